Background: an optimization exercise with open tools, aiming at small area, a short achievable clock period and few clock cycles per item. Do not read the settings as production practice.
RTL that was checked went through simulation tests only; none was proved equivalent to the original.
Order is by start time. A run may have started before the one above it ended, and the first run may already hold edits.
Some runs may be left out. An edit can pass the tests and still lose a function that they never use.
No functional check of the RTL was part of runs 4 and 5.

--- flow/run.sh ---
#!/bin/bash
# synth_recipe.tcl (not shown) runs the flow's synth.tcl, then flattens the netlist and writes it again
# the make line also repeats each setting of config.mk as NAME=value (left out here)
make -C /OpenROAD-flow-scripts/flow DESIGN_CONFIG=/design/flow/config.mk WORK_HOME=/design/flow/orfs CLKGATE_MAP_FILE= SYNTH_SCRIPT=/design/flow/synth_recipe.tcl finish
--- flow/config.mk ---
export PLATFORM = sky130hd
export DESIGN_NAME = hsv2rgb_top
export DESIGN_NICKNAME = hsv2rgb_top
export VERILOG_FILES = /design/flow/design.v
export SDC_FILE = /design/flow/constraint.sdc
export NUM_CORES = 4
export LEC_CHECK = 0
export CAP_MARGIN = 20
export CORE_MARGIN = 2
export CORE_UTILIZATION = 40
export SLEW_MARGIN = 20
--- flow/constraint.sdc ---
create_clock -name core_clock -period 7.5 [get_ports {clk}]
set_input_delay 1.5000 -clock core_clock [delete_from_list [all_inputs] [get_ports {clk}]]
set_output_delay 1.5000 -clock core_clock [all_outputs]
set_load 0.01 [all_outputs]
--- flow/design.v ---
package hsv2rgb_pkg;
	localparam int HUE_W = 13;
	localparam int PCT_W = 7;
	localparam int CH_W  = 8;
	localparam logic [PCT_W-1:0] PCT_MAX = 7'd100;
	localparam int V255_W = 15;
	localparam int ZN_W = 22;
	localparam int XM_W = 28;
	localparam int FULL_DIV = 100;
	localparam int ZERO_DIV = 10000;
	localparam int X_DIV    = 600000;
	localparam logic [8:0] FULL_REC = 9'd327;
	localparam int         FULL_SH  = 15;
	localparam logic [8:0] ZERO_REC = 9'd419;
	localparam int         ZERO_SH  = 22;
	localparam logic [8:0] X_REC    = 9'd447;
	localparam int         X_SH     = 28;
	typedef struct packed {
		logic [HUE_W-1:0] hue;
		logic [PCT_W-1:0] saturation;
		logic [PCT_W-1:0] brightness;
	} hsv_t;
	typedef struct packed {
		logic [CH_W-1:0] red;
		logic [CH_W-1:0] green;
		logic [CH_W-1:0] blue;
		logic            in_range;
	} rgb_t;
endpackage
import hsv2rgb_pkg::*;
module hsv_to_rgb_converter_core #(
	parameter int HUE_FRAC_BITS = 4
) (
	input  logic               clk,
	input  logic               arst_n,
	input  logic               start,
	output logic               busy,
	input  hsv2rgb_pkg::hsv_t  hsv,
	output logic               done,
	output hsv2rgb_pkg::rgb_t  rgb
);
	localparam int SIXTY   = 60 << HUE_FRAC_BITS;
	localparam int HUE_TOP = 360 << HUE_FRAC_BITS;
	localparam int DIST_W  = $clog2(SIXTY + 1);
	localparam int T_W     = $clog2(100 * SIXTY + 1);
	localparam int SD_W    = PCT_W + DIST_W;
	localparam int N_W     = V255_W + T_W;
	localparam int FP_W = V255_W + 9;
	localparam int ZP_W = ZN_W + 9;
	localparam int XP_W = XM_W + 9;
	assign busy = 1'b0;
	logic take;
	assign take = start & ~busy;
	logic valid_s1, valid_s2, valid_s3, valid_s4, valid_s5;
	always_ff @(posedge clk or negedge arst_n) begin
		if (!arst_n) begin
			valid_s1 <= 1'b0;
			valid_s2 <= 1'b0;
			valid_s3 <= 1'b0;
			valid_s4 <= 1'b0;
			valid_s5 <= 1'b0;
		end else begin
			valid_s1 <= take;
			valid_s2 <= valid_s1;
			valid_s3 <= valid_s2;
			valid_s4 <= valid_s3;
			valid_s5 <= valid_s4;
		end
	end
	logic [31:0]        hue_c;
	logic [2:0]         sec_c;
	logic [31:0]        base_c;
	logic [31:0]        hm_c;
	logic [DIST_W-1:0]  dist_c;
	logic               ok_c;
	assign hue_c = 32'(hsv.hue);
	assign ok_c  = (hue_c <= 32'(HUE_TOP)) && (hsv.saturation <= PCT_MAX)
		&& (hsv.brightness <= PCT_MAX);
	always_comb begin
		sec_c = 3'd0;
		for (int k = 1; k <= 5; k++) begin
			if (hue_c >= 32'(k * SIXTY)) begin
				sec_c = 3'(k);
			end
		end
	end
	always_comb begin
		unique case (sec_c)
			3'd0, 3'd1: base_c = 32'd0;
			3'd2, 3'd3: base_c = 32'(2 * SIXTY);
			default:    base_c = 32'(4 * SIXTY);
		endcase
	end
	assign hm_c   = hue_c - base_c;
	assign dist_c = (hm_c >= 32'(SIXTY)) ? DIST_W'(hm_c - 32'(SIXTY))
		: DIST_W'(32'(SIXTY) - hm_c);
	logic [2:0]         sec_s1;
	logic               ok_s1;
	logic [DIST_W-1:0]  dist_s1;
	logic [PCT_W-1:0]   sat_s1;
	logic [V255_W-1:0]  v255_s1;
	always_ff @(posedge clk) begin
		sec_s1  <= sec_c;
		ok_s1   <= ok_c;
		dist_s1 <= dist_c;
		sat_s1  <= hsv.saturation;
		v255_s1 <= (V255_W'(hsv.brightness) << 8) - V255_W'(hsv.brightness);
	end
	logic [SD_W-1:0]   sd_c;
	logic [T_W-1:0]    t_c;
	logic [PCT_W-1:0]  sc_c;
	logic [ZN_W-1:0]   zn_c;
	assign sd_c = SD_W'(sat_s1) * SD_W'(dist_s1);
	assign t_c  = T_W'(100 * SIXTY) - T_W'(sd_c);
	assign sc_c = PCT_MAX - sat_s1;
	assign zn_c = ZN_W'(v255_s1) * ZN_W'(sc_c);
	logic [2:0]         sec_s2;
	logic               ok_s2;
	logic [V255_W-1:0]  v255_s2;
	logic [T_W-1:0]     t_s2;
	logic [ZN_W-1:0]    zn_s2;
	always_ff @(posedge clk) begin
		sec_s2  <= sec_s1;
		ok_s2   <= ok_s1;
		v255_s2 <= v255_s1;
		t_s2    <= t_c;
		zn_s2   <= zn_c;
	end
	logic [N_W-1:0]             n_c;
	logic [FP_W-1:0]            fp_c;
	logic [ZP_W-1:0]            zp_c;
	assign n_c  = N_W'(v255_s2) * N_W'(t_s2);
	assign fp_c = FP_W'(v255_s2) * FP_W'(FULL_REC);
	assign zp_c = ZP_W'(zn_s2) * ZP_W'(ZERO_REC);
	logic [2:0]         sec_s3;
	logic               ok_s3;
	logic [V255_W-1:0]  v255_s3;
	logic [ZN_W-1:0]    zn_s3;
	logic [XM_W-1:0]    m_s3;
	logic [CH_W-1:0]    fe_s3;
	logic [CH_W-1:0]    ze_s3;
	always_ff @(posedge clk) begin
		sec_s3  <= sec_s2;
		ok_s3   <= ok_s2;
		v255_s3 <= v255_s2;
		zn_s3   <= zn_s2;
		m_s3    <= XM_W'(n_c >> HUE_FRAC_BITS);
		fe_s3   <= fp_c[FULL_SH +: CH_W];
		ze_s3   <= zp_c[ZERO_SH +: CH_W];
	end
	logic [V255_W-1:0]   fm_c;
	logic [V255_W-1:0]   fr_c;
	logic [ZN_W-1:0]     zm_c;
	logic [ZN_W-1:0]     zr_c;
	logic [XP_W-1:0]     xp_c;
	assign fm_c = V255_W'(fe_s3) * V255_W'(FULL_DIV);
	assign fr_c = v255_s3 - fm_c;
	assign zm_c = ZN_W'(ze_s3) * ZN_W'(ZERO_DIV);
	assign zr_c = zn_s3 - zm_c;
	assign xp_c = XP_W'(m_s3) * XP_W'(X_REC);
	logic [2:0]       sec_s4;
	logic             ok_s4;
	logic [XM_W-1:0]  m_s4;
	logic [CH_W-1:0]  full_s4;
	logic [CH_W-1:0]  zero_s4;
	logic [CH_W-1:0]  xe_s4;
	always_ff @(posedge clk) begin
		sec_s4  <= sec_s3;
		ok_s4   <= ok_s3;
		m_s4    <= m_s3;
		full_s4 <= fe_s3 + CH_W'(fr_c >= V255_W'(FULL_DIV));
		zero_s4 <= ze_s3 + CH_W'(zr_c >= ZN_W'(ZERO_DIV));
		xe_s4   <= xp_c[X_SH +: CH_W];
	end
	logic [XM_W-1:0]  xm_c;
	logic [XM_W-1:0]  xr_c;
	logic [CH_W-1:0]  x_c;
	hsv2rgb_pkg::rgb_t             pix_c;
	assign xm_c = XM_W'(xe_s4) * XM_W'(X_DIV);
	assign xr_c = m_s4 - xm_c;
	assign x_c  = xe_s4 + CH_W'(xr_c >= XM_W'(X_DIV));
	always_comb begin
		pix_c.in_range = ok_s4;
		unique case (sec_s4)
			3'd0: begin
				pix_c.red = full_s4; pix_c.green = x_c;     pix_c.blue = zero_s4;
			end
			3'd1: begin
				pix_c.red = x_c;     pix_c.green = full_s4; pix_c.blue = zero_s4;
			end
			3'd2: begin
				pix_c.red = zero_s4; pix_c.green = full_s4; pix_c.blue = x_c;
			end
			3'd3: begin
				pix_c.red = zero_s4; pix_c.green = x_c;     pix_c.blue = full_s4;
			end
			3'd4: begin
				pix_c.red = x_c;     pix_c.green = zero_s4; pix_c.blue = full_s4;
			end
			default: begin
				pix_c.red = full_s4; pix_c.green = zero_s4; pix_c.blue = x_c;
			end
		endcase
		if (!ok_s4) begin
			pix_c.red   = '0;
			pix_c.green = '0;
			pix_c.blue  = '0;
		end
	end
	hsv2rgb_pkg::rgb_t pix_s5;
	always_ff @(posedge clk) begin
		pix_s5 <= pix_c;
	end
	assign done = valid_s5;
	assign rgb  = pix_s5;
endmodule
module hsv2rgb_top (
	input  logic        clk,
	input  logic        arst_n,
	input  logic        start,
	output logic        busy,
	input  logic [12:0] hue,
	input  logic [6:0]  saturation,
	input  logic [6:0]  brightness,
	output logic        done,
	output logic [7:0]  red,
	output logic [7:0]  green,
	output logic [7:0]  blue,
	output logic        in_range
);
	hsv2rgb_pkg::hsv_t px;
	hsv2rgb_pkg::rgb_t pix;
	assign px.hue        = hue;
	assign px.saturation = saturation;
	assign px.brightness = brightness;
	hsv_to_rgb_converter_core #(
		.HUE_FRAC_BITS(4)
	) u_core (
		.clk   (clk),
		.arst_n(arst_n),
		.start (start),
		.busy  (busy),
		.hsv   (px),
		.done  (done),
		.rgb   (pix)
	);
	assign red      = pix.red;
	assign green    = pix.green;
	assign blue     = pix.blue;
	assign in_range = pix.in_range;
endmodule
==> results.txt, run 1 <==
- The run finished with no timing, DRC or antenna violations.
- Number of synthesized flops with an enable pin: 0
* Max Clock Skew: 0.02718 ns
* Post-route clock period utilization: 95.03%
- Global-route wire length before repair: 131.0 mm
* Cell type with the highest aggregate area in the netlist: sky130_fd_sc_hd__fa_1
- The first routing iteration left a little over 900 violations.
- R2R setup slack: 0.37 ns
* Mapped Avg Cell Area: between 9 and 10 µm²
- Setup repair after global routing missed its margin: no
- Placed inst area: 38,110 µm²
- Syn-to-layout area delta: 9.302%
- In this run the count of I/O pins placed on the die edge is between 50 and 60.
- By area the synthesized netlist is led by sky130_fd_sc_hd__fa_1, sky130_fd_sc_hd__ha_1, sky130_fd_sc_hd__dfxtp_1.
- Area enclosed by the die boundary: between 90,000 and 100,000 µm²
- The worst setup path is launched from a flip-flop.
- The floorplan has 109 rows.
- DRT Wirelength: 77.04 mm
* Worst slew pin tran: 1.010 ns
- Headroom to the max-slew limit: 32.60%
- STA classifies the critical path endpoint as a flip-flop.
* Max Freq: 0.1403 GHz
- The most numerous cell type found on the critical path is sky130_fd_sc_hd__fa_1.
- For this run, the leading register cell type out of synthesis is sky130_fd_sc_hd__dfxtp_1.
- The congestion estimate from routability-driven global placement came to between 0.8 and 0.9.
- In this run the tool buffered the top-level ports with 55 buffer cells.
* Number of nets with antenna violations after detailed routing: 0
- For this run, design rule violations remaining after detail routing come to 0.
- The smallest clock period supported by the final layout is computed as around 7 ns.
- TritonCTS clock tree: done
- Clock latency on the worst-skew pair, taken at its later pin, is 0.54 ns.
- Synthesized netlist net count: 4,977
* Hold path cells: 0
- On the worst path, the slowest cell contributes a delay of 0.56 ns.
- Width of the chip: 303.9 µm
- Combined area of the multi-input logic cells: 27,630 µm²
- The detailed router placed roughly 25,000 vias in this run.
* Startpoint of the worst register-to-register path: u_core.xe_s4[7]
- The finished layout holds about 5,000 standard cells, fillers aside.
* Share of cells above drive strength 1: 3.977%
- For this design, the sink count on the clock tree is 253.
- Hold repair after CTS inserted 0 buffers.
* Core footprint: 88,780 µm²
- The longest clock path from root to sink contains 3 buffers.
* Worst setup path startpoint: u_core.xe_s4[7]
* Detail-routed via count per cell: 4.927
- Largest net degree at the start of global routing: 29
* Starting utilization of the core area: 40.51%
- Number of nets at the end of the flow: 5,053
- The worst setup path is of the reg2reg kind.
- The first detailed-routing pass took 5 iterations.
- Cell with the biggest individual delay on the critical path: sky130_fd_sc_hd__fa_1
* Y dimension of the die: about 300 µm
* Synth warnings: 1
- The share of the Yosys chip area taken by registers is 14.15%.
* Area share of the leading cell type in the synthesized netlist: 30.50%
* Worst hold start: u_core.ok_s1
* Final count of negative-setup-slack endpoints: 0
- Antenna violations before repair: 2
* Final count of pins violating max slew: 0
- The tree is rooted in a sky130_fd_sc_hd__clkbuf_16.
- The number of clock buffers added by TritonCTS is 34.
* CP endpoint: u_core.pix_s5[15]
- After technology mapping, the gate count stands at 3,800.
* Vias in the first global route: roughly 26,000
- Top fanout value on the critical path: 5
- The repair_antennas step left the layout with diodes totalling 0.
* Total Routing Usage GR: between 10% and 20%
- For the worst setup path, the data required time is 7.92 ns.
* H-Tree Level Count: 2
- Post-synthesis instance area: around 36,000 µm²
- For the worst flop-to-flop path, the logic depth is 31.
- Placed instance count: 5,004
- Placed wire-length estimate after detailed placement: 65.03 mm
- After clock tree synthesis, the clock-pin slew on the worst setup and hold paths is 0.06 ns.
- Register cell area after layout: 5091 µm²
- Reg-to-reg endpoint: u_core.pix_s5[15]
- In the synthesized netlist the async set-or-reset flop fraction comes to 1.976%.
- After detailed routing, the average wire length per cell comes to 15.22 µm.
* Count of max-cap constraint violations: 0
- The finished cells cover between 30,000 and 40,000 µm².
- Post-route core utilization: 44.28%
- Worst EP arrival: 7.55 ns
* HP Class: reg2reg
* Total count of hold-check failures in the final report: 0
* Count of distinct cell types in the synthesized netlist: 84
- Number of filler cells placed in the layout: approximately 8,600
* Leftover overflow at the end of global routing: 0
* Post-synthesis register bit count: 253
-- metrics by stage --
stage / setup WS [ns] / hold slack, ns / TNS [ns]
3_3_place_gp: 0.002653 / 0.3130 / 0
5_1_grt: 0.002937 / 0.3391 / 0
6_report: 0.3724 / 0.3300 / 0
2_1_floorplan: 0.2893 / 0.3096 / 0
4_1_cts: 0.01737 / 0.3321 / 0
3_5_place_dp: -0.08127 / 0.3185 / -0.1651
-- what timing repair did --
action,CTS,global route
setup buffers,0,1
pin swaps,0,13
resized for setup,5,13
cloned,0,0
endpoints found under the setup margin,7,22
-- cells in the mapped netlist (all sizes together) (6+ instances only) --
cell type / count
a2111oi: 6
a211oi: 17
a21boi: 15
a21o: 54
a21oi: 130
a221oi: 13
a22oi: 7
a31o: 8
a31oi: 15
and2: 204
and3: 18
clkbuf: 67
dfxtp: 248
fa: 548
ha: 599
inv: 817
mux2i: 8
nand2: 332
nand2b: 25
nand3: 29
nand4: 13
nor2: 99
nor2b: 32
nor3: 37
nor4: 8
o2111ai: 6
o211ai: 10
o21a: 24
o21ai: 89
o21bai: 13
o22ai: 11
o31ai: 10
o41ai: 7
or2: 12
or3: 9
xnor2: 121
xor2: 60
-- final cells by class --
type,count,share of cell area (%)
inverter,818,7.810
tap,1165,3.708
multi-input combinational,2659,70.27
timing repair buffer,110,2.451
sequential,253,12.95
clock buffer,40,2.327
clock inverter,17,0.4806
-- worst min path at each step --
stage / to / slack, ns
2_1_floorplan: u_core.ok_s2 / 0.31
3_3_place_gp: u_core.ok_s2 / 0.31
3_5_place_dp: u_core.ok_s4 / 0.32
4_1_cts: u_core.ok_s4 / 0.33
5_1_grt: u_core.sec_s3[1] / 0.34
6_report: u_core.ok_s2 / 0.33
-- placed cells by master (no fill, tap or decap), types with 8 or more instances in the layout --
cell type / netlist / routed
sky130_fd_sc_hd__a221oi_1: 12 / 11
sky130_fd_sc_hd__fa_1: 548 / 547
sky130_fd_sc_hd__nor2b_1: 32 / 31
sky130_fd_sc_hd__and2_1: 204 / 204
sky130_fd_sc_hd__a21boi_0: 14 / 14
sky130_fd_sc_hd__mux2i_1: 8 / 8
sky130_fd_sc_hd__nand3_1: 29 / 29
sky130_fd_sc_hd__clkdlybuf4s50_1: 0 / 55
sky130_fd_sc_hd__o21bai_1: 13 / 13
sky130_fd_sc_hd__xnor2_1: 121 / 118
sky130_fd_sc_hd__a31oi_1: 14 / 14
sky130_fd_sc_hd__nor2_1: 99 / 99
sky130_fd_sc_hd__clkbuf_16: 0 / 35
sky130_fd_sc_hd__o211ai_1: 10 / 10
sky130_fd_sc_hd__nand4_1: 13 / 13
sky130_fd_sc_hd__ha_1: 599 / 596
sky130_fd_sc_hd__o31ai_1: 10 / 10
sky130_fd_sc_hd__o22ai_1: 11 / 11
sky130_fd_sc_hd__or2_2: 12 / 12
sky130_fd_sc_hd__dfxtp_1: 248 / 247
sky130_fd_sc_hd__buf_4: 1 / 55
sky130_fd_sc_hd__a211oi_1: 16 / 16
sky130_fd_sc_hd__o21ai_0: 81 / 80
sky130_fd_sc_hd__nand2b_1: 25 / 25
sky130_fd_sc_hd__nand2_1: 332 / 332
sky130_fd_sc_hd__a21o_1: 54 / 54
sky130_fd_sc_hd__a21oi_1: 128 / 126
sky130_fd_sc_hd__o21ai_1: 8 / 9
sky130_fd_sc_hd__or3_1: 9 / 9
sky130_fd_sc_hd__inv_1: 817 / 817
sky130_fd_sc_hd__and3_1: 18 / 18
sky130_fd_sc_hd__nor3_1: 36 / 36
sky130_fd_sc_hd__o21a_1: 24 / 24
sky130_fd_sc_hd__xor2_1: 60 / 59
-- per-layer routing --
metal	global-route usage, %	part of all wire, %	vias up
met5	0	0.017	-
met4	4.906	2.6	2
met1	23.46	47	12160
met2	28.62	46	445
li1	-	-	12240
met3	2.312	4.3	95
-- registers in the layout, indices dropped and copies added, names as in the netlist, 3 cells and up --
signal          count
u_core.fe_s3        8
u_core.m_s4        22
u_core.m_s3        28
u_core.t_s2        17
u_core.v255_s3     13
u_core.sat_s1       7
u_core.zn_s2       22
u_core.full_s4      8
u_core.v255_s2     15
u_core.sec_s1       3
u_core.v255_s1     15
u_core.sec_s2       3
u_core.sec_s4       3
u_core.zero_s4      8
u_core.dist_s1     10
u_core.ze_s3        8
u_core.zn_s3       18
u_core.sec_s3       3
u_core.xe_s4        8
u_core.pix_s5      25
-- worst max-delay path: cells and delay by family, from the launching register on --
family | cells | cell delay [ns]
AO/OA/AOI/OAI | 11 | 1.78
AND/OR/NAND/NOR | 6 | 1.17
XOR/XNOR | 2 | 0.27
adder cells (fa/ha/maj) | 8 | 3.05
buffers and inverters | 3 | 0.28
multiplexers | 1 | 0.13
flip-flops | 1 | 0.33
-- kinds of logic after synthesis --
logic type	Yosys count	share of synthesized area, %
other	1	0.01043
muxes	9	0.2540
AOI/OAI and AO/OA	479	8.909
xor gates and xnor gates	183	4.533
buffers and inverters	888	9.278
and+or+nand+nor	839	11.50
DFF	253	14.15
adders and majority gates	1148	51.37
Testbench counts, summed over its fixed seeds: cycles 16,040, items 16,000.
Power of run 1 is left out: the tool's default activity adds up to more than one toggle a clock period on the data nets, which glitch-free logic cannot reach.
==> run 2: changes to the inputs <==
==> flow/design.v (replaced) <==
package hsv2rgb_pkg;
	localparam int HUE_W = 13;
	localparam int PCT_W = 7;
	localparam int CH_W  = 8;
	typedef struct packed {
		logic [HUE_W-1:0] hue;
		logic [PCT_W-1:0] saturation;
		logic [PCT_W-1:0] brightness;
	} hsv_t;
	typedef struct packed {
		logic [CH_W-1:0] red;
		logic [CH_W-1:0] green;
		logic [CH_W-1:0] blue;
		logic            in_range;
	} rgb_t;
endpackage
import hsv2rgb_pkg::*;
module hsv_to_rgb_converter_core #(
	parameter int HUE_FRAC_BITS = 4
) (
	input  logic               clk,
	input  logic               arst_n,
	input  logic               start,
	output logic               busy,
	input  hsv2rgb_pkg::hsv_t  hsv,
	output logic               done,
	output hsv2rgb_pkg::rgb_t  rgb
);
	assign busy = 1'b0;
	logic [6:1] valid;
	always_ff @(posedge clk or negedge arst_n) begin
		if (!arst_n) begin
			valid <= '0;
		end else begin
			valid <= {valid[5:1], start};
		end
	end
	function automatic logic [7:0] full_rom(input logic [6:0] v);
		case (v)
			7'd0: full_rom = 8'd0;
			7'd1: full_rom = 8'd2;
			7'd2: full_rom = 8'd5;
			7'd3: full_rom = 8'd7;
			7'd4: full_rom = 8'd10;
			7'd5: full_rom = 8'd12;
			7'd6: full_rom = 8'd15;
			7'd7: full_rom = 8'd17;
			7'd8: full_rom = 8'd20;
			7'd9: full_rom = 8'd22;
			7'd10: full_rom = 8'd25;
			7'd11: full_rom = 8'd28;
			7'd12: full_rom = 8'd30;
			7'd13: full_rom = 8'd33;
			7'd14: full_rom = 8'd35;
			7'd15: full_rom = 8'd38;
			7'd16: full_rom = 8'd40;
			7'd17: full_rom = 8'd43;
			7'd18: full_rom = 8'd45;
			7'd19: full_rom = 8'd48;
			7'd20: full_rom = 8'd51;
			7'd21: full_rom = 8'd53;
			7'd22: full_rom = 8'd56;
			7'd23: full_rom = 8'd58;
			7'd24: full_rom = 8'd61;
			7'd25: full_rom = 8'd63;
			7'd26: full_rom = 8'd66;
			7'd27: full_rom = 8'd68;
			7'd28: full_rom = 8'd71;
			7'd29: full_rom = 8'd73;
			7'd30: full_rom = 8'd76;
			7'd31: full_rom = 8'd79;
			7'd32: full_rom = 8'd81;
			7'd33: full_rom = 8'd84;
			7'd34: full_rom = 8'd86;
			7'd35: full_rom = 8'd89;
			7'd36: full_rom = 8'd91;
			7'd37: full_rom = 8'd94;
			7'd38: full_rom = 8'd96;
			7'd39: full_rom = 8'd99;
			7'd40: full_rom = 8'd102;
			7'd41: full_rom = 8'd104;
			7'd42: full_rom = 8'd107;
			7'd43: full_rom = 8'd109;
			7'd44: full_rom = 8'd112;
			7'd45: full_rom = 8'd114;
			7'd46: full_rom = 8'd117;
			7'd47: full_rom = 8'd119;
			7'd48: full_rom = 8'd122;
			7'd49: full_rom = 8'd124;
			7'd50: full_rom = 8'd127;
			7'd51: full_rom = 8'd130;
			7'd52: full_rom = 8'd132;
			7'd53: full_rom = 8'd135;
			7'd54: full_rom = 8'd137;
			7'd55: full_rom = 8'd140;
			7'd56: full_rom = 8'd142;
			7'd57: full_rom = 8'd145;
			7'd58: full_rom = 8'd147;
			7'd59: full_rom = 8'd150;
			7'd60: full_rom = 8'd153;
			7'd61: full_rom = 8'd155;
			7'd62: full_rom = 8'd158;
			7'd63: full_rom = 8'd160;
			7'd64: full_rom = 8'd163;
			7'd65: full_rom = 8'd165;
			7'd66: full_rom = 8'd168;
			7'd67: full_rom = 8'd170;
			7'd68: full_rom = 8'd173;
			7'd69: full_rom = 8'd175;
			7'd70: full_rom = 8'd178;
			7'd71: full_rom = 8'd181;
			7'd72: full_rom = 8'd183;
			7'd73: full_rom = 8'd186;
			7'd74: full_rom = 8'd188;
			7'd75: full_rom = 8'd191;
			7'd76: full_rom = 8'd193;
			7'd77: full_rom = 8'd196;
			7'd78: full_rom = 8'd198;
			7'd79: full_rom = 8'd201;
			7'd80: full_rom = 8'd204;
			7'd81: full_rom = 8'd206;
			7'd82: full_rom = 8'd209;
			7'd83: full_rom = 8'd211;
			7'd84: full_rom = 8'd214;
			7'd85: full_rom = 8'd216;
			7'd86: full_rom = 8'd219;
			7'd87: full_rom = 8'd221;
			7'd88: full_rom = 8'd224;
			7'd89: full_rom = 8'd226;
			7'd90: full_rom = 8'd229;
			7'd91: full_rom = 8'd232;
			7'd92: full_rom = 8'd234;
			7'd93: full_rom = 8'd237;
			7'd94: full_rom = 8'd239;
			7'd95: full_rom = 8'd242;
			7'd96: full_rom = 8'd244;
			7'd97: full_rom = 8'd247;
			7'd98: full_rom = 8'd249;
			7'd99: full_rom = 8'd252;
			7'd100: full_rom = 8'd255;
			default: full_rom = 8'd0;
		endcase
	endfunction
	logic [12:0] h1;
	logic [6:0]  s1, v1;
	always_ff @(posedge clk) begin
		h1 <= hsv.hue;
		s1 <= hsv.saturation;
		v1 <= hsv.brightness;
	end
	logic [1:0]  j_c;
	logic [10:0] hm_c;
	logic        up_c;
	assign j_c  = (h1 >= 13'd3840) ? 2'd2 : (h1 >= 13'd1920) ? 2'd1 : 2'd0;
	assign hm_c = 11'(h1 - 13'(j_c) * 13'd1920);
	assign up_c = (hm_c >= 11'd960);
	logic        ok2;
	logic [2:0]  k2;
	logic [9:0]  c2;
	logic [13:0] vs2;
	logic [6:0]  v2;
	always_ff @(posedge clk) begin
		ok2 <= (h1 <= 13'd5760) && (s1 <= 7'd100) && (v1 <= 7'd100);
		k2  <= {j_c, up_c};
		c2  <= up_c ? 10'(11'd1920 - hm_c) : 10'(hm_c);
		vs2 <= 14'(v1) * 14'(s1);
		v2  <= v1;
	end
	logic        ok3;
	logic [2:0]  k3;
	logic [13:0] q3;
	logic [18:0] ra3, rb3;
	logic [7:0]  full3;
	always_ff @(posedge clk) begin
		ok3   <= ok2;
		k3    <= k2;
		q3    <= 14'(v2) * 14'd100 - vs2;
		ra3   <= 19'(vs2) * 19'(c2[4:0]);
		rb3   <= 19'(vs2) * 19'(c2[9:5]);
		full3 <= full_rom(v2);
	end
	logic [9:0]  zt_c;
	logic [18:0] ze_c;
	logic [14:0] z255_c;
	assign zt_c   = q3[13:4];
	assign ze_c   = {zt_c, 8'd0} + {zt_c, 7'd0} + {zt_c, 5'd0} + 19'(zt_c);
	assign z255_c = {q3[6:0], 8'd0} - 15'(q3);
	logic        ok4;
	logic [2:0]  k4;
	logic [23:0] p4;
	logic [7:0]  full4, zq4;
	logic [10:0] zn4;
	always_ff @(posedge clk) begin
		ok4   <= ok3;
		k4    <= k3;
		p4    <= {q3, 10'd0} - {4'd0, q3, 6'd0} + 24'(ra3) + {rb3, 5'd0};
		full4 <= full3;
		zq4   <= ze_c[17:10];
		zn4   <= z255_c[14:4];
	end
	logic [9:0]  pt_c;
	logic [19:0] qm_c;
	logic [20:0] p17_c;
	logic [10:0] zd_c;
	assign pt_c  = p4[23:14];
	assign qm_c  = {pt_c, 9'd0} - {pt_c, 6'd0} - {pt_c, 2'd0} + 20'(pt_c);
	assign p17_c = {p4[16:0], 4'd0} + p4[20:0];
	assign zd_c  = zn4 - ({zq4[1:0], 9'd0} + {zq4[3:0], 7'd0} - {zq4[6:0], 4'd0} + 11'(zq4));
	logic        ok5;
	logic [2:0]  k5;
	logic [7:0]  full5, zero5, xq5;
	logic [10:0] xn5;
	always_ff @(posedge clk) begin
		ok5   <= ok4;
		k5    <= k4;
		full5 <= full4;
		zero5 <= zq4 + 8'(zd_c >= 11'd625);
		xq5   <= qm_c[17:10];
		xn5   <= p17_c[20:10];
	end
	logic [10:0] xd_c;
	logic [7:0]  x_c;
	assign xd_c = xn5 - ({xq5[1:0], 9'd0} + {xq5[3:0], 7'd0} - {xq5[6:0], 4'd0} + 11'(xq5));
	assign x_c  = xq5 + 8'(xd_c >= 11'd625);
	hsv2rgb_pkg::rgb_t pix_c;
	always_comb begin
		pix_c.in_range = ok5;
		unique case (k5)
			3'd0: begin
				pix_c.red = full5; pix_c.green = x_c;   pix_c.blue = zero5;
			end
			3'd1: begin
				pix_c.red = x_c;   pix_c.green = full5; pix_c.blue = zero5;
			end
			3'd2: begin
				pix_c.red = zero5; pix_c.green = full5; pix_c.blue = x_c;
			end
			3'd3: begin
				pix_c.red = zero5; pix_c.green = x_c;   pix_c.blue = full5;
			end
			3'd4: begin
				pix_c.red = x_c;   pix_c.green = zero5; pix_c.blue = full5;
			end
			default: begin
				pix_c.red = full5; pix_c.green = zero5; pix_c.blue = x_c;
			end
		endcase
		if (!ok5) begin
			pix_c.red   = '0;
			pix_c.green = '0;
			pix_c.blue  = '0;
		end
	end
	hsv2rgb_pkg::rgb_t pix6;
	always_ff @(posedge clk) begin
		pix6 <= pix_c;
	end
	assign done = valid[6];
	assign rgb  = pix6;
endmodule
module hsv2rgb_top (
	input  logic        clk,
	input  logic        arst_n,
	input  logic        start,
	output logic        busy,
	input  logic [12:0] hue,
	input  logic [6:0]  saturation,
	input  logic [6:0]  brightness,
	output logic        done,
	output logic [7:0]  red,
	output logic [7:0]  green,
	output logic [7:0]  blue,
	output logic        in_range
);
	hsv2rgb_pkg::hsv_t px;
	hsv2rgb_pkg::rgb_t pix;
	assign px.hue        = hue;
	assign px.saturation = saturation;
	assign px.brightness = brightness;
	hsv_to_rgb_converter_core #(
		.HUE_FRAC_BITS(4)
	) u_core (
		.clk   (clk),
		.arst_n(arst_n),
		.start (start),
		.busy  (busy),
		.hsv   (px),
		.done  (done),
		.rgb   (pix)
	);
	assign red      = pix.red;
	assign green    = pix.green;
	assign blue     = pix.blue;
	assign in_range = pix.in_range;
endmodule
==> run 2 against run 1 <==
Compared with the run above: flip-flop and latch count fell by 2; count of clock-buffer cells in the layout rose by 1; clock skew is 0.013 ns lower; critical path depth shrank 15; first-iteration DRC count shrank 23%; final cell count fell by 43%; sequential share of layout area is 9.5 points higher; global-route usage decreased by 0.79 points; area after synthesis fell by 44%; via count is 42% lower; register-to-register slack better by 2.6 ns; routed wire length fell by 44%; critical path type unchanged; highest routed layer is now met4.
==> results.txt, run 2 <==
* Mapped Avg Cell Area: 9.344 µm² (was 9.465 µm²)
- The critical path endpoint category was a flip-flop (unchanged).
- The total iterations of the first detailed-routing run was 5 (unchanged).
- The proportion of register bits with asynchronous set or reset after synthesis was 2.390% (was 1.976%).
* Required time of the critical path: 8.01 ns (was 7.92 ns)
- The clock transition time at the flip-flop clock pins of the worst setup and hold paths was 0.06 ns (about the same).
- Worst EP arrival: 5.04 ns (was 7.55 ns)
* ANT cells: 0 (unchanged)
- The number of nets with antenna violations after routing came to 0 (unchanged).
* Most frequent cells after synthesis: sky130_fd_sc_hd__inv_1, sky130_fd_sc_hd__ha_1, sky130_fd_sc_hd__dfxtp_1, sky130_fd_sc_hd__nand2_1, sky130_fd_sc_hd__fa_1 (was sky130_fd_sc_hd__inv_1, sky130_fd_sc_hd__ha_1, sky130_fd_sc_hd__fa_1, sky130_fd_sc_hd__nand2_1, sky130_fd_sc_hd__dfxtp_1)
- Post-route clock period utilization: 60.44% (was 95.03%)
- The count of synthesis-stage warnings from yosys was 1 (unchanged).
- The fraction of final layout cells sized beyond drive strength 1 was 3.858% (was 3.977%).
- The hold buffer count at CTS is 0 (unchanged).
- Synthesized netlist net count: 2,659 (was 4,977)
* DRT Wirelength: 43.07 mm (was 77.04 mm)
- HP Class: reg2reg (unchanged)
* Most used routing layer in global routing: met2 (unchanged)
* TritonCTS clock tree: done (unchanged)
- The fraction of the mapped netlist area in adder cells was 34.22% (was 51.37%).
- Setup fix buffers added after clock tree synthesis: 0 (unchanged)
- Result of the run: timing/DRC/antenna clean (unchanged).
- Combined area of the multi-input logic cells: 13,810 µm² (was 27,630 µm²)
- Fraction of met3 tracks used by global routing: 2.179% (was 2.312%)
- The count of buffers from port buffering was 55 (unchanged).
- Number of standard cells after synthesis: 2,170 (was 3,800)
* Final count of pins violating max slew: 0 (unchanged)
- Largest net degree at the start of global routing: 45 (was 29)
- Compound-gate portion of the synthesized area: 14.23% (was 8.909%)
- The flip-flop count of the largest register after layout is 25 (was 28).
* Global-route wire length before repair: 72.29 mm (was 131.0 mm)
- The clock skew after layout was 0.01422 ns (was 0.02718 ns).
- Worst hold margin: 0.3243 ns (was 0.3300 ns)
* Count leader, synth: sky130_fd_sc_hd__inv_1 (unchanged)
* Detailed-route DRC error count: 0 (unchanged)
- Leftover overflow at the end of global routing: 0 (unchanged)
- Headroom to the max-slew limit: 38.26% (was 32.60%)
- Path type of the worst setup path: reg2reg (unchanged)
* Dominant combinational cell family by area after synthesis: adder cells (unchanged)
- Final weighted congestion in routability-driven placement: 0.8535 (was 0.8335)
* Number of buffers on the longest clock path: 3 (unchanged)
- Fraction of synthesized cell area in xor and xnor cells: 6.825% (was 4.533%)
- The dominant register cell in the synthesized netlist is sky130_fd_sc_hd__dfxtp_1 (unchanged).
- The cell accounting for the most synthesized area is sky130_fd_sc_hd__dfxtp_1 (was sky130_fd_sc_hd__fa_1).
- The global-route met1 utilization is 21.08% (was 23.46%).
* Boundary pin count: 57 (unchanged)
- The cell at the root of the clock tree was sky130_fd_sc_hd__clkbuf_16 (unchanged).
* Count of instances resized after the clock tree is built: 0 (was 5)
* Clock tree sinks: 251 (was 253)
- The largest register by flop count was u_core.pix6 (was u_core.m_s3).
- Standard-cell row count: 82 (was 109)
* Final count of negative-setup-slack endpoints: 0 (unchanged)
- Number of filler cells placed in the layout: 4,963 (was 8,606)
- The number of max-capacitance violations reported came to 0 (unchanged).
- The first-iteration detailed-routing DRC count came to 695 (was 908).
* Worst slew pin tran: 0.9248 ns (was 1.010 ns)
- The effective utilization at floorplan was 40.50% (was 40.51%).
- The floorplan die area was 52,510 µm² (was 92,330 µm²).
- The clock latency on the worst-skew pair is 0.59 ns (was 0.54 ns).
* Post-synthesis instance area: 20,280 µm² (was 35,970 µm²)
* Synthesized-area fraction occupied by and/or/nand/nor cells: 11.89% (was 11.50%)
- Top fanout value on the critical path: 25 (was 5)
- Commonest non-fill, non-tap cell in the layout: sky130_fd_sc_hd__inv_1 (unchanged)
* Area share of the leading cell type in the synthesized netlist: 24.19% (was 30.50%)
- Width of the chip: 229.1 µm (was 303.9 µm)
- Setup repair after global routing missed its margin: no (unchanged)
- The area occupied by registers is 5055 µm² (was 5091 µm²).
* Startpoint Class: flip-flop (unchanged)
- The placeable core area came to 50,070 µm² (was 88,780 µm²).
- The fraction of the yosys area taken by sequential cells is 24.93% (was 14.15%).
- The ratio of routed vias to standard cells is 5.017 (was 4.927).
- Dominant cells by area after synthesis: sky130_fd_sc_hd__dfxtp_1, sky130_fd_sc_hd__ha_1, sky130_fd_sc_hd__fa_1 (was sky130_fd_sc_hd__fa_1, sky130_fd_sc_hd__ha_1, sky130_fd_sc_hd__dfxtp_1).
- The via count of the first global-routing pass came to 14,880 (was 26,400).
- The layout overhead on the synthesized area came to 11.22% (was 9.302%).
- The final net count was 2,693 (was 5,053).
- Minimum period implied by the final worst setup slack: 4.533 ns (was 7.128 ns)
- The number of antenna violations at the first check in global routing was 0 (was 2).
- Minimum setup slack in the final design: 2.967 ns (was 0.3724 ns)
- The number of H-tree branching levels is 1 (was 2).
- Placed wire-length estimate after detailed placement: 34.65 mm (was 65.03 mm)
- The global router's overall resource usage is 16.43% (was 17.22%).
- The number of cells after detailed placement was 2,843 (was 5,004).
- Post-synthesis register bit count: 251 (was 253)
- The floorplan die height was 229.1 µm (was 303.9 µm).
* Fraction of synthesized area in multiplexers: 0.9010% (was 0.2539%)
* Pre-CTS WS: 3.022 ns (was -0.08127 ns)
- Count of distinct cell types in the synthesized netlist: 80 (was 84)
- The per-cell routed wire length was 14.85 µm (was 15.22 µm).
* Most frequent cells in the layout: sky130_fd_sc_hd__inv_1, sky130_fd_sc_hd__ha_1, sky130_fd_sc_hd__dfxtp_1, sky130_fd_sc_hd__nand2_1, sky130_fd_sc_hd__fa_1 (was sky130_fd_sc_hd__inv_1, sky130_fd_sc_hd__ha_1, sky130_fd_sc_hd__fa_1, sky130_fd_sc_hd__nand2_1, sky130_fd_sc_hd__dfxtp_1)
- Met2 capacity usage during global routing: 28.81% (was 28.62%)
* Number of synthesized flops with an enable pin: 0 (unchanged)
* Total count of hold-check failures in the final report: 0 (unchanged)
* Max Freq: 0.2206 GHz (was 0.1403 GHz)
* Inserted Clock Buffers: 31 (was 34)
- DR vias: 14,550 (was 24,940)
- The filler-free cell count of the finished design came to 2,901 (was 5,062).
* Total Neg Setup Slack: 0 ns (unchanged)
- Registers with the most flip-flops: u_core.pix6: 25 flops, u_core.p4: 24 flops (was u_core.m_s3: 28 flops, u_core.pix_s5: 25 flops)
[run 2: cell count changes in the layout (fill, tap and decap cells not counted), sizes merged, moves of 24 or more]
cell,before,now
inv,819,319
fa,548,158
ha,599,301
nand2,332,173
and2,204,99
buf,55,3
nor3,37,13
[run 2: through the flow]
stage                     util, %  area, µm²
final                       45.04      22550
after global routing        45.04      22550
after CTS                   45.02      22540
after detailed placement    42.87      21460
after global placement      42.87      21460
after floorplan                 -      20280
[run 2: cells by family (layout without fill, tap and decap cells)]
kind of cell,Yosys count,count (layout)
multiplexers,13,13
buffers and inverters,374,433
AND/OR/NAND/NOR,493,493
adder cells (fa/ha/maj),460,460
XOR/XNOR,158,158
other,1,1
AO/OA/AOI/OAI,420,420
flip-flops,251,251
[run 2: layout make-up]
| class | instances | area share, % |
|---|---|---|
| Multi-Input combinational cell | 1545 | 61.25 |
| Sequential cell | 251 | 22.42 |
| Inverter | 317 | 5.277 |
| Clock buffer | 41 | 3.784 |
| Tap cell | 672 | 3.729 |
| Timing Repair Buffer | 58 | 2.541 |
| Clock inverter | 17 | 1.004 |
[run 2: worst max-delay path: stages, from the launching register on]
cell                      delay, ns
sky130_fd_sc_hd__dfxtp_1       0.86
sky130_fd_sc_hd__buf_4         0.38
sky130_fd_sc_hd__ha_1          0.27
sky130_fd_sc_hd__ha_1          0.28
sky130_fd_sc_hd__inv_1         0.05
sky130_fd_sc_hd__fa_1          0.50
sky130_fd_sc_hd__inv_1         0.05
sky130_fd_sc_hd__ha_1          0.32
sky130_fd_sc_hd__a21o_1        0.17
sky130_fd_sc_hd__a21oi_1       0.22
sky130_fd_sc_hd__xnor2_1       0.16
sky130_fd_sc_hd__ha_1          0.31
sky130_fd_sc_hd__a21o_1        0.18
sky130_fd_sc_hd__a21o_1        0.17
sky130_fd_sc_hd__a41o_1        0.21
sky130_fd_sc_hd__a21oi_1       0.18
sky130_fd_sc_hd__xnor2_1       0.14
[run 2: worst paths after layout]
check / slack, ns / to / from / depth (start not counted)
worst max-delay path: 2.97 / u_core.q3[13] / u_core.v2[2] / 16
worst min-delay path: 0.32 / u_core.k3[2] / u_core.k2[2] / 0
worst max register to register: 2.97 / u_core.q3[13] / u_core.v2[2] / 16
worst min register to register: 0.32 / u_core.k3[2] / u_core.k2[2] / 0
max in group asynchronous: 6.16 / u_core.valid[3] / arst_n / 1
min in group asynchronous: 1.14 / u_core.valid[5] / arst_n / 1
[run 2: per-layer routing]
layer	vias to the layer above	share of wire, %
met3	64	3.8
met5	-	0
li1	7307	-
met1	6896	46
met2	287	48
met4	0	2.7
Testbench counts for the RTL of run 2, summed over its fixed seeds: cycles 16,048, items 16,000.
Power of run 2 is left out for the same reason.
==> run 3: changes to the inputs <==
--- a/flow/design.v
+++ b/flow/design.v
@@ -29,3 +29,3 @@
 	assign busy = 1'b0;
-	logic [6:1] valid;
+	logic [8:1] valid;
 	always_ff @(posedge clk or negedge arst_n) begin
@@ -34,3 +34,3 @@
 		end else begin
-			valid <= {valid[5:1], start};
+			valid <= {valid[7:1], start};
 		end
@@ -150,42 +150,653 @@
 	end
+	logic hs1;
+	logic hc2;
+	logic hs3;
+	logic hc4;
+	logic hs5;
+	logic hc6;
+	logic fs7;
+	logic fc8;
+	logic hs9;
+	logic hc10;
+	logic fs11;
+	logic fc12;
+	logic fs13;
+	logic fc14;
+	logic fs15;
+	logic fc16;
+	logic fs17;
+	logic fc18;
+	logic fs19;
+	logic fc20;
+	logic fs21;
+	logic fc22;
+	logic fs23;
+	logic fc24;
+	logic hs25;
+	logic hc26;
+	logic fs27;
+	logic fc28;
+	logic fs29;
+	logic fc30;
+	logic fs31;
+	logic fc32;
+	logic fs33;
+	logic fc34;
+	logic fs35;
+	logic fc36;
+	logic fs37;
+	logic fc38;
+	logic fs39;
+	logic fc40;
+	logic hs41;
+	logic hc42;
+	logic fs43;
+	logic fc44;
+	logic fs45;
+	logic fc46;
+	logic fs47;
+	logic fc48;
+	logic fs49;
+	logic fc50;
+	logic fs51;
+	logic fc52;
+	logic fs53;
+	logic fc54;
+	logic fs55;
+	logic fc56;
+	logic fs57;
+	logic fc58;
+	logic fs59;
+	logic fc60;
+	logic [24:0] vs2_d;
+	logic [13:0] vs_c_a61;
+	logic [13:0] vs_c_b62;
+	logic [13:0] vs_c;
+	logic hs63;
+	logic hc64;
+	logic hs65;
+	logic hc66;
+	logic hs67;
+	logic hc68;
+	logic hs69;
+	logic hc70;
+	logic hs71;
+	logic hc72;
+	logic hs73;
+	logic hc74;
+	logic hs75;
+	logic hc76;
+	logic hs77;
+	logic hc78;
+	logic hs79;
+	logic hc80;
+	logic hs81;
+	logic hc82;
+	logic hs83;
+	logic hc84;
+	logic hs85;
+	logic hc86;
+	logic hs87;
+	logic hc88;
+	logic fs89;
+	logic fc90;
+	logic fs91;
+	logic fc92;
+	logic fs93;
+	logic fc94;
+	logic fs95;
+	logic fc96;
+	logic fs97;
+	logic fc98;
+	logic fs99;
+	logic fc100;
+	logic fs101;
+	logic fc102;
+	logic fs103;
+	logic fc104;
+	logic fs105;
+	logic fc106;
+	logic fs107;
+	logic fc108;
+	logic fs109;
+	logic fc110;
+	logic fs111;
+	logic fc112;
+	logic hs113;
+	logic hc114;
+	logic [13:0] q_c_a115;
+	logic [13:0] q_c_b116;
+	logic [13:0] q_c;
+	logic hs117;
+	logic hc118;
+	logic hs119;
+	logic hc120;
+	logic hs121;
+	logic hc122;
+	logic hs123;
+	logic hc124;
+	logic hs125;
+	logic hc126;
+	logic fs127;
+	logic fc128;
+	logic fs129;
+	logic fc130;
+	logic hs131;
+	logic hc132;
+	logic fs133;
+	logic fc134;
+	logic fs135;
+	logic fc136;
+	logic hs137;
+	logic hc138;
+	logic fs139;
+	logic fc140;
+	logic fs141;
+	logic fc142;
+	logic fs143;
+	logic fc144;
+	logic hs145;
+	logic hc146;
+	logic fs147;
+	logic fc148;
+	logic fs149;
+	logic fc150;
+	logic fs151;
+	logic fc152;
+	logic fs153;
+	logic fc154;
+	logic fs155;
+	logic fc156;
+	logic fs157;
+	logic fc158;
+	logic fs159;
+	logic fc160;
+	logic fs161;
+	logic fc162;
+	logic fs163;
+	logic fc164;
+	logic fs165;
+	logic fc166;
+	logic fs167;
+	logic fc168;
+	logic fs169;
+	logic fc170;
+	logic fs171;
+	logic fc172;
+	logic fs173;
+	logic fc174;
+	logic fs175;
+	logic fc176;
+	logic hs177;
+	logic hc178;
+	logic fs179;
+	logic fc180;
+	logic fs181;
+	logic fc182;
+	logic hs183;
+	logic hc184;
+	logic fs185;
+	logic fc186;
+	logic hs187;
+	logic hc188;
+	logic hs189;
+	logic hc190;
+	logic hs191;
+	logic hc192;
+	logic fs193;
+	logic fc194;
+	logic fs195;
+	logic fc196;
+	logic fs197;
+	logic fc198;
+	logic fs199;
+	logic fc200;
+	logic hs201;
+	logic hc202;
+	logic fs203;
+	logic fc204;
+	logic fs205;
+	logic fc206;
+	logic fs207;
+	logic fc208;
+	logic fs209;
+	logic fc210;
+	logic fs211;
+	logic fc212;
+	logic fs213;
+	logic fc214;
+	logic fs215;
+	logic fc216;
+	logic fs217;
+	logic fc218;
+	logic fs219;
+	logic fc220;
+	logic fs221;
+	logic fc222;
+	logic fs223;
+	logic fc224;
+	logic fs225;
+	logic fc226;
+	logic fs227;
+	logic fc228;
+	logic fs229;
+	logic fc230;
+	logic fs231;
+	logic fc232;
+	logic fs233;
+	logic fc234;
+	logic fs235;
+	logic fc236;
+	logic fs237;
+	logic fc238;
+	logic fs239;
+	logic fc240;
+	logic fs241;
+	logic fc242;
+	logic fs243;
+	logic fc244;
+	logic fs245;
+	logic fc246;
+	logic fs247;
+	logic fc248;
+	logic fs249;
+	logic fc250;
+	logic fs251;
+	logic fc252;
+	logic fs253;
+	logic fc254;
+	logic fs255;
+	logic fc256;
+	logic fs257;
+	logic fc258;
+	logic fs259;
+	logic fc260;
+	logic fs261;
+	logic fc262;
+	logic fs263;
+	logic fc264;
+	logic fs265;
+	logic fc266;
+	logic hs267;
+	logic hc268;
+	logic fs269;
+	logic fc270;
+	logic hs271;
+	logic hc272;
+	logic hs273;
+	logic hc274;
+	logic hs275;
+	logic hc276;
+	logic fs277;
+	logic fc278;
+	logic hs279;
+	logic hc280;
+	logic fs281;
+	logic fc282;
+	logic fs283;
+	logic fc284;
+	logic fs285;
+	logic fc286;
+	logic fs287;
+	logic fc288;
+	logic fs289;
+	logic fc290;
+	logic fs291;
+	logic fc292;
+	logic fs293;
+	logic fc294;
+	logic fs295;
+	logic fc296;
+	logic fs297;
+	logic fc298;
+	logic fs299;
+	logic fc300;
+	logic fs301;
+	logic fc302;
+	logic fs303;
+	logic fc304;
+	logic fs305;
+	logic fc306;
+	logic fs307;
+	logic fc308;
+	logic fs309;
+	logic fc310;
+	logic fs311;
+	logic fc312;
+	logic fs313;
+	logic fc314;
+	logic fs315;
+	logic fc316;
+	logic fs317;
+	logic fc318;
+	logic fs319;
+	logic fc320;
+	logic fs321;
+	logic fc322;
+	logic fs323;
+	logic fc324;
+	logic fs325;
+	logic fc326;
+	logic fs327;
+	logic fc328;
+	logic fs329;
+	logic fc330;
+	logic fs331;
+	logic fc332;
+	logic fs333;
+	logic fc334;
+	logic fs335;
+	logic fc336;
+	logic fs337;
+	logic fc338;
+	logic fs339;
+	logic fc340;
+	logic fs341;
+	logic fc342;
+	logic fs343;
+	logic fc344;
+	logic fs345;
+	logic fc346;
+	logic hs347;
+	logic hc348;
+	logic hs349;
+	logic hc350;
+	logic [89:0] p4_d;
+	logic hs351;
+	logic hc352;
+	logic fs353;
+	logic fc354;
+	logic hs355;
+	logic hc356;
+	logic hs357;
+	logic hc358;
+	logic hs359;
+	logic hc360;
+	logic hs361;
+	logic hc362;
+	logic hs363;
+	logic hc364;
+	logic hs365;
+	logic hc366;
+	logic fs367;
+	logic fc368;
+	logic fs369;
+	logic fc370;
+	logic fs371;
+	logic fc372;
+	logic fs373;
+	logic fc374;
+	logic fs375;
+	logic fc376;
+	logic fs377;
+	logic fc378;
+	logic fs379;
+	logic fc380;
+	logic fs381;
+	logic fc382;
+	logic hs383;
+	logic hc384;
+	logic [18:0] ze_c_a385;
+	logic [18:0] ze_c_b386;
+	logic [18:0] ze_c;
+	logic [14:0] zn_c_a387;
+	logic [14:0] zn_c_b388;
+	logic [14:0] zn_c;
+	logic hs389;
+	logic hc390;
+	logic fs391;
+	logic fc392;
+	logic fs393;
+	logic fc394;
+	logic fs395;
+	logic fc396;
+	logic fs397;
+	logic fc398;
+	logic fs399;
+	logic fc400;
+	logic fs401;
+	logic fc402;
+	logic fs403;
+	logic fc404;
+	logic fs405;
+	logic fc406;
+	logic fs407;
+	logic fc408;
+	logic fs409;
+	logic fc410;
+	logic fs411;
+	logic fc412;
+	logic fs413;
+	logic fc414;
+	logic fs415;
+	logic fc416;
+	logic fs417;
+	logic fc418;
+	logic fs419;
+	logic fc420;
+	logic fs421;
+	logic fc422;
+	logic fs423;
+	logic fc424;
+	logic fs425;
+	logic fc426;
+	logic fs427;
+	logic fc428;
+	logic fs429;
+	logic fc430;
+	logic hs431;
+	logic hc432;
+	logic hs433;
+	logic hc434;
+	logic fs435;
+	logic fc436;
+	logic fs437;
+	logic fc438;
+	logic fs439;
+	logic fc440;
+	logic fs441;
+	logic fc442;
+	logic fs443;
+	logic fc444;
+	logic fs445;
+	logic fc446;
+	logic fs447;
+	logic fc448;
+	logic fs449;
+	logic fc450;
+	logic fs451;
+	logic fc452;
+	logic fs453;
+	logic fc454;
+	logic fs455;
+	logic fc456;
+	logic fs457;
+	logic fc458;
+	logic fs459;
+	logic fc460;
+	logic fs461;
+	logic fc462;
+	logic fs463;
+	logic fc464;
+	logic fs465;
+	logic fc466;
+	logic fs467;
+	logic fc468;
+	logic fs469;
+	logic fc470;
+	logic fs471;
+	logic fc472;
+	logic fs473;
+	logic fc474;
+	logic fs475;
+	logic fc476;
+	logic fs477;
+	logic fc478;
+	logic [23:0] p_c_a479;
+	logic [23:0] p_c_b480;
+	logic [23:0] p_c;
+	logic hs481;
+	logic hc482;
+	logic fs483;
+	logic fc484;
+	logic hs485;
+	logic hc486;
+	logic hs487;
+	logic hc488;
+	logic hs489;
+	logic hc490;
+	logic fs491;
+	logic fc492;
+	logic fs493;
+	logic fc494;
+	logic fs495;
+	logic fc496;
+	logic fs497;
+	logic fc498;
+	logic hs499;
+	logic hc500;
+	logic fs501;
+	logic fc502;
+	logic fs503;
+	logic fc504;
+	logic fs505;
+	logic fc506;
+	logic fs507;
+	logic fc508;
+	logic fs509;
+	logic fc510;
+	logic fs511;
+	logic fc512;
+	logic [10:0] zd_c_a513;
+	logic [10:0] zd_c_b514;
+	logic [10:0] zd_c;
+	logic hs515;
+	logic hc516;
+	logic hs517;
+	logic hc518;
+	logic hs519;
+	logic hc520;
+	logic fs521;
+	logic fc522;
+	logic hs523;
+	logic hc524;
+	logic hs525;
+	logic hc526;
+	logic hs527;
+	logic hc528;
+	logic hs529;
+	logic hc530;
+	logic hs531;
+	logic hc532;
+	logic hs533;
+	logic hc534;
+	logic hs535;
+	logic hc536;
+	logic hs537;
+	logic hc538;
+	logic hs539;
+	logic hc540;
+	logic hs541;
+	logic hc542;
+	logic fs543;
+	logic fc544;
+	logic fs545;
+	logic fc546;
+	logic fs547;
+	logic fc548;
+	logic fs549;
+	logic fc550;
+	logic fs551;
+	logic fc552;
+	logic fs553;
+	logic fc554;
+	logic fs555;
+	logic fc556;
+	logic fs557;
+	logic fc558;
+	logic fs559;
+	logic fc560;
+	logic fs561;
+	logic fc562;
+	logic hs563;
+	logic hc564;
+	logic hs565;
+	logic hc566;
+	logic hs567;
+	logic hc568;
+	logic [19:0] xe_c_a569;
+	logic [19:0] xe_c_b570;
+	logic [19:0] xe_c;
+	logic [20:0] xn_c_a571;
+	logic [20:0] xn_c_b572;
+	logic [20:0] xn_c;
+	logic hs573;
+	logic hc574;
+	logic fs575;
+	logic fc576;
+	logic hs577;
+	logic hc578;
+	logic hs579;
+	logic hc580;
+	logic hs581;
+	logic hc582;
+	logic fs583;
+	logic fc584;
+	logic fs585;
+	logic fc586;
+	logic fs587;
+	logic fc588;
+	logic fs589;
+	logic fc590;
+	logic hs591;
+	logic hc592;
+	logic fs593;
+	logic fc594;
+	logic fs595;
+	logic fc596;
+	logic fs597;
+	logic fc598;
+	logic fs599;
+	logic fc600;
+	logic fs601;
+	logic fc602;
+	logic fs603;
+	logic fc604;
+	logic [10:0] xd_c_a605;
+	logic [10:0] xd_c_b606;
+	logic [10:0] xd_c;
 	logic [1:0]  j_c;
-	logic [10:0] hm_c;
-	logic        up_c;
-	assign j_c  = (h1 >= 13'd3840) ? 2'd2 : (h1 >= 13'd1920) ? 2'd1 : 2'd0;
-	assign hm_c = 11'(h1 - 13'(j_c) * 13'd1920);
-	assign up_c = (hm_c >= 11'd960);
-	logic        ok2;
+	logic [12:0] e_c;
+	assign j_c = (h1 >= 13'd3840) ? 2'd2 : (h1 >= 13'd1920) ? 2'd1 : 2'd0;
+	assign e_c = h1 - ((j_c == 2'd2) ? 13'd4800 : (j_c == 2'd1) ? 13'd2880 : 13'd960);
+	logic        ok2, sgn2;
 	logic [2:0]  k2;
-	logic [9:0]  c2;
-	logic [13:0] vs2;
-	logic [6:0]  v2;
-	always_ff @(posedge clk) begin
-		ok2 <= (h1 <= 13'd5760) && (s1 <= 7'd100) && (v1 <= 7'd100);
-		k2  <= {j_c, up_c};
-		c2  <= up_c ? 10'(11'd1920 - hm_c) : 10'(hm_c);
-		vs2 <= 14'(v1) * 14'(s1);
-		v2  <= v1;
+	logic [9:0]  distp2;
+	logic [13:0] w2;
+	logic [7:0]  full2;
+	always_ff @(posedge clk) begin
+		ok2    <= (h1 <= 13'd5760) && (s1 <= 7'd100) && (v1 <= 7'd100);
+		k2     <= {j_c, ~e_c[12]};
+		sgn2   <= e_c[12];
+		distp2 <= e_c[9:0] ^ {10{e_c[12]}};
+		w2     <= 14'(v1) * 14'd100;
+		full2  <= full_rom(v1);
 	end
-	logic        ok3;
+	logic        ok3, sgn3;
 	logic [2:0]  k3;
-	logic [13:0] q3;
-	logic [18:0] ra3, rb3;
+	logic [9:0]  distp3;
+	logic [13:0] w3, vs3, q3;
 	logic [7:0]  full3;
 	always_ff @(posedge clk) begin
-		ok3   <= ok2;
-		k3    <= k2;
-		q3    <= 14'(v2) * 14'd100 - vs2;
-		ra3   <= 19'(vs2) * 19'(c2[4:0]);
-		rb3   <= 19'(vs2) * 19'(c2[9:5]);
-		full3 <= full_rom(v2);
+		ok3    <= ok2;
+		k3     <= k2;
+		sgn3   <= sgn2;
+		distp3 <= distp2;
+		w3     <= w2;
+		vs3    <= vs_c;
+		q3     <= q_c;
+		full3  <= full2;
 	end
-	logic [9:0]  zt_c;
-	logic [18:0] ze_c;
-	logic [14:0] z255_c;
-	assign zt_c   = q3[13:4];
-	assign ze_c   = {zt_c, 8'd0} + {zt_c, 7'd0} + {zt_c, 5'd0} + 19'(zt_c);
-	assign z255_c = {q3[6:0], 8'd0} - 15'(q3);
 	logic        ok4;
 	logic [2:0]  k4;
-	logic [23:0] p4;
 	logic [7:0]  full4, zq4;
@@ -195,19 +806,10 @@
 		k4    <= k3;
-		p4    <= {q3, 10'd0} - {4'd0, q3, 6'd0} + 24'(ra3) + {rb3, 5'd0};
 		full4 <= full3;
 		zq4   <= ze_c[17:10];
-		zn4   <= z255_c[14:4];
+		zn4   <= zn_c[14:4];
 	end
-	logic [9:0]  pt_c;
-	logic [19:0] qm_c;
-	logic [20:0] p17_c;
-	logic [10:0] zd_c;
-	assign pt_c  = p4[23:14];
-	assign qm_c  = {pt_c, 9'd0} - {pt_c, 6'd0} - {pt_c, 2'd0} + 20'(pt_c);
-	assign p17_c = {p4[16:0], 4'd0} + p4[20:0];
-	assign zd_c  = zn4 - ({zq4[1:0], 9'd0} + {zq4[3:0], 7'd0} - {zq4[6:0], 4'd0} + 11'(zq4));
 	logic        ok5;
 	logic [2:0]  k5;
-	logic [7:0]  full5, zero5, xq5;
-	logic [10:0] xn5;
+	logic [7:0]  full5, zero5;
+	logic [23:0] p5;
 	always_ff @(posedge clk) begin
@@ -216,34 +818,783 @@
 		full5 <= full4;
-		zero5 <= zq4 + 8'(zd_c >= 11'd625);
-		xq5   <= qm_c[17:10];
-		xn5   <= p17_c[20:10];
+		zero5 <= zq4 + {7'd0, ~zd_c[10]};
+		p5    <= p_c;
+	end
+	logic        ok6;
+	logic [2:0]  k6;
+	logic [7:0]  full6, zero6, xq6;
+	logic [10:0] xn6;
+	always_ff @(posedge clk) begin
+		ok6   <= ok5;
+		k6    <= k5;
+		full6 <= full5;
+		zero6 <= zero5;
+		xq6   <= xe_c[17:10];
+		xn6   <= xn_c[20:10];
+	end
+	logic        ok7;
+	logic [2:0]  k7;
+	logic [7:0]  full7, zero7, x7;
+	always_ff @(posedge clk) begin
+		ok7   <= ok6;
+		k7    <= k6;
+		full7 <= full6;
+		zero7 <= zero6;
+		x7    <= xq6 + {7'd0, ~xd_c[10]};
+	end
+	assign hs1 = (v1[6] & s1[0]) ^ (v1[5] & s1[1]);
+	assign hc2 = (v1[6] & s1[0]) & (v1[5] & s1[1]);
+	assign hs3 = (v1[6] & s1[1]) ^ (v1[5] & s1[2]);
+	assign hc4 = (v1[6] & s1[1]) & (v1[5] & s1[2]);
+	assign hs5 = (v1[4] & s1[0]) ^ (v1[3] & s1[1]);
+	assign hc6 = (v1[4] & s1[0]) & (v1[3] & s1[1]);
+	assign fs7 = (v1[5] & s1[0]) ^ (v1[4] & s1[1]) ^ (v1[3] & s1[2]);
+	assign fc8 = ((v1[5] & s1[0]) & (v1[4] & s1[1])) | ((v1[3] & s1[2]) & ((v1[5] & s1[0]) ^ (v1[4] & s1[1])));
+	assign hs9 = (v1[2] & s1[3]) ^ (v1[1] & s1[4]);
+	assign hc10 = (v1[2] & s1[3]) & (v1[1] & s1[4]);
+	assign fs11 = hs1 ^ (v1[4] & s1[2]) ^ (v1[3] & s1[3]);
+	assign fc12 = (hs1 & (v1[4] & s1[2])) | ((v1[3] & s1[3]) & (hs1 ^ (v1[4] & s1[2])));
+	assign fs13 = (v1[2] & s1[4]) ^ (v1[1] & s1[5]) ^ (v1[0] & s1[6]);
+	assign fc14 = ((v1[2] & s1[4]) & (v1[1] & s1[5])) | ((v1[0] & s1[6]) & ((v1[2] & s1[4]) ^ (v1[1] & s1[5])));
+	assign fs15 = hc2 ^ hs3 ^ (v1[4] & s1[3]);
+	assign fc16 = (hc2 & hs3) | ((v1[4] & s1[3]) & (hc2 ^ hs3));
+	assign fs17 = (v1[3] & s1[4]) ^ (v1[2] & s1[5]) ^ (v1[1] & s1[6]);
+	assign fc18 = ((v1[3] & s1[4]) & (v1[2] & s1[5])) | ((v1[1] & s1[6]) & ((v1[3] & s1[4]) ^ (v1[2] & s1[5])));
+	assign fs19 = hc4 ^ (v1[6] & s1[2]) ^ (v1[5] & s1[3]);
+	assign fc20 = (hc4 & (v1[6] & s1[2])) | ((v1[5] & s1[3]) & (hc4 ^ (v1[6] & s1[2])));
+	assign fs21 = (v1[4] & s1[4]) ^ (v1[3] & s1[5]) ^ (v1[2] & s1[6]);
+	assign fc22 = ((v1[4] & s1[4]) & (v1[3] & s1[5])) | ((v1[2] & s1[6]) & ((v1[4] & s1[4]) ^ (v1[3] & s1[5])));
+	assign fs23 = (v1[6] & s1[3]) ^ (v1[5] & s1[4]) ^ (v1[4] & s1[5]);
+	assign fc24 = ((v1[6] & s1[3]) & (v1[5] & s1[4])) | ((v1[4] & s1[5]) & ((v1[6] & s1[3]) ^ (v1[5] & s1[4])));
+	assign hs25 = (v1[3] & s1[0]) ^ (v1[2] & s1[1]);
+	assign hc26 = (v1[3] & s1[0]) & (v1[2] & s1[1]);
+	assign fs27 = hs5 ^ (v1[2] & s1[2]) ^ (v1[1] & s1[3]);
+	assign fc28 = (hs5 & (v1[2] & s1[2])) | ((v1[1] & s1[3]) & (hs5 ^ (v1[2] & s1[2])));
+	assign fs29 = hc6 ^ fs7 ^ hs9;
+	assign fc30 = (hc6 & fs7) | (hs9 & (hc6 ^ fs7));
+	assign fs31 = fc8 ^ hc10 ^ fs11;
+	assign fc32 = (fc8 & hc10) | (fs11 & (fc8 ^ hc10));
+	assign fs33 = fc12 ^ fc14 ^ fs15;
+	assign fc34 = (fc12 & fc14) | (fs15 & (fc12 ^ fc14));
+	assign fs35 = fc16 ^ fc18 ^ fs19;
+	assign fc36 = (fc16 & fc18) | (fs19 & (fc16 ^ fc18));
+	assign fs37 = fc20 ^ fc22 ^ fs23;
+	assign fc38 = (fc20 & fc22) | (fs23 & (fc20 ^ fc22));
+	assign fs39 = fc24 ^ (v1[6] & s1[4]) ^ (v1[5] & s1[5]);
+	assign fc40 = (fc24 & (v1[6] & s1[4])) | ((v1[5] & s1[5]) & (fc24 ^ (v1[6] & s1[4])));
+	assign hs41 = (v1[2] & s1[0]) ^ (v1[1] & s1[1]);
+	assign hc42 = (v1[2] & s1[0]) & (v1[1] & s1[1]);
+	assign fs43 = hs25 ^ (v1[1] & s1[2]) ^ (v1[0] & s1[3]);
+	assign fc44 = (hs25 & (v1[1] & s1[2])) | ((v1[0] & s1[3]) & (hs25 ^ (v1[1] & s1[2])));
+	assign fs45 = hc26 ^ fs27 ^ (v1[0] & s1[4]);
+	assign fc46 = (hc26 & fs27) | ((v1[0] & s1[4]) & (hc26 ^ fs27));
+	assign fs47 = fc28 ^ fs29 ^ (v1[0] & s1[5]);
+	assign fc48 = (fc28 & fs29) | ((v1[0] & s1[5]) & (fc28 ^ fs29));
+	assign fs49 = fc30 ^ fs31 ^ fs13;
+	assign fc50 = (fc30 & fs31) | (fs13 & (fc30 ^ fs31));
+	assign fs51 = fc32 ^ fs33 ^ fs17;
+	assign fc52 = (fc32 & fs33) | (fs17 & (fc32 ^ fs33));
+	assign fs53 = fc34 ^ fs35 ^ fs21;
+	assign fc54 = (fc34 & fs35) | (fs21 & (fc34 ^ fs35));
+	assign fs55 = fc36 ^ fs37 ^ (v1[3] & s1[6]);
+	assign fc56 = (fc36 & fs37) | ((v1[3] & s1[6]) & (fc36 ^ fs37));
+	assign fs57 = fc38 ^ fs39 ^ (v1[4] & s1[6]);
+	assign fc58 = (fc38 & fs39) | ((v1[4] & s1[6]) & (fc38 ^ fs39));
+	assign fs59 = fc40 ^ (v1[6] & s1[5]) ^ (v1[5] & s1[6]);
+	assign fc60 = (fc40 & (v1[6] & s1[5])) | ((v1[5] & s1[6]) & (fc40 ^ (v1[6] & s1[5])));
+	assign vs_c_a61 = {1'b0, vs2_d[23], vs2_d[21], vs2_d[19], vs2_d[17], vs2_d[15], vs2_d[13], vs2_d[11], vs2_d[9], vs2_d[7], vs2_d[5], vs2_d[3], vs2_d[1], vs2_d[0]};
+	assign vs_c_b62 = {1'b0, vs2_d[24], vs2_d[22], vs2_d[20], vs2_d[18], vs2_d[16], vs2_d[14], vs2_d[12], vs2_d[10], vs2_d[8], vs2_d[6], vs2_d[4], vs2_d[2], 1'b0};
+	assign vs_c = vs_c_a61 + vs_c_b62;
+	assign hs63 = w2[1] ^ ~vs2_d[1];
+	assign hc64 = w2[1] & ~vs2_d[1];
+	assign hs65 = w2[2] ^ ~vs2_d[3];
+	assign hc66 = w2[2] & ~vs2_d[3];
+	assign hs67 = w2[3] ^ ~vs2_d[5];
+	assign hc68 = w2[3] & ~vs2_d[5];
+	assign hs69 = w2[4] ^ ~vs2_d[7];
+	assign hc70 = w2[4] & ~vs2_d[7];
+	assign hs71 = w2[5] ^ ~vs2_d[9];
+	assign hc72 = w2[5] & ~vs2_d[9];
+	assign hs73 = w2[6] ^ ~vs2_d[11];
+	assign hc74 = w2[6] & ~vs2_d[11];
+	assign hs75 = w2[7] ^ ~vs2_d[13];
+	assign hc76 = w2[7] & ~vs2_d[13];
+	assign hs77 = w2[8] ^ ~vs2_d[15];
+	assign hc78 = w2[8] & ~vs2_d[15];
+	assign hs79 = w2[9] ^ ~vs2_d[17];
+	assign hc80 = w2[9] & ~vs2_d[17];
+	assign hs81 = w2[10] ^ ~vs2_d[19];
+	assign hc82 = w2[10] & ~vs2_d[19];
+	assign hs83 = w2[11] ^ ~vs2_d[21];
+	assign hc84 = w2[11] & ~vs2_d[21];
+	assign hs85 = w2[12] ^ ~vs2_d[23];
+	assign hc86 = w2[12] & ~vs2_d[23];
+	assign hs87 = w2[0] ^ ~vs2_d[0];
+	assign hc88 = w2[0] & ~vs2_d[0];
+	assign fs89 = hs63 ^ ~vs2_d[2] ^ 1'b1;
+	assign fc90 = (hs63 & ~vs2_d[2]) | (1'b1 & (hs63 ^ ~vs2_d[2]));
+	assign fs91 = hc64 ^ hs65 ^ ~vs2_d[4];
+	assign fc92 = (hc64 & hs65) | (~vs2_d[4] & (hc64 ^ hs65));
+	assign fs93 = hc66 ^ hs67 ^ ~vs2_d[6];
+	assign fc94 = (hc66 & hs67) | (~vs2_d[6] & (hc66 ^ hs67));
+	assign fs95 = hc68 ^ hs69 ^ ~vs2_d[8];
+	assign fc96 = (hc68 & hs69) | (~vs2_d[8] & (hc68 ^ hs69));
+	assign fs97 = hc70 ^ hs71 ^ ~vs2_d[10];
+	assign fc98 = (hc70 & hs71) | (~vs2_d[10] & (hc70 ^ hs71));
+	assign fs99 = hc72 ^ hs73 ^ ~vs2_d[12];
+	assign fc100 = (hc72 & hs73) | (~vs2_d[12] & (hc72 ^ hs73));
+	assign fs101 = hc74 ^ hs75 ^ ~vs2_d[14];
+	assign fc102 = (hc74 & hs75) | (~vs2_d[14] & (hc74 ^ hs75));
+	assign fs103 = hc76 ^ hs77 ^ ~vs2_d[16];
+	assign fc104 = (hc76 & hs77) | (~vs2_d[16] & (hc76 ^ hs77));
+	assign fs105 = hc78 ^ hs79 ^ ~vs2_d[18];
+	assign fc106 = (hc78 & hs79) | (~vs2_d[18] & (hc78 ^ hs79));
+	assign fs107 = hc80 ^ hs81 ^ ~vs2_d[20];
+	assign fc108 = (hc80 & hs81) | (~vs2_d[20] & (hc80 ^ hs81));
+	assign fs109 = hc82 ^ hs83 ^ ~vs2_d[22];
+	assign fc110 = (hc82 & hs83) | (~vs2_d[22] & (hc82 ^ hs83));
+	assign fs111 = hc84 ^ hs85 ^ ~vs2_d[24];
+	assign fc112 = (hc84 & hs85) | (~vs2_d[24] & (hc84 ^ hs85));
+	assign hs113 = hc86 ^ w2[13];
+	assign hc114 = hc86 & w2[13];
+	assign q_c_a115 = {fc112, fc110, fc108, fc106, fc104, fc102, fc100, fc98, fc96, fc94, fc92, fc90, hc88, hs87};
+	assign q_c_b116 = {hs113, fs111, fs109, fs107, fs105, fs103, fs101, fs99, fs97, fs95, fs93, fs91, fs89, 1'b1};
+	assign q_c = q_c_a115 + q_c_b116;
+	assign hs117 = w3[0] ^ ~w3[4];
+	assign hc118 = w3[0] & ~w3[4];
+	assign hs119 = w3[1] ^ ~w3[5];
+	assign hc120 = w3[1] & ~w3[5];
+	assign hs121 = w3[2] ^ ~w3[6];
+	assign hc122 = w3[2] & ~w3[6];
+	assign hs123 = w3[3] ^ ~w3[7];
+	assign hc124 = w3[3] & ~w3[7];
+	assign hs125 = ~w3[0] ^ ~((vs3[6] & distp3[0]));
+	assign hc126 = ~w3[0] & ~((vs3[6] & distp3[0]));
+	assign fs127 = ~w3[1] ^ ~((vs3[7] & distp3[0])) ^ ~((vs3[6] & distp3[1]));
+	assign fc128 = (~w3[1] & ~((vs3[7] & distp3[0]))) | (~((vs3[6] & distp3[1])) & (~w3[1] ^ ~((vs3[7] & distp3[0]))));
+	assign fs129 = ~w3[2] ^ ~((vs3[8] & distp3[0])) ^ ~((vs3[7] & distp3[1]));
+	assign fc130 = (~w3[2] & ~((vs3[8] & distp3[0]))) | (~((vs3[7] & distp3[1])) & (~w3[2] ^ ~((vs3[8] & distp3[0]))));
+	assign hs131 = ~((vs3[6] & distp3[2])) ^ ~((vs3[5] & distp3[3]));
+	assign hc132 = ~((vs3[6] & distp3[2])) & ~((vs3[5] & distp3[3]));
+	assign fs133 = ~w3[3] ^ ~((vs3[9] & distp3[0])) ^ ~((vs3[8] & distp3[1]));
+	assign fc134 = (~w3[3] & ~((vs3[9] & distp3[0]))) | (~((vs3[8] & distp3[1])) & (~w3[3] ^ ~((vs3[9] & distp3[0]))));
+	assign fs135 = ~((vs3[7] & distp3[2])) ^ ~((vs3[6] & distp3[3])) ^ ~((vs3[5] & distp3[4]));
+	assign fc136 = (~((vs3[7] & distp3[2])) & ~((vs3[6] & distp3[3]))) | (~((vs3[5] & distp3[4])) & (~((vs3[7] & distp3[2])) ^ ~((vs3[6] & distp3[3]))));
+	assign hs137 = ~((vs3[4] & distp3[5])) ^ ~((vs3[3] & distp3[6]));
+	assign hc138 = ~((vs3[4] & distp3[5])) & ~((vs3[3] & distp3[6]));
+	assign fs139 = hs117 ^ ~((vs3[10] & distp3[0])) ^ ~((vs3[9] & distp3[1]));
+	assign fc140 = (hs117 & ~((vs3[10] & distp3[0]))) | (~((vs3[9] & distp3[1])) & (hs117 ^ ~((vs3[10] & distp3[0]))));
+	assign fs141 = ~((vs3[8] & distp3[2])) ^ ~((vs3[7] & distp3[3])) ^ ~((vs3[6] & distp3[4]));
+	assign fc142 = (~((vs3[8] & distp3[2])) & ~((vs3[7] & distp3[3]))) | (~((vs3[6] & distp3[4])) & (~((vs3[8] & distp3[2])) ^ ~((vs3[7] & distp3[3]))));
+	assign fs143 = ~((vs3[5] & distp3[5])) ^ ~((vs3[4] & distp3[6])) ^ ~((vs3[3] & distp3[7]));
+	assign fc144 = (~((vs3[5] & distp3[5])) & ~((vs3[4] & distp3[6]))) | (~((vs3[3] & distp3[7])) & (~((vs3[5] & distp3[5])) ^ ~((vs3[4] & distp3[6]))));
+	assign hs145 = ~((vs3[2] & distp3[8])) ^ ~((vs3[1] & distp3[9]));
+	assign hc146 = ~((vs3[2] & distp3[8])) & ~((vs3[1] & distp3[9]));
+	assign fs147 = hc118 ^ hs119 ^ ~((vs3[11] & distp3[0]));
+	assign fc148 = (hc118 & hs119) | (~((vs3[11] & distp3[0])) & (hc118 ^ hs119));
+	assign fs149 = ~((vs3[10] & distp3[1])) ^ ~((vs3[9] & distp3[2])) ^ ~((vs3[8] & distp3[3]));
+	assign fc150 = (~((vs3[10] & distp3[1])) & ~((vs3[9] & distp3[2]))) | (~((vs3[8] & distp3[3])) & (~((vs3[10] & distp3[1])) ^ ~((vs3[9] & distp3[2]))));
+	assign fs151 = ~((vs3[7] & distp3[4])) ^ ~((vs3[6] & distp3[5])) ^ ~((vs3[5] & distp3[6]));
+	assign fc152 = (~((vs3[7] & distp3[4])) & ~((vs3[6] & distp3[5]))) | (~((vs3[5] & distp3[6])) & (~((vs3[7] & distp3[4])) ^ ~((vs3[6] & distp3[5]))));
+	assign fs153 = ~((vs3[4] & distp3[7])) ^ ~((vs3[3] & distp3[8])) ^ ~((vs3[2] & distp3[9]));
+	assign fc154 = (~((vs3[4] & distp3[7])) & ~((vs3[3] & distp3[8]))) | (~((vs3[2] & distp3[9])) & (~((vs3[4] & distp3[7])) ^ ~((vs3[3] & distp3[8]))));
+	assign fs155 = hc120 ^ hs121 ^ ~((vs3[12] & distp3[0]));
+	assign fc156 = (hc120 & hs121) | (~((vs3[12] & distp3[0])) & (hc120 ^ hs121));
+	assign fs157 = ~((vs3[11] & distp3[1])) ^ ~((vs3[10] & distp3[2])) ^ ~((vs3[9] & distp3[3]));
+	assign fc158 = (~((vs3[11] & distp3[1])) & ~((vs3[10] & distp3[2]))) | (~((vs3[9] & distp3[3])) & (~((vs3[11] & distp3[1])) ^ ~((vs3[10] & distp3[2]))));
+	assign fs159 = ~((vs3[8] & distp3[4])) ^ ~((vs3[7] & distp3[5])) ^ ~((vs3[6] & distp3[6]));
+	assign fc160 = (~((vs3[8] & distp3[4])) & ~((vs3[7] & distp3[5]))) | (~((vs3[6] & distp3[6])) & (~((vs3[8] & distp3[4])) ^ ~((vs3[7] & distp3[5]))));
+	assign fs161 = ~((vs3[5] & distp3[7])) ^ ~((vs3[4] & distp3[8])) ^ ~((vs3[3] & distp3[9]));
+	assign fc162 = (~((vs3[5] & distp3[7])) & ~((vs3[4] & distp3[8]))) | (~((vs3[3] & distp3[9])) & (~((vs3[5] & distp3[7])) ^ ~((vs3[4] & distp3[8]))));
+	assign fs163 = hc122 ^ hs123 ^ ~((vs3[13] & distp3[0]));
+	assign fc164 = (hc122 & hs123) | (~((vs3[13] & distp3[0])) & (hc122 ^ hs123));
+	assign fs165 = ~((vs3[12] & distp3[1])) ^ ~((vs3[11] & distp3[2])) ^ ~((vs3[10] & distp3[3]));
+	assign fc166 = (~((vs3[12] & distp3[1])) & ~((vs3[11] & distp3[2]))) | (~((vs3[10] & distp3[3])) & (~((vs3[12] & distp3[1])) ^ ~((vs3[11] & distp3[2]))));
+	assign fs167 = ~((vs3[9] & distp3[4])) ^ ~((vs3[8] & distp3[5])) ^ ~((vs3[7] & distp3[6]));
+	assign fc168 = (~((vs3[9] & distp3[4])) & ~((vs3[8] & distp3[5]))) | (~((vs3[7] & distp3[6])) & (~((vs3[9] & distp3[4])) ^ ~((vs3[8] & distp3[5]))));
+	assign fs169 = ~((vs3[6] & distp3[7])) ^ ~((vs3[5] & distp3[8])) ^ ~((vs3[4] & distp3[9]));
+	assign fc170 = (~((vs3[6] & distp3[7])) & ~((vs3[5] & distp3[8]))) | (~((vs3[4] & distp3[9])) & (~((vs3[6] & distp3[7])) ^ ~((vs3[5] & distp3[8]))));
+	assign fs171 = hc124 ^ w3[4] ^ ~w3[8];
+	assign fc172 = (hc124 & w3[4]) | (~w3[8] & (hc124 ^ w3[4]));
+	assign fs173 = ~((vs3[13] & distp3[1])) ^ ~((vs3[12] & distp3[2])) ^ ~((vs3[11] & distp3[3]));
+	assign fc174 = (~((vs3[13] & distp3[1])) & ~((vs3[12] & distp3[2]))) | (~((vs3[11] & distp3[3])) & (~((vs3[13] & distp3[1])) ^ ~((vs3[12] & distp3[2]))));
+	assign fs175 = ~((vs3[10] & distp3[4])) ^ ~((vs3[9] & distp3[5])) ^ ~((vs3[8] & distp3[6]));
+	assign fc176 = (~((vs3[10] & distp3[4])) & ~((vs3[9] & distp3[5]))) | (~((vs3[8] & distp3[6])) & (~((vs3[10] & distp3[4])) ^ ~((vs3[9] & distp3[5]))));
+	assign hs177 = ~((vs3[7] & distp3[7])) ^ ~((vs3[6] & distp3[8]));
+	assign hc178 = ~((vs3[7] & distp3[7])) & ~((vs3[6] & distp3[8]));
+	assign fs179 = w3[5] ^ ~w3[9] ^ ~((vs3[13] & distp3[2]));
+	assign fc180 = (w3[5] & ~w3[9]) | (~((vs3[13] & distp3[2])) & (w3[5] ^ ~w3[9]));
+	assign fs181 = ~((vs3[12] & distp3[3])) ^ ~((vs3[11] & distp3[4])) ^ ~((vs3[10] & distp3[5]));
+	assign fc182 = (~((vs3[12] & distp3[3])) & ~((vs3[11] & distp3[4]))) | (~((vs3[10] & distp3[5])) & (~((vs3[12] & distp3[3])) ^ ~((vs3[11] & distp3[4]))));
+	assign hs183 = ~((vs3[9] & distp3[6])) ^ ~((vs3[8] & distp3[7]));
+	assign hc184 = ~((vs3[9] & distp3[6])) & ~((vs3[8] & distp3[7]));
+	assign fs185 = w3[6] ^ ~w3[10] ^ ~((vs3[13] & distp3[3]));
+	assign fc186 = (w3[6] & ~w3[10]) | (~((vs3[13] & distp3[3])) & (w3[6] ^ ~w3[10]));
+	assign hs187 = ~((vs3[12] & distp3[4])) ^ ~((vs3[11] & distp3[5]));
+	assign hc188 = ~((vs3[12] & distp3[4])) & ~((vs3[11] & distp3[5]));
+	assign hs189 = w3[7] ^ ~w3[11];
+	assign hc190 = w3[7] & ~w3[11];
+	assign hs191 = ~((vs3[5] & distp3[0])) ^ ~((vs3[4] & distp3[1]));
+	assign hc192 = ~((vs3[5] & distp3[0])) & ~((vs3[4] & distp3[1]));
+	assign fs193 = hs125 ^ ~((vs3[5] & distp3[1])) ^ ~((vs3[4] & distp3[2]));
+	assign fc194 = (hs125 & ~((vs3[5] & distp3[1]))) | (~((vs3[4] & distp3[2])) & (hs125 ^ ~((vs3[5] & distp3[1]))));
+	assign fs195 = ~((vs3[3] & distp3[3])) ^ ~((vs3[2] & distp3[4])) ^ ~((vs3[1] & distp3[5]));
+	assign fc196 = (~((vs3[3] & distp3[3])) & ~((vs3[2] & distp3[4]))) | (~((vs3[1] & distp3[5])) & (~((vs3[3] & distp3[3])) ^ ~((vs3[2] & distp3[4]))));
+	assign fs197 = hc126 ^ fs127 ^ ~((vs3[5] & distp3[2]));
+	assign fc198 = (hc126 & fs127) | (~((vs3[5] & distp3[2])) & (hc126 ^ fs127));
+	assign fs199 = ~((vs3[4] & distp3[3])) ^ ~((vs3[3] & distp3[4])) ^ ~((vs3[2] & distp3[5]));
+	assign fc200 = (~((vs3[4] & distp3[3])) & ~((vs3[3] & distp3[4]))) | (~((vs3[2] & distp3[5])) & (~((vs3[4] & distp3[3])) ^ ~((vs3[3] & distp3[4]))));
+	assign hs201 = ~((vs3[1] & distp3[6])) ^ ~((vs3[0] & distp3[7]));
+	assign hc202 = ~((vs3[1] & distp3[6])) & ~((vs3[0] & distp3[7]));
+	assign fs203 = fc128 ^ fs129 ^ hs131;
+	assign fc204 = (fc128 & fs129) | (hs131 & (fc128 ^ fs129));
+	assign fs205 = ~((vs3[4] & distp3[4])) ^ ~((vs3[3] & distp3[5])) ^ ~((vs3[2] & distp3[6]));
+	assign fc206 = (~((vs3[4] & distp3[4])) & ~((vs3[3] & distp3[5]))) | (~((vs3[2] & distp3[6])) & (~((vs3[4] & distp3[4])) ^ ~((vs3[3] & distp3[5]))));
+	assign fs207 = ~((vs3[1] & distp3[7])) ^ ~((vs3[0] & distp3[8])) ^ ~((vs3[8] & sgn3));
+	assign fc208 = (~((vs3[1] & distp3[7])) & ~((vs3[0] & distp3[8]))) | (~((vs3[8] & sgn3)) & (~((vs3[1] & distp3[7])) ^ ~((vs3[0] & distp3[8]))));
+	assign fs209 = fc130 ^ hc132 ^ fs133;
+	assign fc210 = (fc130 & hc132) | (fs133 & (fc130 ^ hc132));
+	assign fs211 = fs135 ^ hs137 ^ ~((vs3[2] & distp3[7]));
+	assign fc212 = (fs135 & hs137) | (~((vs3[2] & distp3[7])) & (fs135 ^ hs137));
+	assign fs213 = ~((vs3[1] & distp3[8])) ^ ~((vs3[0] & distp3[9])) ^ ~((vs3[9] & sgn3));
+	assign fc214 = (~((vs3[1] & distp3[8])) & ~((vs3[0] & distp3[9]))) | (~((vs3[9] & sgn3)) & (~((vs3[1] & distp3[8])) ^ ~((vs3[0] & distp3[9]))));
+	assign fs215 = fc134 ^ fc136 ^ hc138;
+	assign fc216 = (fc134 & fc136) | (hc138 & (fc134 ^ fc136));
+	assign fs217 = fs139 ^ fs141 ^ fs143;
+	assign fc218 = (fs139 & fs141) | (fs143 & (fs139 ^ fs141));
+	assign fs219 = hs145 ^ ~((vs3[10] & sgn3)) ^ 1'b1;
+	assign fc220 = (hs145 & ~((vs3[10] & sgn3))) | (1'b1 & (hs145 ^ ~((vs3[10] & sgn3))));
+	assign fs221 = fc140 ^ fc142 ^ fc144;
+	assign fc222 = (fc140 & fc142) | (fc144 & (fc140 ^ fc142));
+	assign fs223 = hc146 ^ fs147 ^ fs149;
+	assign fc224 = (hc146 & fs147) | (fs149 & (hc146 ^ fs147));
+	assign fs225 = fs151 ^ fs153 ^ ~((vs3[11] & sgn3));
+	assign fc226 = (fs151 & fs153) | (~((vs3[11] & sgn3)) & (fs151 ^ fs153));
+	assign fs227 = fc148 ^ fc150 ^ fc152;
+	assign fc228 = (fc148 & fc150) | (fc152 & (fc148 ^ fc150));
+	assign fs229 = fc154 ^ fs155 ^ fs157;
+	assign fc230 = (fc154 & fs155) | (fs157 & (fc154 ^ fs155));
+	assign fs231 = fs159 ^ fs161 ^ ~((vs3[12] & sgn3));
+	assign fc232 = (fs159 & fs161) | (~((vs3[12] & sgn3)) & (fs159 ^ fs161));
+	assign fs233 = fc156 ^ fc158 ^ fc160;
+	assign fc234 = (fc156 & fc158) | (fc160 & (fc156 ^ fc158));
+	assign fs235 = fc162 ^ fs163 ^ fs165;
+	assign fc236 = (fc162 & fs163) | (fs165 & (fc162 ^ fs163));
+	assign fs237 = fs167 ^ fs169 ^ ~((vs3[13] & sgn3));
+	assign fc238 = (fs167 & fs169) | (~((vs3[13] & sgn3)) & (fs167 ^ fs169));
+	assign fs239 = fc164 ^ fc166 ^ fc168;
+	assign fc240 = (fc164 & fc166) | (fc168 & (fc164 ^ fc166));
+	assign fs241 = fc170 ^ fs171 ^ fs173;
+	assign fc242 = (fc170 & fs171) | (fs173 & (fc170 ^ fs171));
+	assign fs243 = fs175 ^ hs177 ^ ~((vs3[5] & distp3[9]));
+	assign fc244 = (fs175 & hs177) | (~((vs3[5] & distp3[9])) & (fs175 ^ hs177));
+	assign fs245 = fc172 ^ fc174 ^ fc176;
+	assign fc246 = (fc172 & fc174) | (fc176 & (fc172 ^ fc174));
+	assign fs247 = hc178 ^ fs179 ^ fs181;
+	assign fc248 = (hc178 & fs179) | (fs181 & (hc178 ^ fs179));
+	assign fs249 = hs183 ^ ~((vs3[7] & distp3[8])) ^ ~((vs3[6] & distp3[9]));
+	assign fc250 = (hs183 & ~((vs3[7] & distp3[8]))) | (~((vs3[6] & distp3[9])) & (hs183 ^ ~((vs3[7] & distp3[8]))));
+	assign fs251 = fc180 ^ fc182 ^ hc184;
+	assign fc252 = (fc180 & fc182) | (hc184 & (fc180 ^ fc182));
+	assign fs253 = fs185 ^ hs187 ^ ~((vs3[10] & distp3[6]));
+	assign fc254 = (fs185 & hs187) | (~((vs3[10] & distp3[6])) & (fs185 ^ hs187));
+	assign fs255 = ~((vs3[9] & distp3[7])) ^ ~((vs3[8] & distp3[8])) ^ ~((vs3[7] & distp3[9]));
+	assign fc256 = (~((vs3[9] & distp3[7])) & ~((vs3[8] & distp3[8]))) | (~((vs3[7] & distp3[9])) & (~((vs3[9] & distp3[7])) ^ ~((vs3[8] & distp3[8]))));
+	assign fs257 = fc186 ^ hc188 ^ hs189;
+	assign fc258 = (fc186 & hc188) | (hs189 & (fc186 ^ hc188));
+	assign fs259 = ~((vs3[13] & distp3[4])) ^ ~((vs3[12] & distp3[5])) ^ ~((vs3[11] & distp3[6]));
+	assign fc260 = (~((vs3[13] & distp3[4])) & ~((vs3[12] & distp3[5]))) | (~((vs3[11] & distp3[6])) & (~((vs3[13] & distp3[4])) ^ ~((vs3[12] & distp3[5]))));
+	assign fs261 = ~((vs3[10] & distp3[7])) ^ ~((vs3[9] & distp3[8])) ^ ~((vs3[8] & distp3[9]));
+	assign fc262 = (~((vs3[10] & distp3[7])) & ~((vs3[9] & distp3[8]))) | (~((vs3[8] & distp3[9])) & (~((vs3[10] & distp3[7])) ^ ~((vs3[9] & distp3[8]))));
+	assign fs263 = hc190 ^ w3[8] ^ ~w3[12];
+	assign fc264 = (hc190 & w3[8]) | (~w3[12] & (hc190 ^ w3[8]));
+	assign fs265 = ~((vs3[13] & distp3[5])) ^ ~((vs3[12] & distp3[6])) ^ ~((vs3[11] & distp3[7]));
+	assign fc266 = (~((vs3[13] & distp3[5])) & ~((vs3[12] & distp3[6]))) | (~((vs3[11] & distp3[7])) & (~((vs3[13] & distp3[5])) ^ ~((vs3[12] & distp3[6]))));
+	assign hs267 = ~((vs3[10] & distp3[8])) ^ ~((vs3[9] & distp3[9]));
+	assign hc268 = ~((vs3[10] & distp3[8])) & ~((vs3[9] & distp3[9]));
+	assign fs269 = w3[9] ^ ~w3[13] ^ ~((vs3[13] & distp3[6]));
+	assign fc270 = (w3[9] & ~w3[13]) | (~((vs3[13] & distp3[6])) & (w3[9] ^ ~w3[13]));
+	assign hs271 = ~((vs3[12] & distp3[7])) ^ ~((vs3[11] & distp3[8]));
+	assign hc272 = ~((vs3[12] & distp3[7])) & ~((vs3[11] & distp3[8]));
+	assign hs273 = w3[10] ^ ~((vs3[13] & distp3[7]));
+	assign hc274 = w3[10] & ~((vs3[13] & distp3[7]));
+	assign hs275 = ~((vs3[3] & distp3[0])) ^ ~((vs3[2] & distp3[1]));
+	assign hc276 = ~((vs3[3] & distp3[0])) & ~((vs3[2] & distp3[1]));
+	assign fs277 = ~((vs3[4] & distp3[0])) ^ ~((vs3[3] & distp3[1])) ^ ~((vs3[2] & distp3[2]));
+	assign fc278 = (~((vs3[4] & distp3[0])) & ~((vs3[3] & distp3[1]))) | (~((vs3[2] & distp3[2])) & (~((vs3[4] & distp3[0])) ^ ~((vs3[3] & distp3[1]))));
+	assign hs279 = ~((vs3[1] & distp3[3])) ^ ~((vs3[0] & distp3[4]));
+	assign hc280 = ~((vs3[1] & distp3[3])) & ~((vs3[0] & distp3[4]));
+	assign fs281 = hs191 ^ ~((vs3[3] & distp3[2])) ^ ~((vs3[2] & distp3[3]));
+	assign fc282 = (hs191 & ~((vs3[3] & distp3[2]))) | (~((vs3[2] & distp3[3])) & (hs191 ^ ~((vs3[3] & distp3[2]))));
+	assign fs283 = ~((vs3[1] & distp3[4])) ^ ~((vs3[0] & distp3[5])) ^ ~((vs3[5] & sgn3));
+	assign fc284 = (~((vs3[1] & distp3[4])) & ~((vs3[0] & distp3[5]))) | (~((vs3[5] & sgn3)) & (~((vs3[1] & distp3[4])) ^ ~((vs3[0] & distp3[5]))));
+	assign fs285 = hc192 ^ fs193 ^ fs195;
+	assign fc286 = (hc192 & fs193) | (fs195 & (hc192 ^ fs193));
+	assign fs287 = ~((vs3[0] & distp3[6])) ^ ~((vs3[6] & sgn3)) ^ 1'b1;
+	assign fc288 = (~((vs3[0] & distp3[6])) & ~((vs3[6] & sgn3))) | (1'b1 & (~((vs3[0] & distp3[6])) ^ ~((vs3[6] & sgn3))));
+	assign fs289 = fc194 ^ fc196 ^ fs197;
+	assign fc290 = (fc194 & fc196) | (fs197 & (fc194 ^ fc196));
+	assign fs291 = fs199 ^ hs201 ^ ~((vs3[7] & sgn3));
+	assign fc292 = (fs199 & hs201) | (~((vs3[7] & sgn3)) & (fs199 ^ hs201));
+	assign fs293 = fc198 ^ fc200 ^ hc202;
+	assign fc294 = (fc198 & fc200) | (hc202 & (fc198 ^ fc200));
+	assign fs295 = fs203 ^ fs205 ^ fs207;
+	assign fc296 = (fs203 & fs205) | (fs207 & (fs203 ^ fs205));
+	assign fs297 = fc204 ^ fc206 ^ fc208;
+	assign fc298 = (fc204 & fc206) | (fc208 & (fc204 ^ fc206));
+	assign fs299 = fs209 ^ fs211 ^ fs213;
+	assign fc300 = (fs209 & fs211) | (fs213 & (fs209 ^ fs211));
+	assign fs301 = fc210 ^ fc212 ^ fc214;
+	assign fc302 = (fc210 & fc212) | (fc214 & (fc210 ^ fc212));
+	assign fs303 = fs215 ^ fs217 ^ fs219;
+	assign fc304 = (fs215 & fs217) | (fs219 & (fs215 ^ fs217));
+	assign fs305 = fc216 ^ fc218 ^ fc220;
+	assign fc306 = (fc216 & fc218) | (fc220 & (fc216 ^ fc218));
+	assign fs307 = fs221 ^ fs223 ^ fs225;
+	assign fc308 = (fs221 & fs223) | (fs225 & (fs221 ^ fs223));
+	assign fs309 = fc222 ^ fc224 ^ fc226;
+	assign fc310 = (fc222 & fc224) | (fc226 & (fc222 ^ fc224));
+	assign fs311 = fs227 ^ fs229 ^ fs231;
+	assign fc312 = (fs227 & fs229) | (fs231 & (fs227 ^ fs229));
+	assign fs313 = fc228 ^ fc230 ^ fc232;
+	assign fc314 = (fc228 & fc230) | (fc232 & (fc228 ^ fc230));
+	assign fs315 = fs233 ^ fs235 ^ fs237;
+	assign fc316 = (fs233 & fs235) | (fs237 & (fs233 ^ fs235));
+	assign fs317 = fc234 ^ fc236 ^ fc238;
+	assign fc318 = (fc234 & fc236) | (fc238 & (fc234 ^ fc236));
+	assign fs319 = fs239 ^ fs241 ^ fs243;
+	assign fc320 = (fs239 & fs241) | (fs243 & (fs239 ^ fs241));
+	assign fs321 = fc240 ^ fc242 ^ fc244;
+	assign fc322 = (fc240 & fc242) | (fc244 & (fc240 ^ fc242));
+	assign fs323 = fs245 ^ fs247 ^ fs249;
+	assign fc324 = (fs245 & fs247) | (fs249 & (fs245 ^ fs247));
+	assign fs325 = fc246 ^ fc248 ^ fc250;
+	assign fc326 = (fc246 & fc248) | (fc250 & (fc246 ^ fc248));
+	assign fs327 = fs251 ^ fs253 ^ fs255;
+	assign fc328 = (fs251 & fs253) | (fs255 & (fs251 ^ fs253));
+	assign fs329 = fc252 ^ fc254 ^ fc256;
+	assign fc330 = (fc252 & fc254) | (fc256 & (fc252 ^ fc254));
+	assign fs331 = fs257 ^ fs259 ^ fs261;
+	assign fc332 = (fs257 & fs259) | (fs261 & (fs257 ^ fs259));
+	assign fs333 = fc258 ^ fc260 ^ fc262;
+	assign fc334 = (fc258 & fc260) | (fc262 & (fc258 ^ fc260));
+	assign fs335 = fs263 ^ fs265 ^ hs267;
+	assign fc336 = (fs263 & fs265) | (hs267 & (fs263 ^ fs265));
+	assign fs337 = fc264 ^ fc266 ^ hc268;
+	assign fc338 = (fc264 & fc266) | (hc268 & (fc264 ^ fc266));
+	assign fs339 = fs269 ^ hs271 ^ ~((vs3[10] & distp3[9]));
+	assign fc340 = (fs269 & hs271) | (~((vs3[10] & distp3[9])) & (fs269 ^ hs271));
+	assign fs341 = fc270 ^ hc272 ^ hs273;
+	assign fc342 = (fc270 & hc272) | (hs273 & (fc270 ^ hc272));
+	assign fs343 = ~((vs3[12] & distp3[8])) ^ ~((vs3[11] & distp3[9])) ^ 1'b1;
+	assign fc344 = (~((vs3[12] & distp3[8])) & ~((vs3[11] & distp3[9]))) | (1'b1 & (~((vs3[12] & distp3[8])) ^ ~((vs3[11] & distp3[9]))));
+	assign fs345 = hc274 ^ w3[11] ^ ~((vs3[13] & distp3[8]));
+	assign fc346 = (hc274 & w3[11]) | (~((vs3[13] & distp3[8])) & (hc274 ^ w3[11]));
+	assign hs347 = ~((vs3[12] & distp3[9])) ^ 1'b1;
+	assign hc348 = ~((vs3[12] & distp3[9])) & 1'b1;
+	assign hs349 = w3[12] ^ ~((vs3[13] & distp3[9]));
+	assign hc350 = w3[12] & ~((vs3[13] & distp3[9]));
+	assign hs351 = q3[4] ^ q3[5];
+	assign hc352 = q3[4] & q3[5];
+	assign fs353 = q3[5] ^ q3[6] ^ q3[8];
+	assign fc354 = (q3[5] & q3[6]) | (q3[8] & (q3[5] ^ q3[6]));
+	assign hs355 = q3[6] ^ q3[7];
+	assign hc356 = q3[6] & q3[7];
+	assign hs357 = q3[7] ^ q3[8];
+	assign hc358 = q3[7] & q3[8];
+	assign hs359 = q3[8] ^ q3[9];
+	assign hc360 = q3[8] & q3[9];
+	assign hs361 = q3[9] ^ q3[10];
+	assign hc362 = q3[9] & q3[10];
+	assign hs363 = q3[10] ^ q3[11];
+	assign hc364 = q3[10] & q3[11];
+	assign hs365 = q3[4] ^ q3[6];
+	assign hc366 = q3[4] & q3[6];
+	assign fs367 = hs351 ^ q3[7] ^ q3[12];
+	assign fc368 = (hs351 & q3[7]) | (q3[12] & (hs351 ^ q3[7]));
+	assign fs369 = hc352 ^ fs353 ^ q3[13];
+	assign fc370 = (hc352 & fs353) | (q3[13] & (hc352 ^ fs353));
+	assign fs371 = fc354 ^ hs355 ^ q3[9];
+	assign fc372 = (fc354 & hs355) | (q3[9] & (fc354 ^ hs355));
+	assign fs373 = hc356 ^ hs357 ^ q3[10];
+	assign fc374 = (hc356 & hs357) | (q3[10] & (hc356 ^ hs357));
+	assign fs375 = hc358 ^ hs359 ^ q3[11];
+	assign fc376 = (hc358 & hs359) | (q3[11] & (hc358 ^ hs359));
+	assign fs377 = hc360 ^ hs361 ^ q3[12];
+	assign fc378 = (hc360 & hs361) | (q3[12] & (hc360 ^ hs361));
+	assign fs379 = hc362 ^ hs363 ^ q3[13];
+	assign fc380 = (hc362 & hs363) | (q3[13] & (hc362 ^ hs363));
+	assign fs381 = hc364 ^ q3[11] ^ q3[12];
+	assign fc382 = (hc364 & q3[11]) | (q3[12] & (hc364 ^ q3[11]));
+	assign hs383 = q3[12] ^ q3[13];
+	assign hc384 = q3[12] & q3[13];
+	assign ze_c_a385 = {1'b0, hc384, fc382, fc380, fc378, fc376, fc374, fc372, fc370, fc368, hc366, hs365, q3[5], q3[4], q3[8], q3[7], q3[6], q3[5], q3[4]};
+	assign ze_c_b386 = {1'b0, q3[13], hs383, fs381, fs379, fs377, fs375, fs373, fs371, fs369, fs367, q3[11], q3[10], q3[9], 1'b0, 1'b0, 1'b0, 1'b0, 1'b0};
+	assign ze_c = ze_c_a385 + ze_c_b386;
+	assign zn_c_a387 = {q3[6], q3[5], q3[4], q3[3], q3[2], q3[1], q3[0], ~q3[7], ~q3[6], ~q3[5], ~q3[4], ~q3[3], ~q3[2], ~q3[1], ~q3[0]};
+	assign zn_c_b388 = {1'b1, ~q3[13], ~q3[12], ~q3[11], ~q3[10], ~q3[9], ~q3[8], 1'b0, 1'b0, 1'b0, 1'b0, 1'b0, 1'b0, 1'b0, 1'b1};
+	assign zn_c = zn_c_a387 + zn_c_b388;
+	assign hs389 = p4_d[5] ^ p4_d[6];
+	assign hc390 = p4_d[5] & p4_d[6];
+	assign fs391 = p4_d[9] ^ p4_d[10] ^ p4_d[11];
+	assign fc392 = (p4_d[9] & p4_d[10]) | (p4_d[11] & (p4_d[9] ^ p4_d[10]));
+	assign fs393 = p4_d[13] ^ p4_d[14] ^ p4_d[15];
+	assign fc394 = (p4_d[13] & p4_d[14]) | (p4_d[15] & (p4_d[13] ^ p4_d[14]));
+	assign fs395 = p4_d[17] ^ p4_d[18] ^ p4_d[19];
+	assign fc396 = (p4_d[17] & p4_d[18]) | (p4_d[19] & (p4_d[17] ^ p4_d[18]));
+	assign fs397 = p4_d[21] ^ p4_d[22] ^ p4_d[23];
+	assign fc398 = (p4_d[21] & p4_d[22]) | (p4_d[23] & (p4_d[21] ^ p4_d[22]));
+	assign fs399 = p4_d[25] ^ p4_d[26] ^ p4_d[27];
+	assign fc400 = (p4_d[25] & p4_d[26]) | (p4_d[27] & (p4_d[25] ^ p4_d[26]));
+	assign fs401 = p4_d[29] ^ p4_d[30] ^ p4_d[31];
+	assign fc402 = (p4_d[29] & p4_d[30]) | (p4_d[31] & (p4_d[29] ^ p4_d[30]));
+	assign fs403 = p4_d[33] ^ p4_d[34] ^ p4_d[35];
+	assign fc404 = (p4_d[33] & p4_d[34]) | (p4_d[35] & (p4_d[33] ^ p4_d[34]));
+	assign fs405 = p4_d[37] ^ p4_d[38] ^ p4_d[39];
+	assign fc406 = (p4_d[37] & p4_d[38]) | (p4_d[39] & (p4_d[37] ^ p4_d[38]));
+	assign fs407 = p4_d[41] ^ p4_d[42] ^ p4_d[43];
+	assign fc408 = (p4_d[41] & p4_d[42]) | (p4_d[43] & (p4_d[41] ^ p4_d[42]));
+	assign fs409 = p4_d[45] ^ p4_d[46] ^ p4_d[47];
+	assign fc410 = (p4_d[45] & p4_d[46]) | (p4_d[47] & (p4_d[45] ^ p4_d[46]));
+	assign fs411 = p4_d[49] ^ p4_d[50] ^ p4_d[51];
+	assign fc412 = (p4_d[49] & p4_d[50]) | (p4_d[51] & (p4_d[49] ^ p4_d[50]));
+	assign fs413 = p4_d[53] ^ p4_d[54] ^ p4_d[55];
+	assign fc414 = (p4_d[53] & p4_d[54]) | (p4_d[55] & (p4_d[53] ^ p4_d[54]));
+	assign fs415 = p4_d[57] ^ p4_d[58] ^ p4_d[59];
+	assign fc416 = (p4_d[57] & p4_d[58]) | (p4_d[59] & (p4_d[57] ^ p4_d[58]));
+	assign fs417 = p4_d[61] ^ p4_d[62] ^ p4_d[63];
+	assign fc418 = (p4_d[61] & p4_d[62]) | (p4_d[63] & (p4_d[61] ^ p4_d[62]));
+	assign fs419 = p4_d[65] ^ p4_d[66] ^ p4_d[67];
+	assign fc420 = (p4_d[65] & p4_d[66]) | (p4_d[67] & (p4_d[65] ^ p4_d[66]));
+	assign fs421 = p4_d[69] ^ p4_d[70] ^ p4_d[71];
+	assign fc422 = (p4_d[69] & p4_d[70]) | (p4_d[71] & (p4_d[69] ^ p4_d[70]));
+	assign fs423 = p4_d[73] ^ p4_d[74] ^ p4_d[75];
+	assign fc424 = (p4_d[73] & p4_d[74]) | (p4_d[75] & (p4_d[73] ^ p4_d[74]));
+	assign fs425 = p4_d[77] ^ p4_d[78] ^ p4_d[79];
+	assign fc426 = (p4_d[77] & p4_d[78]) | (p4_d[79] & (p4_d[77] ^ p4_d[78]));
+	assign fs427 = p4_d[81] ^ p4_d[82] ^ p4_d[83];
+	assign fc428 = (p4_d[81] & p4_d[82]) | (p4_d[83] & (p4_d[81] ^ p4_d[82]));
+	assign fs429 = 1'b1 ^ p4_d[85] ^ p4_d[86];
+	assign fc430 = (1'b1 & p4_d[85]) | (p4_d[86] & (1'b1 ^ p4_d[85]));
+	assign hs431 = 1'b1 ^ p4_d[88];
+	assign hc432 = 1'b1 & p4_d[88];
+	assign hs433 = p4_d[2] ^ p4_d[3];
+	assign hc434 = p4_d[2] & p4_d[3];
+	assign fs435 = hs389 ^ p4_d[7] ^ p4_d[8];
+	assign fc436 = (hs389 & p4_d[7]) | (p4_d[8] & (hs389 ^ p4_d[7]));
+	assign fs437 = hc390 ^ fs391 ^ p4_d[12];
+	assign fc438 = (hc390 & fs391) | (p4_d[12] & (hc390 ^ fs391));
+	assign fs439 = fc392 ^ fs393 ^ p4_d[16];
+	assign fc440 = (fc392 & fs393) | (p4_d[16] & (fc392 ^ fs393));
+	assign fs441 = fc394 ^ fs395 ^ p4_d[20];
+	assign fc442 = (fc394 & fs395) | (p4_d[20] & (fc394 ^ fs395));
+	assign fs443 = fc396 ^ fs397 ^ p4_d[24];
+	assign fc444 = (fc396 & fs397) | (p4_d[24] & (fc396 ^ fs397));
+	assign fs445 = fc398 ^ fs399 ^ p4_d[28];
+	assign fc446 = (fc398 & fs399) | (p4_d[28] & (fc398 ^ fs399));
+	assign fs447 = fc400 ^ fs401 ^ p4_d[32];
+	assign fc448 = (fc400 & fs401) | (p4_d[32] & (fc400 ^ fs401));
+	assign fs449 = fc402 ^ fs403 ^ p4_d[36];
+	assign fc450 = (fc402 & fs403) | (p4_d[36] & (fc402 ^ fs403));
+	assign fs451 = fc404 ^ fs405 ^ p4_d[40];
+	assign fc452 = (fc404 & fs405) | (p4_d[40] & (fc404 ^ fs405));
+	assign fs453 = fc406 ^ fs407 ^ p4_d[44];
+	assign fc454 = (fc406 & fs407) | (p4_d[44] & (fc406 ^ fs407));
+	assign fs455 = fc408 ^ fs409 ^ p4_d[48];
+	assign fc456 = (fc408 & fs409) | (p4_d[48] & (fc408 ^ fs409));
+	assign fs457 = fc410 ^ fs411 ^ p4_d[52];
+	assign fc458 = (fc410 & fs411) | (p4_d[52] & (fc410 ^ fs411));
+	assign fs459 = fc412 ^ fs413 ^ p4_d[56];
+	assign fc460 = (fc412 & fs413) | (p4_d[56] & (fc412 ^ fs413));
+	assign fs461 = fc414 ^ fs415 ^ p4_d[60];
+	assign fc462 = (fc414 & fs415) | (p4_d[60] & (fc414 ^ fs415));
+	assign fs463 = fc416 ^ fs417 ^ p4_d[64];
+	assign fc464 = (fc416 & fs417) | (p4_d[64] & (fc416 ^ fs417));
+	assign fs465 = fc418 ^ fs419 ^ p4_d[68];
+	assign fc466 = (fc418 & fs419) | (p4_d[68] & (fc418 ^ fs419));
+	assign fs467 = fc420 ^ fs421 ^ p4_d[72];
+	assign fc468 = (fc420 & fs421) | (p4_d[72] & (fc420 ^ fs421));
+	assign fs469 = fc422 ^ fs423 ^ p4_d[76];
+	assign fc470 = (fc422 & fs423) | (p4_d[76] & (fc422 ^ fs423));
+	assign fs471 = fc424 ^ fs425 ^ p4_d[80];
+	assign fc472 = (fc424 & fs425) | (p4_d[80] & (fc424 ^ fs425));
+	assign fs473 = fc426 ^ fs427 ^ p4_d[84];
+	assign fc474 = (fc426 & fs427) | (p4_d[84] & (fc426 ^ fs427));
+	assign fs475 = fc428 ^ fs429 ^ p4_d[87];
+	assign fc476 = (fc428 & fs429) | (p4_d[87] & (fc428 ^ fs429));
+	assign fs477 = fc430 ^ hs431 ^ p4_d[89];
+	assign fc478 = (fc430 & hs431) | (p4_d[89] & (fc430 ^ hs431));
+	assign p_c_a479 = {fc476, fc474, fc472, fc470, fc468, fc466, fc464, fc462, fc460, fc458, fc456, fc454, fc452, fc450, fc448, fc446, fc444, fc442, fc440, fc438, fc436, hc434, hs433, p4_d[0]};
+	assign p_c_b480 = {fs477, fs475, fs473, fs471, fs469, fs467, fs465, fs463, fs461, fs459, fs457, fs455, fs453, fs451, fs449, fs447, fs445, fs443, fs441, fs439, fs437, fs435, p4_d[4], p4_d[1]};
+	assign p_c = p_c_a479 + p_c_b480;
+	assign hs481 = zn4[9] ^ ~zq4[0];
+	assign hc482 = zn4[9] & ~zq4[0];
+	assign fs483 = zn4[10] ^ ~zq4[1] ^ ~zq4[3];
+	assign fc484 = (zn4[10] & ~zq4[1]) | (~zq4[3] & (zn4[10] ^ ~zq4[1]));
+	assign hs485 = zn4[4] ^ zq4[0];
+	assign hc486 = zn4[4] & zq4[0];
+	assign hs487 = zn4[5] ^ zq4[1];
+	assign hc488 = zn4[5] & zq4[1];
+	assign hs489 = zn4[6] ^ zq4[2];
+	assign hc490 = zn4[6] & zq4[2];
+	assign fs491 = zn4[7] ^ ~zq4[0] ^ zq4[3];
+	assign fc492 = (zn4[7] & ~zq4[0]) | (zq4[3] & (zn4[7] ^ ~zq4[0]));
+	assign fs493 = zn4[8] ^ ~zq4[1] ^ zq4[4];
+	assign fc494 = (zn4[8] & ~zq4[1]) | (zq4[4] & (zn4[8] ^ ~zq4[1]));
+	assign fs495 = hs481 ^ ~zq4[2] ^ zq4[5];
+	assign fc496 = (hs481 & ~zq4[2]) | (zq4[5] & (hs481 ^ ~zq4[2]));
+	assign fs497 = hc482 ^ fs483 ^ zq4[6];
+	assign fc498 = (hc482 & fs483) | (zq4[6] & (hc482 ^ fs483));
+	assign hs499 = hs485 ^ ~zq4[4];
+	assign hc500 = hs485 & ~zq4[4];
+	assign fs501 = hc486 ^ hs487 ^ ~zq4[5];
+	assign fc502 = (hc486 & hs487) | (~zq4[5] & (hc486 ^ hs487));
+	assign fs503 = hc488 ^ hs489 ^ ~zq4[6];
+	assign fc504 = (hc488 & hs489) | (~zq4[6] & (hc488 ^ hs489));
+	assign fs505 = hc490 ^ fs491 ^ ~zq4[7];
+	assign fc506 = (hc490 & fs491) | (~zq4[7] & (hc490 ^ fs491));
+	assign fs507 = fc492 ^ fs493 ^ 1'b1;
+	assign fc508 = (fc492 & fs493) | (1'b1 & (fc492 ^ fs493));
+	assign fs509 = fc494 ^ fs495 ^ 1'b1;
+	assign fc510 = (fc494 & fs495) | (1'b1 & (fc494 ^ fs495));
+	assign fs511 = fc496 ^ fs497 ^ 1'b1;
+	assign fc512 = (fc496 & fs497) | (1'b1 & (fc496 ^ fs497));
+	assign zd_c_a513 = {fc510, fc508, fc506, fc504, fc502, hc500, hs499, zn4[3], zn4[2], zn4[1], zn4[0]};
+	assign zd_c_b514 = {fs511, fs509, fs507, fs505, fs503, fs501, 1'b1, ~zq4[3], ~zq4[2], ~zq4[1], ~zq4[0]};
+	assign zd_c = zd_c_a513 + zd_c_b514;
+	assign hs515 = ~p5[14] ^ ~p5[18];
+	assign hc516 = ~p5[14] & ~p5[18];
+	assign hs517 = ~p5[15] ^ ~p5[19];
+	assign hc518 = ~p5[15] & ~p5[19];
+	assign hs519 = ~p5[16] ^ ~p5[20];
+	assign hc520 = ~p5[16] & ~p5[20];
+	assign fs521 = p5[14] ^ ~p5[17] ^ ~p5[21];
+	assign fc522 = (p5[14] & ~p5[17]) | (~p5[21] & (p5[14] ^ ~p5[17]));
+	assign hs523 = p5[15] ^ ~p5[18];
+	assign hc524 = p5[15] & ~p5[18];
+	assign hs525 = p5[16] ^ ~p5[19];
+	assign hc526 = p5[16] & ~p5[19];
+	assign hs527 = p5[17] ^ ~p5[20];
+	assign hc528 = p5[17] & ~p5[20];
+	assign hs529 = p5[18] ^ ~p5[21];
+	assign hc530 = p5[18] & ~p5[21];
+	assign hs531 = p5[19] ^ ~p5[22];
+	assign hc532 = p5[19] & ~p5[22];
+	assign hs533 = p5[20] ^ ~p5[23];
+	assign hc534 = p5[20] & ~p5[23];
+	assign hs535 = ~p5[14] ^ p5[16];
+	assign hc536 = ~p5[14] & p5[16];
+	assign hs537 = ~p5[15] ^ p5[17];
+	assign hc538 = ~p5[15] & p5[17];
+	assign hs539 = ~p5[16] ^ p5[18];
+	assign hc540 = ~p5[16] & p5[18];
+	assign hs541 = ~p5[17] ^ p5[19];
+	assign hc542 = ~p5[17] & p5[19];
+	assign fs543 = hs515 ^ p5[20] ^ 1'b1;
+	assign fc544 = (hs515 & p5[20]) | (1'b1 & (hs515 ^ p5[20]));
+	assign fs545 = hc516 ^ hs517 ^ p5[21];
+	assign fc546 = (hc516 & hs517) | (p5[21] & (hc516 ^ hs517));
+	assign fs547 = hc518 ^ hs519 ^ p5[22];
+	assign fc548 = (hc518 & hs519) | (p5[22] & (hc518 ^ hs519));
+	assign fs549 = hc520 ^ fs521 ^ p5[23];
+	assign fc550 = (hc520 & fs521) | (p5[23] & (hc520 ^ fs521));
+	assign fs551 = fc522 ^ hs523 ^ ~p5[22];
+	assign fc552 = (fc522 & hs523) | (~p5[22] & (fc522 ^ hs523));
+	assign fs553 = hc524 ^ hs525 ^ ~p5[23];
+	assign fc554 = (hc524 & hs525) | (~p5[23] & (hc524 ^ hs525));
+	assign fs555 = hc526 ^ hs527 ^ 1'b1;
+	assign fc556 = (hc526 & hs527) | (1'b1 & (hc526 ^ hs527));
+	assign fs557 = hc528 ^ hs529 ^ 1'b1;
+	assign fc558 = (hc528 & hs529) | (1'b1 & (hc528 ^ hs529));
+	assign fs559 = hc530 ^ hs531 ^ 1'b1;
+	assign fc560 = (hc530 & hs531) | (1'b1 & (hc530 ^ hs531));
+	assign fs561 = hc532 ^ hs533 ^ 1'b1;
+	assign fc562 = (hc532 & hs533) | (1'b1 & (hc532 ^ hs533));
+	assign hs563 = hc534 ^ p5[21];
+	assign hc564 = hc534 & p5[21];
+	assign hs565 = p5[22] ^ 1'b1;
+	assign hc566 = p5[22] & 1'b1;
+	assign hs567 = p5[23] ^ 1'b1;
+	assign hc568 = p5[23] & 1'b1;
+	assign xe_c_a569 = {hc568, hc566, hc564, fc562, fc560, fc558, fc556, fc554, fc552, fc550, fc548, fc546, fc544, hc542, hc540, hc538, hc536, hs535, p5[15], p5[14]};
+	assign xe_c_b570 = {1'b1, hs567, hs565, hs563, fs561, fs559, fs557, fs555, fs553, fs551, fs549, fs547, fs545, fs543, hs541, hs539, hs537, 1'b1, 1'b0, 1'b0};
+	assign xe_c = xe_c_a569 + xe_c_b570;
+	assign xn_c_a571 = {p5[16], p5[15], p5[14], p5[13], p5[12], p5[11], p5[10], p5[9], p5[8], p5[7], p5[6], p5[5], p5[4], p5[3], p5[2], p5[1], p5[0], p5[3], p5[2], p5[1], p5[0]};
+	assign xn_c_b572 = {p5[20], p5[19], p5[18], p5[17], p5[16], p5[15], p5[14], p5[13], p5[12], p5[11], p5[10], p5[9], p5[8], p5[7], p5[6], p5[5], p5[4], 1'b0, 1'b0, 1'b0, 1'b0};
+	assign xn_c = xn_c_a571 + xn_c_b572;
+	assign hs573 = xn6[9] ^ ~xq6[0];
+	assign hc574 = xn6[9] & ~xq6[0];
+	assign fs575 = xn6[10] ^ ~xq6[1] ^ ~xq6[3];
+	assign fc576 = (xn6[10] & ~xq6[1]) | (~xq6[3] & (xn6[10] ^ ~xq6[1]));
+	assign hs577 = xn6[4] ^ xq6[0];
+	assign hc578 = xn6[4] & xq6[0];
+	assign hs579 = xn6[5] ^ xq6[1];
+	assign hc580 = xn6[5] & xq6[1];
+	assign hs581 = xn6[6] ^ xq6[2];
+	assign hc582 = xn6[6] & xq6[2];
+	assign fs583 = xn6[7] ^ ~xq6[0] ^ xq6[3];
+	assign fc584 = (xn6[7] & ~xq6[0]) | (xq6[3] & (xn6[7] ^ ~xq6[0]));
+	assign fs585 = xn6[8] ^ ~xq6[1] ^ xq6[4];
+	assign fc586 = (xn6[8] & ~xq6[1]) | (xq6[4] & (xn6[8] ^ ~xq6[1]));
+	assign fs587 = hs573 ^ ~xq6[2] ^ xq6[5];
+	assign fc588 = (hs573 & ~xq6[2]) | (xq6[5] & (hs573 ^ ~xq6[2]));
+	assign fs589 = hc574 ^ fs575 ^ xq6[6];
+	assign fc590 = (hc574 & fs575) | (xq6[6] & (hc574 ^ fs575));
+	assign hs591 = hs577 ^ ~xq6[4];
+	assign hc592 = hs577 & ~xq6[4];
+	assign fs593 = hc578 ^ hs579 ^ ~xq6[5];
+	assign fc594 = (hc578 & hs579) | (~xq6[5] & (hc578 ^ hs579));
+	assign fs595 = hc580 ^ hs581 ^ ~xq6[6];
+	assign fc596 = (hc580 & hs581) | (~xq6[6] & (hc580 ^ hs581));
+	assign fs597 = hc582 ^ fs583 ^ ~xq6[7];
+	assign fc598 = (hc582 & fs583) | (~xq6[7] & (hc582 ^ fs583));
+	assign fs599 = fc584 ^ fs585 ^ 1'b1;
+	assign fc600 = (fc584 & fs585) | (1'b1 & (fc584 ^ fs585));
+	assign fs601 = fc586 ^ fs587 ^ 1'b1;
+	assign fc602 = (fc586 & fs587) | (1'b1 & (fc586 ^ fs587));
+	assign fs603 = fc588 ^ fs589 ^ 1'b1;
+	assign fc604 = (fc588 & fs589) | (1'b1 & (fc588 ^ fs589));
+	assign xd_c_a605 = {fc602, fc600, fc598, fc596, fc594, hc592, hs591, xn6[3], xn6[2], xn6[1], xn6[0]};
+	assign xd_c_b606 = {fs603, fs601, fs599, fs597, fs595, fs593, 1'b1, ~xq6[3], ~xq6[2], ~xq6[1], ~xq6[0]};
+	assign xd_c = xd_c_a605 + xd_c_b606;
+	always_ff @(posedge clk) begin
+		vs2_d[0] <= (v1[0] & s1[0]);
+		vs2_d[1] <= (v1[1] & s1[0]);
+		vs2_d[2] <= (v1[0] & s1[1]);
+		vs2_d[3] <= hs41;
+		vs2_d[4] <= (v1[0] & s1[2]);
+		vs2_d[5] <= hc42;
+		vs2_d[6] <= fs43;
+		vs2_d[7] <= fc44;
+		vs2_d[8] <= fs45;
+		vs2_d[9] <= fc46;
+		vs2_d[10] <= fs47;
+		vs2_d[11] <= fc48;
+		vs2_d[12] <= fs49;
+		vs2_d[13] <= fc50;
+		vs2_d[14] <= fs51;
+		vs2_d[15] <= fc52;
+		vs2_d[16] <= fs53;
+		vs2_d[17] <= fc54;
+		vs2_d[18] <= fs55;
+		vs2_d[19] <= fc56;
+		vs2_d[20] <= fs57;
+		vs2_d[21] <= fc58;
+		vs2_d[22] <= fs59;
+		vs2_d[23] <= fc60;
+		vs2_d[24] <= (v1[6] & s1[6]);
+		p4_d[0] <= ~((vs3[0] & distp3[0]));
+		p4_d[1] <= ~((vs3[0] & sgn3));
+		p4_d[2] <= ~((vs3[1] & distp3[0]));
+		p4_d[3] <= ~((vs3[0] & distp3[1]));
+		p4_d[4] <= ~((vs3[1] & sgn3));
+		p4_d[5] <= ~((vs3[2] & distp3[0]));
+		p4_d[6] <= ~((vs3[1] & distp3[1]));
+		p4_d[7] <= ~((vs3[0] & distp3[2]));
+		p4_d[8] <= ~((vs3[2] & sgn3));
+		p4_d[9] <= hs275;
+		p4_d[10] <= ~((vs3[1] & distp3[2]));
+		p4_d[11] <= ~((vs3[0] & distp3[3]));
+		p4_d[12] <= ~((vs3[3] & sgn3));
+		p4_d[13] <= hc276;
+		p4_d[14] <= fs277;
+		p4_d[15] <= hs279;
+		p4_d[16] <= ~((vs3[4] & sgn3));
+		p4_d[17] <= fc278;
+		p4_d[18] <= hc280;
+		p4_d[19] <= fs281;
+		p4_d[20] <= fs283;
+		p4_d[21] <= fc282;
+		p4_d[22] <= fc284;
+		p4_d[23] <= fs285;
+		p4_d[24] <= fs287;
+		p4_d[25] <= fc286;
+		p4_d[26] <= fc288;
+		p4_d[27] <= fs289;
+		p4_d[28] <= fs291;
+		p4_d[29] <= fc290;
+		p4_d[30] <= fc292;
+		p4_d[31] <= fs293;
+		p4_d[32] <= fs295;
+		p4_d[33] <= fc294;
+		p4_d[34] <= fc296;
+		p4_d[35] <= fs297;
+		p4_d[36] <= fs299;
+		p4_d[37] <= fc298;
+		p4_d[38] <= fc300;
+		p4_d[39] <= fs301;
+		p4_d[40] <= fs303;
+		p4_d[41] <= fc302;
+		p4_d[42] <= fc304;
+		p4_d[43] <= fs305;
+		p4_d[44] <= fs307;
+		p4_d[45] <= fc306;
+		p4_d[46] <= fc308;
+		p4_d[47] <= fs309;
+		p4_d[48] <= fs311;
+		p4_d[49] <= fc310;
+		p4_d[50] <= fc312;
+		p4_d[51] <= fs313;
+		p4_d[52] <= fs315;
+		p4_d[53] <= fc314;
+		p4_d[54] <= fc316;
+		p4_d[55] <= fs317;
+		p4_d[56] <= fs319;
+		p4_d[57] <= fc318;
+		p4_d[58] <= fc320;
+		p4_d[59] <= fs321;
+		p4_d[60] <= fs323;
+		p4_d[61] <= fc322;
+		p4_d[62] <= fc324;
+		p4_d[63] <= fs325;
+		p4_d[64] <= fs327;
+		p4_d[65] <= fc326;
+		p4_d[66] <= fc328;
+		p4_d[67] <= fs329;
+		p4_d[68] <= fs331;
+		p4_d[69] <= fc330;
+		p4_d[70] <= fc332;
+		p4_d[71] <= fs333;
+		p4_d[72] <= fs335;
+		p4_d[73] <= fc334;
+		p4_d[74] <= fc336;
+		p4_d[75] <= fs337;
+		p4_d[76] <= fs339;
+		p4_d[77] <= fc338;
+		p4_d[78] <= fc340;
+		p4_d[79] <= fs341;
+		p4_d[80] <= fs343;
+		p4_d[81] <= fc342;
+		p4_d[82] <= fc344;
+		p4_d[83] <= fs345;
+		p4_d[84] <= hs347;
+		p4_d[85] <= fc346;
+		p4_d[86] <= hc348;
+		p4_d[87] <= hs349;
+		p4_d[88] <= hc350;
+		p4_d[89] <= w3[13];
 	end
-	logic [10:0] xd_c;
-	logic [7:0]  x_c;
-	assign xd_c = xn5 - ({xq5[1:0], 9'd0} + {xq5[3:0], 7'd0} - {xq5[6:0], 4'd0} + 11'(xq5));
-	assign x_c  = xq5 + 8'(xd_c >= 11'd625);
 	hsv2rgb_pkg::rgb_t pix_c;
 	always_comb begin
-		pix_c.in_range = ok5;
-		unique case (k5)
+		pix_c.in_range = ok7;
+		unique case (k7)
 			3'd0: begin
-				pix_c.red = full5; pix_c.green = x_c;   pix_c.blue = zero5;
+				pix_c.red = full7; pix_c.green = x7;    pix_c.blue = zero7;
 			end
 			3'd1: begin
-				pix_c.red = x_c;   pix_c.green = full5; pix_c.blue = zero5;
+				pix_c.red = x7;    pix_c.green = full7; pix_c.blue = zero7;
 			end
 			3'd2: begin
-				pix_c.red = zero5; pix_c.green = full5; pix_c.blue = x_c;
+				pix_c.red = zero7; pix_c.green = full7; pix_c.blue = x7;
 			end
 			3'd3: begin
-				pix_c.red = zero5; pix_c.green = x_c;   pix_c.blue = full5;
+				pix_c.red = zero7; pix_c.green = x7;    pix_c.blue = full7;
 			end
 			3'd4: begin
-				pix_c.red = x_c;   pix_c.green = zero5; pix_c.blue = full5;
+				pix_c.red = x7;    pix_c.green = zero7; pix_c.blue = full7;
 			end
 			default: begin
-				pix_c.red = full5; pix_c.green = zero5; pix_c.blue = x_c;
+				pix_c.red = full7; pix_c.green = zero7; pix_c.blue = x7;
 			end
 		endcase
-		if (!ok5) begin
+		if (!ok7) begin
 			pix_c.red   = '0;
@@ -253,8 +1604,8 @@
 	end
-	hsv2rgb_pkg::rgb_t pix6;
+	hsv2rgb_pkg::rgb_t pix8;
 	always_ff @(posedge clk) begin
-		pix6 <= pix_c;
+		pix8 <= pix_c;
 	end
-	assign done = valid[6];
-	assign rgb  = pix6;
+	assign done = valid[8];
+	assign rgb  = pix8;
 endmodule
==> run 3 against run 2 <==
Compared with the run above: critical endpoint is now u_core.w2[13]; synthesized cell count grew 8.8%; still clean on timing, DRC and antenna; hold slack lost 0.0042 ns; die area grew 15%; worst setup slack gained 0.44 ns; core utilization grew 0.74 points; fmax grew 11%; routed wire length grew 11%; global-route usage grew 0.051 points; register-to-register slack gained 0.44 ns; clock skew grew 0.017 ns; flip-flop and latch count grew 163; sequential share of layout area grew 9.1 points.
==> results.txt, run 3 <==
- The total iterations of the first detailed-routing run was 5 (unchanged).
- Cell chain of the critical path: buf_4 -> inv_2 -> ha_1 -> ha_1 -> ha_1 -> ha_1 -> a21o_1 -> a21oi_1 -> nor2b_1 -> o21a_1 -> o41a_1 -> xnor2_1 (was buf_4 -> ha_1 -> ha_1 -> inv_1 -> fa_1 -> inv_1 -> ha_1 -> a21o_1 -> a21oi_1 -> xnor2_1 -> ha_1 -> a21o_1 -> a21o_1 -> a41o_1 -> a21oi_1 -> xnor2_1).
- Area enclosed by the die boundary: 60,530 µm² (was 52,510 µm²)
* Global-route wire length before repair: 81.32 mm (was 72.29 mm)
- Setup repair after global routing missed its margin: no (unchanged).
- Registers with the most flip-flops: u_core.p4_d: 90 flops, u_core.pix8: 25 flops, u_core.vs2_d: 25 flops (was u_core.pix6: 25 flops, u_core.p4: 24 flops).
* Number of nets with antenna violations after detailed routing: 0 (unchanged)
- The floorplan die height is 246.0 µm (was 229.1 µm).
- The filler-free cell count of the finished design came to 3,205 (was 2,901).
- Inserted Clock Buffers: 46 (was 31)
- The global router's overall resource usage was 16.48% (was 16.43%).
- Most common cell type on the critical path: sky130_fd_sc_hd__ha_1 (unchanged)
- The post-synthesis area per instance was 9.925 µm² (was 9.344 µm²).
- The post-detailed-routing wire length was 47.87 mm (was 43.07 mm).
- Element type at the critical path end: flip-flop (unchanged)
* Count leader, synth: sky130_fd_sc_hd__inv_1 (unchanged)
- The overall overflow remaining after global route was 0 (unchanged).
- Placed instance count: 3,120 (was 2,843)
- Root Driver: sky130_fd_sc_hd__clkbuf_16 (unchanged)
* Count of max-cap constraint violations: 0 (unchanged)
- Placed inst area: 24,720 µm² (was 21,460 µm²)
* Largest net degree at the start of global routing: 55 (was 45)
- The smallest hold slack came to 0.3201 ns (was 0.3243 ns).
- Max Clock Skew: 0.03161 ns (was 0.01422 ns)
- Cell with the biggest individual delay on the critical path: sky130_fd_sc_hd__dfxtp_1 (unchanged)
* Number of nets at the end of the flow: 2,874 (was 2,693)
- Area share of the leading cell type in the synthesized netlist: 34.69% (was 24.19%)
* Detail-routed via count per cell: 4.823 (was 5.017)
- The achievable frequency was 0.2446 GHz (was 0.2206 GHz).
* Total Neg Setup Slack: 0 ns (unchanged)
- The cell accounting for the most synthesized area was sky130_fd_sc_hd__dfxtp_1 (unchanged).
- Dominant cells by area after synthesis: sky130_fd_sc_hd__dfxtp_1, sky130_fd_sc_hd__fa_1, sky130_fd_sc_hd__ha_1 (was sky130_fd_sc_hd__dfxtp_1, sky130_fd_sc_hd__ha_1, sky130_fd_sc_hd__fa_1).
- The detailed route wirelength on metal2 came to 23.02 mm (was 20.67 mm).
* Width of the chip: 246.0 µm (was 229.1 µm)
* Antenna violations before repair: 1 (was 0)
* Placed wire-length estimate after detailed placement: 36.65 mm (was 34.65 mm)
- Most frequent cells after synthesis: sky130_fd_sc_hd__inv_1, sky130_fd_sc_hd__dfxtp_1, sky130_fd_sc_hd__ha_1, sky130_fd_sc_hd__fa_1, sky130_fd_sc_hd__nand2_1 (was sky130_fd_sc_hd__inv_1, sky130_fd_sc_hd__ha_1, sky130_fd_sc_hd__dfxtp_1, sky130_fd_sc_hd__nand2_1, sky130_fd_sc_hd__fa_1)
- Most frequent cells in the layout: sky130_fd_sc_hd__inv_1, sky130_fd_sc_hd__dfxtp_1, sky130_fd_sc_hd__ha_1, sky130_fd_sc_hd__fa_1, sky130_fd_sc_hd__nand2_1 (was sky130_fd_sc_hd__inv_1, sky130_fd_sc_hd__ha_1, sky130_fd_sc_hd__dfxtp_1, sky130_fd_sc_hd__nand2_1, sky130_fd_sc_hd__fa_1).
- Post-synthesis register bit count: 414 (was 251)
* Path type of the worst setup path: reg2reg (unchanged)
* Starting utilization of the core area: 40.54% (was 40.50%)
- Number of buffers inserted for hold repair after clock tree synthesis: 0 (unchanged)
* Number of synthesized flops with an enable pin: 0 (unchanged)
* Clock edge transition at the registers on the reported setup and hold paths: 0.06 ns (about the same)
* Minimum period implied by the final worst setup slack: 4.089 ns (was 4.533 ns)
* Detailed-route DRC error count: 0 (unchanged)
- The layout overhead on the synthesized area came to 12.94% (was 11.22%).
- The via count of the first global-routing pass came to 16,470 (was 14,880).
- The headroom to the max-slew limit is 27.56% (was 38.26%).
* Largest reg by FF count: u_core.p4_d (was u_core.pix6)
* Number of flip-flops in the largest register: 90 (was 25)
- Routed length per instance: 14.94 µm (was 14.85 µm)
- The maximum number of buffers from clock root to sink was 3 (unchanged).
- The worst endpoint required time is 7.98 ns (was 8.01 ns).
* H-Tree Level Count: 2 (was 1)
- The number of endpoints with negative hold slack in the final report came to 0 (unchanged).
- Final weighted congestion in routability-driven placement: 0.8233 (was 0.8535)
- Final count of pins violating max slew: 0 (unchanged)
* TritonCTS clock tree: done (unchanged)
- Worst slew pin tran: 1.085 ns (was 0.9248 ns)
* Post-synthesis instance area: 23,430 µm² (was 20,280 µm²)
- The final number of setup-violating endpoints is 0 (unchanged).
* Detailed-route wire length on metal 1: 21.79 mm (was 19.63 mm)
- Fraction of synthesis flops using an asynchronous set or reset pin: 1.932% (was 2.390%)
* Commonest non-fill, non-tap cell in the layout: sky130_fd_sc_hd__inv_1 (unchanged)
- The element type at the critical path start is a flip-flop (unchanged).
* Share of cells above drive strength 1: 4.508% (was 3.858%)
- Top fanout value on the critical path: 28 (was 25)
- The length of routed met3 wiring was 1.991 mm (was 1.622 mm).
* Count of instances resized after the clock tree is built: 0 (unchanged)
* Clock latency reported for the late side of the worst-skew pair: 0.60 ns (was 0.59 ns)
* Number of standard cells after synthesis: 2,361 (was 2,170)
- HP Class: reg2reg (unchanged)
* Slowest stage delay, CP: 0.95 ns (was 0.86 ns)
* ANT cells: 0 (unchanged)
- The total number of vias came to 15,460 (was 14,550).
- Core footprint: 57,810 µm² (was 50,070 µm²)
- The dominant register cell in the synthesized netlist was sky130_fd_sc_hd__dfxtp_1 (unchanged).
- Boundary pin count: 57 (unchanged)
- Setup fix buffers added after clock tree synthesis: 0 (unchanged)
- The portion of the clock cycle consumed by the worst path in the final layout came to 54.52% (was 60.44%).
- The post-layout instance area came to 26,460 µm² (was 22,550 µm²).
- The fraction of the yosys area taken by sequential cells came to 35.54% (was 24.93%).
- The uppermost layer routed is met4 (unchanged).
- Synth warnings: 1 (unchanged)
- WP buf/inv: 2 (was 3)
* Clock tree sinks: 414 (was 251)
* Starting DRT DRC Count: 678 (was 695)
- Count of distinct cell types in the synthesized netlist: 80 (unchanged)
- Standard-cell row count: 88 (was 82)
- The arrival time reported for the critical path endpoint is 4.56 ns (was 5.04 ns).
- Input/output buffers: 55 (unchanged)
* Result of the run: timing/DRC/antenna clean (unchanged)
- The cell family with the largest share of critical-path delay is adder cells (unchanged).
- The number of nets in the synthesized netlist was 2,832 (was 2,659).
-- run 3: cell types whose count changed in the layout (fill, tap and decap cells not counted), sizes merged, moves of 37 or more --
cell / delta
dfxtp: +161
ha: -55
nor2: -47
and2: +38
inv: +164
fa: +37
-- run 3: cell type report --
class	instances	area (µm²)
well taps	765	957.2
clock buffers	59	1290
multi-input cells	1404	13060
fillers	5451	31340
inverters	478	1794
repair buffers	59	580.6
flip-flops and latches	414	8328
clock inverters	26	452.9
-- run 3: worst register-to-register path, delay by kind of cell, from the launching register on --
kind | cells | cell delay [ns]
XOR/XNOR | 1 | 0.13
adder cells (fa/ha/maj) | 4 | 1.30
AND/OR/NAND/NOR | 1 | 0.08
flip-flops | 1 | 0.95
buffers and inverters | 2 | 0.58
AO/OA/AOI/OAI | 4 | 0.92
-- run 3: per-layer routing --
metal | vias to the layer above | track usage (%)
li1 | 7628 | -
met1 | 7461 | 20.73
met2 | 274 | 28.95
met3 | 94 | 2.876
met4 | 0 | 4.528
met5 | - | 0
-- run 3: metrics by stage --
stage / util [%] / worst slack (ns)
final: 45.78 / 3.411
after global routing: 45.78 / 3.211
after global placement: 42.77 / 3.567
after detailed placement: 42.77 / 3.475
after CTS: 45.78 / 3.430
after floorplan: - / 4.110
-- run 3: worst paths after layout --
path	endpoint	start	cells after the start	slack [ns]
setup / recovery	u_core.w2[13]	u_core.v1[2]	12	3.41
hold / removal	u_core.ok4	u_core.ok3	0	0.32
setup reg to reg	u_core.w2[13]	u_core.v1[2]	12	3.41
hold reg to reg	u_core.ok4	u_core.ok3	0	0.32
max in group asynchronous	u_core.valid[1]	arst_n	1	6.08
min in group asynchronous	u_core.valid[8]	arst_n	1	1.17
-- run 3: cell families (layout without fill, tap and decap cells) --
logic type	after synthesis	count (layout)	share of synthesized area, %
AO/OA/AOI/OAI	359	359	10.22
XOR/XNOR	128	128	4.816
adder cells (fa/ha/maj)	442	442	29.84
buffers and inverters	543	622	8.752
flip-flops	414	414	35.54
multiplexers	16	16	0.8009
other	1	1	0.01600
AND/OR/NAND/NOR	458	458	10.02
Testbench counts for the RTL of run 3, summed over its fixed seeds: cycles 16,064, items 16,000.
Power of run 3 is left out for the same reason.
==> run 4: too many edits to list; what changed since run 3 <==
flow/design.v: 1646 -> 1618 lines; modules unchanged: 1
  hsv_to_rgb_converter_core: edited, 1594 -> 1566 lines, shown in part
==> module hsv_to_rgb_converter_core, changes in run 4, first 106 of 1900 lines <==
@@ -12,3 +12,3 @@
 	assign busy = 1'b0;
-	logic [8:1] valid;
+	logic [7:1] valid;
 	always_ff @(posedge clk or negedge arst_n) begin
@@ -17,3 +17,3 @@
 		end else begin
-			valid <= {valid[7:1], start};
+			valid <= {valid[6:1], start};
 		end
@@ -194,9 +194,8 @@
 	logic [24:0] vs2_d;
-	logic [13:0] vs_c_a61;
-	logic [13:0] vs_c_b62;
-	logic [13:0] vs_c;
-	logic hs63;
-	logic hc64;
-	logic hs65;
-	logic hc66;
+	logic hs61;
+	logic hc62;
+	logic fs63;
+	logic fc64;
+	logic fs65;
+	logic fc66;
 	logic hs67;
@@ -207,6 +206,8 @@
 	logic hc72;
-	logic hs73;
-	logic hc74;
-	logic hs75;
-	logic hc76;
+	logic [13:0] w_c_a73;
+	logic [13:0] w_c_b74;
+	logic [13:0] w_c;
+	logic [13:0] vs_c_a75;
+	logic [13:0] vs_c_b76;
+	logic [13:0] vs_c;
 	logic hs77;
@@ -223,16 +224,16 @@
 	logic hc88;
-	logic fs89;
-	logic fc90;
-	logic fs91;
-	logic fc92;
-	logic fs93;
-	logic fc94;
-	logic fs95;
-	logic fc96;
-	logic fs97;
-	logic fc98;
-	logic fs99;
-	logic fc100;
-	logic fs101;
-	logic fc102;
+	logic hs89;
+	logic hc90;
+	logic hs91;
+	logic hc92;
+	logic hs93;
+	logic hc94;
+	logic hs95;
+	logic hc96;
+	logic hs97;
+	logic hc98;
+	logic hs99;
+	logic hc100;
+	logic hs101;
+	logic hc102;
 	logic fs103;
@@ -247,31 +248,31 @@
 	logic fc112;
-	logic hs113;
-	logic hc114;
-	logic [13:0] q_c_a115;
-	logic [13:0] q_c_b116;
+	logic fs113;
+	logic fc114;
+	logic fs115;
+	logic fc116;
+	logic fs117;
+	logic fc118;
+	logic fs119;
+	logic fc120;
+	logic fs121;
+	logic fc122;
+	logic fs123;
+	logic fc124;
+	logic fs125;
+	logic fc126;
+	logic hs127;
+	logic hc128;
+	logic [13:0] q_c_a129;
+	logic [13:0] q_c_b130;
 	logic [13:0] q_c;
-	logic hs117;
-	logic hc118;
-	logic hs119;
-	logic hc120;
-	logic hs121;
-	logic hc122;
-	logic hs123;
-	logic hc124;
-	logic hs125;
-	logic hc126;
-	logic fs127;
==> run 4 against run 3 <==
Compared with the run above: routed wire length fell by 8.1%; die area fell by 9.6%; sequential share of layout area fell by 2.6 points; first-iteration DRC count rose by 25%; design area fell by 10%; critical path type is now reg2out.
==> results.txt, run 4 <==
* Fraction of met3 tracks used by global routing: 3.052% (was 2.876%)
- Dominant cells by area after synthesis: sky130_fd_sc_hd__dfxtp_1, sky130_fd_sc_hd__fa_1, sky130_fd_sc_hd__ha_1 (unchanged).
- The total clock buffers created by CTS came to 39 (was 46).
* Width of the chip: 233.9 µm (was 246.0 µm)
- The critical path start-end classification is reg2out (was reg2reg).
* Fraction of synthesized cell area in xor and xnor cells: 5.135% (was 4.816%)
- Y dimension of the die: 233.9 µm (was 246.0 µm)
* Max Freq: 0.2084 GHz (was 0.2446 GHz)
- The final weighted congestion in routability-driven placement came to 0.8829 (was 0.8233).
* Dominant combinational cell family by area after synthesis: adder cells (unchanged)
- Seq/Total Area, Yosys: 32.35% (was 35.54%)
- The detailed-route DRC error count was 0 (unchanged).
- The clock skew after layout is 0.02199 ns (was 0.03161 ns).
- The ratio of routed vias to standard cells came to 4.814 (was 4.823).
* Share of cells above drive strength 1: 4.492% (was 4.508%)
* Total Routing Usage GR: 16.72% (was 16.48%)
- The cell accounting for the most synthesized area is sky130_fd_sc_hd__dfxtp_1 (unchanged).
* Most frequent cells after synthesis: sky130_fd_sc_hd__inv_1, sky130_fd_sc_hd__dfxtp_1, sky130_fd_sc_hd__ha_1, sky130_fd_sc_hd__fa_1, sky130_fd_sc_hd__and2_1 (was sky130_fd_sc_hd__inv_1, sky130_fd_sc_hd__dfxtp_1, sky130_fd_sc_hd__ha_1, sky130_fd_sc_hd__fa_1, sky130_fd_sc_hd__nand2_1)
- The most numerous cell in the Yosys netlist was sky130_fd_sc_hd__inv_1 (unchanged).
* Synthesized netlist net count: 2,622 (was 2,832)
- Total Neg Setup Slack: 0 ns (unchanged)
* TritonCTS clock tree: done (unchanged)
- The busiest layer in global routing is met2 (unchanged).
- The number of antenna violations at the first check in global routing came to 0 (was 1).
- The post-synthesis area per instance was 9.786 µm² (was 9.925 µm²).
- The maximum number of buffers from clock root to sink was 3 (unchanged).
- Total count of hold-check failures in the final report: 0 (unchanged)
- The arrival time reported for the critical path endpoint is 3.30 ns (was 4.56 ns).
- The effective utilization at floorplan was 40.32% (was 40.54%).
- The number of H-tree branching levels is 2 (unchanged).
* Final count of negative-setup-slack endpoints: 0 (unchanged)
* Count of max-cap constraint violations: 0 (unchanged)
* First-pass iteration count of the detailed router: 6 (was 5)
* Setup fix buffers added after clock tree synthesis: 0 (unchanged)
- The count of synthesis-stage warnings from yosys is 1 (unchanged).
* Post-synthesis register bit count: 340 (was 414)
- The share of the synthesized area in the top cell type is 31.52% (was 34.69%).
* Global-route wire length before repair: 73.11 mm (was 81.32 mm)
* Post-route clock period utilization: 63.98% (was 54.52%)
- The hold buffer count at CTS is 0 (unchanged).
* Number of nets at the end of the flow: 2,659 (was 2,874)
- Met2 capacity usage during global routing: 29.58% (was 28.95%)
- DR vias: 14,030 (was 15,460)
- Post-synthesis share of cell area spent on full adders, half adders and majority gates: 32.51% (was 29.84%)
- The area share of and/or/nand/nor cells after synthesis came to 11.26% (was 10.02%).
- Dominant register cell in the synthesized netlist: sky130_fd_sc_hd__dfxtp_1 (unchanged)
- Commonest non-fill, non-tap cell in the layout: sky130_fd_sc_hd__inv_1 (unchanged)
- The headroom to the max-slew limit was 29.85% (was 27.56%).
- The number of unique standard cell types used by synthesis came to 71 (was 80).
- The post-detailed-routing wire length came to 43.98 mm (was 47.87 mm).
* Most frequent cells in the layout: sky130_fd_sc_hd__inv_1, sky130_fd_sc_hd__dfxtp_1, sky130_fd_sc_hd__ha_1, sky130_fd_sc_hd__fa_1, sky130_fd_sc_hd__and2_1 (was sky130_fd_sc_hd__inv_1, sky130_fd_sc_hd__dfxtp_1, sky130_fd_sc_hd__ha_1, sky130_fd_sc_hd__fa_1, sky130_fd_sc_hd__nand2_1)
- The clock latency on the worst-skew pair is 0.57 ns (was 0.60 ns).
- The element type at the critical path start is a flip-flop (unchanged).
- Post-synthesis instance area: 21,150 µm² (was 23,430 µm²)
- The number of gates given a new drive strength after cts came to 0 (unchanged).
- Root Driver: sky130_fd_sc_hd__clkbuf_16 (unchanged)
- ANT cells: 0 (unchanged)
* Setup repair after global routing missed its margin: no (unchanged)
* Minimum period implied by the final worst setup slack: 4.798 ns (was 4.089 ns)
- The smallest hold slack came to 0.3072 ns (was 0.3201 ns).
* Placed inst area: 22,360 µm² (was 24,720 µm²)
- Input/output buffers: 55 (unchanged)
* Result of the run: timing/DRC/antenna clean (unchanged)
* Syn-to-layout area delta: 12.18% (was 12.94%)
* Boundary pin count: 57 (unchanged)
- The via count of the first global-routing pass is 14,780 (was 16,470).
- Starting DRT DRC Count: 848 (was 678)
* Clock edge transition at the registers on the reported setup and hold paths: 0.06 ns (about the same)
- Fraction of synthesized area in multiplexers: 1.367% (was 0.8009%)
- Post-Layout Inst Area: 23,720 µm² (was 26,460 µm²)
- The count of flip-flops with a built-in enable after synthesis is 0 (unchanged).
* Number of flip-flops in the largest register: 48 (was 90)
* Final count of pins violating max slew: 0 (unchanged)
- Fraction of synthesis flops using an asynchronous set or reset pin: 2.059% (was 1.932%)
- The global-route met1 utilization is 20.65% (was 20.73%).
* Number of filler cells placed in the layout: 4,913 (was 5,451)
- Largest reg by FF count: u_core.p4_d (unchanged)
- Number of standard cells after synthesis: 2,161 (was 2,361)
* Standard-cell row count: 84 (was 88)
- The number of nets with antenna violations after routing is 0 (unchanged).
* Registers with the most flip-flops: u_core.p4_d: 48 flops, u_core.vs2_d: 25 flops, u_core.p5: 24 flops (was u_core.p4_d: 90 flops, u_core.pix8: 25 flops, u_core.vs2_d: 25 flops)
* Area enclosed by the die boundary: 54,730 µm² (was 60,530 µm²)
- The critical path endpoint category is an output pin (was flip-flop).
- The overall overflow remaining after global route was 0 (unchanged).
- The biggest fanout along the worst timing path was 24 (was 28).
* Required time of the critical path: 6.00 ns (was 7.98 ns)
- The synthesized-area fraction occupied by ao, oa, aoi and oai cells is 9.360% (was 10.22%).
- Core footprint: 52,450 µm² (was 57,810 µm²)
- The clock sink total is 340 (was 414).
- HP Class: reg2reg (unchanged)
- Worst slew pin tran: 1.051 ns (was 1.085 ns)
- The pin count of the biggest net entering global routing came to 59 (was 55).
- The detailed placer's ending HPWL came to 33.91 mm (was 36.65 mm).
- The per-cell routed wire length was 15.09 µm (was 14.94 µm).
-- run 4: cell count changes in the layout (fill, tap and decap cells not counted), sizes merged, moves of 11 or more --
| cell | delta |
|---|---|
| a211oi | -13 |
| a21o | +12 |
| clkbuf | -17 |
| dfxtp | -73 |
| ha | -11 |
| inv | -93 |
| nand2 | -14 |
| nor2 | +48 |
| o211ai | -11 |
-- run 4: kinds of logic (layout without fill, tap and decap cells) --
logic type,after synthesis,in the layout
compound gates,307,307
simple gates,479,479
fa+ha+maj,432,432
xor+xnor,124,124
mux,28,28
buf+inv,450,515
other cells,1,1
flops,340,340
-- run 4: layout make-up --
cell class | instances | area (µm²) | area share [%]
Sequential cell | 340 | 6843 | 28.84
Inverter | 384 | 1441 | 6.076
Clock inverter | 27 | 346.6 | 1.461
Timing Repair Buffer | 62 | 603.1 | 2.542
Multi-Input combinational cell | 1371 | 12620 | 53.20
Tap cell | 688 | 860.8 | 3.629
Clock buffer | 42 | 1007 | 4.246
-- run 4: final timing paths --
path                                 startpoint               to  slack [ns]  cells after the start
worst max-delay path               u_core.k7[2]         green[5]        2.70                      5
worst min-delay path            u_core.full4[4]  u_core.full5[4]        0.31                      0
worst max register to register    u_core.xq6[3]     u_core.x7[7]        3.79                     14
worst min register to register  u_core.full4[4]  u_core.full5[4]        0.31                      0
max in group asynchronous                arst_n  u_core.valid[7]        6.09                      1
min in group asynchronous                arst_n  u_core.valid[1]        1.18                      1
-- run 4: per-layer routing --
layer / up-vias / routed length [µm]
li1: 6942 / -
met1: 6713 / 19300
met2: 302 / 21430
met3: 70 / 2141
met4: 0 / 1110
met5: - / 0
-- run 4: stage by stage --
stage / instances / setup slack (ns) / utilization (%)
2_1_floorplan: 2161 / 4.186 / -
5_1_grt: 2914 / 2.362 / 45.23
6_report: 2914 / 2.702 / 45.23
4_1_cts: 2914 / 2.628 / 45.22
3_3_place_gp: 2845 / 3.296 / 42.64
3_5_place_dp: 2845 / 3.269 / 42.64
-- run 4: worst max-delay path, cell delays in order (launching register included) --
cell and delay, ns:
sky130_fd_sc_hd__dfxtp_1 0.75, sky130_fd_sc_hd__inv_1 0.52, sky130_fd_sc_hd__nor2_1 0.60, sky130_fd_sc_hd__nand2_1 0.11, sky130_fd_sc_hd__o21ai_0 0.14, sky130_fd_sc_hd__clkdlybuf4s50_1 0.59
Power of run 4 is left out for the same reason.
==> run 5: changes to the inputs <==
--- a/flow/config.mk
+++ b/flow/config.mk
@@ -10,2 +10,3 @@
 export CORE_UTILIZATION = 40
+export SETUP_SLACK_MARGIN = 4.3
 export SLEW_MARGIN = 20
==> run 5 against run 4 <==
Compared with the run above: die area is the same; clock skew shrank 0.00076 ns; hold slack better by 0.0018 ns; count of clock-buffer cells in the layout up 5; final cell count up 3.1%; via count up 2.8%; register-to-register slack better by 0.38 ns; largest cell class unchanged.
==> results.txt, run 5 <==
- The maximum number of buffers from clock root to sink came to 3 (unchanged).
- The detailed-route DRC error count came to 0 (unchanged).
* Met1 track demand over resource: 21.59% (was 20.65%)
- Placed inst area: 22,370 µm² (was 22,360 µm²)
- The beginning of the worst register-to-register path is u_core.xq6[3] (unchanged).
* Core footprint: 52,450 µm² (unchanged)
* Largest net degree at the start of global routing: 59 (unchanged)
- The number of unique standard cell types used by synthesis was 71 (unchanged).
- The area of the mapped netlist came to 21,150 µm² (unchanged).
- Startpoint Class: flip-flop (unchanged)
- Dominant register cell in the synthesized netlist: sky130_fd_sc_hd__dfxtp_1 (unchanged)
- Number of buffers inserted for hold repair after clock tree synthesis: 0 (unchanged)
* Total Routing Usage GR: 17.39% (was 16.72%)
- The achievable frequency was 0.2895 GHz (was 0.2084 GHz).
- The number of H-tree branching levels came to 2 (unchanged).
- Clock tree sinks: 340 (unchanged)
* Required time of the critical path: 6.00 ns (about the same)
- Most frequent cells after synthesis: sky130_fd_sc_hd__inv_1, sky130_fd_sc_hd__dfxtp_1, sky130_fd_sc_hd__ha_1, sky130_fd_sc_hd__fa_1, sky130_fd_sc_hd__and2_1 (unchanged)
* Antenna violations before repair: 0 (unchanged)
* Total count of hold-check failures in the final report: 0 (unchanged)
- Final count of negative-setup-slack endpoints: 0 (unchanged)
- Cell type with the highest aggregate area in the netlist: sky130_fd_sc_hd__dfxtp_1 (unchanged)
- Largest delay share family, worst path: buffers and inverters (unchanged)
- The fraction of the yosys area taken by sequential cells was 32.35% (unchanged).
- The final weighted congestion in routability-driven placement is 0.8314 (was 0.8829).
* Global-route wire length before repair: 76.13 mm (was 73.11 mm)
* Number of flip-flops in the largest register: 48 (unchanged)
- Starting utilization of the core area: 40.32% (unchanged)
- Y dimension of the die: 233.9 µm (unchanged)
- Area enclosed by the die boundary: 54,730 µm² (unchanged)
- Element type at the critical path end: output pin (unchanged)
* Area share of the leading cell type in the synthesized netlist: 31.52% (unchanged)
- The I/O pin count was 57 (unchanged).
- The global routing met2 resource utilization is 30.99% (was 29.58%).
- Worst hold start: u_core.sgn2 (was u_core.full4[4])
* Input/output buffers: 55 (unchanged)
- Setup repair after global routing missed its margin: yes (was no).
- The largest register by flop count was u_core.p4_d (unchanged).
* Post-synthesis register bit count: 340 (unchanged)
- Most frequent cells in the layout: sky130_fd_sc_hd__inv_1, sky130_fd_sc_hd__dfxtp_1, sky130_fd_sc_hd__ha_1, sky130_fd_sc_hd__fa_1, sky130_fd_sc_hd__nand2_1 (was sky130_fd_sc_hd__inv_1, sky130_fd_sc_hd__dfxtp_1, sky130_fd_sc_hd__ha_1, sky130_fd_sc_hd__fa_1, sky130_fd_sc_hd__and2_1).
- The pin slew with the least headroom to its limit is 0.8949 ns (was 1.051 ns).
- The cell at the root of the clock tree is sky130_fd_sc_hd__clkbuf_16 (unchanged).
- R2R setup slack: 4.17 ns (was 3.79 ns)
* Inserted Clock Buffers: 39 (unchanged)
- The post-layout instance area is 25,100 µm² (was 23,720 µm²).
- Final count of pins violating max slew: 0 (unchanged)
- The die span in x was 233.9 µm (unchanged).
- Count of max-cap constraint violations: 0 (unchanged)
* Cell chain of the critical path: buf_4 -> buf_6 -> mux2_4 -> nor2_1 -> o32ai_2 -> buf_2 (was inv_1 -> nor2_1 -> nand2_1 -> o21ai_0 -> clkdlybuf4s50_1)
* Max Clock Skew: 0.02123 ns (was 0.02199 ns)
- Slowest stage delay, CP: 0.39 ns (was 0.75 ns)
* Number of filler cells placed in the layout: 4,736 (was 4,913)
- Register cell area after layout: 6973 µm² (was 6843 µm²)
* Most used routing layer in global routing: met2 (unchanged)
- Fraction of synthesis flops using an asynchronous set or reset pin: 2.059% (unchanged)
- The most common library cell in the layout ignoring fill and taps is sky130_fd_sc_hd__inv_1 (unchanged).
- Worst EP arrival: 1.95 ns (was 3.30 ns)
* Detail-routed via count per cell: 4.798 (was 4.814)
* Fraction of met3 tracks used by global routing: 3.016% (was 3.052%)
- Synth warnings: 1 (unchanged)
* Registers with the most flip-flops: u_core.p4_d: 48 flops, u_core.vs2_d: 25 flops, u_core.p5: 24 flops (unchanged)
- Number of standard cells after synthesis: 2,161 (unchanged)
- The biggest fanout along the worst timing path is 7 (was 24).
* Result of the run: timing/DRC/antenna clean (unchanged)
- Clock edge transition at the registers on the reported setup and hold paths: 0.06 ns (about the same)
* Standard-cell row count: 84 (unchanged)
* Count leader, synth: sky130_fd_sc_hd__inv_1 (unchanged)
- Placed wire-length estimate after detailed placement: 33.95 mm (was 33.91 mm)
* Number of synthesized flops with an enable pin: 0 (unchanged)
- The critical path start-end classification is reg2out (unchanged).
* Post-route clock period utilization: 46.06% (was 63.98%)
- The number of cells traversed by the worst hold path is 0 (unchanged).
- Reg-to-reg endpoint: u_core.x7[6] (was u_core.x7[7])
* DR vias: 14,420 (was 14,030)
* Syn-to-layout area delta: 18.67% (was 12.18%)
* Cell with the biggest individual delay on the critical path: sky130_fd_sc_hd__dfxtp_4 (was sky130_fd_sc_hd__dfxtp_1)
- TritonCTS clock tree: done (unchanged)
- The number of nets in the synthesized netlist came to 2,622 (unchanged).
- Mapped Avg Cell Area: 9.786 µm² (unchanged)
- WP buf/inv: 3 (was 2)
* Starting DRT DRC Count: 741 (was 848)
* Number of cell instances on the worst register-to-register path: 14 (unchanged)
* DRT Wirelength: 46.23 mm (was 43.98 mm)
* HP Class: reg2reg (unchanged)
- The headroom to the max-slew limit came to 39.58% (was 29.85%).
- The worst hold path endpoint is u_core.sgn3 (was u_core.full5[4]).
- The aggregate negative setup slack was 0 ns (unchanged).
* Combined area of the multi-input logic cells: 13,190 µm² (was 12,620 µm²)
- Number of nets at the end of the flow: 2,747 (was 2,659)
- Dominant cells by area after synthesis: sky130_fd_sc_hd__dfxtp_1, sky130_fd_sc_hd__fa_1, sky130_fd_sc_hd__ha_1 (unchanged).
- The overall overflow remaining after global route is 0 (unchanged).
- Number of nets with antenna violations after detailed routing: 0 (unchanged)
- Clock latency reported for the late side of the worst-skew pair: 0.56 ns (was 0.57 ns)
* Vias in the first global route: 15,270 (was 14,780)
- The number of inserted diodes was 0 (unchanged).
* Routed length per instance: 15.38 µm (was 15.09 µm)
* Share of cells above drive strength 1: 15.75% (was 4.492%)
- First-pass iteration count of the detailed router: 5 (was 6)
- Minimum period implied by the final worst setup slack: 3.455 ns (was 4.798 ns)
==> run 5: changes by cell type in the layout (fill, tap and decap cells not counted), moves of 23 or more <==
cell / previous run / this run
sky130_fd_sc_hd__buf_4: 7 / 70
sky130_fd_sc_hd__dfxtp_1: 332 / 286
sky130_fd_sc_hd__dfxtp_4: 0 / 29
sky130_fd_sc_hd__buf_2: 0 / 24
sky130_fd_sc_hd__inv_1: 384 / 361
sky130_fd_sc_hd__clkdlybuf4s50_1: 55 / 30
==> run 5: routing by layer <==
metal	vias to the layer above	wire (µm)
met2	262	23010
met4	0	1015
met3	82	1824
met1	6950	20370
met5	-	0
li1	7123	-
==> run 5: worst reg2reg max path: stages (launching register included) <==
cell	delay [ns]
sky130_fd_sc_hd__dfxtp_4	0.37
sky130_fd_sc_hd__inv_6	0.03
sky130_fd_sc_hd__fa_1	0.46
sky130_fd_sc_hd__fa_1	0.57
sky130_fd_sc_hd__inv_2	0.05
sky130_fd_sc_hd__ha_4	0.21
sky130_fd_sc_hd__o21ai_2	0.06
sky130_fd_sc_hd__a21oi_2	0.05
sky130_fd_sc_hd__o41ai_2	0.26
sky130_fd_sc_hd__xnor2_1	0.21
sky130_fd_sc_hd__ha_2	0.27
sky130_fd_sc_hd__nand3_4	0.10
sky130_fd_sc_hd__nor4_4	0.32
sky130_fd_sc_hd__buf_4	0.16
sky130_fd_sc_hd__xor2_1	0.14
==> run 5: area by class of cell <==
type	count	area share (%)
multi-input cells	1371	52.56
flip-flops and latches	340	27.78
inverters	384	5.808
repair buffers	149	5.175
clock buffers	47	4.128
well taps	688	3.430
clock inverters	25	1.087
repair inverters	1	0.02991
==> run 5: per-stage QoR <==
| step | setup slack, ns | std cells | hold slack (ns) | utilization [%] |
|---|---|---|---|---|
| floorplan | 4.291 | 2161 | 0.3096 | - |
| global placement | 3.306 | 2845 | 0.3100 | 42.65 |
| detailed placement | 3.235 | 2845 | 0.3121 | 42.65 |
| CTS | 4.060 | 2961 | 0.3134 | 46.43 |
| global route | 3.965 | 3005 | 0.3228 | 47.85 |
| finish | 4.045 | 3005 | 0.3090 | 47.85 |
==> run 5: how the worst max path moves through the flow <==
| stage | from | endpoint | slack [ns] | cells past startpoint |
|---|---|---|---|---|
| finish | u_core.k7[0] | blue[6] | 4.05 | 6 |
| floorplan | u_core.vs3[8] | u_core.p4_d[19] | 4.29 | 9 |
| detailed placement | u_core.k7[2] | green[4] | 3.24 | 5 |
| global placement | u_core.k7[2] | green[4] | 3.31 | 5 |
| CTS | u_core.k7[0] | green[4] | 4.06 | 6 |
| global route | u_core.k7[0] | blue[6] | 3.97 | 6 |
==> run 5: logic make-up (layout without fill, tap and decap cells) <==
kind of cell / Yosys count / count (layout) / synth area share [%]
fa+ha+maj: 432 / 432 / 32.51
xor+xnor: 124 / 124 / 5.136
other cells: 1 / 1 / 0.01773
compound gates: 307 / 307 / 9.360
simple gates: 479 / 479 / 11.26
buf+inv: 450 / 606 / 8.005
mux: 28 / 28 / 1.367
flops: 340 / 340 / 32.35
==> run 5: repair_timing <==
| item | in CTS | in global routing |
|---|---|---|
| pin swaps | 25 | 67 |
| setup buffers | 43 | 44 |
| setup endpoints to repair | 65 | 63 |
| resized for setup | 252 | 106 |
| gates cloned | 1 | 0 |
Power of run 5 is left out for the same reason.
==> run 6: changes to the inputs <==
==> flow/design.v (replaced) <==
package hsv2rgb_pkg;
	localparam int HUE_W = 13;
	localparam int PCT_W = 7;
	localparam int CH_W  = 8;
	typedef struct packed {
		logic [HUE_W-1:0] hue;
		logic [PCT_W-1:0] saturation;
		logic [PCT_W-1:0] brightness;
	} hsv_t;
	typedef struct packed {
		logic [CH_W-1:0] red;
		logic [CH_W-1:0] green;
		logic [CH_W-1:0] blue;
		logic            in_range;
	} rgb_t;
endpackage
import hsv2rgb_pkg::*;
module hsv_to_rgb_converter_core #(
	parameter int HUE_FRAC_BITS = 4
) (
	input  logic               clk,
	input  logic               arst_n,
	input  logic               start,
	output logic               busy,
	input  hsv2rgb_pkg::hsv_t  hsv,
	output logic               done,
	output hsv2rgb_pkg::rgb_t  rgb
);
	assign busy = 1'b0;
	logic [7:1] valid;
	always_ff @(posedge clk or negedge arst_n) begin
		if (!arst_n) begin
			valid <= '0;
		end else begin
			valid <= {valid[6:1], start};
		end
	end
	logic [12:0] h1;
	logic [6:0]  s1, v1;
	always_ff @(posedge clk) begin
		h1 <= hsv.hue;
		s1 <= hsv.saturation;
		v1 <= hsv.brightness;
	end
	logic hs1;
	logic hc2;
	logic hs3;
	logic hc4;
	logic hs5;
	logic hc6;
	logic fs7;
	logic fc8;
	logic hs9;
	logic hc10;
	logic fs11;
	logic fc12;
	logic fs13;
	logic fc14;
	logic fs15;
	logic fc16;
	logic fs17;
	logic fc18;
	logic fs19;
	logic fc20;
	logic fs21;
	logic fc22;
	logic fs23;
	logic fc24;
	logic hs25;
	logic hc26;
	logic fs27;
	logic fc28;
	logic fs29;
	logic fc30;
	logic fs31;
	logic fc32;
	logic fs33;
	logic fc34;
	logic fs35;
	logic fc36;
	logic fs37;
	logic fc38;
	logic fs39;
	logic fc40;
	logic hs41;
	logic hc42;
	logic fs43;
	logic fc44;
	logic fs45;
	logic fc46;
	logic fs47;
	logic fc48;
	logic fs49;
	logic fc50;
	logic fs51;
	logic fc52;
	logic fs53;
	logic fc54;
	logic fs55;
	logic fc56;
	logic fs57;
	logic fc58;
	logic fs59;
	logic fc60;
	logic [24:0] vs2_d;
	logic [13:0] vs_c_a61;
	logic [13:0] vs_c_b62;
	logic [13:0] vs_c;
	logic hs63;
	logic hc64;
	logic fs65;
	logic fc66;
	logic fs67;
	logic fc68;
	logic hs69;
	logic hc70;
	logic hs71;
	logic hc72;
	logic hs73;
	logic hc74;
	logic hs75;
	logic hc76;
	logic fs77;
	logic fc78;
	logic fs79;
	logic fc80;
	logic fs81;
	logic fc82;
	logic fs83;
	logic fc84;
	logic fs85;
	logic fc86;
	logic fs87;
	logic fc88;
	logic fs89;
	logic fc90;
	logic hs91;
	logic hc92;
	logic fs93;
	logic fc94;
	logic fs95;
	logic fc96;
	logic fs97;
	logic fc98;
	logic fs99;
	logic fc100;
	logic fs101;
	logic fc102;
	logic fs103;
	logic fc104;
	logic fs105;
	logic fc106;
	logic fs107;
	logic fc108;
	logic fs109;
	logic fc110;
	logic fs111;
	logic fc112;
	logic fs113;
	logic fc114;
	logic [13:0] q_c_a115;
	logic [13:0] q_c_b116;
	logic [13:0] q_c;
	logic hs117;
	logic hc118;
	logic fs119;
	logic fc120;
	logic hs121;
	logic hc122;
	logic fs123;
	logic fc124;
	logic fs125;
	logic fc126;
	logic hs127;
	logic hc128;
	logic fs129;
	logic fc130;
	logic fs131;
	logic fc132;
	logic fs133;
	logic fc134;
	logic fs135;
	logic fc136;
	logic fs137;
	logic fc138;
	logic fs139;
	logic fc140;
	logic fs141;
	logic fc142;
	logic fs143;
	logic fc144;
	logic fs145;
	logic fc146;
	logic fs147;
	logic fc148;
	logic fs149;
	logic fc150;
	logic hs151;
	logic hc152;
	logic fs153;
	logic fc154;
	logic fs155;
	logic fc156;
	logic fs157;
	logic fc158;
	logic fs159;
	logic fc160;
	logic hs161;
	logic hc162;
	logic fs163;
	logic fc164;
	logic fs165;
	logic fc166;
	logic hs167;
	logic hc168;
	logic fs169;
	logic fc170;
	logic fs171;
	logic fc172;
	logic fs173;
	logic fc174;
	logic fs175;
	logic fc176;
	logic fs177;
	logic fc178;
	logic fs179;
	logic fc180;
	logic fs181;
	logic fc182;
	logic fs183;
	logic fc184;
	logic fs185;
	logic fc186;
	logic fs187;
	logic fc188;
	logic fs189;
	logic fc190;
	logic fs191;
	logic fc192;
	logic fs193;
	logic fc194;
	logic fs195;
	logic fc196;
	logic fs197;
	logic fc198;
	logic fs199;
	logic fc200;
	logic fs201;
	logic fc202;
	logic fs203;
	logic fc204;
	logic fs205;
	logic fc206;
	logic fs207;
	logic fc208;
	logic fs209;
	logic fc210;
	logic fs211;
	logic fc212;
	logic fs213;
	logic fc214;
	logic fs215;
	logic fc216;
	logic fs217;
	logic fc218;
	logic fs219;
	logic fc220;
	logic fs221;
	logic fc222;
	logic fs223;
	logic fc224;
	logic fs225;
	logic fc226;
	logic fs227;
	logic fc228;
	logic fs229;
	logic fc230;
	logic fs231;
	logic fc232;
	logic fs233;
	logic fc234;
	logic hs235;
	logic hc236;
	logic fs237;
	logic fc238;
	logic hs239;
	logic hc240;
	logic fs241;
	logic fc242;
	logic fs243;
	logic fc244;
	logic fs245;
	logic fc246;
	logic fs247;
	logic fc248;
	logic fs249;
	logic fc250;
	logic fs251;
	logic fc252;
	logic fs253;
	logic fc254;
	logic fs255;
	logic fc256;
	logic fs257;
	logic fc258;
	logic fs259;
	logic fc260;
	logic fs261;
	logic fc262;
	logic fs263;
	logic fc264;
	logic fs265;
	logic fc266;
	logic fs267;
	logic fc268;
	logic fs269;
	logic fc270;
	logic fs271;
	logic fc272;
	logic fs273;
	logic fc274;
	logic fs275;
	logic fc276;
	logic fs277;
	logic fc278;
	logic fs279;
	logic fc280;
	logic fs281;
	logic fc282;
	logic fs283;
	logic fc284;
	logic fs285;
	logic fc286;
	logic fs287;
	logic fc288;
	logic fs289;
	logic fc290;
	logic fs291;
	logic fc292;
	logic fs293;
	logic fc294;
	logic fs295;
	logic fc296;
	logic fs297;
	logic fc298;
	logic fs299;
	logic fc300;
	logic fs301;
	logic fc302;
	logic hs303;
	logic hc304;
	logic fs305;
	logic fc306;
	logic fs307;
	logic fc308;
	logic fs309;
	logic fc310;
	logic fs311;
	logic fc312;
	logic fs313;
	logic fc314;
	logic fs315;
	logic fc316;
	logic fs317;
	logic fc318;
	logic fs319;
	logic fc320;
	logic fs321;
	logic fc322;
	logic fs323;
	logic fc324;
	logic fs325;
	logic fc326;
	logic fs327;
	logic fc328;
	logic fs329;
	logic fc330;
	logic fs331;
	logic fc332;
	logic fs333;
	logic fc334;
	logic fs335;
	logic fc336;
	logic fs337;
	logic fc338;
	logic fs339;
	logic fc340;
	logic fs341;
	logic fc342;
	logic [65:0] p4_d;
	logic hs343;
	logic hc344;
	logic fs345;
	logic fc346;
	logic hs347;
	logic hc348;
	logic hs349;
	logic hc350;
	logic hs351;
	logic hc352;
	logic hs353;
	logic hc354;
	logic hs355;
	logic hc356;
	logic hs357;
	logic hc358;
	logic fs359;
	logic fc360;
	logic fs361;
	logic fc362;
	logic fs363;
	logic fc364;
	logic fs365;
	logic fc366;
	logic fs367;
	logic fc368;
	logic fs369;
	logic fc370;
	logic fs371;
	logic fc372;
	logic fs373;
	logic fc374;
	logic hs375;
	logic hc376;
	logic [18:0] ze_c_a377;
	logic [18:0] ze_c_b378;
	logic [18:0] ze_c;
	logic [14:0] zn_c_a379;
	logic [14:0] zn_c_b380;
	logic [14:0] zn_c;
	logic hs381;
	logic hc382;
	logic fs383;
	logic fc384;
	logic fs385;
	logic fc386;
	logic fs387;
	logic fc388;
	logic fs389;
	logic fc390;
	logic fs391;
	logic fc392;
	logic fs393;
	logic fc394;
	logic fs395;
	logic fc396;
	logic fs397;
	logic fc398;
	logic fs399;
	logic fc400;
	logic fs401;
	logic fc402;
	logic fs403;
	logic fc404;
	logic fs405;
	logic fc406;
	logic fs407;
	logic fc408;
	logic fs409;
	logic fc410;
	logic fs411;
	logic fc412;
	logic fs413;
	logic fc414;
	logic fs415;
	logic fc416;
	logic fs417;
	logic fc418;
	logic fs419;
	logic fc420;
	logic fs421;
	logic fc422;
	logic fs423;
	logic fc424;
	logic [23:0] p_c_a425;
	logic [23:0] p_c_b426;
	logic [23:0] p_c;
	logic hs427;
	logic hc428;
	logic fs429;
	logic fc430;
	logic hs431;
	logic hc432;
	logic hs433;
	logic hc434;
	logic hs435;
	logic hc436;
	logic fs437;
	logic fc438;
	logic fs439;
	logic fc440;
	logic fs441;
	logic fc442;
	logic fs443;
	logic fc444;
	logic hs445;
	logic hc446;
	logic fs447;
	logic fc448;
	logic fs449;
	logic fc450;
	logic fs451;
	logic fc452;
	logic fs453;
	logic fc454;
	logic fs455;
	logic fc456;
	logic fs457;
	logic fc458;
	logic [10:0] zd_c_a459;
	logic [10:0] zd_c_b460;
	logic [10:0] zd_c;
	logic hs461;
	logic hc462;
	logic hs463;
	logic hc464;
	logic hs465;
	logic hc466;
	logic fs467;
	logic fc468;
	logic hs469;
	logic hc470;
	logic hs471;
	logic hc472;
	logic hs473;
	logic hc474;
	logic hs475;
	logic hc476;
	logic hs477;
	logic hc478;
	logic hs479;
	logic hc480;
	logic hs481;
	logic hc482;
	logic hs483;
	logic hc484;
	logic hs485;
	logic hc486;
	logic hs487;
	logic hc488;
	logic fs489;
	logic fc490;
	logic fs491;
	logic fc492;
	logic fs493;
	logic fc494;
	logic fs495;
	logic fc496;
	logic fs497;
	logic fc498;
	logic fs499;
	logic fc500;
	logic fs501;
	logic fc502;
	logic fs503;
	logic fc504;
	logic fs505;
	logic fc506;
	logic fs507;
	logic fc508;
	logic hs509;
	logic hc510;
	logic hs511;
	logic hc512;
	logic hs513;
	logic hc514;
	logic [19:0] xe_c_a515;
	logic [19:0] xe_c_b516;
	logic [19:0] xe_c;
	logic [20:0] xn_c_a517;
	logic [20:0] xn_c_b518;
	logic [20:0] xn_c;
	logic hs519;
	logic hc520;
	logic fs521;
	logic fc522;
	logic hs523;
	logic hc524;
	logic hs525;
	logic hc526;
	logic hs527;
	logic hc528;
	logic fs529;
	logic fc530;
	logic fs531;
	logic fc532;
	logic fs533;
	logic fc534;
	logic fs535;
	logic fc536;
	logic hs537;
	logic hc538;
	logic fs539;
	logic fc540;
	logic fs541;
	logic fc542;
	logic fs543;
	logic fc544;
	logic fs545;
	logic fc546;
	logic fs547;
	logic fc548;
	logic fs549;
	logic fc550;
	logic [10:0] xd_c_a551;
	logic [10:0] xd_c_b552;
	logic [10:0] xd_c;
	logic hs553;
	logic hc554;
	logic fs555;
	logic fc556;
	logic fs557;
	logic fc558;
	logic fs559;
	logic fc560;
	logic fs561;
	logic fc562;
	logic fs563;
	logic fc564;
	logic hs565;
	logic hc566;
	logic fs567;
	logic fc568;
	logic hs569;
	logic hc570;
	logic hs571;
	logic hc572;
	logic hs573;
	logic hc574;
	logic hs575;
	logic hc576;
	logic fs577;
	logic fc578;
	logic fs579;
	logic fc580;
	logic fs581;
	logic fc582;
	logic fs583;
	logic fc584;
	logic fs585;
	logic fc586;
	logic fs587;
	logic fc588;
	logic fs589;
	logic fc590;
	logic fs591;
	logic fc592;
	logic fs593;
	logic fc594;
	logic fs595;
	logic fc596;
	logic fs597;
	logic fc598;
	logic fs599;
	logic fc600;
	logic hs601;
	logic hc602;
	logic [18:0] f_c_a603;
	logic [18:0] f_c_b604;
	logic [18:0] f_c;
	logic [1:0]  j_c;
	logic [10:0] hm_c;
	logic        up_c;
	assign j_c  = (h1 >= 13'd3840) ? 2'd2 : (h1 >= 13'd1920) ? 2'd1 : 2'd0;
	assign hm_c = 11'(h1 - ((j_c == 2'd2) ? 13'd3840 : (j_c == 2'd1) ? 13'd1920 : 13'd0));
	assign up_c = (hm_c >= 11'd960);
	logic [2:0]  kk2;
	logic [9:0]  c2;
	logic [6:0]  v2;
	always_ff @(posedge clk) begin
		kk2 <= ((h1 <= 13'd5760) && (s1 <= 7'd100) && (v1 <= 7'd100)) ? {j_c, up_c} : 3'd7;
		c2  <= up_c ? 10'(11'd1920 - hm_c) : 10'(hm_c);
		v2  <= v1;
	end
	logic [2:0]  kk3;
	logic [9:0]  c3;
	logic [6:0]  v3;
	logic [13:0] vs3, q3;
	always_ff @(posedge clk) begin
		kk3 <= kk2;
		c3  <= c2;
		v3  <= v2;
		vs3 <= vs_c;
		q3  <= q_c;
	end
	logic [2:0]  kk4;
	logic [6:0]  v4;
	logic [7:0]  zq4;
	logic [10:0] zn4;
	always_ff @(posedge clk) begin
		kk4 <= kk3;
		v4  <= v3;
		zq4 <= ze_c[17:10];
		zn4 <= zn_c[14:4];
	end
	logic [7:0]  zq4p1;
	assign zq4p1 = zq4 + 8'd1;
	logic [2:0]  kk5;
	logic [6:0]  v5;
	logic [7:0]  zero5;
	logic [23:0] p5;
	always_ff @(posedge clk) begin
		kk5   <= kk4;
		v5    <= v4;
		zero5 <= zd_c[10] ? zq4 : zq4p1;
		p5    <= p_c;
	end
	logic [2:0]  kk6;
	logic [6:0]  v6;
	logic [7:0]  zero6, xq6;
	logic [10:0] xn6;
	always_ff @(posedge clk) begin
		kk6   <= kk5;
		v6    <= v5;
		zero6 <= zero5;
		xq6   <= xe_c[17:10];
		xn6   <= xn_c[20:10];
	end
	logic [7:0] xq6p1;
	assign xq6p1 = xq6 + 8'd1;
	logic [7:0] full7, zero7, x7;
	logic       ok7;
	logic [2:0] sr7, sg7, sb7;
	always_ff @(posedge clk) begin
		zero7 <= zero6;
		x7    <= xd_c[10] ? xq6 : xq6p1;
		full7 <= f_c[18:11];
		ok7   <= (kk6 != 3'd7);
		case (kk6)
			3'd0:    begin sr7 <= 3'b100; sg7 <= 3'b010; sb7 <= 3'b001; end
			3'd1:    begin sr7 <= 3'b010; sg7 <= 3'b100; sb7 <= 3'b001; end
			3'd2:    begin sr7 <= 3'b001; sg7 <= 3'b100; sb7 <= 3'b010; end
			3'd3:    begin sr7 <= 3'b001; sg7 <= 3'b010; sb7 <= 3'b100; end
			3'd4:    begin sr7 <= 3'b010; sg7 <= 3'b001; sb7 <= 3'b100; end
			3'd5:    begin sr7 <= 3'b100; sg7 <= 3'b001; sb7 <= 3'b010; end
			default: begin sr7 <= 3'b000; sg7 <= 3'b000; sb7 <= 3'b000; end
		endcase
	end
	assign hs1 = (v1[6] & s1[0]) ^ (v1[5] & s1[1]);
	assign hc2 = (v1[6] & s1[0]) & (v1[5] & s1[1]);
	assign hs3 = (v1[6] & s1[1]) ^ (v1[5] & s1[2]);
	assign hc4 = (v1[6] & s1[1]) & (v1[5] & s1[2]);
	assign hs5 = (v1[4] & s1[0]) ^ (v1[3] & s1[1]);
	assign hc6 = (v1[4] & s1[0]) & (v1[3] & s1[1]);
	assign fs7 = (v1[5] & s1[0]) ^ (v1[4] & s1[1]) ^ (v1[3] & s1[2]);
	assign fc8 = ((v1[5] & s1[0]) & (v1[4] & s1[1])) | ((v1[3] & s1[2]) & ((v1[5] & s1[0]) ^ (v1[4] & s1[1])));
	assign hs9 = (v1[2] & s1[3]) ^ (v1[1] & s1[4]);
	assign hc10 = (v1[2] & s1[3]) & (v1[1] & s1[4]);
	assign fs11 = hs1 ^ (v1[4] & s1[2]) ^ (v1[3] & s1[3]);
	assign fc12 = (hs1 & (v1[4] & s1[2])) | ((v1[3] & s1[3]) & (hs1 ^ (v1[4] & s1[2])));
	assign fs13 = (v1[2] & s1[4]) ^ (v1[1] & s1[5]) ^ (v1[0] & s1[6]);
	assign fc14 = ((v1[2] & s1[4]) & (v1[1] & s1[5])) | ((v1[0] & s1[6]) & ((v1[2] & s1[4]) ^ (v1[1] & s1[5])));
	assign fs15 = hc2 ^ hs3 ^ (v1[4] & s1[3]);
	assign fc16 = (hc2 & hs3) | ((v1[4] & s1[3]) & (hc2 ^ hs3));
	assign fs17 = (v1[3] & s1[4]) ^ (v1[2] & s1[5]) ^ (v1[1] & s1[6]);
	assign fc18 = ((v1[3] & s1[4]) & (v1[2] & s1[5])) | ((v1[1] & s1[6]) & ((v1[3] & s1[4]) ^ (v1[2] & s1[5])));
	assign fs19 = hc4 ^ (v1[6] & s1[2]) ^ (v1[5] & s1[3]);
	assign fc20 = (hc4 & (v1[6] & s1[2])) | ((v1[5] & s1[3]) & (hc4 ^ (v1[6] & s1[2])));
	assign fs21 = (v1[4] & s1[4]) ^ (v1[3] & s1[5]) ^ (v1[2] & s1[6]);
	assign fc22 = ((v1[4] & s1[4]) & (v1[3] & s1[5])) | ((v1[2] & s1[6]) & ((v1[4] & s1[4]) ^ (v1[3] & s1[5])));
	assign fs23 = (v1[6] & s1[3]) ^ (v1[5] & s1[4]) ^ (v1[4] & s1[5]);
	assign fc24 = ((v1[6] & s1[3]) & (v1[5] & s1[4])) | ((v1[4] & s1[5]) & ((v1[6] & s1[3]) ^ (v1[5] & s1[4])));
	assign hs25 = (v1[3] & s1[0]) ^ (v1[2] & s1[1]);
	assign hc26 = (v1[3] & s1[0]) & (v1[2] & s1[1]);
	assign fs27 = hs5 ^ (v1[2] & s1[2]) ^ (v1[1] & s1[3]);
	assign fc28 = (hs5 & (v1[2] & s1[2])) | ((v1[1] & s1[3]) & (hs5 ^ (v1[2] & s1[2])));
	assign fs29 = hc6 ^ fs7 ^ hs9;
	assign fc30 = (hc6 & fs7) | (hs9 & (hc6 ^ fs7));
	assign fs31 = fc8 ^ hc10 ^ fs11;
	assign fc32 = (fc8 & hc10) | (fs11 & (fc8 ^ hc10));
	assign fs33 = fc12 ^ fc14 ^ fs15;
	assign fc34 = (fc12 & fc14) | (fs15 & (fc12 ^ fc14));
	assign fs35 = fc16 ^ fc18 ^ fs19;
	assign fc36 = (fc16 & fc18) | (fs19 & (fc16 ^ fc18));
	assign fs37 = fc20 ^ fc22 ^ fs23;
	assign fc38 = (fc20 & fc22) | (fs23 & (fc20 ^ fc22));
	assign fs39 = fc24 ^ (v1[6] & s1[4]) ^ (v1[5] & s1[5]);
	assign fc40 = (fc24 & (v1[6] & s1[4])) | ((v1[5] & s1[5]) & (fc24 ^ (v1[6] & s1[4])));
	assign hs41 = (v1[2] & s1[0]) ^ (v1[1] & s1[1]);
	assign hc42 = (v1[2] & s1[0]) & (v1[1] & s1[1]);
	assign fs43 = hs25 ^ (v1[1] & s1[2]) ^ (v1[0] & s1[3]);
	assign fc44 = (hs25 & (v1[1] & s1[2])) | ((v1[0] & s1[3]) & (hs25 ^ (v1[1] & s1[2])));
	assign fs45 = hc26 ^ fs27 ^ (v1[0] & s1[4]);
	assign fc46 = (hc26 & fs27) | ((v1[0] & s1[4]) & (hc26 ^ fs27));
	assign fs47 = fc28 ^ fs29 ^ (v1[0] & s1[5]);
	assign fc48 = (fc28 & fs29) | ((v1[0] & s1[5]) & (fc28 ^ fs29));
	assign fs49 = fc30 ^ fs31 ^ fs13;
	assign fc50 = (fc30 & fs31) | (fs13 & (fc30 ^ fs31));
	assign fs51 = fc32 ^ fs33 ^ fs17;
	assign fc52 = (fc32 & fs33) | (fs17 & (fc32 ^ fs33));
	assign fs53 = fc34 ^ fs35 ^ fs21;
	assign fc54 = (fc34 & fs35) | (fs21 & (fc34 ^ fs35));
	assign fs55 = fc36 ^ fs37 ^ (v1[3] & s1[6]);
	assign fc56 = (fc36 & fs37) | ((v1[3] & s1[6]) & (fc36 ^ fs37));
	assign fs57 = fc38 ^ fs39 ^ (v1[4] & s1[6]);
	assign fc58 = (fc38 & fs39) | ((v1[4] & s1[6]) & (fc38 ^ fs39));
	assign fs59 = fc40 ^ (v1[6] & s1[5]) ^ (v1[5] & s1[6]);
	assign fc60 = (fc40 & (v1[6] & s1[5])) | ((v1[5] & s1[6]) & (fc40 ^ (v1[6] & s1[5])));
	assign vs_c_a61 = {1'b0, vs2_d[23], vs2_d[21], vs2_d[19], vs2_d[17], vs2_d[15], vs2_d[13], vs2_d[11], vs2_d[9], vs2_d[7], vs2_d[5], vs2_d[3], vs2_d[1], vs2_d[0]};
	assign vs_c_b62 = {1'b0, vs2_d[24], vs2_d[22], vs2_d[20], vs2_d[18], vs2_d[16], vs2_d[14], vs2_d[12], vs2_d[10], vs2_d[8], vs2_d[6], vs2_d[4], vs2_d[2], 1'b0};
	assign vs_c = vs_c_a61 + vs_c_b62;
	assign hs63 = v2[0] ^ v2[1];
	assign hc64 = v2[0] & v2[1];
	assign fs65 = v2[1] ^ v2[2] ^ v2[5];
	assign fc66 = (v2[1] & v2[2]) | (v2[5] & (v2[1] ^ v2[2]));
	assign fs67 = v2[2] ^ v2[3] ^ v2[6];
	assign fc68 = (v2[2] & v2[3]) | (v2[6] & (v2[2] ^ v2[3]));
	assign hs69 = v2[3] ^ v2[4];
	assign hc70 = v2[3] & v2[4];
	assign hs71 = v2[4] ^ v2[5];
	assign hc72 = v2[4] & v2[5];
	assign hs73 = v2[5] ^ v2[6];
	assign hc74 = v2[5] & v2[6];
	assign hs75 = v2[0] ^ v2[3];
	assign hc76 = v2[0] & v2[3];
	assign fs77 = hs63 ^ v2[4] ^ ~vs2_d[11];
	assign fc78 = (hs63 & v2[4]) | (~vs2_d[11] & (hs63 ^ v2[4]));
	assign fs79 = hc64 ^ fs65 ^ ~vs2_d[13];
	assign fc80 = (hc64 & fs65) | (~vs2_d[13] & (hc64 ^ fs65));
	assign fs81 = fc66 ^ fs67 ^ ~vs2_d[15];
	assign fc82 = (fc66 & fs67) | (~vs2_d[15] & (fc66 ^ fs67));
	assign fs83 = fc68 ^ hs69 ^ ~vs2_d[17];
	assign fc84 = (fc68 & hs69) | (~vs2_d[17] & (fc68 ^ hs69));
	assign fs85 = hc70 ^ hs71 ^ ~vs2_d[19];
	assign fc86 = (hc70 & hs71) | (~vs2_d[19] & (hc70 ^ hs71));
	assign fs87 = hc72 ^ hs73 ^ ~vs2_d[21];
	assign fc88 = (hc72 & hs73) | (~vs2_d[21] & (hc72 ^ hs73));
	assign fs89 = hc74 ^ v2[6] ^ ~vs2_d[23];
	assign fc90 = (hc74 & v2[6]) | (~vs2_d[23] & (hc74 ^ v2[6]));
	assign hs91 = ~vs2_d[1] ^ ~vs2_d[2];
	assign hc92 = ~vs2_d[1] & ~vs2_d[2];
	assign fs93 = v2[0] ^ ~vs2_d[3] ^ ~vs2_d[4];
	assign fc94 = (v2[0] & ~vs2_d[3]) | (~vs2_d[4] & (v2[0] ^ ~vs2_d[3]));
	assign fs95 = v2[1] ^ ~vs2_d[5] ^ ~vs2_d[6];
	assign fc96 = (v2[1] & ~vs2_d[5]) | (~vs2_d[6] & (v2[1] ^ ~vs2_d[5]));
	assign fs97 = v2[2] ^ ~vs2_d[7] ^ ~vs2_d[8];
	assign fc98 = (v2[2] & ~vs2_d[7]) | (~vs2_d[8] & (v2[2] ^ ~vs2_d[7]));
	assign fs99 = hs75 ^ ~vs2_d[9] ^ ~vs2_d[10];
	assign fc100 = (hs75 & ~vs2_d[9]) | (~vs2_d[10] & (hs75 ^ ~vs2_d[9]));
	assign fs101 = hc76 ^ fs77 ^ ~vs2_d[12];
	assign fc102 = (hc76 & fs77) | (~vs2_d[12] & (hc76 ^ fs77));
	assign fs103 = fc78 ^ fs79 ^ ~vs2_d[14];
	assign fc104 = (fc78 & fs79) | (~vs2_d[14] & (fc78 ^ fs79));
	assign fs105 = fc80 ^ fs81 ^ ~vs2_d[16];
	assign fc106 = (fc80 & fs81) | (~vs2_d[16] & (fc80 ^ fs81));
	assign fs107 = fc82 ^ fs83 ^ ~vs2_d[18];
	assign fc108 = (fc82 & fs83) | (~vs2_d[18] & (fc82 ^ fs83));
	assign fs109 = fc84 ^ fs85 ^ ~vs2_d[20];
	assign fc110 = (fc84 & fs85) | (~vs2_d[20] & (fc84 ^ fs85));
	assign fs111 = fc86 ^ fs87 ^ ~vs2_d[22];
	assign fc112 = (fc86 & fs87) | (~vs2_d[22] & (fc86 ^ fs87));
	assign fs113 = fc88 ^ fs89 ^ ~vs2_d[24];
	assign fc114 = (fc88 & fs89) | (~vs2_d[24] & (fc88 ^ fs89));
	assign q_c_a115 = {fc114, fc112, fc110, fc108, fc106, fc104, fc102, fc100, fc98, fc96, fc94, hc92, hs91, ~vs2_d[0]};
	assign q_c_b116 = {fc90, fs113, fs111, fs109, fs107, fs105, fs103, fs101, fs99, fs97, fs95, fs93, 1'b1, 1'b1};
	assign q_c = q_c_a115 + q_c_b116;
	assign hs117 = ~q3[2] ^ (vs3[8] & c3[0]);
	assign hc118 = ~q3[2] & (vs3[8] & c3[0]);
	assign fs119 = ~q3[3] ^ (vs3[9] & c3[0]) ^ (vs3[8] & c3[1]);
	assign fc120 = (~q3[3] & (vs3[9] & c3[0])) | ((vs3[8] & c3[1]) & (~q3[3] ^ (vs3[9] & c3[0])));
	assign hs121 = (vs3[7] & c3[2]) ^ (vs3[6] & c3[3]);
	assign hc122 = (vs3[7] & c3[2]) & (vs3[6] & c3[3]);
	assign fs123 = q3[0] ^ ~q3[4] ^ (vs3[10] & c3[0]);
	assign fc124 = (q3[0] & ~q3[4]) | ((vs3[10] & c3[0]) & (q3[0] ^ ~q3[4]));
	assign fs125 = (vs3[9] & c3[1]) ^ (vs3[8] & c3[2]) ^ (vs3[7] & c3[3]);
	assign fc126 = ((vs3[9] & c3[1]) & (vs3[8] & c3[2])) | ((vs3[7] & c3[3]) & ((vs3[9] & c3[1]) ^ (vs3[8] & c3[2])));
	assign hs127 = (vs3[6] & c3[4]) ^ (vs3[5] & c3[5]);
	assign hc128 = (vs3[6] & c3[4]) & (vs3[5] & c3[5]);
	assign fs129 = q3[1] ^ ~q3[5] ^ (vs3[11] & c3[0]);
	assign fc130 = (q3[1] & ~q3[5]) | ((vs3[11] & c3[0]) & (q3[1] ^ ~q3[5]));
	assign fs131 = (vs3[10] & c3[1]) ^ (vs3[9] & c3[2]) ^ (vs3[8] & c3[3]);
	assign fc132 = ((vs3[10] & c3[1]) & (vs3[9] & c3[2])) | ((vs3[8] & c3[3]) & ((vs3[10] & c3[1]) ^ (vs3[9] & c3[2])));
	assign fs133 = (vs3[7] & c3[4]) ^ (vs3[6] & c3[5]) ^ (vs3[5] & c3[6]);
	assign fc134 = ((vs3[7] & c3[4]) & (vs3[6] & c3[5])) | ((vs3[5] & c3[6]) & ((vs3[7] & c3[4]) ^ (vs3[6] & c3[5])));
	assign fs135 = q3[2] ^ ~q3[6] ^ (vs3[12] & c3[0]);
	assign fc136 = (q3[2] & ~q3[6]) | ((vs3[12] & c3[0]) & (q3[2] ^ ~q3[6]));
	assign fs137 = (vs3[11] & c3[1]) ^ (vs3[10] & c3[2]) ^ (vs3[9] & c3[3]);
	assign fc138 = ((vs3[11] & c3[1]) & (vs3[10] & c3[2])) | ((vs3[9] & c3[3]) & ((vs3[11] & c3[1]) ^ (vs3[10] & c3[2])));
	assign fs139 = (vs3[8] & c3[4]) ^ (vs3[7] & c3[5]) ^ (vs3[6] & c3[6]);
	assign fc140 = ((vs3[8] & c3[4]) & (vs3[7] & c3[5])) | ((vs3[6] & c3[6]) & ((vs3[8] & c3[4]) ^ (vs3[7] & c3[5])));
	assign fs141 = q3[3] ^ ~q3[7] ^ (vs3[13] & c3[0]);
	assign fc142 = (q3[3] & ~q3[7]) | ((vs3[13] & c3[0]) & (q3[3] ^ ~q3[7]));
	assign fs143 = (vs3[12] & c3[1]) ^ (vs3[11] & c3[2]) ^ (vs3[10] & c3[3]);
	assign fc144 = ((vs3[12] & c3[1]) & (vs3[11] & c3[2])) | ((vs3[10] & c3[3]) & ((vs3[12] & c3[1]) ^ (vs3[11] & c3[2])));
	assign fs145 = (vs3[9] & c3[4]) ^ (vs3[8] & c3[5]) ^ (vs3[7] & c3[6]);
	assign fc146 = ((vs3[9] & c3[4]) & (vs3[8] & c3[5])) | ((vs3[7] & c3[6]) & ((vs3[9] & c3[4]) ^ (vs3[8] & c3[5])));
	assign fs147 = q3[4] ^ ~q3[8] ^ (vs3[13] & c3[1]);
	assign fc148 = (q3[4] & ~q3[8]) | ((vs3[13] & c3[1]) & (q3[4] ^ ~q3[8]));
	assign fs149 = (vs3[12] & c3[2]) ^ (vs3[11] & c3[3]) ^ (vs3[10] & c3[4]);
	assign fc150 = ((vs3[12] & c3[2]) & (vs3[11] & c3[3])) | ((vs3[10] & c3[4]) & ((vs3[12] & c3[2]) ^ (vs3[11] & c3[3])));
	assign hs151 = (vs3[9] & c3[5]) ^ (vs3[8] & c3[6]);
	assign hc152 = (vs3[9] & c3[5]) & (vs3[8] & c3[6]);
	assign fs153 = q3[5] ^ ~q3[9] ^ (vs3[13] & c3[2]);
	assign fc154 = (q3[5] & ~q3[9]) | ((vs3[13] & c3[2]) & (q3[5] ^ ~q3[9]));
	assign fs155 = (vs3[12] & c3[3]) ^ (vs3[11] & c3[4]) ^ (vs3[10] & c3[5]);
	assign fc156 = ((vs3[12] & c3[3]) & (vs3[11] & c3[4])) | ((vs3[10] & c3[5]) & ((vs3[12] & c3[3]) ^ (vs3[11] & c3[4])));
	assign fs157 = q3[6] ^ ~q3[10] ^ (vs3[13] & c3[3]);
	assign fc158 = (q3[6] & ~q3[10]) | ((vs3[13] & c3[3]) & (q3[6] ^ ~q3[10]));
	assign fs159 = ~q3[0] ^ (vs3[6] & c3[0]) ^ (vs3[5] & c3[1]);
	assign fc160 = (~q3[0] & (vs3[6] & c3[0])) | ((vs3[5] & c3[1]) & (~q3[0] ^ (vs3[6] & c3[0])));
	assign hs161 = (vs3[4] & c3[2]) ^ (vs3[3] & c3[3]);
	assign hc162 = (vs3[4] & c3[2]) & (vs3[3] & c3[3]);
	assign fs163 = ~q3[1] ^ (vs3[7] & c3[0]) ^ (vs3[6] & c3[1]);
	assign fc164 = (~q3[1] & (vs3[7] & c3[0])) | ((vs3[6] & c3[1]) & (~q3[1] ^ (vs3[7] & c3[0])));
	assign fs165 = (vs3[5] & c3[2]) ^ (vs3[4] & c3[3]) ^ (vs3[3] & c3[4]);
	assign fc166 = ((vs3[5] & c3[2]) & (vs3[4] & c3[3])) | ((vs3[3] & c3[4]) & ((vs3[5] & c3[2]) ^ (vs3[4] & c3[3])));
	assign hs167 = (vs3[2] & c3[5]) ^ (vs3[1] & c3[6]);
	assign hc168 = (vs3[2] & c3[5]) & (vs3[1] & c3[6]);
	assign fs169 = hs117 ^ (vs3[7] & c3[1]) ^ (vs3[6] & c3[2]);
	assign fc170 = (hs117 & (vs3[7] & c3[1])) | ((vs3[6] & c3[2]) & (hs117 ^ (vs3[7] & c3[1])));
	assign fs171 = (vs3[5] & c3[3]) ^ (vs3[4] & c3[4]) ^ (vs3[3] & c3[5]);
	assign fc172 = ((vs3[5] & c3[3]) & (vs3[4] & c3[4])) | ((vs3[3] & c3[5]) & ((vs3[5] & c3[3]) ^ (vs3[4] & c3[4])));
	assign fs173 = (vs3[2] & c3[6]) ^ (vs3[1] & c3[7]) ^ (vs3[0] & c3[8]);
	assign fc174 = ((vs3[2] & c3[6]) & (vs3[1] & c3[7])) | ((vs3[0] & c3[8]) & ((vs3[2] & c3[6]) ^ (vs3[1] & c3[7])));
	assign fs175 = hc118 ^ fs119 ^ hs121;
	assign fc176 = (hc118 & fs119) | (hs121 & (hc118 ^ fs119));
	assign fs177 = (vs3[5] & c3[4]) ^ (vs3[4] & c3[5]) ^ (vs3[3] & c3[6]);
	assign fc178 = ((vs3[5] & c3[4]) & (vs3[4] & c3[5])) | ((vs3[3] & c3[6]) & ((vs3[5] & c3[4]) ^ (vs3[4] & c3[5])));
	assign fs179 = (vs3[2] & c3[7]) ^ (vs3[1] & c3[8]) ^ (vs3[0] & c3[9]);
	assign fc180 = ((vs3[2] & c3[7]) & (vs3[1] & c3[8])) | ((vs3[0] & c3[9]) & ((vs3[2] & c3[7]) ^ (vs3[1] & c3[8])));
	assign fs181 = fc120 ^ hc122 ^ fs123;
	assign fc182 = (fc120 & hc122) | (fs123 & (fc120 ^ hc122));
	assign fs183 = fs125 ^ hs127 ^ (vs3[4] & c3[6]);
	assign fc184 = (fs125 & hs127) | ((vs3[4] & c3[6]) & (fs125 ^ hs127));
	assign fs185 = (vs3[3] & c3[7]) ^ (vs3[2] & c3[8]) ^ (vs3[1] & c3[9]);
	assign fc186 = ((vs3[3] & c3[7]) & (vs3[2] & c3[8])) | ((vs3[1] & c3[9]) & ((vs3[3] & c3[7]) ^ (vs3[2] & c3[8])));
	assign fs187 = fc124 ^ fc126 ^ hc128;
	assign fc188 = (fc124 & fc126) | (hc128 & (fc124 ^ fc126));
	assign fs189 = fs129 ^ fs131 ^ fs133;
	assign fc190 = (fs129 & fs131) | (fs133 & (fs129 ^ fs131));
	assign fs191 = (vs3[4] & c3[7]) ^ (vs3[3] & c3[8]) ^ (vs3[2] & c3[9]);
	assign fc192 = ((vs3[4] & c3[7]) & (vs3[3] & c3[8])) | ((vs3[2] & c3[9]) & ((vs3[4] & c3[7]) ^ (vs3[3] & c3[8])));
	assign fs193 = fc130 ^ fc132 ^ fc134;
	assign fc194 = (fc130 & fc132) | (fc134 & (fc130 ^ fc132));
	assign fs195 = fs135 ^ fs137 ^ fs139;
	assign fc196 = (fs135 & fs137) | (fs139 & (fs135 ^ fs137));
	assign fs197 = (vs3[5] & c3[7]) ^ (vs3[4] & c3[8]) ^ (vs3[3] & c3[9]);
	assign fc198 = ((vs3[5] & c3[7]) & (vs3[4] & c3[8])) | ((vs3[3] & c3[9]) & ((vs3[5] & c3[7]) ^ (vs3[4] & c3[8])));
	assign fs199 = fc136 ^ fc138 ^ fc140;
	assign fc200 = (fc136 & fc138) | (fc140 & (fc136 ^ fc138));
	assign fs201 = fs141 ^ fs143 ^ fs145;
	assign fc202 = (fs141 & fs143) | (fs145 & (fs141 ^ fs143));
	assign fs203 = (vs3[6] & c3[7]) ^ (vs3[5] & c3[8]) ^ (vs3[4] & c3[9]);
	assign fc204 = ((vs3[6] & c3[7]) & (vs3[5] & c3[8])) | ((vs3[4] & c3[9]) & ((vs3[6] & c3[7]) ^ (vs3[5] & c3[8])));
	assign fs205 = fc142 ^ fc144 ^ fc146;
	assign fc206 = (fc142 & fc144) | (fc146 & (fc142 ^ fc144));
	assign fs207 = fs147 ^ fs149 ^ hs151;
	assign fc208 = (fs147 & fs149) | (hs151 & (fs147 ^ fs149));
	assign fs209 = (vs3[7] & c3[7]) ^ (vs3[6] & c3[8]) ^ (vs3[5] & c3[9]);
	assign fc210 = ((vs3[7] & c3[7]) & (vs3[6] & c3[8])) | ((vs3[5] & c3[9]) & ((vs3[7] & c3[7]) ^ (vs3[6] & c3[8])));
	assign fs211 = fc148 ^ fc150 ^ hc152;
	assign fc212 = (fc148 & fc150) | (hc152 & (fc148 ^ fc150));
	assign fs213 = fs153 ^ fs155 ^ (vs3[9] & c3[6]);
	assign fc214 = (fs153 & fs155) | ((vs3[9] & c3[6]) & (fs153 ^ fs155));
	assign fs215 = (vs3[8] & c3[7]) ^ (vs3[7] & c3[8]) ^ (vs3[6] & c3[9]);
	assign fc216 = ((vs3[8] & c3[7]) & (vs3[7] & c3[8])) | ((vs3[6] & c3[9]) & ((vs3[8] & c3[7]) ^ (vs3[7] & c3[8])));
	assign fs217 = fc154 ^ fc156 ^ fs157;
	assign fc218 = (fc154 & fc156) | (fs157 & (fc154 ^ fc156));
	assign fs219 = (vs3[12] & c3[4]) ^ (vs3[11] & c3[5]) ^ (vs3[10] & c3[6]);
	assign fc220 = ((vs3[12] & c3[4]) & (vs3[11] & c3[5])) | ((vs3[10] & c3[6]) & ((vs3[12] & c3[4]) ^ (vs3[11] & c3[5])));
	assign fs221 = (vs3[9] & c3[7]) ^ (vs3[8] & c3[8]) ^ (vs3[7] & c3[9]);
	assign fc222 = ((vs3[9] & c3[7]) & (vs3[8] & c3[8])) | ((vs3[7] & c3[9]) & ((vs3[9] & c3[7]) ^ (vs3[8] & c3[8])));
	assign fs223 = fc158 ^ q3[7] ^ ~q3[11];
	assign fc224 = (fc158 & q3[7]) | (~q3[11] & (fc158 ^ q3[7]));
	assign fs225 = (vs3[13] & c3[4]) ^ (vs3[12] & c3[5]) ^ (vs3[11] & c3[6]);
	assign fc226 = ((vs3[13] & c3[4]) & (vs3[12] & c3[5])) | ((vs3[11] & c3[6]) & ((vs3[13] & c3[4]) ^ (vs3[12] & c3[5])));
	assign fs227 = (vs3[10] & c3[7]) ^ (vs3[9] & c3[8]) ^ (vs3[8] & c3[9]);
	assign fc228 = ((vs3[10] & c3[7]) & (vs3[9] & c3[8])) | ((vs3[8] & c3[9]) & ((vs3[10] & c3[7]) ^ (vs3[9] & c3[8])));
	assign fs229 = q3[8] ^ ~q3[12] ^ (vs3[13] & c3[5]);
	assign fc230 = (q3[8] & ~q3[12]) | ((vs3[13] & c3[5]) & (q3[8] ^ ~q3[12]));
	assign fs231 = (vs3[12] & c3[6]) ^ (vs3[11] & c3[7]) ^ (vs3[10] & c3[8]);
	assign fc232 = ((vs3[12] & c3[6]) & (vs3[11] & c3[7])) | ((vs3[10] & c3[8]) & ((vs3[12] & c3[6]) ^ (vs3[11] & c3[7])));
	assign fs233 = q3[9] ^ ~q3[13] ^ (vs3[13] & c3[6]);
	assign fc234 = (q3[9] & ~q3[13]) | ((vs3[13] & c3[6]) & (q3[9] ^ ~q3[13]));
	assign hs235 = (vs3[4] & c3[0]) ^ (vs3[3] & c3[1]);
	assign hc236 = (vs3[4] & c3[0]) & (vs3[3] & c3[1]);
	assign fs237 = (vs3[5] & c3[0]) ^ (vs3[4] & c3[1]) ^ (vs3[3] & c3[2]);
	assign fc238 = ((vs3[5] & c3[0]) & (vs3[4] & c3[1])) | ((vs3[3] & c3[2]) & ((vs3[5] & c3[0]) ^ (vs3[4] & c3[1])));
	assign hs239 = (vs3[2] & c3[3]) ^ (vs3[1] & c3[4]);
	assign hc240 = (vs3[2] & c3[3]) & (vs3[1] & c3[4]);
	assign fs241 = fs159 ^ hs161 ^ (vs3[2] & c3[4]);
	assign fc242 = (fs159 & hs161) | ((vs3[2] & c3[4]) & (fs159 ^ hs161));
	assign fs243 = (vs3[1] & c3[5]) ^ (vs3[0] & c3[6]) ^ 1'b1;
	assign fc244 = ((vs3[1] & c3[5]) & (vs3[0] & c3[6])) | (1'b1 & ((vs3[1] & c3[5]) ^ (vs3[0] & c3[6])));
	assign fs245 = fc160 ^ hc162 ^ fs163;
	assign fc246 = (fc160 & hc162) | (fs163 & (fc160 ^ hc162));
	assign fs247 = fs165 ^ hs167 ^ (vs3[0] & c3[7]);
	assign fc248 = (fs165 & hs167) | ((vs3[0] & c3[7]) & (fs165 ^ hs167));
	assign fs249 = fc164 ^ fc166 ^ hc168;
	assign fc250 = (fc164 & fc166) | (hc168 & (fc164 ^ fc166));
	assign fs251 = fs169 ^ fs171 ^ fs173;
	assign fc252 = (fs169 & fs171) | (fs173 & (fs169 ^ fs171));
	assign fs253 = fc170 ^ fc172 ^ fc174;
	assign fc254 = (fc170 & fc172) | (fc174 & (fc170 ^ fc172));
	assign fs255 = fs175 ^ fs177 ^ fs179;
	assign fc256 = (fs175 & fs177) | (fs179 & (fs175 ^ fs177));
	assign fs257 = fc176 ^ fc178 ^ fc180;
	assign fc258 = (fc176 & fc178) | (fc180 & (fc176 ^ fc178));
	assign fs259 = fs181 ^ fs183 ^ fs185;
	assign fc260 = (fs181 & fs183) | (fs185 & (fs181 ^ fs183));
	assign fs261 = fc182 ^ fc184 ^ fc186;
	assign fc262 = (fc182 & fc184) | (fc186 & (fc182 ^ fc184));
	assign fs263 = fs187 ^ fs189 ^ fs191;
	assign fc264 = (fs187 & fs189) | (fs191 & (fs187 ^ fs189));
	assign fs265 = fc188 ^ fc190 ^ fc192;
	assign fc266 = (fc188 & fc190) | (fc192 & (fc188 ^ fc190));
	assign fs267 = fs193 ^ fs195 ^ fs197;
	assign fc268 = (fs193 & fs195) | (fs197 & (fs193 ^ fs195));
	assign fs269 = fc194 ^ fc196 ^ fc198;
	assign fc270 = (fc194 & fc196) | (fc198 & (fc194 ^ fc196));
	assign fs271 = fs199 ^ fs201 ^ fs203;
	assign fc272 = (fs199 & fs201) | (fs203 & (fs199 ^ fs201));
	assign fs273 = fc200 ^ fc202 ^ fc204;
	assign fc274 = (fc200 & fc202) | (fc204 & (fc200 ^ fc202));
	assign fs275 = fs205 ^ fs207 ^ fs209;
	assign fc276 = (fs205 & fs207) | (fs209 & (fs205 ^ fs207));
	assign fs277 = fc206 ^ fc208 ^ fc210;
	assign fc278 = (fc206 & fc208) | (fc210 & (fc206 ^ fc208));
	assign fs279 = fs211 ^ fs213 ^ fs215;
	assign fc280 = (fs211 & fs213) | (fs215 & (fs211 ^ fs213));
	assign fs281 = fc212 ^ fc214 ^ fc216;
	assign fc282 = (fc212 & fc214) | (fc216 & (fc212 ^ fc214));
	assign fs283 = fs217 ^ fs219 ^ fs221;
	assign fc284 = (fs217 & fs219) | (fs221 & (fs217 ^ fs219));
	assign fs285 = fc218 ^ fc220 ^ fc222;
	assign fc286 = (fc218 & fc220) | (fc222 & (fc218 ^ fc220));
	assign fs287 = fs223 ^ fs225 ^ fs227;
	assign fc288 = (fs223 & fs225) | (fs227 & (fs223 ^ fs225));
	assign fs289 = fc224 ^ fc226 ^ fc228;
	assign fc290 = (fc224 & fc226) | (fc228 & (fc224 ^ fc226));
	assign fs291 = fs229 ^ fs231 ^ (vs3[9] & c3[9]);
	assign fc292 = (fs229 & fs231) | ((vs3[9] & c3[9]) & (fs229 ^ fs231));
	assign fs293 = fc230 ^ fc232 ^ fs233;
	assign fc294 = (fc230 & fc232) | (fs233 & (fc230 ^ fc232));
	assign fs295 = (vs3[12] & c3[7]) ^ (vs3[11] & c3[8]) ^ (vs3[10] & c3[9]);
	assign fc296 = ((vs3[12] & c3[7]) & (vs3[11] & c3[8])) | ((vs3[10] & c3[9]) & ((vs3[12] & c3[7]) ^ (vs3[11] & c3[8])));
	assign fs297 = fc234 ^ q3[10] ^ (vs3[13] & c3[7]);
	assign fc298 = (fc234 & q3[10]) | ((vs3[13] & c3[7]) & (fc234 ^ q3[10]));
	assign fs299 = (vs3[12] & c3[8]) ^ (vs3[11] & c3[9]) ^ 1'b1;
	assign fc300 = ((vs3[12] & c3[8]) & (vs3[11] & c3[9])) | (1'b1 & ((vs3[12] & c3[8]) ^ (vs3[11] & c3[9])));
	assign fs301 = q3[11] ^ (vs3[13] & c3[8]) ^ (vs3[12] & c3[9]);
	assign fc302 = (q3[11] & (vs3[13] & c3[8])) | ((vs3[12] & c3[9]) & (q3[11] ^ (vs3[13] & c3[8])));
	assign hs303 = (vs3[3] & c3[0]) ^ (vs3[2] & c3[1]);
	assign hc304 = (vs3[3] & c3[0]) & (vs3[2] & c3[1]);
	assign fs305 = hs235 ^ (vs3[2] & c3[2]) ^ (vs3[1] & c3[3]);
	assign fc306 = (hs235 & (vs3[2] & c3[2])) | ((vs3[1] & c3[3]) & (hs235 ^ (vs3[2] & c3[2])));
	assign fs307 = hc236 ^ fs237 ^ hs239;
	assign fc308 = (hc236 & fs237) | (hs239 & (hc236 ^ fs237));
	assign fs309 = fc238 ^ hc240 ^ fs241;
	assign fc310 = (fc238 & hc240) | (fs241 & (fc238 ^ hc240));
	assign fs311 = fc242 ^ fc244 ^ fs245;
	assign fc312 = (fc242 & fc244) | (fs245 & (fc242 ^ fc244));
	assign fs313 = fc246 ^ fc248 ^ fs249;
	assign fc314 = (fc246 & fc248) | (fs249 & (fc246 ^ fc248));
	assign fs315 = fc250 ^ fc252 ^ fs253;
	assign fc316 = (fc250 & fc252) | (fs253 & (fc250 ^ fc252));
	assign fs317 = fc254 ^ fc256 ^ fs257;
	assign fc318 = (fc254 & fc256) | (fs257 & (fc254 ^ fc256));
	assign fs319 = fc258 ^ fc260 ^ fs261;
	assign fc320 = (fc258 & fc260) | (fs261 & (fc258 ^ fc260));
	assign fs321 = fc262 ^ fc264 ^ fs265;
	assign fc322 = (fc262 & fc264) | (fs265 & (fc262 ^ fc264));
	assign fs323 = fc266 ^ fc268 ^ fs269;
	assign fc324 = (fc266 & fc268) | (fs269 & (fc266 ^ fc268));
	assign fs325 = fc270 ^ fc272 ^ fs273;
	assign fc326 = (fc270 & fc272) | (fs273 & (fc270 ^ fc272));
	assign fs327 = fc274 ^ fc276 ^ fs277;
	assign fc328 = (fc274 & fc276) | (fs277 & (fc274 ^ fc276));
	assign fs329 = fc278 ^ fc280 ^ fs281;
	assign fc330 = (fc278 & fc280) | (fs281 & (fc278 ^ fc280));
	assign fs331 = fc282 ^ fc284 ^ fs285;
	assign fc332 = (fc282 & fc284) | (fs285 & (fc282 ^ fc284));
	assign fs333 = fc286 ^ fc288 ^ fs289;
	assign fc334 = (fc286 & fc288) | (fs289 & (fc286 ^ fc288));
	assign fs335 = fc290 ^ fc292 ^ fs293;
	assign fc336 = (fc290 & fc292) | (fs293 & (fc290 ^ fc292));
	assign fs337 = fc294 ^ fc296 ^ fs297;
	assign fc338 = (fc294 & fc296) | (fs297 & (fc294 ^ fc296));
	assign fs339 = fc298 ^ fc300 ^ fs301;
	assign fc340 = (fc298 & fc300) | (fs301 & (fc298 ^ fc300));
	assign fs341 = fc302 ^ q3[12] ^ (vs3[13] & c3[9]);
	assign fc342 = (fc302 & q3[12]) | ((vs3[13] & c3[9]) & (fc302 ^ q3[12]));
	assign hs343 = q3[4] ^ q3[5];
	assign hc344 = q3[4] & q3[5];
	assign fs345 = q3[5] ^ q3[6] ^ q3[8];
	assign fc346 = (q3[5] & q3[6]) | (q3[8] & (q3[5] ^ q3[6]));
	assign hs347 = q3[6] ^ q3[7];
	assign hc348 = q3[6] & q3[7];
	assign hs349 = q3[7] ^ q3[8];
	assign hc350 = q3[7] & q3[8];
	assign hs351 = q3[8] ^ q3[9];
	assign hc352 = q3[8] & q3[9];
	assign hs353 = q3[9] ^ q3[10];
	assign hc354 = q3[9] & q3[10];
	assign hs355 = q3[10] ^ q3[11];
	assign hc356 = q3[10] & q3[11];
	assign hs357 = q3[4] ^ q3[6];
	assign hc358 = q3[4] & q3[6];
	assign fs359 = hs343 ^ q3[7] ^ q3[12];
	assign fc360 = (hs343 & q3[7]) | (q3[12] & (hs343 ^ q3[7]));
	assign fs361 = hc344 ^ fs345 ^ q3[13];
	assign fc362 = (hc344 & fs345) | (q3[13] & (hc344 ^ fs345));
	assign fs363 = fc346 ^ hs347 ^ q3[9];
	assign fc364 = (fc346 & hs347) | (q3[9] & (fc346 ^ hs347));
	assign fs365 = hc348 ^ hs349 ^ q3[10];
	assign fc366 = (hc348 & hs349) | (q3[10] & (hc348 ^ hs349));
	assign fs367 = hc350 ^ hs351 ^ q3[11];
	assign fc368 = (hc350 & hs351) | (q3[11] & (hc350 ^ hs351));
	assign fs369 = hc352 ^ hs353 ^ q3[12];
	assign fc370 = (hc352 & hs353) | (q3[12] & (hc352 ^ hs353));
	assign fs371 = hc354 ^ hs355 ^ q3[13];
	assign fc372 = (hc354 & hs355) | (q3[13] & (hc354 ^ hs355));
	assign fs373 = hc356 ^ q3[11] ^ q3[12];
	assign fc374 = (hc356 & q3[11]) | (q3[12] & (hc356 ^ q3[11]));
	assign hs375 = q3[12] ^ q3[13];
	assign hc376 = q3[12] & q3[13];
	assign ze_c_a377 = {1'b0, hc376, fc374, fc372, fc370, fc368, fc366, fc364, fc362, fc360, hc358, hs357, q3[5], q3[4], q3[8], q3[7], q3[6], q3[5], q3[4]};
	assign ze_c_b378 = {1'b0, q3[13], hs375, fs373, fs371, fs369, fs367, fs365, fs363, fs361, fs359, q3[11], q3[10], q3[9], 1'b0, 1'b0, 1'b0, 1'b0, 1'b0};
	assign ze_c = ze_c_a377 + ze_c_b378;
	assign zn_c_a379 = {q3[6], q3[5], q3[4], q3[3], q3[2], q3[1], q3[0], ~q3[7], ~q3[6], ~q3[5], ~q3[4], ~q3[3], ~q3[2], ~q3[1], ~q3[0]};
	assign zn_c_b380 = {1'b1, ~q3[13], ~q3[12], ~q3[11], ~q3[10], ~q3[9], ~q3[8], 1'b0, 1'b0, 1'b0, 1'b0, 1'b0, 1'b0, 1'b0, 1'b1};
	assign zn_c = zn_c_a379 + zn_c_b380;
	assign hs381 = p4_d[3] ^ p4_d[4];
	assign hc382 = p4_d[3] & p4_d[4];
	assign fs383 = p4_d[6] ^ p4_d[7] ^ p4_d[8];
	assign fc384 = (p4_d[6] & p4_d[7]) | (p4_d[8] & (p4_d[6] ^ p4_d[7]));
	assign fs385 = p4_d[9] ^ p4_d[10] ^ p4_d[11];
	assign fc386 = (p4_d[9] & p4_d[10]) | (p4_d[11] & (p4_d[9] ^ p4_d[10]));
	assign fs387 = p4_d[12] ^ p4_d[13] ^ p4_d[14];
	assign fc388 = (p4_d[12] & p4_d[13]) | (p4_d[14] & (p4_d[12] ^ p4_d[13]));
	assign fs389 = p4_d[15] ^ p4_d[16] ^ p4_d[17];
	assign fc390 = (p4_d[15] & p4_d[16]) | (p4_d[17] & (p4_d[15] ^ p4_d[16]));
	assign fs391 = p4_d[18] ^ p4_d[19] ^ p4_d[20];
	assign fc392 = (p4_d[18] & p4_d[19]) | (p4_d[20] & (p4_d[18] ^ p4_d[19]));
	assign fs393 = p4_d[21] ^ p4_d[22] ^ p4_d[23];
	assign fc394 = (p4_d[21] & p4_d[22]) | (p4_d[23] & (p4_d[21] ^ p4_d[22]));
	assign fs395 = p4_d[24] ^ p4_d[25] ^ p4_d[26];
	assign fc396 = (p4_d[24] & p4_d[25]) | (p4_d[26] & (p4_d[24] ^ p4_d[25]));
	assign fs397 = p4_d[27] ^ p4_d[28] ^ p4_d[29];
	assign fc398 = (p4_d[27] & p4_d[28]) | (p4_d[29] & (p4_d[27] ^ p4_d[28]));
	assign fs399 = p4_d[30] ^ p4_d[31] ^ p4_d[32];
	assign fc400 = (p4_d[30] & p4_d[31]) | (p4_d[32] & (p4_d[30] ^ p4_d[31]));
	assign fs401 = p4_d[33] ^ p4_d[34] ^ p4_d[35];
	assign fc402 = (p4_d[33] & p4_d[34]) | (p4_d[35] & (p4_d[33] ^ p4_d[34]));
	assign fs403 = p4_d[36] ^ p4_d[37] ^ p4_d[38];
	assign fc404 = (p4_d[36] & p4_d[37]) | (p4_d[38] & (p4_d[36] ^ p4_d[37]));
	assign fs405 = p4_d[39] ^ p4_d[40] ^ p4_d[41];
	assign fc406 = (p4_d[39] & p4_d[40]) | (p4_d[41] & (p4_d[39] ^ p4_d[40]));
	assign fs407 = p4_d[42] ^ p4_d[43] ^ p4_d[44];
	assign fc408 = (p4_d[42] & p4_d[43]) | (p4_d[44] & (p4_d[42] ^ p4_d[43]));
	assign fs409 = p4_d[45] ^ p4_d[46] ^ p4_d[47];
	assign fc410 = (p4_d[45] & p4_d[46]) | (p4_d[47] & (p4_d[45] ^ p4_d[46]));
	assign fs411 = p4_d[48] ^ p4_d[49] ^ p4_d[50];
	assign fc412 = (p4_d[48] & p4_d[49]) | (p4_d[50] & (p4_d[48] ^ p4_d[49]));
	assign fs413 = p4_d[51] ^ p4_d[52] ^ p4_d[53];
	assign fc414 = (p4_d[51] & p4_d[52]) | (p4_d[53] & (p4_d[51] ^ p4_d[52]));
	assign fs415 = p4_d[54] ^ p4_d[55] ^ p4_d[56];
	assign fc416 = (p4_d[54] & p4_d[55]) | (p4_d[56] & (p4_d[54] ^ p4_d[55]));
	assign fs417 = p4_d[57] ^ p4_d[58] ^ p4_d[59];
	assign fc418 = (p4_d[57] & p4_d[58]) | (p4_d[59] & (p4_d[57] ^ p4_d[58]));
	assign fs419 = 1'b1 ^ p4_d[60] ^ p4_d[61];
	assign fc420 = (1'b1 & p4_d[60]) | (p4_d[61] & (1'b1 ^ p4_d[60]));
	assign fs421 = 1'b1 ^ p4_d[62] ^ p4_d[63];
	assign fc422 = (1'b1 & p4_d[62]) | (p4_d[63] & (1'b1 ^ p4_d[62]));
	assign fs423 = 1'b1 ^ p4_d[64] ^ p4_d[65];
	assign fc424 = (1'b1 & p4_d[64]) | (p4_d[65] & (1'b1 ^ p4_d[64]));
	assign p_c_a425 = {fc422, fc420, fc418, fc416, fc414, fc412, fc410, fc408, fc406, fc404, fc402, fc400, fc398, fc396, fc394, fc392, fc390, fc388, fc386, fc384, hc382, hs381, p4_d[1], p4_d[0]};
	assign p_c_b426 = {fs423, fs421, fs419, fs417, fs415, fs413, fs411, fs409, fs407, fs405, fs403, fs401, fs399, fs397, fs395, fs393, fs391, fs389, fs387, fs385, fs383, p4_d[5], p4_d[2], 1'b0};
	assign p_c = p_c_a425 + p_c_b426;
	assign hs427 = zn4[9] ^ ~zq4[0];
	assign hc428 = zn4[9] & ~zq4[0];
	assign fs429 = zn4[10] ^ ~zq4[1] ^ ~zq4[3];
	assign fc430 = (zn4[10] & ~zq4[1]) | (~zq4[3] & (zn4[10] ^ ~zq4[1]));
	assign hs431 = zn4[4] ^ zq4[0];
	assign hc432 = zn4[4] & zq4[0];
	assign hs433 = zn4[5] ^ zq4[1];
	assign hc434 = zn4[5] & zq4[1];
	assign hs435 = zn4[6] ^ zq4[2];
	assign hc436 = zn4[6] & zq4[2];
	assign fs437 = zn4[7] ^ ~zq4[0] ^ zq4[3];
	assign fc438 = (zn4[7] & ~zq4[0]) | (zq4[3] & (zn4[7] ^ ~zq4[0]));
	assign fs439 = zn4[8] ^ ~zq4[1] ^ zq4[4];
	assign fc440 = (zn4[8] & ~zq4[1]) | (zq4[4] & (zn4[8] ^ ~zq4[1]));
	assign fs441 = hs427 ^ ~zq4[2] ^ zq4[5];
	assign fc442 = (hs427 & ~zq4[2]) | (zq4[5] & (hs427 ^ ~zq4[2]));
	assign fs443 = hc428 ^ fs429 ^ zq4[6];
	assign fc444 = (hc428 & fs429) | (zq4[6] & (hc428 ^ fs429));
	assign hs445 = hs431 ^ ~zq4[4];
	assign hc446 = hs431 & ~zq4[4];
	assign fs447 = hc432 ^ hs433 ^ ~zq4[5];
	assign fc448 = (hc432 & hs433) | (~zq4[5] & (hc432 ^ hs433));
	assign fs449 = hc434 ^ hs435 ^ ~zq4[6];
	assign fc450 = (hc434 & hs435) | (~zq4[6] & (hc434 ^ hs435));
	assign fs451 = hc436 ^ fs437 ^ ~zq4[7];
	assign fc452 = (hc436 & fs437) | (~zq4[7] & (hc436 ^ fs437));
	assign fs453 = fc438 ^ fs439 ^ 1'b1;
	assign fc454 = (fc438 & fs439) | (1'b1 & (fc438 ^ fs439));
	assign fs455 = fc440 ^ fs441 ^ 1'b1;
	assign fc456 = (fc440 & fs441) | (1'b1 & (fc440 ^ fs441));
	assign fs457 = fc442 ^ fs443 ^ 1'b1;
	assign fc458 = (fc442 & fs443) | (1'b1 & (fc442 ^ fs443));
	assign zd_c_a459 = {fc456, fc454, fc452, fc450, fc448, hc446, hs445, zn4[3], zn4[2], zn4[1], zn4[0]};
	assign zd_c_b460 = {fs457, fs455, fs453, fs451, fs449, fs447, 1'b1, ~zq4[3], ~zq4[2], ~zq4[1], ~zq4[0]};
	assign zd_c = zd_c_a459 + zd_c_b460;
	assign hs461 = ~p5[14] ^ ~p5[18];
	assign hc462 = ~p5[14] & ~p5[18];
	assign hs463 = ~p5[15] ^ ~p5[19];
	assign hc464 = ~p5[15] & ~p5[19];
	assign hs465 = ~p5[16] ^ ~p5[20];
	assign hc466 = ~p5[16] & ~p5[20];
	assign fs467 = p5[14] ^ ~p5[17] ^ ~p5[21];
	assign fc468 = (p5[14] & ~p5[17]) | (~p5[21] & (p5[14] ^ ~p5[17]));
	assign hs469 = p5[15] ^ ~p5[18];
	assign hc470 = p5[15] & ~p5[18];
	assign hs471 = p5[16] ^ ~p5[19];
	assign hc472 = p5[16] & ~p5[19];
	assign hs473 = p5[17] ^ ~p5[20];
	assign hc474 = p5[17] & ~p5[20];
	assign hs475 = p5[18] ^ ~p5[21];
	assign hc476 = p5[18] & ~p5[21];
	assign hs477 = p5[19] ^ ~p5[22];
	assign hc478 = p5[19] & ~p5[22];
	assign hs479 = p5[20] ^ ~p5[23];
	assign hc480 = p5[20] & ~p5[23];
	assign hs481 = ~p5[14] ^ p5[16];
	assign hc482 = ~p5[14] & p5[16];
	assign hs483 = ~p5[15] ^ p5[17];
	assign hc484 = ~p5[15] & p5[17];
	assign hs485 = ~p5[16] ^ p5[18];
	assign hc486 = ~p5[16] & p5[18];
	assign hs487 = ~p5[17] ^ p5[19];
	assign hc488 = ~p5[17] & p5[19];
	assign fs489 = hs461 ^ p5[20] ^ 1'b1;
	assign fc490 = (hs461 & p5[20]) | (1'b1 & (hs461 ^ p5[20]));
	assign fs491 = hc462 ^ hs463 ^ p5[21];
	assign fc492 = (hc462 & hs463) | (p5[21] & (hc462 ^ hs463));
	assign fs493 = hc464 ^ hs465 ^ p5[22];
	assign fc494 = (hc464 & hs465) | (p5[22] & (hc464 ^ hs465));
	assign fs495 = hc466 ^ fs467 ^ p5[23];
	assign fc496 = (hc466 & fs467) | (p5[23] & (hc466 ^ fs467));
	assign fs497 = fc468 ^ hs469 ^ ~p5[22];
	assign fc498 = (fc468 & hs469) | (~p5[22] & (fc468 ^ hs469));
	assign fs499 = hc470 ^ hs471 ^ ~p5[23];
	assign fc500 = (hc470 & hs471) | (~p5[23] & (hc470 ^ hs471));
	assign fs501 = hc472 ^ hs473 ^ 1'b1;
	assign fc502 = (hc472 & hs473) | (1'b1 & (hc472 ^ hs473));
	assign fs503 = hc474 ^ hs475 ^ 1'b1;
	assign fc504 = (hc474 & hs475) | (1'b1 & (hc474 ^ hs475));
	assign fs505 = hc476 ^ hs477 ^ 1'b1;
	assign fc506 = (hc476 & hs477) | (1'b1 & (hc476 ^ hs477));
	assign fs507 = hc478 ^ hs479 ^ 1'b1;
	assign fc508 = (hc478 & hs479) | (1'b1 & (hc478 ^ hs479));
	assign hs509 = hc480 ^ p5[21];
	assign hc510 = hc480 & p5[21];
	assign hs511 = p5[22] ^ 1'b1;
	assign hc512 = p5[22] & 1'b1;
	assign hs513 = p5[23] ^ 1'b1;
	assign hc514 = p5[23] & 1'b1;
	assign xe_c_a515 = {hc514, hc512, hc510, fc508, fc506, fc504, fc502, fc500, fc498, fc496, fc494, fc492, fc490, hc488, hc486, hc484, hc482, hs481, p5[15], p5[14]};
	assign xe_c_b516 = {1'b1, hs513, hs511, hs509, fs507, fs505, fs503, fs501, fs499, fs497, fs495, fs493, fs491, fs489, hs487, hs485, hs483, 1'b1, 1'b0, 1'b0};
	assign xe_c = xe_c_a515 + xe_c_b516;
	assign xn_c_a517 = {p5[16], p5[15], p5[14], p5[13], p5[12], p5[11], p5[10], p5[9], p5[8], p5[7], p5[6], p5[5], p5[4], p5[3], p5[2], p5[1], p5[0], p5[3], p5[2], p5[1], p5[0]};
	assign xn_c_b518 = {p5[20], p5[19], p5[18], p5[17], p5[16], p5[15], p5[14], p5[13], p5[12], p5[11], p5[10], p5[9], p5[8], p5[7], p5[6], p5[5], p5[4], 1'b0, 1'b0, 1'b0, 1'b0};
	assign xn_c = xn_c_a517 + xn_c_b518;
	assign hs519 = xn6[9] ^ ~xq6[0];
	assign hc520 = xn6[9] & ~xq6[0];
	assign fs521 = xn6[10] ^ ~xq6[1] ^ ~xq6[3];
	assign fc522 = (xn6[10] & ~xq6[1]) | (~xq6[3] & (xn6[10] ^ ~xq6[1]));
	assign hs523 = xn6[4] ^ xq6[0];
	assign hc524 = xn6[4] & xq6[0];
	assign hs525 = xn6[5] ^ xq6[1];
	assign hc526 = xn6[5] & xq6[1];
	assign hs527 = xn6[6] ^ xq6[2];
	assign hc528 = xn6[6] & xq6[2];
	assign fs529 = xn6[7] ^ ~xq6[0] ^ xq6[3];
	assign fc530 = (xn6[7] & ~xq6[0]) | (xq6[3] & (xn6[7] ^ ~xq6[0]));
	assign fs531 = xn6[8] ^ ~xq6[1] ^ xq6[4];
	assign fc532 = (xn6[8] & ~xq6[1]) | (xq6[4] & (xn6[8] ^ ~xq6[1]));
	assign fs533 = hs519 ^ ~xq6[2] ^ xq6[5];
	assign fc534 = (hs519 & ~xq6[2]) | (xq6[5] & (hs519 ^ ~xq6[2]));
	assign fs535 = hc520 ^ fs521 ^ xq6[6];
	assign fc536 = (hc520 & fs521) | (xq6[6] & (hc520 ^ fs521));
	assign hs537 = hs523 ^ ~xq6[4];
	assign hc538 = hs523 & ~xq6[4];
	assign fs539 = hc524 ^ hs525 ^ ~xq6[5];
	assign fc540 = (hc524 & hs525) | (~xq6[5] & (hc524 ^ hs525));
	assign fs541 = hc526 ^ hs527 ^ ~xq6[6];
	assign fc542 = (hc526 & hs527) | (~xq6[6] & (hc526 ^ hs527));
	assign fs543 = hc528 ^ fs529 ^ ~xq6[7];
	assign fc544 = (hc528 & fs529) | (~xq6[7] & (hc528 ^ fs529));
	assign fs545 = fc530 ^ fs531 ^ 1'b1;
	assign fc546 = (fc530 & fs531) | (1'b1 & (fc530 ^ fs531));
	assign fs547 = fc532 ^ fs533 ^ 1'b1;
	assign fc548 = (fc532 & fs533) | (1'b1 & (fc532 ^ fs533));
	assign fs549 = fc534 ^ fs535 ^ 1'b1;
	assign fc550 = (fc534 & fs535) | (1'b1 & (fc534 ^ fs535));
	assign xd_c_a551 = {fc548, fc546, fc544, fc542, fc540, hc538, hs537, xn6[3], xn6[2], xn6[1], xn6[0]};
	assign xd_c_b552 = {fs549, fs547, fs545, fs543, fs541, fs539, 1'b1, ~xq6[3], ~xq6[2], ~xq6[1], ~xq6[0]};
	assign xd_c = xd_c_a551 + xd_c_b552;
	assign hs553 = ~v6[6] ^ v6[3];
	assign hc554 = ~v6[6] & v6[3];
	assign fs555 = v6[4] ^ ~v6[2] ^ v6[0];
	assign fc556 = (v6[4] & ~v6[2]) | (v6[0] & (v6[4] ^ ~v6[2]));
	assign fs557 = v6[5] ^ ~v6[3] ^ v6[1];
	assign fc558 = (v6[5] & ~v6[3]) | (v6[1] & (v6[5] ^ ~v6[3]));
	assign fs559 = v6[6] ^ ~v6[4] ^ v6[2];
	assign fc560 = (v6[6] & ~v6[4]) | (v6[2] & (v6[6] ^ ~v6[4]));
	assign fs561 = ~v6[5] ^ v6[3] ^ v6[0];
	assign fc562 = (~v6[5] & v6[3]) | (v6[0] & (~v6[5] ^ v6[3]));
	assign fs563 = ~v6[6] ^ v6[4] ^ v6[1];
	assign fc564 = (~v6[6] & v6[4]) | (v6[1] & (~v6[6] ^ v6[4]));
	assign hs565 = v6[5] ^ v6[2];
	assign hc566 = v6[5] & v6[2];
	assign fs567 = v6[6] ^ v6[3] ^ v6[1];
	assign fc568 = (v6[6] & v6[3]) | (v6[1] & (v6[6] ^ v6[3]));
	assign hs569 = v6[4] ^ v6[2];
	assign hc570 = v6[4] & v6[2];
	assign hs571 = v6[5] ^ v6[3];
	assign hc572 = v6[5] & v6[3];
	assign hs573 = v6[6] ^ v6[4];
	assign hc574 = v6[6] & v6[4];
	assign hs575 = ~v6[5] ^ v6[2];
	assign hc576 = ~v6[5] & v6[2];
	assign fs577 = hs553 ^ ~v6[1] ^ 1'b1;
	assign fc578 = (hs553 & ~v6[1]) | (1'b1 & (hs553 ^ ~v6[1]));
	assign fs579 = hc554 ^ fs555 ^ 1'b1;
	assign fc580 = (hc554 & fs555) | (1'b1 & (hc554 ^ fs555));
	assign fs581 = fc556 ^ fs557 ^ 1'b1;
	assign fc582 = (fc556 & fs557) | (1'b1 & (fc556 ^ fs557));
	assign fs583 = fc558 ^ fs559 ^ 1'b1;
	assign fc584 = (fc558 & fs559) | (1'b1 & (fc558 ^ fs559));
	assign fs585 = fc560 ^ fs561 ^ 1'b1;
	assign fc586 = (fc560 & fs561) | (1'b1 & (fc560 ^ fs561));
	assign fs587 = fc562 ^ fs563 ^ 1'b1;
	assign fc588 = (fc562 & fs563) | (1'b1 & (fc562 ^ fs563));
	assign fs589 = fc564 ^ hs565 ^ v6[0];
	assign fc590 = (fc564 & hs565) | (v6[0] & (fc564 ^ hs565));
	assign fs591 = hc566 ^ fs567 ^ 1'b1;
	assign fc592 = (hc566 & fs567) | (1'b1 & (hc566 ^ fs567));
	assign fs593 = fc568 ^ hs569 ^ 1'b1;
	assign fc594 = (fc568 & hs569) | (1'b1 & (fc568 ^ hs569));
	assign fs595 = hc570 ^ hs571 ^ 1'b1;
	assign fc596 = (hc570 & hs571) | (1'b1 & (hc570 ^ hs571));
	assign fs597 = hc572 ^ hs573 ^ 1'b1;
	assign fc598 = (hc572 & hs573) | (1'b1 & (hc572 ^ hs573));
	assign fs599 = hc574 ^ v6[5] ^ 1'b1;
	assign fc600 = (hc574 & v6[5]) | (1'b1 & (hc574 ^ v6[5]));
	assign hs601 = v6[6] ^ 1'b1;
	assign hc602 = v6[6] & 1'b1;
	assign f_c_a603 = {fc600, fc598, fc596, fc594, fc592, fc590, fc588, fc586, fc584, fc582, fc580, fc578, hc576, hs575, 1'b0, 1'b0, 1'b0, 1'b0, 1'b0};
	assign f_c_b604 = {hs601, fs599, fs597, fs595, fs593, fs591, fs589, fs587, fs585, fs583, fs581, fs579, fs577, ~v6[0], 1'b0, 1'b0, 1'b0, 1'b0, 1'b0};
	assign f_c = f_c_a603 + f_c_b604;
	always_ff @(posedge clk) begin
		vs2_d[0] <= (v1[0] & s1[0]);
		vs2_d[1] <= (v1[1] & s1[0]);
		vs2_d[2] <= (v1[0] & s1[1]);
		vs2_d[3] <= hs41;
		vs2_d[4] <= (v1[0] & s1[2]);
		vs2_d[5] <= hc42;
		vs2_d[6] <= fs43;
		vs2_d[7] <= fc44;
		vs2_d[8] <= fs45;
		vs2_d[9] <= fc46;
		vs2_d[10] <= fs47;
		vs2_d[11] <= fc48;
		vs2_d[12] <= fs49;
		vs2_d[13] <= fc50;
		vs2_d[14] <= fs51;
		vs2_d[15] <= fc52;
		vs2_d[16] <= fs53;
		vs2_d[17] <= fc54;
		vs2_d[18] <= fs55;
		vs2_d[19] <= fc56;
		vs2_d[20] <= fs57;
		vs2_d[21] <= fc58;
		vs2_d[22] <= fs59;
		vs2_d[23] <= fc60;
		vs2_d[24] <= (v1[6] & s1[6]);
		p4_d[0] <= (vs3[0] & c3[0]);
		p4_d[1] <= (vs3[1] & c3[0]);
		p4_d[2] <= (vs3[0] & c3[1]);
		p4_d[3] <= (vs3[2] & c3[0]);
		p4_d[4] <= (vs3[1] & c3[1]);
		p4_d[5] <= (vs3[0] & c3[2]);
		p4_d[6] <= hs303;
		p4_d[7] <= (vs3[1] & c3[2]);
		p4_d[8] <= (vs3[0] & c3[3]);
		p4_d[9] <= hc304;
		p4_d[10] <= fs305;
		p4_d[11] <= (vs3[0] & c3[4]);
		p4_d[12] <= fc306;
		p4_d[13] <= fs307;
		p4_d[14] <= (vs3[0] & c3[5]);
		p4_d[15] <= fc308;
		p4_d[16] <= fs309;
		p4_d[17] <= fs243;
		p4_d[18] <= fc310;
		p4_d[19] <= fs311;
		p4_d[20] <= fs247;
		p4_d[21] <= fc312;
		p4_d[22] <= fs313;
		p4_d[23] <= fs251;
		p4_d[24] <= fc314;
		p4_d[25] <= fs315;
		p4_d[26] <= fs255;
		p4_d[27] <= fc316;
		p4_d[28] <= fs317;
		p4_d[29] <= fs259;
		p4_d[30] <= fc318;
		p4_d[31] <= fs319;
		p4_d[32] <= fs263;
		p4_d[33] <= fc320;
		p4_d[34] <= fs321;
		p4_d[35] <= fs267;
		p4_d[36] <= fc322;
		p4_d[37] <= fs323;
		p4_d[38] <= fs271;
		p4_d[39] <= fc324;
		p4_d[40] <= fs325;
		p4_d[41] <= fs275;
		p4_d[42] <= fc326;
		p4_d[43] <= fs327;
		p4_d[44] <= fs279;
		p4_d[45] <= fc328;
		p4_d[46] <= fs329;
		p4_d[47] <= fs283;
		p4_d[48] <= fc330;
		p4_d[49] <= fs331;
		p4_d[50] <= fs287;
		p4_d[51] <= fc332;
		p4_d[52] <= fs333;
		p4_d[53] <= fs291;
		p4_d[54] <= fc334;
		p4_d[55] <= fs335;
		p4_d[56] <= fs295;
		p4_d[57] <= fc336;
		p4_d[58] <= fs337;
		p4_d[59] <= fs299;
		p4_d[60] <= fc338;
		p4_d[61] <= fs339;
		p4_d[62] <= fc340;
		p4_d[63] <= fs341;
		p4_d[64] <= fc342;
		p4_d[65] <= q3[13];
	end
	function automatic logic [7:0] route(input logic [2:0] sel, input logic [7:0] f,
		input logic [7:0] x, input logic [7:0] z);
		route = ({8{sel[2]}} & f) | ({8{sel[1]}} & x) | ({8{sel[0]}} & z);
	endfunction
	assign done         = valid[7];
	assign rgb.red      = route(sr7, full7, x7, zero7);
	assign rgb.green    = route(sg7, full7, x7, zero7);
	assign rgb.blue     = route(sb7, full7, x7, zero7);
	assign rgb.in_range = ok7;
endmodule
module hsv2rgb_top (
	input  logic        clk,
	input  logic        arst_n,
	input  logic        start,
	output logic        busy,
	input  logic [12:0] hue,
	input  logic [6:0]  saturation,
	input  logic [6:0]  brightness,
	output logic        done,
	output logic [7:0]  red,
	output logic [7:0]  green,
	output logic [7:0]  blue,
	output logic        in_range
);
	hsv2rgb_pkg::hsv_t px;
	hsv2rgb_pkg::rgb_t pix;
	assign px.hue        = hue;
	assign px.saturation = saturation;
	assign px.brightness = brightness;
	hsv_to_rgb_converter_core #(
		.HUE_FRAC_BITS(4)
	) u_core (
		.clk   (clk),
		.arst_n(arst_n),
		.start (start),
		.busy  (busy),
		.hsv   (px),
		.done  (done),
		.rgb   (pix)
	);
	assign red      = pix.red;
	assign green    = pix.green;
	assign blue     = pix.blue;
	assign in_range = pix.in_range;
endmodule
==> run 6 against run 5 <==
Compared with the run above: still clean; clock skew fell by 0.0026 ns; register-to-register slack got worse by 0.34 ns; area after synthesis fell by 5.4%; core utilization fell by 0.90 points; routed wire length fell by 14%; final cell count fell by 8.5%; first-iteration DRC count fell by 19%; design area fell by 8.0%; count of clock-buffer cells in the layout rose by 4; die area fell by 5.3%; flip-flop and latch count fell by 6; critical path type is now reg2reg; highest routed layer unchanged.
==> results.txt, run 6 <==
- Result of the run: timing/DRC/antenna clean (unchanged)
* Largest delay share family, worst path: adder cells (was buffers and inverters)
- Leftover overflow at the end of global routing: 0 (unchanged)
* Final count of pins violating max slew: 0 (unchanged)
* Cell type with the highest aggregate area in the netlist: sky130_fd_sc_hd__dfxtp_1 (unchanged)
- Boundary pin count: 57 (unchanged)
- TritonCTS clock tree: done (unchanged)
- Standard-cell row count: 81 (was 84)
- Clock edge transition at the registers on the reported setup and hold paths: 0.06 ns (about the same)
- The pin count of the biggest net entering global routing was 16 (was 59).
* Y dimension of the die: 227.6 µm (was 233.9 µm)
* Count leader, synth: sky130_fd_sc_hd__inv_1 (unchanged)
* Headroom to the max-slew limit: 55.84% (was 39.58%)
* Routed length per instance: 14.44 µm (was 15.38 µm)
- Post-synthesis register bit count: 334 (was 340)
* Antenna violations before repair: 1 (was 0)
- Area share of the leading cell type in the synthesized netlist: 32.73% (was 31.52%)
* DRT Wirelength: 39.73 mm (was 46.23 mm)
- Vias in the first global route: 13,620 (was 15,270)
- Placed wire-length estimate after detailed placement: 31.06 mm (was 33.95 mm)
- Number of standard cells after synthesis: 1,963 (was 2,161)
- The capture point of the worst reg-to-reg path was u_core.q3[13] (was u_core.x7[6]).
- CP endpoint: u_core.q3[13] (was blue[6])
- The most common library cell in the layout ignoring fill and taps was sky130_fd_sc_hd__inv_1 (unchanged).
* Clock latency reported for the late side of the worst-skew pair: 0.55 ns (was 0.56 ns)
- The fraction of final layout cells sized beyond drive strength 1 is 8.864% (was 15.75%).
- Area enclosed by the die boundary: 51,810 µm² (was 54,730 µm²)
- Startpoint of the worst register-to-register path: u_core.v2[2] (was u_core.xq6[3])
- WP buf/inv: 4 (was 3)
* Stages on the worst setup path: 14 (was 6)
* DR vias: 12,800 (was 14,420)
- Largest reg by FF count: u_core.p4_d (unchanged)
- Global-route wire length before repair: 66.80 mm (was 76.13 mm)
* Dominant cells by area after synthesis: sky130_fd_sc_hd__dfxtp_1, sky130_fd_sc_hd__fa_1, sky130_fd_sc_hd__ha_1 (unchanged)
- Post-route clock period utilization: 48.93% (was 46.06%)
* Top fanout value on the critical path: 3 (was 7)
- Most frequent cells after synthesis: sky130_fd_sc_hd__inv_1, sky130_fd_sc_hd__dfxtp_1, sky130_fd_sc_hd__ha_1, sky130_fd_sc_hd__fa_1, sky130_fd_sc_hd__and2_1 (unchanged).
* Number of buffers on the longest clock path: 3 (unchanged)
- The count of flip-flops with a built-in enable after synthesis is 0 (unchanged).
- Width of the chip: 227.6 µm (was 233.9 µm)
* Total Routing Usage GR: 16.16% (was 17.39%)
* Inserted Clock Buffers: 39 (unchanged)
- The startpoint of the worst setup timing path was u_core.v2[2] (was u_core.k7[0]).
- Worst slew pin tran: 0.6615 ns (was 0.8949 ns)
- Number of filler cells placed in the layout: 4,588 (was 4,736)
* Final weighted congestion in routability-driven placement: 0.8675 (was 0.8314)
* R2R setup slack: 3.83 ns (was 4.17 ns)
- The total iterations of the first detailed-routing run is 6 (was 5).
- The minimum period implied by the final worst setup slack was 3.670 ns (was 3.455 ns).
- The first-iteration detailed-routing DRC count is 599 (was 741).
* Mapped Avg Cell Area: 10.19 µm² (was 9.786 µm²)
- The longest individual stage delay on the worst path came to 0.53 ns (was 0.39 ns).
* Root Driver: sky130_fd_sc_hd__clkbuf_16 (unchanged)
- ANT cells: 0 (unchanged)
- The area of the mapped netlist was 20,000 µm² (was 21,150 µm²).
* Most frequent cells in the layout: sky130_fd_sc_hd__inv_1, sky130_fd_sc_hd__dfxtp_1, sky130_fd_sc_hd__ha_1, sky130_fd_sc_hd__fa_1, sky130_fd_sc_hd__and2_1 (was sky130_fd_sc_hd__inv_1, sky130_fd_sc_hd__dfxtp_1, sky130_fd_sc_hd__ha_1, sky130_fd_sc_hd__fa_1, sky130_fd_sc_hd__nand2_1)
- Input/output buffers: 55 (unchanged)
- Syn-to-layout area delta: 15.39% (was 18.67%)
- The critical path endpoint category was a flip-flop (was output pin).
- The aggregate negative setup slack was 0 ns (unchanged).
- The hold buffer count at CTS is 0 (unchanged).
- The count of synthesis-stage warnings from yosys is 1 (unchanged).
- The clock sink total came to 334 (was 340).
- Cell chain of the critical path: inv_4 -> fa_1 -> inv_1 -> fa_1 -> inv_2 -> fa_2 -> inv_2 -> ha_4 -> a21oi_2 -> nor2b_1 -> nor2_1 -> or4b_4 -> a2111o_1 -> o211a_1 (was buf_4 -> buf_6 -> mux2_4 -> nor2_1 -> o32ai_2 -> buf_2).
* Core footprint: 49,150 µm² (was 52,450 µm²)
* Startpoint Class: flip-flop (unchanged)
- The flip-flop count of the largest register after layout is 66 (was 48).
- Count of distinct cell types in the synthesized netlist: 65 (was 71)
- Dominant register cell in the synthesized netlist: sky130_fd_sc_hd__dfxtp_1 (unchanged)
- Starting utilization of the core area: 40.69% (was 40.32%)
- HP Class: reg2reg (unchanged)
* Number of cell instances on the worst register-to-register path: 14 (unchanged)
* Total count of hold-check failures in the final report: 0 (unchanged)
- The number of max-capacitance violations reported is 0 (unchanged).
- The critical path start-end classification is reg2reg (was reg2out).
- The number of nets in the synthesized netlist was 2,412 (was 2,622).
- Detailed-route DRC error count: 0 (unchanged)
* H-Tree Level Count: 2 (unchanged)
- The number of nets with antenna violations after routing is 0 (unchanged).
- Worst EP arrival: 4.11 ns (was 1.95 ns)
* Final count of negative-setup-slack endpoints: 0 (unchanged)
- The achievable frequency is 0.2725 GHz (was 0.2895 GHz).
* Cell with the biggest individual delay on the critical path: sky130_fd_sc_hd__fa_1 (was sky130_fd_sc_hd__dfxtp_4)
- Max Clock Skew: 0.01863 ns (was 0.02123 ns)
- Seq/Total Area, Yosys: 33.61% (was 32.35%)
- Registers with the most flip-flops: u_core.p4_d: 66 flops, u_core.vs2_d: 25 flops, u_core.p5: 24 flops (was u_core.p4_d: 48 flops, u_core.vs2_d: 25 flops, u_core.p5: 24 flops).
* Fraction of synthesis flops using an asynchronous set or reset pin: 2.096% (was 2.059%)
- Setup repair after global routing missed its margin: yes (unchanged)
* Number of nets at the end of the flow: 2,509 (was 2,747)
- Detail-routed via count per cell: 4.654 (was 4.798)
- The worst endpoint required time came to 7.94 ns (was 6.00 ns).
## run 6: changes by cell type after synthesis, moves of 23 or more
cell,delta
sky130_fd_sc_hd__a21oi_1,-34
sky130_fd_sc_hd__a222oi_1,+24
sky130_fd_sc_hd__clkbuf_1,-39
sky130_fd_sc_hd__inv_1,+30
sky130_fd_sc_hd__nand2_1,-45
sky130_fd_sc_hd__nor2_1,-33
sky130_fd_sc_hd__o21ai_0,-23
## run 6: worst min path at each step
stage / startpoint / to / slack [ns] / cells after the start
after floorplan: u_core.c2[0] / u_core.c3[0] / 0.31 / 0
after global placement: u_core.c2[5] / u_core.c3[5] / 0.31 / 0
after detailed placement: u_core.c2[5] / u_core.c3[5] / 0.31 / 0
after CTS: u_core.v5[2] / u_core.v6[2] / 0.32 / 0
after global routing: u_core.zero5[1] / u_core.zero6[1] / 0.33 / 0
final: u_core.v5[2] / u_core.v6[2] / 0.32 / 0
## run 6: metrics by stage
step                      instance area [µm²]  setup WS, ns  std cells  hold slack (ns)  util [%]
after floorplan                         20040         3.899       1963           0.3096         -
after global placement                  21320         3.812       2656           0.3117     43.37
after detailed placement                21320         3.675       2656           0.3121     43.37
after CTS                               22750         3.867       2738           0.3175     46.28
after global routing                    23080         3.700       2751           0.3251     46.95
final                                   23080         3.830       2751           0.3163     46.95
## run 6: cells by family after synthesis
logic type | share of synthesized area, %
flip-flops | 33.61
AO/OA/AOI/OAI | 7.939
AND/OR/NAND/NOR | 11.17
multiplexers | 0.05630
buffers and inverters | 8.277
adder cells (fa/ha/maj) | 33.68
XOR/XNOR | 5.255
other | 0.01875
## run 6: what timing repair did
item,in CTS,in global routing
pin swaps,22,31
gates cloned,0,0
setup buffers,14,13
gates resized for setup,56,74
setup endpoints to repair,50,51
## run 6: area by class of cell
class	instances	area [µm²]	area share, %
clock buffers	51	1082	4.690
multi-input cells	1189	11890	51.50
well taps	664	830.8	3.600
inverters	414	1560	6.761
repair buffers	82	728.2	3.155
flip-flops and latches	334	6785	29.40
clock inverters	17	205.2	0.8891
## run 6: layer usage
layer | global-route usage [%] | share of wire, % | routed length [µm] | up-vias
li1 | - | - | - | 6395
met1 | 20.53 | 45 | 17970 | 6075
met2 | 27.43 | 47 | 18750 | 256
met3 | 2.790 | 4.4 | 1756 | 78
met4 | 6.304 | 3.1 | 1247 | 0
met5 | 0 | 0 | 0 | -
Testbench counts for the RTL of run 6, summed over its fixed seeds: cycles 16,056, items 16,000.
Power of run 6 is left out for the same reason.
==> run 7: changes to the inputs <==
--- a/flow/config.mk
+++ b/flow/config.mk
@@ -9,3 +9,4 @@
 export CORE_MARGIN = 2
-export CORE_UTILIZATION = 40
+export CORE_UTILIZATION = 60
+export PLACE_DENSITY = 0.75
 export SETUP_SLACK_MARGIN = 4.3
==> run 7 against run 6 <==
Compared with the run above: first-iteration DRC count up 18%; hold slack better by 0.0054 ns; count of clock-buffer cells in the layout down 3; area after synthesis unchanged; largest cell class unchanged.
==> results.txt, run 7 <==
- Result of the run: timing/DRC/antenna clean (unchanged)
* Dominant register cell in the synthesized netlist: sky130_fd_sc_hd__dfxtp_1 (unchanged)
- Worst slew pin tran: 0.6200 ns (was 0.6615 ns)
- Minimum period implied by the final worst setup slack: 3.697 ns (was 3.670 ns)
- Registers with the most flip-flops: u_core.p4_d: 66 flops, u_core.vs2_d: 25 flops, u_core.p5: 24 flops (unchanged).
- Most frequent cells after synthesis: sky130_fd_sc_hd__inv_1, sky130_fd_sc_hd__dfxtp_1, sky130_fd_sc_hd__ha_1, sky130_fd_sc_hd__fa_1, sky130_fd_sc_hd__and2_1 (unchanged).
* Synthesized netlist net count: 2,412 (unchanged)
- The placeable core area came to 32,700 µm² (was 49,150 µm²).
- The achievable frequency came to 0.2705 GHz (was 0.2725 GHz).
- The final net count came to 2,501 (was 2,509).
* Total Routing Usage GR: 22.55% (was 16.16%)
* ANT cells: 0 (unchanged)
* WP buf/inv: 4 (unchanged)
- The ratio of routed vias to standard cells is 5.188 (was 4.654).
- Boundary pin count: 57 (unchanged)
- Startpoint Class: flip-flop (unchanged)
* Area enclosed by the die boundary: 34,810 µm² (was 51,810 µm²)
- Seq/Total Area, Yosys: 33.61% (unchanged)
- The headroom to the max-slew limit came to 57.59% (was 55.84%).
- The post-detailed-routing wire length is 38.33 mm (was 39.73 mm).
- Detailed-route DRC error count: 0 (unchanged)
* Area share of the leading cell type in the synthesized netlist: 32.73% (unchanged)
- Final count of pins violating max slew: 0 (unchanged)
- Routed length per instance: 15.21 µm (was 14.44 µm)
- Clock latency reported for the late side of the worst-skew pair: 0.52 ns (was 0.55 ns)
- Number of filler cells placed in the layout: 2,455 (was 4,588)
* Most common cell type on the critical path: sky130_fd_sc_hd__fa_1
- Setup repair after global routing missed its margin: yes (unchanged).
* Number of synthesized flops with an enable pin: 0 (unchanged)
- Leftover overflow at the end of global routing: 0 (unchanged)
* Clock tree sinks: 334 (unchanged)
- The critical path start-end classification is reg2reg (unchanged).
* Fraction of synthesis flops using an asynchronous set or reset pin: 2.096% (unchanged)
* HP Class: reg2reg (unchanged)
- Largest net degree at the start of global routing: 16 (unchanged)
* H-Tree Level Count: 2 (unchanged)
- Global-route wire length before repair: 64.99 mm (was 66.80 mm)
- Share of cells above drive strength 1: 7.892% (was 8.864%)
- Number of buffers inserted for hold repair after clock tree synthesis: 0 (unchanged)
- The final design utilization is 69.49% (was 46.95%).
* Synth warnings: 1 (unchanged)
* Y dimension of the die: 186.6 µm (was 227.6 µm)
* Inserted Clock Buffers: 36 (was 39)
* Count of max-cap constraint violations: 0 (unchanged)
* Top fanout value on the critical path: 2 (was 3)
* Cell chain of the critical path: inv_2 -> fa_1 -> inv_1 -> fa_1 -> inv_2 -> fa_1 -> inv_1 -> ha_2 -> a21oi_2 -> nor2b_1 -> nor2_1 -> or4b_4 -> a2111o_1 -> o211a_1 (was inv_4 -> fa_1 -> inv_1 -> fa_1 -> inv_2 -> fa_2 -> inv_2 -> ha_4 -> a21oi_2 -> nor2b_1 -> nor2_1 -> or4b_4 -> a2111o_1 -> o211a_1)
- The detailed placer's ending HPWL was 29.85 mm (was 31.06 mm).
- The CTS tree is done (unchanged).
- Clock edge transition at the registers on the reported setup and hold paths: 0.06 ns (about the same)
- The maximum number of buffers from clock root to sink is 3 (unchanged).
* Number of standard cells after synthesis: 1,963 (unchanged)
- The cell at the root of the clock tree was sky130_fd_sc_hd__clkbuf_16 (unchanged).
* Number of flip-flops in the largest register: 66 (unchanged)
- The most numerous cell in the Yosys netlist is sky130_fd_sc_hd__inv_1 (unchanged).
- Total Neg Setup Slack: 0 ns (unchanged)
* Post-synthesis instance area: 20,000 µm² (unchanged)
- Starting utilization of the core area: 61.16% (was 40.69%)
- Max Clock Skew: 0.008848 ns (was 0.01863 ns)
- Slowest stage delay, CP: 0.53 ns (about the same)
- Most frequent cells in the layout: sky130_fd_sc_hd__inv_1, sky130_fd_sc_hd__dfxtp_1, sky130_fd_sc_hd__ha_1, sky130_fd_sc_hd__fa_1, sky130_fd_sc_hd__and2_1 (unchanged).
* Width of the chip: 186.6 µm (was 227.6 µm)
- Final count of negative-setup-slack endpoints: 0 (unchanged)
- Element type at the critical path end: flip-flop (unchanged)
- The layout overhead on the synthesized area is 13.61% (was 15.39%).
* Mapped Avg Cell Area: 10.19 µm² (unchanged)
* Post-route clock period utilization: 49.29% (was 48.93%)
- The cell family with the largest share of critical-path delay was adder cells (unchanged).
- Antenna violations before repair: 0 (was 1)
* Count of distinct cell types in the synthesized netlist: 65 (unchanged)
- Standard-cell row count: 66 (was 81)
* First-pass iteration count of the detailed router: 7 (was 6)
- Input/output buffers: 55 (unchanged)
* Total count of hold-check failures in the final report: 0 (unchanged)
- The number of register bits inferred by synthesis is 334 (unchanged).
- Commonest non-fill, non-tap cell in the layout: sky130_fd_sc_hd__inv_1 (unchanged)
* Cell type with the highest aggregate area in the netlist: sky130_fd_sc_hd__dfxtp_1 (unchanged)
- Dominant cells by area after synthesis: sky130_fd_sc_hd__dfxtp_1, sky130_fd_sc_hd__fa_1, sky130_fd_sc_hd__ha_1 (unchanged)
* Final weighted congestion in routability-driven placement: 0.8950 (was 0.8675)
* Vias in the first global route: 13,930 (was 13,620)
- The largest register by flop count is u_core.p4_d (unchanged).
- The worst endpoint required time is 7.91 ns (was 7.94 ns).
* Worst EP arrival: 4.11 ns (about the same)
- The first-iteration detailed-routing DRC count came to 705 (was 599).
- The total number of vias is 13,080 (was 12,800).
- The cell with the biggest individual delay on the critical path is sky130_fd_sc_hd__fa_1 (unchanged).
- The number of nets with antenna violations after routing is 0 (unchanged).
[run 7: cell type report]
class | count | area, µm² | area share [%]
clock inverters | 16 | 274.0 | 1.206
repair buffers | 77 | 694.4 | 3.056
flip-flops and latches | 334 | 6780 | 29.84
multi-input cells | 1189 | 11810 | 51.97
inverters | 414 | 1554 | 6.839
clock buffers | 48 | 1057 | 4.653
well taps | 442 | 553.0 | 2.434
[run 7: kinds of logic (layout without fill, tap and decap cells)]
logic type                 count (synthesis)  count (layout)  synth area share [%]
muxes                                      1               1               0.05630
xor gates and xnor gates                 120             120                 5.255
buffers and inverters                    440             555                 8.277
other                                      1               1               0.01875
AOI/OAI and AO/OA                        228             228                 7.939
and+or+nand+nor                          420             420                 11.17
DFF                                      334             334                 33.61
adders and majority gates                419             419                 33.68
[run 7: through the flow]
step	hold slack [ns]	setup slack, ns	instance area (µm²)	instances
after floorplan	0.3096	3.899	20040	1963
after global placement	0.3101	3.823	21040	2434
after global routing	0.3223	3.701	22720	2520
after CTS	0.3229	3.849	22510	2510
after detailed placement	0.3121	3.709	21040	2434
final	0.3217	3.803	22720	2520
[run 7: path summary, 6_finish.rpt]
check / from / end / slack [ns] / cells after the start
min in group asynchronous: arst_n / u_core.valid[5] / 1.24 / 1
worst max register to register: u_core.v2[1] / u_core.q3[13] / 3.80 / 14
worst min-delay path: u_core.zero5[3] / u_core.zero6[3] / 0.32 / 0
max in group asynchronous: arst_n / u_core.valid[2] / 6.02 / 1
worst min register to register: u_core.zero5[3] / u_core.zero6[3] / 0.32 / 0
worst max-delay path: u_core.v2[1] / u_core.q3[13] / 3.80 / 14
[run 7: per-layer routing]
layer,routed length [µm],GRT usage [%]
met1,16420,27.92
met2,19100,40.08
met3,1742,3.893
met4,1070,7.326
met5,0,0
[run 7: repair_timing]
action	4_1_cts	5_1_grt
setup buffers	12	8
gates cloned	0	2
pin swaps	17	22
endpoints found under the setup margin	49	38
resized for setup	54	47
Power of run 7 is left out for the same reason.
==> run 8: too many edits to list; what changed since run 7 <==
flow/design.v: 1490 -> 1522 lines; modules unchanged: 1
  hsv_to_rgb_converter_core: edited, 1438 -> 1470 lines, shown in part
==> module hsv_to_rgb_converter_core, changes in run 8, first 113 of 1817 lines <==
@@ -88,11 +88,10 @@
 	logic [24:0] vs2_d;
-	logic [13:0] vs_c_a61;
-	logic [13:0] vs_c_b62;
-	logic [13:0] vs_c;
-	logic hs63;
-	logic hc64;
+	logic hs61;
+	logic hc62;
+	logic fs63;
+	logic fc64;
 	logic fs65;
 	logic fc66;
-	logic fs67;
-	logic fc68;
+	logic hs67;
+	logic hc68;
 	logic hs69;
@@ -101,32 +100,34 @@
 	logic hc72;
-	logic hs73;
-	logic hc74;
-	logic hs75;
-	logic hc76;
-	logic fs77;
-	logic fc78;
-	logic fs79;
-	logic fc80;
-	logic fs81;
-	logic fc82;
-	logic fs83;
-	logic fc84;
-	logic fs85;
-	logic fc86;
-	logic fs87;
-	logic fc88;
-	logic fs89;
-	logic fc90;
+	logic [13:0] w_c_a73;
+	logic [13:0] w_c_b74;
+	logic [13:0] w_c;
+	logic [13:0] vs_c_a75;
+	logic [13:0] vs_c_b76;
+	logic [13:0] vs_c;
+	logic hs77;
+	logic hc78;
+	logic hs79;
+	logic hc80;
+	logic hs81;
+	logic hc82;
+	logic hs83;
+	logic hc84;
+	logic hs85;
+	logic hc86;
+	logic hs87;
+	logic hc88;
+	logic hs89;
+	logic hc90;
 	logic hs91;
 	logic hc92;
-	logic fs93;
-	logic fc94;
-	logic fs95;
-	logic fc96;
-	logic fs97;
-	logic fc98;
-	logic fs99;
-	logic fc100;
-	logic fs101;
-	logic fc102;
+	logic hs93;
+	logic hc94;
+	logic hs95;
+	logic hc96;
+	logic hs97;
+	logic hc98;
+	logic hs99;
+	logic hc100;
+	logic hs101;
+	logic hc102;
 	logic fs103;
@@ -143,11 +144,10 @@
 	logic fc114;
-	logic [13:0] q_c_a115;
-	logic [13:0] q_c_b116;
-	logic [13:0] q_c;
-	logic hs117;
-	logic hc118;
+	logic fs115;
+	logic fc116;
+	logic fs117;
+	logic fc118;
 	logic fs119;
 	logic fc120;
-	logic hs121;
-	logic hc122;
+	logic fs121;
+	logic fc122;
 	logic fs123;
@@ -158,10 +158,11 @@
 	logic hc128;
-	logic fs129;
-	logic fc130;
-	logic fs131;
-	logic fc132;
+	logic [13:0] q_c_a129;
+	logic [13:0] q_c_b130;
+	logic [13:0] q_c;
+	logic hs131;
+	logic hc132;
 	logic fs133;
 	logic fc134;
-	logic fs135;
--- a/flow/config.mk
+++ b/flow/config.mk
@@ -9,4 +9,3 @@
 export CORE_MARGIN = 2
-export CORE_UTILIZATION = 60
-export PLACE_DENSITY = 0.75
+export CORE_UTILIZATION = 40
 export SETUP_SLACK_MARGIN = 4.3
==> run 8 against run 7 <==
Compared with the run above: routed wire length increased by 6.6%; flip-flop and latch count up 9; die area rose by 52%; worst setup slack better by 0.54 ns; global-route usage fell by 6.5 points; hold slack worse by 0.0015 ns; fmax increased by 17%; critical path depth down 11; largest cell class unchanged; highest routed layer unchanged.
==> results.txt, run 8 <==
- The number of H-tree branching levels was 2 (unchanged).
* Minimum period implied by the final worst setup slack: 3.162 ns (was 3.697 ns)
- The number of antenna violations at the first check in global routing was 0 (unchanged).
- Cell chain of the critical path: a222oi_1 -> inv_1 -> dlygate4sd2_1 (was inv_2 -> fa_1 -> inv_1 -> fa_1 -> inv_2 -> fa_1 -> inv_1 -> ha_2 -> a21oi_2 -> nor2b_1 -> nor2_1 -> or4b_4 -> a2111o_1 -> o211a_1).
- The end point of the critical path was red[1] (was u_core.q3[13]).
- Required time of the critical path: 6.00 ns (was 7.91 ns)
* Width of the chip: 230.4 µm (was 186.6 µm)
* Inserted Clock Buffers: 40 (was 36)
* Commonest non-fill, non-tap cell in the layout: sky130_fd_sc_hd__inv_1 (unchanged)
* Leftover overflow at the end of global routing: 0 (unchanged)
- The total number of vias is 13,110 (was 13,080).
* Synthesized netlist net count: 2,480 (was 2,412)
- The portion of the clock cycle consumed by the worst path in the final layout is 42.15% (was 49.29%).
* Standard-cell row count: 82 (was 66)
* Number of buffers on the longest clock path: 3 (unchanged)
- The biggest fanout along the worst timing path came to 8 (was 2).
- The ratio of routed vias to standard cells was 4.670 (was 5.188).
- The area occupied by registers was 6960 µm² (was 6780 µm²).
* Combined area of the multi-input logic cells: 12,150 µm² (was 11,810 µm²)
* Area share of the leading cell type in the synthesized netlist: 32.81% (was 32.73%)
- Most frequent cells after synthesis: sky130_fd_sc_hd__inv_1, sky130_fd_sc_hd__dfxtp_1, sky130_fd_sc_hd__ha_1, sky130_fd_sc_hd__fa_1, sky130_fd_sc_hd__and2_1 (unchanged).
- The detailed placer's ending HPWL came to 32.42 mm (was 29.85 mm).
- Reg-to-reg endpoint: u_core.xq6[3] (was u_core.q3[13])
- The pin count of the biggest net entering global routing came to 16 (unchanged).
- Share of cells above drive strength 1: 8.060% (was 7.892%)
- Headroom to the max-slew limit: 47.33% (was 57.59%)
- R2R setup slack: 4.37 ns (was 3.80 ns)
- Number of nets at the end of the flow: 2,568 (was 2,501)
- Y dimension of the die: 230.4 µm (was 186.6 µm)
- The placeable core area was 50,380 µm² (was 32,700 µm²).
* Worst hold start: u_core.zero5[0] (was u_core.zero5[3])
* Placed instance count: 2,718 (was 2,434)
- The element type at the critical path start is a flip-flop (unchanged).
- Area enclosed by the die boundary: 53,080 µm² (was 34,810 µm²)
* Result of the run: timing/DRC/antenna clean (unchanged)
- The largest register by flop count is u_core.p4_d (unchanged).
- Setup repair after global routing missed its margin: yes (unchanged)
- WP buf/inv: 2 (was 4)
* Number of cell instances on the worst register-to-register path: 13 (was 14)
- The pin slew with the least headroom to its limit is 0.7889 ns (was 0.6200 ns).
- The flip-flop count of the largest register after layout is 66 (unchanged).
- The most numerous cell in the Yosys netlist is sky130_fd_sc_hd__inv_1 (unchanged).
- Slowest stage delay, CP: 0.39 ns (was 0.53 ns)
* Fraction of synthesis flops using an asynchronous set or reset pin: 2.041% (was 2.096%)
* Final weighted congestion in routability-driven placement: 0.8643 (was 0.8950)
* Count of max-cap constraint violations: 0 (unchanged)
- Most frequent cells in the layout: sky130_fd_sc_hd__inv_1, sky130_fd_sc_hd__dfxtp_1, sky130_fd_sc_hd__ha_1, sky130_fd_sc_hd__fa_1, sky130_fd_sc_hd__and2_1 (unchanged).
- Total count of hold-check failures in the final report: 0 (unchanged)
* Syn-to-layout area delta: 14.80% (was 13.61%)
- Dominant cells by area after synthesis: sky130_fd_sc_hd__dfxtp_1, sky130_fd_sc_hd__fa_1, sky130_fd_sc_hd__ha_1 (unchanged).
- The final number of setup-violating endpoints came to 0 (unchanged).
- Number of filler cells placed in the layout: 4,704 (was 2,455)
- Max Freq: 0.3163 GHz (was 0.2705 GHz)
- The number of max-slew violations in the final report is 0 (unchanged).
- The fraction of the yosys area taken by sequential cells is 33.66% (was 33.61%).
* Worst setup path startpoint: u_core.sr7[2] (was u_core.v2[1])
- The clock latency on the worst-skew pair is 0.56 ns (was 0.52 ns).
- The dominant register cell in the synthesized netlist is sky130_fd_sc_hd__dfxtp_1 (unchanged).
- The effective utilization at floorplan came to 40.70% (was 61.16%).
- Boundary pin count: 57 (unchanged)
- The count of buffers from port buffering is 55 (unchanged).
- Registers with the most flip-flops: u_core.p4_d: 66 flops, u_core.vs2_d: 25 flops, u_core.p5: 24 flops (unchanged).
- The post-synthesis instance total was 2,015 (was 1,963).
- Final std cells w/o fill: 2,808 (was 2,520)
- Number of synthesized flops with an enable pin: 0 (unchanged)
- Vias in the first global route: 14,180 (was 13,930)
* Stages on the worst setup path: 3 (was 14)
* Synth warnings: 1 (unchanged)
- Max Clock Skew: 0.02813 ns (was 0.008848 ns)
- The cell at the root of the clock tree is sky130_fd_sc_hd__clkbuf_16 (unchanged).
* HP Class: reg2reg (unchanged)
- The first-iteration detailed-routing DRC count was 692 (was 705).
- First-pass iteration count of the detailed router: 8 (was 7)
- Worst EP arrival: 1.66 ns (was 4.11 ns)
- The global router's overall resource usage is 16.09% (was 22.55%).
- The cell family with the largest share of critical-path delay is compound AO/OA/AOI/OAI gates (was adder cells).
- The beginning of the worst register-to-register path is u_core.p5[16] (was u_core.v2[1]).
- Clock edge transition at the registers on the reported setup and hold paths: 0.06 ns (about the same)
- The critical path start-end classification was reg2out (was reg2reg).
- Count of distinct cell types in the synthesized netlist: 65 (unchanged)
- Clock tree sinks: 343 (was 334)
- The cell with the biggest individual delay on the critical path was sky130_fd_sc_hd__a222oi_1 (was sky130_fd_sc_hd__fa_1).
- The per-cell routed wire length is 14.56 µm (was 15.21 µm).
- The detailed-route DRC error count came to 0 (unchanged).
- Cell type with the highest aggregate area in the netlist: sky130_fd_sc_hd__dfxtp_1 (unchanged)
- Number of nets with antenna violations after detailed routing: 0 (unchanged)
- The critical path endpoint category is an output pin (was flip-flop).
- The aggregate negative setup slack was 0 ns (unchanged).
- Post-synthesis register bit count: 343 (was 334)
- Mapped Avg Cell Area: 10.17 µm² (was 10.19 µm²)
* DRT Wirelength: 40.87 mm (was 38.33 mm)
- The area of the mapped netlist was 20,500 µm² (was 20,000 µm²).
- TritonCTS clock tree: done (unchanged)
- The global-route wire length before repair came to 69.39 mm (was 64.99 mm).
==> run 8: changes by cell type in the layout (fill, tap and decap cells not counted), sizes merged, moves of 7 or more <==
cell         before  now
dfxtp           327  336
a21oi            57   76
nor2             66   76
clkbuf           49   60
ha              220  242
nand2            89   98
dlygate4sd2      21   10
xnor2            87   94
==> run 8: per-layer routing <==
metal / up-vias / track usage (%) / part of all wire, %
li1: 6558 / - / -
met1: 6260 / 19.79 / 45
met2: 225 / 28.62 / 49
met3: 70 / 2.483 / 3.6
met4: 0 / 5.544 / 2.6
met5: - / 0 / 0
==> run 8: metrics by stage <==
stage               utilization, %  hold WS, ns  area, µm²  worst slack, ns
finish                       46.72       0.3202      23540            4.338
floorplan                        -       0.3096      20500            4.319
detailed placement           43.27       0.3121      21800            4.073
global placement             43.27       0.3115      21800            4.140
CTS                          46.18       0.3191      23260            4.187
global route                 46.71       0.3214      23530            4.219
==> run 8: kinds of logic after synthesis <==
group	after synthesis	share of synthesized area, %
other	1	0.01829
adders and majority gates	435	33.62
DFF	343	33.66
buffers and inverters	442	8.111
xor gates and xnor gates	126	5.420
and+or+nand+nor	426	10.98
AOI/OAI and AO/OA	242	8.190
==> run 8: cell type report <==
cell class                      count  share of cell area (%)
Inverter                          418                   6.677
Tap cell                          672                   3.573
Multi-Input combinational cell   1230                   51.63
Timing Repair Buffer               70                   2.552
Clock inverter                     19                   1.233
Clock buffer                       54                   4.737
Antenna cell                        2                 0.02127
Sequential cell                   343                   29.57
==> run 8: how the worst min path moves through the flow <==
| stage | end | slack, ns | cells past startpoint |
|---|---|---|---|
| floorplan | u_core.c3[0] | 0.31 | 0 |
| global placement | u_core.c3[3] | 0.31 | 0 |
| detailed placement | u_core.c3[4] | 0.31 | 0 |
| CTS | u_core.zero6[0] | 0.32 | 0 |
| global route | u_core.zero6[0] | 0.32 | 0 |
| finish | u_core.zero6[0] | 0.32 | 0 |
==> run 8: what timing repair did <==
item                                    CTS  global route
resized for setup                        69            64
cloned                                    0             0
pin swaps                                24            39
endpoints found under the setup margin   40            37
setup buffers                             6             9
hold buffers                              0             0
Testbench counts for the RTL of run 8, summed over its fixed seeds: cycles 16,056, items 16,000.
Power of run 8 is left out for the same reason.
==> run 9: changes to the inputs <==
--- a/flow/config.mk
+++ b/flow/config.mk
@@ -10,3 +10,3 @@
 export CORE_UTILIZATION = 40
-export SETUP_SLACK_MARGIN = 4.3
+export SETUP_SLACK_MARGIN = 4.6
 export SLEW_MARGIN = 20
==> run 9 against run 8 <==
Compared with the run above: worst setup slack better by 0.031 ns; area after synthesis is the same; synthesized cell count unchanged; clock skew fell by 0.0082 ns; still clean on timing, DRC and antenna; fmax grew 1.0%; die area is the same; design area up 3.0%; count of clock-buffer cells in the layout grew 1; flip-flop and latch count did not move; critical path depth did not move; routed wire length is 3.9% higher; non-clock buffer count increased by 32.
==> results.txt, run 9 <==
- The beginning of the worst register-to-register path is u_core.zq4[0] (was u_core.p5[16]).
- The total number of vias is 13,400 (was 13,110).
* TritonCTS clock tree: done (unchanged)
- Fraction of met3 tracks used by global routing: 2.507% (was 2.483%)
- Seq/Total Area, Yosys: 33.66% (unchanged)
* Vias in the first global route: 14,350 (was 14,180)
- The maximum number of buffers from clock root to sink came to 3 (unchanged).
- The placeable core area is 50,380 µm² (unchanged).
- Max Clock Skew: 0.01990 ns (was 0.02813 ns)
- The layout overhead on the synthesized area is 18.24% (was 14.80%).
* Synth warnings: 1 (unchanged)
* Register cell area after layout: 7043 µm² (was 6960 µm²)
- Leftover overflow at the end of global routing: 0 (unchanged)
- The type of the worst min-delay path is reg2reg (unchanged).
- The standard cell area after detailed placement is 21,890 µm² (was 21,800 µm²).
- The global-route wire length before repair is 70.70 mm (was 69.39 mm).
- The cell depth of the worst flop-to-flop path is 12 (was 13).
- The per-cell routed wire length came to 14.96 µm (was 14.56 µm).
- The portion of the clock cycle consumed by the worst path in the final layout came to 41.74% (was 42.15%).
- The global routing met2 resource utilization is 28.32% (was 28.62%).
- The global router's overall resource usage is 16.36% (was 16.09%).
- Number of filler cells placed in the layout: 4,606 (was 4,704)
- Startpoint Class: flip-flop (unchanged)
* Fraction of synthesis flops using an asynchronous set or reset pin: 2.041% (unchanged)
- Final count of pins violating max slew: 0 (unchanged)
* Post-route core utilization: 48.12% (was 46.72%)
- The number of inserted diodes is 0 (was 2).
- Post-Layout Inst Area: 24,240 µm² (was 23,540 µm²)
- The slack of the worst reg-to-reg path came to 4.48 ns (was 4.37 ns).
- Result of the run: timing/DRC/antenna clean (unchanged)
* Synthesized netlist net count: 2,480 (unchanged)
- The post-synthesis instance total is 2,015 (unchanged).
* Worst EP arrival: 1.63 ns (was 1.66 ns)
- DRT Wirelength: 42.48 mm (was 40.87 mm)
* CP endpoint: red[6] (was red[1])
- Number of nets with antenna violations after detailed routing: 0 (unchanged)
* Post-synthesis register bit count: 343 (unchanged)
- Count leader, synth: sky130_fd_sc_hd__inv_1 (unchanged)
* Final count of negative-setup-slack endpoints: 0 (unchanged)
* Cell type with the highest aggregate area in the netlist: sky130_fd_sc_hd__dfxtp_1 (unchanged)
- The pin slew with the least headroom to its limit is 0.5626 ns (was 0.7889 ns).
- Total Neg Setup Slack: 0 ns (unchanged)
- The number of unique standard cell types used by synthesis came to 65 (unchanged).
* Most frequent cells after synthesis: sky130_fd_sc_hd__inv_1, sky130_fd_sc_hd__dfxtp_1, sky130_fd_sc_hd__ha_1, sky130_fd_sc_hd__fa_1, sky130_fd_sc_hd__and2_1 (unchanged)
- The most common library cell in the layout ignoring fill and taps is sky130_fd_sc_hd__inv_1 (unchanged).
* Antenna violations before repair: 0 (unchanged)
- The detailed-route DRC error count is 0 (unchanged).
* Share of cells above drive strength 1: 15.31% (was 8.060%)
- Number of nets at the end of the flow: 2,601 (was 2,568)
- Most frequent cells in the layout: sky130_fd_sc_hd__inv_1, sky130_fd_sc_hd__dfxtp_1, sky130_fd_sc_hd__ha_1, sky130_fd_sc_hd__fa_1, sky130_fd_sc_hd__and2_1 (unchanged).
- Largest reg by FF count: u_core.p4_d (unchanged)
- The critical path endpoint category is an output pin (unchanged).
- The clock transition time at the flip-flop clock pins of the worst setup and hold paths came to 0.06 ns (about the same).
- First-pass iteration count of the detailed router: 7 (was 8)
* Inserted Clock Buffers: 41 (was 40)
- The headroom to the max-slew limit came to 61.52% (was 47.33%).
* Boundary pin count: 57 (unchanged)
- The count of flip-flops with a built-in enable after synthesis came to 0 (unchanged).
- Setup repair after global routing missed its margin: yes (unchanged)
- Max Freq: 0.3195 GHz (was 0.3163 GHz)
- The pin count of the biggest net entering global routing came to 16 (unchanged).
- The minimum period implied by the final worst setup slack was 3.130 ns (was 3.162 ns).
- The effective utilization at floorplan came to 40.70% (unchanged).
- The startpoint of the worst setup timing path was u_core.sr7[2] (unchanged).
- Placed wire-length estimate after detailed placement: 32.48 mm (was 32.42 mm)
- The clock latency on the worst-skew pair was 0.56 ns (about the same).
* Standard-cell row count: 82 (unchanged)
- H-Tree Level Count: 2 (unchanged)
* Detail-routed via count per cell: 4.719 (was 4.670)
- Registers with the most flip-flops: u_core.p4_d: 66 flops, u_core.vs2_d: 25 flops, u_core.p5: 24 flops (unchanged)
- The biggest fanout along the worst timing path was 8 (unchanged).
- The capture point of the worst reg-to-reg path was u_core.zero5[5] (was u_core.xq6[3]).
- Area share of the leading cell type in the synthesized netlist: 32.81% (unchanged)
- Width of the chip: 230.4 µm (unchanged)
- The flip-flop count of the largest register after layout was 66 (unchanged).
- Starting DRT DRC Count: 687 (was 692)
- Mapped Avg Cell Area: 10.17 µm² (unchanged)
- The area of the mapped netlist came to 20,500 µm² (unchanged).
* Required time of the critical path: 6.00 ns (about the same)
- Dominant cells by area after synthesis: sky130_fd_sc_hd__dfxtp_1, sky130_fd_sc_hd__fa_1, sky130_fd_sc_hd__ha_1 (unchanged).
- Path type of the worst setup path: reg2out (unchanged)
- The final weighted congestion in routability-driven placement was 0.8666 (was 0.8643).
- Input/output buffers: 55 (unchanged)
- Root Driver: sky130_fd_sc_hd__clkbuf_16 (unchanged)
* Area enclosed by the die boundary: 53,080 µm² (unchanged)
- Count of max-cap constraint violations: 0 (unchanged)
* Dominant register cell in the synthesized netlist: sky130_fd_sc_hd__dfxtp_1 (unchanged)
- Clock tree sinks: 343 (unchanged)
- The number of endpoints with negative hold slack in the final report is 0 (unchanged).
- Combined area of the multi-input logic cells: 12,570 µm² (was 12,150 µm²)
* Most used routing layer in global routing: met2 (unchanged)
- The global-route met1 utilization came to 20.29% (was 19.79%).
- The floorplan die height came to 230.4 µm (unchanged).
run 9: cell counts after synthesis:
Identical to the previous run, type by type.
run 9: final cells by class:
cell class              instances  share of cell area, %
well taps                     672                  3.469
clock buffers                  55                  4.790
multi-input cells            1230                  51.85
repair buffers                102                  3.381
flip-flops and latches        343                  29.05
clock inverters                20                 0.8981
inverters                     418                  6.555
run 9: metal layers:
metal / share of wire [%] / vias up
met5: 0 / -
met3: 3.7 / 91
li1: - / 6626
met2: 48 / 250
met1: 45 / 6435
met4: 3.3 / 0
run 9: worst min-delay path by stage:
| stage | start | to | depth (start not counted) |
|---|---|---|---|
| after global routing | u_core.v5[2] | u_core.v6[2] | 0 |
| after global placement | u_core.c2[3] | u_core.c3[3] | 0 |
| after CTS | u_core.c2[2] | u_core.c3[2] | 0 |
| after floorplan | u_core.c2[0] | u_core.c3[0] | 0 |
| final | u_core.v5[3] | u_core.v6[3] | 0 |
| after detailed placement | u_core.c2[4] | u_core.c3[4] | 0 |
run 9: worst max-delay path, stage by stage (launching register included):
cell and delay (ns):
sky130_fd_sc_hd__dfxtp_4 0.37, sky130_fd_sc_hd__a222oi_1 0.44, sky130_fd_sc_hd__inv_1 0.10, sky130_fd_sc_hd__buf_2 0.16
run 9: cells by family (layout without fill, tap and decap cells):
logic type	Yosys count	in the layout	synth area share, %
buf+inv	442	595	8.111
fa+ha+maj	435	435	33.62
flops	343	343	33.66
simple gates	426	426	10.98
other cells	1	1	0.01829
compound gates	242	242	8.190
xor+xnor	126	126	5.420
run 9: repair_timing:
item / 4_1_cts / 5_1_grt
setup buffers: 27 / 20
pin swaps: 65 / 72
resized for setup: 195 / 110
hold buffers: 0 / 0
setup endpoints to repair: 72 / 76
run 9: stage by stage:
step,std cells,worst slack [ns],hold WS [ns]
global route,2840,4.302,0.3262
floorplan,2015,4.473,0.3096
finish,2840,4.370,0.3212
CTS,2820,4.342,0.3223
detailed placement,2718,4.209,0.3121
global placement,2718,4.273,0.3106
Power of run 9 is left out for the same reason.
==> run 10: changes to the inputs <==
--- a/flow/config.mk
+++ b/flow/config.mk
@@ -10,2 +10,3 @@
 export CORE_UTILIZATION = 40
+export CTS_BUF_LIST = sky130_fd_sc_hd__clkbuf_4 sky130_fd_sc_hd__clkbuf_8
 export SETUP_SLACK_MARGIN = 4.6
==> run 10 against run 9 <==
Compared with the run above: critical path type unchanged; largest cell class unchanged; die area stayed put; global-route usage grew 0.053 points; fmax is 1.5% lower; still clean; clock skew grew 0.0011 ns; register-to-register slack worse by 0.05 ns.
==> results.txt, run 10 <==
- Path type of the worst setup path: reg2out (unchanged)
* Number of nets at the end of the flow: 2,619 (was 2,601)
* Startpoint Class: flip-flop (unchanged)
- The number of unique standard cell types used by synthesis was 65 (unchanged).
* Synth warnings: 1 (unchanged)
- Total count of hold-check failures in the final report: 0 (unchanged)
- The count of buffers from port buffering came to 55 (unchanged).
- The maximum number of buffers from clock root to sink is 3 (unchanged).
- Starting DRT DRC Count: 670 (was 687)
- Post-synthesis share of cell area spent on full adders, half adders and majority gates: 33.62% (unchanged)
* Largest reg by FF count: u_core.p4_d (unchanged)
- Core footprint: 50,380 µm² (unchanged)
* Detail-routed via count per cell: 4.698 (was 4.719)
* Number of cell instances on the worst register-to-register path: 13 (was 12)
- The number of nets in the synthesized netlist came to 2,480 (unchanged).
- The fraction of final layout cells sized beyond drive strength 1 was 16.37% (was 15.31%).
* Root Driver: sky130_fd_sc_hd__clkbuf_8 (was sky130_fd_sc_hd__clkbuf_16)
* Dominant cells by area after synthesis: sky130_fd_sc_hd__dfxtp_1, sky130_fd_sc_hd__fa_1, sky130_fd_sc_hd__ha_1 (unchanged)
- Most frequent cells after synthesis: sky130_fd_sc_hd__inv_1, sky130_fd_sc_hd__dfxtp_1, sky130_fd_sc_hd__ha_1, sky130_fd_sc_hd__fa_1, sky130_fd_sc_hd__and2_1 (unchanged)
- The overall overflow remaining after global route is 0 (unchanged).
- Total Routing Usage GR: 16.42% (was 16.36%)
- The pin slew with the least headroom to its limit was 0.5603 ns (was 0.5626 ns).
* Registers with the most flip-flops: u_core.p4_d: 66 flops, u_core.vs2_d: 25 flops, u_core.p5: 24 flops (unchanged)
* Boundary pin count: 57 (unchanged)
- The post-synthesis instance total was 2,015 (unchanged).
- Global-route wire length before repair: 71.03 mm (was 70.70 mm)
- The number of max-slew violations in the final report was 0 (unchanged).
- Number of nets with antenna violations after detailed routing: 0 (unchanged)
- Clock tree sinks: 343 (unchanged)
- TritonCTS clock tree: done (unchanged)
* Setup repair after global routing missed its margin: yes (unchanged)
- Commonest non-fill, non-tap cell in the layout: sky130_fd_sc_hd__inv_1 (unchanged)
* Worst hold start: u_core.kk2[0] (was u_core.v5[3])
- The number of H-tree branching levels was 2 (unchanged).
- Max Clock Skew: 0.02101 ns (was 0.01990 ns)
* Detailed-route wire length on metal 1: 19.21 mm (was 19.16 mm)
- The post-detailed-routing wire length is 42.62 mm (was 42.48 mm).
- HP Class: reg2reg (unchanged)
* DR vias: 13,490 (was 13,400)
* Standard-cell row count: 82 (unchanged)
* Cell with the biggest individual delay on the critical path: sky130_fd_sc_hd__dfxtp_4 (was sky130_fd_sc_hd__a222oi_1)
* Detailed-route DRC error count: 0 (unchanged)
* Most frequent cells in the layout: sky130_fd_sc_hd__inv_1, sky130_fd_sc_hd__dfxtp_1, sky130_fd_sc_hd__ha_1, sky130_fd_sc_hd__fa_1, sky130_fd_sc_hd__and2_1 (unchanged)
- The most numerous cell in the Yosys netlist is sky130_fd_sc_hd__inv_1 (unchanged).
- The capture point of the worst reg-to-reg path is u_core.x7[7] (was u_core.zero5[5]).
- Startpoint of the worst register-to-register path: u_core.xq6[0] (was u_core.zq4[0])
- Cell type with the highest aggregate area in the netlist: sky130_fd_sc_hd__dfxtp_1 (unchanged)
* Post-route clock period utilization: 42.38% (was 41.74%)
- The area share of and/or/nand/nor cells after synthesis is 10.98% (unchanged).
- The xor and xnor fraction of the mapped netlist area is 5.420% (unchanged).
- The total clock buffers created by CTS was 57 (was 41).
- Fraction of synthesis flops using an asynchronous set or reset pin: 2.041% (unchanged)
- The smallest hold slack was 0.3176 ns (was 0.3212 ns).
* Area share of the leading cell type in the synthesized netlist: 32.81% (unchanged)
* Met3 Routed Length: 1.560 mm (was 1.567 mm)
- Count of max-cap constraint violations: 0 (unchanged)
- The count of flip-flops with a built-in enable after synthesis was 0 (unchanged).
- The final number of setup-violating endpoints was 0 (unchanged).
- Top fanout value on the critical path: 8 (unchanged)
- Element type at the critical path end: output pin (unchanged)
* Antenna violations before repair: 0 (unchanged)
- Number of flip-flops in the largest register: 66 (unchanged)
* Dominant register cell in the synthesized netlist: sky130_fd_sc_hd__dfxtp_1 (unchanged)
- The post-synthesis area per instance is 10.17 µm² (unchanged).
- Slowest stage delay, CP: 0.37 ns (was 0.44 ns)
* Minimum period implied by the final worst setup slack: 3.179 ns (was 3.130 ns)
- The area of the mapped netlist was 20,500 µm² (unchanged).
* Metal2 WL: 20.49 mm (was 20.36 mm)
* Fraction of synthesized area in multiplexers: 0% (unchanged)
- The achievable frequency came to 0.3146 GHz (was 0.3195 GHz).
- Clock latency reported for the late side of the worst-skew pair: 0.64 ns (was 0.56 ns)
* Result of the run: timing/DRC/antenna clean (unchanged)
- The headroom to the max-slew limit came to 61.68% (was 61.52%).
- Cell chain of the critical path: a222oi_1 -> inv_1 -> dlygate4sd2_1 (was a222oi_1 -> inv_1 -> buf_2).
- The via count of the first global-routing pass came to 14,510 (was 14,350).
- The clock transition time at the flip-flop clock pins of the worst setup and hold paths is 0.07 ns (was 0.06 ns).
* Y dimension of the die: 230.4 µm (unchanged)
* Area enclosed by the die boundary: 53,080 µm² (unchanged)
* Placed wire-length estimate after detailed placement: 32.48 mm (unchanged)
- The layout overhead on the synthesized area is 17.96% (was 18.24%).
* Required time of the critical path: 6.00 ns (about the same)
- Number of buffers inserted for hold repair after clock tree synthesis: 0 (unchanged)
- The slack of the worst reg-to-reg path was 4.43 ns (was 4.48 ns).
- Total Neg Setup Slack: 0 ns (unchanged)
- Compound-gate portion of the synthesized area: 8.190% (unchanged)
- Routed length per instance: 14.84 µm (was 14.96 µm)
- The pin count of the biggest net entering global routing was 16 (unchanged).
- The combinational family with the most area after synthesis is adder cells (unchanged).
- Post-synthesis register bit count: 343 (unchanged)
* Worst EP arrival: 1.68 ns (was 1.63 ns)
- Hold path cells: 0 (unchanged)
- The uppermost layer routed was met4 (unchanged).
* Starting utilization of the core area: 40.70% (unchanged)
- The total iterations of the first detailed-routing run was 9 (was 7).
- Width of the chip: 230.4 µm (unchanged)
* Final weighted congestion in routability-driven placement: 0.8666 (unchanged)
- Seq/Total Area, Yosys: 33.66% (unchanged)
- The worst hold path endpoint is u_core.kk3[0] (was u_core.v6[3]).
run 10: cell types whose count changed in the layout (fill, tap and decap cells not counted), moves of 5 or more:
cell and change:
sky130_fd_sc_hd__clkbuf_1 -8, sky130_fd_sc_hd__clkbuf_16 -43, sky130_fd_sc_hd__dfxtp_4 -5, sky130_fd_sc_hd__clkbuf_8 +69, sky130_fd_sc_hd__clkbuf_4 +6, sky130_fd_sc_hd__clkinv_2 +6, sky130_fd_sc_hd__dfxtp_1 +5
run 10: area by class of cell:
cell class,instances,area (µm²)
Antenna cell,1,2.502
Timing Repair Buffer,104,842.1
Clock inverter,25,265.3
Fill cell,4622,26190
Inverter,418,1594
Sequential cell,343,7024
Clock buffer,79,1050
Tap cell,672,840.8
Multi-Input combinational cell,1230,12560
run 10: worst max-delay path, delay by kind of cell, from the launching register on:
| family | cells | cell delay (ns) |
|---|---|---|
| DFF | 1 | 0.37 |
| buffers and inverters | 2 | 0.35 |
| AOI/OAI and AO/OA | 1 | 0.32 |
run 10: worst max-delay path by stage:
stage                        from  slack, ns      endpoint  cells past startpoint
global route        u_core.sr7[2]       4.19        red[6]                      3
floorplan           u_core.xq6[3]       4.47  u_core.x7[7]                     12
global placement    u_core.xq6[0]       4.27  u_core.x7[7]                     14
detailed placement  u_core.xq6[0]       4.21  u_core.x7[7]                     14
CTS                 u_core.sr7[2]       4.23        red[0]                      3
finish              u_core.sr7[2]       4.32        red[1]                      3
run 10: metrics by stage:
| stage | std cells | setup slack, ns | cell area [µm²] | utilization, % |
|---|---|---|---|---|
| after floorplan | 2015 | 4.473 | 20590 | - |
| after global placement | 2718 | 4.273 | 21890 | 43.45 |
| after detailed placement | 2718 | 4.209 | 21890 | 43.45 |
| after CTS | 2850 | 4.232 | 23610 | 46.86 |
| after global routing | 2871 | 4.189 | 24180 | 48.00 |
| final | 2872 | 4.321 | 24180 | 48.01 |
run 10: logic make-up after synthesis:
family                   after synthesis
buffers and inverters                442
XOR/XNOR                             126
AND/OR/NAND/NOR                      426
other                                  1
AO/OA/AOI/OAI                        242
flip-flops                           343
adder cells (fa/ha/maj)              435
run 10: metal layers:
metal | vias up | GRT usage, %
li1 | 6665 | -
met1 | 6499 | 20.18
met2 | 236 | 28.52
met3 | 92 | 3.125
met4 | 0 | 6.149
met5 | - | 0
run 10: repair_timing:
item / CTS / global route
setup buffers: 28 / 21
gates resized for setup: 192 / 100
endpoints found under the setup margin: 72 / 76
pin swaps: 64 / 57
Power of run 10 is left out for the same reason.
==> run 11: changes to the inputs <==
==> flow/design.v (replaced) <==
package hsv2rgb_pkg;
	localparam int HUE_W = 13;
	localparam int PCT_W = 7;
	localparam int CH_W  = 8;
	typedef struct packed {
		logic [HUE_W-1:0] hue;
		logic [PCT_W-1:0] saturation;
		logic [PCT_W-1:0] brightness;
	} hsv_t;
	typedef struct packed {
		logic [CH_W-1:0] red;
		logic [CH_W-1:0] green;
		logic [CH_W-1:0] blue;
		logic            in_range;
	} rgb_t;
endpackage
import hsv2rgb_pkg::*;
module hsv_to_rgb_converter_core #(
	parameter int HUE_FRAC_BITS = 4
) (
	input  logic               clk,
	input  logic               arst_n,
	input  logic               start,
	output logic               busy,
	input  hsv2rgb_pkg::hsv_t  hsv,
	output logic               done,
	output hsv2rgb_pkg::rgb_t  rgb
);
	assign busy = 1'b0;
	logic [6:1] valid;
	always_ff @(posedge clk or negedge arst_n) begin
		if (!arst_n) begin
			valid <= '0;
		end else begin
			valid <= {valid[5:1], start};
		end
	end
	logic [12:0] h_in;
	logic [6:0]  s_in, v_in;
	assign h_in = hsv.hue;
	assign s_in = hsv.saturation;
	assign v_in = hsv.brightness;
	logic hs1;
	logic hc2;
	logic hs3;
	logic hc4;
	logic hs5;
	logic hc6;
	logic fs7;
	logic fc8;
	logic hs9;
	logic hc10;
	logic fs11;
	logic fc12;
	logic fs13;
	logic fc14;
	logic fs15;
	logic fc16;
	logic fs17;
	logic fc18;
	logic fs19;
	logic fc20;
	logic fs21;
	logic fc22;
	logic fs23;
	logic fc24;
	logic hs25;
	logic hc26;
	logic fs27;
	logic fc28;
	logic fs29;
	logic fc30;
	logic fs31;
	logic fc32;
	logic fs33;
	logic fc34;
	logic fs35;
	logic fc36;
	logic fs37;
	logic fc38;
	logic fs39;
	logic fc40;
	logic [33:0] vs1_d;
	logic hs41;
	logic hc42;
	logic fs43;
	logic fc44;
	logic fs45;
	logic fc46;
	logic fs47;
	logic fc48;
	logic fs49;
	logic fc50;
	logic fs51;
	logic fc52;
	logic fs53;
	logic fc54;
	logic fs55;
	logic fc56;
	logic fs57;
	logic fc58;
	logic fs59;
	logic fc60;
	logic [13:0] vs_c_a61;
	logic [13:0] vs_c_b62;
	logic [13:0] vs_c;
	logic hs63;
	logic hc64;
	logic fs65;
	logic fc66;
	logic fs67;
	logic fc68;
	logic hs69;
	logic hc70;
	logic hs71;
	logic hc72;
	logic hs73;
	logic hc74;
	logic [13:0] w_c_a75;
	logic [13:0] w_c_b76;
	logic [13:0] w_c;
	logic hs77;
	logic hc78;
	logic fs79;
	logic fc80;
	logic hs81;
	logic hc82;
	logic fs83;
	logic fc84;
	logic fs85;
	logic fc86;
	logic fs87;
	logic fc88;
	logic fs89;
	logic fc90;
	logic fs91;
	logic fc92;
	logic fs93;
	logic fc94;
	logic fs95;
	logic fc96;
	logic fs97;
	logic fc98;
	logic fs99;
	logic fc100;
	logic fs101;
	logic fc102;
	logic fs103;
	logic fc104;
	logic fs105;
	logic fc106;
	logic fs107;
	logic fc108;
	logic fs109;
	logic fc110;
	logic fs111;
	logic fc112;
	logic fs113;
	logic fc114;
	logic fs115;
	logic fc116;
	logic fs117;
	logic fc118;
	logic hs119;
	logic hc120;
	logic fs121;
	logic fc122;
	logic hs123;
	logic hc124;
	logic fs125;
	logic fc126;
	logic fs127;
	logic fc128;
	logic hs129;
	logic hc130;
	logic fs131;
	logic fc132;
	logic fs133;
	logic fc134;
	logic fs135;
	logic fc136;
	logic fs137;
	logic fc138;
	logic fs139;
	logic fc140;
	logic fs141;
	logic fc142;
	logic fs143;
	logic fc144;
	logic fs145;
	logic fc146;
	logic fs147;
	logic fc148;
	logic fs149;
	logic fc150;
	logic fs151;
	logic fc152;
	logic fs153;
	logic fc154;
	logic fs155;
	logic fc156;
	logic fs157;
	logic fc158;
	logic fs159;
	logic fc160;
	logic fs161;
	logic fc162;
	logic fs163;
	logic fc164;
	logic fs165;
	logic fc166;
	logic fs167;
	logic fc168;
	logic fs169;
	logic fc170;
	logic fs171;
	logic fc172;
	logic fs173;
	logic fc174;
	logic fs175;
	logic fc176;
	logic fs177;
	logic fc178;
	logic fs179;
	logic fc180;
	logic fs181;
	logic fc182;
	logic fs183;
	logic fc184;
	logic fs185;
	logic fc186;
	logic fs187;
	logic fc188;
	logic fs189;
	logic fc190;
	logic fs191;
	logic fc192;
	logic fs193;
	logic fc194;
	logic fs195;
	logic fc196;
	logic hs197;
	logic hc198;
	logic fs199;
	logic fc200;
	logic hs201;
	logic hc202;
	logic fs203;
	logic fc204;
	logic fs205;
	logic fc206;
	logic fs207;
	logic fc208;
	logic fs209;
	logic fc210;
	logic fs211;
	logic fc212;
	logic fs213;
	logic fc214;
	logic fs215;
	logic fc216;
	logic fs217;
	logic fc218;
	logic fs219;
	logic fc220;
	logic fs221;
	logic fc222;
	logic fs223;
	logic fc224;
	logic fs225;
	logic fc226;
	logic fs227;
	logic fc228;
	logic fs229;
	logic fc230;
	logic fs231;
	logic fc232;
	logic fs233;
	logic fc234;
	logic fs235;
	logic fc236;
	logic fs237;
	logic fc238;
	logic fs239;
	logic fc240;
	logic fs241;
	logic fc242;
	logic fs243;
	logic fc244;
	logic fs245;
	logic fc246;
	logic fs247;
	logic fc248;
	logic fs249;
	logic fc250;
	logic fs251;
	logic fc252;
	logic fs253;
	logic fc254;
	logic fs255;
	logic fc256;
	logic fs257;
	logic fc258;
	logic fs259;
	logic fc260;
	logic fs261;
	logic fc262;
	logic fs263;
	logic fc264;
	logic fs265;
	logic fc266;
	logic fs267;
	logic fc268;
	logic hs269;
	logic hc270;
	logic fs271;
	logic fc272;
	logic fs273;
	logic fc274;
	logic fs275;
	logic fc276;
	logic fs277;
	logic fc278;
	logic fs279;
	logic fc280;
	logic fs281;
	logic fc282;
	logic fs283;
	logic fc284;
	logic fs285;
	logic fc286;
	logic fs287;
	logic fc288;
	logic fs289;
	logic fc290;
	logic fs291;
	logic fc292;
	logic fs293;
	logic fc294;
	logic fs295;
	logic fc296;
	logic fs297;
	logic fc298;
	logic fs299;
	logic fc300;
	logic fs301;
	logic fc302;
	logic fs303;
	logic fc304;
	logic fs305;
	logic fc306;
	logic fs307;
	logic fc308;
	logic fs309;
	logic fc310;
	logic [62:0] p3_d;
	logic hs311;
	logic hc312;
	logic fs313;
	logic fc314;
	logic fs315;
	logic fc316;
	logic fs317;
	logic fc318;
	logic fs319;
	logic fc320;
	logic fs321;
	logic fc322;
	logic fs323;
	logic fc324;
	logic fs325;
	logic fc326;
	logic fs327;
	logic fc328;
	logic fs329;
	logic fc330;
	logic fs331;
	logic fc332;
	logic fs333;
	logic fc334;
	logic fs335;
	logic fc336;
	logic fs337;
	logic fc338;
	logic fs339;
	logic fc340;
	logic fs341;
	logic fc342;
	logic fs343;
	logic fc344;
	logic fs345;
	logic fc346;
	logic fs347;
	logic fc348;
	logic fs349;
	logic fc350;
	logic fs351;
	logic fc352;
	logic fs353;
	logic fc354;
	logic fs355;
	logic fc356;
	logic [23:0] p_c_a357;
	logic [23:0] p_c_b358;
	logic [23:0] p_c;
	logic hs359;
	logic hc360;
	logic fs361;
	logic fc362;
	logic hs363;
	logic hc364;
	logic hs365;
	logic hc366;
	logic hs367;
	logic hc368;
	logic hs369;
	logic hc370;
	logic hs371;
	logic hc372;
	logic hs373;
	logic hc374;
	logic fs375;
	logic fc376;
	logic fs377;
	logic fc378;
	logic fs379;
	logic fc380;
	logic fs381;
	logic fc382;
	logic fs383;
	logic fc384;
	logic fs385;
	logic fc386;
	logic fs387;
	logic fc388;
	logic fs389;
	logic fc390;
	logic hs391;
	logic hc392;
	logic [18:0] ze_c_a393;
	logic [18:0] ze_c_b394;
	logic [18:0] ze_c;
	logic [14:0] zn_c_a395;
	logic [14:0] zn_c_b396;
	logic [14:0] zn_c;
	logic hs397;
	logic hc398;
	logic hs399;
	logic hc400;
	logic hs401;
	logic hc402;
	logic fs403;
	logic fc404;
	logic hs405;
	logic hc406;
	logic hs407;
	logic hc408;
	logic hs409;
	logic hc410;
	logic hs411;
	logic hc412;
	logic hs413;
	logic hc414;
	logic hs415;
	logic hc416;
	logic hs417;
	logic hc418;
	logic hs419;
	logic hc420;
	logic hs421;
	logic hc422;
	logic hs423;
	logic hc424;
	logic fs425;
	logic fc426;
	logic fs427;
	logic fc428;
	logic fs429;
	logic fc430;
	logic fs431;
	logic fc432;
	logic fs433;
	logic fc434;
	logic fs435;
	logic fc436;
	logic fs437;
	logic fc438;
	logic fs439;
	logic fc440;
	logic fs441;
	logic fc442;
	logic fs443;
	logic fc444;
	logic hs445;
	logic hc446;
	logic hs447;
	logic hc448;
	logic hs449;
	logic hc450;
	logic [19:0] xe_c_a451;
	logic [19:0] xe_c_b452;
	logic [19:0] xe_c;
	logic [20:0] xn_c_a453;
	logic [20:0] xn_c_b454;
	logic [20:0] xn_c;
	logic hs455;
	logic hc456;
	logic fs457;
	logic fc458;
	logic hs459;
	logic hc460;
	logic hs461;
	logic hc462;
	logic hs463;
	logic hc464;
	logic fs465;
	logic fc466;
	logic fs467;
	logic fc468;
	logic fs469;
	logic fc470;
	logic fs471;
	logic fc472;
	logic hs473;
	logic hc474;
	logic fs475;
	logic fc476;
	logic fs477;
	logic fc478;
	logic fs479;
	logic fc480;
	logic fs481;
	logic fc482;
	logic fs483;
	logic fc484;
	logic fs485;
	logic fc486;
	logic [10:0] zd_c_a487;
	logic [10:0] zd_c_b488;
	logic [10:0] zd_c;
	logic hs489;
	logic hc490;
	logic fs491;
	logic fc492;
	logic fs493;
	logic fc494;
	logic fs495;
	logic fc496;
	logic fs497;
	logic fc498;
	logic fs499;
	logic fc500;
	logic hs501;
	logic hc502;
	logic fs503;
	logic fc504;
	logic hs505;
	logic hc506;
	logic hs507;
	logic hc508;
	logic hs509;
	logic hc510;
	logic hs511;
	logic hc512;
	logic fs513;
	logic fc514;
	logic fs515;
	logic fc516;
	logic fs517;
	logic fc518;
	logic fs519;
	logic fc520;
	logic fs521;
	logic fc522;
	logic fs523;
	logic fc524;
	logic fs525;
	logic fc526;
	logic fs527;
	logic fc528;
	logic fs529;
	logic fc530;
	logic fs531;
	logic fc532;
	logic fs533;
	logic fc534;
	logic fs535;
	logic fc536;
	logic hs537;
	logic hc538;
	logic [18:0] f_c_a539;
	logic [18:0] f_c_b540;
	logic [18:0] f_c;
	logic hs541;
	logic hc542;
	logic fs543;
	logic fc544;
	logic hs545;
	logic hc546;
	logic hs547;
	logic hc548;
	logic hs549;
	logic hc550;
	logic fs551;
	logic fc552;
	logic fs553;
	logic fc554;
	logic fs555;
	logic fc556;
	logic fs557;
	logic fc558;
	logic hs559;
	logic hc560;
	logic fs561;
	logic fc562;
	logic fs563;
	logic fc564;
	logic fs565;
	logic fc566;
	logic fs567;
	logic fc568;
	logic fs569;
	logic fc570;
	logic fs571;
	logic fc572;
	logic [10:0] xd_c_a573;
	logic [10:0] xd_c_b574;
	logic [10:0] xd_c;
	logic [1:0]  j_c;
	logic [10:0] hm_c;
	assign j_c  = (h_in >= 13'd3840) ? 2'd2 : (h_in >= 13'd1920) ? 2'd1 : 2'd0;
	assign hm_c = 11'(h_in - ((j_c == 2'd2) ? 13'd3840 : (j_c == 2'd1) ? 13'd1920 : 13'd0));
	logic        ok1;
	logic [1:0]  j1;
	logic [10:0] hm1;
	logic [6:0]  v1;
	always_ff @(posedge clk) begin
		ok1 <= (h_in <= 13'd5760) && (s_in <= 7'd100) && (v_in <= 7'd100);
		j1  <= j_c;
		hm1 <= hm_c;
		v1  <= v_in;
	end
	logic        up_c;
	assign up_c = (hm1 >= 11'd960);
	logic [2:0]  kk2;
	logic [9:0]  dist2;
	logic [6:0]  v2;
	logic [13:0] vs2, w2;
	always_ff @(posedge clk) begin
		kk2   <= ok1 ? {j1, up_c} : 3'd7;
		dist2 <= up_c ? 10'(hm1 - 11'd960) : 10'(11'd960 - hm1);
		v2    <= v1;
		vs2   <= vs_c;
		w2    <= w_c;
	end
	logic [2:0]  kk3;
	logic [6:0]  v3;
	logic [13:0] q3;
	always_ff @(posedge clk) begin
		kk3 <= kk2;
		v3  <= v2;
		q3  <= w2 - vs2;
	end
	logic [2:0]  kk4;
	logic [6:0]  v4;
	logic [23:0] p4;
	logic [7:0]  zq4;
	logic [10:0] zn4;
	always_ff @(posedge clk) begin
		kk4 <= kk3;
		v4  <= v3;
		p4  <= p_c;
		zq4 <= ze_c[17:10];
		zn4 <= zn_c[14:4];
	end
	logic [7:0]  zq4p1;
	assign zq4p1 = zq4 + 8'd1;
	logic [2:0]  kk5;
	logic [7:0]  full5, zero5, xq5;
	logic [10:0] xn5;
	always_ff @(posedge clk) begin
		kk5   <= kk4;
		full5 <= f_c[18:11];
		zero5 <= zd_c[10] ? zq4 : zq4p1;
		xq5   <= xe_c[17:10];
		xn5   <= xn_c[20:10];
	end
	logic [7:0] xq5p1;
	assign xq5p1 = xq5 + 8'd1;
	logic [7:0] full6, zero6, x6;
	logic       ok6;
	logic [2:0] sr6, sg6, sb6;
	always_ff @(posedge clk) begin
		zero6 <= zero5;
		x6    <= xd_c[10] ? xq5 : xq5p1;
		full6 <= full5;
		ok6   <= (kk5 != 3'd7);
		case (kk5)
			3'd0:    begin sr6 <= 3'b100; sg6 <= 3'b010; sb6 <= 3'b001; end
			3'd1:    begin sr6 <= 3'b010; sg6 <= 3'b100; sb6 <= 3'b001; end
			3'd2:    begin sr6 <= 3'b001; sg6 <= 3'b100; sb6 <= 3'b010; end
			3'd3:    begin sr6 <= 3'b001; sg6 <= 3'b010; sb6 <= 3'b100; end
			3'd4:    begin sr6 <= 3'b010; sg6 <= 3'b001; sb6 <= 3'b100; end
			3'd5:    begin sr6 <= 3'b100; sg6 <= 3'b001; sb6 <= 3'b010; end
			default: begin sr6 <= 3'b000; sg6 <= 3'b000; sb6 <= 3'b000; end
		endcase
	end
	assign hs1 = (v_in[6] & s_in[0]) ^ (v_in[5] & s_in[1]);
	assign hc2 = (v_in[6] & s_in[0]) & (v_in[5] & s_in[1]);
	assign hs3 = (v_in[6] & s_in[1]) ^ (v_in[5] & s_in[2]);
	assign hc4 = (v_in[6] & s_in[1]) & (v_in[5] & s_in[2]);
	assign hs5 = (v_in[4] & s_in[0]) ^ (v_in[3] & s_in[1]);
	assign hc6 = (v_in[4] & s_in[0]) & (v_in[3] & s_in[1]);
	assign fs7 = (v_in[5] & s_in[0]) ^ (v_in[4] & s_in[1]) ^ (v_in[3] & s_in[2]);
	assign fc8 = ((v_in[5] & s_in[0]) & (v_in[4] & s_in[1])) | ((v_in[3] & s_in[2]) & ((v_in[5] & s_in[0]) ^ (v_in[4] & s_in[1])));
	assign hs9 = (v_in[2] & s_in[3]) ^ (v_in[1] & s_in[4]);
	assign hc10 = (v_in[2] & s_in[3]) & (v_in[1] & s_in[4]);
	assign fs11 = hs1 ^ (v_in[4] & s_in[2]) ^ (v_in[3] & s_in[3]);
	assign fc12 = (hs1 & (v_in[4] & s_in[2])) | ((v_in[3] & s_in[3]) & (hs1 ^ (v_in[4] & s_in[2])));
	assign fs13 = (v_in[2] & s_in[4]) ^ (v_in[1] & s_in[5]) ^ (v_in[0] & s_in[6]);
	assign fc14 = ((v_in[2] & s_in[4]) & (v_in[1] & s_in[5])) | ((v_in[0] & s_in[6]) & ((v_in[2] & s_in[4]) ^ (v_in[1] & s_in[5])));
	assign fs15 = hc2 ^ hs3 ^ (v_in[4] & s_in[3]);
	assign fc16 = (hc2 & hs3) | ((v_in[4] & s_in[3]) & (hc2 ^ hs3));
	assign fs17 = (v_in[3] & s_in[4]) ^ (v_in[2] & s_in[5]) ^ (v_in[1] & s_in[6]);
	assign fc18 = ((v_in[3] & s_in[4]) & (v_in[2] & s_in[5])) | ((v_in[1] & s_in[6]) & ((v_in[3] & s_in[4]) ^ (v_in[2] & s_in[5])));
	assign fs19 = hc4 ^ (v_in[6] & s_in[2]) ^ (v_in[5] & s_in[3]);
	assign fc20 = (hc4 & (v_in[6] & s_in[2])) | ((v_in[5] & s_in[3]) & (hc4 ^ (v_in[6] & s_in[2])));
	assign fs21 = (v_in[4] & s_in[4]) ^ (v_in[3] & s_in[5]) ^ (v_in[2] & s_in[6]);
	assign fc22 = ((v_in[4] & s_in[4]) & (v_in[3] & s_in[5])) | ((v_in[2] & s_in[6]) & ((v_in[4] & s_in[4]) ^ (v_in[3] & s_in[5])));
	assign fs23 = (v_in[6] & s_in[3]) ^ (v_in[5] & s_in[4]) ^ (v_in[4] & s_in[5]);
	assign fc24 = ((v_in[6] & s_in[3]) & (v_in[5] & s_in[4])) | ((v_in[4] & s_in[5]) & ((v_in[6] & s_in[3]) ^ (v_in[5] & s_in[4])));
	assign hs25 = (v_in[3] & s_in[0]) ^ (v_in[2] & s_in[1]);
	assign hc26 = (v_in[3] & s_in[0]) & (v_in[2] & s_in[1]);
	assign fs27 = hs5 ^ (v_in[2] & s_in[2]) ^ (v_in[1] & s_in[3]);
	assign fc28 = (hs5 & (v_in[2] & s_in[2])) | ((v_in[1] & s_in[3]) & (hs5 ^ (v_in[2] & s_in[2])));
	assign fs29 = hc6 ^ fs7 ^ hs9;
	assign fc30 = (hc6 & fs7) | (hs9 & (hc6 ^ fs7));
	assign fs31 = fc8 ^ hc10 ^ fs11;
	assign fc32 = (fc8 & hc10) | (fs11 & (fc8 ^ hc10));
	assign fs33 = fc12 ^ fc14 ^ fs15;
	assign fc34 = (fc12 & fc14) | (fs15 & (fc12 ^ fc14));
	assign fs35 = fc16 ^ fc18 ^ fs19;
	assign fc36 = (fc16 & fc18) | (fs19 & (fc16 ^ fc18));
	assign fs37 = fc20 ^ fc22 ^ fs23;
	assign fc38 = (fc20 & fc22) | (fs23 & (fc20 ^ fc22));
	assign fs39 = fc24 ^ (v_in[6] & s_in[4]) ^ (v_in[5] & s_in[5]);
	assign fc40 = (fc24 & (v_in[6] & s_in[4])) | ((v_in[5] & s_in[5]) & (fc24 ^ (v_in[6] & s_in[4])));
	assign hs41 = vs1_d[3] ^ vs1_d[4];
	assign hc42 = vs1_d[3] & vs1_d[4];
	assign fs43 = vs1_d[6] ^ vs1_d[7] ^ vs1_d[8];
	assign fc44 = (vs1_d[6] & vs1_d[7]) | (vs1_d[8] & (vs1_d[6] ^ vs1_d[7]));
	assign fs45 = vs1_d[9] ^ vs1_d[10] ^ vs1_d[11];
	assign fc46 = (vs1_d[9] & vs1_d[10]) | (vs1_d[11] & (vs1_d[9] ^ vs1_d[10]));
	assign fs47 = vs1_d[12] ^ vs1_d[13] ^ vs1_d[14];
	assign fc48 = (vs1_d[12] & vs1_d[13]) | (vs1_d[14] & (vs1_d[12] ^ vs1_d[13]));
	assign fs49 = vs1_d[15] ^ vs1_d[16] ^ vs1_d[17];
	assign fc50 = (vs1_d[15] & vs1_d[16]) | (vs1_d[17] & (vs1_d[15] ^ vs1_d[16]));
	assign fs51 = vs1_d[18] ^ vs1_d[19] ^ vs1_d[20];
	assign fc52 = (vs1_d[18] & vs1_d[19]) | (vs1_d[20] & (vs1_d[18] ^ vs1_d[19]));
	assign fs53 = vs1_d[21] ^ vs1_d[22] ^ vs1_d[23];
	assign fc54 = (vs1_d[21] & vs1_d[22]) | (vs1_d[23] & (vs1_d[21] ^ vs1_d[22]));
	assign fs55 = vs1_d[24] ^ vs1_d[25] ^ vs1_d[26];
	assign fc56 = (vs1_d[24] & vs1_d[25]) | (vs1_d[26] & (vs1_d[24] ^ vs1_d[25]));
	assign fs57 = vs1_d[27] ^ vs1_d[28] ^ vs1_d[29];
	assign fc58 = (vs1_d[27] & vs1_d[28]) | (vs1_d[29] & (vs1_d[27] ^ vs1_d[28]));
	assign fs59 = vs1_d[30] ^ vs1_d[31] ^ vs1_d[32];
	assign fc60 = (vs1_d[30] & vs1_d[31]) | (vs1_d[32] & (vs1_d[30] ^ vs1_d[31]));
	assign vs_c_a61 = {1'b0, fc60, fc58, fc56, fc54, fc52, fc50, fc48, fc46, fc44, hc42, hs41, vs1_d[1], vs1_d[0]};
	assign vs_c_b62 = {1'b0, vs1_d[33], fs59, fs57, fs55, fs53, fs51, fs49, fs47, fs45, fs43, vs1_d[5], vs1_d[2], 1'b0};
	assign vs_c = vs_c_a61 + vs_c_b62;
	assign hs63 = v1[0] ^ v1[1];
	assign hc64 = v1[0] & v1[1];
	assign fs65 = v1[1] ^ v1[2] ^ v1[5];
	assign fc66 = (v1[1] & v1[2]) | (v1[5] & (v1[1] ^ v1[2]));
	assign fs67 = v1[2] ^ v1[3] ^ v1[6];
	assign fc68 = (v1[2] & v1[3]) | (v1[6] & (v1[2] ^ v1[3]));
	assign hs69 = v1[3] ^ v1[4];
	assign hc70 = v1[3] & v1[4];
	assign hs71 = v1[4] ^ v1[5];
	assign hc72 = v1[4] & v1[5];
	assign hs73 = v1[5] ^ v1[6];
	assign hc74 = v1[5] & v1[6];
	assign w_c_a75 = {1'b0, hc74, hc72, hc70, fc68, fc66, hc64, hs63, v1[0], v1[2], v1[1], v1[0], 1'b0, 1'b0};
	assign w_c_b76 = {1'b0, v1[6], hs73, hs71, hs69, fs67, fs65, v1[4], v1[3], 1'b0, 1'b0, 1'b0, 1'b0, 1'b0};
	assign w_c = w_c_a75 + w_c_b76;
	assign hs77 = ~w2[2] ^ ~((vs2[8] & dist2[0]));
	assign hc78 = ~w2[2] & ~((vs2[8] & dist2[0]));
	assign fs79 = ~w2[3] ^ ~((vs2[9] & dist2[0])) ^ ~((vs2[8] & dist2[1]));
	assign fc80 = (~w2[3] & ~((vs2[9] & dist2[0]))) | (~((vs2[8] & dist2[1])) & (~w2[3] ^ ~((vs2[9] & dist2[0]))));
	assign hs81 = ~((vs2[7] & dist2[2])) ^ ~((vs2[6] & dist2[3]));
	assign hc82 = ~((vs2[7] & dist2[2])) & ~((vs2[6] & dist2[3]));
	assign fs83 = w2[0] ^ ~w2[4] ^ ~((vs2[10] & dist2[0]));
	assign fc84 = (w2[0] & ~w2[4]) | (~((vs2[10] & dist2[0])) & (w2[0] ^ ~w2[4]));
	assign fs85 = ~((vs2[9] & dist2[1])) ^ ~((vs2[8] & dist2[2])) ^ ~((vs2[7] & dist2[3]));
	assign fc86 = (~((vs2[9] & dist2[1])) & ~((vs2[8] & dist2[2]))) | (~((vs2[7] & dist2[3])) & (~((vs2[9] & dist2[1])) ^ ~((vs2[8] & dist2[2]))));
	assign fs87 = ~((vs2[6] & dist2[4])) ^ ~((vs2[5] & dist2[5])) ^ ~((vs2[4] & dist2[6]));
	assign fc88 = (~((vs2[6] & dist2[4])) & ~((vs2[5] & dist2[5]))) | (~((vs2[4] & dist2[6])) & (~((vs2[6] & dist2[4])) ^ ~((vs2[5] & dist2[5]))));
	assign fs89 = w2[1] ^ ~w2[5] ^ ~((vs2[11] & dist2[0]));
	assign fc90 = (w2[1] & ~w2[5]) | (~((vs2[11] & dist2[0])) & (w2[1] ^ ~w2[5]));
	assign fs91 = ~((vs2[10] & dist2[1])) ^ ~((vs2[9] & dist2[2])) ^ ~((vs2[8] & dist2[3]));
	assign fc92 = (~((vs2[10] & dist2[1])) & ~((vs2[9] & dist2[2]))) | (~((vs2[8] & dist2[3])) & (~((vs2[10] & dist2[1])) ^ ~((vs2[9] & dist2[2]))));
	assign fs93 = ~((vs2[7] & dist2[4])) ^ ~((vs2[6] & dist2[5])) ^ ~((vs2[5] & dist2[6]));
	assign fc94 = (~((vs2[7] & dist2[4])) & ~((vs2[6] & dist2[5]))) | (~((vs2[5] & dist2[6])) & (~((vs2[7] & dist2[4])) ^ ~((vs2[6] & dist2[5]))));
	assign fs95 = w2[2] ^ ~w2[6] ^ ~((vs2[12] & dist2[0]));
	assign fc96 = (w2[2] & ~w2[6]) | (~((vs2[12] & dist2[0])) & (w2[2] ^ ~w2[6]));
	assign fs97 = ~((vs2[11] & dist2[1])) ^ ~((vs2[10] & dist2[2])) ^ ~((vs2[9] & dist2[3]));
	assign fc98 = (~((vs2[11] & dist2[1])) & ~((vs2[10] & dist2[2]))) | (~((vs2[9] & dist2[3])) & (~((vs2[11] & dist2[1])) ^ ~((vs2[10] & dist2[2]))));
	assign fs99 = ~((vs2[8] & dist2[4])) ^ ~((vs2[7] & dist2[5])) ^ ~((vs2[6] & dist2[6]));
	assign fc100 = (~((vs2[8] & dist2[4])) & ~((vs2[7] & dist2[5]))) | (~((vs2[6] & dist2[6])) & (~((vs2[8] & dist2[4])) ^ ~((vs2[7] & dist2[5]))));
	assign fs101 = w2[3] ^ ~w2[7] ^ ~((vs2[13] & dist2[0]));
	assign fc102 = (w2[3] & ~w2[7]) | (~((vs2[13] & dist2[0])) & (w2[3] ^ ~w2[7]));
	assign fs103 = ~((vs2[12] & dist2[1])) ^ ~((vs2[11] & dist2[2])) ^ ~((vs2[10] & dist2[3]));
	assign fc104 = (~((vs2[12] & dist2[1])) & ~((vs2[11] & dist2[2]))) | (~((vs2[10] & dist2[3])) & (~((vs2[12] & dist2[1])) ^ ~((vs2[11] & dist2[2]))));
	assign fs105 = ~((vs2[9] & dist2[4])) ^ ~((vs2[8] & dist2[5])) ^ ~((vs2[7] & dist2[6]));
	assign fc106 = (~((vs2[9] & dist2[4])) & ~((vs2[8] & dist2[5]))) | (~((vs2[7] & dist2[6])) & (~((vs2[9] & dist2[4])) ^ ~((vs2[8] & dist2[5]))));
	assign fs107 = w2[4] ^ ~w2[8] ^ ~((vs2[13] & dist2[1]));
	assign fc108 = (w2[4] & ~w2[8]) | (~((vs2[13] & dist2[1])) & (w2[4] ^ ~w2[8]));
	assign fs109 = ~((vs2[12] & dist2[2])) ^ ~((vs2[11] & dist2[3])) ^ ~((vs2[10] & dist2[4]));
	assign fc110 = (~((vs2[12] & dist2[2])) & ~((vs2[11] & dist2[3]))) | (~((vs2[10] & dist2[4])) & (~((vs2[12] & dist2[2])) ^ ~((vs2[11] & dist2[3]))));
	assign fs111 = ~((vs2[9] & dist2[5])) ^ ~((vs2[8] & dist2[6])) ^ ~((vs2[7] & dist2[7]));
	assign fc112 = (~((vs2[9] & dist2[5])) & ~((vs2[8] & dist2[6]))) | (~((vs2[7] & dist2[7])) & (~((vs2[9] & dist2[5])) ^ ~((vs2[8] & dist2[6]))));
	assign fs113 = w2[5] ^ ~w2[9] ^ ~((vs2[13] & dist2[2]));
	assign fc114 = (w2[5] & ~w2[9]) | (~((vs2[13] & dist2[2])) & (w2[5] ^ ~w2[9]));
	assign fs115 = ~((vs2[12] & dist2[3])) ^ ~((vs2[11] & dist2[4])) ^ ~((vs2[10] & dist2[5]));
	assign fc116 = (~((vs2[12] & dist2[3])) & ~((vs2[11] & dist2[4]))) | (~((vs2[10] & dist2[5])) & (~((vs2[12] & dist2[3])) ^ ~((vs2[11] & dist2[4]))));
	assign fs117 = w2[6] ^ ~w2[10] ^ ~((vs2[13] & dist2[3]));
	assign fc118 = (w2[6] & ~w2[10]) | (~((vs2[13] & dist2[3])) & (w2[6] ^ ~w2[10]));
	assign hs119 = ~((vs2[5] & dist2[0])) ^ ~((vs2[4] & dist2[1]));
	assign hc120 = ~((vs2[5] & dist2[0])) & ~((vs2[4] & dist2[1]));
	assign fs121 = ~w2[0] ^ ~((vs2[6] & dist2[0])) ^ ~((vs2[5] & dist2[1]));
	assign fc122 = (~w2[0] & ~((vs2[6] & dist2[0]))) | (~((vs2[5] & dist2[1])) & (~w2[0] ^ ~((vs2[6] & dist2[0]))));
	assign hs123 = ~((vs2[4] & dist2[2])) ^ ~((vs2[3] & dist2[3]));
	assign hc124 = ~((vs2[4] & dist2[2])) & ~((vs2[3] & dist2[3]));
	assign fs125 = ~w2[1] ^ ~((vs2[7] & dist2[0])) ^ ~((vs2[6] & dist2[1]));
	assign fc126 = (~w2[1] & ~((vs2[7] & dist2[0]))) | (~((vs2[6] & dist2[1])) & (~w2[1] ^ ~((vs2[7] & dist2[0]))));
	assign fs127 = ~((vs2[5] & dist2[2])) ^ ~((vs2[4] & dist2[3])) ^ ~((vs2[3] & dist2[4]));
	assign fc128 = (~((vs2[5] & dist2[2])) & ~((vs2[4] & dist2[3]))) | (~((vs2[3] & dist2[4])) & (~((vs2[5] & dist2[2])) ^ ~((vs2[4] & dist2[3]))));
	assign hs129 = ~((vs2[2] & dist2[5])) ^ ~((vs2[1] & dist2[6]));
	assign hc130 = ~((vs2[2] & dist2[5])) & ~((vs2[1] & dist2[6]));
	assign fs131 = hs77 ^ ~((vs2[7] & dist2[1])) ^ ~((vs2[6] & dist2[2]));
	assign fc132 = (hs77 & ~((vs2[7] & dist2[1]))) | (~((vs2[6] & dist2[2])) & (hs77 ^ ~((vs2[7] & dist2[1]))));
	assign fs133 = ~((vs2[5] & dist2[3])) ^ ~((vs2[4] & dist2[4])) ^ ~((vs2[3] & dist2[5]));
	assign fc134 = (~((vs2[5] & dist2[3])) & ~((vs2[4] & dist2[4]))) | (~((vs2[3] & dist2[5])) & (~((vs2[5] & dist2[3])) ^ ~((vs2[4] & dist2[4]))));
	assign fs135 = ~((vs2[2] & dist2[6])) ^ ~((vs2[1] & dist2[7])) ^ ~((vs2[0] & dist2[8]));
	assign fc136 = (~((vs2[2] & dist2[6])) & ~((vs2[1] & dist2[7]))) | (~((vs2[0] & dist2[8])) & (~((vs2[2] & dist2[6])) ^ ~((vs2[1] & dist2[7]))));
	assign fs137 = hc78 ^ fs79 ^ hs81;
	assign fc138 = (hc78 & fs79) | (hs81 & (hc78 ^ fs79));
	assign fs139 = ~((vs2[5] & dist2[4])) ^ ~((vs2[4] & dist2[5])) ^ ~((vs2[3] & dist2[6]));
	assign fc140 = (~((vs2[5] & dist2[4])) & ~((vs2[4] & dist2[5]))) | (~((vs2[3] & dist2[6])) & (~((vs2[5] & dist2[4])) ^ ~((vs2[4] & dist2[5]))));
	assign fs141 = ~((vs2[2] & dist2[7])) ^ ~((vs2[1] & dist2[8])) ^ ~((vs2[0] & dist2[9]));
	assign fc142 = (~((vs2[2] & dist2[7])) & ~((vs2[1] & dist2[8]))) | (~((vs2[0] & dist2[9])) & (~((vs2[2] & dist2[7])) ^ ~((vs2[1] & dist2[8]))));
	assign fs143 = fc80 ^ hc82 ^ fs83;
	assign fc144 = (fc80 & hc82) | (fs83 & (fc80 ^ hc82));
	assign fs145 = fs85 ^ fs87 ^ ~((vs2[3] & dist2[7]));
	assign fc146 = (fs85 & fs87) | (~((vs2[3] & dist2[7])) & (fs85 ^ fs87));
	assign fs147 = ~((vs2[2] & dist2[8])) ^ ~((vs2[1] & dist2[9])) ^ 1'b1;
	assign fc148 = (~((vs2[2] & dist2[8])) & ~((vs2[1] & dist2[9]))) | (1'b1 & (~((vs2[2] & dist2[8])) ^ ~((vs2[1] & dist2[9]))));
	assign fs149 = fc84 ^ fc86 ^ fc88;
	assign fc150 = (fc84 & fc86) | (fc88 & (fc84 ^ fc86));
	assign fs151 = fs89 ^ fs91 ^ fs93;
	assign fc152 = (fs89 & fs91) | (fs93 & (fs89 ^ fs91));
	assign fs153 = ~((vs2[4] & dist2[7])) ^ ~((vs2[3] & dist2[8])) ^ ~((vs2[2] & dist2[9]));
	assign fc154 = (~((vs2[4] & dist2[7])) & ~((vs2[3] & dist2[8]))) | (~((vs2[2] & dist2[9])) & (~((vs2[4] & dist2[7])) ^ ~((vs2[3] & dist2[8]))));
	assign fs155 = fc90 ^ fc92 ^ fc94;
	assign fc156 = (fc90 & fc92) | (fc94 & (fc90 ^ fc92));
	assign fs157 = fs95 ^ fs97 ^ fs99;
	assign fc158 = (fs95 & fs97) | (fs99 & (fs95 ^ fs97));
	assign fs159 = ~((vs2[5] & dist2[7])) ^ ~((vs2[4] & dist2[8])) ^ ~((vs2[3] & dist2[9]));
	assign fc160 = (~((vs2[5] & dist2[7])) & ~((vs2[4] & dist2[8]))) | (~((vs2[3] & dist2[9])) & (~((vs2[5] & dist2[7])) ^ ~((vs2[4] & dist2[8]))));
	assign fs161 = fc96 ^ fc98 ^ fc100;
	assign fc162 = (fc96 & fc98) | (fc100 & (fc96 ^ fc98));
	assign fs163 = fs101 ^ fs103 ^ fs105;
	assign fc164 = (fs101 & fs103) | (fs105 & (fs101 ^ fs103));
	assign fs165 = ~((vs2[6] & dist2[7])) ^ ~((vs2[5] & dist2[8])) ^ ~((vs2[4] & dist2[9]));
	assign fc166 = (~((vs2[6] & dist2[7])) & ~((vs2[5] & dist2[8]))) | (~((vs2[4] & dist2[9])) & (~((vs2[6] & dist2[7])) ^ ~((vs2[5] & dist2[8]))));
	assign fs167 = fc102 ^ fc104 ^ fc106;
	assign fc168 = (fc102 & fc104) | (fc106 & (fc102 ^ fc104));
	assign fs169 = fs107 ^ fs109 ^ fs111;
	assign fc170 = (fs107 & fs109) | (fs111 & (fs107 ^ fs109));
	assign fs171 = ~((vs2[6] & dist2[8])) ^ ~((vs2[5] & dist2[9])) ^ 1'b1;
	assign fc172 = (~((vs2[6] & dist2[8])) & ~((vs2[5] & dist2[9]))) | (1'b1 & (~((vs2[6] & dist2[8])) ^ ~((vs2[5] & dist2[9]))));
	assign fs173 = fc108 ^ fc110 ^ fc112;
	assign fc174 = (fc108 & fc110) | (fc112 & (fc108 ^ fc110));
	assign fs175 = fs113 ^ fs115 ^ ~((vs2[9] & dist2[6]));
	assign fc176 = (fs113 & fs115) | (~((vs2[9] & dist2[6])) & (fs113 ^ fs115));
	assign fs177 = ~((vs2[8] & dist2[7])) ^ ~((vs2[7] & dist2[8])) ^ ~((vs2[6] & dist2[9]));
	assign fc178 = (~((vs2[8] & dist2[7])) & ~((vs2[7] & dist2[8]))) | (~((vs2[6] & dist2[9])) & (~((vs2[8] & dist2[7])) ^ ~((vs2[7] & dist2[8]))));
	assign fs179 = fc114 ^ fc116 ^ fs117;
	assign fc180 = (fc114 & fc116) | (fs117 & (fc114 ^ fc116));
	assign fs181 = ~((vs2[12] & dist2[4])) ^ ~((vs2[11] & dist2[5])) ^ ~((vs2[10] & dist2[6]));
	assign fc182 = (~((vs2[12] & dist2[4])) & ~((vs2[11] & dist2[5]))) | (~((vs2[10] & dist2[6])) & (~((vs2[12] & dist2[4])) ^ ~((vs2[11] & dist2[5]))));
	assign fs183 = ~((vs2[9] & dist2[7])) ^ ~((vs2[8] & dist2[8])) ^ ~((vs2[7] & dist2[9]));
	assign fc184 = (~((vs2[9] & dist2[7])) & ~((vs2[8] & dist2[8]))) | (~((vs2[7] & dist2[9])) & (~((vs2[9] & dist2[7])) ^ ~((vs2[8] & dist2[8]))));
	assign fs185 = fc118 ^ w2[7] ^ ~w2[11];
	assign fc186 = (fc118 & w2[7]) | (~w2[11] & (fc118 ^ w2[7]));
	assign fs187 = ~((vs2[13] & dist2[4])) ^ ~((vs2[12] & dist2[5])) ^ ~((vs2[11] & dist2[6]));
	assign fc188 = (~((vs2[13] & dist2[4])) & ~((vs2[12] & dist2[5]))) | (~((vs2[11] & dist2[6])) & (~((vs2[13] & dist2[4])) ^ ~((vs2[12] & dist2[5]))));
	assign fs189 = ~((vs2[10] & dist2[7])) ^ ~((vs2[9] & dist2[8])) ^ ~((vs2[8] & dist2[9]));
	assign fc190 = (~((vs2[10] & dist2[7])) & ~((vs2[9] & dist2[8]))) | (~((vs2[8] & dist2[9])) & (~((vs2[10] & dist2[7])) ^ ~((vs2[9] & dist2[8]))));
	assign fs191 = w2[8] ^ ~w2[12] ^ ~((vs2[13] & dist2[5]));
	assign fc192 = (w2[8] & ~w2[12]) | (~((vs2[13] & dist2[5])) & (w2[8] ^ ~w2[12]));
	assign fs193 = ~((vs2[12] & dist2[6])) ^ ~((vs2[11] & dist2[7])) ^ ~((vs2[10] & dist2[8]));
	assign fc194 = (~((vs2[12] & dist2[6])) & ~((vs2[11] & dist2[7]))) | (~((vs2[10] & dist2[8])) & (~((vs2[12] & dist2[6])) ^ ~((vs2[11] & dist2[7]))));
	assign fs195 = w2[9] ^ ~w2[13] ^ ~((vs2[13] & dist2[6]));
	assign fc196 = (w2[9] & ~w2[13]) | (~((vs2[13] & dist2[6])) & (w2[9] ^ ~w2[13]));
	assign hs197 = ~((vs2[3] & dist2[0])) ^ ~((vs2[2] & dist2[1]));
	assign hc198 = ~((vs2[3] & dist2[0])) & ~((vs2[2] & dist2[1]));
	assign fs199 = ~((vs2[4] & dist2[0])) ^ ~((vs2[3] & dist2[1])) ^ ~((vs2[2] & dist2[2]));
	assign fc200 = (~((vs2[4] & dist2[0])) & ~((vs2[3] & dist2[1]))) | (~((vs2[2] & dist2[2])) & (~((vs2[4] & dist2[0])) ^ ~((vs2[3] & dist2[1]))));
	assign hs201 = ~((vs2[1] & dist2[3])) ^ ~((vs2[0] & dist2[4]));
	assign hc202 = ~((vs2[1] & dist2[3])) & ~((vs2[0] & dist2[4]));
	assign fs203 = hs119 ^ ~((vs2[3] & dist2[2])) ^ ~((vs2[2] & dist2[3]));
	assign fc204 = (hs119 & ~((vs2[3] & dist2[2]))) | (~((vs2[2] & dist2[3])) & (hs119 ^ ~((vs2[3] & dist2[2]))));
	assign fs205 = ~((vs2[1] & dist2[4])) ^ ~((vs2[0] & dist2[5])) ^ 1'b1;
	assign fc206 = (~((vs2[1] & dist2[4])) & ~((vs2[0] & dist2[5]))) | (1'b1 & (~((vs2[1] & dist2[4])) ^ ~((vs2[0] & dist2[5]))));
	assign fs207 = hc120 ^ fs121 ^ hs123;
	assign fc208 = (hc120 & fs121) | (hs123 & (hc120 ^ fs121));
	assign fs209 = ~((vs2[2] & dist2[4])) ^ ~((vs2[1] & dist2[5])) ^ ~((vs2[0] & dist2[6]));
	assign fc210 = (~((vs2[2] & dist2[4])) & ~((vs2[1] & dist2[5]))) | (~((vs2[0] & dist2[6])) & (~((vs2[2] & dist2[4])) ^ ~((vs2[1] & dist2[5]))));
	assign fs211 = fc122 ^ hc124 ^ fs125;
	assign fc212 = (fc122 & hc124) | (fs125 & (fc122 ^ hc124));
	assign fs213 = fs127 ^ hs129 ^ ~((vs2[0] & dist2[7]));
	assign fc214 = (fs127 & hs129) | (~((vs2[0] & dist2[7])) & (fs127 ^ hs129));
	assign fs215 = fc126 ^ fc128 ^ hc130;
	assign fc216 = (fc126 & fc128) | (hc130 & (fc126 ^ fc128));
	assign fs217 = fs131 ^ fs133 ^ fs135;
	assign fc218 = (fs131 & fs133) | (fs135 & (fs131 ^ fs133));
	assign fs219 = fc132 ^ fc134 ^ fc136;
	assign fc220 = (fc132 & fc134) | (fc136 & (fc132 ^ fc134));
	assign fs221 = fs137 ^ fs139 ^ fs141;
	assign fc222 = (fs137 & fs139) | (fs141 & (fs137 ^ fs139));
	assign fs223 = fc138 ^ fc140 ^ fc142;
	assign fc224 = (fc138 & fc140) | (fc142 & (fc138 ^ fc140));
	assign fs225 = fs143 ^ fs145 ^ fs147;
	assign fc226 = (fs143 & fs145) | (fs147 & (fs143 ^ fs145));
	assign fs227 = fc144 ^ fc146 ^ fc148;
	assign fc228 = (fc144 & fc146) | (fc148 & (fc144 ^ fc146));
	assign fs229 = fs149 ^ fs151 ^ fs153;
	assign fc230 = (fs149 & fs151) | (fs153 & (fs149 ^ fs151));
	assign fs231 = fc150 ^ fc152 ^ fc154;
	assign fc232 = (fc150 & fc152) | (fc154 & (fc150 ^ fc152));
	assign fs233 = fs155 ^ fs157 ^ fs159;
	assign fc234 = (fs155 & fs157) | (fs159 & (fs155 ^ fs157));
	assign fs235 = fc156 ^ fc158 ^ fc160;
	assign fc236 = (fc156 & fc158) | (fc160 & (fc156 ^ fc158));
	assign fs237 = fs161 ^ fs163 ^ fs165;
	assign fc238 = (fs161 & fs163) | (fs165 & (fs161 ^ fs163));
	assign fs239 = fc162 ^ fc164 ^ fc166;
	assign fc240 = (fc162 & fc164) | (fc166 & (fc162 ^ fc164));
	assign fs241 = fs167 ^ fs169 ^ fs171;
	assign fc242 = (fs167 & fs169) | (fs171 & (fs167 ^ fs169));
	assign fs243 = fc168 ^ fc170 ^ fc172;
	assign fc244 = (fc168 & fc170) | (fc172 & (fc168 ^ fc170));
	assign fs245 = fs173 ^ fs175 ^ fs177;
	assign fc246 = (fs173 & fs175) | (fs177 & (fs173 ^ fs175));
	assign fs247 = fc174 ^ fc176 ^ fc178;
	assign fc248 = (fc174 & fc176) | (fc178 & (fc174 ^ fc176));
	assign fs249 = fs179 ^ fs181 ^ fs183;
	assign fc250 = (fs179 & fs181) | (fs183 & (fs179 ^ fs181));
	assign fs251 = fc180 ^ fc182 ^ fc184;
	assign fc252 = (fc180 & fc182) | (fc184 & (fc180 ^ fc182));
	assign fs253 = fs185 ^ fs187 ^ fs189;
	assign fc254 = (fs185 & fs187) | (fs189 & (fs185 ^ fs187));
	assign fs255 = fc186 ^ fc188 ^ fc190;
	assign fc256 = (fc186 & fc188) | (fc190 & (fc186 ^ fc188));
	assign fs257 = fs191 ^ fs193 ^ ~((vs2[9] & dist2[9]));
	assign fc258 = (fs191 & fs193) | (~((vs2[9] & dist2[9])) & (fs191 ^ fs193));
	assign fs259 = fc192 ^ fc194 ^ fs195;
	assign fc260 = (fc192 & fc194) | (fs195 & (fc192 ^ fc194));
	assign fs261 = ~((vs2[12] & dist2[7])) ^ ~((vs2[11] & dist2[8])) ^ ~((vs2[10] & dist2[9]));
	assign fc262 = (~((vs2[12] & dist2[7])) & ~((vs2[11] & dist2[8]))) | (~((vs2[10] & dist2[9])) & (~((vs2[12] & dist2[7])) ^ ~((vs2[11] & dist2[8]))));
	assign fs263 = fc196 ^ w2[10] ^ ~((vs2[13] & dist2[7]));
	assign fc264 = (fc196 & w2[10]) | (~((vs2[13] & dist2[7])) & (fc196 ^ w2[10]));
	assign fs265 = ~((vs2[12] & dist2[8])) ^ ~((vs2[11] & dist2[9])) ^ 1'b1;
	assign fc266 = (~((vs2[12] & dist2[8])) & ~((vs2[11] & dist2[9]))) | (1'b1 & (~((vs2[12] & dist2[8])) ^ ~((vs2[11] & dist2[9]))));
	assign fs267 = w2[11] ^ ~((vs2[13] & dist2[8])) ^ ~((vs2[12] & dist2[9]));
	assign fc268 = (w2[11] & ~((vs2[13] & dist2[8]))) | (~((vs2[12] & dist2[9])) & (w2[11] ^ ~((vs2[13] & dist2[8]))));
	assign hs269 = ~((vs2[2] & dist2[0])) ^ ~((vs2[1] & dist2[1]));
	assign hc270 = ~((vs2[2] & dist2[0])) & ~((vs2[1] & dist2[1]));
	assign fs271 = hs197 ^ ~((vs2[1] & dist2[2])) ^ ~((vs2[0] & dist2[3]));
	assign fc272 = (hs197 & ~((vs2[1] & dist2[2]))) | (~((vs2[0] & dist2[3])) & (hs197 ^ ~((vs2[1] & dist2[2]))));
	assign fs273 = hc198 ^ fs199 ^ hs201;
	assign fc274 = (hc198 & fs199) | (hs201 & (hc198 ^ fs199));
	assign fs275 = fc200 ^ hc202 ^ fs203;
	assign fc276 = (fc200 & hc202) | (fs203 & (fc200 ^ hc202));
	assign fs277 = fc204 ^ fc206 ^ fs207;
	assign fc278 = (fc204 & fc206) | (fs207 & (fc204 ^ fc206));
	assign fs279 = fc208 ^ fc210 ^ fs211;
	assign fc280 = (fc208 & fc210) | (fs211 & (fc208 ^ fc210));
	assign fs281 = fc212 ^ fc214 ^ fs215;
	assign fc282 = (fc212 & fc214) | (fs215 & (fc212 ^ fc214));
	assign fs283 = fc216 ^ fc218 ^ fs219;
	assign fc284 = (fc216 & fc218) | (fs219 & (fc216 ^ fc218));
	assign fs285 = fc220 ^ fc222 ^ fs223;
	assign fc286 = (fc220 & fc222) | (fs223 & (fc220 ^ fc222));
	assign fs287 = fc224 ^ fc226 ^ fs227;
	assign fc288 = (fc224 & fc226) | (fs227 & (fc224 ^ fc226));
	assign fs289 = fc228 ^ fc230 ^ fs231;
	assign fc290 = (fc228 & fc230) | (fs231 & (fc228 ^ fc230));
	assign fs291 = fc232 ^ fc234 ^ fs235;
	assign fc292 = (fc232 & fc234) | (fs235 & (fc232 ^ fc234));
	assign fs293 = fc236 ^ fc238 ^ fs239;
	assign fc294 = (fc236 & fc238) | (fs239 & (fc236 ^ fc238));
	assign fs295 = fc240 ^ fc242 ^ fs243;
	assign fc296 = (fc240 & fc242) | (fs243 & (fc240 ^ fc242));
	assign fs297 = fc244 ^ fc246 ^ fs247;
	assign fc298 = (fc244 & fc246) | (fs247 & (fc244 ^ fc246));
	assign fs299 = fc248 ^ fc250 ^ fs251;
	assign fc300 = (fc248 & fc250) | (fs251 & (fc248 ^ fc250));
	assign fs301 = fc252 ^ fc254 ^ fs255;
	assign fc302 = (fc252 & fc254) | (fs255 & (fc252 ^ fc254));
	assign fs303 = fc256 ^ fc258 ^ fs259;
	assign fc304 = (fc256 & fc258) | (fs259 & (fc256 ^ fc258));
	assign fs305 = fc260 ^ fc262 ^ fs263;
	assign fc306 = (fc260 & fc262) | (fs263 & (fc260 ^ fc262));
	assign fs307 = fc264 ^ fc266 ^ fs267;
	assign fc308 = (fc264 & fc266) | (fs267 & (fc264 ^ fc266));
	assign fs309 = fc268 ^ w2[12] ^ ~((vs2[13] & dist2[9]));
	assign fc310 = (fc268 & w2[12]) | (~((vs2[13] & dist2[9])) & (fc268 ^ w2[12]));
	assign hs311 = 1'b1 ^ p3_d[1];
	assign hc312 = 1'b1 & p3_d[1];
	assign fs313 = 1'b1 ^ p3_d[3] ^ p3_d[4];
	assign fc314 = (1'b1 & p3_d[3]) | (p3_d[4] & (1'b1 ^ p3_d[3]));
	assign fs315 = 1'b1 ^ p3_d[5] ^ p3_d[6];
	assign fc316 = (1'b1 & p3_d[5]) | (p3_d[6] & (1'b1 ^ p3_d[5]));
	assign fs317 = 1'b1 ^ p3_d[7] ^ p3_d[8];
	assign fc318 = (1'b1 & p3_d[7]) | (p3_d[8] & (1'b1 ^ p3_d[7]));
	assign fs319 = p3_d[9] ^ p3_d[10] ^ p3_d[11];
	assign fc320 = (p3_d[9] & p3_d[10]) | (p3_d[11] & (p3_d[9] ^ p3_d[10]));
	assign fs321 = p3_d[12] ^ p3_d[13] ^ p3_d[14];
	assign fc322 = (p3_d[12] & p3_d[13]) | (p3_d[14] & (p3_d[12] ^ p3_d[13]));
	assign fs323 = p3_d[15] ^ p3_d[16] ^ p3_d[17];
	assign fc324 = (p3_d[15] & p3_d[16]) | (p3_d[17] & (p3_d[15] ^ p3_d[16]));
	assign fs325 = p3_d[18] ^ p3_d[19] ^ p3_d[20];
	assign fc326 = (p3_d[18] & p3_d[19]) | (p3_d[20] & (p3_d[18] ^ p3_d[19]));
	assign fs327 = p3_d[21] ^ p3_d[22] ^ p3_d[23];
	assign fc328 = (p3_d[21] & p3_d[22]) | (p3_d[23] & (p3_d[21] ^ p3_d[22]));
	assign fs329 = p3_d[24] ^ p3_d[25] ^ p3_d[26];
	assign fc330 = (p3_d[24] & p3_d[25]) | (p3_d[26] & (p3_d[24] ^ p3_d[25]));
	assign fs331 = p3_d[27] ^ p3_d[28] ^ p3_d[29];
	assign fc332 = (p3_d[27] & p3_d[28]) | (p3_d[29] & (p3_d[27] ^ p3_d[28]));
	assign fs333 = p3_d[30] ^ p3_d[31] ^ p3_d[32];
	assign fc334 = (p3_d[30] & p3_d[31]) | (p3_d[32] & (p3_d[30] ^ p3_d[31]));
	assign fs335 = p3_d[33] ^ p3_d[34] ^ p3_d[35];
	assign fc336 = (p3_d[33] & p3_d[34]) | (p3_d[35] & (p3_d[33] ^ p3_d[34]));
	assign fs337 = p3_d[36] ^ p3_d[37] ^ p3_d[38];
	assign fc338 = (p3_d[36] & p3_d[37]) | (p3_d[38] & (p3_d[36] ^ p3_d[37]));
	assign fs339 = p3_d[39] ^ p3_d[40] ^ p3_d[41];
	assign fc340 = (p3_d[39] & p3_d[40]) | (p3_d[41] & (p3_d[39] ^ p3_d[40]));
	assign fs341 = p3_d[42] ^ p3_d[43] ^ p3_d[44];
	assign fc342 = (p3_d[42] & p3_d[43]) | (p3_d[44] & (p3_d[42] ^ p3_d[43]));
	assign fs343 = p3_d[45] ^ p3_d[46] ^ p3_d[47];
	assign fc344 = (p3_d[45] & p3_d[46]) | (p3_d[47] & (p3_d[45] ^ p3_d[46]));
	assign fs345 = p3_d[48] ^ p3_d[49] ^ p3_d[50];
	assign fc346 = (p3_d[48] & p3_d[49]) | (p3_d[50] & (p3_d[48] ^ p3_d[49]));
	assign fs347 = p3_d[51] ^ p3_d[52] ^ p3_d[53];
	assign fc348 = (p3_d[51] & p3_d[52]) | (p3_d[53] & (p3_d[51] ^ p3_d[52]));
	assign fs349 = p3_d[54] ^ p3_d[55] ^ p3_d[56];
	assign fc350 = (p3_d[54] & p3_d[55]) | (p3_d[56] & (p3_d[54] ^ p3_d[55]));
	assign fs351 = 1'b1 ^ p3_d[57] ^ p3_d[58];
	assign fc352 = (1'b1 & p3_d[57]) | (p3_d[58] & (1'b1 ^ p3_d[57]));
	assign fs353 = 1'b1 ^ p3_d[59] ^ p3_d[60];
	assign fc354 = (1'b1 & p3_d[59]) | (p3_d[60] & (1'b1 ^ p3_d[59]));
	assign fs355 = 1'b1 ^ p3_d[61] ^ p3_d[62];
	assign fc356 = (1'b1 & p3_d[61]) | (p3_d[62] & (1'b1 ^ p3_d[61]));
	assign p_c_a357 = {fc354, fc352, fc350, fc348, fc346, fc344, fc342, fc340, fc338, fc336, fc334, fc332, fc330, fc328, fc326, fc324, fc322, fc320, fc318, fc316, fc314, hc312, hs311, 1'b1};
	assign p_c_b358 = {fs355, fs353, fs351, fs349, fs347, fs345, fs343, fs341, fs339, fs337, fs335, fs333, fs331, fs329, fs327, fs325, fs323, fs321, fs319, fs317, fs315, fs313, p3_d[2], p3_d[0]};
	assign p_c = p_c_a357 + p_c_b358;
	assign hs359 = q3[4] ^ q3[5];
	assign hc360 = q3[4] & q3[5];
	assign fs361 = q3[5] ^ q3[6] ^ q3[8];
	assign fc362 = (q3[5] & q3[6]) | (q3[8] & (q3[5] ^ q3[6]));
	assign hs363 = q3[6] ^ q3[7];
	assign hc364 = q3[6] & q3[7];
	assign hs365 = q3[7] ^ q3[8];
	assign hc366 = q3[7] & q3[8];
	assign hs367 = q3[8] ^ q3[9];
	assign hc368 = q3[8] & q3[9];
	assign hs369 = q3[9] ^ q3[10];
	assign hc370 = q3[9] & q3[10];
	assign hs371 = q3[10] ^ q3[11];
	assign hc372 = q3[10] & q3[11];
	assign hs373 = q3[4] ^ q3[6];
	assign hc374 = q3[4] & q3[6];
	assign fs375 = hs359 ^ q3[7] ^ q3[12];
	assign fc376 = (hs359 & q3[7]) | (q3[12] & (hs359 ^ q3[7]));
	assign fs377 = hc360 ^ fs361 ^ q3[13];
	assign fc378 = (hc360 & fs361) | (q3[13] & (hc360 ^ fs361));
	assign fs379 = fc362 ^ hs363 ^ q3[9];
	assign fc380 = (fc362 & hs363) | (q3[9] & (fc362 ^ hs363));
	assign fs381 = hc364 ^ hs365 ^ q3[10];
	assign fc382 = (hc364 & hs365) | (q3[10] & (hc364 ^ hs365));
	assign fs383 = hc366 ^ hs367 ^ q3[11];
	assign fc384 = (hc366 & hs367) | (q3[11] & (hc366 ^ hs367));
	assign fs385 = hc368 ^ hs369 ^ q3[12];
	assign fc386 = (hc368 & hs369) | (q3[12] & (hc368 ^ hs369));
	assign fs387 = hc370 ^ hs371 ^ q3[13];
	assign fc388 = (hc370 & hs371) | (q3[13] & (hc370 ^ hs371));
	assign fs389 = hc372 ^ q3[11] ^ q3[12];
	assign fc390 = (hc372 & q3[11]) | (q3[12] & (hc372 ^ q3[11]));
	assign hs391 = q3[12] ^ q3[13];
	assign hc392 = q3[12] & q3[13];
	assign ze_c_a393 = {1'b0, hc392, fc390, fc388, fc386, fc384, fc382, fc380, fc378, fc376, hc374, hs373, q3[5], q3[4], q3[8], q3[7], q3[6], q3[5], q3[4]};
	assign ze_c_b394 = {1'b0, q3[13], hs391, fs389, fs387, fs385, fs383, fs381, fs379, fs377, fs375, q3[11], q3[10], q3[9], 1'b0, 1'b0, 1'b0, 1'b0, 1'b0};
	assign ze_c = ze_c_a393 + ze_c_b394;
	assign zn_c_a395 = {q3[6], q3[5], q3[4], q3[3], q3[2], q3[1], q3[0], ~q3[7], ~q3[6], ~q3[5], ~q3[4], ~q3[3], ~q3[2], ~q3[1], ~q3[0]};
	assign zn_c_b396 = {1'b1, ~q3[13], ~q3[12], ~q3[11], ~q3[10], ~q3[9], ~q3[8], 1'b0, 1'b0, 1'b0, 1'b0, 1'b0, 1'b0, 1'b0, 1'b1};
	assign zn_c = zn_c_a395 + zn_c_b396;
	assign hs397 = ~p4[14] ^ ~p4[18];
	assign hc398 = ~p4[14] & ~p4[18];
	assign hs399 = ~p4[15] ^ ~p4[19];
	assign hc400 = ~p4[15] & ~p4[19];
	assign hs401 = ~p4[16] ^ ~p4[20];
	assign hc402 = ~p4[16] & ~p4[20];
	assign fs403 = p4[14] ^ ~p4[17] ^ ~p4[21];
	assign fc404 = (p4[14] & ~p4[17]) | (~p4[21] & (p4[14] ^ ~p4[17]));
	assign hs405 = p4[15] ^ ~p4[18];
	assign hc406 = p4[15] & ~p4[18];
	assign hs407 = p4[16] ^ ~p4[19];
	assign hc408 = p4[16] & ~p4[19];
	assign hs409 = p4[17] ^ ~p4[20];
	assign hc410 = p4[17] & ~p4[20];
	assign hs411 = p4[18] ^ ~p4[21];
	assign hc412 = p4[18] & ~p4[21];
	assign hs413 = p4[19] ^ ~p4[22];
	assign hc414 = p4[19] & ~p4[22];
	assign hs415 = p4[20] ^ ~p4[23];
	assign hc416 = p4[20] & ~p4[23];
	assign hs417 = ~p4[14] ^ p4[16];
	assign hc418 = ~p4[14] & p4[16];
	assign hs419 = ~p4[15] ^ p4[17];
	assign hc420 = ~p4[15] & p4[17];
	assign hs421 = ~p4[16] ^ p4[18];
	assign hc422 = ~p4[16] & p4[18];
	assign hs423 = ~p4[17] ^ p4[19];
	assign hc424 = ~p4[17] & p4[19];
	assign fs425 = hs397 ^ p4[20] ^ 1'b1;
	assign fc426 = (hs397 & p4[20]) | (1'b1 & (hs397 ^ p4[20]));
	assign fs427 = hc398 ^ hs399 ^ p4[21];
	assign fc428 = (hc398 & hs399) | (p4[21] & (hc398 ^ hs399));
	assign fs429 = hc400 ^ hs401 ^ p4[22];
	assign fc430 = (hc400 & hs401) | (p4[22] & (hc400 ^ hs401));
	assign fs431 = hc402 ^ fs403 ^ p4[23];
	assign fc432 = (hc402 & fs403) | (p4[23] & (hc402 ^ fs403));
	assign fs433 = fc404 ^ hs405 ^ ~p4[22];
	assign fc434 = (fc404 & hs405) | (~p4[22] & (fc404 ^ hs405));
	assign fs435 = hc406 ^ hs407 ^ ~p4[23];
	assign fc436 = (hc406 & hs407) | (~p4[23] & (hc406 ^ hs407));
	assign fs437 = hc408 ^ hs409 ^ 1'b1;
	assign fc438 = (hc408 & hs409) | (1'b1 & (hc408 ^ hs409));
	assign fs439 = hc410 ^ hs411 ^ 1'b1;
	assign fc440 = (hc410 & hs411) | (1'b1 & (hc410 ^ hs411));
	assign fs441 = hc412 ^ hs413 ^ 1'b1;
	assign fc442 = (hc412 & hs413) | (1'b1 & (hc412 ^ hs413));
	assign fs443 = hc414 ^ hs415 ^ 1'b1;
	assign fc444 = (hc414 & hs415) | (1'b1 & (hc414 ^ hs415));
	assign hs445 = hc416 ^ p4[21];
	assign hc446 = hc416 & p4[21];
	assign hs447 = p4[22] ^ 1'b1;
	assign hc448 = p4[22] & 1'b1;
	assign hs449 = p4[23] ^ 1'b1;
	assign hc450 = p4[23] & 1'b1;
	assign xe_c_a451 = {hc450, hc448, hc446, fc444, fc442, fc440, fc438, fc436, fc434, fc432, fc430, fc428, fc426, hc424, hc422, hc420, hc418, hs417, p4[15], p4[14]};
	assign xe_c_b452 = {1'b1, hs449, hs447, hs445, fs443, fs441, fs439, fs437, fs435, fs433, fs431, fs429, fs427, fs425, hs423, hs421, hs419, 1'b1, 1'b0, 1'b0};
	assign xe_c = xe_c_a451 + xe_c_b452;
	assign xn_c_a453 = {p4[16], p4[15], p4[14], p4[13], p4[12], p4[11], p4[10], p4[9], p4[8], p4[7], p4[6], p4[5], p4[4], p4[3], p4[2], p4[1], p4[0], p4[3], p4[2], p4[1], p4[0]};
	assign xn_c_b454 = {p4[20], p4[19], p4[18], p4[17], p4[16], p4[15], p4[14], p4[13], p4[12], p4[11], p4[10], p4[9], p4[8], p4[7], p4[6], p4[5], p4[4], 1'b0, 1'b0, 1'b0, 1'b0};
	assign xn_c = xn_c_a453 + xn_c_b454;
	assign hs455 = zn4[9] ^ ~zq4[0];
	assign hc456 = zn4[9] & ~zq4[0];
	assign fs457 = zn4[10] ^ ~zq4[1] ^ ~zq4[3];
	assign fc458 = (zn4[10] & ~zq4[1]) | (~zq4[3] & (zn4[10] ^ ~zq4[1]));
	assign hs459 = zn4[4] ^ zq4[0];
	assign hc460 = zn4[4] & zq4[0];
	assign hs461 = zn4[5] ^ zq4[1];
	assign hc462 = zn4[5] & zq4[1];
	assign hs463 = zn4[6] ^ zq4[2];
	assign hc464 = zn4[6] & zq4[2];
	assign fs465 = zn4[7] ^ ~zq4[0] ^ zq4[3];
	assign fc466 = (zn4[7] & ~zq4[0]) | (zq4[3] & (zn4[7] ^ ~zq4[0]));
	assign fs467 = zn4[8] ^ ~zq4[1] ^ zq4[4];
	assign fc468 = (zn4[8] & ~zq4[1]) | (zq4[4] & (zn4[8] ^ ~zq4[1]));
	assign fs469 = hs455 ^ ~zq4[2] ^ zq4[5];
	assign fc470 = (hs455 & ~zq4[2]) | (zq4[5] & (hs455 ^ ~zq4[2]));
	assign fs471 = hc456 ^ fs457 ^ zq4[6];
	assign fc472 = (hc456 & fs457) | (zq4[6] & (hc456 ^ fs457));
	assign hs473 = hs459 ^ ~zq4[4];
	assign hc474 = hs459 & ~zq4[4];
	assign fs475 = hc460 ^ hs461 ^ ~zq4[5];
	assign fc476 = (hc460 & hs461) | (~zq4[5] & (hc460 ^ hs461));
	assign fs477 = hc462 ^ hs463 ^ ~zq4[6];
	assign fc478 = (hc462 & hs463) | (~zq4[6] & (hc462 ^ hs463));
	assign fs479 = hc464 ^ fs465 ^ ~zq4[7];
	assign fc480 = (hc464 & fs465) | (~zq4[7] & (hc464 ^ fs465));
	assign fs481 = fc466 ^ fs467 ^ 1'b1;
	assign fc482 = (fc466 & fs467) | (1'b1 & (fc466 ^ fs467));
	assign fs483 = fc468 ^ fs469 ^ 1'b1;
	assign fc484 = (fc468 & fs469) | (1'b1 & (fc468 ^ fs469));
	assign fs485 = fc470 ^ fs471 ^ 1'b1;
	assign fc486 = (fc470 & fs471) | (1'b1 & (fc470 ^ fs471));
	assign zd_c_a487 = {fc484, fc482, fc480, fc478, fc476, hc474, hs473, zn4[3], zn4[2], zn4[1], zn4[0]};
	assign zd_c_b488 = {fs485, fs483, fs481, fs479, fs477, fs475, 1'b1, ~zq4[3], ~zq4[2], ~zq4[1], ~zq4[0]};
	assign zd_c = zd_c_a487 + zd_c_b488;
	assign hs489 = ~v4[6] ^ v4[3];
	assign hc490 = ~v4[6] & v4[3];
	assign fs491 = v4[4] ^ ~v4[2] ^ v4[0];
	assign fc492 = (v4[4] & ~v4[2]) | (v4[0] & (v4[4] ^ ~v4[2]));
	assign fs493 = v4[5] ^ ~v4[3] ^ v4[1];
	assign fc494 = (v4[5] & ~v4[3]) | (v4[1] & (v4[5] ^ ~v4[3]));
	assign fs495 = v4[6] ^ ~v4[4] ^ v4[2];
	assign fc496 = (v4[6] & ~v4[4]) | (v4[2] & (v4[6] ^ ~v4[4]));
	assign fs497 = ~v4[5] ^ v4[3] ^ v4[0];
	assign fc498 = (~v4[5] & v4[3]) | (v4[0] & (~v4[5] ^ v4[3]));
	assign fs499 = ~v4[6] ^ v4[4] ^ v4[1];
	assign fc500 = (~v4[6] & v4[4]) | (v4[1] & (~v4[6] ^ v4[4]));
	assign hs501 = v4[5] ^ v4[2];
	assign hc502 = v4[5] & v4[2];
	assign fs503 = v4[6] ^ v4[3] ^ v4[1];
	assign fc504 = (v4[6] & v4[3]) | (v4[1] & (v4[6] ^ v4[3]));
	assign hs505 = v4[4] ^ v4[2];
	assign hc506 = v4[4] & v4[2];
	assign hs507 = v4[5] ^ v4[3];
	assign hc508 = v4[5] & v4[3];
	assign hs509 = v4[6] ^ v4[4];
	assign hc510 = v4[6] & v4[4];
	assign hs511 = ~v4[5] ^ v4[2];
	assign hc512 = ~v4[5] & v4[2];
	assign fs513 = hs489 ^ ~v4[1] ^ 1'b1;
	assign fc514 = (hs489 & ~v4[1]) | (1'b1 & (hs489 ^ ~v4[1]));
	assign fs515 = hc490 ^ fs491 ^ 1'b1;
	assign fc516 = (hc490 & fs491) | (1'b1 & (hc490 ^ fs491));
	assign fs517 = fc492 ^ fs493 ^ 1'b1;
	assign fc518 = (fc492 & fs493) | (1'b1 & (fc492 ^ fs493));
	assign fs519 = fc494 ^ fs495 ^ 1'b1;
	assign fc520 = (fc494 & fs495) | (1'b1 & (fc494 ^ fs495));
	assign fs521 = fc496 ^ fs497 ^ 1'b1;
	assign fc522 = (fc496 & fs497) | (1'b1 & (fc496 ^ fs497));
	assign fs523 = fc498 ^ fs499 ^ 1'b1;
	assign fc524 = (fc498 & fs499) | (1'b1 & (fc498 ^ fs499));
	assign fs525 = fc500 ^ hs501 ^ v4[0];
	assign fc526 = (fc500 & hs501) | (v4[0] & (fc500 ^ hs501));
	assign fs527 = hc502 ^ fs503 ^ 1'b1;
	assign fc528 = (hc502 & fs503) | (1'b1 & (hc502 ^ fs503));
	assign fs529 = fc504 ^ hs505 ^ 1'b1;
	assign fc530 = (fc504 & hs505) | (1'b1 & (fc504 ^ hs505));
	assign fs531 = hc506 ^ hs507 ^ 1'b1;
	assign fc532 = (hc506 & hs507) | (1'b1 & (hc506 ^ hs507));
	assign fs533 = hc508 ^ hs509 ^ 1'b1;
	assign fc534 = (hc508 & hs509) | (1'b1 & (hc508 ^ hs509));
	assign fs535 = hc510 ^ v4[5] ^ 1'b1;
	assign fc536 = (hc510 & v4[5]) | (1'b1 & (hc510 ^ v4[5]));
	assign hs537 = v4[6] ^ 1'b1;
	assign hc538 = v4[6] & 1'b1;
	assign f_c_a539 = {fc536, fc534, fc532, fc530, fc528, fc526, fc524, fc522, fc520, fc518, fc516, fc514, hc512, hs511, 1'b0, 1'b0, 1'b0, 1'b0, 1'b0};
	assign f_c_b540 = {hs537, fs535, fs533, fs531, fs529, fs527, fs525, fs523, fs521, fs519, fs517, fs515, fs513, ~v4[0], 1'b0, 1'b0, 1'b0, 1'b0, 1'b0};
	assign f_c = f_c_a539 + f_c_b540;
	assign hs541 = xn5[9] ^ ~xq5[0];
	assign hc542 = xn5[9] & ~xq5[0];
	assign fs543 = xn5[10] ^ ~xq5[1] ^ ~xq5[3];
	assign fc544 = (xn5[10] & ~xq5[1]) | (~xq5[3] & (xn5[10] ^ ~xq5[1]));
	assign hs545 = xn5[4] ^ xq5[0];
	assign hc546 = xn5[4] & xq5[0];
	assign hs547 = xn5[5] ^ xq5[1];
	assign hc548 = xn5[5] & xq5[1];
	assign hs549 = xn5[6] ^ xq5[2];
	assign hc550 = xn5[6] & xq5[2];
	assign fs551 = xn5[7] ^ ~xq5[0] ^ xq5[3];
	assign fc552 = (xn5[7] & ~xq5[0]) | (xq5[3] & (xn5[7] ^ ~xq5[0]));
	assign fs553 = xn5[8] ^ ~xq5[1] ^ xq5[4];
	assign fc554 = (xn5[8] & ~xq5[1]) | (xq5[4] & (xn5[8] ^ ~xq5[1]));
	assign fs555 = hs541 ^ ~xq5[2] ^ xq5[5];
	assign fc556 = (hs541 & ~xq5[2]) | (xq5[5] & (hs541 ^ ~xq5[2]));
	assign fs557 = hc542 ^ fs543 ^ xq5[6];
	assign fc558 = (hc542 & fs543) | (xq5[6] & (hc542 ^ fs543));
	assign hs559 = hs545 ^ ~xq5[4];
	assign hc560 = hs545 & ~xq5[4];
	assign fs561 = hc546 ^ hs547 ^ ~xq5[5];
	assign fc562 = (hc546 & hs547) | (~xq5[5] & (hc546 ^ hs547));
	assign fs563 = hc548 ^ hs549 ^ ~xq5[6];
	assign fc564 = (hc548 & hs549) | (~xq5[6] & (hc548 ^ hs549));
	assign fs565 = hc550 ^ fs551 ^ ~xq5[7];
	assign fc566 = (hc550 & fs551) | (~xq5[7] & (hc550 ^ fs551));
	assign fs567 = fc552 ^ fs553 ^ 1'b1;
	assign fc568 = (fc552 & fs553) | (1'b1 & (fc552 ^ fs553));
	assign fs569 = fc554 ^ fs555 ^ 1'b1;
	assign fc570 = (fc554 & fs555) | (1'b1 & (fc554 ^ fs555));
	assign fs571 = fc556 ^ fs557 ^ 1'b1;
	assign fc572 = (fc556 & fs557) | (1'b1 & (fc556 ^ fs557));
	assign xd_c_a573 = {fc570, fc568, fc566, fc564, fc562, hc560, hs559, xn5[3], xn5[2], xn5[1], xn5[0]};
	assign xd_c_b574 = {fs571, fs569, fs567, fs565, fs563, fs561, 1'b1, ~xq5[3], ~xq5[2], ~xq5[1], ~xq5[0]};
	assign xd_c = xd_c_a573 + xd_c_b574;
	always_ff @(posedge clk) begin
		vs1_d[0] <= (v_in[0] & s_in[0]);
		vs1_d[1] <= (v_in[1] & s_in[0]);
		vs1_d[2] <= (v_in[0] & s_in[1]);
		vs1_d[3] <= (v_in[2] & s_in[0]);
		vs1_d[4] <= (v_in[1] & s_in[1]);
		vs1_d[5] <= (v_in[0] & s_in[2]);
		vs1_d[6] <= hs25;
		vs1_d[7] <= (v_in[1] & s_in[2]);
		vs1_d[8] <= (v_in[0] & s_in[3]);
		vs1_d[9] <= hc26;
		vs1_d[10] <= fs27;
		vs1_d[11] <= (v_in[0] & s_in[4]);
		vs1_d[12] <= fc28;
		vs1_d[13] <= fs29;
		vs1_d[14] <= (v_in[0] & s_in[5]);
		vs1_d[15] <= fc30;
		vs1_d[16] <= fs31;
		vs1_d[17] <= fs13;
		vs1_d[18] <= fc32;
		vs1_d[19] <= fs33;
		vs1_d[20] <= fs17;
		vs1_d[21] <= fc34;
		vs1_d[22] <= fs35;
		vs1_d[23] <= fs21;
		vs1_d[24] <= fc36;
		vs1_d[25] <= fs37;
		vs1_d[26] <= (v_in[3] & s_in[6]);
		vs1_d[27] <= fc38;
		vs1_d[28] <= fs39;
		vs1_d[29] <= (v_in[4] & s_in[6]);
		vs1_d[30] <= fc40;
		vs1_d[31] <= (v_in[6] & s_in[5]);
		vs1_d[32] <= (v_in[5] & s_in[6]);
		vs1_d[33] <= (v_in[6] & s_in[6]);
		p3_d[0] <= ~((vs2[0] & dist2[0]));
		p3_d[1] <= ~((vs2[1] & dist2[0]));
		p3_d[2] <= ~((vs2[0] & dist2[1]));
		p3_d[3] <= hs269;
		p3_d[4] <= ~((vs2[0] & dist2[2]));
		p3_d[5] <= hc270;
		p3_d[6] <= fs271;
		p3_d[7] <= fc272;
		p3_d[8] <= fs273;
		p3_d[9] <= fc274;
		p3_d[10] <= fs275;
		p3_d[11] <= fs205;
		p3_d[12] <= fc276;
		p3_d[13] <= fs277;
		p3_d[14] <= fs209;
		p3_d[15] <= fc278;
		p3_d[16] <= fs279;
		p3_d[17] <= fs213;
		p3_d[18] <= fc280;
		p3_d[19] <= fs281;
		p3_d[20] <= fs217;
		p3_d[21] <= fc282;
		p3_d[22] <= fs283;
		p3_d[23] <= fs221;
		p3_d[24] <= fc284;
		p3_d[25] <= fs285;
		p3_d[26] <= fs225;
		p3_d[27] <= fc286;
		p3_d[28] <= fs287;
		p3_d[29] <= fs229;
		p3_d[30] <= fc288;
		p3_d[31] <= fs289;
		p3_d[32] <= fs233;
		p3_d[33] <= fc290;
		p3_d[34] <= fs291;
		p3_d[35] <= fs237;
		p3_d[36] <= fc292;
		p3_d[37] <= fs293;
		p3_d[38] <= fs241;
		p3_d[39] <= fc294;
		p3_d[40] <= fs295;
		p3_d[41] <= fs245;
		p3_d[42] <= fc296;
		p3_d[43] <= fs297;
		p3_d[44] <= fs249;
		p3_d[45] <= fc298;
		p3_d[46] <= fs299;
		p3_d[47] <= fs253;
		p3_d[48] <= fc300;
		p3_d[49] <= fs301;
		p3_d[50] <= fs257;
		p3_d[51] <= fc302;
		p3_d[52] <= fs303;
		p3_d[53] <= fs261;
		p3_d[54] <= fc304;
		p3_d[55] <= fs305;
		p3_d[56] <= fs265;
		p3_d[57] <= fc306;
		p3_d[58] <= fs307;
		p3_d[59] <= fc308;
		p3_d[60] <= fs309;
		p3_d[61] <= fc310;
		p3_d[62] <= w2[13];
	end
	function automatic logic [7:0] route(input logic [2:0] sel, input logic [7:0] f,
		input logic [7:0] x, input logic [7:0] z);
		route = ({8{sel[2]}} & f) | ({8{sel[1]}} & x) | ({8{sel[0]}} & z);
	endfunction
	assign done         = valid[6];
	assign rgb.red      = route(sr6, full6, x6, zero6);
	assign rgb.green    = route(sg6, full6, x6, zero6);
	assign rgb.blue     = route(sb6, full6, x6, zero6);
	assign rgb.in_range = ok6;
endmodule
module hsv2rgb_top (
	input  logic        clk,
	input  logic        arst_n,
	input  logic        start,
	output logic        busy,
	input  logic [12:0] hue,
	input  logic [6:0]  saturation,
	input  logic [6:0]  brightness,
	output logic        done,
	output logic [7:0]  red,
	output logic [7:0]  green,
	output logic [7:0]  blue,
	output logic        in_range
);
	hsv2rgb_pkg::hsv_t px;
	hsv2rgb_pkg::rgb_t pix;
	assign px.hue        = hue;
	assign px.saturation = saturation;
	assign px.brightness = brightness;
	hsv_to_rgb_converter_core #(
		.HUE_FRAC_BITS(4)
	) u_core (
		.clk   (clk),
		.arst_n(arst_n),
		.start (start),
		.busy  (busy),
		.hsv   (px),
		.done  (done),
		.rgb   (pix)
	);
	assign red      = pix.red;
	assign green    = pix.green;
	assign blue     = pix.blue;
	assign in_range = pix.in_range;
endmodule
--- a/flow/config.mk
+++ b/flow/config.mk
@@ -10,4 +10,3 @@
 export CORE_UTILIZATION = 40
-export CTS_BUF_LIST = sky130_fd_sc_hd__clkbuf_4 sky130_fd_sc_hd__clkbuf_8
-export SETUP_SLACK_MARGIN = 4.6
+export SETUP_SLACK_MARGIN = 4.3
 export SLEW_MARGIN = 20
==> run 11 against run 10 <==
Compared with the run above: die area shrank 5.8%; first-iteration DRC count shrank 18%; still clean on timing, DRC and antenna; area after synthesis shrank 5.9%; sequential share of layout area grew 0.11 points; clock skew shrank 0.0088 ns; largest cell class unchanged; hold slack gained 0.0056 ns; worst setup slack gained 0.052 ns; count of clock-buffer cells in the layout shrank 33.
==> results.txt, run 11 <==
* Number of flip-flops in the largest register: 63 (was 66)
- The biggest fanout along the worst timing path is 8 (unchanged).
* Path type of the worst setup path: reg2out (unchanged)
- Required time of the critical path: 6.00 ns (about the same)
* Y dimension of the die: 223.6 µm (was 230.4 µm)
- The aggregate negative setup slack was 0 ns (unchanged).
- Dominant register cell in the synthesized netlist: sky130_fd_sc_hd__dfxtp_1 (unchanged)
- The buffer and inverter count on the worst path was 2 (unchanged).
- Placed inst area: 20,450 µm² (was 21,890 µm²)
- The met1 wire length came to 17.52 mm (was 19.21 mm).
- Final weighted congestion in routability-driven placement: 0.8486 (was 0.8666)
- Minimum period implied by the final worst setup slack: 3.126 ns (was 3.179 ns)
- The critical path endpoint category was an output pin (unchanged).
- Registers with the most flip-flops: u_core.p3_d: 63 flops, u_core.vs1_d: 34 flops, u_core.p4: 24 flops (was u_core.p4_d: 66 flops, u_core.vs2_d: 25 flops, u_core.p5: 24 flops)
- Starting DRT DRC Count: 549 (was 670)
- Boundary pin count: 57 (unchanged)
* Syn-to-layout area delta: 14.04% (was 17.96%)
* Seq/Total Area, Yosys: 32.96% (was 33.66%)
* Number of synthesized flops with an enable pin: 0 (unchanged)
- Cell type with the highest aggregate area in the netlist: sky130_fd_sc_hd__dfxtp_1 (unchanged)
- Inserted Clock Buffers: 38 (was 57)
- Width of the chip: 223.6 µm (was 230.4 µm)
- The post-detailed-routing wire length is 38.11 mm (was 42.62 mm).
- Cell chain of the critical path: a222oi_1 -> inv_1 -> dlygate4sd2_1 (unchanged).
- The count of synthesis-stage warnings from yosys was 1 (unchanged).
* Result of the run: timing/DRC/antenna clean (unchanged)
- Startpoint Class: flip-flop (unchanged)
* Minimum setup slack in the final design: 4.374 ns (was 4.321 ns)
- Standard-cell row count: 80 (was 82)
- Post-route clock period utilization: 41.68% (was 42.38%)
- Core footprint: 47,650 µm² (was 50,380 µm²)
- The share of the synthesized area in the top cell type is 32.18% (was 32.81%).
- The length of routed met3 wiring was 1.605 mm (was 1.560 mm).
- The fraction of final layout cells sized beyond drive strength 1 was 7.261% (was 16.37%).
- The total iterations of the first detailed-routing run came to 6 (was 9).
- Count of distinct cell types in the synthesized netlist: 65 (unchanged)
* Clock edge transition at the registers on the reported setup and hold paths: 0.06 ns (was 0.07 ns)
- Area enclosed by the die boundary: 49,980 µm² (was 53,080 µm²)
* Cell with the biggest individual delay on the critical path: sky130_fd_sc_hd__dfxtp_4 (unchanged)
- The number of cells on the critical path is 3 (unchanged).
- Worst EP arrival: 1.63 ns (was 1.68 ns)
* Input/output buffers: 55 (unchanged)
* Synthesized netlist net count: 2,348 (was 2,480)
- Total count of hold-check failures in the final report: 0 (unchanged)
* Number of nets with antenna violations after detailed routing: 0 (unchanged)
- Largest net degree at the start of global routing: 15 (was 16)
- The post-synthesis instance total was 1,905 (was 2,015).
- Max Freq: 0.3199 GHz (was 0.3146 GHz)
- Slowest stage delay, CP: 0.37 ns (about the same)
- The number of H-tree branching levels is 2 (unchanged).
* Top Metal Used: met4 (unchanged)
- The global-route wire length before repair was 65.16 mm (was 71.03 mm).
- The post-synthesis area per instance came to 10.12 µm² (was 10.17 µm²).
- The number of max-slew violations in the final report came to 0 (unchanged).
- The headroom to the max-slew limit came to 51.10% (was 61.68%).
- Commonest non-fill, non-tap cell in the layout: sky130_fd_sc_hd__inv_1 (unchanged)
- The overall overflow remaining after global route came to 0 (unchanged).
- TritonCTS clock tree: done (unchanged)
* Hold path cells: 0 (unchanged)
- The detailed placer's ending HPWL is 29.89 mm (was 32.48 mm).
* Post-synthesis register bit count: 316 (was 343)
- The global router's overall resource usage was 16.08% (was 16.42%).
- The most numerous cell in the Yosys netlist is sky130_fd_sc_hd__inv_1 (unchanged).
- ANT cells: 0 (was 1)
- The maximum number of buffers from clock root to sink was 3 (unchanged).
- The detailed-route DRC error count came to 0 (unchanged).
* Final count of negative-setup-slack endpoints: 0 (unchanged)
- Post-synthesis instance area: 19,280 µm² (was 20,500 µm²)
* DR vias: 12,340 (was 13,490)
- Count of max-cap constraint violations: 0 (unchanged)
- The detailed route wirelength on metal2 came to 17.99 mm (was 20.49 mm).
- HP Class: reg2reg (unchanged)
- Max Clock Skew: 0.01218 ns (was 0.02101 ns)
- Most frequent cells in the layout: sky130_fd_sc_hd__inv_1, sky130_fd_sc_hd__dfxtp_1, sky130_fd_sc_hd__ha_1, sky130_fd_sc_hd__fa_1, sky130_fd_sc_hd__and2_1 (unchanged)
* Largest reg by FF count: u_core.p3_d (was u_core.p4_d)
- The ratio of routed vias to standard cells came to 4.724 (was 4.698).
- Setup repair after global routing missed its margin: yes (unchanged)
- The via count of the first global-routing pass came to 13,140 (was 14,510).
- Root Driver: sky130_fd_sc_hd__clkbuf_16 (was sky130_fd_sc_hd__clkbuf_8)
* Antenna violations before repair: 0 (unchanged)
- The final net count came to 2,416 (was 2,619).
- Worst slew pin tran: 0.7268 ns (was 0.5603 ns)
- The clock latency on the worst-skew pair is 0.55 ns (was 0.64 ns).
- Dominant cells by area after synthesis: sky130_fd_sc_hd__dfxtp_1, sky130_fd_sc_hd__fa_1, sky130_fd_sc_hd__ha_1 (unchanged).
- Starting utilization of the core area: 40.47% (was 40.70%)
* Fraction of synthesis flops using an asynchronous set or reset pin: 1.899% (was 2.041%)
- The cell depth of the worst flop-to-flop path is 13 (unchanged).
- Clock tree sinks: 316 (was 343)
* Routed length per instance: 14.59 µm (was 14.84 µm)
- Most frequent cells after synthesis: sky130_fd_sc_hd__inv_1, sky130_fd_sc_hd__dfxtp_1, sky130_fd_sc_hd__ha_1, sky130_fd_sc_hd__fa_1, sky130_fd_sc_hd__and2_1 (unchanged).
- Pre-CTS WS: 3.809 ns (was 4.209 ns)
- Number of buffers inserted for hold repair after clock tree synthesis: 0 (unchanged)
- The smallest hold slack is 0.3232 ns (was 0.3176 ns).
* Largest delay share family, worst path: flip-flops (unchanged)
* Post-Layout Inst Area: 21,990 µm² (was 24,180 µm²)
## run 11: changes by cell type after synthesis, moves of 7 or more
| cell | previous run | this run |
|---|---|---|
| sky130_fd_sc_hd__nor2_1 | 76 | 49 |
| sky130_fd_sc_hd__clkbuf_1 | 23 | 35 |
| sky130_fd_sc_hd__a21o_1 | 17 | 26 |
| sky130_fd_sc_hd__o21bai_1 | 5 | 12 |
| sky130_fd_sc_hd__o21ai_1 | 2 | 9 |
| sky130_fd_sc_hd__ha_1 | 242 | 233 |
| sky130_fd_sc_hd__inv_1 | 418 | 370 |
| sky130_fd_sc_hd__fa_1 | 193 | 180 |
| sky130_fd_sc_hd__and2_1 | 156 | 140 |
| sky130_fd_sc_hd__dfxtp_1 | 336 | 310 |
## run 11: through the flow
stage,util (%),instances
global route,46.15,2612
detailed placement,42.91,2535
finish,46.15,2612
CTS,45.59,2600
floorplan,-,1905
global placement,42.91,2535
## run 11: final timing paths
path	from	end	slack, ns
min in group asynchronous	arst_n	u_core.valid[5]	1.19
min	u_core.v3[6]	u_core.v4[6]	0.32
min reg2reg	u_core.v3[6]	u_core.v4[6]	0.32
max reg2reg	u_core.v4[2]	u_core.full5[7]	4.42
max	u_core.sr6[2]	red[1]	4.37
max in group asynchronous	arst_n	u_core.valid[4]	6.11
## run 11: routing by layer
layer | GRT usage, % | vias to the layer above
li1 | - | 6207
met1 | 20.64 | 5850
met2 | 27.54 | 225
met3 | 2.584 | 58
met4 | 5.527 | 0
met5 | 0 | -
## run 11: logic make-up after synthesis
family	Yosys count	synth area share, %
flops	316	32.96
simple gates	384	10.51
other cells	1	0.01945
xor+xnor	129	5.859
mux	1	0.05191
fa+ha+maj	413	33.81
compound gates	251	8.786
buf+inv	410	8.007
## run 11: final cells by class
type	count	area, µm²
fillers	4409	25660
flip-flops and latches	316	6410
clock inverters	18	219.0
multi-input cells	1181	11560
inverters	370	1394
repair buffers	66	605.6
clock buffers	46	1032
well taps	615	769.5
## run 11: worst register-to-register path: stages (launching register included)
cell and delay, ns:
sky130_fd_sc_hd__dfxtp_4 0.34, sky130_fd_sc_hd__inv_1 0.06, sky130_fd_sc_hd__fa_1 0.47, sky130_fd_sc_hd__ha_1 0.31
sky130_fd_sc_hd__inv_2 0.07, sky130_fd_sc_hd__ha_4 0.20, sky130_fd_sc_hd__a21o_1 0.16, sky130_fd_sc_hd__a21o_1 0.17
sky130_fd_sc_hd__and2_4 0.16, sky130_fd_sc_hd__o41a_1 0.47, sky130_fd_sc_hd__o21ai_1 0.18, sky130_fd_sc_hd__nand2_1 0.09
sky130_fd_sc_hd__a31oi_1 0.16, sky130_fd_sc_hd__xnor2_1 0.15
## run 11: what timing repair did
item / in CTS / in global routing
setup buffers: 0 / 11
cloned: 1 / 1
endpoints found under the setup margin: 40 / 41
pin swaps: 16 / 37
gates resized for setup: 41 / 66
Testbench counts for the RTL of run 11, summed over its fixed seeds: cycles 16,048, items 16,000.
Power of run 11 is left out for the same reason.
==> run 12: changes to the inputs <==
--- a/flow/config.mk
+++ b/flow/config.mk
@@ -10,3 +10,3 @@
 export CORE_UTILIZATION = 40
-export SETUP_SLACK_MARGIN = 4.3
+export SETUP_SLACK_MARGIN = 4.0
 export SLEW_MARGIN = 20
==> run 12 against run 11 <==
Compared with the run above: still clean on timing, DRC and antenna; core utilization shrank 0.57 points; final cell count shrank 0.50%; clock skew grew 0.0017 ns; via count shrank 0.24%; die area is the same; hold slack gained 0.0015 ns; design area shrank 1.2%; first-iteration DRC count grew 7.7%; critical endpoint is now red[6].
==> results.txt, run 12 <==
- Worst slew pin tran: 0.7221 ns (was 0.7268 ns)
* Dominant combinational cell family by area after synthesis: adder cells (unchanged)
- Y dimension of the die: 223.6 µm (unchanged)
- The I/O pin count came to 57 (unchanged).
- The worst endpoint required time is 6.00 ns (about the same).
- Count of max-cap constraint violations: 0 (unchanged)
- Synth warnings: 1 (unchanged)
* Final count of pins violating max slew: 0 (unchanged)
* Element type at the critical path end: output pin (unchanged)
- The number of nets in the synthesized netlist was 2,348 (unchanged).
- Seq/Total Area, Yosys: 32.96% (unchanged)
- Leftover overflow at the end of global routing: 0 (unchanged)
* Cell with the biggest individual delay on the critical path: sky130_fd_sc_hd__clkdlybuf4s50_1 (was sky130_fd_sc_hd__dfxtp_4)
* Most frequent cells after synthesis: sky130_fd_sc_hd__inv_1, sky130_fd_sc_hd__dfxtp_1, sky130_fd_sc_hd__ha_1, sky130_fd_sc_hd__fa_1, sky130_fd_sc_hd__and2_1 (unchanged)
- The number of nets with antenna violations after routing was 0 (unchanged).
- The layout overhead on the synthesized area was 12.63% (was 14.04%).
- The CTS tree was done (unchanged).
- DRT Wirelength: 37.89 mm (was 38.11 mm)
- Synthesized-area fraction occupied by and/or/nand/nor cells: 10.51% (unchanged)
- H-Tree Level Count: 2 (unchanged)
- Dominant cells by area after synthesis: sky130_fd_sc_hd__dfxtp_1, sky130_fd_sc_hd__fa_1, sky130_fd_sc_hd__ha_1 (unchanged).
- First-pass iteration count of the detailed router: 5 (was 6)
- Most frequent cells in the layout: sky130_fd_sc_hd__inv_1, sky130_fd_sc_hd__dfxtp_1, sky130_fd_sc_hd__ha_1, sky130_fd_sc_hd__fa_1, sky130_fd_sc_hd__and2_1 (unchanged).
- Startpoint Class: flip-flop (unchanged)
- Largest net degree at the start of global routing: 15 (unchanged)
- ANT cells: 0 (unchanged)
- The cell accounting for the most synthesized area is sky130_fd_sc_hd__dfxtp_1 (unchanged).
- Cell chain of the critical path: a222oi_1 -> inv_1 -> clkdlybuf4s50_1 (was a222oi_1 -> inv_1 -> dlygate4sd2_1)
- The effective utilization at floorplan is 40.47% (unchanged).
- The xor and xnor fraction of the mapped netlist area was 5.859% (unchanged).
- The floorplan die area is 49,980 µm² (unchanged).
* Total count of hold-check failures in the final report: 0 (unchanged)
* Number of nets at the end of the flow: 2,403 (was 2,416)
- The arrival time reported for the critical path endpoint is 1.89 ns (was 1.63 ns).
* Vias in the first global route: 13,120 (was 13,140)
* Mapped Avg Cell Area: 10.12 µm² (unchanged)
- The post-layout instance area came to 21,720 µm² (was 21,990 µm²).
- The share of the synthesized area in the top cell type is 32.18% (unchanged).
- Placed wire-length estimate after detailed placement: 29.89 mm (unchanged)
* Result of the run: timing/DRC/antenna clean (unchanged)
* Width of the chip: 223.6 µm (unchanged)
- Fraction of synthesized area in multiplexers: 0.05191% (unchanged)
* Largest delay share family, worst path: buffers and inverters (was flip-flops)
- The total number of vias came to 12,310 (was 12,340).
- The global-route wire length before repair was 64.94 mm (was 65.16 mm).
* Stages on the worst setup path: 3 (unchanged)
- The number of antenna violations at the first check in global routing is 0 (unchanged).
* Registers with the most flip-flops: u_core.p3_d: 63 flops, u_core.vs1_d: 34 flops, u_core.p4: 24 flops (unchanged)
- Reg-to-reg endpoint: u_core.full5[7] (unchanged)
* Fraction of synthesis flops using an asynchronous set or reset pin: 1.899% (unchanged)
- The first-iteration detailed-routing DRC count was 591 (was 549).
* Number of synthesized flops with an enable pin: 0 (unchanged)
* Setup repair after global routing missed its margin: no (was yes)
- HP Class: reg2reg (unchanged)
- Number of standard cells after synthesis: 1,905 (unchanged)
- The clock sink total was 316 (unchanged).
- Compound-gate portion of the synthesized area: 8.786% (unchanged)
* Path type of the worst setup path: reg2out (unchanged)
- The detailed-route DRC error count was 0 (unchanged).
* Hold path cells: 0 (unchanged)
- Count of distinct cell types in the synthesized netlist: 65 (unchanged)
- The fraction of the mapped netlist area in adder cells is 33.81% (unchanged).
* Top fanout value on the critical path: 8 (unchanged)
- Core footprint: 47,650 µm² (unchanged)
- The fraction of final layout cells sized beyond drive strength 1 is 4.133% (was 7.261%).
* Root Driver: sky130_fd_sc_hd__clkbuf_16 (unchanged)
- The headroom to the max-slew limit was 51.41% (was 51.10%).
* Standard-cell row count: 80 (unchanged)
* Minimum period implied by the final worst setup slack: 3.392 ns (was 3.126 ns)
* Startpoint of the worst register-to-register path: u_core.v4[2] (unchanged)
* Number of flip-flops in the largest register: 63 (unchanged)
- The count of buffers from port buffering is 55 (unchanged).
- The clock latency on the worst-skew pair is 0.55 ns (about the same).
* Minimum setup slack in the final design: 4.108 ns (was 4.374 ns)
* Number of cell instances on the worst register-to-register path: 13 (unchanged)
* Routed length per instance: 14.58 µm (was 14.59 µm)
* Pre-CTS WS: 3.809 ns (unchanged)
- Total Neg Setup Slack: 0 ns (unchanged)
- Setup fix buffers added after clock tree synthesis: 0 (unchanged)
- The area of the mapped netlist was 19,280 µm² (unchanged).
- The startpoint of the most critical hold path is u_core.v3[6] (unchanged).
- Placed inst area: 20,450 µm² (unchanged)
* Max Clock Skew: 0.01385 ns (was 0.01218 ns)
- The largest register by flop count is u_core.p3_d (unchanged).
- The final weighted congestion in routability-driven placement was 0.8486 (unchanged).
* End point of the most critical hold path: u_core.v4[6] (unchanged)
- Final count of negative-setup-slack endpoints: 0 (unchanged)
- WP buf/inv: 2 (unchanged)
- Total Routing Usage GR: 16.05% (was 16.08%)
* Count leader, synth: sky130_fd_sc_hd__inv_1 (unchanged)
- The portion of the clock cycle consumed by the worst path in the final layout was 45.23% (was 41.68%).
- Number of buffers inserted for hold repair after clock tree synthesis: 0 (unchanged)
- The longest individual stage delay on the worst path came to 0.48 ns (was 0.37 ns).
* Detail-routed via count per cell: 4.737 (was 4.724)
- Max Freq: 0.2948 GHz (was 0.3199 GHz)
* Inserted Clock Buffers: 38 (unchanged)
- The number of register bits inferred by synthesis came to 316 (unchanged).
- The most common library cell in the layout ignoring fill and taps was sky130_fd_sc_hd__inv_1 (unchanged).
- The dominant register cell in the synthesized netlist is sky130_fd_sc_hd__dfxtp_1 (unchanged).
- The clock transition time at the flip-flop clock pins of the worst setup and hold paths is 0.06 ns (about the same).
- R2R setup slack: 4.20 ns (was 4.42 ns)
- Number of buffers on the longest clock path: 3 (unchanged)
[run 12: cell counts after synthesis]
No cell type changed its count.
[run 12: stage by stage]
stage | utilization (%) | hold WS, ns | cells
after detailed placement | 42.91 | 0.3121 | 2535
after global routing | 45.58 | 0.3321 | 2599
after global placement | 42.91 | 0.3115 | 2535
after CTS | 45.54 | 0.3260 | 2599
after floorplan | - | 0.3096 | 1905
final | 45.58 | 0.3247 | 2599
[run 12: worst max path at each step]
| stage | start | endpoint | slack (ns) |
|---|---|---|---|
| floorplan | brightness[6] | u_core.vs1_d[16] | 4.49 |
| global placement | brightness[6] | u_core.vs1_d[16] | 3.85 |
| detailed placement | brightness[6] | u_core.vs1_d[16] | 3.81 |
| CTS | u_core.sg6[2] | green[1] | 4.07 |
| global route | u_core.p4[17] | u_core.xq5[7] | 4.00 |
| finish | u_core.sr6[2] | red[6] | 4.11 |
[run 12: layer usage]
metal | vias to the layer above | track usage (%) | wire (µm)
li1 | 6177 | - | -
met1 | 5841 | 20.58 | 17310
met2 | 228 | 27.28 | 17810
met3 | 65 | 2.597 | 1664
met4 | 0 | 6.000 | 1110
met5 | - | 0 | 0
[run 12: timing repair]
item | in CTS | in global routing
endpoints found under the setup margin | 0 | 19
resized for setup | 0 | 5
hold endpoints to repair | 0 | 0
[run 12: area by class of cell]
class                           instances  area (µm²)
Fill cell                            4458       25930
Multi-Input combinational cell       1179       11400
Sequential cell                       316        6360
Inverter                              370        1389
Clock buffer                           46        1032
Tap cell                              615       769.5
Timing Repair Buffer                   55       550.5
Clock inverter                         18       219.0
[run 12: cell families after synthesis]
kind of cell | after synthesis
other | 1
and+or+nand+nor | 384
adders and majority gates | 413
buffers and inverters | 410
DFF | 316
xor gates and xnor gates | 129
AOI/OAI and AO/OA | 251
muxes | 1
Power of run 12 is left out for the same reason.
==> run 13: changes to the inputs <==
--- a/flow/config.mk
+++ b/flow/config.mk
@@ -10,3 +10,3 @@
 export CORE_UTILIZATION = 40
-export SETUP_SLACK_MARGIN = 4.0
+export SETUP_SLACK_MARGIN = 4.7
 export SLEW_MARGIN = 20
==> run 13 against run 12 <==
Compared with the run above: still clean on timing, DRC and antenna; clock skew increased by 0.0095 ns; non-clock buffer count increased by 68; count of clock-buffer cells in the layout increased by 6; area after synthesis unchanged; via count increased by 2.8%; fmax increased by 13%; synthesized cell count unchanged; critical endpoint is now blue[6].
==> results.txt, run 13 <==
* Path type of the worst setup path: reg2out (unchanged)
- Max Clock Skew: 0.02332 ns (was 0.01385 ns)
- Cell type with the highest aggregate area in the netlist: sky130_fd_sc_hd__dfxtp_1 (unchanged)
- Worst EP arrival: 1.50 ns (was 1.89 ns)
- The die span in x came to 223.6 µm (unchanged).
- Total Routing Usage GR: 16.31% (was 16.05%)
* Largest reg by FF count: u_core.p3_d (unchanged)
- End point of the most critical hold path: u_core.full6[6] (was u_core.v4[6])
- Root Driver: sky130_fd_sc_hd__clkbuf_16 (unchanged)
- TritonCTS clock tree: done (unchanged)
* Required time of the critical path: 6.00 ns (about the same)
* R2R setup slack: 4.54 ns (was 4.20 ns)
- The minimum period implied by the final worst setup slack was 2.996 ns (was 3.392 ns).
- The cell depth of the worst flop-to-flop path came to 14 (was 13).
* Top fanout value on the critical path: 8 (unchanged)
- Post-synthesis register bit count: 316 (unchanged)
* Most frequent cells after synthesis: sky130_fd_sc_hd__inv_1, sky130_fd_sc_hd__dfxtp_1, sky130_fd_sc_hd__ha_1, sky130_fd_sc_hd__fa_1, sky130_fd_sc_hd__and2_1 (unchanged)
- The number of nets with antenna violations after routing is 0 (unchanged).
* Detailed-route DRC error count: 0 (unchanged)
* Placed wire-length estimate after detailed placement: 29.93 mm (was 29.89 mm)
- Global-route wire length before repair: 65.81 mm (was 64.94 mm)
- The beginning of the worst register-to-register path is u_core.xq5[3] (was u_core.v4[2]).
- Most frequent cells in the layout: sky130_fd_sc_hd__inv_1, sky130_fd_sc_hd__dfxtp_1, sky130_fd_sc_hd__ha_1, sky130_fd_sc_hd__fa_1, sky130_fd_sc_hd__and2_1 (unchanged)
- DRT Wirelength: 39.88 mm (was 37.89 mm)
* Standard-cell row count: 80 (unchanged)
* Count of max-cap constraint violations: 0 (unchanged)
- Starting utilization of the core area: 40.47% (unchanged)
- Final count of negative-setup-slack endpoints: 0 (unchanged)
- The share of the synthesized area in the top cell type came to 32.18% (unchanged).
* Share of cells above drive strength 1: 16.20% (was 4.133%)
* DR vias: 12,660 (was 12,310)
* Startpoint Class: flip-flop (unchanged)
* Hold path cells: 0 (unchanged)
* H-Tree Level Count: 2 (unchanged)
- Inserted Clock Buffers: 37 (was 38)
* Element type at the critical path end: output pin (unchanged)
* Fraction of synthesized area in multiplexers: 0.05191% (unchanged)
- Post-synthesis instance area: 19,280 µm² (unchanged)
* Dominant register cell in the synthesized netlist: sky130_fd_sc_hd__dfxtp_1 (unchanged)
- The headroom to the max-slew limit is 50.18% (was 51.41%).
- The fraction of the yosys area taken by sequential cells is 32.96% (unchanged).
* ANT cells: 0 (unchanged)
- Setup repair after global routing missed its margin: yes (was no).
* Count of distinct cell types in the synthesized netlist: 65 (unchanged)
* Area enclosed by the die boundary: 49,980 µm² (unchanged)
* Registers with the most flip-flops: u_core.p3_d: 63 flops, u_core.vs1_d: 34 flops, u_core.p4: 24 flops (unchanged)
* Number of nets at the end of the flow: 2,471 (was 2,403)
- The xor and xnor fraction of the mapped netlist area came to 5.859% (unchanged).
- The clock transition time at the flip-flop clock pins of the worst setup and hold paths was 0.06 ns (about the same).
- Top Metal Used: met4 (unchanged)
* Clock tree sinks: 316 (unchanged)
- Compound-gate portion of the synthesized area: 8.786% (unchanged)
- HP Class: reg2reg (unchanged)
- The post-synthesis area per instance came to 10.12 µm² (unchanged).
- The count of flip-flops with a built-in enable after synthesis was 0 (unchanged).
- The portion of the clock cycle consumed by the worst path in the final layout was 39.95% (was 45.23%).
- The multi-input gate area in the final layout was 11,970 µm² (was 11,400 µm²).
* Synthesized-area fraction occupied by and/or/nand/nor cells: 10.51% (unchanged)
* Number of filler cells placed in the layout: 4,406 (was 4,458)
- The count of synthesis-stage warnings from yosys came to 1 (unchanged).
- The pin count of the biggest net entering global routing is 15 (unchanged).
- The clock latency on the worst-skew pair came to 0.55 ns (about the same).
* Final weighted congestion in routability-driven placement: 0.8905 (was 0.8486)
* Worst hold margin: 0.3191 ns (was 0.3247 ns)
* Dominant combinational cell family by area after synthesis: adder cells (unchanged)
- The I/O pin count came to 57 (unchanged).
- Fraction of synthesis flops using an asynchronous set or reset pin: 1.899% (unchanged)
- Count leader, synth: sky130_fd_sc_hd__inv_1 (unchanged)
* Leftover overflow at the end of global routing: 0 (unchanged)
- Commonest non-fill, non-tap cell in the layout: sky130_fd_sc_hd__inv_1 (unchanged)
* Metal2 WL: 19.05 mm (was 17.81 mm)
- Input/output buffers: 55 (unchanged)
- Worst slew pin tran: 0.7405 ns (was 0.7221 ns)
- The met1 wire length was 17.71 mm (was 17.31 mm).
- Dominant cells by area after synthesis: sky130_fd_sc_hd__dfxtp_1, sky130_fd_sc_hd__fa_1, sky130_fd_sc_hd__ha_1 (unchanged)
- The achievable frequency was 0.3337 GHz (was 0.2948 GHz).
* Worst hold start: u_core.full5[6] (was u_core.v3[6])
* Routed length per instance: 14.93 µm (was 14.58 µm)
- The area occupied by registers is 6520 µm² (was 6360 µm²).
* Core footprint: 47,650 µm² (unchanged)
* First-pass iteration count of the detailed router: 8 (was 5)
- The number of max-slew violations in the final report came to 0 (unchanged).
- Y dimension of the die: 223.6 µm (unchanged)
* Met3 Routed Length: 1.783 mm (was 1.664 mm)
- Starting DRT DRC Count: 492 (was 591)
- The number of antenna violations at the first check in global routing was 0 (unchanged).
- Synthesized netlist net count: 2,348 (unchanged)
- Total Neg Setup Slack: 0 ns (unchanged)
- The post-synthesis instance total was 1,905 (unchanged).
* Post-synthesis share of cell area spent on full adders, half adders and majority gates: 33.81% (unchanged)
* Number of buffers inserted for hold repair after clock tree synthesis: 0 (unchanged)
- The flip-flop count of the largest register after layout is 63 (unchanged).
- The via count of the first global-routing pass was 13,340 (was 13,120).
- Result of the run: timing/DRC/antenna clean (unchanged).
- The ratio of routed vias to standard cells came to 4.738 (was 4.737).
* Total count of hold-check failures in the final report: 0 (unchanged)
- The layout overhead on the synthesized area was 19.12% (was 12.63%).
- Reg-to-reg endpoint: u_core.x6[7] (was u_core.full5[7])
- Number of buffers on the longest clock path: 3 (unchanged)
run 13: cell counts after synthesis:
Identical to the previous run, type by type.
run 13: layout make-up:
cell class | count | area share, %
clock inverters | 15 | 1.068
flip-flops and latches | 316 | 28.39
multi-input cells | 1180 | 52.10
clock buffers | 52 | 4.772
inverters | 370 | 6.112
well taps | 615 | 3.350
repair buffers | 123 | 4.216
run 13: worst max path at each step:
stage | endpoint | start | depth (start not counted)
after CTS | blue[7] | u_core.full6[7] | 3
after global placement | u_core.vs1_d[16] | brightness[5] | 5
after detailed placement | u_core.vs1_d[19] | brightness[5] | 5
final | blue[6] | u_core.sb6[2] | 3
after global routing | red[7] | u_core.sr6[2] | 3
after floorplan | u_core.vs1_d[19] | brightness[5] | 4
run 13: stage by stage:
step	instances	utilization [%]	worst slack, ns	area, µm²
final	2671	48.21	4.504	22970
after global routing	2671	48.21	4.372	22970
after CTS	2628	46.90	4.451	22350
after detailed placement	2535	43.15	3.902	20560
after global placement	2535	43.15	3.937	20560
after floorplan	1905	-	4.602	19400
run 13: kinds of logic (layout without fill, tap and decap cells):
group,Yosys count,count (layout)
adder cells (fa/ha/maj),413,413
buffers and inverters,410,560
AND/OR/NAND/NOR,384,384
flip-flops,316,316
AO/OA/AOI/OAI,251,251
XOR/XNOR,129,130
other,1,1
multiplexers,1,1
run 13: timing repair:
| item | 4_1_cts | 5_1_grt |
|---|---|---|
| pin swaps | 75 | 65 |
| setup buffers | 25 | 43 |
| endpoints found under the setup margin | 92 | 81 |
| gates cloned | 1 | 0 |
| resized for setup | 232 | 81 |
run 13: metal layers:
metal / global-route usage (%) / vias up
met1: 20.10 / 6018
met5: 0 / -
met4: 6.258 / 0
met2: 28.08 / 235
met3: 3.345 / 91
li1: - / 6311
run 13: critical path, cell delays in order (launching register included):
cell                       delay (ns)
sky130_fd_sc_hd__dfxtp_4         0.37
sky130_fd_sc_hd__a222oi_1        0.36
sky130_fd_sc_hd__inv_1           0.09
sky130_fd_sc_hd__buf_2           0.15
Power of run 13 is left out for the same reason.
==> run 14: changes to the inputs <==
--- a/flow/config.mk
+++ b/flow/config.mk
@@ -10,3 +10,3 @@
 export CORE_UTILIZATION = 40
-export SETUP_SLACK_MARGIN = 4.7
+export SETUP_SLACK_MARGIN = 4.5
 export SLEW_MARGIN = 20
==> run 14 against run 13 <==
Compared with the run above: count of clock-buffer cells in the layout shrank 1; worst setup slack lost 0.0047 ns; routed wire length shrank 2.6%; critical path type unchanged; critical endpoint is now green[7]; largest cell class unchanged.
==> results.txt, run 14 <==
- The number of nets in the synthesized netlist is 2,348 (unchanged).
- Starting DRT DRC Count: 552 (was 492)
* Final count of pins violating max slew: 0 (unchanged)
* Syn-to-layout area delta: 15.25% (was 19.12%)
- Final count of negative-setup-slack endpoints: 0 (unchanged)
- Root Driver: sky130_fd_sc_hd__clkbuf_16 (unchanged)
* Required time of the critical path: 6.00 ns (about the same)
* Routed length per instance: 14.79 µm (was 14.93 µm)
* Number of nets at the end of the flow: 2,426 (was 2,471)
- The type of the worst min-delay path is reg2reg (unchanged).
- The count of buffers from port buffering was 55 (unchanged).
- Number of synthesized flops with an enable pin: 0 (unchanged)
- The I/O pin count was 57 (unchanged).
* Count of max-cap constraint violations: 0 (unchanged)
* Vias in the first global route: 13,270 (was 13,340)
- The minimum period implied by the final worst setup slack is 3.001 ns (was 2.996 ns).
* Minimum setup slack in the final design: 4.499 ns (was 4.504 ns)
- The ratio of routed vias to standard cells is 4.729 (was 4.738).
- Cell type with the highest aggregate area in the netlist: sky130_fd_sc_hd__dfxtp_1 (unchanged)
- Dominant register cell in the synthesized netlist: sky130_fd_sc_hd__dfxtp_1 (unchanged)
- Post-synthesis instance area: 19,280 µm² (unchanged)
- Most frequent cells after synthesis: sky130_fd_sc_hd__inv_1, sky130_fd_sc_hd__dfxtp_1, sky130_fd_sc_hd__ha_1, sky130_fd_sc_hd__fa_1, sky130_fd_sc_hd__and2_1 (unchanged).
- Cell with the biggest individual delay on the critical path: sky130_fd_sc_hd__dfxtp_2 (was sky130_fd_sc_hd__dfxtp_4)
- Cell chain of the critical path: a222oi_1 -> inv_1 -> buf_2 (unchanged).
- Antenna violations before repair: 0 (unchanged)
- Core footprint: 47,650 µm² (unchanged)
- The post-synthesis instance total is 1,905 (unchanged).
* Dominant cells by area after synthesis: sky130_fd_sc_hd__dfxtp_1, sky130_fd_sc_hd__fa_1, sky130_fd_sc_hd__ha_1 (unchanged)
- The clock transition time at the flip-flop clock pins of the worst setup and hold paths came to 0.06 ns (about the same).
- Starting utilization of the core area: 40.47% (unchanged)
* Post-route clock period utilization: 40.01% (was 39.95%)
* Max Clock Skew: 0.01214 ns (was 0.02332 ns)
- The detailed placer's ending HPWL was 29.55 mm (was 29.93 mm).
* Pre-CTS WS: 3.866 ns (was 3.902 ns)
* Startpoint Class: flip-flop (unchanged)
- Seq/Total Area, Yosys: 32.96% (unchanged)
- Inserted Clock Buffers: 37 (unchanged)
* Number of flip-flops in the largest register: 63 (unchanged)
* ANT cells: 0 (unchanged)
- The hold buffer count at CTS was 0 (unchanged).
- Fraction of synthesis flops using an asynchronous set or reset pin: 1.899% (unchanged)
* Width of the chip: 223.6 µm (unchanged)
* Number of buffers on the longest clock path: 3 (unchanged)
* DR vias: 12,420 (was 12,660)
- H-Tree Level Count: 2 (unchanged)
* Result of the run: timing/DRC/antenna clean (unchanged)
* Synth warnings: 1 (unchanged)
- The most numerous cell in the Yosys netlist is sky130_fd_sc_hd__inv_1 (unchanged).
- The filler-free cell count of the finished design was 2,626 (was 2,671).
* Worst EP arrival: 1.50 ns (about the same)
- Largest reg by FF count: u_core.p3_d (unchanged)
- Top fanout value on the critical path: 8 (unchanged)
- The critical path endpoint category was an output pin (unchanged).
* Total Routing Usage GR: 16.15% (was 16.31%)
* Placed instance count: 2,535 (unchanged)
- The overall overflow remaining after global route was 0 (unchanged).
- Share of cells above drive strength 1: 11.39% (was 16.20%)
- The clock latency on the worst-skew pair is 0.55 ns (about the same).
- Global-route wire length before repair: 65.32 mm (was 65.81 mm)
* Final weighted congestion in routability-driven placement: 0.8677 (was 0.8905)
- The detailed-route DRC error count came to 0 (unchanged).
- Standard-cell row count: 80 (unchanged)
- The aggregate negative setup slack was 0 ns (unchanged).
* Mapped Avg Cell Area: 10.12 µm² (unchanged)
- Commonest non-fill, non-tap cell in the layout: sky130_fd_sc_hd__inv_1 (unchanged)
- Total count of hold-check failures in the final report: 0 (unchanged)
* Area share of the leading cell type in the synthesized netlist: 32.18% (unchanged)
* Worst slew pin tran: 0.8029 ns (was 0.7405 ns)
* Largest net degree at the start of global routing: 15 (unchanged)
- The number of unique standard cell types used by synthesis came to 65 (unchanged).
- The number of nets with antenna violations after routing came to 0 (unchanged).
* DRT Wirelength: 38.85 mm (was 39.88 mm)
* Post-synthesis register bit count: 316 (unchanged)
- The floorplan die height came to 223.6 µm (unchanged).
* Area enclosed by the die boundary: 49,980 µm² (unchanged)
- First-pass iteration count of the detailed router: 8 (unchanged)
* Most frequent cells in the layout: sky130_fd_sc_hd__inv_1, sky130_fd_sc_hd__dfxtp_1, sky130_fd_sc_hd__ha_1, sky130_fd_sc_hd__fa_1, sky130_fd_sc_hd__and2_1 (unchanged)
* Clock tree sinks: 316 (unchanged)
* Path type of the worst setup path: reg2out (unchanged)
* TritonCTS clock tree: done (unchanged)
- Slowest stage delay, CP: 0.37 ns (about the same)
* Setup repair after global routing missed its margin: yes (unchanged)
- Max Freq: 0.3332 GHz (was 0.3337 GHz)
- Registers with the most flip-flops: u_core.p3_d: 63 flops, u_core.vs1_d: 34 flops, u_core.p4: 24 flops (unchanged).
- Headroom to the max-slew limit: 45.98% (was 50.18%)
[run 14: cell counts after synthesis]
No cell type changed its count.
[run 14: cell type report]
cell class                      count  area (µm²)
Fill cell                        4395       25420
Multi-Input combinational cell   1180       11670
Sequential cell                   316        6459
Inverter                          370        1401
Clock buffer                       51        1040
Tap cell                          615       769.5
Timing Repair Buffer               78       600.6
Clock inverter                     16       282.8
[run 14: timing repair]
item | CTS | global route
setup buffers | 9 | 14
gates resized for setup | 181 | 64
pin swaps | 46 | 46
gates cloned | 1 | 0
endpoints found under the setup margin | 59 | 61
[run 14: cell families after synthesis]
group / Yosys count / synth area share, %
muxes: 1 / 0.05191
adders and majority gates: 413 / 33.81
other: 1 / 0.01945
DFF: 316 / 32.96
xor gates and xnor gates: 129 / 5.859
AOI/OAI and AO/OA: 251 / 8.786
and+or+nand+nor: 384 / 10.51
buffers and inverters: 410 / 8.007
[run 14: final timing paths]
kind / start / endpoint / slack, ns / cells past startpoint
min reg2reg: u_core.v3[5] / u_core.v4[5] / 0.32 / 0
max reg2reg: u_core.v4[6] / u_core.full5[7] / 4.57 / 13
max in group asynchronous: arst_n / u_core.valid[3] / 6.12 / 1
min: u_core.v3[5] / u_core.v4[5] / 0.32 / 0
max: u_core.sg6[1] / green[7] / 4.50 / 3
min in group asynchronous: arst_n / u_core.valid[5] / 1.18 / 1
[run 14: metrics by stage]
step / hold slack, ns / util (%) / cell area (µm²)
after floorplan: 0.3096 / - / 19290
after global placement: 0.3129 / 42.93 / 20450
after detailed placement: 0.3121 / 42.93 / 20450
after CTS: 0.3243 / 46.01 / 21920
after global routing: 0.3311 / 46.64 / 22220
final: 0.3241 / 46.64 / 22220
[run 14: worst max-delay path, delay by kind of cell, from the launching register on]
| kind | cells | cell delay [ns] |
|---|---|---|
| DFF | 1 | 0.37 |
| AOI/OAI and AO/OA | 1 | 0.37 |
| buffers and inverters | 2 | 0.21 |
[run 14: layer usage]
metal	vias to the layer above	part of all wire, %	wire, µm	GRT usage [%]
met2	238	47	18410	28.09
li1	6232	-	-	-
met5	-	0	0	0
met4	0	3.0	1151	6.409
met3	72	4.0	1545	2.413
met1	5877	46	17740	20.16
Power of run 14 is left out for the same reason.
==> run 15: changes to the inputs <==
--- a/flow/config.mk
+++ b/flow/config.mk
@@ -10,2 +10,4 @@
 export CORE_UTILIZATION = 40
+export CTS_CLUSTER_DIAMETER = 120
+export CTS_CLUSTER_SIZE = 30
 export SETUP_SLACK_MARGIN = 4.5
==> run 15 against run 14 <==
Compared with the run above: hold slack gained 0.0075 ns; still clean; count of clock-buffer cells in the layout shrank 34; clock skew grew 0.0099 ns; die area is the same; non-clock buffer count is the same; fmax grew 0.65%; worst setup slack gained 0.019 ns; largest cell class unchanged; routed wire length shrank 3.0%; area after synthesis is the same; critical endpoint is now green[1].
==> results.txt, run 15 <==
* Result of the run: timing/DRC/antenna clean (unchanged)
* Routed length per instance: 14.62 µm (was 14.79 µm)
- The number of nets with antenna violations after routing is 0 (unchanged).
- The beginning of the worst register-to-register path is u_core.v4[1] (was u_core.v4[6]).
- Count of max-cap constraint violations: 0 (unchanged)
* Slowest stage delay, CP: 0.39 ns (was 0.37 ns)
- Area share of the leading cell type in the synthesized netlist: 32.18% (unchanged)
* Number of flip-flops in the largest register: 63 (unchanged)
- Cell chain of the critical path: a222oi_1 -> inv_1 -> buf_2 (unchanged)
- WP buf/inv: 2 (unchanged)
- DRT Wirelength: 37.68 mm (was 38.85 mm)
* Clock tree sinks: 316 (unchanged)
- Post-route clock period utilization: 39.76% (was 40.01%)
- The proportion of register bits with asynchronous set or reset after synthesis came to 1.899% (unchanged).
* Input/output buffers: 55 (unchanged)
* Leftover overflow at the end of global routing: 0 (unchanged)
* Seq/Total Area, Yosys: 32.96% (unchanged)
- Path type of the worst setup path: reg2out (unchanged)
- DR vias: 12,210 (was 12,420)
- The hold buffer count at CTS came to 0 (unchanged).
- The total iterations of the first detailed-routing run came to 7 (was 8).
- Global-route wire length before repair: 63.80 mm (was 65.32 mm)
- ANT cells: 0 (unchanged)
- Worst hold start: u_core.v3[5] (unchanged)
* Startpoint Class: flip-flop (unchanged)
- Placed wire-length estimate after detailed placement: 29.55 mm (unchanged)
* Final weighted congestion in routability-driven placement: 0.8677 (unchanged)
* Commonest non-fill, non-tap cell in the layout: sky130_fd_sc_hd__inv_1 (unchanged)
- Cell type with the highest aggregate area in the netlist: sky130_fd_sc_hd__dfxtp_1 (unchanged)
- Synth warnings: 1 (unchanged)
- Detail-routed via count per cell: 4.735 (was 4.729)
* Dominant register cell in the synthesized netlist: sky130_fd_sc_hd__dfxtp_1 (unchanged)
- Setup repair after global routing missed its margin: yes (unchanged)
- Dominant cells by area after synthesis: sky130_fd_sc_hd__dfxtp_1, sky130_fd_sc_hd__fa_1, sky130_fd_sc_hd__ha_1 (unchanged).
* Total Routing Usage GR: 15.53% (was 16.15%)
- The floorplan die height is 223.6 µm (unchanged).
* H-Tree Level Count: 1 (was 2)
* HP Class: reg2reg (unchanged)
- The area occupied by registers came to 6467 µm² (was 6459 µm²).
- Clock latency reported for the late side of the worst-skew pair: 0.52 ns (was 0.55 ns)
* Max Freq: 0.3354 GHz (was 0.3332 GHz)
- Syn-to-layout area delta: 10.84% (was 15.25%)
* Count leader, synth: sky130_fd_sc_hd__inv_1 (unchanged)
- Registers with the most flip-flops: u_core.p3_d: 63 flops, u_core.vs1_d: 34 flops, u_core.p4: 24 flops (unchanged)
* Largest delay share family, worst path: flip-flops (unchanged)
* Most frequent cells after synthesis: sky130_fd_sc_hd__inv_1, sky130_fd_sc_hd__dfxtp_1, sky130_fd_sc_hd__ha_1, sky130_fd_sc_hd__fa_1, sky130_fd_sc_hd__and2_1 (unchanged)
- Post-synthesis instance area: 19,280 µm² (unchanged)
- The final number of setup-violating endpoints was 0 (unchanged).
- The post-synthesis instance total was 1,905 (unchanged).
- Largest reg by FF count: u_core.p3_d (unchanged)
* Worst slew pin tran: 0.7981 ns (was 0.8029 ns)
* Cell with the biggest individual delay on the critical path: sky130_fd_sc_hd__dfxtp_4 (was sky130_fd_sc_hd__dfxtp_2)
- Clock edge transition at the registers on the reported setup and hold paths: 0.10 ns (was 0.06 ns)
- Share of cells above drive strength 1: 9.781% (was 11.39%)
* Required time of the critical path: 6.00 ns (about the same)
- Number of filler cells placed in the layout: 4,478 (was 4,395)
- Area enclosed by the die boundary: 49,980 µm² (unchanged)
* Detailed-route DRC error count: 0 (unchanged)
- The pin count of the biggest net entering global routing is 32 (was 15).
* TritonCTS clock tree: done (unchanged)
- Inserted Clock Buffers: 14 (was 37)
* Root Driver: sky130_fd_sc_hd__clkbuf_16 (unchanged)
- The effective utilization at floorplan is 40.47% (unchanged).
- The first-iteration detailed-routing DRC count is 507 (was 552).
- Most frequent cells in the layout: sky130_fd_sc_hd__inv_1, sky130_fd_sc_hd__dfxtp_1, sky130_fd_sc_hd__ha_1, sky130_fd_sc_hd__fa_1, sky130_fd_sc_hd__and2_1 (unchanged)
- The headroom to the max-slew limit was 46.30% (was 45.98%).
* Number of buffers on the longest clock path: 3 (unchanged)
- The die span in x came to 223.6 µm (unchanged).
* Max Clock Skew: 0.02208 ns (was 0.01214 ns)
- Count of distinct cell types in the synthesized netlist: 65 (unchanged)
- Worst EP arrival: 1.48 ns (was 1.50 ns)
- Standard-cell row count: 80 (unchanged)
- Minimum period implied by the final worst setup slack: 2.982 ns (was 3.001 ns)
- The I/O pin count was 57 (unchanged).
* Mapped Avg Cell Area: 10.12 µm² (unchanged)
- The multi-input gate area in the final layout was 11,700 µm² (was 11,670 µm²).
- The aggregate negative setup slack was 0 ns (unchanged).
* Synthesized netlist net count: 2,348 (unchanged)
* Worst setup path startpoint: u_core.sg6[2] (was u_core.sg6[1])
- The number of max-slew violations in the final report came to 0 (unchanged).
- The number of endpoints with negative hold slack in the final report came to 0 (unchanged).
* Post-synthesis register bit count: 316 (unchanged)
- The placeable core area came to 47,650 µm² (unchanged).
- Antenna violations before repair: 0 (unchanged)
- The critical path endpoint category was an output pin (unchanged).
* Number of synthesized flops with an enable pin: 0 (unchanged)
- Vias in the first global route: 12,960 (was 13,270)
- Number of nets at the end of the flow: 2,403 (was 2,426)
- The biggest fanout along the worst timing path is 8 (unchanged).
[run 15: changes by cell type in the layout (fill, tap and decap cells not counted), moves of 3 or more]
cell and delta:
sky130_fd_sc_hd__clkinv_2 -3, sky130_fd_sc_hd__bufinv_16 -6, sky130_fd_sc_hd__clkbuf_8 -3, sky130_fd_sc_hd__clkinv_4 -4
sky130_fd_sc_hd__clkbuf_16 -23, sky130_fd_sc_hd__clkbuf_1 -8, sky130_fd_sc_hd__dfxtp_4 +3
[run 15: cells by family after synthesis]
logic type | share of synthesized area (%)
compound gates | 8.786
mux | 0.05191
simple gates | 10.51
fa+ha+maj | 33.81
buf+inv | 8.007
other cells | 0.01945
flops | 32.96
xor+xnor | 5.859
[run 15: area by class of cell]
| class | instances | share of cell area [%] |
|---|---|---|
| clock buffers | 17 | 1.838 |
| clock inverters | 2 | 0.1815 |
| inverters | 370 | 6.557 |
| multi-input cells | 1180 | 54.75 |
| flip-flops and latches | 316 | 30.26 |
| well taps | 615 | 3.600 |
| repair buffers | 78 | 2.810 |
[run 15: final timing paths]
check	endpoint	slack [ns]	depth (start not counted)
setup / recovery	green[1]	4.52	3
hold / removal	u_core.v4[5]	0.33	0
setup reg to reg	u_core.full5[7]	4.53	12
hold reg to reg	u_core.v4[5]	0.33	0
max in group asynchronous	u_core.valid[1]	6.10	1
min in group asynchronous	u_core.valid[5]	1.20	1
[run 15: through the flow]
| stage | cell area (µm²) | hold WS [ns] | instances | util, % | setup WS (ns) |
|---|---|---|---|---|---|
| after floorplan | 19290 | 0.3096 | 1905 | - | 4.507 |
| after global placement | 20450 | 0.3129 | 2535 | 42.93 | 3.894 |
| after detailed placement | 20450 | 0.3121 | 2535 | 42.93 | 3.866 |
| after CTS | 21070 | 0.3285 | 2569 | 44.22 | 4.430 |
| after global routing | 21370 | 0.3368 | 2578 | 44.86 | 4.353 |
| final | 21370 | 0.3317 | 2578 | 44.86 | 4.518 |
[run 15: timing repair]
action,in CTS,in global routing
gates resized for setup,179,72
gates cloned,1,0
setup buffers,14,9
pin swaps,49,46
endpoints found under the setup margin,60,62
[run 15: layer usage]
| layer | vias up | share of wire [%] | GRT usage [%] |
|---|---|---|---|
| li1 | 6151 | - | - |
| met1 | 5787 | 46 | 20.02 |
| met2 | 212 | 48 | 27.66 |
| met3 | 56 | 3.5 | 1.653 |
| met4 | 0 | 2.6 | 4.237 |
| met5 | - | 0 | 0 |
Power of run 15 is left out for the same reason.
==> run 16: changes to the inputs <==
--- a/flow/config.mk
+++ b/flow/config.mk
@@ -10,4 +10,4 @@
 export CORE_UTILIZATION = 40
-export CTS_CLUSTER_DIAMETER = 120
-export CTS_CLUSTER_SIZE = 30
+export CTS_CLUSTER_DIAMETER = 100
+export CTS_CLUSTER_SIZE = 25
 export SETUP_SLACK_MARGIN = 4.5
==> run 16 against run 15 <==
Compared with the run above: global-route usage is 0.13 points higher; worst setup slack worse by 0.019 ns; first-iteration DRC count is 10% higher.
==> results.txt, run 16 <==
- Result of the run: timing/DRC/antenna clean (unchanged)
- Seq/Total Area, Yosys: 32.96% (unchanged)
* Final weighted congestion in routability-driven placement: 0.8677 (unchanged)
- The area share of and/or/nand/nor cells after synthesis is 10.51% (unchanged).
* Final count of negative-setup-slack endpoints: 0 (unchanged)
* Startpoint Class: flip-flop (unchanged)
- Headroom to the max-slew limit: 46.93% (was 46.30%)
- Most frequent cells in the layout: sky130_fd_sc_hd__inv_1, sky130_fd_sc_hd__dfxtp_1, sky130_fd_sc_hd__ha_1, sky130_fd_sc_hd__fa_1, sky130_fd_sc_hd__and2_1 (unchanged).
* Starting DRT DRC Count: 559 (was 507)
* HP Class: reg2reg (unchanged)
* Top fanout value on the critical path: 8 (unchanged)
* Post-route clock period utilization: 40.01% (was 39.76%)
- The floorplan die area came to 49,980 µm² (unchanged).
- The post-synthesis instance total was 1,905 (unchanged).
- Input/output buffers: 55 (unchanged)
- The proportion of register bits with asynchronous set or reset after synthesis came to 1.899% (unchanged).
- Post-synthesis instance area: 19,280 µm² (unchanged)
- The cell at the root of the clock tree is sky130_fd_sc_hd__clkbuf_16 (unchanged).
- The post-synthesis area per instance is 10.12 µm² (unchanged).
* Compound-gate portion of the synthesized area: 8.786% (unchanged)
* Global-route wire length before repair: 64.14 mm (was 63.80 mm)
- Fraction of synthesized cell area in xor and xnor cells: 5.859% (unchanged)
* Clock tree sinks: 316 (unchanged)
- The cell accounting for the most synthesized area was sky130_fd_sc_hd__dfxtp_1 (unchanged).
* Post-synthesis share of cell area spent on full adders, half adders and majority gates: 33.81% (unchanged)
- Max Clock Skew: 0.02490 ns (was 0.02208 ns)
* Routed length per instance: 14.76 µm (was 14.62 µm)
- Max Freq: 0.3333 GHz (was 0.3354 GHz)
- Share of cells above drive strength 1: 10.30% (was 9.781%)
* Total count of hold-check failures in the final report: 0 (unchanged)
- Number of synthesized flops with an enable pin: 0 (unchanged)
* Count of distinct cell types in the synthesized netlist: 65 (unchanged)
- The detailed placer's ending HPWL came to 29.55 mm (unchanged).
- The share of the synthesized area in the top cell type was 32.18% (unchanged).
- TritonCTS clock tree: done (unchanged)
* Vias in the first global route: 13,000 (was 12,960)
* DRT Wirelength: 38.18 mm (was 37.68 mm)
- Dominant combinational cell family by area after synthesis: adder cells (unchanged)
* Width of the chip: 223.6 µm (unchanged)
* Inserted Clock Buffers: 17 (was 14)
- Detail-routed via count per cell: 4.733 (was 4.735)
- DR vias: 12,240 (was 12,210)
- The flip-flop count of the largest register after layout was 63 (unchanged).
* First-pass iteration count of the detailed router: 7 (unchanged)
- Required time of the critical path: 6.00 ns (about the same)
* Setup repair after global routing missed its margin: yes (unchanged)
- Dominant cells by area after synthesis: sky130_fd_sc_hd__dfxtp_1, sky130_fd_sc_hd__fa_1, sky130_fd_sc_hd__ha_1 (unchanged)
- Path type of the worst setup path: reg2out (unchanged)
* Standard-cell row count: 80 (unchanged)
* Count of max-cap constraint violations: 0 (unchanged)
* Minimum period implied by the final worst setup slack: 3.001 ns (was 2.982 ns)
- The detailed-route DRC error count was 0 (unchanged).
- Synthesized netlist net count: 2,348 (unchanged)
- Registers with the most flip-flops: u_core.p3_d: 63 flops, u_core.vs1_d: 34 flops, u_core.p4: 24 flops (unchanged).
- The layout overhead on the synthesized area was 11.41% (was 10.84%).
* Post-synthesis register bit count: 316 (unchanged)
- The placeable core area was 47,650 µm² (unchanged).
- Commonest non-fill, non-tap cell in the layout: sky130_fd_sc_hd__inv_1 (unchanged)
* Starting utilization of the core area: 40.47% (unchanged)
* Clock latency reported for the late side of the worst-skew pair: 0.53 ns (was 0.52 ns)
- The number of H-tree branching levels was 1 (unchanged).
- Worst EP arrival: 1.50 ns (was 1.48 ns)
- Most frequent cells after synthesis: sky130_fd_sc_hd__inv_1, sky130_fd_sc_hd__dfxtp_1, sky130_fd_sc_hd__ha_1, sky130_fd_sc_hd__fa_1, sky130_fd_sc_hd__and2_1 (unchanged).
- Number of buffers on the longest clock path: 3 (unchanged)
- Antenna violations before repair: 0 (unchanged)
- ANT cells: 0 (unchanged)
* Number of nets with antenna violations after detailed routing: 0 (unchanged)
- Leftover overflow at the end of global routing: 0 (unchanged)
- Worst slew pin tran: 0.7888 ns (was 0.7981 ns)
* Total Routing Usage GR: 15.66% (was 15.53%)
- Largest net degree at the start of global routing: 26 (was 32)
* Clock edge transition at the registers on the reported setup and hold paths: 0.10 ns (about the same)
* Y dimension of the die: 223.6 µm (unchanged)
- The number of max-slew violations in the final report was 0 (unchanged).
- Dominant register cell in the synthesized netlist: sky130_fd_sc_hd__dfxtp_1 (unchanged)
- Fraction of synthesized area in multiplexers: 0.05191% (unchanged)
- Boundary pin count: 57 (unchanged)
- Count leader, synth: sky130_fd_sc_hd__inv_1 (unchanged)
* Largest reg by FF count: u_core.p3_d (unchanged)
- Synth warnings: 1 (unchanged)
- The critical path endpoint category was an output pin (unchanged).
* Number of nets at the end of the flow: 2,409 (was 2,403)
- Total Neg Setup Slack: 0 ns (unchanged)
-- run 16: repair_timing --
| item | in CTS | in global routing |
|---|---|---|
| gates cloned | 1 | 0 |
| setup endpoints to repair | 57 | 63 |
| pin swaps | 46 | 40 |
| gates resized for setup | 177 | 77 |
| setup buffers | 13 | 13 |
| hold buffers | 0 | 0 |
-- run 16: through the flow --
step           hold WS (ns)  util, %  cells  worst slack (ns)  instance area, µm²
6_report             0.3204    45.09   2586             4.499               21480
5_1_grt              0.3297    45.09   2586             4.379               21480
4_1_cts              0.3252    44.33   2573             4.481               21120
3_5_place_dp         0.3121    42.93   2535             3.866               20450
3_3_place_gp         0.3129    42.93   2535             3.894               20450
2_1_floorplan        0.3096        -   1905             4.507               19290
-- run 16: cell families (layout without fill, tap and decap cells) --
family / count (synthesis) / in the layout
AO/OA/AOI/OAI: 251 / 251
other: 1 / 1
buffers and inverters: 410 / 475
AND/OR/NAND/NOR: 384 / 384
adder cells (fa/ha/maj): 413 / 413
XOR/XNOR: 129 / 130
multiplexers: 1 / 1
flip-flops: 316 / 316
-- run 16: final timing paths --
check,end,cells past startpoint,slack (ns),start
hold reg to reg,u_core.v4[1],0,0.32,u_core.v3[1]
setup reg to reg,u_core.full5[7],12,4.53,u_core.v4[1]
max in group asynchronous,u_core.valid[1],1,6.11,arst_n
min in group asynchronous,u_core.valid[5],1,1.19,arst_n
setup / recovery,red[6],3,4.50,u_core.sr6[2]
hold / removal,u_core.v4[1],0,0.32,u_core.v3[1]
-- run 16: cell type report --
| cell class | count | area [µm²] |
|---|---|---|
| inverters | 370 | 1401 |
| clock buffers | 19 | 442.9 |
| multi-input cells | 1180 | 11700 |
| flip-flops and latches | 316 | 6469 |
| fillers | 4473 | 26160 |
| repair buffers | 81 | 623.1 |
| well taps | 615 | 769.5 |
| clock inverters | 5 | 75.07 |
-- run 16: critical path, cell delays in order, from the launching register on --
cell and delay, ns:
sky130_fd_sc_hd__dfxtp_4 0.38, sky130_fd_sc_hd__a222oi_1 0.36, sky130_fd_sc_hd__inv_1 0.08, sky130_fd_sc_hd__buf_2 0.15
-- run 16: layer usage --
metal | part of all wire, % | track usage [%]
met5 | 0 | 0
met4 | 2.4 | 4.731
met3 | 3.5 | 1.679
met2 | 48 | 27.83
met1 | 46 | 20.05
Power of run 16 is left out for the same reason.
==> run 17: changes to the inputs <==
--- a/flow/config.mk
+++ b/flow/config.mk
@@ -14 +14,2 @@
 export SLEW_MARGIN = 20
+export TNS_END_PERCENT = 5
==> run 17 against run 16 <==
Compared with the run above: still clean on timing, DRC and antenna; critical path depth increased by 7; core utilization shrank 0.19 points; flip-flop and latch count did not move; die area did not move; highest routed layer unchanged.
==> results.txt, run 17 <==
- Number of synthesized flops with an enable pin: 0 (unchanged)
- Largest reg by FF count: u_core.p3_d (unchanged)
* Leftover overflow at the end of global routing: 0 (unchanged)
- The number of unique standard cell types used by synthesis came to 65 (unchanged).
- Number of nets at the end of the flow: 2,400 (was 2,409)
- The number of nets with antenna violations after routing was 0 (unchanged).
- Synth warnings: 1 (unchanged)
- The biggest fanout along the worst timing path came to 5 (was 8).
- Worst slew pin tran: 0.7515 ns (was 0.7888 ns)
* H-Tree Level Count: 1 (unchanged)
- Root Driver: sky130_fd_sc_hd__clkbuf_16 (unchanged)
- Number of standard cells after synthesis: 1,905 (unchanged)
- The total iterations of the first detailed-routing run was 8 (was 7).
- Share of cells above drive strength 1: 7.128% (was 10.30%)
* Total count of hold-check failures in the final report: 0 (unchanged)
- The clock sink total was 316 (unchanged).
- The fraction of the yosys area taken by sequential cells is 32.96% (unchanged).
* Post-synthesis register bit count: 316 (unchanged)
* Count leader, synth: sky130_fd_sc_hd__inv_1 (unchanged)
- TritonCTS clock tree: done (unchanged)
- Worst EP arrival: 3.51 ns (was 1.50 ns)
* Inserted Clock Buffers: 18 (was 17)
- The maximum number of buffers from clock root to sink was 3 (unchanged).
- The minimum period implied by the final worst setup slack came to 3.100 ns (was 3.001 ns).
- The die span in x is 223.6 µm (unchanged).
- Most frequent cells after synthesis: sky130_fd_sc_hd__inv_1, sky130_fd_sc_hd__dfxtp_1, sky130_fd_sc_hd__ha_1, sky130_fd_sc_hd__fa_1, sky130_fd_sc_hd__and2_1 (unchanged).
* Fraction of synthesis flops using an asynchronous set or reset pin: 1.899% (unchanged)
* Registers with the most flip-flops: u_core.p3_d: 63 flops, u_core.vs1_d: 34 flops, u_core.p4: 24 flops (unchanged)
* ANT cells: 0 (unchanged)
- Starting DRT DRC Count: 541 (was 559)
- The share of the synthesized area in the top cell type is 32.18% (unchanged).
- The final number of setup-violating endpoints is 0 (unchanged).
* Vias in the first global route: 13,120 (was 13,000)
- The count of standard-cell rows came to 80 (unchanged).
* Commonest non-fill, non-tap cell in the layout: sky130_fd_sc_hd__inv_1 (unchanged)
- Worst hold margin: 0.3248 ns (was 0.3204 ns)
- Headroom to the max-slew limit: 49.44% (was 46.93%)
- The final weighted congestion in routability-driven placement was 0.8570 (was 0.8677).
- The type of the worst min-delay path was reg2reg (unchanged).
- The count of buffers from port buffering was 55 (unchanged).
* Core footprint: 47,650 µm² (unchanged)
- The global router's overall resource usage came to 15.74% (was 15.66%).
- Antenna violations before repair: 0 (unchanged)
- Most frequent cells in the layout: sky130_fd_sc_hd__inv_1, sky130_fd_sc_hd__dfxtp_1, sky130_fd_sc_hd__ha_1, sky130_fd_sc_hd__fa_1, sky130_fd_sc_hd__and2_1 (unchanged).
* Number of flip-flops in the largest register: 63 (unchanged)
* Max Freq: 0.3225 GHz (was 0.3333 GHz)
* Detailed-route DRC error count: 0 (unchanged)
- Starting utilization of the core area: 40.47% (unchanged)
* Boundary pin count: 57 (unchanged)
- Result of the run: timing/DRC/antenna clean (unchanged)
* Area enclosed by the die boundary: 49,980 µm² (unchanged)
- The clock transition time at the flip-flop clock pins of the worst setup and hold paths came to 0.10 ns (about the same).
* Setup repair after global routing missed its margin: yes (unchanged)
- The ratio of routed vias to standard cells came to 4.775 (was 4.733).
- The clock latency on the worst-skew pair is 0.52 ns (was 0.53 ns).
- The total number of vias was 12,320 (was 12,240).
- Max Clock Skew: 0.01879 ns (was 0.02490 ns)
- Mapped Avg Cell Area: 10.12 µm² (unchanged)
- R2R setup slack: 4.40 ns (was 4.53 ns)
- Routed length per instance: 14.71 µm (was 14.76 µm)
- Number of filler cells placed in the layout: 4,522 (was 4,473)
* Y dimension of the die: 223.6 µm (unchanged)
* Element type at the critical path end: flip-flop (was output pin)
* Post-route clock period utilization: 41.34% (was 40.01%)
- Cell type with the highest aggregate area in the netlist: sky130_fd_sc_hd__dfxtp_1 (unchanged)
- The area of the mapped netlist was 19,280 µm² (unchanged).
- Final count of pins violating max slew: 0 (unchanged)
* Synthesized netlist net count: 2,348 (unchanged)
* Largest net degree at the start of global routing: 26 (unchanged)
* Minimum setup slack in the final design: 4.400 ns (was 4.499 ns)
- The dominant register cell in the synthesized netlist is sky130_fd_sc_hd__dfxtp_1 (unchanged).
* Startpoint Class: flip-flop (unchanged)
* Path type of the worst setup path: reg2reg (was reg2out)
* Total Neg Setup Slack: 0 ns (unchanged)
* Global-route wire length before repair: 64.65 mm (was 64.14 mm)
- Number of buffers inserted for hold repair after clock tree synthesis: 0 (unchanged)
* DRT Wirelength: 37.94 mm (was 38.18 mm)
* Count of max-cap constraint violations: 0 (unchanged)
- Dominant cells by area after synthesis: sky130_fd_sc_hd__dfxtp_1, sky130_fd_sc_hd__fa_1, sky130_fd_sc_hd__ha_1 (unchanged)
* Pre-CTS WS: 3.845 ns (was 3.866 ns)
- Placed wire-length estimate after detailed placement: 30.04 mm (was 29.55 mm)
- Required time of the critical path: 7.91 ns (was 6.00 ns)
- Syn-to-layout area delta: 10.93% (was 11.41%)
==> run 17: cell count changes in the layout (fill, tap and decap cells not counted), sizes merged, moves of 2 or more <==
cell and delta:
clkdlybuf4s50 +5, dlygate4sd2 -3, clkbuf +2, buf -29, clkdlybuf4s15 +18, clkinv +3
==> run 17: worst max-delay path, cell delays in order (launching register included) <==
cell and delay [ns]:
sky130_fd_sc_hd__dfxtp_1 0.33, sky130_fd_sc_hd__fa_1 0.47, sky130_fd_sc_hd__ha_1 0.38, sky130_fd_sc_hd__and3_1 0.22, sky130_fd_sc_hd__a221oi_4 0.32, sky130_fd_sc_hd__o21ai_1 0.21, sky130_fd_sc_hd__o22ai_2 0.27, sky130_fd_sc_hd__o21ai_1 0.17
sky130_fd_sc_hd__a22oi_2 0.28, sky130_fd_sc_hd__mux2i_1 0.22, sky130_fd_sc_hd__o211ai_1 0.10
==> run 17: repair_timing <==
action / CTS / global route
pin swaps: 33 / 27
endpoints found under the setup margin: 64 / 77
cloned: 1 / 0
setup buffers: 4 / 12
resized for setup: 113 / 49
==> run 17: kinds of logic after synthesis <==
kind of cell	Yosys count	share of synthesized area (%)
AO/OA/AOI/OAI	251	8.786
XOR/XNOR	129	5.859
adder cells (fa/ha/maj)	413	33.81
buffers and inverters	410	8.007
flip-flops	316	32.96
multiplexers	1	0.05191
other	1	0.01945
AND/OR/NAND/NOR	384	10.51
==> run 17: cell type report <==
| class | count | area [µm²] | share of cell area (%) |
|---|---|---|---|
| Timing Repair Buffer | 71 | 648.1 | 3.030 |
| Clock buffer | 21 | 483.0 | 2.258 |
| Inverter | 370 | 1394 | 6.516 |
| Clock inverter | 6 | 75.07 | 0.3510 |
| Tap cell | 615 | 769.5 | 3.597 |
| Multi-Input combinational cell | 1180 | 11580 | 54.13 |
| Sequential cell | 316 | 6442 | 30.12 |
==> run 17: final timing paths <==
kind | cells after the start | from | end
setup / recovery | 10 | u_core.p3_d[9] | u_core.p4[22]
hold / removal | 0 | u_core.v3[1] | u_core.v4[1]
setup reg to reg | 10 | u_core.p3_d[9] | u_core.p4[22]
hold reg to reg | 0 | u_core.v3[1] | u_core.v4[1]
max in group asynchronous | 1 | arst_n | u_core.valid[4]
min in group asynchronous | 1 | arst_n | u_core.valid[5]
==> run 17: through the flow <==
stage	utilization, %	cell area, µm²	instances
detailed placement	42.91	20450	2535
finish	44.90	21390	2579
floorplan	-	19280	1905
global placement	42.91	20450	2535
global route	44.90	21390	2579
CTS	44.36	21140	2567
==> run 17: layer usage <==
layer	global-route usage [%]	wire [µm]	share of wire [%]	up-vias
met5	0	0	0	-
met2	27.85	18350	48	216
met4	4.172	694	1.8	0
met1	20.34	17400	46	5897
met3	1.915	1495	3.9	49
li1	-	-	-	6153
Power of run 17 is left out for the same reason.
==> run 18: changes to the inputs <==
--- a/flow/config.mk
+++ b/flow/config.mk
@@ -12,4 +12,3 @@
 export CTS_CLUSTER_SIZE = 25
-export SETUP_SLACK_MARGIN = 4.5
+export SETUP_SLACK_MARGIN = 4.6
 export SLEW_MARGIN = 20
-export TNS_END_PERCENT = 5
==> run 18 against run 17 <==
Compared with the run above: still clean; register-to-register slack better by 0.13 ns; die area stayed put; worst setup slack better by 0.083 ns; global-route usage is 0.16 points lower; core utilization is 0.85 points higher; hold slack better by 0.0035 ns; fmax is 2.7% higher; largest cell class unchanged.
==> results.txt, run 18 <==
- Result of the run: timing/DRC/antenna clean (unchanged).
* Post-synthesis instance area: 19,280 µm² (unchanged)
- Worst EP arrival: 1.52 ns (was 3.51 ns)
- The CTS tree was done (unchanged).
- Vias in the first global route: 13,070 (was 13,120)
- The total number of vias is 12,330 (was 12,320).
- Standard-cell row count: 80 (unchanged)
- The final weighted congestion in routability-driven placement was 0.8712 (was 0.8570).
- Clock tree sinks: 316 (unchanged)
- DRT Wirelength: 38.25 mm (was 37.94 mm)
- Detailed-route wire length on metal 1: 17.54 mm (was 17.40 mm)
- The post-synthesis area per instance is 10.12 µm² (unchanged).
* End point of the most critical hold path: u_core.v4[2] (was u_core.v4[1])
- The number of inserted diodes is 0 (unchanged).
- The floorplan die area is 49,980 µm² (unchanged).
- The share of the synthesized area in the top cell type was 32.18% (unchanged).
* Startpoint of the worst register-to-register path: u_core.xq5[3] (was u_core.p3_d[9])
* Clock edge transition at the registers on the reported setup and hold paths: 0.10 ns (about the same)
- The slack of the worst reg-to-reg path was 4.53 ns (was 4.40 ns).
- Number of filler cells placed in the layout: 4,449 (was 4,522)
- The maximum number of buffers from clock root to sink came to 3 (unchanged).
- HP Class: reg2reg (unchanged)
* Cell chain of the critical path: a222oi_1 -> inv_1 -> buf_2 (was fa_1 -> ha_1 -> and3_1 -> a221oi_4 -> o21ai_1 -> o22ai_2 -> o21ai_1 -> a22oi_2 -> mux2i_1 -> o211ai_1)
- Top fanout value on the critical path: 8 (was 5)
- The clock skew after layout was 0.01654 ns (was 0.01879 ns).
- The fraction of the yosys area taken by sequential cells was 32.96% (unchanged).
* Path type of the worst setup path: reg2out (was reg2reg)
- Total Neg Setup Slack: 0 ns (unchanged)
- The achievable frequency is 0.3314 GHz (was 0.3225 GHz).
- Count of max-cap constraint violations: 0 (unchanged)
- Final count of pins violating max slew: 0 (unchanged)
* Post-synthesis register bit count: 316 (unchanged)
* Worst hold start: u_core.v3[2] (was u_core.v3[1])
- Leftover overflow at the end of global routing: 0 (unchanged)
* First-pass iteration count of the detailed router: 5 (was 8)
- Fraction of synthesized cell area in xor and xnor cells: 5.859% (unchanged)
- Commonest non-fill, non-tap cell in the layout: sky130_fd_sc_hd__inv_1 (unchanged)
* Antenna violations before repair: 1 (was 0)
- Cell type with the highest aggregate area in the netlist: sky130_fd_sc_hd__dfxtp_1 (unchanged)
* Global-route wire length before repair: 64.04 mm (was 64.65 mm)
- Total Routing Usage GR: 15.58% (was 15.74%)
* Post-synthesis share of cell area spent on full adders, half adders and majority gates: 33.81% (unchanged)
- Largest net degree at the start of global routing: 26 (unchanged)
- The floorplan die height came to 223.6 µm (unchanged).
- Root Driver: sky130_fd_sc_hd__clkbuf_16 (unchanged)
* Inserted Clock Buffers: 17 (was 18)
- Most frequent cells after synthesis: sky130_fd_sc_hd__inv_1, sky130_fd_sc_hd__dfxtp_1, sky130_fd_sc_hd__ha_1, sky130_fd_sc_hd__fa_1, sky130_fd_sc_hd__and2_1 (unchanged).
- Synthesized netlist net count: 2,348 (unchanged)
- Worst slew pin tran: 0.7173 ns (was 0.7515 ns)
* Detailed-route DRC error count: 0 (unchanged)
- The number of H-tree branching levels is 1 (unchanged).
- The effective utilization at floorplan is 40.47% (unchanged).
- The count of synthesis-stage warnings from yosys came to 1 (unchanged).
- Registers with the most flip-flops: u_core.p3_d: 63 flops, u_core.vs1_d: 34 flops, u_core.p4: 24 flops (unchanged).
- Startpoint Class: flip-flop (unchanged)
* Dominant register cell in the synthesized netlist: sky130_fd_sc_hd__dfxtp_1 (unchanged)
- The die span in x came to 223.6 µm (unchanged).
* Largest reg by FF count: u_core.p3_d (unchanged)
* Reg-to-reg endpoint: u_core.x6[5] (was u_core.p4[22])
- Detail-routed via count per cell: 4.732 (was 4.775)
- Number of cell instances on the worst register-to-register path: 14 (was 10)
* Total count of hold-check failures in the final report: 0 (unchanged)
* Number of buffers inserted for hold repair after clock tree synthesis: 0 (unchanged)
- Count leader, synth: sky130_fd_sc_hd__inv_1 (unchanged)
* Top Metal Used: met4 (unchanged)
* Routed length per instance: 14.68 µm (was 14.71 µm)
* Metal2 WL: 18.41 mm (was 18.35 mm)
- Number of nets with antenna violations after detailed routing: 0 (unchanged)
- Most frequent cells in the layout: sky130_fd_sc_hd__inv_1, sky130_fd_sc_hd__dfxtp_1, sky130_fd_sc_hd__ha_1, sky130_fd_sc_hd__fa_1, sky130_fd_sc_hd__and2_1 (unchanged).
- The length of routed met3 wiring came to 1.464 mm (was 1.495 mm).
- The minimum period implied by the final worst setup slack was 3.017 ns (was 3.100 ns).
- The number of unique standard cell types used by synthesis came to 65 (unchanged).
- The final number of setup-violating endpoints was 0 (unchanged).
- Clock latency reported for the late side of the worst-skew pair: 0.53 ns (was 0.52 ns)
- Hold path cells: 0 (unchanged)
- Synthesized-area fraction occupied by and/or/nand/nor cells: 10.51% (unchanged)
* Fraction of synthesis flops using an asynchronous set or reset pin: 1.899% (unchanged)
- Core footprint: 47,650 µm² (unchanged)
- Syn-to-layout area delta: 13.02% (was 10.93%)
- Input/output buffers: 55 (unchanged)
- Slowest stage delay, CP: 0.39 ns (was 0.47 ns)
* Starting DRT DRC Count: 600 (was 541)
- Share of cells above drive strength 1: 13.17% (was 7.128%)
- The detailed placer's ending HPWL is 29.66 mm (was 30.04 mm).
* Required time of the critical path: 6.00 ns (was 7.91 ns)
- The cell with the biggest individual delay on the critical path is sky130_fd_sc_hd__a222oi_1 (was sky130_fd_sc_hd__fa_1).
- Element type at the critical path end: output pin (was flip-flop)
- Setup repair after global routing missed its margin: yes (unchanged).
- Number of standard cells after synthesis: 1,905 (unchanged)
- The I/O pin count came to 57 (unchanged).
* Fraction of synthesized area in multiplexers: 0.05191% (unchanged)
- Post-route clock period utilization: 40.23% (was 41.34%)
- The count of flip-flops with a built-in enable after synthesis came to 0 (unchanged).
- Compound-gate portion of the synthesized area: 8.786% (unchanged)
* Dominant combinational cell family by area after synthesis: adder cells (unchanged)
- The headroom to the max-slew limit was 51.74% (was 49.44%).
- Number of nets at the end of the flow: 2,429 (was 2,400)
* Number of flip-flops in the largest register: 63 (unchanged)
- Dominant cells by area after synthesis: sky130_fd_sc_hd__dfxtp_1, sky130_fd_sc_hd__fa_1, sky130_fd_sc_hd__ha_1 (unchanged).
[run 18: cell types whose count changed in the layout (fill, tap and decap cells not counted), sizes merged]
cell	change
buf	+50
clkbuf	-4
clkdlybuf4s15	-18
clkdlybuf4s50	-8
clkinv	-2
dlygate4sd2	+5
dlymetal6s2s	+2
inv	+2
xnor2	-1
[run 18: through the flow]
stage | utilization (%) | setup slack (ns) | hold WS [ns] | cells | instance area [µm²]
after floorplan | - | 4.602 | 0.3095 | 1905 | 19340
after global placement | 43.04 | 3.894 | 0.3115 | 2535 | 20510
after detailed placement | 43.04 | 3.881 | 0.3128 | 2535 | 20510
after CTS | 44.80 | 4.446 | 0.3262 | 2583 | 21340
after global routing | 45.74 | 4.370 | 0.3335 | 2605 | 21790
final | 45.74 | 4.483 | 0.3283 | 2605 | 21790
[run 18: how the worst max path moves through the flow]
stage | start | to | cells past startpoint
finish | u_core.sr6[2] | red[5] | 3
global route | u_core.xq5[3] | u_core.x6[5] | 14
CTS | u_core.v4[6] | u_core.full5[7] | 13
detailed placement | brightness[6] | u_core.vs1_d[22] | 7
global placement | brightness[5] | u_core.vs1_d[22] | 7
floorplan | brightness[5] | u_core.vs1_d[19] | 4
[run 18: logic make-up (layout without fill, tap and decap cells)]
family,count (synthesis),count (layout)
xor gates and xnor gates,129,129
DFF,316,316
buffers and inverters,410,495
muxes,1,1
AOI/OAI and AO/OA,251,251
adders and majority gates,413,413
other,1,1
and+or+nand+nor,384,384
[run 18: final cells by class]
class / instances / area (µm²) / share of cell area (%)
clock buffer: 17 / 425.4 / 1.952
multi-input combinational: 1179 / 11840 / 54.33
inverter: 370 / 1404 / 6.442
tap: 615 / 769.5 / 3.531
sequential: 316 / 6506 / 29.85
timing repair buffer: 102 / 795.8 / 3.651
clock inverter: 6 / 51.30 / 0.2354
[run 18: per-layer routing]
metal	up-vias	GRT usage (%)
met5	-	0
met2	224	27.67
met1	5842	20.07
met4	0	4.430
li1	6204	-
met3	56	1.679
[run 18: worst max-delay path, delay by kind of cell (launching register included)]
| kind | cells | cell delay [ns] |
|---|---|---|
| flip-flops | 1 | 0.38 |
| AO/OA/AOI/OAI | 1 | 0.39 |
| buffers and inverters | 2 | 0.22 |
[run 18: timing repair]
item,4_1_cts,5_1_grt
cloned,0,0
pin swaps,70,55
setup buffers,25,22
endpoints found under the setup margin,82,68
endpoints found under the hold margin,0,0
gates resized for setup,211,85
Power of run 18 is left out for the same reason.
==> run 19: changes to the inputs <==
--- a/flow/config.mk
+++ b/flow/config.mk
@@ -12,3 +12,4 @@
 export CTS_CLUSTER_SIZE = 25
-export SETUP_SLACK_MARGIN = 4.6
+export PLACE_DENSITY = 0.75
+export SETUP_SLACK_MARGIN = 4.5
 export SLEW_MARGIN = 20
==> run 19 against run 18 <==
Compared with the run above: final cell count shrank 1.1%; via count grew 1.8%; still clean; fmax grew 1.5%; sequential share of layout area grew 0.35 points; synthesized cell count is the same; worst setup slack gained 0.045 ns; first-iteration DRC count grew 32%; non-clock buffer count shrank 26; count of clock-buffer cells in the layout grew 1; area after synthesis is the same; global-route usage is essentially flat.
==> results.txt, run 19 <==
- Area enclosed by the die boundary: 49,980 µm² (unchanged)
- Startpoint of the worst register-to-register path: u_core.xq5[3] (unchanged)
- The number of max-capacitance violations reported came to 0 (unchanged).
- Worst setup path startpoint: u_core.xq5[3] (was u_core.sr6[2])
- Post-synthesis register bit count: 316 (unchanged)
* Clock edge transition at the registers on the reported setup and hold paths: 0.09 ns (was 0.10 ns)
- Final weighted congestion in routability-driven placement: 0.8838 (was 0.8712)
- The filler-free cell count of the finished design came to 2,577 (was 2,605).
- Largest net degree at the start of global routing: 27 (was 26)
* Largest reg by FF count: u_core.p3_d (unchanged)
- Number of nets at the end of the flow: 2,403 (was 2,429)
- Number of standard cells after synthesis: 1,905 (unchanged)
- Inserted Clock Buffers: 17 (unchanged)
- The number of cells after detailed placement came to 2,535 (unchanged).
- Input/output buffers: 55 (unchanged)
- The number of endpoints with negative hold slack in the final report came to 0 (unchanged).
- The arrival time reported for the critical path endpoint was 3.39 ns (was 1.52 ns).
* Syn-to-layout area delta: 10.76% (was 13.02%)
- The type of the worst min-delay path was reg2reg (unchanged).
- Required time of the critical path: 7.92 ns (was 6.00 ns)
* Cell type with the highest aggregate area in the netlist: sky130_fd_sc_hd__dfxtp_1 (unchanged)
- The critical path start-end classification is reg2reg (was reg2out).
- The fraction of final layout cells sized beyond drive strength 1 is 9.633% (was 13.17%).
- Post-synthesis instance area: 19,280 µm² (unchanged)
* Detailed-route DRC error count: 0 (unchanged)
- Top fanout value on the critical path: 7 (was 8)
- The detailed placer's ending HPWL came to 29.73 mm (was 29.66 mm).
* R2R setup slack: 4.53 ns (about the same)
- Starting DRT DRC Count: 791 (was 600)
- Worst hold start: u_core.v3[3] (was u_core.v3[2])
* Most frequent cells in the layout: sky130_fd_sc_hd__inv_1, sky130_fd_sc_hd__dfxtp_1, sky130_fd_sc_hd__ha_1, sky130_fd_sc_hd__fa_1, sky130_fd_sc_hd__and2_1 (unchanged)
* First-pass iteration count of the detailed router: 6 (was 5)
- The global router's overall resource usage is 15.61% (was 15.58%).
- The count of standard-cell rows is 80 (unchanged).
* Worst slew pin tran: 0.7059 ns (was 0.7173 ns)
* Number of buffers inserted for hold repair after clock tree synthesis: 0 (unchanged)
- The achievable frequency came to 0.3365 GHz (was 0.3314 GHz).
* Result of the run: timing/DRC/antenna clean (unchanged)
- Detail-routed via count per cell: 4.867 (was 4.732)
* Registers with the most flip-flops: u_core.p3_d: 63 flops, u_core.vs1_d: 34 flops, u_core.p4: 24 flops (unchanged)
* Headroom to the max-slew limit: 52.88% (was 51.74%)
- The fraction of the yosys area taken by sequential cells was 32.96% (unchanged).
- Count leader, synth: sky130_fd_sc_hd__inv_1 (unchanged)
- The proportion of register bits with asynchronous set or reset after synthesis was 1.899% (unchanged).
- Synthesized netlist net count: 2,348 (unchanged)
- The count of synthesis-stage warnings from yosys came to 1 (unchanged).
- H-Tree Level Count: 1 (unchanged)
* Root Driver: sky130_fd_sc_hd__clkbuf_16 (unchanged)
* Max Clock Skew: 0.02410 ns (was 0.01654 ns)
* Number of synthesized flops with an enable pin: 0 (unchanged)
- Dominant cells by area after synthesis: sky130_fd_sc_hd__dfxtp_1, sky130_fd_sc_hd__fa_1, sky130_fd_sc_hd__ha_1 (unchanged)
- Most frequent cells after synthesis: sky130_fd_sc_hd__inv_1, sky130_fd_sc_hd__dfxtp_1, sky130_fd_sc_hd__ha_1, sky130_fd_sc_hd__fa_1, sky130_fd_sc_hd__and2_1 (unchanged)
* Minimum period implied by the final worst setup slack: 2.972 ns (was 3.017 ns)
- Leftover overflow at the end of global routing: 0 (unchanged)
* Dominant register cell in the synthesized netlist: sky130_fd_sc_hd__dfxtp_1 (unchanged)
- Post-Layout Inst Area: 21,360 µm² (was 21,790 µm²)
- DR vias: 12,540 (was 12,330)
* Boundary pin count: 57 (unchanged)
- The number of antenna violations at the first check in global routing came to 0 (was 1).
- Width of the chip: 223.6 µm (unchanged)
- Area share of the leading cell type in the synthesized netlist: 32.18% (unchanged)
- The post-detailed-routing wire length came to 38.27 mm (was 38.25 mm).
- TritonCTS clock tree: done (unchanged)
- The number of unique standard cell types used by synthesis was 65 (unchanged).
- Clock tree sinks: 316 (unchanged)
- The number of nets with antenna violations after routing is 0 (unchanged).
- The aggregate negative setup slack was 0 ns (unchanged).
- Core footprint: 47,650 µm² (unchanged)
- Startpoint Class: flip-flop (unchanged)
- Routed length per instance: 14.85 µm (was 14.68 µm)
- The global-route wire length before repair came to 64.27 mm (was 64.04 mm).
- Setup repair after global routing missed its margin: yes (unchanged).
- The final number of setup-violating endpoints is 0 (unchanged).
- The via count of the first global-routing pass was 13,350 (was 13,070).
* Number of flip-flops in the largest register: 63 (unchanged)
- Element type at the critical path end: flip-flop (was output pin)
- Commonest non-fill, non-tap cell in the layout: sky130_fd_sc_hd__inv_1 (unchanged)
* Mapped Avg Cell Area: 10.12 µm² (unchanged)
- Y dimension of the die: 223.6 µm (unchanged)
* ANT cells: 0 (unchanged)
* Post-route clock period utilization: 39.63% (was 40.23%)
- The standard cell area after detailed placement was 20,450 µm² (was 20,510 µm²).
* Final count of pins violating max slew: 0 (unchanged)
- Number of buffers on the longest clock path: 3 (unchanged)
- The effective utilization at floorplan was 40.47% (unchanged).
* Clock latency reported for the late side of the worst-skew pair: 0.51 ns (was 0.53 ns)
## run 19: worst paths after layout
kind / end / depth (start not counted)
min: u_core.v4[3] / 0
min reg2reg: u_core.v4[3] / 0
max in group asynchronous: u_core.valid[3] / 1
max reg2reg: u_core.x6[5] / 13
min in group asynchronous: u_core.valid[4] / 1
max: u_core.x6[5] / 13
## run 19: critical path, stage by stage, from the launching register on
cell                        delay, ns
sky130_fd_sc_hd__dfxtp_4         0.37
sky130_fd_sc_hd__inv_4           0.04
sky130_fd_sc_hd__fa_1            0.47
sky130_fd_sc_hd__fa_1            0.54
sky130_fd_sc_hd__inv_2           0.05
sky130_fd_sc_hd__ha_4            0.27
sky130_fd_sc_hd__o2111ai_2       0.11
sky130_fd_sc_hd__o21ai_1         0.10
sky130_fd_sc_hd__nor3_1          0.05
sky130_fd_sc_hd__o21ai_1         0.11
sky130_fd_sc_hd__a21oi_2         0.10
sky130_fd_sc_hd__xnor2_2         0.31
sky130_fd_sc_hd__nand4_1         0.17
sky130_fd_sc_hd__xnor2_1         0.21
## run 19: layout make-up
type / instances / area, µm²
sequential: 316 / 6451
tap: 615 / 769.5
multi-input combinational: 1179 / 11650
clock buffer: 18 / 429.2
fill: 4401 / 26290
timing repair buffer: 76 / 585.6
clock inverter: 3 / 71.32
inverter: 370 / 1399
## run 19: kinds of logic (layout without fill, tap and decap cells)
logic type                 Yosys count  after routing  synth area share, %
buffers and inverters              410            467                8.007
muxes                                1              1              0.05191
adders and majority gates          413            413                33.81
DFF                                316            316                32.96
xor gates and xnor gates           129            129                5.859
and+or+nand+nor                    384            384                10.51
other                                1              1              0.01945
AOI/OAI and AO/OA                  251            251                8.786
## run 19: layer usage
| metal | part of all wire [%] | track usage, % |
|---|---|---|
| met3 | 4.6 | 1.810 |
| met1 | 43 | 19.13 |
| met4 | 2.2 | 4.301 |
| met2 | 51 | 28.85 |
| met5 | 0 | 0 |
## run 19: per-stage QoR
stage	setup slack, ns	hold WS, ns	utilization (%)
5_1_grt	4.358	0.3348	44.82
3_3_place_gp	3.877	0.3104	42.93
3_5_place_dp	3.859	0.3121	42.93
2_1_floorplan	4.507	0.3096	-
4_1_cts	4.472	0.3307	44.28
6_report	4.528	0.3286	44.82
## run 19: what timing repair did
item / CTS / global route
setup endpoints to repair: 63 / 63
hold endpoints to repair: 0 / 0
setup buffers: 10 / 11
resized for setup: 170 / 68
pin swaps: 45 / 40
Power of run 19 is left out for the same reason.
==> run 20: changes to the inputs <==
--- a/flow/config.mk
+++ b/flow/config.mk
@@ -12,3 +12,3 @@
 export CTS_CLUSTER_SIZE = 25
-export PLACE_DENSITY = 0.75
+export PLACE_DENSITY = 0.85
 export SETUP_SLACK_MARGIN = 4.5
==> run 20 against run 19 <==
Compared with the run above: non-clock buffer count rose by 12; clock skew fell by 0.0037 ns; still clean on timing, DRC and antenna; final cell count is 0.47% higher; critical endpoint is now u_core.full5[7].
==> results.txt, run 20 <==
* Result of the run: timing/DRC/antenna clean (unchanged)
* TritonCTS clock tree: done (unchanged)
* Share of cells above drive strength 1: 10.23% (was 9.633%)
- The arrival time reported for the critical path endpoint was 3.44 ns (was 3.39 ns).
- Number of filler cells placed in the layout: 4,277 (was 4,401)
- Dominant cells by area after synthesis: sky130_fd_sc_hd__dfxtp_1, sky130_fd_sc_hd__fa_1, sky130_fd_sc_hd__ha_1 (unchanged).
- The final number of setup-violating endpoints came to 0 (unchanged).
- The number of unique standard cell types used by synthesis is 65 (unchanged).
- Synthesized netlist net count: 2,348 (unchanged)
- The total iterations of the first detailed-routing run came to 8 (was 6).
- The number of max-capacitance violations reported came to 0 (unchanged).
* Number of flip-flops in the largest register: 63 (unchanged)
- The clock sink total came to 316 (unchanged).
* Setup repair after global routing missed its margin: yes (unchanged)
- Worst setup path startpoint: u_core.v4[6] (was u_core.xq5[3])
- Detailed-route DRC error count: 0 (unchanged)
- The count of standard-cell rows was 80 (unchanged).
- The floorplan die area came to 49,980 µm² (unchanged).
- Syn-to-layout area delta: 11.24% (was 10.76%)
- The total number of vias came to 12,910 (was 12,540).
- The per-cell routed wire length came to 15.49 µm (was 14.85 µm).
- Registers with the most flip-flops: u_core.p3_d: 63 flops, u_core.vs1_d: 34 flops, u_core.p4: 24 flops (unchanged)
* Starting DRT DRC Count: 808 (was 791)
- Top fanout value on the critical path: 4 (was 7)
- Total Routing Usage GR: 16.05% (was 15.61%)
- The cell accounting for the most synthesized area was sky130_fd_sc_hd__dfxtp_1 (unchanged).
- The capture point of the worst reg-to-reg path is u_core.full5[7] (was u_core.x6[5]).
* Startpoint Class: flip-flop (unchanged)
* Clock edge transition at the registers on the reported setup and hold paths: 0.09 ns (about the same)
- Largest net degree at the start of global routing: 26 (was 27)
- The number of register bits inferred by synthesis is 316 (unchanged).
* Element type at the critical path end: flip-flop (unchanged)
* Boundary pin count: 57 (unchanged)
- CP endpoint: u_core.full5[7] (was u_core.x6[5])
- Number of synthesized flops with an enable pin: 0 (unchanged)
- The total clock buffers created by CTS was 17 (unchanged).
- Most frequent cells after synthesis: sky130_fd_sc_hd__inv_1, sky130_fd_sc_hd__dfxtp_1, sky130_fd_sc_hd__ha_1, sky130_fd_sc_hd__fa_1, sky130_fd_sc_hd__and2_1 (unchanged)
- The detailed placer's ending HPWL came to 30.66 mm (was 29.73 mm).
- HP Class: reg2reg (unchanged)
- R2R setup slack: 4.47 ns (was 4.53 ns)
* Commonest non-fill, non-tap cell in the layout: sky130_fd_sc_hd__inv_1 (unchanged)
- The overall overflow remaining after global route came to 0 (unchanged).
- Minimum period implied by the final worst setup slack: 3.032 ns (was 2.972 ns)
- Number of standard cells after synthesis: 1,905 (unchanged)
- Required time of the critical path: 7.91 ns (was 7.92 ns)
- Area share of the leading cell type in the synthesized netlist: 32.18% (unchanged)
- Count leader, synth: sky130_fd_sc_hd__inv_1 (unchanged)
- DRT Wirelength: 40.09 mm (was 38.27 mm)
- Path type of the worst setup path: reg2reg (unchanged)
* Seq/Total Area, Yosys: 32.96% (unchanged)
- Y dimension of the die: 223.6 µm (unchanged)
- The number of nets with antenna violations after routing is 0 (unchanged).
- Mapped Avg Cell Area: 10.12 µm² (unchanged)
- The area of the mapped netlist was 19,280 µm² (unchanged).
- Number of nets at the end of the flow: 2,416 (was 2,403)
- Max Clock Skew: 0.02042 ns (was 0.02410 ns)
- Number of buffers on the longest clock path: 3 (unchanged)
- Antenna violations before repair: 0 (unchanged)
* Detail-routed via count per cell: 4.985 (was 4.867)
- The cell depth of the worst flop-to-flop path came to 13 (unchanged).
- The pin slew with the least headroom to its limit was 0.6964 ns (was 0.7059 ns).
- Number of buffers inserted for hold repair after clock tree synthesis: 0 (unchanged)
* ANT cells: 0 (unchanged)
- Post-route clock period utilization: 40.42% (was 39.63%)
* Width of the chip: 223.6 µm (unchanged)
* Clock latency reported for the late side of the worst-skew pair: 0.53 ns (was 0.51 ns)
* Synth warnings: 1 (unchanged)
- The multi-input gate area in the final layout is 11,670 µm² (was 11,650 µm²).
- The largest register by flop count is u_core.p3_d (unchanged).
* Headroom to the max-slew limit: 53.15% (was 52.88%)
- The cell at the root of the clock tree is sky130_fd_sc_hd__clkbuf_16 (unchanged).
- The global-route wire length before repair was 65.88 mm (was 64.27 mm).
* H-Tree Level Count: 1 (unchanged)
- Final weighted congestion in routability-driven placement: 0.8715 (was 0.8838)
- The dominant register cell in the synthesized netlist was sky130_fd_sc_hd__dfxtp_1 (unchanged).
- The proportion of register bits with asynchronous set or reset after synthesis was 1.899% (unchanged).
- The effective utilization at floorplan came to 40.47% (unchanged).
- Most frequent cells in the layout: sky130_fd_sc_hd__inv_1, sky130_fd_sc_hd__dfxtp_1, sky130_fd_sc_hd__ha_1, sky130_fd_sc_hd__fa_1, sky130_fd_sc_hd__and2_1 (unchanged).
- The placeable core area came to 47,650 µm² (unchanged).
* Total count of hold-check failures in the final report: 0 (unchanged)
* Input/output buffers: 55 (unchanged)
- The beginning of the worst register-to-register path is u_core.v4[6] (was u_core.xq5[3]).
- Final count of pins violating max slew: 0 (unchanged)
* Register cell area after layout: 6457 µm² (was 6451 µm²)
* Total Neg Setup Slack: 0 ns (unchanged)
- The via count of the first global-routing pass is 13,900 (was 13,350).
- The achievable frequency was 0.3299 GHz (was 0.3365 GHz).
## run 20: final cells by class
| class | count | share of cell area (%) |
|---|---|---|
| repair buffers | 88 | 3.167 |
| clock buffers | 17 | 1.983 |
| flip-flops and latches | 316 | 30.11 |
| well taps | 615 | 3.587 |
| multi-input cells | 1180 | 54.43 |
| inverters | 370 | 6.533 |
| clock inverters | 3 | 0.1925 |
## run 20: repair_timing
action / in CTS / in global routing
resized for setup: 176 / 68
setup endpoints to repair: 67 / 64
pin swaps: 43 / 44
gates cloned: 1 / 0
setup buffers: 12 / 21
## run 20: stage by stage
stage,hold slack (ns),setup slack (ns),util [%],cell area [µm²],std cells
after CTS,0.3226,4.393,44.29,21100,2568
after global placement,0.3098,3.865,42.93,20450,2535
after global routing,0.3288,4.327,45.02,21450,2589
after floorplan,0.3096,4.507,-,19290,1905
final,0.3191,4.468,45.02,21450,2589
after detailed placement,0.3121,3.839,42.93,20450,2535
## run 20: layer usage
layer	share of wire (%)	global-route usage [%]	wire, µm	vias up
met4	3.8	6.796	1507	0
met3	5.7	2.335	2277	103
li1	-	-	-	6183
met2	51	29.65	20520	398
met1	39	18.48	15790	6221
met5	0	0	0	-
## run 20: cells by family (layout without fill, tap and decap cells)
| kind of cell | after synthesis | count (layout) | share of synthesized area [%] |
|---|---|---|---|
| buffers and inverters | 410 | 478 | 8.007 |
| DFF | 316 | 316 | 32.96 |
| xor gates and xnor gates | 129 | 130 | 5.859 |
| adders and majority gates | 413 | 413 | 33.81 |
| AOI/OAI and AO/OA | 251 | 251 | 8.786 |
| muxes | 1 | 1 | 0.05191 |
| and+or+nand+nor | 384 | 384 | 10.51 |
| other | 1 | 1 | 0.01945 |
## run 20: worst min-delay path by stage
stage                     from              end  depth (start not counted)
3_5_place_dp   u_core.zero5[6]  u_core.zero6[6]                          0
2_1_floorplan  u_core.full5[0]  u_core.full6[0]                          0
3_3_place_gp   u_core.vs1_d[0]    u_core.vs2[0]                          0
5_1_grt           u_core.v3[3]     u_core.v4[3]                          0
4_1_cts           u_core.v3[4]     u_core.v4[4]                          0
6_report          u_core.v3[3]     u_core.v4[3]                          0
## run 20: worst max-delay path, stage by stage, from the launching register on
cell                      delay [ns]
sky130_fd_sc_hd__dfxtp_4        0.37
sky130_fd_sc_hd__inv_4          0.04
sky130_fd_sc_hd__fa_1           0.49
sky130_fd_sc_hd__ha_1           0.34
sky130_fd_sc_hd__inv_2          0.08
sky130_fd_sc_hd__ha_4           0.19
sky130_fd_sc_hd__a21o_1         0.15
sky130_fd_sc_hd__a21o_1         0.16
sky130_fd_sc_hd__and2_4         0.14
sky130_fd_sc_hd__o41a_1         0.46
sky130_fd_sc_hd__o21ai_1        0.17
sky130_fd_sc_hd__nand2_1        0.09
sky130_fd_sc_hd__a31oi_1        0.17
sky130_fd_sc_hd__xnor2_1        0.09
Power of run 20 is left out for the same reason.

what the ideal ports hide:
How much do the figures lean on ideal ports? The routed layouts below were timed once more, with nothing changed but the port constraints. Step 1 sets driving cells, clkbuf_16 on the clock port and buf_2 on the other inputs (assumed; they add their load-dependent delay and slew). Step 2, shift: input delay + t, output delay - t, t = (earliest + latest rising clock arrival at the registers) / 2. This alone moves slack from input paths to output paths. Three values: ideal ports, drivers, drivers and shift; two values: the first two.
| run | shift t [ns] | setup slack, ns | clock arrival spread, ns |
|---|---|---|---|
| run 1 | 0.585 | 0.372 / 0.372 / 0.372 | 0.031 / 0.031 |
| run 2 | 0.635 | 2.967 / 2.967 / 2.967 | 0.017 / 0.017 |
| run 3 | 0.635 | 3.411 / 3.411 / 3.411 | 0.033 / 0.033 |
| run 4 | 0.615 | 2.702 / 2.646 / 3.261 | 0.023 / 0.023 |
| run 5 | 0.609 | 4.045 / 3.986 / 4.169 | 0.025 / 0.025 |
| run 6 | 0.597 | 3.830 / 3.830 / 3.830 | 0.019 / 0.018 |
| run 7 | 0.575 | 3.803 / 3.803 / 3.803 | 0.012 / 0.012 |
| run 8 | 0.599 | 4.338 / 4.282 / 4.369 | 0.031 / 0.031 |
| run 9 | 0.605 | 4.370 / 4.317 / 4.484 | 0.020 / 0.021 |
| run 10 | 0.682 | 4.321 / 4.271 / 4.428 | 0.024 / 0.024 |
| run 11 | 0.596 | 4.374 / 4.319 / 3.812 | 0.014 / 0.014 |
| run 12 | 0.599 | 4.108 / 4.052 / 3.806 | 0.018 / 0.018 |
| run 13 | 0.597 | 4.504 / 4.445 / 4.150 | 0.028 / 0.029 |
| run 14 | 0.601 | 4.499 / 4.441 / 4.063 | 0.012 / 0.013 |
| run 15 | 0.562 | 4.518 / 4.464 / 4.077 | 0.027 / 0.027 |
| run 16 | 0.581 | 4.499 / 4.438 / 4.067 | 0.030 / 0.030 |
| run 17 | 0.568 | 4.400 / 4.363 / 3.867 | 0.021 / 0.020 |
| run 18 | 0.576 | 4.483 / 4.429 / 4.130 | 0.018 / 0.018 |
| run 19 | 0.550 | 4.528 / 4.480 / 4.087 | 0.024 / 0.024 |
| run 20 | 0.569 | 4.468 / 4.436 / 4.043 | 0.034 / 0.033 |
After both steps setup and hold are still met in every run listed. The setup slack of run 11, which loses most, moves by -0.055 ns with the drivers and by -0.562 ns with both steps.
